This is an optimization exercise on Yosys and OpenROAD, whose aim is small area, not a production implementation. RTL that was checked went through simulation tests only; none was proved equivalent to the original. Order is by start time. A run may have started before the one above it ended, and the first run may already hold edits. Not every run is shown, and edits may drop behaviour that the tests do not exercise. Function not checked in runs 2 to 4, 7, 9 to 12, 16, 24 and 29: the RTL went through the layout flow alone. Power and IR drop assume default switching activity.

--- flow/config.mk ---
export PLATFORM = sky130hd
export DESIGN_NAME = pid_controller_param
export DESIGN_NICKNAME = pid_controller_param
export VERILOG_FILES = /design/flow/design.v
export SDC_FILE = /design/flow/constraint.sdc
export NUM_CORES = 4
export LEC_CHECK = 0
export CAP_MARGIN = 20
export CORE_MARGIN = 2
export CORE_UTILIZATION = 40
export SLEW_MARGIN = 20
--- flow/constraint.sdc ---
create_clock -name core_clock -period 13.5 [get_ports {clk}]
set_input_delay 2.7000 -clock core_clock [delete_from_list [all_inputs] [get_ports {clk}]]
set_output_delay 2.7000 -clock core_clock [all_outputs]
set_load 0.01 [all_outputs]
--- flow/design.v ---
package pid_pkg;
  localparam int DEF_DW   = 16;
  localparam int DEF_FRAC = 8;
  typedef enum logic [2:0] {
    ST_IDLE  = 3'd0,
    ST_ERR   = 3'd1,
    ST_MUL_P = 3'd2,
    ST_MUL_I = 3'd3,
    ST_MUL_D = 3'd4,
    ST_SUM   = 3'd5
  } state_t;
  typedef enum logic [1:0] {
    SAT_NONE = 2'b00,
    SAT_POS  = 2'b01,
    SAT_NEG  = 2'b10
  } sat_dir_t;
  function automatic logic [1:0] sat_dir(input logic sign_bit, input logic top_all_same);
    if (top_all_same) begin
      sat_dir = pid_pkg::SAT_NONE;
    end else if (sign_bit) begin
      sat_dir = pid_pkg::SAT_NEG;
    end else begin
      sat_dir = pid_pkg::SAT_POS;
    end
  endfunction
endpackage
module pid_sat #(
  parameter int IN_W  = 17,
  parameter int OUT_W = 16
) (
  input  logic signed [IN_W-1:0]  din,
  output logic signed [OUT_W-1:0] dout
);
  logic [IN_W-OUT_W:0] top;
  logic                top_same;
  logic [1:0]          dir;
  always_comb begin
    top      = din[IN_W-1:OUT_W-1];
    top_same = (&top) | ~(|top);
    dir      = pid_pkg::sat_dir(din[IN_W-1], top_same);
    case (dir)
      pid_pkg::SAT_POS: dout = {1'b0, {(OUT_W-1){1'b1}}};
      pid_pkg::SAT_NEG: dout = {1'b1, {(OUT_W-1){1'b0}}};
      default: dout = din[OUT_W-1:0];
    endcase
  end
endmodule
module pid_controller_param #(
  parameter int DW   = pid_pkg::DEF_DW,
  parameter int FRAC = pid_pkg::DEF_FRAC,
  parameter int ACCW = 2*DW+4
) (
  input  logic                 clk,
  input  logic                 rst,
  input  logic                 en,
  input  logic                 clear,
  input  logic signed [DW-1:0] setpoint,
  input  logic signed [DW-1:0] feedback,
  input  logic signed [DW-1:0] kp,
  input  logic signed [DW-1:0] ki,
  input  logic signed [DW-1:0] kd,
  input  logic [ACCW-2:0]      int_limit,
  input  logic [15:0]          clk_times,
  output logic signed [DW-1:0] control_signal,
  output logic                 valid,
  output logic                 busy,
  output logic                 overrun
);
  pid_pkg::state_t                state_q, state_d;
  logic [15:0]           cnt_q, cnt_d;
  logic signed [DW-1:0]  sp_q, sp_d;
  logic signed [DW-1:0]  fb_q, fb_d;
  logic signed [DW-1:0]  e_q, e_d;
  logic signed [DW-1:0]  prev_e_q, prev_e_d;
  logic signed [ACCW-1:0] p_q, p_d;
  logic signed [ACCW-1:0] acc_q, acc_d;
  logic signed [ACCW-1:0] dterm_q, dterm_d;
  logic signed [DW-1:0]  ctrl_q, ctrl_d;
  logic                  valid_q, valid_d;
  logic                  overrun_q, overrun_d;
  logic                  tick;
  logic signed [DW:0]    err_raw;
  logic signed [DW-1:0]  err_sat;
  logic signed [DW:0]    de_raw;
  logic signed [DW-1:0]  de_sat;
  logic signed [DW-1:0]  mul_a, mul_b;
  logic signed [2*DW-1:0] prod;
  logic signed [ACCW-1:0] prod_ext;
  logic signed [ACCW:0]  acc_sum, lim_pos, lim_neg, acc_clamp;
  logic signed [ACCW-1:0] sum_s;
  logic signed [ACCW-FRAC-1:0] sum_shift;
  logic signed [DW-1:0]  out_sat;
  logic                  unused_bits;
  pid_sat #(.IN_W(DW+1), .OUT_W(DW)) u_sat_err (.din(err_raw), .dout(err_sat));
  pid_sat #(.IN_W(DW+1), .OUT_W(DW)) u_sat_de  (.din(de_raw),  .dout(de_sat));
  pid_sat #(.IN_W(ACCW-FRAC), .OUT_W(DW)) u_sat_out (.din(sum_shift), .dout(out_sat));
  assign unused_bits = ^{acc_clamp[ACCW], sum_s[FRAC-1:0]};
  always_ff @(posedge clk or posedge rst) begin
    if (rst) begin
      state_q   <= pid_pkg::ST_IDLE;
      cnt_q     <= '0;
      sp_q      <= '0;
      fb_q      <= '0;
      e_q       <= '0;
      prev_e_q  <= '0;
      p_q       <= '0;
      acc_q     <= '0;
      dterm_q   <= '0;
      ctrl_q    <= '0;
      valid_q   <= 1'b0;
      overrun_q <= 1'b0;
    end else begin
      state_q   <= state_d;
      cnt_q     <= cnt_d;
      sp_q      <= sp_d;
      fb_q      <= fb_d;
      e_q       <= e_d;
      prev_e_q  <= prev_e_d;
      p_q       <= p_d;
      acc_q     <= acc_d;
      dterm_q   <= dterm_d;
      ctrl_q    <= ctrl_d;
      valid_q   <= valid_d;
      overrun_q <= overrun_d;
    end
  end
  always_comb begin
    state_d = state_q;
    case (state_q)
      pid_pkg::ST_IDLE:  if (tick) state_d = pid_pkg::ST_ERR;
      pid_pkg::ST_ERR:   state_d = pid_pkg::ST_MUL_P;
      pid_pkg::ST_MUL_P: state_d = pid_pkg::ST_MUL_I;
      pid_pkg::ST_MUL_I: state_d = pid_pkg::ST_MUL_D;
      pid_pkg::ST_MUL_D: state_d = pid_pkg::ST_SUM;
      pid_pkg::ST_SUM:   state_d = pid_pkg::ST_IDLE;
      default:  state_d = pid_pkg::ST_IDLE;
    endcase
  end
  always_comb begin
    busy  = (state_q != pid_pkg::ST_IDLE);
    mul_a = kp;
    mul_b = e_q;
    case (state_q)
      pid_pkg::ST_MUL_I: begin
        mul_a = ki;
        mul_b = e_q;
      end
      pid_pkg::ST_MUL_D: begin
        mul_a = kd;
        mul_b = de_sat;
      end
      default: begin
        mul_a = kp;
        mul_b = e_q;
      end
    endcase
  end
  always_comb begin
    tick    = en && (cnt_q == clk_times);
    cnt_d   = (!en || tick) ? 16'd0 : cnt_q + 16'd1;
    err_raw = {sp_q[DW-1], sp_q} - {fb_q[DW-1], fb_q};
    de_raw  = {e_q[DW-1], e_q} - {prev_e_q[DW-1], prev_e_q};
    prod     = {{DW{mul_a[DW-1]}}, mul_a} * {{DW{mul_b[DW-1]}}, mul_b};
    prod_ext = {{(ACCW-2*DW){prod[2*DW-1]}}, prod};
    acc_sum = {acc_q[ACCW-1], acc_q} + {prod_ext[ACCW-1], prod_ext};
    lim_pos = {2'b00, int_limit};
    lim_neg = -lim_pos;
    if (acc_sum > lim_pos) begin
      acc_clamp = lim_pos;
    end else if (acc_sum < lim_neg) begin
      acc_clamp = lim_neg;
    end else begin
      acc_clamp = acc_sum;
    end
    sum_s     = p_q + acc_q + dterm_q;
    sum_shift = sum_s[ACCW-1:FRAC];
    sp_d      = sp_q;
    fb_d      = fb_q;
    e_d       = e_q;
    prev_e_d  = prev_e_q;
    p_d       = p_q;
    acc_d     = acc_q;
    dterm_d   = dterm_q;
    ctrl_d    = ctrl_q;
    valid_d   = (state_q == pid_pkg::ST_SUM);
    overrun_d = tick && (state_q != pid_pkg::ST_IDLE);
    case (state_q)
      pid_pkg::ST_IDLE: begin
        if (tick) begin
          sp_d = setpoint;
          fb_d = feedback;
        end
      end
      pid_pkg::ST_ERR:   e_d = err_sat;
      pid_pkg::ST_MUL_P: p_d = prod_ext;
      pid_pkg::ST_MUL_I: acc_d = acc_clamp[ACCW-1:0];
      pid_pkg::ST_MUL_D: begin
        dterm_d  = prod_ext;
        prev_e_d = e_q;
      end
      pid_pkg::ST_SUM:   ctrl_d = out_sat;
      default: ;
    endcase
    if (clear) begin
      acc_d    = '0;
      prev_e_d = '0;
    end
  end
  assign control_signal = ctrl_q;
  assign valid          = valid_q;
  assign overrun        = overrun_q;
endmodule
--- flow/run.sh ---
#!/bin/bash
# synth_recipe.tcl (not shown) runs the flow's synth.tcl, then flattens the netlist and writes it again
# the make line also repeats each setting of config.mk as NAME=value (left out here)
make -C /OpenROAD-flow-scripts/flow DESIGN_CONFIG=/design/flow/config.mk WORK_HOME=/design/flow/orfs CLKGATE_MAP_FILE= SYNTH_SCRIPT=/design/flow/synth_recipe.tcl finish
==> flow_metrics.tcl, run 1 <==
set metrics [dict create \
    cts_hold_buf 0 \
    syn_to_final_growth_pct 18.2 \
    ys.flop_type "dfrtp_1" \
    status "complete, no violations" \
    tightest_slew_ns 0.901 \
    fin_cells 4255 \
    cp-end-kind "register" \
    hold_violations 0 \
    routed_wl_um 74700 \
    reg2reg_depth 64 \
    synth.most_common_cell "inv_1" \
    post_drt_via_cell_ratio 5.29 \
    die_x_um 263 \
    worstReg2RegEnd "acc_q[2]$_DFFE_PP0P_" \
    crit_type "primary input to register" \
    area.sequential_um2 5030 \
    fmax_ghz 0.0780 \
    routabilityCongestion 0.929 \
    ys_ff_latch 201 \
    cp.arrival_ns 13.31 \
    syn_avg_cell_area_um2 8.71 \
    drt_iter0_markers 1395 \
    clkSlewWorstSetupHoldPaths_ns 0.06 \
    hp-class "register to register" \
    slew_viol_final 0 \
    synth_area_leaders "fa_1 22%, dfrtp_1 19%, ha_1 12%" \
    core-area_um2 66800 \
    track_usage_pct 21.8 \
    worstPathRequired_ns 13.98 \
    drt.antenna.violating_nets 0 \
    die_area_um2 69200 \
    async_flop_share_pct 100 \
    multi_input_area_um2 20000 \
    synth.top_cell.area_share_pct 22.4 \
    fp-row-count 95 \
    min_period_over_period_pct 95.0 \
    path_max_fanout 5 \
    synthTopCellsByCount "437 x inv_1, 300 x fa_1, 277 x nand2_1" \
    maxSlewHeadroom_pct 39.9 \
    vias 22503 \
    synth.distinct_cells 81 \
    cp_slowest_cell "fa_1" \
    cts_tree "done" \
    setup_viol 0 \
    synthCells 3083 \
    grt_pass1_wl_um 124000 \
    nets 4055 \
    grt_overflow 0 \
    cts_max_level 1 \
    clock-sinks 201 \
    first_global_vias 23178 \
    portBuffers 153 \
    dp_hpwl_um 61600 \
    drc 0 \
    antenna_found_initial 2 \
    r2r-start "e_q[0]$_DFFE_PP0P_" \
    ctsRootBufferMaster "clkbuf_16" \
    cts_buffer_depth 3 \
    wl_per_cell_um 17.6 \
    numCtsBuffers 26 \
    rrSetupSlack_ns 0.76 \
    dp_cells 4199 \
    synth.cell_area_um2 26900 \
    drive_gt1_share_pct 10.2 \
    fin_skew_ns 0.0536 \
    clk_latency_ns 0.58 \
    antenna_cells 0 \
    synth-seq-area-share_pct 18.7 \
    crit_start "ki[7]" \
    detail_route.first_pass.iterations 5 \
    die_h_um 263 \
    grt_max_degree 79 \
    drv_cap 0 \
    ioPinCount 154 \
    period_minus_slack_ns 12.82 \
    crit_path_start_kind "primary input" \
    synth_edf_count 0 \
    crit_path_end "acc_q[2]$_DFFE_PP0P_" \
    yosysWarningCount 3 \
    yosysTopAreaCell "fa_1" \
    fill_cells 6533 \
    slowest_delay_ns 0.52 \
    initial_utilization_pct 40.2 \
]
==> timing repair <==
action / 4_1_cts / 5_1_grt
resized for setup: 4 / 57
setup endpoints to repair: 36 / 36
gates cloned: 0 / 1
setup buffers: 0 / 7
pin swaps: 0 / 9
==> how the worst min path moves through the flow <==
stage / startpoint / endpoint / slack, ns / cells after the start
3_5_place_dp: dterm_q[0]$_DFFE_PP0P_ / dterm_q[0]$_DFFE_PP0P_ / 0.47 / 2
4_1_cts: dterm_q[0]$_DFFE_PP0P_ / dterm_q[0]$_DFFE_PP0P_ / 0.49 / 2
3_3_place_gp: dterm_q[0]$_DFFE_PP0P_ / dterm_q[0]$_DFFE_PP0P_ / 0.47 / 2
6_report: dterm_q[0]$_DFFE_PP0P_ / dterm_q[0]$_DFFE_PP0P_ / 0.49 / 2
5_1_grt: fb_q[9]$_DFFE_PP0P_ / fb_q[9]$_DFFE_PP0P_ / 0.52 / 1
2_1_floorplan: dterm_q[0]$_DFFE_PP0P_ / dterm_q[0]$_DFFE_PP0P_ / 0.45 / 2
==> critical path, delay by kind of cell <==
family	cells	cell delay (ns)
AO/OA/AOI/OAI	22	3.68
adder cells (fa/ha/maj)	9	3.42
buffers and inverters	13	1.79
AND/OR/NAND/NOR	8	1.26
XOR/XNOR	2	0.43
==> state kept, by name, indices dropped and copies added, names as in the netlist, 3 cells and up <==
register,flops
p_q,32
e_q,16
prev_e_q,16
ctrl_q,16
dterm_q,32
acc_q,36
fb_q,16
state_q,3
sp_q,16
cnt_q,16
==> per-layer routing <==
metal  GRT usage, %  wire [um]
met3           2.17       4000
met2           35.5      33400
met5              0          0
met4           5.47       1840
met1           31.3      35500
==> cell usage in the layout, fill, tap and decap left out, types with 97 or more instances in the layout <==
cell | synthesis | routed
xnor2_1 | 100 | 97
clkdlybuf4s50_1 | 0 | 152
inv_1 | 437 | 435
a21oi_1 | 201 | 198
ha_1 | 258 | 257
fa_1 | 300 | 300
nor2_1 | 226 | 225
dfrtp_1 | 201 | 201
nand2_1 | 277 | 277
o21ai_0 | 180 | 164
buf_4 | 1 | 191
==> logic make-up after synthesis <==
| kind of cell | share of synthesized area [%] |
|---|---|
| compound gates | 17.3 |
| xor+xnor | 5.25 |
| fa+ha+maj | 34.4 |
| buf+inv | 7.73 |
| flops | 18.7 |
| mux | 1.91 |
| simple gates | 14.7 |
==> through the flow <==
stage / hold WS, ns / utilization (%) / setup TNS [ns] / setup WS [ns] / instance area [um^2]
6_report: 0.490 / 47.5 / 0 / 0.678 / 31800
5_1_grt: 0.523 / 47.5 / -0.0953 / -0.0429 / 31800
4_1_cts: 0.487 / 47.2 / 0 / 0.0268 / 31500
3_5_place_dp: 0.472 / 45.8 / -16.05 / -0.584 / 30600
3_3_place_gp: 0.469 / 45.8 / -11.78 / -0.428 / 30600
2_1_floorplan: 0.450 / - / 0 / 0.686 / 26900
==> final cells by class <==
type	count	area share [%]
clock buffer	39	2.39
multi-input combinational	2345	63.0
timing repair buffer	351	9.70
clock inverter	9	0.437
inverter	437	5.19
tap	873	3.44
sequential	201	15.8
Power of run 1 is left out: the tool's default activity adds up to more than one toggle a clock period on the data nets, which glitch-free logic cannot reach.
==> run 2, diff against run 1 <==
==> flow/design.v (replaced) <==
package pid_pkg;
  localparam int DEF_DW   = 16;
  localparam int DEF_FRAC = 8;
  typedef enum logic [2:0] {
    ST_IDLE  = 3'd0,
    ST_ERR   = 3'd1,
    ST_MUL_P = 3'd2,
    ST_MUL_I = 3'd3,
    ST_MUL_D = 3'd4,
    ST_SUM   = 3'd5
  } state_t;
  typedef enum logic [1:0] {
    SAT_NONE = 2'b00,
    SAT_POS  = 2'b01,
    SAT_NEG  = 2'b10
  } sat_dir_t;
  function automatic logic [1:0] sat_dir(input logic sign_bit, input logic top_all_same);
    if (top_all_same) begin
      sat_dir = pid_pkg::SAT_NONE;
    end else if (sign_bit) begin
      sat_dir = pid_pkg::SAT_NEG;
    end else begin
      sat_dir = pid_pkg::SAT_POS;
    end
  endfunction
endpackage
module pid_sat #(
  parameter int IN_W  = 17,
  parameter int OUT_W = 16
) (
  input  logic signed [IN_W-1:0]  din,
  output logic signed [OUT_W-1:0] dout
);
  logic [IN_W-OUT_W:0] top;
  logic                top_same;
  always_comb begin
    top      = din[IN_W-1:OUT_W-1];
    top_same = (&top) | ~(|top);
    if (top_same) dout = din[OUT_W-1:0];
    else          dout = {din[IN_W-1], {(OUT_W-1){~din[IN_W-1]}}};
  end
endmodule
module pid_fa (
  input  logic a,
  input  logic b,
  input  logic c,
  output logic s,
  output logic co
);
  assign s  = a ^ b ^ c;
  assign co = (a & b) | (a & c) | (b & c);
endmodule
module pid_ha (
  input  logic a,
  input  logic b,
  output logic s,
  output logic co
);
  assign s  = a ^ b;
  assign co = a & b;
endmodule
module pid_controller_param #(
  parameter int DW   = pid_pkg::DEF_DW,
  parameter int FRAC = pid_pkg::DEF_FRAC,
  parameter int ACCW = 2*DW+4
) (
  input  logic                 clk,
  input  logic                 rst,
  input  logic                 en,
  input  logic                 clear,
  input  logic signed [DW-1:0] setpoint,
  input  logic signed [DW-1:0] feedback,
  input  logic signed [DW-1:0] kp,
  input  logic signed [DW-1:0] ki,
  input  logic signed [DW-1:0] kd,
  input  logic [ACCW-2:0]      int_limit,
  input  logic [15:0]          clk_times,
  output logic signed [DW-1:0] control_signal,
  output logic                 valid,
  output logic                 busy,
  output logic                 overrun
);
  logic [2:0]       st_q;
  logic [15:0]      cnt_q;
  logic [15:0]      e_q;       
  logic [15:0]      pe_q;      
  logic [ACCW-1:0]  acc_q;     
  logic             acc_c;     
  logic [31:0]      t_q;       
  logic [15:0]      ctrl_q;
  logic             valid_q, overrun_q;
  logic s_idle, s_p, s_i, s_d, s_sum, tick;
  assign s_idle = ~st_q[2] & ~st_q[0];
  assign s_p    = st_q[1] & ~st_q[2];
  assign s_i    = st_q[2] & st_q[0];
  assign s_d    = st_q[1] & ~st_q[0];
  assign s_sum  = st_q[2] & ~st_q[1];
  assign tick = en && (cnt_q == clk_times);
  logic [16:0] err_raw, de_raw;
  logic [15:0] err_sat, de_sat;
  logic [16:0] err_c, de_c;
  assign err_raw[0] = setpoint[0] ^ feedback[0];
  assign err_c[1]   = setpoint[0] | ~feedback[0];
  assign de_raw[0]  = e_q[0] ^ pe_q[0];
  assign de_c[1]    = e_q[0] | ~pe_q[0];
  genvar gk;
  generate
    for (gk = 1; gk < 17; gk++) begin : g_sub
      logic c_unused_e, c_unused_d;
      if (gk < 16) begin : g_mid
        pid_fa u_e (.a(setpoint[gk]), .b(~feedback[gk]), .c(err_c[gk]), .s(err_raw[gk]), .co(err_c[gk+1]));
        pid_fa u_d (.a(e_q[gk]), .b(~pe_q[gk]), .c(de_c[gk]), .s(de_raw[gk]), .co(de_c[gk+1]));
      end else begin : g_top
        pid_fa u_e (.a(setpoint[15]), .b(~feedback[15]), .c(err_c[16]), .s(err_raw[16]), .co(c_unused_e));
        pid_fa u_d (.a(e_q[15]), .b(~pe_q[15]), .c(de_c[16]), .s(de_raw[16]), .co(c_unused_d));
      end
    end
  endgenerate
  pid_sat #(.IN_W(17), .OUT_W(16)) u_sat_err (.din(err_raw), .dout(err_sat));
  pid_sat #(.IN_W(17), .OUT_W(16)) u_sat_de  (.din(de_raw),  .dout(de_sat));
  logic [15:0] cnt_inc;
  logic [16:0] cnt_cy;
  assign cnt_inc[0] = ~cnt_q[0];
  assign cnt_cy[1]  = cnt_q[0];
  generate
    for (gk = 1; gk < 16; gk++) begin : g_inc
      pid_ha u_h (.a(cnt_q[gk]), .b(cnt_cy[gk]), .s(cnt_inc[gk]), .co(cnt_cy[gk+1]));
    end
  endgenerate
  assign tick = en && (cnt_q == clk_times);
  logic [15:0] g;
  assign g = s_i ? ki : (s_d ? kd : kp);
  logic [7:0] one, two, neg, nz;
  logic [15:0] pp0, pp1, pp2, pp3, pp4, pp5, pp6, pp7;
  logic ppn0, ppn1, ppn2, ppn3, ppn4, ppn5, ppn6, ppn7;
  logic [15:0] pp [8];
  logic [7:0] ppn;
  logic [16:0] ge;
  assign ge = {g[15:0], 1'b0};
  genvar gi, gj;
  generate
    for (gi = 0; gi < 8; gi++) begin : g_booth
      logic b2, b1, b0;
      assign b2 = e_q[2*gi+1];
      assign b1 = e_q[2*gi];
      if (gi == 0) begin : g_lsb
        assign b0 = 1'b0;
      end else begin : g_mid
        assign b0 = e_q[2*gi-1];
      end
      assign one[gi] = b1 ^ b0;
      assign two[gi] = (b2 & ~b1 & ~b0) | (~b2 & b1 & b0);
      assign neg[gi] = b2;
      assign nz[gi]  = one[gi] | two[gi];
      for (gj = 0; gj < 16; gj++) begin : g_pp
        assign pp[gi][gj] = ((g[gj] & one[gi]) | (ge[gj] & two[gi])) ^ neg[gi];
      end
      assign ppn[gi] = ~((g[15] & nz[gi]) ^ neg[gi]);
    end
  endgenerate
  assign pp0 = pp[0]; assign pp1 = pp[1]; assign pp2 = pp[2]; assign pp3 = pp[3];
  assign pp4 = pp[4]; assign pp5 = pp[5]; assign pp6 = pp[6]; assign pp7 = pp[7];
  assign {ppn7, ppn6, ppn5, ppn4, ppn3, ppn2, ppn1, ppn0} = ppn;
  logic xen, xc, xan, ytn;
  logic [ACCW-1:0] xa;
  logic [31:0] yt;
  assign xen = (s_i | s_d) & ~clear;
  assign xa  = acc_q & {ACCW{xen}};
  assign xc  = acc_c & xen;
  assign xan = ~xa[ACCW-1];
  assign yt  = t_q & {32{s_d}};
  assign ytn = ~yt[31];
  logic [36:0] ra, rb, sum;
  logic [35:0] cm;
  logic csgn, clamp;
  assign csgn = sum[36];
  assign cm   = sum[35:0] ^ {36{csgn}};
  logic ts1, tc2;
  pid_ha u_ts1 (.a(neg[6]), .b(xa[12]), .s(ts1), .co(tc2));
  logic ts3, tc4;
  pid_ha u_ts3 (.a(xa[13]), .b(yt[13]), .s(ts3), .co(tc4));
  logic ts5, tc6;
  pid_fa u_ts5 (.a(neg[7]), .b(xa[14]), .c(yt[14]), .s(ts5), .co(tc6));
  logic ts7, tc8;
  pid_ha u_ts7 (.a(pp0[14]), .b(pp1[12]), .s(ts7), .co(tc8));
  logic ts9, tc10;
  pid_fa u_ts9 (.a(xa[15]), .b(yt[15]), .c(pp0[15]), .s(ts9), .co(tc10));
  logic ts11, tc12;
  pid_ha u_ts11 (.a(pp1[13]), .b(pp2[11]), .s(ts11), .co(tc12));
  logic ts13, tc14;
  assign ts13 = ~(xa[16] ^ yt[16]);
  assign tc14 = xa[16] | yt[16];
  logic ts15, tc16;
  pid_fa u_ts15 (.a(ppn0), .b(pp1[14]), .c(pp2[12]), .s(ts15), .co(tc16));
  logic ts17, tc18;
  assign ts17 = ~(xa[17] ^ yt[17]);
  assign tc18 = xa[17] | yt[17];
  logic ts19, tc20;
  pid_ha u_ts19 (.a(pp1[15]), .b(pp2[13]), .s(ts19), .co(tc20));
  logic ts21, tc22;
  pid_fa u_ts21 (.a(xa[18]), .b(yt[18]), .c(ppn1), .s(ts21), .co(tc22));
  logic ts23;
  assign ts23 = ~xa[19];
  logic ts24, tc25;
  pid_ha u_ts24 (.a(neg[3]), .b(xa[6]), .s(ts24), .co(tc25));
  logic ts26, tc27;
  pid_ha u_ts26 (.a(xa[7]), .b(yt[7]), .s(ts26), .co(tc27));
  logic ts28, tc29;
  pid_fa u_ts28 (.a(neg[4]), .b(xa[8]), .c(yt[8]), .s(ts28), .co(tc29));
  logic ts30, tc31;
  pid_ha u_ts30 (.a(pp0[8]), .b(pp1[6]), .s(ts30), .co(tc31));
  logic ts32, tc33;
  pid_fa u_ts32 (.a(xa[9]), .b(yt[9]), .c(pp0[9]), .s(ts32), .co(tc33));
  logic ts34, tc35;
  pid_ha u_ts34 (.a(pp1[7]), .b(pp2[5]), .s(ts34), .co(tc35));
  logic ts36, tc37;
  pid_fa u_ts36 (.a(neg[5]), .b(xa[10]), .c(yt[10]), .s(ts36), .co(tc37));
  logic ts38, tc39;
  pid_fa u_ts38 (.a(pp0[10]), .b(pp1[8]), .c(pp2[6]), .s(ts38), .co(tc39));
  logic ts40, tc41;
  pid_ha u_ts40 (.a(pp3[4]), .b(pp4[2]), .s(ts40), .co(tc41));
  logic ts42, tc43;
  pid_fa u_ts42 (.a(xa[11]), .b(yt[11]), .c(pp0[11]), .s(ts42), .co(tc43));
  logic ts44, tc45;
  pid_fa u_ts44 (.a(pp1[9]), .b(pp2[7]), .c(pp3[5]), .s(ts44), .co(tc45));
  logic ts46, tc47;
  pid_ha u_ts46 (.a(pp4[3]), .b(pp5[1]), .s(ts46), .co(tc47));
  logic ts48, tc49;
  pid_fa u_ts48 (.a(yt[12]), .b(ts1), .c(pp0[12]), .s(ts48), .co(tc49));
  logic ts50, tc51;
  pid_fa u_ts50 (.a(pp1[10]), .b(pp2[8]), .c(pp3[6]), .s(ts50), .co(tc51));
  logic ts52, tc53;
  pid_fa u_ts52 (.a(pp4[4]), .b(pp5[2]), .c(pp6[0]), .s(ts52), .co(tc53));
  logic ts54, tc55;
  pid_fa u_ts54 (.a(tc2), .b(ts3), .c(pp0[13]), .s(ts54), .co(tc55));
  logic ts56, tc57;
  pid_fa u_ts56 (.a(pp1[11]), .b(pp2[9]), .c(pp3[7]), .s(ts56), .co(tc57));
  logic ts58, tc59;
  pid_fa u_ts58 (.a(pp4[5]), .b(pp5[3]), .c(pp6[1]), .s(ts58), .co(tc59));
  logic ts60, tc61;
  pid_fa u_ts60 (.a(tc4), .b(ts5), .c(pp2[10]), .s(ts60), .co(tc61));
  logic ts62, tc63;
  pid_fa u_ts62 (.a(pp3[8]), .b(pp4[6]), .c(pp5[4]), .s(ts62), .co(tc63));
  logic ts64, tc65;
  pid_fa u_ts64 (.a(pp6[2]), .b(pp7[0]), .c(ts7), .s(ts64), .co(tc65));
  logic ts66, tc67;
  pid_fa u_ts66 (.a(tc6), .b(pp3[9]), .c(pp4[7]), .s(ts66), .co(tc67));
  logic ts68, tc69;
  pid_fa u_ts68 (.a(pp5[5]), .b(pp6[3]), .c(pp7[1]), .s(ts68), .co(tc69));
  logic ts70, tc71;
  pid_fa u_ts70 (.a(tc8), .b(ts11), .c(ts9), .s(ts70), .co(tc71));
  logic ts72, tc73;
  pid_fa u_ts72 (.a(ts13), .b(pp3[10]), .c(pp4[8]), .s(ts72), .co(tc73));
  logic ts74, tc75;
  pid_fa u_ts74 (.a(pp5[6]), .b(pp6[4]), .c(pp7[2]), .s(ts74), .co(tc75));
  logic ts76, tc77;
  pid_fa u_ts76 (.a(tc12), .b(tc10), .c(ts15), .s(ts76), .co(tc77));
  logic ts78, tc79;
  pid_fa u_ts78 (.a(tc14), .b(ts17), .c(pp3[11]), .s(ts78), .co(tc79));
  logic ts80, tc81;
  pid_fa u_ts80 (.a(pp4[9]), .b(pp5[7]), .c(pp6[5]), .s(ts80), .co(tc81));
  logic ts82, tc83;
  pid_fa u_ts82 (.a(pp7[3]), .b(ts19), .c(tc16), .s(ts82), .co(tc83));
  logic ts84, tc85;
  pid_fa u_ts84 (.a(tc18), .b(pp2[14]), .c(pp3[12]), .s(ts84), .co(tc85));
  logic ts86, tc87;
  pid_fa u_ts86 (.a(pp4[10]), .b(pp5[8]), .c(pp6[6]), .s(ts86), .co(tc87));
  logic ts88, tc89;
  pid_fa u_ts88 (.a(pp7[4]), .b(tc20), .c(ts21), .s(ts88), .co(tc89));
  logic ts90, tc91;
  pid_fa u_ts90 (.a(yt[19]), .b(ts23), .c(pp2[15]), .s(ts90), .co(tc91));
  logic ts92, tc93;
  pid_fa u_ts92 (.a(pp3[13]), .b(pp4[11]), .c(pp5[9]), .s(ts92), .co(tc93));
  logic ts94, tc95;
  pid_fa u_ts94 (.a(pp6[7]), .b(pp7[5]), .c(tc22), .s(ts94), .co(tc95));
  logic ts96, tc97;
  pid_fa u_ts96 (.a(xa[20]), .b(yt[20]), .c(xa[19]), .s(ts96), .co(tc97));
  logic ts98, tc99;
  pid_fa u_ts98 (.a(ppn2), .b(pp3[14]), .c(pp4[12]), .s(ts98), .co(tc99));
  logic ts100, tc101;
  pid_fa u_ts100 (.a(pp5[10]), .b(pp6[8]), .c(pp7[6]), .s(ts100), .co(tc101));
  logic ts102, tc103;
  assign ts102 = ~(xa[21] ^ yt[21]);
  assign tc103 = xa[21] | yt[21];
  logic ts104, tc105;
  pid_fa u_ts104 (.a(pp3[15]), .b(pp4[13]), .c(pp5[11]), .s(ts104), .co(tc105));
  logic ts106, tc107;
  pid_ha u_ts106 (.a(pp6[9]), .b(pp7[7]), .s(ts106), .co(tc107));
  logic ts108, tc109;
  pid_fa u_ts108 (.a(xa[22]), .b(yt[22]), .c(ppn3), .s(ts108), .co(tc109));
  logic ts110, tc111;
  pid_fa u_ts110 (.a(pp4[14]), .b(pp5[12]), .c(pp6[10]), .s(ts110), .co(tc111));
  logic ts112, tc113;
  assign ts112 = ~(xa[23] ^ yt[23]);
  assign tc113 = xa[23] | yt[23];
  logic ts114, tc115;
  pid_ha u_ts114 (.a(pp4[15]), .b(pp5[13]), .s(ts114), .co(tc115));
  logic ts116, tc117;
  pid_fa u_ts116 (.a(xa[24]), .b(yt[24]), .c(ppn4), .s(ts116), .co(tc117));
  logic ts118;
  assign ts118 = ~xa[25];
  logic ts119, tc120;
  pid_ha u_ts119 (.a(neg[0]), .b(xa[0]), .s(ts119), .co(tc120));
  logic ts121, tc122;
  pid_ha u_ts121 (.a(neg[1]), .b(xa[2]), .s(ts121), .co(tc122));
  logic ts123, tc124;
  pid_ha u_ts123 (.a(xa[3]), .b(yt[3]), .s(ts123), .co(tc124));
  logic ts125, tc126;
  pid_fa u_ts125 (.a(neg[2]), .b(xa[4]), .c(yt[4]), .s(ts125), .co(tc126));
  logic ts127, tc128;
  pid_ha u_ts127 (.a(pp0[4]), .b(pp1[2]), .s(ts127), .co(tc128));
  logic ts129, tc130;
  pid_fa u_ts129 (.a(xa[5]), .b(yt[5]), .c(pp0[5]), .s(ts129), .co(tc130));
  logic ts131, tc132;
  pid_ha u_ts131 (.a(pp1[3]), .b(pp2[1]), .s(ts131), .co(tc132));
  logic ts133, tc134;
  pid_fa u_ts133 (.a(yt[6]), .b(ts24), .c(pp0[6]), .s(ts133), .co(tc134));
  logic ts135, tc136;
  pid_fa u_ts135 (.a(pp1[4]), .b(pp2[2]), .c(pp3[0]), .s(ts135), .co(tc136));
  logic ts137, tc138;
  pid_fa u_ts137 (.a(tc25), .b(ts26), .c(pp0[7]), .s(ts137), .co(tc138));
  logic ts139, tc140;
  pid_fa u_ts139 (.a(pp1[5]), .b(pp2[3]), .c(pp3[1]), .s(ts139), .co(tc140));
  logic ts141, tc142;
  pid_fa u_ts141 (.a(tc27), .b(ts28), .c(pp2[4]), .s(ts141), .co(tc142));
  logic ts143, tc144;
  pid_fa u_ts143 (.a(pp3[2]), .b(pp4[0]), .c(ts30), .s(ts143), .co(tc144));
  logic ts145, tc146;
  pid_fa u_ts145 (.a(tc29), .b(pp3[3]), .c(pp4[1]), .s(ts145), .co(tc146));
  logic ts147, tc148;
  pid_fa u_ts147 (.a(tc31), .b(ts34), .c(ts32), .s(ts147), .co(tc148));
  logic ts149, tc150;
  pid_fa u_ts149 (.a(ts36), .b(pp5[0]), .c(tc35), .s(ts149), .co(tc150));
  logic ts151, tc152;
  pid_fa u_ts151 (.a(ts40), .b(tc33), .c(ts38), .s(ts151), .co(tc152));
  logic ts153, tc154;
  pid_fa u_ts153 (.a(tc37), .b(tc41), .c(ts46), .s(ts153), .co(tc154));
  logic ts155, tc156;
  pid_fa u_ts155 (.a(tc39), .b(ts42), .c(ts44), .s(ts155), .co(tc156));
  logic ts157, tc158;
  pid_fa u_ts157 (.a(tc47), .b(tc43), .c(tc45), .s(ts157), .co(tc158));
  logic ts159, tc160;
  pid_fa u_ts159 (.a(ts48), .b(ts50), .c(ts52), .s(ts159), .co(tc160));
  logic ts161, tc162;
  pid_fa u_ts161 (.a(tc49), .b(tc51), .c(tc53), .s(ts161), .co(tc162));
  logic ts163, tc164;
  pid_fa u_ts163 (.a(ts54), .b(ts56), .c(ts58), .s(ts163), .co(tc164));
  logic ts165, tc166;
  pid_fa u_ts165 (.a(tc55), .b(tc57), .c(tc59), .s(ts165), .co(tc166));
  logic ts167, tc168;
  pid_fa u_ts167 (.a(ts60), .b(ts62), .c(ts64), .s(ts167), .co(tc168));
  logic ts169, tc170;
  pid_fa u_ts169 (.a(tc61), .b(tc63), .c(ts66), .s(ts169), .co(tc170));
  logic ts171, tc172;
  pid_fa u_ts171 (.a(ts68), .b(tc65), .c(ts70), .s(ts171), .co(tc172));
  logic ts173, tc174;
  pid_fa u_ts173 (.a(tc67), .b(tc69), .c(ts72), .s(ts173), .co(tc174));
  logic ts175, tc176;
  pid_fa u_ts175 (.a(ts74), .b(tc71), .c(ts76), .s(ts175), .co(tc176));
  logic ts177, tc178;
  pid_fa u_ts177 (.a(tc73), .b(tc75), .c(ts78), .s(ts177), .co(tc178));
  logic ts179, tc180;
  pid_fa u_ts179 (.a(ts80), .b(tc77), .c(ts82), .s(ts179), .co(tc180));
  logic ts181, tc182;
  pid_fa u_ts181 (.a(tc79), .b(tc81), .c(ts84), .s(ts181), .co(tc182));
  logic ts183, tc184;
  pid_fa u_ts183 (.a(ts86), .b(tc83), .c(ts88), .s(ts183), .co(tc184));
  logic ts185, tc186;
  pid_fa u_ts185 (.a(tc85), .b(tc87), .c(ts90), .s(ts185), .co(tc186));
  logic ts187, tc188;
  pid_fa u_ts187 (.a(ts92), .b(tc89), .c(ts94), .s(ts187), .co(tc188));
  logic ts189, tc190;
  pid_fa u_ts189 (.a(ts96), .b(tc91), .c(tc93), .s(ts189), .co(tc190));
  logic ts191, tc192;
  pid_fa u_ts191 (.a(ts98), .b(ts100), .c(tc95), .s(ts191), .co(tc192));
  logic ts193, tc194;
  pid_fa u_ts193 (.a(ts102), .b(tc97), .c(ts106), .s(ts193), .co(tc194));
  logic ts195, tc196;
  pid_fa u_ts195 (.a(tc99), .b(tc101), .c(ts104), .s(ts195), .co(tc196));
  logic ts197, tc198;
  pid_fa u_ts197 (.a(tc103), .b(pp7[8]), .c(tc107), .s(ts197), .co(tc198));
  logic ts199, tc200;
  pid_fa u_ts199 (.a(tc105), .b(ts108), .c(ts110), .s(ts199), .co(tc200));
  logic ts201, tc202;
  pid_fa u_ts201 (.a(ts112), .b(pp6[11]), .c(pp7[9]), .s(ts201), .co(tc202));
  logic ts203, tc204;
  pid_fa u_ts203 (.a(ts114), .b(tc109), .c(tc111), .s(ts203), .co(tc204));
  logic ts205, tc206;
  pid_fa u_ts205 (.a(tc113), .b(pp5[14]), .c(pp6[12]), .s(ts205), .co(tc206));
  logic ts207, tc208;
  pid_fa u_ts207 (.a(pp7[10]), .b(tc115), .c(ts116), .s(ts207), .co(tc208));
  logic ts209, tc210;
  pid_fa u_ts209 (.a(yt[25]), .b(ts118), .c(pp5[15]), .s(ts209), .co(tc210));
  logic ts211, tc212;
  pid_fa u_ts211 (.a(pp6[13]), .b(pp7[11]), .c(tc117), .s(ts211), .co(tc212));
  logic ts213, tc214;
  pid_fa u_ts213 (.a(xa[26]), .b(yt[26]), .c(xa[25]), .s(ts213), .co(tc214));
  logic ts215, tc216;
  pid_fa u_ts215 (.a(ppn5), .b(pp6[14]), .c(pp7[12]), .s(ts215), .co(tc216));
  logic ts217, tc218;
  assign ts217 = ~(xa[27] ^ yt[27]);
  assign tc218 = xa[27] | yt[27];
  logic ts219, tc220;
  pid_ha u_ts219 (.a(pp6[15]), .b(pp7[13]), .s(ts219), .co(tc220));
  logic ts221, tc222;
  pid_fa u_ts221 (.a(xa[28]), .b(yt[28]), .c(ppn6), .s(ts221), .co(tc222));
  logic ts223;
  assign ts223 = ~xa[29];
  logic ts224, tc225;
  pid_ha u_ts224 (.a(xc), .b(yt[0]), .s(ts224), .co(tc225));
  logic ts226, tc227;
  pid_fa u_ts226 (.a(xa[1]), .b(yt[1]), .c(tc120), .s(ts226), .co(tc227));
  logic ts228, tc229;
  pid_fa u_ts228 (.a(yt[2]), .b(ts121), .c(pp0[2]), .s(ts228), .co(tc229));
  logic ts230, tc231;
  pid_fa u_ts230 (.a(tc122), .b(ts123), .c(pp0[3]), .s(ts230), .co(tc231));
  logic ts232, tc233;
  pid_fa u_ts232 (.a(tc124), .b(ts125), .c(pp2[0]), .s(ts232), .co(tc233));
  logic ts234, tc235;
  pid_fa u_ts234 (.a(tc126), .b(tc128), .c(ts131), .s(ts234), .co(tc235));
  logic ts236, tc237;
  pid_fa u_ts236 (.a(tc132), .b(tc130), .c(ts133), .s(ts236), .co(tc237));
  logic ts238, tc239;
  pid_fa u_ts238 (.a(tc134), .b(tc136), .c(ts137), .s(ts238), .co(tc239));
  logic ts240, tc241;
  pid_fa u_ts240 (.a(tc138), .b(tc140), .c(ts141), .s(ts240), .co(tc241));
  logic ts242, tc243;
  pid_fa u_ts242 (.a(tc142), .b(ts145), .c(tc144), .s(ts242), .co(tc243));
  logic ts244, tc245;
  pid_fa u_ts244 (.a(tc146), .b(ts149), .c(tc148), .s(ts244), .co(tc245));
  logic ts246, tc247;
  pid_fa u_ts246 (.a(tc150), .b(ts153), .c(tc152), .s(ts246), .co(tc247));
  logic ts248, tc249;
  pid_fa u_ts248 (.a(tc154), .b(tc156), .c(ts157), .s(ts248), .co(tc249));
  logic ts250, tc251;
  pid_fa u_ts250 (.a(tc158), .b(tc160), .c(ts161), .s(ts250), .co(tc251));
  logic ts252, tc253;
  pid_fa u_ts252 (.a(tc162), .b(tc164), .c(ts165), .s(ts252), .co(tc253));
  logic ts254, tc255;
  pid_fa u_ts254 (.a(tc166), .b(ts169), .c(tc168), .s(ts254), .co(tc255));
  logic ts256, tc257;
  pid_fa u_ts256 (.a(tc170), .b(ts173), .c(tc172), .s(ts256), .co(tc257));
  logic ts258, tc259;
  pid_fa u_ts258 (.a(tc174), .b(ts177), .c(tc176), .s(ts258), .co(tc259));
  logic ts260, tc261;
  pid_fa u_ts260 (.a(tc178), .b(ts181), .c(tc180), .s(ts260), .co(tc261));
  logic ts262, tc263;
  pid_fa u_ts262 (.a(tc182), .b(ts185), .c(tc184), .s(ts262), .co(tc263));
  logic ts264, tc265;
  pid_fa u_ts264 (.a(tc186), .b(ts189), .c(tc188), .s(ts264), .co(tc265));
  logic ts266, tc267;
  pid_fa u_ts266 (.a(ts193), .b(tc190), .c(ts195), .s(ts266), .co(tc267));
  logic ts268, tc269;
  pid_fa u_ts268 (.a(tc194), .b(ts197), .c(tc196), .s(ts268), .co(tc269));
  logic ts270, tc271;
  pid_fa u_ts270 (.a(ts201), .b(tc198), .c(tc200), .s(ts270), .co(tc271));
  logic ts272, tc273;
  pid_fa u_ts272 (.a(tc202), .b(ts205), .c(tc204), .s(ts272), .co(tc273));
  logic ts274, tc275;
  pid_fa u_ts274 (.a(tc206), .b(ts209), .c(tc208), .s(ts274), .co(tc275));
  logic ts276, tc277;
  pid_fa u_ts276 (.a(ts213), .b(tc210), .c(ts215), .s(ts276), .co(tc277));
  logic ts278, tc279;
  pid_fa u_ts278 (.a(ts217), .b(tc214), .c(ts219), .s(ts278), .co(tc279));
  logic ts280, tc281;
  pid_fa u_ts280 (.a(tc218), .b(pp7[14]), .c(tc220), .s(ts280), .co(tc281));
  logic ts282, tc283;
  pid_fa u_ts282 (.a(yt[29]), .b(ts223), .c(pp7[15]), .s(ts282), .co(tc283));
  logic ts284, tc285;
  pid_fa u_ts284 (.a(xa[30]), .b(yt[30]), .c(xa[29]), .s(ts284), .co(tc285));
  logic ts286, tc287;
  pid_ha u_ts286 (.a(ts224), .b(ts119), .s(ts286), .co(tc287));
  logic ts288, tc289;
  pid_fa u_ts288 (.a(tc225), .b(ts226), .c(pp0[1]), .s(ts288), .co(tc289));
  logic ts290, tc291;
  pid_fa u_ts290 (.a(tc227), .b(pp1[0]), .c(ts228), .s(ts290), .co(tc291));
  logic ts292, tc293;
  pid_fa u_ts292 (.a(pp1[1]), .b(tc229), .c(ts230), .s(ts292), .co(tc293));
  logic ts294, tc295;
  pid_fa u_ts294 (.a(ts127), .b(tc231), .c(ts232), .s(ts294), .co(tc295));
  logic ts296, tc297;
  pid_fa u_ts296 (.a(tc233), .b(ts129), .c(ts234), .s(ts296), .co(tc297));
  logic ts298, tc299;
  pid_fa u_ts298 (.a(ts135), .b(tc235), .c(ts236), .s(ts298), .co(tc299));
  logic ts300, tc301;
  pid_fa u_ts300 (.a(ts139), .b(tc237), .c(ts238), .s(ts300), .co(tc301));
  logic ts302, tc303;
  pid_fa u_ts302 (.a(ts143), .b(tc239), .c(ts240), .s(ts302), .co(tc303));
  logic ts304, tc305;
  pid_fa u_ts304 (.a(tc241), .b(ts147), .c(ts242), .s(ts304), .co(tc305));
  logic ts306, tc307;
  pid_fa u_ts306 (.a(ts151), .b(tc243), .c(ts244), .s(ts306), .co(tc307));
  logic ts308, tc309;
  pid_fa u_ts308 (.a(ts155), .b(tc245), .c(ts246), .s(ts308), .co(tc309));
  logic ts310, tc311;
  pid_fa u_ts310 (.a(ts159), .b(tc247), .c(ts248), .s(ts310), .co(tc311));
  logic ts312, tc313;
  pid_fa u_ts312 (.a(ts163), .b(tc249), .c(ts250), .s(ts312), .co(tc313));
  logic ts314, tc315;
  pid_fa u_ts314 (.a(ts167), .b(tc251), .c(ts252), .s(ts314), .co(tc315));
  logic ts316, tc317;
  pid_fa u_ts316 (.a(tc253), .b(ts171), .c(ts254), .s(ts316), .co(tc317));
  logic ts318, tc319;
  pid_fa u_ts318 (.a(ts175), .b(tc255), .c(ts256), .s(ts318), .co(tc319));
  logic ts320, tc321;
  pid_fa u_ts320 (.a(ts179), .b(tc257), .c(ts258), .s(ts320), .co(tc321));
  logic ts322, tc323;
  pid_fa u_ts322 (.a(ts183), .b(tc259), .c(ts260), .s(ts322), .co(tc323));
  logic ts324, tc325;
  pid_fa u_ts324 (.a(ts187), .b(tc261), .c(ts262), .s(ts324), .co(tc325));
  logic ts326, tc327;
  pid_fa u_ts326 (.a(ts191), .b(tc263), .c(ts264), .s(ts326), .co(tc327));
  logic ts328, tc329;
  pid_fa u_ts328 (.a(tc192), .b(ts266), .c(tc265), .s(ts328), .co(tc329));
  logic ts330, tc331;
  pid_fa u_ts330 (.a(ts199), .b(tc267), .c(ts268), .s(ts330), .co(tc331));
  logic ts332, tc333;
  pid_fa u_ts332 (.a(ts203), .b(tc269), .c(ts270), .s(ts332), .co(tc333));
  logic ts334, tc335;
  pid_fa u_ts334 (.a(ts207), .b(tc271), .c(ts272), .s(ts334), .co(tc335));
  logic ts336, tc337;
  pid_fa u_ts336 (.a(ts211), .b(tc273), .c(ts274), .s(ts336), .co(tc337));
  logic ts338, tc339;
  pid_fa u_ts338 (.a(tc212), .b(ts276), .c(tc275), .s(ts338), .co(tc339));
  logic ts340, tc341;
  pid_fa u_ts340 (.a(tc216), .b(ts278), .c(tc277), .s(ts340), .co(tc341));
  logic ts342, tc343;
  pid_fa u_ts342 (.a(ts221), .b(tc279), .c(ts280), .s(ts342), .co(tc343));
  logic ts344, tc345;
  pid_fa u_ts344 (.a(tc222), .b(ts282), .c(tc281), .s(ts344), .co(tc345));
  logic ts346, tc347;
  pid_fa u_ts346 (.a(ts284), .b(ppn7), .c(tc283), .s(ts346), .co(tc347));
  logic ts348, tc349;
  pid_fa u_ts348 (.a(xa[31]), .b(ytn), .c(tc285), .s(ts348), .co(tc349));
  logic ts350;
  assign ts350 = ~xa[32];
  logic ts351;
  assign ts351 = ~xa[33];
  logic ts352;
  assign ts352 = ~xa[34];
  assign ra = {1'b1, xan, xa[33], xa[32], ts350, ts348, ts346, tc343, ts342, ts340, tc337, tc335, tc333, tc331, ts330, tc327, tc325, tc323, tc321, tc319, tc317, tc315, tc313, tc311, tc309, tc307, tc305, tc303, tc301, tc299, tc297, tc295, tc293, tc291, tc289, tc287, ts286};
  assign rb = {1'b0, xa[34], ts352, ts351, tc349, tc347, tc345, ts344, tc341, tc339, ts338, ts336, ts334, ts332, tc329, ts328, ts326, ts324, ts322, ts320, ts318, ts316, ts314, ts312, ts310, ts308, ts306, ts304, ts302, ts300, ts298, ts296, ts294, ts292, ts290, ts288, pp0[0]};
  logic [36:0] cp, cg;
  pid_ha u_pg0 (.a(ra[0]), .b(rb[0]), .s(cp[0]), .co(cg[0]));
  pid_ha u_pg1 (.a(ra[1]), .b(rb[1]), .s(cp[1]), .co(cg[1]));
  pid_ha u_pg2 (.a(ra[2]), .b(rb[2]), .s(cp[2]), .co(cg[2]));
  pid_ha u_pg3 (.a(ra[3]), .b(rb[3]), .s(cp[3]), .co(cg[3]));
  pid_ha u_pg4 (.a(ra[4]), .b(rb[4]), .s(cp[4]), .co(cg[4]));
  pid_ha u_pg5 (.a(ra[5]), .b(rb[5]), .s(cp[5]), .co(cg[5]));
  pid_ha u_pg6 (.a(ra[6]), .b(rb[6]), .s(cp[6]), .co(cg[6]));
  pid_ha u_pg7 (.a(ra[7]), .b(rb[7]), .s(cp[7]), .co(cg[7]));
  pid_ha u_pg8 (.a(ra[8]), .b(rb[8]), .s(cp[8]), .co(cg[8]));
  pid_ha u_pg9 (.a(ra[9]), .b(rb[9]), .s(cp[9]), .co(cg[9]));
  pid_ha u_pg10 (.a(ra[10]), .b(rb[10]), .s(cp[10]), .co(cg[10]));
  pid_ha u_pg11 (.a(ra[11]), .b(rb[11]), .s(cp[11]), .co(cg[11]));
  pid_ha u_pg12 (.a(ra[12]), .b(rb[12]), .s(cp[12]), .co(cg[12]));
  pid_ha u_pg13 (.a(ra[13]), .b(rb[13]), .s(cp[13]), .co(cg[13]));
  pid_ha u_pg14 (.a(ra[14]), .b(rb[14]), .s(cp[14]), .co(cg[14]));
  pid_ha u_pg15 (.a(ra[15]), .b(rb[15]), .s(cp[15]), .co(cg[15]));
  pid_ha u_pg16 (.a(ra[16]), .b(rb[16]), .s(cp[16]), .co(cg[16]));
  pid_ha u_pg17 (.a(ra[17]), .b(rb[17]), .s(cp[17]), .co(cg[17]));
  pid_ha u_pg18 (.a(ra[18]), .b(rb[18]), .s(cp[18]), .co(cg[18]));
  pid_ha u_pg19 (.a(ra[19]), .b(rb[19]), .s(cp[19]), .co(cg[19]));
  pid_ha u_pg20 (.a(ra[20]), .b(rb[20]), .s(cp[20]), .co(cg[20]));
  pid_ha u_pg21 (.a(ra[21]), .b(rb[21]), .s(cp[21]), .co(cg[21]));
  pid_ha u_pg22 (.a(ra[22]), .b(rb[22]), .s(cp[22]), .co(cg[22]));
  pid_ha u_pg23 (.a(ra[23]), .b(rb[23]), .s(cp[23]), .co(cg[23]));
  pid_ha u_pg24 (.a(ra[24]), .b(rb[24]), .s(cp[24]), .co(cg[24]));
  pid_ha u_pg25 (.a(ra[25]), .b(rb[25]), .s(cp[25]), .co(cg[25]));
  pid_ha u_pg26 (.a(ra[26]), .b(rb[26]), .s(cp[26]), .co(cg[26]));
  pid_ha u_pg27 (.a(ra[27]), .b(rb[27]), .s(cp[27]), .co(cg[27]));
  pid_ha u_pg28 (.a(ra[28]), .b(rb[28]), .s(cp[28]), .co(cg[28]));
  pid_ha u_pg29 (.a(ra[29]), .b(rb[29]), .s(cp[29]), .co(cg[29]));
  pid_ha u_pg30 (.a(ra[30]), .b(rb[30]), .s(cp[30]), .co(cg[30]));
  pid_ha u_pg31 (.a(ra[31]), .b(rb[31]), .s(cp[31]), .co(cg[31]));
  pid_ha u_pg32 (.a(ra[32]), .b(rb[32]), .s(cp[32]), .co(cg[32]));
  pid_ha u_pg33 (.a(ra[33]), .b(rb[33]), .s(cp[33]), .co(cg[33]));
  pid_ha u_pg34 (.a(ra[34]), .b(rb[34]), .s(cp[34]), .co(cg[34]));
  pid_ha u_pg35 (.a(ra[35]), .b(rb[35]), .s(cp[35]), .co(cg[35]));
  assign cp[36] = ra[36];
  assign cg[36] = 1'b0;
  wire bg353 = cg[1] | (cp[1] & cg[0]);
  wire bp354 = cp[1] & cp[0];
  wire bg355 = cg[3] | (cp[3] & cg[2]);
  wire bp356 = cp[3] & cp[2];
  wire bg357 = cg[5] | (cp[5] & cg[4]);
  wire bp358 = cp[5] & cp[4];
  wire bg359 = cg[7] | (cp[7] & cg[6]);
  wire bp360 = cp[7] & cp[6];
  wire bg361 = cg[9] | (cp[9] & cg[8]);
  wire bp362 = cp[9] & cp[8];
  wire bg363 = cg[11] | (cp[11] & cg[10]);
  wire bp364 = cp[11] & cp[10];
  wire bg365 = cg[13] | (cp[13] & cg[12]);
  wire bp366 = cp[13] & cp[12];
  wire bg367 = cg[15] | (cp[15] & cg[14]);
  wire bp368 = cp[15] & cp[14];
  wire bg369 = cg[17] | (cp[17] & cg[16]);
  wire bp370 = cp[17] & cp[16];
  wire bg371 = cg[19] | (cp[19] & cg[18]);
  wire bp372 = cp[19] & cp[18];
  wire bg373 = cg[21] | (cp[21] & cg[20]);
  wire bp374 = cp[21] & cp[20];
  wire bg375 = cg[23] | (cp[23] & cg[22]);
  wire bp376 = cp[23] & cp[22];
  wire bg377 = cg[25] | (cp[25] & cg[24]);
  wire bp378 = cp[25] & cp[24];
  wire bg379 = cg[27] | (cp[27] & cg[26]);
  wire bp380 = cp[27] & cp[26];
  wire bg381 = cg[29] | (cp[29] & cg[28]);
  wire bp382 = cp[29] & cp[28];
  wire bg383 = cg[31] | (cp[31] & cg[30]);
  wire bp384 = cp[31] & cp[30];
  wire bg385 = cg[33] | (cp[33] & cg[32]);
  wire bp386 = cp[33] & cp[32];
  wire bg387 = cg[35] | (cp[35] & cg[34]);
  wire bp388 = cp[35] & cp[34];
  wire bg389 = bg355 | (bp356 & bg353);
  wire bp390 = bp356 & bp354;
  wire bg391 = bg359 | (bp360 & bg357);
  wire bp392 = bp360 & bp358;
  wire bg393 = bg363 | (bp364 & bg361);
  wire bp394 = bp364 & bp362;
  wire bg395 = bg367 | (bp368 & bg365);
  wire bp396 = bp368 & bp366;
  wire bg397 = bg371 | (bp372 & bg369);
  wire bp398 = bp372 & bp370;
  wire bg399 = bg375 | (bp376 & bg373);
  wire bp400 = bp376 & bp374;
  wire bg401 = bg379 | (bp380 & bg377);
  wire bp402 = bp380 & bp378;
  wire bg403 = bg383 | (bp384 & bg381);
  wire bp404 = bp384 & bp382;
  wire bg405 = bg387 | (bp388 & bg385);
  wire bp406 = bp388 & bp386;
  wire bg407 = bg391 | (bp392 & bg389);
  wire bp408 = bp392 & bp390;
  wire bg409 = bg395 | (bp396 & bg393);
  wire bp410 = bp396 & bp394;
  wire bg411 = bg399 | (bp400 & bg397);
  wire bp412 = bp400 & bp398;
  wire bg413 = bg403 | (bp404 & bg401);
  wire bp414 = bp404 & bp402;
  wire bg415 = bg409 | (bp410 & bg407);
  wire bp416 = bp410 & bp408;
  wire bg417 = bg413 | (bp414 & bg411);
  wire bp418 = bp414 & bp412;
  wire bg419 = bg417 | (bp418 & bg415);
  wire bp420 = bp418 & bp416;
  wire bg421 = bg411 | (bp412 & bg415);
  wire bp422 = bp412 & bp416;
  wire bg423 = bg393 | (bp394 & bg407);
  wire bp424 = bp394 & bp408;
  wire bg425 = bg397 | (bp398 & bg415);
  wire bp426 = bp398 & bp416;
  wire bg427 = bg401 | (bp402 & bg421);
  wire bp428 = bp402 & bp422;
  wire bg429 = bg405 | (bp406 & bg419);
  wire bp430 = bp406 & bp420;
  wire bg431 = bg357 | (bp358 & bg389);
  wire bp432 = bp358 & bp390;
  wire bg433 = bg361 | (bp362 & bg407);
  wire bp434 = bp362 & bp408;
  wire bg435 = bg365 | (bp366 & bg423);
  wire bp436 = bp366 & bp424;
  wire bg437 = bg369 | (bp370 & bg415);
  wire bp438 = bp370 & bp416;
  wire bg439 = bg373 | (bp374 & bg425);
  wire bp440 = bp374 & bp426;
  wire bg441 = bg377 | (bp378 & bg421);
  wire bp442 = bp378 & bp422;
  wire bg443 = bg381 | (bp382 & bg427);
  wire bp444 = bp382 & bp428;
  wire bg445 = bg385 | (bp386 & bg419);
  wire bp446 = bp386 & bp420;
  wire bg447 = cg[2] | (cp[2] & bg353);
  wire bp448 = cp[2] & bp354;
  wire bg449 = cg[4] | (cp[4] & bg389);
  wire bp450 = cp[4] & bp390;
  wire bg451 = cg[6] | (cp[6] & bg431);
  wire bp452 = cp[6] & bp432;
  wire bg453 = cg[8] | (cp[8] & bg407);
  wire bp454 = cp[8] & bp408;
  wire bg455 = cg[10] | (cp[10] & bg433);
  wire bp456 = cp[10] & bp434;
  wire bg457 = cg[12] | (cp[12] & bg423);
  wire bp458 = cp[12] & bp424;
  wire bg459 = cg[14] | (cp[14] & bg435);
  wire bp460 = cp[14] & bp436;
  wire bg461 = cg[16] | (cp[16] & bg415);
  wire bp462 = cp[16] & bp416;
  wire bg463 = cg[18] | (cp[18] & bg437);
  wire bp464 = cp[18] & bp438;
  wire bg465 = cg[20] | (cp[20] & bg425);
  wire bp466 = cp[20] & bp426;
  wire bg467 = cg[22] | (cp[22] & bg439);
  wire bp468 = cp[22] & bp440;
  wire bg469 = cg[24] | (cp[24] & bg421);
  wire bp470 = cp[24] & bp422;
  wire bg471 = cg[26] | (cp[26] & bg441);
  wire bp472 = cp[26] & bp442;
  wire bg473 = cg[28] | (cp[28] & bg427);
  wire bp474 = cp[28] & bp428;
  wire bg475 = cg[30] | (cp[30] & bg443);
  wire bp476 = cp[30] & bp444;
  wire bg477 = cg[32] | (cp[32] & bg419);
  wire bp478 = cp[32] & bp420;
  wire bg479 = cg[34] | (cp[34] & bg445);
  wire bp480 = cp[34] & bp446;
  wire bg481 = cg[36] | (cp[36] & bg429);
  wire bp482 = cp[36] & bp430;
  assign sum[0] = cp[0];
  assign sum[1] = cp[1] ^ cg[0];
  assign sum[2] = cp[2] ^ bg353;
  assign sum[3] = cp[3] ^ bg447;
  assign sum[4] = cp[4] ^ bg389;
  assign sum[5] = cp[5] ^ bg449;
  assign sum[6] = cp[6] ^ bg431;
  assign sum[7] = cp[7] ^ bg451;
  assign sum[8] = cp[8] ^ bg407;
  assign sum[9] = cp[9] ^ bg453;
  assign sum[10] = cp[10] ^ bg433;
  assign sum[11] = cp[11] ^ bg455;
  assign sum[12] = cp[12] ^ bg423;
  assign sum[13] = cp[13] ^ bg457;
  assign sum[14] = cp[14] ^ bg435;
  assign sum[15] = cp[15] ^ bg459;
  assign sum[16] = cp[16] ^ bg415;
  assign sum[17] = cp[17] ^ bg461;
  assign sum[18] = cp[18] ^ bg437;
  assign sum[19] = cp[19] ^ bg463;
  assign sum[20] = cp[20] ^ bg425;
  assign sum[21] = cp[21] ^ bg465;
  assign sum[22] = cp[22] ^ bg439;
  assign sum[23] = cp[23] ^ bg467;
  assign sum[24] = cp[24] ^ bg421;
  assign sum[25] = cp[25] ^ bg469;
  assign sum[26] = cp[26] ^ bg441;
  assign sum[27] = cp[27] ^ bg471;
  assign sum[28] = cp[28] ^ bg427;
  assign sum[29] = cp[29] ^ bg473;
  assign sum[30] = cp[30] ^ bg443;
  assign sum[31] = cp[31] ^ bg475;
  assign sum[32] = cp[32] ^ bg419;
  assign sum[33] = cp[33] ^ bg477;
  assign sum[34] = cp[34] ^ bg445;
  assign sum[35] = cp[35] ^ bg479;
  assign sum[36] = cp[36] ^ bg429;
  wire kg0 = cm[0] & ~int_limit[0];
  wire kp0 = cm[0] | ~int_limit[0];
  wire kg1 = cm[1] & ~int_limit[1];
  wire kp1 = cm[1] | ~int_limit[1];
  wire kg2 = cm[2] & ~int_limit[2];
  wire kp2 = cm[2] | ~int_limit[2];
  wire kg3 = cm[3] & ~int_limit[3];
  wire kp3 = cm[3] | ~int_limit[3];
  wire kg4 = cm[4] & ~int_limit[4];
  wire kp4 = cm[4] | ~int_limit[4];
  wire kg5 = cm[5] & ~int_limit[5];
  wire kp5 = cm[5] | ~int_limit[5];
  wire kg6 = cm[6] & ~int_limit[6];
  wire kp6 = cm[6] | ~int_limit[6];
  wire kg7 = cm[7] & ~int_limit[7];
  wire kp7 = cm[7] | ~int_limit[7];
  wire kg8 = cm[8] & ~int_limit[8];
  wire kp8 = cm[8] | ~int_limit[8];
  wire kg9 = cm[9] & ~int_limit[9];
  wire kp9 = cm[9] | ~int_limit[9];
  wire kg10 = cm[10] & ~int_limit[10];
  wire kp10 = cm[10] | ~int_limit[10];
  wire kg11 = cm[11] & ~int_limit[11];
  wire kp11 = cm[11] | ~int_limit[11];
  wire kg12 = cm[12] & ~int_limit[12];
  wire kp12 = cm[12] | ~int_limit[12];
  wire kg13 = cm[13] & ~int_limit[13];
  wire kp13 = cm[13] | ~int_limit[13];
  wire kg14 = cm[14] & ~int_limit[14];
  wire kp14 = cm[14] | ~int_limit[14];
  wire kg15 = cm[15] & ~int_limit[15];
  wire kp15 = cm[15] | ~int_limit[15];
  wire kg16 = cm[16] & ~int_limit[16];
  wire kp16 = cm[16] | ~int_limit[16];
  wire kg17 = cm[17] & ~int_limit[17];
  wire kp17 = cm[17] | ~int_limit[17];
  wire kg18 = cm[18] & ~int_limit[18];
  wire kp18 = cm[18] | ~int_limit[18];
  wire kg19 = cm[19] & ~int_limit[19];
  wire kp19 = cm[19] | ~int_limit[19];
  wire kg20 = cm[20] & ~int_limit[20];
  wire kp20 = cm[20] | ~int_limit[20];
  wire kg21 = cm[21] & ~int_limit[21];
  wire kp21 = cm[21] | ~int_limit[21];
  wire kg22 = cm[22] & ~int_limit[22];
  wire kp22 = cm[22] | ~int_limit[22];
  wire kg23 = cm[23] & ~int_limit[23];
  wire kp23 = cm[23] | ~int_limit[23];
  wire kg24 = cm[24] & ~int_limit[24];
  wire kp24 = cm[24] | ~int_limit[24];
  wire kg25 = cm[25] & ~int_limit[25];
  wire kp25 = cm[25] | ~int_limit[25];
  wire kg26 = cm[26] & ~int_limit[26];
  wire kp26 = cm[26] | ~int_limit[26];
  wire kg27 = cm[27] & ~int_limit[27];
  wire kp27 = cm[27] | ~int_limit[27];
  wire kg28 = cm[28] & ~int_limit[28];
  wire kp28 = cm[28] | ~int_limit[28];
  wire kg29 = cm[29] & ~int_limit[29];
  wire kp29 = cm[29] | ~int_limit[29];
  wire kg30 = cm[30] & ~int_limit[30];
  wire kp30 = cm[30] | ~int_limit[30];
  wire kg31 = cm[31] & ~int_limit[31];
  wire kp31 = cm[31] | ~int_limit[31];
  wire kg32 = cm[32] & ~int_limit[32];
  wire kp32 = cm[32] | ~int_limit[32];
  wire kg33 = cm[33] & ~int_limit[33];
  wire kp33 = cm[33] | ~int_limit[33];
  wire kg34 = cm[34] & ~int_limit[34];
  wire kp34 = cm[34] | ~int_limit[34];
  wire kg483 = kg0 | (kp0 & csgn);
  wire kp484 = kp0 & 1'b1;
  wire kg485 = kg2 | (kp2 & kg1);
  wire kp486 = kp2 & kp1;
  wire kg487 = kg4 | (kp4 & kg3);
  wire kp488 = kp4 & kp3;
  wire kg489 = kg6 | (kp6 & kg5);
  wire kp490 = kp6 & kp5;
  wire kg491 = kg8 | (kp8 & kg7);
  wire kp492 = kp8 & kp7;
  wire kg493 = kg10 | (kp10 & kg9);
  wire kp494 = kp10 & kp9;
  wire kg495 = kg12 | (kp12 & kg11);
  wire kp496 = kp12 & kp11;
  wire kg497 = kg14 | (kp14 & kg13);
  wire kp498 = kp14 & kp13;
  wire kg499 = kg16 | (kp16 & kg15);
  wire kp500 = kp16 & kp15;
  wire kg501 = kg18 | (kp18 & kg17);
  wire kp502 = kp18 & kp17;
  wire kg503 = kg20 | (kp20 & kg19);
  wire kp504 = kp20 & kp19;
  wire kg505 = kg22 | (kp22 & kg21);
  wire kp506 = kp22 & kp21;
  wire kg507 = kg24 | (kp24 & kg23);
  wire kp508 = kp24 & kp23;
  wire kg509 = kg26 | (kp26 & kg25);
  wire kp510 = kp26 & kp25;
  wire kg511 = kg28 | (kp28 & kg27);
  wire kp512 = kp28 & kp27;
  wire kg513 = kg30 | (kp30 & kg29);
  wire kp514 = kp30 & kp29;
  wire kg515 = kg32 | (kp32 & kg31);
  wire kp516 = kp32 & kp31;
  wire kg517 = kg34 | (kp34 & kg33);
  wire kp518 = kp34 & kp33;
  wire kg519 = kg485 | (kp486 & kg483);
  wire kp520 = kp486 & kp484;
  wire kg521 = kg489 | (kp490 & kg487);
  wire kp522 = kp490 & kp488;
  wire kg523 = kg493 | (kp494 & kg491);
  wire kp524 = kp494 & kp492;
  wire kg525 = kg497 | (kp498 & kg495);
  wire kp526 = kp498 & kp496;
  wire kg527 = kg501 | (kp502 & kg499);
  wire kp528 = kp502 & kp500;
  wire kg529 = kg505 | (kp506 & kg503);
  wire kp530 = kp506 & kp504;
  wire kg531 = kg509 | (kp510 & kg507);
  wire kp532 = kp510 & kp508;
  wire kg533 = kg513 | (kp514 & kg511);
  wire kp534 = kp514 & kp512;
  wire kg535 = kg517 | (kp518 & kg515);
  wire kp536 = kp518 & kp516;
  wire kg537 = kg521 | (kp522 & kg519);
  wire kp538 = kp522 & kp520;
  wire kg539 = kg525 | (kp526 & kg523);
  wire kp540 = kp526 & kp524;
  wire kg541 = kg529 | (kp530 & kg527);
  wire kp542 = kp530 & kp528;
  wire kg543 = kg533 | (kp534 & kg531);
  wire kp544 = kp534 & kp532;
  wire kg545 = cm[35] | (1'b1 & kg535);
  wire kp546 = 1'b1 & kp536;
  wire kg547 = kg539 | (kp540 & kg537);
  wire kp548 = kp540 & kp538;
  wire kg549 = kg543 | (kp544 & kg541);
  wire kp550 = kp544 & kp542;
  wire kg551 = kg549 | (kp550 & kg547);
  wire kp552 = kp550 & kp548;
  wire kg553 = kg545 | (kp546 & kg551);
  wire kp554 = kp546 & kp552;
  assign clamp = kg553;
  logic [15:0] out_sat;
  pid_sat #(.IN_W(28), .OUT_W(16)) u_sat_out (.din(sum[35:8]), .dout(out_sat));
  always_ff @(posedge clk or posedge rst) begin
    if (rst) begin
      st_q      <= 3'b000;
      cnt_q     <= '0;
      pe_q      <= '0;
      acc_q     <= '0;
      acc_c     <= 1'b0;
      ctrl_q    <= '0;
      valid_q   <= 1'b0;
      overrun_q <= 1'b0;
    end else begin
      cnt_q     <= (!en || tick) ? 16'd0 : cnt_inc;
      valid_q   <= s_sum;
      overrun_q <= tick && !s_idle;
      if (s_idle) begin
        if (tick) st_q <= 3'b001;
      end else begin
        st_q <= {st_q[1:0], ~st_q[2]};
      end
      if (s_i) begin
        pe_q <= e_q;
      end else if (clear) begin
        pe_q <= '0;
      end
      if (clear) begin
        acc_q <= '0;
        acc_c <= 1'b0;
      end else if (s_i) begin
        if (clamp) begin
          acc_q <= {csgn, int_limit ^ {35{csgn}}};
          acc_c <= csgn;
        end else begin
          acc_q <= sum[ACCW-1:0];
          acc_c <= 1'b0;
        end
      end
      if (s_sum) ctrl_q <= t_q[15:0];
    end
  end
  always_ff @(posedge clk) begin
    if (s_idle && tick) e_q <= err_sat;
    else if (s_i && !clear) e_q <= de_sat;
    if (s_p) t_q <= sum[31:0];
    else if (s_d) t_q[15:0] <= out_sat;
  end
  assign control_signal = ctrl_q;
  assign valid          = valid_q;
  assign busy           = ~s_idle;
  assign overrun        = overrun_q;
endmodule
--- a/flow/config.mk
+++ b/flow/config.mk
@@ -5,7 +5,9 @@
 export SDC_FILE = /design/flow/constraint.sdc
 export NUM_CORES = 4
 export LEC_CHECK = 0
+export ABC_AREA = 1
 export CAP_MARGIN = 20
 export CORE_MARGIN = 2
 export CORE_UTILIZATION = 40
 export SLEW_MARGIN = 20
+export SYNTH_HIERARCHICAL = 1
==> run 2 against run 1 <==
  * Critical path depth decreased by 31
  * Critical endpoint is now e_q[1]$_DFFE_PP_
  * Wire length decreased by 32%
  * Utilization decreased by 0.96 points
  * Setup slack improved by 1.6 ns
  * Via count decreased by 35%
  * Flip-flop and latch count decreased by 63
  * Fmax increased by 14%
  * Global-route usage increased by 2.2 points
  * Largest cell class unchanged
  * Still clean
  * Clock skew decreased by 0.043 ns
  * Synthesized area decreased by 37%
  * Non-clock buffer count decreased by 160
  * Critical path type unchanged
  * Synthesized cell count decreased by 33%
==> flow_metrics.tcl, run 2 <==
set metrics [dict create \
    status "complete, no violations" \
    fin_skew_ns 0.0104 \
    final_cell_mix "498 x nand2_1, 225 x inv_1, 179 x fa_1" \
    die_x_um 209 \
    period_minus_slack_ns 11.26 \
    fin_cells 2734 \
    top_regs "acc_q (36), t_q (32)" \
    nets 2597 \
    cts_buffer_depth 2 \
    maxSlewHeadroom_pct 27.6 \
    numCtsBuffers 17 \
    fill_cells 4092 \
    clkSlewWorstSetupHoldPaths_ns 0.06 \
    ctsRootBufferMaster "clkbuf_16" \
    ir_drop_mv 0.0732 \
    antenna_cells 0 \
    grt_overflow 0 \
    track_usage_pct 24.0 \
    grt_max_degree 74 \
    drv_cap 0 \
    regMostFlops "acc_q" \
    synth.top_cell.area_share_pct 21.3 \
    routed_wl_um 50900 \
    clk_latency_ns 0.45 \
    power_density_nw_per_um2 123 \
    post-cts-setup-buffers 0 \
    cp-end-kind "register" \
    vias 14543 \
    routabilityCongestion 0.887 \
    syn_avg_cell_area_um2 8.10 \
    cts_hold_buf 0 \
    rsz0062_at_grt "false" \
    first_global_vias 14890 \
    cts_tree "done" \
    power.net_switching_uw 1120 \
    sw_frac_of_total_pct 46.8 \
    cp.arrival_ns 11.46 \
    synth.distinct_cells 49 \
    ys.flop_type "dfrtp_1" \
    yosysWarningCount 12 \
    largest_register_ff_count 36 \
    async_flop_share_pct 65.2 \
    path_max_fanout 30 \
    tightest_slew_ns 1.08 \
    synth_edf_count 48 \
    wl_per_cell_um 18.6 \
    hp-class "register to register" \
    synth_area_leaders "fa_1 21%, dfrtp_1 13%, nand2_1 11%" \
    hold_violations 0 \
    die_h_um 209 \
    drt_iter0_markers 1352 \
    crit_path_start_kind "primary input" \
    worstPathRequired_ns 13.70 \
    intPower_uw 1270 \
    total_leakage_power_uw 0.00918 \
    clock-sinks 138 \
    synthTopCellsByCount "498 x nand2_1, 226 x inv_1, 179 x fa_1" \
    syn_to_final_growth_pct 15.4 \
    drc 0 \
    dp_cells 2702 \
    synthCells 2080 \
    setup_viol 0 \
    detail_route.first_pass.iterations 6 \
    ys_ff_latch 138 \
    portBuffers 153 \
    dp_hpwl_um 38600 \
    post_drt_via_cell_ratio 5.32 \
    synth-seq-area-share_pct 21.9 \
    initial_utilization_pct 40.4 \
    die_area_um2 43800 \
    p_comb_share_pct 59.7 \
    postCtsResizedCells 0 \
    crit_type "primary input to register" \
    core-area_um2 41800 \
    fmax_ghz 0.0888 \
    drt.antenna.violating_nets 0 \
    yosysTopAreaCell "fa_1" \
    fin_setup_tns_ns 0 \
    p_clk_share_pct 19.3 \
    drive_gt1_share_pct 5.79 \
    layout_commonest_cell "nand2_1" \
    slew_viol_final 0 \
    antenna_found_initial 0 \
    cts_max_level 4 \
    p_seq_share_pct 21.0 \
    ioPinCount 154 \
    grt_pass1_wl_um 82600 \
    synth.most_common_cell "nand2_1" \
    min_period_over_period_pct 83.4 \
    fp-row-count 75 \
    synth.cell_area_um2 16900 \
]
==> run 2: cell count changes after synthesis, sizes merged, moves of 110 or more <==
cell / change
nand2: +233
dfrtp: -111
inv: -207
ha: -157
o22ai: +113
a21oi: -163
xor2: +110
fa: -121
==> run 2: power by group through the flow <==
stage,Sequential (uW),Clock (uW),Combinational (uW)
global route,508,490,1630
global placement,514,0,1390
detailed placement,514,0,1410
finish,504,462,1430
floorplan,518,0,984
CTS,505,474,1420
==> run 2: per-stage QoR <==
stage / worst slack (ns) / util [%] / power [uW] / hold WS (ns) / instance area, um^2
after CTS: 2.26 / 46.6 / 2400 / 0.435 / 19500
final: 2.24 / 46.6 / 2400 / 0.434 / 19500
after global placement: 1.98 / 45.2 / 1900 / 0.428 / 18900
after floorplan: 3.40 / - / 1500 / 0.412 / 16900
after global routing: 1.76 / 46.6 / 2620 / 0.449 / 19500
after detailed placement: 1.78 / 45.2 / 1920 / 0.426 / 18900
==> run 2: routing by layer <==
metal  GRT usage (%)  vias to the layer above  part of all wire, %
li1                -                     6898                    -
met5               0                        -                    0
met2            37.6                      569                   44
met1            34.4                     6996                   47
met4            5.71                        0                  1.9
met3            4.74                       80                  7.2
==> run 2: kinds of logic after synthesis <==
family	Yosys count	synth area share, %
adder cells (fa/ha/maj)	280	28.8
flip-flops	138	21.9
buffers and inverters	342	8.22
multiplexers	1	0.0594
AND/OR/NAND/NOR	827	20.1
XOR/XNOR	200	10.4
AO/OA/AOI/OAI	292	10.6
==> run 2: final cells by class <==
class / count / area, um^2 / area share, %
Clock buffer: 17 / 425 / 2.19
Sequential cell: 138 / 3690 / 19.0
Tap cell: 539 / 674 / 3.47
Inverter: 234 / 881 / 4.53
Clock inverter: 15 / 155 / 0.798
Timing Repair Buffer: 191 / 1820 / 9.34
Multi-Input combinational cell: 1600 / 11800 / 60.7
==> run 2: path summary, 6_finish.rpt <==
kind | startpoint | to | slack (ns) | cells past startpoint
worst max register to register | e_q[0]$_DFFE_PP_ | e_q[4]$_DFFE_PP_ | 4.01 | 23
worst max-delay path | feedback[0] | e_q[1]$_DFFE_PP_ | 2.24 | 23
max in group asynchronous | rst | acc_q[28]$_DFFE_PP0P_ | 9.65 | 3
worst min-delay path | st_q[1]$_DFFE_PP0P_ | valid_q$_DFF_PP0_ | 0.43 | 1
min in group asynchronous | rst | pe_q[11]$_DFFE_PP0P_ | 2.57 | 2
worst min register to register | st_q[1]$_DFFE_PP0P_ | valid_q$_DFF_PP0_ | 0.43 | 1
==> run 2: critical path: stages <==
cell             delay, ns
clkdlybuf4s50_1       0.46
ha_1                  0.14
inv_1                 0.05
fa_1                  0.37
fa_1                  0.39
fa_1                  0.41
fa_1                  0.39
fa_1                  0.43
fa_1                  0.40
fa_1                  0.39
fa_1                  0.40
fa_1                  0.39
fa_1                  0.38
fa_1                  0.40
fa_1                  0.40
fa_1                  0.39
fa_1                  0.38
fa_1                  0.39
fa_1                  0.97
ha_1                  0.85
o21ai_0               0.21
nand2_1               0.11
nand2_1               0.05
==> run 2: Yosys stat by module (local to each module, per instance), excerpt <==
| module | cells | flops+latches | area (um^2) |
|---|---|---|---|
| pid_controller_param | 1694 | 138 | 11700 |
| pid_fa | 1 | 0 | 20.0 |
| pid_ha | 1 | 0 | 12.5 |
==> run 3, diff against run 2 <==
--- a/flow/config.mk
+++ b/flow/config.mk
@@ -8,6 +8,6 @@
 export ABC_AREA = 1
 export CAP_MARGIN = 20
 export CORE_MARGIN = 2
-export CORE_UTILIZATION = 40
+export CORE_UTILIZATION = 65
 export SLEW_MARGIN = 20
 export SYNTH_HIERARCHICAL = 1
==> run 3 against run 2 <==
  * Synthesized area did not move
  * Flip-flop and latch count unchanged
  * Sequential power hardly changed
  * Via count up 3.4%
  * Wire length decreased by 4.6%
  * Die area is 38% lower
  * Global-route usage increased by 13 points
  * Combinational power hardly changed
  * Clock-buffer cell count is 2 higher
  * Setup slack got worse by 0.0014 ns
  * Sequential share of layout area is 0.27 points higher
  * Largest power group unchanged
  * Highest routed layer unchanged
==> flow_metrics.tcl, run 3 <==
set metrics [dict create \
    synth.most_common_cell "nand2_1" \
    cp-end-kind "register" \
    regMostFlops "acc_q" \
    crit_path_frequent_cell "fa_1" \
    sw_frac_of_total_pct 47.3 \
    synthTopCellsByCount "498 x nand2_1, 226 x inv_1, 179 x fa_1" \
    postCtsResizedCells 0 \
    yosysWarningCount 12 \
    cts_max_level 4 \
    clk_latency_ns 0.45 \
    p_comb_share_pct 60.2 \
    ir_drop_mv 0.127 \
    crit_start "setpoint[0]" \
    fin_cells 2530 \
    synth_edf_count 48 \
    synth-simple-area-share_pct 20.1 \
    fin_setup_tns_ns 0 \
    wl_per_cell_um 19.2 \
    crit_cells 24 \
    layout_commonest_cell "nand2_1" \
    min_period_over_period_pct 83.4 \
    drt_iter0_markers 1711 \
    fp-row-count 58 \
    setup_viol 0 \
    cts_hold_buf 0 \
    detail_route.first_pass.iterations 7 \
    critPathBufInv 3 \
    core-area_um2 25300 \
    post_dp_cell_area_um2 18600 \
    cts_buffer_depth 2 \
    synthAdderAreaFrac_pct 28.8 \
    tightest_slew_ns 1.09 \
    synthMuxAreaShare_pct 0.0594 \
    slew_viol_final 0 \
    antenna_cells 0 \
    die_h_um 165 \
    fin_skew_ns 0.0254 \
    crit_path_end "e_q[3]$_DFFE_PP_" \
    synth-xor-area-share_pct 10.4 \
    drt.antenna.violating_nets 0 \
    intPower_uw 1280 \
    clock-sinks 138 \
    r2r-start "e_q[0]$_DFFE_PP_" \
    routabilityCongestion 0.974 \
    final_cell_mix "498 x nand2_1, 225 x inv_1, 179 x fa_1" \
    syn_to_final_growth_pct 13.8 \
    ys_ff_latch 138 \
    numCtsBuffers 17 \
    maxSlewHeadroom_pct 26.7 \
    routed_wl_um 48600 \
    ioPinCount 154 \
    power.net_switching_uw 1140 \
    nets 2602 \
    total_leakage_power_uw 0.00919 \
    initial_utilization_pct 66.5 \
    clkSlewWorstSetupHoldPaths_ns 0.06 \
    p_clk_share_pct 19.1 \
    antenna_found_initial 0 \
    crit_family "adder cells" \
    hold_violations 0 \
    ys.flop_type "dfrtp_1" \
    die_area_um2 27200 \
    p_seq_share_pct 20.7 \
    synth_comb_area_leader "adder cells" \
    path_cells "clkdlybuf4s50_1 > inv_1 > ha_1 > inv_1 > fa_1 > fa_1 > fa_1 > fa_1 > fa_1 > fa_1 > fa_1 > fa_1 > fa_1 > fa_1 > fa_1 > fa_1 > fa_1 > fa_1 > fa_1 > fa_1 > ha_1 > o21ai_0 > nand2_1 > nand2_1" \
    slowest_delay_ns 0.97 \
    rsz0062_at_grt "false" \
    synth.top_cell.area_share_pct 21.3 \
    cp.arrival_ns 11.44 \
    path_max_fanout 30 \
    async_flop_share_pct 65.2 \
    reg2reg_depth 23 \
    hp-class "register to register" \
    fmax_ghz 0.0888 \
    grt_overflow 0 \
    vias 15032 \
    dp_cells 2498 \
    track_usage_pct 37.0 \
    cts_tree "done" \
    yosysTopAreaCell "fa_1" \
    dp_hpwl_um 35400 \
    grt_max_degree 74 \
    syn_avg_cell_area_um2 8.10 \
    first_global_vias 14583 \
    synth.distinct_cells 49 \
    drv_cap 0 \
    largest_register_ff_count 36 \
    cp_slowest_cell "fa_1" \
    synth.cell_area_um2 16900 \
    synth_area_leaders "fa_1 21%, dfrtp_1 13%, nand2_1 11%" \
    synth-seq-area-share_pct 21.9 \
    top_regs "acc_q (36), t_q (32)" \
    status "complete, no violations" \
    rrSetupSlack_ns 3.89 \
    final_area_um2 19200 \
    grt_pass1_wl_um 76900 \
    worstPathRequired_ns 13.69 \
    worstReg2RegEnd "e_q[0]$_DFFE_PP_" \
    period_minus_slack_ns 11.26 \
    synthCells 2080 \
    ctsRootBufferMaster "clkbuf_16" \
    crit_type "primary input to register" \
    fin_ws_ns 2.24 \
    portBuffers 153 \
    post_drt_via_cell_ratio 5.94 \
    power_density_nw_per_um2 126 \
    post-cts-setup-buffers 0 \
    synth-compound-area-share_pct 10.6 \
    pre_cts_ws_ns 1.80 \
    die_x_um 165 \
    drc 0 \
    crit_path_start_kind "primary input" \
    drive_gt1_share_pct 5.73 \
]
-- run 3: changes by cell type in the layout (fill, tap and decap cells not counted), moves of 2 or more --
cell / previous run / this run
buf_4: 38 / 43
clkinv_8: 2 / 0
o21ai_2: 19 / 14
o21ai_1: 18 / 23
clkinv_4: 5 / 3
clkinv_2: 0 / 3
-- run 3: through the flow --
step                      hold slack (ns)  total power (uW)  utilization [%]
after global placement              0.426              1880             73.5
after detailed placement            0.441              1910             73.5
after CTS                           0.449              2380             75.7
after global routing                0.461              2590             75.7
after floorplan                     0.412              1500                -
final                               0.449              2420             75.7
-- run 3: power by group through the flow --
stage | Sequential (uW) | Combinational (uW) | Clock [uW]
2_1_floorplan | 518 | 984 | 0
3_3_place_gp | 510 | 1370 | 0
3_5_place_dp | 510 | 1400 | 0
4_1_cts | 502 | 1420 | 464
5_1_grt | 504 | 1600 | 479
6_report | 501 | 1460 | 461
-- run 3: metal layers --
| metal | vias to the layer above | wire length (um) | GRT usage (%) |
|---|---|---|---|
| li1 | 6898 | - | - |
| met1 | 7111 | 19500 | 51.6 |
| met2 | 895 | 21600 | 56.9 |
| met3 | 128 | 5730 | 8.11 |
| met4 | 0 | 1760 | 13.9 |
| met5 | - | 0 | 0 |
-- run 3: worst min path at each step --
stage	from	to	slack [ns]	cells past startpoint
after floorplan	st_q[1]$_DFFE_PP0P_	valid_q$_DFF_PP0_	0.41	1
after global placement	st_q[1]$_DFFE_PP0P_	valid_q$_DFF_PP0_	0.43	1
after detailed placement	st_q[1]$_DFFE_PP0P_	valid_q$_DFF_PP0_	0.44	1
after CTS	st_q[1]$_DFFE_PP0P_	valid_q$_DFF_PP0_	0.45	1
after global routing	st_q[1]$_DFFE_PP0P_	valid_q$_DFF_PP0_	0.46	1
final	st_q[1]$_DFFE_PP0P_	valid_q$_DFF_PP0_	0.45	1
-- run 3: worst reg2reg max path: cells and delay by family, from the launching register on --
family	cells	cell delay [ns]
adder cells (fa/ha/maj)	18	8.16
AO/OA/AOI/OAI	1	0.23
flip-flops	1	0.43
AND/OR/NAND/NOR	2	0.17
buffers and inverters	2	0.39
-- run 3: Yosys stat by module (local to each module, per instance), excerpt --
module / cells inside / area [um^2] / flops+latches / times used
pid_controller_param: 1694 / 11700 / 138 / 1
pid_fa: 1 / 20.0 / 0 / 179
pid_ha: 1 / 12.5 / 0 / 72
-- run 3: kinds of logic after synthesis --
family,Yosys count
and+or+nand+nor,827
AOI/OAI and AO/OA,292
muxes,1
buffers and inverters,342
xor gates and xnor gates,200
adders and majority gates,280
DFF,138
-- run 3: cell type report --
class,instances,area [um^2]
repair buffers,196,1850
multi-input cells,1600,11800
fillers,1984,6150
inverters,234,880
clock buffers,19,443
well taps,330,413
flip-flops and latches,138,3690
clock inverters,13,110
==> run 4, diff against run 3 <==
--- a/flow/design.v
+++ b/flow/design.v
@@ -84,8 +84,10 @@
   logic [15:0]      cnt_q;
   logic [15:0]      e_q;       
   logic [15:0]      pe_q;      
+  logic             pe_v;      
   logic [ACCW-1:0]  acc_q;     
   logic             acc_c;     
+  logic             acc_v;     
   logic [31:0]      t_q;       
   logic [15:0]      ctrl_q;
   logic             valid_q, overrun_q;
@@ -164,7 +166,7 @@
   logic xen, xc, xan, ytn;
   logic [ACCW-1:0] xa;
   logic [31:0] yt;
-  assign xen = (s_i | s_d) & ~clear;
+  assign xen = (s_i | s_d) & ~clear & acc_v;
   assign xa  = acc_q & {ACCW{xen}};
   assign xc  = acc_c & xen;
   assign xan = ~xa[ACCW-1];
@@ -895,9 +897,8 @@
     if (rst) begin
       st_q      <= 3'b000;
       cnt_q     <= '0;
-      pe_q      <= '0;
-      acc_q     <= '0;
-      acc_c     <= 1'b0;
+      pe_v      <= 1'b0;
+      acc_v     <= 1'b0;
       ctrl_q    <= '0;
       valid_q   <= 1'b0;
       overrun_q <= 1'b0;
@@ -910,29 +911,26 @@
       end else begin
         st_q <= {st_q[1:0], ~st_q[2]};
       end
-      if (s_i) begin
-        pe_q <= e_q;
-      end else if (clear) begin
-        pe_q <= '0;
-      end
-      if (clear) begin
-        acc_q <= '0;
-        acc_c <= 1'b0;
-      end else if (s_i) begin
-        if (clamp) begin
-          acc_q <= {csgn, int_limit ^ {35{csgn}}};
-          acc_c <= csgn;
-        end else begin
-          acc_q <= sum[ACCW-1:0];
-          acc_c <= 1'b0;
-        end
-      end
+      if (s_i) pe_v <= 1'b1;
+      else if (clear) pe_v <= 1'b0;
+      if (clear) acc_v <= 1'b0;
+      else if (s_i) acc_v <= 1'b1;
       if (s_sum) ctrl_q <= t_q[15:0];
     end
   end
   always_ff @(posedge clk) begin
     if (s_idle && tick) e_q <= err_sat;
-    else if (s_i && !clear) e_q <= de_sat;
+    else if (s_i && !clear && pe_v) e_q <= de_sat;
+    if (s_i) pe_q <= e_q;
+    if (s_i) begin
+      if (clamp) begin
+        acc_q <= {csgn, int_limit ^ {35{csgn}}};
+        acc_c <= csgn;
+      end else begin
+        acc_q <= sum[ACCW-1:0];
+        acc_c <= 1'b0;
+      end
+    end
     if (s_p) t_q <= sum[31:0];
     else if (s_d) t_q[15:0] <= out_sat;
   end
==> flow/flow/run.sh (new file) <==
#!/bin/bash
# Standard layout, with the smallest buffer on the ports.
set -euo pipefail
export BUFFER_PORTS_ARGS="-buffer_cell sky130_fd_sc_hd__buf_1"
bash standard.sh > flow_standard.log 2>&1
==> flow/standard.sh (new file) <==
#!/bin/bash
# synth_recipe.tcl (not shown) runs the flow's synth.tcl, then flattens the netlist and writes it again
# the make line also repeats each setting of config.mk as NAME=value (left out here)
make -C /OpenROAD-flow-scripts/flow DESIGN_CONFIG=/design/flow/config.mk WORK_HOME=/design/flow/orfs CLKGATE_MAP_FILE= SYNTH_SCRIPT=/design/flow/synth_recipe.tcl "${@:-finish}"
--- a/flow/config.mk
+++ b/flow/config.mk
@@ -8,6 +8,7 @@
 export ABC_AREA = 1
 export CAP_MARGIN = 20
 export CORE_MARGIN = 2
-export CORE_UTILIZATION = 65
+export CORE_UTILIZATION = 40
+export CTS_BUF_LIST = sky130_fd_sc_hd__clkbuf_8
 export SLEW_MARGIN = 20
 export SYNTH_HIERARCHICAL = 1
removed: flow/run.sh
==> run 4 against run 3 <==
  * Setup slack gained 0.42 ns
  * Flip-flop and latch count grew 2
  * Final cell count grew 3.7%
  * Global-route usage shrank 16 points
  * Combinational power shrank 4%
  * Critical endpoint unchanged
  * Highest routed layer unchanged
==> flow_metrics.tcl, run 4 <==
set metrics [dict create \
    status "complete, no violations" \
    whs_ns 0.466 \
    crit_path_start_kind "primary input" \
    cts_tree "done" \
    clkSlewWorstSetupHoldPaths_ns 0.09 \
    grt_overflow 0 \
    drv_cap 0 \
    hold_violations 0 \
    track_usage_pct 21.5 \
    maxSlewHeadroom_pct 24.7 \
    drt.antenna.violating_nets 0 \
    crit_family "adder cells" \
    crit_path_frequent_cell "fa_1" \
    synth.most_common_cell "nand2_1" \
    synth.distinct_cells 49 \
    ir_drop_mv 0.0787 \
    synthTopCellsByCount "463 x nand2_1, 218 x inv_1, 179 x fa_1" \
    fp-row-count 74 \
    dp_hpwl_um 34800 \
    async_flop_share_pct 27.9 \
    cp_slowest_cell "fa_1" \
    top_regs "acc_q (36), t_q (32)" \
    ys_ff_latch 140 \
    grt_max_degree 73 \
    wl_per_cell_um 17.4 \
    antenna_found_initial 0 \
    fill_cells 4063 \
    post_drt_via_cell_ratio 5.19 \
    power_density_nw_per_um2 128 \
    detail_route.first_pass.iterations 5 \
    path_cells "buf_1 > inv_1 > ha_1 > inv_1 > fa_1 > fa_1 > fa_1 > fa_1 > fa_1 > fa_1 > fa_1 > fa_1 > fa_1 > fa_1 > fa_1 > fa_1 > fa_1 > fa_1 > fa_1 > fa_1 > ha_1 > o21ai_0 > nand2_1 > nand2_1" \
    slew_viol_final 0 \
    rsz0062_at_grt "false" \
    core-area_um2 41000 \
    synthCells 1972 \
    synth-seq-area-share_pct 24.0 \
    final_cell_mix "463 x nand2_1, 218 x inv_1, 179 x fa_1" \
    synth_edf_count 101 \
    clk_latency_ns 0.47 \
    ctsRootBufferMaster "clkbuf_8" \
    p_total_uw 2320 \
    critPathBufInv 3 \
    drc 0 \
    drive_gt1_share_pct 5.98 \
    cp.arrival_ns 11.06 \
    yosysWarningCount 12 \
    vias 13616 \
    ys.flop_type "edfxtp_1" \
    slowest_delay_ns 0.98 \
    drt_iter0_markers 996 \
    portBuffers 153 \
    tightest_slew_ns 1.13 \
    setup_viol 0 \
    yosysTopAreaCell "fa_1" \
    postCtsResizedCells 0 \
    cts_max_level 4 \
    hp-class "register to register" \
    first_global_vias 13863 \
    worstPathRequired_ns 13.72 \
    numCtsBuffers 17 \
    fin_setup_tns_ns 0 \
    cts_buffer_depth 2 \
    antenna_cells 0 \
    fin_skew_ns 0.0246 \
    post-cts-setup-buffers 0 \
    crit_type "primary input to register" \
    synth.top_cell.area_share_pct 21.5 \
    path_max_fanout 30 \
    die_area_um2 43300 \
    die_x_um 208 \
    grt_pass1_wl_um 74100 \
    total_leakage_power_uw 0.00849 \
    cp-end-kind "register" \
    clock-sinks 140 \
    period_minus_slack_ns 10.84 \
    min_period_over_period_pct 80.3 \
    nets 2493 \
    initial_utilization_pct 40.7 \
    routabilityCongestion 0.878 \
    layout_commonest_cell "nand2_1" \
    ioPinCount 154 \
    cts_hold_buf 0 \
    synth.cell_area_um2 16700 \
    syn_to_final_growth_pct 8.88 \
    routed_wl_um 45500 \
    synth_area_leaders "fa_1 21%, edfxtp_1 18%, nand2_1 10%" \
    regMostFlops "acc_q" \
    die_h_um 208 \
    largest_register_ff_count 36 \
    fmax_ghz 0.0923 \
    syn_avg_cell_area_um2 8.46 \
]
## run 4: where the power goes
| part | internal [uW] | leakage, uW | total, uW | switching (uW) |
|---|---|---|---|---|
| Sequential | 535 | 0.00142 | 548 | 13.9 |
| Combinational | 511 | 0.00686 | 1400 | 888 |
| Clock | 179 | 0.000211 | 375 | 197 |
| Total | 1220 | 0.00849 | 2320 | 1100 |
## run 4: final timing paths
path / slack [ns] / depth (start not counted) / endpoint / start
min in group asynchronous: 2.32 / 3 / cnt_q[13]$_DFF_PP0_ / rst
max in group asynchronous: 10.82 / 3 / ctrl_q[15]$_DFFE_PP0P_ / rst
setup / recovery: 2.66 / 24 / e_q[3]$_DFFE_PP_ / setpoint[0]
hold reg to reg: 0.47 / 1 / valid_q$_DFF_PP0_ / st_q[1]$_DFFE_PP0P_
setup reg to reg: 4.04 / 23 / e_q[1]$_DFFE_PP_ / e_q[0]$_DFFE_PP_
hold / removal: 0.47 / 1 / valid_q$_DFF_PP0_ / st_q[1]$_DFFE_PP0P_
## run 4: Yosys stat by module, one instance, submodules excluded, a selection
module,flops+latches,area (um^2),copies in the design,cells inside
pid_ha,0,12.5,72,1
pid_fa,0,20.0,179,1
pid_controller_param,140,11500,1,1586
## run 4: layout make-up
class	count	area [um^2]	share of cell area, %
flip-flops and latches	140	4010	22.1
multi-input cells	1504	11400	62.7
repair buffers	188	837	4.61
well taps	532	666	3.67
inverters	227	852	4.69
clock buffers	19	262	1.44
clock inverters	13	153	0.841
## run 4: cell families after synthesis
group	Yosys count	share of synthesized area (%)
adders and majority gates	280	29.1
xor gates and xnor gates	203	10.7
buffers and inverters	328	8.03
AOI/OAI and AO/OA	269	9.75
muxes	1	0.0600
and+or+nand+nor	751	18.4
DFF	140	24.0
## run 4: metrics by stage
stage	setup WS, ns	util, %	area [um^2]	instances
6_report	2.66	44.3	18200	2623
5_1_grt	2.20	44.3	18200	2623
4_1_cts	2.71	44.3	18200	2623
3_5_place_dp	2.15	43.3	17700	2591
3_3_place_gp	2.26	43.2	17700	2591
2_1_floorplan	3.40	-	16700	1972
## run 4: per-layer routing
| layer | wire length [um] | vias up | global-route usage [%] | share of wire (%) |
|---|---|---|---|---|
| met5 | 0 | - | 0 | 0 |
| met4 | 775 | 0 | 6.18 | 1.7 |
| met2 | 20000 | 551 | 33.0 | 44 |
| met3 | 3750 | 66 | 4.66 | 8.2 |
| met1 | 21000 | 6437 | 30.4 | 46 |
| li1 | - | 6562 | - | - |
==> run 5, diff against run 4 <==
--- a/flow/design.v
+++ b/flow/design.v
@@ -97,7 +97,6 @@
   assign s_i    = st_q[2] & st_q[0];
   assign s_d    = st_q[1] & ~st_q[0];
   assign s_sum  = st_q[2] & ~st_q[1];
-  assign tick = en && (cnt_q == clk_times);
   logic [16:0] err_raw, de_raw;
   logic [15:0] err_sat, de_sat;
   logic [16:0] err_c, de_c;
==> run 5 against run 4 <==
  * Sequential share of layout area unchanged
  * Die area unchanged
  * Register-to-register slack about the same
  * Global-route usage unchanged
  * Power unchanged
  * Via count unchanged
  * Clock power about the same
  * Setup slack unchanged
  * Flip-flop and latch count unchanged
  * Synthesized area unchanged
  * Sequential power about the same
  * Non-clock buffer count unchanged
  * Largest cell class unchanged
==> flow_metrics.tcl, run 5 <==
set metrics [dict create \
    rsz0062_at_grt "false" \
    crit_cells 24 \
    rrSetupSlack_ns 4.04 \
    wl_per_cell_um 17.4 \
    fill_cells 4063 \
    cts_buffer_depth 2 \
    regMostFlops "acc_q" \
    ys_ff_latch 140 \
    crit_start "setpoint[0]" \
    portBuffers 153 \
    yosysTopAreaCell "fa_1" \
    clkSlewWorstSetupHoldPaths_ns 0.09 \
    holdCritStartpoint "st_q[1]$_DFFE_PP0P_" \
    routed_wl_um 45500 \
    drv_cap 0 \
    clk_latency_ns 0.47 \
    total_leakage_power_uw 0.00849 \
    yosysWarningCount 11 \
    hp-class "register to register" \
    power_density_nw_per_um2 128 \
    postCtsResizedCells 0 \
    grt_overflow 0 \
    synth_area_leaders "fa_1 21%, edfxtp_1 18%, nand2_1 10%" \
    core-area_um2 41000 \
    cp-end-kind "register" \
    synth.most_common_cell "nand2_1" \
    crit_path_end "e_q[3]$_DFFE_PP_" \
    fmax_ghz 0.0923 \
    die_area_um2 43300 \
    r2r-start "e_q[0]$_DFFE_PP_" \
    die_h_um 208 \
    hold_path_depth 1 \
    dp_hpwl_um 34800 \
    hold_violations 0 \
    numCtsBuffers 17 \
    syn_avg_cell_area_um2 8.46 \
    drt_iter0_markers 996 \
    drt.antenna.violating_nets 0 \
    crit_path_frequent_cell "fa_1" \
    drc 0 \
    fp-row-count 74 \
    status "complete, no violations" \
    cp_slowest_cell "fa_1" \
    fin_cells 2623 \
    cts_hold_buf 0 \
    ctsRootBufferMaster "clkbuf_8" \
    synth.top_cell.area_share_pct 21.5 \
    fin_skew_ns 0.0246 \
    synthTopCellsByCount "463 x nand2_1, 218 x inv_1, 179 x fa_1" \
    antenna_cells 0 \
    reg2reg_depth 23 \
    grt_pass1_wl_um 74100 \
    fin_setup_tns_ns 0 \
    clock-sinks 140 \
    nets 2493 \
    post_dp_cell_area_um2 17700 \
    async_flop_share_pct 27.9 \
    synth_edf_count 101 \
    post_drt_via_cell_ratio 5.19 \
    crit_family "adder cells" \
    track_usage_pct 21.5 \
    post-cts-setup-buffers 0 \
    vias 13616 \
    largest_register_ff_count 36 \
    synth.cell_area_um2 16700 \
    die_x_um 208 \
    period_minus_slack_ns 10.84 \
    dp_cells 2591 \
    slew_viol_final 0 \
    ys.flop_type "edfxtp_1" \
    syn_to_final_growth_pct 8.88 \
    setup_viol 0 \
    crit_path_start_kind "primary input" \
    cts_max_level 4 \
    ioPinCount 154 \
    first_global_vias 13863 \
    crit_type "primary input to register" \
    critPathBufInv 3 \
    worstReg2RegEnd "e_q[1]$_DFFE_PP_" \
    final_cell_mix "463 x nand2_1, 218 x inv_1, 179 x fa_1" \
    synth.distinct_cells 49 \
    utilization_pct 44.3 \
    tightest_slew_ns 1.13 \
    synthCells 1972 \
    slowest_delay_ns 0.98 \
    cts_tree "done" \
    routabilityCongestion 0.878 \
    min_period_over_period_pct 80.3 \
    grt_max_degree 73 \
    maxSlewHeadroom_pct 24.7 \
    ir_drop_mv 0.0787 \
    synth-seq-area-share_pct 24.0 \
    drive_gt1_share_pct 5.98 \
    antenna_found_initial 0 \
    path_cells "buf_1 > inv_1 > ha_1 > inv_1 > fa_1 > fa_1 > fa_1 > fa_1 > fa_1 > fa_1 > fa_1 > fa_1 > fa_1 > fa_1 > fa_1 > fa_1 > fa_1 > fa_1 > fa_1 > fa_1 > ha_1 > o21ai_0 > nand2_1 > nand2_1" \
    final_area_um2 18200 \
    cp.arrival_ns 11.06 \
    path_max_fanout 30 \
    initial_utilization_pct 40.7 \
    detail_route.first_pass.iterations 5 \
    top_regs "acc_q (36), t_q (32)" \
    worstPathRequired_ns 13.72 \
    layout_commonest_cell "nand2_1" \
]
[run 5: cell counts after synthesis]
Identical to the previous run, type by type.
[run 5: logic make-up (layout without fill, tap and decap cells)]
logic type	after synthesis	after routing	synth area share, %
mux	1	1	0.0600
buf+inv	328	447	8.03
compound gates	269	269	9.75
xor+xnor	203	203	10.7
flops	140	140	24.0
simple gates	751	751	18.4
fa+ha+maj	280	280	29.1
[run 5: where the power goes]
part / switching (uW) / total (uW) / internal, uW
sequential: 13.9 / 548 / 535
combinational: 888 / 1400 / 511
clock: 197 / 375 / 179
[run 5: modules after synthesis, one instance, submodules excluded, excerpt]
module / cell area [um^2] / copies in the design / flops+latches / cells
pid_controller_param: 11500 / 1 / 140 / 1586
pid_fa: 20.0 / 179 / 0 / 1
pid_ha: 12.5 / 72 / 0 / 1
[run 5: final cells by class]
cell class / instances / area, um^2 / area share (%)
flip-flops and latches: 140 / 4010 / 22.1
repair buffers: 188 / 837 / 4.61
inverters: 227 / 852 / 4.69
clock inverters: 13 / 153 / 0.841
clock buffers: 19 / 262 / 1.44
well taps: 532 / 666 / 3.67
multi-input cells: 1504 / 11400 / 62.7
[run 5: routing by layer]
| layer | vias to the layer above | wire length [um] | track usage [%] |
|---|---|---|---|
| met2 | 551 | 20000 | 33.0 |
| met5 | - | 0 | 0 |
| li1 | 6562 | - | - |
| met4 | 0 | 775 | 6.18 |
| met3 | 66 | 3750 | 4.66 |
| met1 | 6437 | 21000 | 30.4 |
[run 5: worst min-delay path by stage]
stage	to	slack, ns
2_1_floorplan	valid_q$_DFF_PP0_	0.41
3_3_place_gp	ctrl_q[1]$_DFFE_PP0P_	0.46
3_5_place_dp	valid_q$_DFF_PP0_	0.47
4_1_cts	valid_q$_DFF_PP0_	0.48
5_1_grt	valid_q$_DFF_PP0_	0.51
6_report	valid_q$_DFF_PP0_	0.47
[run 5: stage by stage]
| step | power, uW | setup slack (ns) | hold slack, ns |
|---|---|---|---|
| after floorplan | 1600 | 3.40 | 0.412 |
| after global placement | 1920 | 2.26 | 0.464 |
| after detailed placement | 1940 | 2.15 | 0.471 |
| after CTS | 2330 | 2.71 | 0.484 |
| after global routing | 2550 | 2.20 | 0.510 |
| final | 2320 | 2.66 | 0.466 |
==> run 6, diff against run 5 <==
==> flow/flow/run.sh (replaced) <==
#!/bin/bash
# Standard layout, with the smallest buffer on the ports and downsizing of
# non-critical gates after global routing.
set -euo pipefail
export BUFFER_PORTS_ARGS="-buffer_cell sky130_fd_sc_hd__buf_1"
export RECOVER_POWER=100
bash standard.sh > flow_standard.log 2>&1
==> run 6 against run 5 <==
  * Now fails the layout checks on capacitance limit, slew limit
  * First-iteration DRC count decreased by 7.5%
  * Fmax is 2.6% lower
  * Synthesized area is the same
  * Final cell count unchanged
  * Setup slack lost 0.29 ns
  * Non-clock buffer count is the same
  * Synthesized cell count unchanged
  * Register-to-register slack worse by 1.7 ns
  * Hold slack hardly changed
  * Clock-buffer cell count did not move
  * Highest routed layer unchanged
  * Critical endpoint is now acc_q[25]$_DFFE_PP_
==> flow_metrics.tcl, run 6 <==
set metrics [dict create \
    slew_viol_final 287 \
    sw_frac_of_total_pct 47.3 \
    power_density_nw_per_um2 128 \
    reg2reg_depth 39 \
    fmax_ghz 0.0899 \
    largest_register_ff_count 36 \
    synth.top_cell.area_share_pct 21.5 \
    cp.arrival_ns 11.35 \
    synthTopCellsByCount "463 x nand2_1, 218 x inv_1, 179 x fa_1" \
    total_leakage_power_uw 0.00843 \
    yosysWarningCount 11 \
    min_to "valid_q$_DFF_PP0_" \
    worstPathRequired_ns 13.72 \
    async_flop_share_pct 27.9 \
    layout_commonest_cell "nand2_1" \
    routabilityCongestion 0.878 \
    dp_hpwl_um 34800 \
    hold_violations 0 \
    fp-row-count 74 \
    syn_to_final_growth_pct 8.31 \
    antenna_cells 0 \
    drt.antenna.violating_nets 0 \
    worstReg2RegEnd "acc_q[25]$_DFFE_PP_" \
    synth.distinct_cells 49 \
    whs_ns 0.466 \
    final_cell_mix "463 x nand2_1, 219 x inv_1, 179 x fa_1" \
    cts_max_level 4 \
    drive_gt1_share_pct 4.73 \
    utilization_pct 44.0 \
    min_period_over_period_pct 82.4 \
    fin_setup_tns_ns 0 \
    yosysTopAreaCell "fa_1" \
    grt_pass1_wl_um 74100 \
    postCtsResizedCells 0 \
    ys_ff_latch 140 \
    crit_path_start_kind "register" \
    portBuffers 153 \
    holdCritStartpoint "st_q[1]$_DFFE_PP0P_" \
    detail_route.first_pass.iterations 6 \
    die_area_um2 43300 \
    setup_viol 0 \
    drv_cap 10 \
    synth-seq-area-share_pct 24.0 \
    wl_per_cell_um 17.3 \
    drc 0 \
    ys.flop_type "edfxtp_1" \
    path_max_fanout 56 \
    ioPinCount 154 \
    top_regs "acc_q (36), t_q (32)" \
    synth_area_leaders "fa_1 21%, edfxtp_1 18%, nand2_1 10%" \
    cp-end-kind "register" \
    grt_max_degree 73 \
    rsz0062_at_grt "false" \
    status "failed layout checks" \
    synthCells 1972 \
    die_h_um 208 \
    initial_utilization_pct 40.7 \
    regMostFlops "acc_q" \
    cts_tree "done" \
    rrSetupSlack_ns 2.37 \
    r2r-start "st_q[0]$_DFFE_PP0P_" \
    antenna_found_initial 0 \
    intPower_uw 1220 \
    vias 13579 \
    power.net_switching_uw 1090 \
    core-area_um2 41000 \
    synth.cell_area_um2 16700 \
    drt_iter0_markers 921 \
    synth.most_common_cell "nand2_1" \
    post-cts-setup-buffers 0 \
    p_seq_share_pct 23.7 \
    grt_overflow 0 \
    die_x_um 208 \
    first_global_vias 13863 \
    track_usage_pct 21.5 \
    crit_type "register to register" \
    nets 2493 \
    hp-class "register to register" \
    cp_slowest_cell "clkbuf_1" \
    hold_path_depth 1 \
    numCtsBuffers 17 \
    cts_hold_buf 0 \
    clkSlewWorstSetupHoldPaths_ns 0.09 \
    syn_avg_cell_area_um2 8.46 \
    period_minus_slack_ns 11.13 \
    post_drt_via_cell_ratio 5.18 \
    tightest_slew_ns 3.23 \
    ctsRootBufferMaster "clkbuf_8" \
    maxSlewHeadroom_pct -115 \
    synth_edf_count 101 \
    fin_skew_ns 0.0249 \
    violations "capacitance limit, slew limit" \
    p_comb_share_pct 60.1 \
    cts_buffer_depth 2 \
    p_clk_share_pct 16.2 \
    ir_drop_mv 0.0788 \
    crit_path_frequent_cell "nand2_1" \
    clk_latency_ns 0.48 \
    clock-sinks 140 \
    slowest_delay_ns 2.23 \
    routed_wl_um 45500 \
]
[run 6: worst max-delay path by stage]
| stage | from | endpoint | slack (ns) | depth (start not counted) |
|---|---|---|---|---|
| 6_report | st_q[0]$_DFFE_PP0P_ | acc_q[25]$_DFFE_PP_ | 2.37 | 39 |
| 5_1_grt | st_q[2]$_DFFE_PP0P_ | acc_q[27]$_DFFE_PP_ | 1.25 | 39 |
| 4_1_cts | setpoint[0] | e_q[3]$_DFFE_PP_ | 2.71 | 24 |
| 3_5_place_dp | setpoint[0] | e_q[3]$_DFFE_PP_ | 2.15 | 24 |
| 3_3_place_gp | setpoint[0] | e_q[0]$_DFFE_PP_ | 2.26 | 24 |
| 2_1_floorplan | setpoint[0] | e_q[1]$_DFFE_PP_ | 3.40 | 25 |
[run 6: cell type report]
type	instances	area (um^2)
sequential	140	4010
tap	532	666
clock buffer	19	262
timing repair buffer	188	788
inverter	227	852
multi-input combinational	1504	11300
fill	4080	23000
clock inverter	13	153
[run 6: cells by family (layout without fill, tap and decap cells)]
| kind of cell | Yosys count | count (layout) | share of synthesized area, % |
|---|---|---|---|
| fa+ha+maj | 280 | 280 | 29.1 |
| flops | 140 | 140 | 24.0 |
| mux | 1 | 1 | 0.0600 |
| xor+xnor | 203 | 203 | 10.7 |
| compound gates | 269 | 269 | 9.75 |
| buf+inv | 328 | 447 | 8.03 |
| simple gates | 751 | 751 | 18.4 |
[run 6: Yosys stat by module, one instance, submodules excluded, excerpt]
module | cells | flip-flops and latches | copies in the design | area (um^2)
pid_ha | 1 | 0 | 72 | 12.5
pid_fa | 1 | 0 | 179 | 20.0
pid_controller_param | 1586 | 140 | 1 | 11500
[run 6: stage by stage]
stage	area [um^2]	power, uW	instances	worst slack [ns]
2_1_floorplan	16700	1600	1972	3.40
3_3_place_gp	17700	1920	2591	2.26
3_5_place_dp	17700	1940	2591	2.15
4_1_cts	18200	2330	2623	2.71
5_1_grt	18100	2540	2623	1.25
6_report	18100	2310	2623	2.37
[run 6: per-layer routing]
metal  wire [um]  vias up  track usage (%)
li1            -     6566                -
met1       20900     6398             30.4
met2       20100      566             33.0
met3        3870       49             4.66
met4         649        0             6.18
met5           0        -                0
[run 6: critical path, delay by kind of cell (launching register included)]
kind | cells | cell delay (ns)
compound gates | 2 | 0.30
fa+ha+maj | 7 | 2.92
buf+inv | 6 | 3.13
xor+xnor | 2 | 0.76
simple gates | 22 | 3.28
flops | 1 | 0.41
[run 6: power by group through the flow]
stage / Clock [uW] / Combinational [uW] / Sequential (uW)
final: 375 / 1390 / 549
after global placement: 0 / 1360 / 557
after detailed placement: 0 / 1380 / 559
after CTS: 384 / 1400 / 549
after global routing: 399 / 1590 / 553
after floorplan: 0 / 1030 / 569
--- run 7: outline of the changes from run 6 ---
flow/design.v: 940 -> 991 lines; modules unchanged: 3
  pid_controller_param: edited, 879 -> 109 lines, not shown
  pid_sub: new, 19 lines
  pid_inc: new, 14 lines
  pid_booth: new, 37 lines
  pid_ppbit: new, 10 lines
  pid_tree: new, 378 lines, shown in part
  pid_cpa: new, 212 lines, not shown
  pid_cmp: new, 151 lines, not shown
==> module pid_sub as of run 7 <==
module pid_sub (
  input  logic [15:0] a,
  input  logic [15:0] b,
  output logic [15:0] d
);
  logic [16:0] r;
  logic [16:0] c;
  logic        c_unused;
  assign r[0] = a[0] ^ b[0];
  assign c[1] = a[0] | ~b[0];
  genvar k;
  generate
    for (k = 1; k < 16; k++) begin : g_bit
      pid_fa u_fa (.a(a[k]), .b(~b[k]), .c(c[k]), .s(r[k]), .co(c[k+1]));
    end
  endgenerate
  pid_fa u_top (.a(a[15]), .b(~b[15]), .c(c[16]), .s(r[16]), .co(c_unused));
  pid_sat #(.IN_W(17), .OUT_W(16)) u_sat (.din(r), .dout(d));
endmodule
==> module pid_inc as of run 7 <==
module pid_inc (
  input  logic [15:0] a,
  output logic [15:0] y
);
  logic [16:0] c;
  assign y[0] = ~a[0];
  assign c[1] = a[0];
  genvar k;
  generate
    for (k = 1; k < 16; k++) begin : g_bit
      pid_ha u_ha (.a(a[k]), .b(c[k]), .s(y[k]), .co(c[k+1]));
    end
  endgenerate
endmodule
==> module pid_booth as of run 7 <==
module pid_booth (
  input  logic [15:0]  kp,
  input  logic [15:0]  ki,
  input  logic [15:0]  kd,
  input  logic         sel_p,
  input  logic         sel_i,
  input  logic         sel_d,
  input  logic [15:0]  e,
  output logic [127:0] pp,
  output logic [7:0]   ppn,
  output logic [7:0]   neg
);
  logic [15:0] g;
  logic [16:0] ge;
  assign g  = (kp & {16{sel_p}}) | (ki & {16{sel_i}}) | (kd & {16{sel_d}});
  assign ge = {g, 1'b0};
  genvar i, j;
  generate
    for (i = 0; i < 8; i++) begin : g_row
      logic b2, b1, b0, one, two;
      assign b2 = e[2*i+1];
      assign b1 = e[2*i];
      if (i == 0) begin : g_lsb
        assign b0 = 1'b0;
      end else begin : g_mid
        assign b0 = e[2*i-1];
      end
      assign one    = b1 ^ b0;
      assign two    = (b2 & ~b1 & ~b0) | (~b2 & b1 & b0);
      assign neg[i] = b2;
      for (j = 0; j < 16; j++) begin : g_pp
        pid_ppbit u_pp (.g1(g[j]), .g0(ge[j]), .one(one), .two(two), .neg(b2), .pp(pp[16*i+j]));
      end
      assign ppn[i] = ~((g[15] & (one | two)) ^ b2);
    end
  endgenerate
endmodule
==> module pid_ppbit as of run 7 <==
module pid_ppbit (
  input  logic g1,
  input  logic g0,
  input  logic one,
  input  logic two,
  input  logic neg,
  output logic pp
);
  assign pp = ((g1 & one) | (g0 & two)) ^ neg;
endmodule
==> module pid_tree as of run 7, first 51 of 378 lines <==
module pid_tree (
  input  logic [127:0] pp,
  input  logic [7:0]   ppn,
  input  logic [7:0]   neg,
  input  logic [35:0]  xa,
  input  logic         xc,
  input  logic [32:0]  yt,
  output logic [36:0]  ra,
  output logic [36:0]  rb
);
  logic s1, c2;
  pid_ha u_s1 (.a(neg[6]), .b(xa[12]), .s(s1), .co(c2));
  logic s3, c4;
  pid_ha u_s3 (.a(xa[13]), .b(yt[13]), .s(s3), .co(c4));
  logic s5, c6;
  pid_fa u_s5 (.a(neg[7]), .b(xa[14]), .c(yt[14]), .s(s5), .co(c6));
  logic s7, c8;
  pid_ha u_s7 (.a(pp[14]), .b(pp[28]), .s(s7), .co(c8));
  logic s9, c10;
  pid_fa u_s9 (.a(xa[15]), .b(yt[15]), .c(pp[15]), .s(s9), .co(c10));
  logic s11, c12;
  pid_ha u_s11 (.a(pp[29]), .b(pp[43]), .s(s11), .co(c12));
  logic s13, c14;
  assign s13 = ~(xa[16] ^ yt[16]);
  assign c14 = xa[16] | yt[16];
  logic s15, c16;
  pid_fa u_s15 (.a(ppn[0]), .b(pp[30]), .c(pp[44]), .s(s15), .co(c16));
  logic s17, c18;
  assign s17 = ~(xa[17] ^ yt[17]);
  assign c18 = xa[17] | yt[17];
  logic s19, c20;
  pid_ha u_s19 (.a(pp[31]), .b(pp[45]), .s(s19), .co(c20));
  logic s21, c22;
  pid_fa u_s21 (.a(xa[18]), .b(yt[18]), .c(ppn[1]), .s(s21), .co(c22));
  logic s23;
  assign s23 = ~xa[19];
  logic s24, c25;
  pid_ha u_s24 (.a(neg[3]), .b(xa[6]), .s(s24), .co(c25));
  logic s26, c27;
  pid_ha u_s26 (.a(xa[7]), .b(yt[7]), .s(s26), .co(c27));
  logic s28, c29;
  pid_fa u_s28 (.a(neg[4]), .b(xa[8]), .c(yt[8]), .s(s28), .co(c29));
  logic s30, c31;
  pid_ha u_s30 (.a(pp[8]), .b(pp[22]), .s(s30), .co(c31));
  logic s32, c33;
  pid_fa u_s32 (.a(xa[9]), .b(yt[9]), .c(pp[9]), .s(s32), .co(c33));
  logic s34, c35;
  pid_ha u_s34 (.a(pp[23]), .b(pp[37]), .s(s34), .co(c35));
  logic s36, c37;
  pid_fa u_s36 (.a(neg[5]), .b(xa[10]), .c(yt[10]), .s(s36), .co(c37));
  logic s38, c39;
--- a/flow/config.mk
+++ b/flow/config.mk
@@ -5,7 +5,7 @@
 export SDC_FILE = /design/flow/constraint.sdc
 export NUM_CORES = 4
 export LEC_CHECK = 0
-export ABC_AREA = 1
+export ABC_AREA = 0
 export CAP_MARGIN = 20
 export CORE_MARGIN = 2
 export CORE_UTILIZATION = 40
==> run 7 against run 6 <==
  * The layout still fails its checks (capacitance limit, slew limit)
  * Critical path type is now primary input to register
  * Sequential power increased by 1%
  * Via count shrank 8.2%
  * Critical endpoint is now acc_q[35]$_DFFE_PP_
  * Clock skew fell by 0.0063 ns
==> flow_metrics.tcl, run 7 <==
set metrics [dict create \
    p_clk_share_pct 16.7 \
    cp-end-kind "register" \
    tightest_slew_ns 2.19 \
    wl_per_cell_um 18.7 \
    hp-class "register to register" \
    numCtsBuffers 17 \
    fp-row-count 77 \
    clk_latency_ns 0.48 \
    synthCells 1643 \
    clkSlewWorstSetupHoldPaths_ns 0.11 \
    pre_cts_ws_ns 2.26 \
    regMostFlops "acc_q" \
    cts_max_level 4 \
    initial_utilization_pct 40.3 \
    vias 12470 \
    drt.antenna.violating_nets 0 \
    detail_route.first_pass.iterations 5 \
    cts_buffer_depth 2 \
    syn_avg_cell_area_um2 10.8 \
    slowest_delay_ns 0.71 \
    cp_slowest_cell "clkbuf_2" \
    synth.cell_area_um2 17700 \
    fin_skew_ns 0.0186 \
    drv_cap 11 \
    clock-sinks 141 \
    power.net_switching_uw 1030 \
    postCtsResizedCells 0 \
    grtUsageMet1_pct 29.2 \
    status "failed layout checks" \
    min_period_over_period_pct 85.0 \
    post_dp_cell_area_um2 18500 \
    critPathBufInv 5 \
    nets 2143 \
    ir_drop_mv 0.112 \
    grt_overflow 0 \
    cts_hold_buf 0 \
    busiest_layer "met2" \
    slew_viol_final 304 \
    portBuffers 153 \
    sw_frac_of_total_pct 45.7 \
    rsz0062_at_grt "false" \
    first_global_vias 12612 \
    ctsRootBufferMaster "clkbuf_8" \
    routabilityCongestion 0.913 \
    grt_pass1_wl_um 71100 \
    grtUsageMet3_pct 3.38 \
    crit_path_start_kind "primary input" \
    crit_type "primary input to register" \
    crit_family "compound AO/OA/AOI/OAI gates" \
    antenna_found_initial 1 \
    track_usage_pct 19.5 \
    ioPinCount 154 \
    layout_commonest_cell "xnor2_1" \
    crit_path_frequent_cell "fa_1" \
    fin_setup_tns_ns 0 \
    drt_iter0_markers 972 \
    die_x_um 215 \
    worstPathRequired_ns 13.73 \
    grt_max_degree 73 \
    yosysWarningCount 9 \
    fmax_ghz 0.0871 \
    cts_tree "done" \
    top_regs "acc_q (36), t_q (33)" \
    violations "capacitance limit, slew limit" \
    intPower_uw 1220 \
    period_minus_slack_ns 11.48 \
    core-area_um2 44000 \
    drc 0 \
    final_cell_mix "201 x xnor2_1, 180 x fa_1, 153 x buf_1" \
    grtUsageMet2_pct 29.6 \
    drive_gt1_share_pct 12.6 \
    hold_violations 0 \
    fin_ws_ns 2.02 \
    dp_hpwl_um 33900 \
    total_leakage_power_uw 0.00727 \
    post_drt_via_cell_ratio 5.35 \
    final_area_um2 18800 \
    power_density_nw_per_um2 120 \
    die_area_um2 46100 \
    routed_wl_um 43700 \
    path_max_fanout 72 \
    p_comb_share_pct 58.7 \
    die_h_um 215 \
    setup_viol 0 \
    post-cts-setup-buffers 0 \
    p_seq_share_pct 24.7 \
    maxSlewHeadroom_pct -45.9 \
    cp.arrival_ns 11.71 \
    largest_register_ff_count 36 \
    syn_to_final_growth_pct 5.76 \
]
[run 7: power groups by stage]
stage               Clock, uW  Sequential, uW  Combinational (uW)
floorplan                   0             574                1020
global placement            0             563                1300
detailed placement          0             564                1320
CTS                       389             555                1330
global route              408             559                1470
finish                    375             556                1320
[run 7: per-stage QoR]
stage / hold slack (ns) / total power [uW] / instances / util (%)
2_1_floorplan: 0.458 / 1590 / 1650 / -
3_3_place_gp: 0.483 / 1860 / 2300 / 42.1
3_5_place_dp: 0.492 / 1890 / 2300 / 42.1
4_1_cts: 0.521 / 2280 / 2332 / 43.1
5_1_grt: 0.542 / 2440 / 2333 / 42.6
6_report: 0.518 / 2250 / 2333 / 42.6
[run 7: path summary, 6_finish.rpt]
kind	cells past startpoint	end	start	slack, ns
worst min-delay path	1	ctrl_q[0]$_DFFE_PP0N_	ctrl_q[0]$_DFFE_PP0N_	0.52
worst min register to register	1	ctrl_q[0]$_DFFE_PP0N_	ctrl_q[0]$_DFFE_PP0N_	0.52
worst max register to register	31	acc_q[35]$_DFFE_PP_	st_q[0]$_DFFE_PP0P_	2.53
worst max-delay path	28	acc_q[35]$_DFFE_PP_	kp[14]	2.02
max in group asynchronous	3	pe_v$_DFFE_PP0P_	rst	9.27
min in group asynchronous	3	ctrl_q[9]$_DFFE_PP0N_	rst	2.98
[run 7: area by class of cell]
type	instances	area, um^2
antenna	1	2.50
clock buffer	17	234
clock inverter	15	198
fill	4245	25300
inverter	135	507
multi-input combinational	1245	12300
sequential	141	4040
tap	592	741
timing repair buffer	187	778
[run 7: routing by layer]
| metal | part of all wire [%] | vias to the layer above |
|---|---|---|
| met5 | 0 | - |
| met4 | 0.80 | 0 |
| met3 | 5.7 | 24 |
| met2 | 44 | 353 |
| met1 | 50 | 6223 |
| li1 | - | 5870 |
==> run 8, diff against run 7 <==
==> flow/design.v: back to that of run 5 <==
==> flow/flow/run.sh (replaced) <==
#!/bin/bash
# Standard synthesis, then the combinational logic re-mapped for area (registers,
# adder cells and tie cells untouched), then the standard layout with the
# smallest buffer on the ports. Each tool writes its log to a file here.
set -euo pipefail
export BUFFER_PORTS_ARGS="-buffer_cell sky130_fd_sc_hd__buf_1"
bash standard.sh synth > log_synth.log 2>&1
R=orfs/results/$FLOW_PLATFORM/pid_controller_param/base
LIB=$FLOW_HOME/platforms/$FLOW_PLATFORM/lib/sky130_fd_sc_hd__tt_025C_1v80.lib
cp $R/1_2_yosys.v std_netlist.v
KEEP=$(grep -oE "sky130_fd_sc_hd__(df|edf|sdf|dl|fa_|ha_|conb)[a-z0-9_]*" std_netlist.v | sort -u | tr '\n' ' ')
sed -e "s|@LIB@|$LIB|g" -e "s|@KEEP@|$KEEP|" -e "s|@TOP@|$FLOW_TOP|g" flow/remap.ys.in > remap.ys
yosys -l log_remap.log -s remap.ys > /dev/null
cp remap_netlist.v $R/1_2_yosys.v
rm -f $R/1_synth.odb $R/1_synth.sdc
bash standard.sh > log_flow.log 2>&1
==> flow/flow/remap.abc (new file) <==
&get -n
&st
&dch
&nf -R 1000
&put
==> flow/flow/remap.ys.in (new file) <==
# Re-map the combinational logic of the standard synthesis netlist for area.
# Registers, full/half adders and tie cells are kept as blackboxes, untouched.
read_liberty -ignore_miss_func -ignore_miss_dir @LIB@
read_verilog std_netlist.v
hierarchy -top @TOP@
blackbox @KEEP@
flatten
hierarchy -top @TOP@
opt_clean -purge
tee -o remap_pre.txt stat
abc -liberty @LIB@ -script flow/remap.abc -dont_use sky130_fd_sc_hd__lpflow_bleeder_1 -dont_use sky130_fd_sc_hd__lpflow_clkbufkapwr_1 -dont_use sky130_fd_sc_hd__lpflow_clkbufkapwr_16 -dont_use sky130_fd_sc_hd__lpflow_clkbufkapwr_2 -dont_use sky130_fd_sc_hd__lpflow_clkbufkapwr_4 -dont_use sky130_fd_sc_hd__lpflow_clkbufkapwr_8 -dont_use sky130_fd_sc_hd__lpflow_clkinvkapwr_1 -dont_use sky130_fd_sc_hd__lpflow_clkinvkapwr_16 -dont_use sky130_fd_sc_hd__lpflow_clkinvkapwr_2 -dont_use sky130_fd_sc_hd__lpflow_clkinvkapwr_4 -dont_use sky130_fd_sc_hd__lpflow_clkinvkapwr_8 -dont_use sky130_fd_sc_hd__lpflow_decapkapwr_12 -dont_use sky130_fd_sc_hd__lpflow_decapkapwr_3 -dont_use sky130_fd_sc_hd__lpflow_decapkapwr_4 -dont_use sky130_fd_sc_hd__lpflow_decapkapwr_6 -dont_use sky130_fd_sc_hd__lpflow_decapkapwr_8 -dont_use sky130_fd_sc_hd__lpflow_inputiso0n_1 -dont_use sky130_fd_sc_hd__lpflow_inputiso0p_1 -dont_use sky130_fd_sc_hd__lpflow_inputiso1n_1 -dont_use sky130_fd_sc_hd__lpflow_inputiso1p_1 -dont_use sky130_fd_sc_hd__lpflow_inputisolatch_1 -dont_use sky130_fd_sc_hd__lpflow_isobufsrc_1 -dont_use sky130_fd_sc_hd__lpflow_isobufsrc_16 -dont_use sky130_fd_sc_hd__lpflow_isobufsrc_2 -dont_use sky130_fd_sc_hd__lpflow_isobufsrc_4 -dont_use sky130_fd_sc_hd__lpflow_isobufsrc_8 -dont_use sky130_fd_sc_hd__lpflow_isobufsrckapwr_16 -dont_use sky130_fd_sc_hd__lpflow_lsbuf_lh_hl_isowell_tap_1 -dont_use sky130_fd_sc_hd__lpflow_lsbuf_lh_hl_isowell_tap_2 -dont_use sky130_fd_sc_hd__lpflow_lsbuf_lh_hl_isowell_tap_4 -dont_use sky130_fd_sc_hd__lpflow_lsbuf_lh_isowell_4 -dont_use sky130_fd_sc_hd__lpflow_lsbuf_lh_isowell_tap_1 -dont_use sky130_fd_sc_hd__lpflow_lsbuf_lh_isowell_tap_2 -dont_use sky130_fd_sc_hd__lpflow_lsbuf_lh_isowell_tap_4 -dont_use sky130_fd_sc_hd__probe_p_8 -dont_use sky130_fd_sc_hd__probec_p_8 
opt_clean -purge
hilomap -singleton -hicell sky130_fd_sc_hd__conb_1 HI -locell sky130_fd_sc_hd__conb_1 LO
rename -hide w:*.*
opt_clean -purge
tee -o remap_stat.txt stat -liberty @LIB@
write_verilog -noattr -nohex -nodec remap_netlist.v
--- a/flow/config.mk
+++ b/flow/config.mk
@@ -5,7 +5,7 @@
 export SDC_FILE = /design/flow/constraint.sdc
 export NUM_CORES = 4
 export LEC_CHECK = 0
-export ABC_AREA = 0
+export ABC_AREA = 1
 export CAP_MARGIN = 20
 export CORE_MARGIN = 2
 export CORE_UTILIZATION = 40
==> run 8 against run 7 <==
  * Now clean on timing, DRC and antenna
  * Utilization rose by 3.5 points
  * Sequential power shrank 2%
  * Hold slack lost 0.038 ns
  * Final cell count down 9.9%
  * Sequential share of layout area is 2.2 points higher
  * Clock skew grew 0.0046 ns
  * Die area fell by 16%
  * Critical path type unchanged
  * Largest power group unchanged
==> flow_metrics.tcl, run 8 <==
set metrics [dict create \
    status "complete, no violations" \
    crit_path_frequent_cell "a21oi_1" \
    cp-end-kind "register" \
    pre_cts_ws_ns 1.93 \
    nets 2035 \
    cts_buffer_depth 2 \
    drive_gt1_share_pct 5.14 \
    whs_ns 0.481 \
    drc 0 \
    grt_max_degree 72 \
    worstReg2RegEnd "acc_q[13]$_DFFE_PP_" \
    clk_latency_ns 0.50 \
    first_global_vias 11841 \
    hp-class "register to register" \
    power_density_nw_per_um2 125 \
    portBuffers 153 \
    ctsRootBufferMaster "clkbuf_8" \
    regMostFlops "acc_q" \
    cts_hold_buf 0 \
    hold_violations 0 \
    vias 11603 \
    clock-sinks 140 \
    initial_utilization_pct 40.7 \
    fin_skew_ns 0.0233 \
    syn_to_final_growth_pct 13.3 \
    slowest_delay_ns 0.82 \
    wl_per_cell_um 19.8 \
    fin_setup_tns_ns 0 \
    maxSlewHeadroom_pct 29.6 \
    tightest_slew_ns 1.05 \
    drt_iter0_markers 1127 \
    syn_avg_cell_area_um2 10.6 \
    grt_pass1_wl_um 66600 \
    yosysWarningCount 11 \
    drt.antenna.violating_nets 0 \
    crit_path_start_kind "primary input" \
    min_to "cnt_q[0]$_DFF_PP0_" \
    rsz0062_at_grt "false" \
    cp_slowest_cell "o21ai_4" \
    critPathBufInv 5 \
    synth.cell_area_um2 14900 \
    total_leakage_power_uw 0.00667 \
    routabilityCongestion 0.873 \
    min_period_over_period_pct 83.0 \
    rrSetupSlack_ns 3.06 \
    postCtsResizedCells 0 \
    largest_register_ff_count 36 \
    post-cts-setup-buffers 0 \
    cts_max_level 4 \
    utilization_pct 46.1 \
    hold_path_depth 1 \
    detail_route.first_pass.iterations 8 \
    cp.arrival_ns 11.43 \
    antenna_found_initial 0 \
    die_x_um 197 \
    fp-row-count 70 \
    r2r-start "st_q[0]$_DFFE_PP0P_" \
    antenna_cells 0 \
    ioPinCount 154 \
    ir_drop_mv 0.0902 \
    layout_commonest_cell "xor2_1" \
    reg2reg_depth 33 \
    crit_type "primary input to register" \
    numCtsBuffers 17 \
    track_usage_pct 22.2 \
    drv_cap 0 \
    period_minus_slack_ns 11.20 \
    crit_family "compound AO/OA/AOI/OAI gates" \
    post_drt_via_cell_ratio 5.52 \
    die_area_um2 38900 \
    slew_viol_final 0 \
    die_h_um 197 \
    routed_wl_um 41500 \
    cts_tree "done" \
    top_regs "acc_q (36), t_q (32)" \
    holdCritStartpoint "cnt_q[0]$_DFF_PP0_" \
    path_max_fanout 71 \
    grt_overflow 0 \
    core-area_um2 36700 \
    fin_ws_ns 2.30 \
    synthCells 1404 \
    worstPathRequired_ns 13.72 \
    clkSlewWorstSetupHoldPaths_ns 0.09 \
    final_cell_mix "195 x xor2_1, 179 x fa_1, 153 x buf_1" \
    setup_viol 0 \
    dp_hpwl_um 31200 \
    fmax_ghz 0.0892 \
]
[run 8: power breakdown]
| group | internal (uW) | switching (uW) | total (uW) | leakage [uW] |
|---|---|---|---|---|
| Combinational | 454 | 728 | 1180 | 0.00503 |
| Clock | 176 | 207 | 383 | 0.000220 |
| Sequential | 531 | 13.2 | 544 | 0.00142 |
| Total | 1160 | 949 | 2110 | 0.00667 |
[run 8: final cells by class]
type,instances,area (um^2)
fill,3458,19800
clock buffer,17,234
timing repair buffer,197,917
inverter,70,263
tap,468,586
multi-input combinational,1194,10700
sequential,140,4010
clock inverter,15,201
[run 8: per-layer routing]
layer	up-vias	global-route usage (%)	routed length [um]
met5	-	0	0
met4	0	6.10	693
met3	58	6.20	3760
met2	490	33.9	18400
met1	5646	31.0	18700
li1	5409	-	-
[run 8: worst register-to-register path: cells and delay by family (launching register included)]
family | cells | cell delay (ns)
buf+inv | 3 | 0.96
xor+xnor | 2 | 0.34
compound gates | 14 | 3.45
simple gates | 8 | 2.28
fa+ha+maj | 6 | 2.68
flops | 1 | 0.42
[run 8: metrics by stage]
step           cell area [um^2]  power [uW]  std cells
6_report                  16900        2110       2101
5_1_grt                   16900        2280       2101
4_1_cts                   16900        2120       2101
3_5_place_dp              16500        1720       2069
3_3_place_gp              16500        1700       2069
2_1_floorplan             15000        1380       1404
[run 8: worst max path at each step]
| stage | end | slack, ns | depth (start not counted) | start |
|---|---|---|---|---|
| 3_5_place_dp | acc_q[10]$_DFFE_PP_ | 1.93 | 33 | ki[15] |
| 3_3_place_gp | acc_q[5]$_DFFE_PP_ | 2.08 | 34 | ki[15] |
| 6_report | acc_q[13]$_DFFE_PP_ | 2.30 | 34 | ki[15] |
| 5_1_grt | acc_q[13]$_DFFE_PP_ | 1.79 | 34 | ki[15] |
| 2_1_floorplan | acc_q[0]$_DFFE_PP_ | 0.25 | 23 | clear |
| 4_1_cts | acc_q[10]$_DFFE_PP_ | 2.47 | 33 | ki[15] |
==> run 9, diff against run 8 <==
==> flow/design.v (replaced) <==
package pid_pkg;
  localparam int DEF_DW   = 16;
  localparam int DEF_FRAC = 8;
  typedef enum logic [2:0] {
    ST_IDLE  = 3'd0,
    ST_ERR   = 3'd1,
    ST_MUL_P = 3'd2,
    ST_MUL_I = 3'd3,
    ST_MUL_D = 3'd4,
    ST_SUM   = 3'd5
  } state_t;
  typedef enum logic [1:0] {
    SAT_NONE = 2'b00,
    SAT_POS  = 2'b01,
    SAT_NEG  = 2'b10
  } sat_dir_t;
  function automatic logic [1:0] sat_dir(input logic sign_bit, input logic top_all_same);
    if (top_all_same) begin
      sat_dir = pid_pkg::SAT_NONE;
    end else if (sign_bit) begin
      sat_dir = pid_pkg::SAT_NEG;
    end else begin
      sat_dir = pid_pkg::SAT_POS;
    end
  endfunction
endpackage
module pid_sat #(
  parameter int IN_W  = 17,
  parameter int OUT_W = 16
) (
  input  logic signed [IN_W-1:0]  din,
  output logic signed [OUT_W-1:0] dout
);
  logic [IN_W-OUT_W:0] top;
  logic                top_same;
  always_comb begin
    top      = din[IN_W-1:OUT_W-1];
    top_same = (&top) | ~(|top);
    if (top_same) dout = din[OUT_W-1:0];
    else          dout = {din[IN_W-1], {(OUT_W-1){~din[IN_W-1]}}};
  end
endmodule
module pid_fa (
  input  logic a,
  input  logic b,
  input  logic c,
  output logic s,
  output logic co
);
  assign s  = a ^ b ^ c;
  assign co = (a & b) | (a & c) | (b & c);
endmodule
module pid_ha (
  input  logic a,
  input  logic b,
  output logic s,
  output logic co
);
  assign s  = a ^ b;
  assign co = a & b;
endmodule
module pid_controller_param #(
  parameter int DW   = pid_pkg::DEF_DW,
  parameter int FRAC = pid_pkg::DEF_FRAC,
  parameter int ACCW = 2*DW+4
) (
  input  logic                 clk,
  input  logic                 rst,
  input  logic                 en,
  input  logic                 clear,
  input  logic signed [DW-1:0] setpoint,
  input  logic signed [DW-1:0] feedback,
  input  logic signed [DW-1:0] kp,
  input  logic signed [DW-1:0] ki,
  input  logic signed [DW-1:0] kd,
  input  logic [ACCW-2:0]      int_limit,
  input  logic [15:0]          clk_times,
  output logic signed [DW-1:0] control_signal,
  output logic                 valid,
  output logic                 busy,
  output logic                 overrun
);
  logic [2:0]       st_q;
  logic [15:0]      cnt_q;
  logic [15:0]      e_q;       
  logic [15:0]      pe_q;      
  logic             pe_v;      
  logic [35:0]      acc_q;     
  logic             acc_c;     
  logic             acc_v;     
  logic [32:0]      t_q;       
  logic [15:0]      ctrl_q;
  logic             valid_q, overrun_q;
  logic s_idle, s_p, s_i, s_d, s_sum, tick;
  assign s_idle = ~st_q[2] & ~st_q[0];
  assign s_p    = st_q[1] & ~st_q[2];
  assign s_i    = st_q[2] & st_q[0];
  assign s_d    = st_q[1] & ~st_q[0];
  assign s_sum  = st_q[2] & ~st_q[1];
  logic [15:0] err_sat, de_sat;
  pid_sub u_sub_err (.a(setpoint), .b(feedback), .d(err_sat));
  pid_sub u_sub_de  (.a(e_q),      .b(pe_q),     .d(de_sat));
  logic [15:0] cnt_inc;
  pid_inc u_inc (.a(cnt_q), .y(cnt_inc));
  assign tick = en && (cnt_q == clk_times);
  logic [127:0] pp;
  logic [7:0]   ppn, neg;
  pid_booth u_booth (.kp(kp), .ki(ki), .kd(kd), .sel_p(~s_i & ~s_d & ~s_sum), .sel_i(s_i),
                     .sel_d(s_d), .e(e_q), .pp(pp), .ppn(ppn), .neg(neg));
  logic        xen, yen, xc;
  logic [35:0] xa;
  logic [32:0] yt;
  assign xen = (s_i | s_sum) & acc_v;
  assign yen = s_d | s_sum;
  assign xa  = acc_q & {36{xen}};
  assign xc  = acc_c & xen;
  assign yt  = t_q & {33{yen}};
  logic [36:0] ra, rb, sum;
  logic        clamp, csgn;
  pid_tree u_tree (.pp(pp), .ppn(ppn), .neg(neg), .xa(xa), .xc(xc), .yt(yt), .ra(ra), .rb(rb));
  pid_cpa  u_cpa  (.a(ra), .b(rb), .s(sum));
  pid_cmp  u_cmp  (.s(sum), .lim(int_limit), .clamp(clamp));
  assign csgn = sum[36];
  logic [15:0] out_sat;
  pid_sat #(.IN_W(28), .OUT_W(16)) u_sat_out (.din(sum[35:8]), .dout(out_sat));
  always_ff @(posedge clk or posedge rst) begin
    if (rst) begin
      st_q      <= 3'b000;
      cnt_q     <= '0;
      pe_v      <= 1'b0;
      acc_v     <= 1'b0;
      ctrl_q    <= '0;
      valid_q   <= 1'b0;
      overrun_q <= 1'b0;
    end else begin
      cnt_q     <= (!en || tick) ? 16'd0 : cnt_inc;
      valid_q   <= s_sum;
      overrun_q <= tick && !s_idle;
      if (s_idle) begin
        if (tick) st_q <= 3'b001;
      end else begin
        st_q <= {st_q[1:0], ~st_q[2]};
      end
      if (s_i) pe_v <= 1'b1;
      else if (clear) pe_v <= 1'b0;
      if (clear) acc_v <= 1'b0;
      else if (s_i) acc_v <= 1'b1;
      if (s_sum) ctrl_q <= out_sat;
    end
  end
  always_ff @(posedge clk) begin
    if (s_idle && tick) e_q <= err_sat;
    else if (s_i && !clear && pe_v) e_q <= de_sat;
    if (s_i) pe_q <= e_q;
    if (s_i) begin
      if (clamp) begin
        acc_q <= {csgn, int_limit ^ {35{csgn}}};
        acc_c <= csgn;
      end else begin
        acc_q <= sum[35:0];
        acc_c <= 1'b0;
      end
    end
    if (s_p || s_d) t_q <= sum[32:0];
  end
  assign control_signal = ctrl_q;
  assign valid          = valid_q;
  assign busy           = ~s_idle;
  assign overrun        = overrun_q;
endmodule
module pid_sub (
  input  logic [15:0] a,
  input  logic [15:0] b,
  output logic [15:0] d
);
  logic [16:0] r;
  logic [16:0] c;
  logic        c_unused;
  assign r[0] = a[0] ^ b[0];
  assign c[1] = a[0] | ~b[0];
  genvar k;
  generate
    for (k = 1; k < 16; k++) begin : g_bit
      pid_fa u_fa (.a(a[k]), .b(~b[k]), .c(c[k]), .s(r[k]), .co(c[k+1]));
    end
  endgenerate
  pid_fa u_top (.a(a[15]), .b(~b[15]), .c(c[16]), .s(r[16]), .co(c_unused));
  pid_sat #(.IN_W(17), .OUT_W(16)) u_sat (.din(r), .dout(d));
endmodule
module pid_inc (
  input  logic [15:0] a,
  output logic [15:0] y
);
  logic [16:0] c;
  assign y[0] = ~a[0];
  assign c[1] = a[0];
  genvar k;
  generate
    for (k = 1; k < 16; k++) begin : g_bit
      pid_ha u_ha (.a(a[k]), .b(c[k]), .s(y[k]), .co(c[k+1]));
    end
  endgenerate
endmodule
module pid_booth (
  input  logic [15:0]  kp,
  input  logic [15:0]  ki,
  input  logic [15:0]  kd,
  input  logic         sel_p,
  input  logic         sel_i,
  input  logic         sel_d,
  input  logic [15:0]  e,
  output logic [127:0] pp,
  output logic [7:0]   ppn,
  output logic [7:0]   neg
);
  logic [15:0] g;
  logic [16:0] ge;
  assign g  = (kp & {16{sel_p}}) | (ki & {16{sel_i}}) | (kd & {16{sel_d}});
  assign ge = {g, 1'b0};
  genvar i, j;
  generate
    for (i = 0; i < 8; i++) begin : g_row
      logic b2, b1, b0, one, two;
      assign b2 = e[2*i+1];
      assign b1 = e[2*i];
      if (i == 0) begin : g_lsb
        assign b0 = 1'b0;
      end else begin : g_mid
        assign b0 = e[2*i-1];
      end
      assign one    = b1 ^ b0;
      assign two    = (b2 & ~b1 & ~b0) | (~b2 & b1 & b0);
      assign neg[i] = b2;
      for (j = 0; j < 16; j++) begin : g_pp
        assign pp[16*i+j] = ((g[j] & one) | (ge[j] & two)) ^ b2;
      end
      assign ppn[i] = ~((g[15] & (one | two)) ^ b2);
    end
  endgenerate
endmodule
module pid_tree (
  input  logic [127:0] pp,
  input  logic [7:0]   ppn,
  input  logic [7:0]   neg,
  input  logic [35:0]  xa,
  input  logic         xc,
  input  logic [32:0]  yt,
  output logic [36:0]  ra,
  output logic [36:0]  rb
);
  logic s1, c2;
  pid_ha u_s1 (.a(neg[6]), .b(xa[12]), .s(s1), .co(c2));
  logic s3, c4;
  pid_ha u_s3 (.a(xa[13]), .b(yt[13]), .s(s3), .co(c4));
  logic s5, c6;
  pid_fa u_s5 (.a(neg[7]), .b(xa[14]), .c(yt[14]), .s(s5), .co(c6));
  logic s7, c8;
  pid_ha u_s7 (.a(pp[14]), .b(pp[28]), .s(s7), .co(c8));
  logic s9, c10;
  pid_fa u_s9 (.a(xa[15]), .b(yt[15]), .c(pp[15]), .s(s9), .co(c10));
  logic s11, c12;
  pid_ha u_s11 (.a(pp[29]), .b(pp[43]), .s(s11), .co(c12));
  logic s13, c14;
  assign s13 = ~(xa[16] ^ yt[16]);
  assign c14 = xa[16] | yt[16];
  logic s15, c16;
  pid_fa u_s15 (.a(ppn[0]), .b(pp[30]), .c(pp[44]), .s(s15), .co(c16));
  logic s17, c18;
  assign s17 = ~(xa[17] ^ yt[17]);
  assign c18 = xa[17] | yt[17];
  logic s19, c20;
  pid_ha u_s19 (.a(pp[31]), .b(pp[45]), .s(s19), .co(c20));
  logic s21, c22;
  pid_fa u_s21 (.a(xa[18]), .b(yt[18]), .c(ppn[1]), .s(s21), .co(c22));
  logic s23;
  assign s23 = ~xa[19];
  logic s24, c25;
  pid_ha u_s24 (.a(neg[3]), .b(xa[6]), .s(s24), .co(c25));
  logic s26, c27;
  pid_ha u_s26 (.a(xa[7]), .b(yt[7]), .s(s26), .co(c27));
  logic s28, c29;
  pid_fa u_s28 (.a(neg[4]), .b(xa[8]), .c(yt[8]), .s(s28), .co(c29));
  logic s30, c31;
  pid_ha u_s30 (.a(pp[8]), .b(pp[22]), .s(s30), .co(c31));
  logic s32, c33;
  pid_fa u_s32 (.a(xa[9]), .b(yt[9]), .c(pp[9]), .s(s32), .co(c33));
  logic s34, c35;
  pid_ha u_s34 (.a(pp[23]), .b(pp[37]), .s(s34), .co(c35));
  logic s36, c37;
  pid_fa u_s36 (.a(neg[5]), .b(xa[10]), .c(yt[10]), .s(s36), .co(c37));
  logic s38, c39;
  pid_fa u_s38 (.a(pp[10]), .b(pp[24]), .c(pp[38]), .s(s38), .co(c39));
  logic s40, c41;
  pid_ha u_s40 (.a(pp[52]), .b(pp[66]), .s(s40), .co(c41));
  logic s42, c43;
  pid_fa u_s42 (.a(xa[11]), .b(yt[11]), .c(pp[11]), .s(s42), .co(c43));
  logic s44, c45;
  pid_fa u_s44 (.a(pp[25]), .b(pp[39]), .c(pp[53]), .s(s44), .co(c45));
  logic s46, c47;
  pid_ha u_s46 (.a(pp[67]), .b(pp[81]), .s(s46), .co(c47));
  logic s48, c49;
  pid_fa u_s48 (.a(yt[12]), .b(s1), .c(pp[12]), .s(s48), .co(c49));
  logic s50, c51;
  pid_fa u_s50 (.a(pp[26]), .b(pp[40]), .c(pp[54]), .s(s50), .co(c51));
  logic s52, c53;
  pid_fa u_s52 (.a(pp[68]), .b(pp[82]), .c(pp[96]), .s(s52), .co(c53));
  logic s54, c55;
  pid_fa u_s54 (.a(c2), .b(s3), .c(pp[13]), .s(s54), .co(c55));
  logic s56, c57;
  pid_fa u_s56 (.a(pp[27]), .b(pp[41]), .c(pp[55]), .s(s56), .co(c57));
  logic s58, c59;
  pid_fa u_s58 (.a(pp[69]), .b(pp[83]), .c(pp[97]), .s(s58), .co(c59));
  logic s60, c61;
  pid_fa u_s60 (.a(c4), .b(s5), .c(pp[42]), .s(s60), .co(c61));
  logic s62, c63;
  pid_fa u_s62 (.a(pp[56]), .b(pp[70]), .c(pp[84]), .s(s62), .co(c63));
  logic s64, c65;
  pid_fa u_s64 (.a(pp[98]), .b(pp[112]), .c(s7), .s(s64), .co(c65));
  logic s66, c67;
  pid_fa u_s66 (.a(c6), .b(pp[57]), .c(pp[71]), .s(s66), .co(c67));
  logic s68, c69;
  pid_fa u_s68 (.a(pp[85]), .b(pp[99]), .c(pp[113]), .s(s68), .co(c69));
  logic s70, c71;
  pid_fa u_s70 (.a(c8), .b(s11), .c(s9), .s(s70), .co(c71));
  logic s72, c73;
  pid_fa u_s72 (.a(s13), .b(pp[58]), .c(pp[72]), .s(s72), .co(c73));
  logic s74, c75;
  pid_fa u_s74 (.a(pp[86]), .b(pp[100]), .c(pp[114]), .s(s74), .co(c75));
  logic s76, c77;
  pid_fa u_s76 (.a(c12), .b(c10), .c(s15), .s(s76), .co(c77));
  logic s78, c79;
  pid_fa u_s78 (.a(c14), .b(s17), .c(pp[59]), .s(s78), .co(c79));
  logic s80, c81;
  pid_fa u_s80 (.a(pp[73]), .b(pp[87]), .c(pp[101]), .s(s80), .co(c81));
  logic s82, c83;
  pid_fa u_s82 (.a(pp[115]), .b(s19), .c(c16), .s(s82), .co(c83));
  logic s84, c85;
  pid_fa u_s84 (.a(c18), .b(pp[46]), .c(pp[60]), .s(s84), .co(c85));
  logic s86, c87;
  pid_fa u_s86 (.a(pp[74]), .b(pp[88]), .c(pp[102]), .s(s86), .co(c87));
  logic s88, c89;
  pid_fa u_s88 (.a(pp[116]), .b(c20), .c(s21), .s(s88), .co(c89));
  logic s90, c91;
  pid_fa u_s90 (.a(yt[19]), .b(s23), .c(pp[47]), .s(s90), .co(c91));
  logic s92, c93;
  pid_fa u_s92 (.a(pp[61]), .b(pp[75]), .c(pp[89]), .s(s92), .co(c93));
  logic s94, c95;
  pid_fa u_s94 (.a(pp[103]), .b(pp[117]), .c(c22), .s(s94), .co(c95));
  logic s96, c97;
  pid_fa u_s96 (.a(xa[20]), .b(yt[20]), .c(xa[19]), .s(s96), .co(c97));
  logic s98, c99;
  pid_fa u_s98 (.a(ppn[2]), .b(pp[62]), .c(pp[76]), .s(s98), .co(c99));
  logic s100, c101;
  pid_fa u_s100 (.a(pp[90]), .b(pp[104]), .c(pp[118]), .s(s100), .co(c101));
  logic s102, c103;
  assign s102 = ~(xa[21] ^ yt[21]);
  assign c103 = xa[21] | yt[21];
  logic s104, c105;
  pid_fa u_s104 (.a(pp[63]), .b(pp[77]), .c(pp[91]), .s(s104), .co(c105));
  logic s106, c107;
  pid_ha u_s106 (.a(pp[105]), .b(pp[119]), .s(s106), .co(c107));
  logic s108, c109;
  pid_fa u_s108 (.a(xa[22]), .b(yt[22]), .c(ppn[3]), .s(s108), .co(c109));
  logic s110, c111;
  pid_fa u_s110 (.a(pp[78]), .b(pp[92]), .c(pp[106]), .s(s110), .co(c111));
  logic s112, c113;
  assign s112 = ~(xa[23] ^ yt[23]);
  assign c113 = xa[23] | yt[23];
  logic s114, c115;
  pid_ha u_s114 (.a(pp[79]), .b(pp[93]), .s(s114), .co(c115));
  logic s116, c117;
  pid_fa u_s116 (.a(xa[24]), .b(yt[24]), .c(ppn[4]), .s(s116), .co(c117));
  logic s118;
  assign s118 = ~xa[25];
  logic s119, c120;
  pid_ha u_s119 (.a(neg[0]), .b(xa[0]), .s(s119), .co(c120));
  logic s121, c122;
  pid_ha u_s121 (.a(neg[1]), .b(xa[2]), .s(s121), .co(c122));
  logic s123, c124;
  pid_ha u_s123 (.a(xa[3]), .b(yt[3]), .s(s123), .co(c124));
  logic s125, c126;
  pid_fa u_s125 (.a(neg[2]), .b(xa[4]), .c(yt[4]), .s(s125), .co(c126));
  logic s127, c128;
  pid_ha u_s127 (.a(pp[4]), .b(pp[18]), .s(s127), .co(c128));
  logic s129, c130;
  pid_fa u_s129 (.a(xa[5]), .b(yt[5]), .c(pp[5]), .s(s129), .co(c130));
  logic s131, c132;
  pid_ha u_s131 (.a(pp[19]), .b(pp[33]), .s(s131), .co(c132));
  logic s133, c134;
  pid_fa u_s133 (.a(yt[6]), .b(s24), .c(pp[6]), .s(s133), .co(c134));
  logic s135, c136;
  pid_fa u_s135 (.a(pp[20]), .b(pp[34]), .c(pp[48]), .s(s135), .co(c136));
  logic s137, c138;
  pid_fa u_s137 (.a(c25), .b(s26), .c(pp[7]), .s(s137), .co(c138));
  logic s139, c140;
  pid_fa u_s139 (.a(pp[21]), .b(pp[35]), .c(pp[49]), .s(s139), .co(c140));
  logic s141, c142;
  pid_fa u_s141 (.a(c27), .b(s28), .c(pp[36]), .s(s141), .co(c142));
  logic s143, c144;
  pid_fa u_s143 (.a(pp[50]), .b(pp[64]), .c(s30), .s(s143), .co(c144));
  logic s145, c146;
  pid_fa u_s145 (.a(c29), .b(pp[51]), .c(pp[65]), .s(s145), .co(c146));
  logic s147, c148;
  pid_fa u_s147 (.a(c31), .b(s34), .c(s32), .s(s147), .co(c148));
  logic s149, c150;
  pid_fa u_s149 (.a(s36), .b(pp[80]), .c(c35), .s(s149), .co(c150));
  logic s151, c152;
  pid_fa u_s151 (.a(s40), .b(c33), .c(s38), .s(s151), .co(c152));
  logic s153, c154;
  pid_fa u_s153 (.a(c37), .b(c41), .c(s46), .s(s153), .co(c154));
  logic s155, c156;
  pid_fa u_s155 (.a(c39), .b(s42), .c(s44), .s(s155), .co(c156));
  logic s157, c158;
  pid_fa u_s157 (.a(c47), .b(c43), .c(c45), .s(s157), .co(c158));
  logic s159, c160;
  pid_fa u_s159 (.a(s48), .b(s50), .c(s52), .s(s159), .co(c160));
  logic s161, c162;
  pid_fa u_s161 (.a(c49), .b(c51), .c(c53), .s(s161), .co(c162));
  logic s163, c164;
  pid_fa u_s163 (.a(s54), .b(s56), .c(s58), .s(s163), .co(c164));
  logic s165, c166;
  pid_fa u_s165 (.a(c55), .b(c57), .c(c59), .s(s165), .co(c166));
  logic s167, c168;
  pid_fa u_s167 (.a(s60), .b(s62), .c(s64), .s(s167), .co(c168));
  logic s169, c170;
  pid_fa u_s169 (.a(c61), .b(c63), .c(s66), .s(s169), .co(c170));
  logic s171, c172;
  pid_fa u_s171 (.a(s68), .b(c65), .c(s70), .s(s171), .co(c172));
  logic s173, c174;
  pid_fa u_s173 (.a(c67), .b(c69), .c(s72), .s(s173), .co(c174));
  logic s175, c176;
  pid_fa u_s175 (.a(s74), .b(c71), .c(s76), .s(s175), .co(c176));
  logic s177, c178;
  pid_fa u_s177 (.a(c73), .b(c75), .c(s78), .s(s177), .co(c178));
  logic s179, c180;
  pid_fa u_s179 (.a(s80), .b(c77), .c(s82), .s(s179), .co(c180));
  logic s181, c182;
  pid_fa u_s181 (.a(c79), .b(c81), .c(s84), .s(s181), .co(c182));
  logic s183, c184;
  pid_fa u_s183 (.a(s86), .b(c83), .c(s88), .s(s183), .co(c184));
  logic s185, c186;
  pid_fa u_s185 (.a(c85), .b(c87), .c(s90), .s(s185), .co(c186));
  logic s187, c188;
  pid_fa u_s187 (.a(s92), .b(c89), .c(s94), .s(s187), .co(c188));
  logic s189, c190;
  pid_fa u_s189 (.a(s96), .b(c91), .c(c93), .s(s189), .co(c190));
  logic s191, c192;
  pid_fa u_s191 (.a(s98), .b(s100), .c(c95), .s(s191), .co(c192));
  logic s193, c194;
  pid_fa u_s193 (.a(s102), .b(c97), .c(s106), .s(s193), .co(c194));
  logic s195, c196;
  pid_fa u_s195 (.a(c99), .b(c101), .c(s104), .s(s195), .co(c196));
  logic s197, c198;
  pid_fa u_s197 (.a(c103), .b(pp[120]), .c(c107), .s(s197), .co(c198));
  logic s199, c200;
  pid_fa u_s199 (.a(c105), .b(s108), .c(s110), .s(s199), .co(c200));
  logic s201, c202;
  pid_fa u_s201 (.a(s112), .b(pp[107]), .c(pp[121]), .s(s201), .co(c202));
  logic s203, c204;
  pid_fa u_s203 (.a(s114), .b(c109), .c(c111), .s(s203), .co(c204));
  logic s205, c206;
  pid_fa u_s205 (.a(c113), .b(pp[94]), .c(pp[108]), .s(s205), .co(c206));
  logic s207, c208;
  pid_fa u_s207 (.a(pp[122]), .b(c115), .c(s116), .s(s207), .co(c208));
  logic s209, c210;
  pid_fa u_s209 (.a(yt[25]), .b(s118), .c(pp[95]), .s(s209), .co(c210));
  logic s211, c212;
  pid_fa u_s211 (.a(pp[109]), .b(pp[123]), .c(c117), .s(s211), .co(c212));
  logic s213, c214;
  pid_fa u_s213 (.a(xa[26]), .b(yt[26]), .c(xa[25]), .s(s213), .co(c214));
  logic s215, c216;
  pid_fa u_s215 (.a(ppn[5]), .b(pp[110]), .c(pp[124]), .s(s215), .co(c216));
  logic s217, c218;
  assign s217 = ~(xa[27] ^ yt[27]);
  assign c218 = xa[27] | yt[27];
  logic s219, c220;
  pid_ha u_s219 (.a(pp[111]), .b(pp[125]), .s(s219), .co(c220));
  logic s221, c222;
  pid_fa u_s221 (.a(xa[28]), .b(yt[28]), .c(ppn[6]), .s(s221), .co(c222));
  logic s223;
  assign s223 = ~xa[29];
  logic s224, c225;
  pid_ha u_s224 (.a(xc), .b(yt[0]), .s(s224), .co(c225));
  logic s226, c227;
  pid_fa u_s226 (.a(xa[1]), .b(yt[1]), .c(c120), .s(s226), .co(c227));
  logic s228, c229;
  pid_fa u_s228 (.a(yt[2]), .b(s121), .c(pp[2]), .s(s228), .co(c229));
  logic s230, c231;
  pid_fa u_s230 (.a(c122), .b(s123), .c(pp[3]), .s(s230), .co(c231));
  logic s232, c233;
  pid_fa u_s232 (.a(c124), .b(s125), .c(pp[32]), .s(s232), .co(c233));
  logic s234, c235;
  pid_fa u_s234 (.a(c126), .b(c128), .c(s131), .s(s234), .co(c235));
  logic s236, c237;
  pid_fa u_s236 (.a(c132), .b(c130), .c(s133), .s(s236), .co(c237));
  logic s238, c239;
  pid_fa u_s238 (.a(c134), .b(c136), .c(s137), .s(s238), .co(c239));
  logic s240, c241;
  pid_fa u_s240 (.a(c138), .b(c140), .c(s141), .s(s240), .co(c241));
  logic s242, c243;
  pid_fa u_s242 (.a(c142), .b(s145), .c(c144), .s(s242), .co(c243));
  logic s244, c245;
  pid_fa u_s244 (.a(c146), .b(s149), .c(c148), .s(s244), .co(c245));
  logic s246, c247;
  pid_fa u_s246 (.a(c150), .b(s153), .c(c152), .s(s246), .co(c247));
  logic s248, c249;
  pid_fa u_s248 (.a(c154), .b(c156), .c(s157), .s(s248), .co(c249));
  logic s250, c251;
  pid_fa u_s250 (.a(c158), .b(c160), .c(s161), .s(s250), .co(c251));
  logic s252, c253;
  pid_fa u_s252 (.a(c162), .b(c164), .c(s165), .s(s252), .co(c253));
  logic s254, c255;
  pid_fa u_s254 (.a(c166), .b(s169), .c(c168), .s(s254), .co(c255));
  logic s256, c257;
  pid_fa u_s256 (.a(c170), .b(s173), .c(c172), .s(s256), .co(c257));
  logic s258, c259;
  pid_fa u_s258 (.a(c174), .b(s177), .c(c176), .s(s258), .co(c259));
  logic s260, c261;
  pid_fa u_s260 (.a(c178), .b(s181), .c(c180), .s(s260), .co(c261));
  logic s262, c263;
  pid_fa u_s262 (.a(c182), .b(s185), .c(c184), .s(s262), .co(c263));
  logic s264, c265;
  pid_fa u_s264 (.a(c186), .b(s189), .c(c188), .s(s264), .co(c265));
  logic s266, c267;
  pid_fa u_s266 (.a(s193), .b(c190), .c(s195), .s(s266), .co(c267));
  logic s268, c269;
  pid_fa u_s268 (.a(c194), .b(s197), .c(c196), .s(s268), .co(c269));
  logic s270, c271;
  pid_fa u_s270 (.a(s201), .b(c198), .c(c200), .s(s270), .co(c271));
  logic s272, c273;
  pid_fa u_s272 (.a(c202), .b(s205), .c(c204), .s(s272), .co(c273));
  logic s274, c275;
  pid_fa u_s274 (.a(c206), .b(s209), .c(c208), .s(s274), .co(c275));
  logic s276, c277;
  pid_fa u_s276 (.a(s213), .b(c210), .c(s215), .s(s276), .co(c277));
  logic s278, c279;
  pid_fa u_s278 (.a(s217), .b(c214), .c(s219), .s(s278), .co(c279));
  logic s280, c281;
  pid_fa u_s280 (.a(c218), .b(pp[126]), .c(c220), .s(s280), .co(c281));
  logic s282, c283;
  pid_fa u_s282 (.a(yt[29]), .b(s223), .c(pp[127]), .s(s282), .co(c283));
  logic s284, c285;
  pid_fa u_s284 (.a(xa[30]), .b(yt[30]), .c(xa[29]), .s(s284), .co(c285));
  logic s286;
  assign s286 = ~xa[31];
  logic s287, c288;
  pid_ha u_s287 (.a(s224), .b(s119), .s(s287), .co(c288));
  logic s289, c290;
  pid_fa u_s289 (.a(c225), .b(s226), .c(pp[1]), .s(s289), .co(c290));
  logic s291, c292;
  pid_fa u_s291 (.a(c227), .b(pp[16]), .c(s228), .s(s291), .co(c292));
  logic s293, c294;
  pid_fa u_s293 (.a(pp[17]), .b(c229), .c(s230), .s(s293), .co(c294));
  logic s295, c296;
  pid_fa u_s295 (.a(s127), .b(c231), .c(s232), .s(s295), .co(c296));
  logic s297, c298;
  pid_fa u_s297 (.a(c233), .b(s129), .c(s234), .s(s297), .co(c298));
  logic s299, c300;
  pid_fa u_s299 (.a(s135), .b(c235), .c(s236), .s(s299), .co(c300));
  logic s301, c302;
  pid_fa u_s301 (.a(s139), .b(c237), .c(s238), .s(s301), .co(c302));
  logic s303, c304;
  pid_fa u_s303 (.a(s143), .b(c239), .c(s240), .s(s303), .co(c304));
  logic s305, c306;
  pid_fa u_s305 (.a(c241), .b(s147), .c(s242), .s(s305), .co(c306));
  logic s307, c308;
  pid_fa u_s307 (.a(s151), .b(c243), .c(s244), .s(s307), .co(c308));
  logic s309, c310;
  pid_fa u_s309 (.a(s155), .b(c245), .c(s246), .s(s309), .co(c310));
  logic s311, c312;
  pid_fa u_s311 (.a(s159), .b(c247), .c(s248), .s(s311), .co(c312));
  logic s313, c314;
  pid_fa u_s313 (.a(s163), .b(c249), .c(s250), .s(s313), .co(c314));
  logic s315, c316;
  pid_fa u_s315 (.a(s167), .b(c251), .c(s252), .s(s315), .co(c316));
  logic s317, c318;
  pid_fa u_s317 (.a(c253), .b(s171), .c(s254), .s(s317), .co(c318));
  logic s319, c320;
  pid_fa u_s319 (.a(s175), .b(c255), .c(s256), .s(s319), .co(c320));
  logic s321, c322;
  pid_fa u_s321 (.a(s179), .b(c257), .c(s258), .s(s321), .co(c322));
  logic s323, c324;
  pid_fa u_s323 (.a(s183), .b(c259), .c(s260), .s(s323), .co(c324));
  logic s325, c326;
  pid_fa u_s325 (.a(s187), .b(c261), .c(s262), .s(s325), .co(c326));
  logic s327, c328;
  pid_fa u_s327 (.a(s191), .b(c263), .c(s264), .s(s327), .co(c328));
  logic s329, c330;
  pid_fa u_s329 (.a(c192), .b(s266), .c(c265), .s(s329), .co(c330));
  logic s331, c332;
  pid_fa u_s331 (.a(s199), .b(c267), .c(s268), .s(s331), .co(c332));
  logic s333, c334;
  pid_fa u_s333 (.a(s203), .b(c269), .c(s270), .s(s333), .co(c334));
  logic s335, c336;
  pid_fa u_s335 (.a(s207), .b(c271), .c(s272), .s(s335), .co(c336));
  logic s337, c338;
  pid_fa u_s337 (.a(s211), .b(c273), .c(s274), .s(s337), .co(c338));
  logic s339, c340;
  pid_fa u_s339 (.a(c212), .b(s276), .c(c275), .s(s339), .co(c340));
  logic s341, c342;
  pid_fa u_s341 (.a(c216), .b(s278), .c(c277), .s(s341), .co(c342));
  logic s343, c344;
  pid_fa u_s343 (.a(s221), .b(c279), .c(s280), .s(s343), .co(c344));
  logic s345, c346;
  pid_fa u_s345 (.a(c222), .b(s282), .c(c281), .s(s345), .co(c346));
  logic s347, c348;
  pid_fa u_s347 (.a(s284), .b(ppn[7]), .c(c283), .s(s347), .co(c348));
  logic s349, c350;
  pid_fa u_s349 (.a(yt[31]), .b(s286), .c(c285), .s(s349), .co(c350));
  logic s351, c352;
  pid_fa u_s351 (.a(xa[32]), .b(~yt[32]), .c(xa[31]), .s(s351), .co(c352));
  logic s353;
  assign s353 = ~xa[33];
  logic s354;
  assign s354 = ~xa[34];
  assign ra = {1'b1, ~xa[35], xa[33], s353, s351, s349, s347, c344, s343, s341, c338, c336, c334, c332, s331, c328, c326, c324, c322, c320, c318, c316, c314, c312, c310, c308, c306, c304, c302, c300, c298, c296, c294, c292, c290, c288, s287};
  assign rb = {1'b0, xa[34], s354, c352, c350, c348, c346, s345, c342, c340, s339, s337, s335, s333, c330, s329, s327, s325, s323, s321, s319, s317, s315, s313, s311, s309, s307, s305, s303, s301, s299, s297, s295, s293, s291, s289, pp[0]};
endmodule
module pid_cpa (
  input  logic [36:0] a,
  input  logic [36:0] b,
  output logic [36:0] s
);
  logic [36:0] p, g;
  pid_ha u_pg0 (.a(a[0]), .b(b[0]), .s(p[0]), .co(g[0]));
  pid_ha u_pg1 (.a(a[1]), .b(b[1]), .s(p[1]), .co(g[1]));
  pid_ha u_pg2 (.a(a[2]), .b(b[2]), .s(p[2]), .co(g[2]));
  pid_ha u_pg3 (.a(a[3]), .b(b[3]), .s(p[3]), .co(g[3]));
  pid_ha u_pg4 (.a(a[4]), .b(b[4]), .s(p[4]), .co(g[4]));
  pid_ha u_pg5 (.a(a[5]), .b(b[5]), .s(p[5]), .co(g[5]));
  pid_ha u_pg6 (.a(a[6]), .b(b[6]), .s(p[6]), .co(g[6]));
  pid_ha u_pg7 (.a(a[7]), .b(b[7]), .s(p[7]), .co(g[7]));
  pid_ha u_pg8 (.a(a[8]), .b(b[8]), .s(p[8]), .co(g[8]));
  pid_ha u_pg9 (.a(a[9]), .b(b[9]), .s(p[9]), .co(g[9]));
  pid_ha u_pg10 (.a(a[10]), .b(b[10]), .s(p[10]), .co(g[10]));
  pid_ha u_pg11 (.a(a[11]), .b(b[11]), .s(p[11]), .co(g[11]));
  pid_ha u_pg12 (.a(a[12]), .b(b[12]), .s(p[12]), .co(g[12]));
  pid_ha u_pg13 (.a(a[13]), .b(b[13]), .s(p[13]), .co(g[13]));
  pid_ha u_pg14 (.a(a[14]), .b(b[14]), .s(p[14]), .co(g[14]));
  pid_ha u_pg15 (.a(a[15]), .b(b[15]), .s(p[15]), .co(g[15]));
  pid_ha u_pg16 (.a(a[16]), .b(b[16]), .s(p[16]), .co(g[16]));
  pid_ha u_pg17 (.a(a[17]), .b(b[17]), .s(p[17]), .co(g[17]));
  pid_ha u_pg18 (.a(a[18]), .b(b[18]), .s(p[18]), .co(g[18]));
  pid_ha u_pg19 (.a(a[19]), .b(b[19]), .s(p[19]), .co(g[19]));
  pid_ha u_pg20 (.a(a[20]), .b(b[20]), .s(p[20]), .co(g[20]));
  pid_ha u_pg21 (.a(a[21]), .b(b[21]), .s(p[21]), .co(g[21]));
  pid_ha u_pg22 (.a(a[22]), .b(b[22]), .s(p[22]), .co(g[22]));
  pid_ha u_pg23 (.a(a[23]), .b(b[23]), .s(p[23]), .co(g[23]));
  pid_ha u_pg24 (.a(a[24]), .b(b[24]), .s(p[24]), .co(g[24]));
  pid_ha u_pg25 (.a(a[25]), .b(b[25]), .s(p[25]), .co(g[25]));
  pid_ha u_pg26 (.a(a[26]), .b(b[26]), .s(p[26]), .co(g[26]));
  pid_ha u_pg27 (.a(a[27]), .b(b[27]), .s(p[27]), .co(g[27]));
  pid_ha u_pg28 (.a(a[28]), .b(b[28]), .s(p[28]), .co(g[28]));
  pid_ha u_pg29 (.a(a[29]), .b(b[29]), .s(p[29]), .co(g[29]));
  pid_ha u_pg30 (.a(a[30]), .b(b[30]), .s(p[30]), .co(g[30]));
  pid_ha u_pg31 (.a(a[31]), .b(b[31]), .s(p[31]), .co(g[31]));
  pid_ha u_pg32 (.a(a[32]), .b(b[32]), .s(p[32]), .co(g[32]));
  pid_ha u_pg33 (.a(a[33]), .b(b[33]), .s(p[33]), .co(g[33]));
  pid_ha u_pg34 (.a(a[34]), .b(b[34]), .s(p[34]), .co(g[34]));
  pid_ha u_pg35 (.a(a[35]), .b(b[35]), .s(p[35]), .co(g[35]));
  assign p[36] = a[36];
  assign g[36] = 1'b0;
  wire bg355 = g[1] | (p[1] & g[0]);
  wire bp356 = p[1] & p[0];
  wire bg357 = g[3] | (p[3] & g[2]);
  wire bp358 = p[3] & p[2];
  wire bg359 = g[5] | (p[5] & g[4]);
  wire bp360 = p[5] & p[4];
  wire bg361 = g[7] | (p[7] & g[6]);
  wire bp362 = p[7] & p[6];
  wire bg363 = g[9] | (p[9] & g[8]);
  wire bp364 = p[9] & p[8];
  wire bg365 = g[11] | (p[11] & g[10]);
  wire bp366 = p[11] & p[10];
  wire bg367 = g[13] | (p[13] & g[12]);
  wire bp368 = p[13] & p[12];
  wire bg369 = g[15] | (p[15] & g[14]);
  wire bp370 = p[15] & p[14];
  wire bg371 = g[17] | (p[17] & g[16]);
  wire bp372 = p[17] & p[16];
  wire bg373 = g[19] | (p[19] & g[18]);
  wire bp374 = p[19] & p[18];
  wire bg375 = g[21] | (p[21] & g[20]);
  wire bp376 = p[21] & p[20];
  wire bg377 = g[23] | (p[23] & g[22]);
  wire bp378 = p[23] & p[22];
  wire bg379 = g[25] | (p[25] & g[24]);
  wire bp380 = p[25] & p[24];
  wire bg381 = g[27] | (p[27] & g[26]);
  wire bp382 = p[27] & p[26];
  wire bg383 = g[29] | (p[29] & g[28]);
  wire bp384 = p[29] & p[28];
  wire bg385 = g[31] | (p[31] & g[30]);
  wire bp386 = p[31] & p[30];
  wire bg387 = g[33] | (p[33] & g[32]);
  wire bp388 = p[33] & p[32];
  wire bg389 = g[35] | (p[35] & g[34]);
  wire bp390 = p[35] & p[34];
  wire bg391 = bg357 | (bp358 & bg355);
  wire bp392 = bp358 & bp356;
  wire bg393 = bg361 | (bp362 & bg359);
  wire bp394 = bp362 & bp360;
  wire bg395 = bg365 | (bp366 & bg363);
  wire bp396 = bp366 & bp364;
  wire bg397 = bg369 | (bp370 & bg367);
  wire bp398 = bp370 & bp368;
  wire bg399 = bg373 | (bp374 & bg371);
  wire bp400 = bp374 & bp372;
  wire bg401 = bg377 | (bp378 & bg375);
  wire bp402 = bp378 & bp376;
  wire bg403 = bg381 | (bp382 & bg379);
  wire bp404 = bp382 & bp380;
  wire bg405 = bg385 | (bp386 & bg383);
  wire bp406 = bp386 & bp384;
  wire bg407 = bg389 | (bp390 & bg387);
  wire bp408 = bp390 & bp388;
  wire bg409 = bg393 | (bp394 & bg391);
  wire bp410 = bp394 & bp392;
  wire bg411 = bg397 | (bp398 & bg395);
  wire bp412 = bp398 & bp396;
  wire bg413 = bg401 | (bp402 & bg399);
  wire bp414 = bp402 & bp400;
  wire bg415 = bg405 | (bp406 & bg403);
  wire bp416 = bp406 & bp404;
  wire bg417 = bg411 | (bp412 & bg409);
  wire bp418 = bp412 & bp410;
  wire bg419 = bg415 | (bp416 & bg413);
  wire bp420 = bp416 & bp414;
  wire bg421 = bg419 | (bp420 & bg417);
  wire bp422 = bp420 & bp418;
  wire bg423 = bg413 | (bp414 & bg417);
  wire bp424 = bp414 & bp418;
  wire bg425 = bg395 | (bp396 & bg409);
  wire bp426 = bp396 & bp410;
  wire bg427 = bg399 | (bp400 & bg417);
  wire bp428 = bp400 & bp418;
  wire bg429 = bg403 | (bp404 & bg423);
  wire bp430 = bp404 & bp424;
  wire bg431 = bg407 | (bp408 & bg421);
  wire bp432 = bp408 & bp422;
  wire bg433 = bg359 | (bp360 & bg391);
  wire bp434 = bp360 & bp392;
  wire bg435 = bg363 | (bp364 & bg409);
  wire bp436 = bp364 & bp410;
  wire bg437 = bg367 | (bp368 & bg425);
  wire bp438 = bp368 & bp426;
  wire bg439 = bg371 | (bp372 & bg417);
  wire bp440 = bp372 & bp418;
  wire bg441 = bg375 | (bp376 & bg427);
  wire bp442 = bp376 & bp428;
  wire bg443 = bg379 | (bp380 & bg423);
  wire bp444 = bp380 & bp424;
  wire bg445 = bg383 | (bp384 & bg429);
  wire bp446 = bp384 & bp430;
  wire bg447 = bg387 | (bp388 & bg421);
  wire bp448 = bp388 & bp422;
  wire bg449 = g[2] | (p[2] & bg355);
  wire bp450 = p[2] & bp356;
  wire bg451 = g[4] | (p[4] & bg391);
  wire bp452 = p[4] & bp392;
  wire bg453 = g[6] | (p[6] & bg433);
  wire bp454 = p[6] & bp434;
  wire bg455 = g[8] | (p[8] & bg409);
  wire bp456 = p[8] & bp410;
  wire bg457 = g[10] | (p[10] & bg435);
  wire bp458 = p[10] & bp436;
  wire bg459 = g[12] | (p[12] & bg425);
  wire bp460 = p[12] & bp426;
  wire bg461 = g[14] | (p[14] & bg437);
  wire bp462 = p[14] & bp438;
  wire bg463 = g[16] | (p[16] & bg417);
  wire bp464 = p[16] & bp418;
  wire bg465 = g[18] | (p[18] & bg439);
  wire bp466 = p[18] & bp440;
  wire bg467 = g[20] | (p[20] & bg427);
  wire bp468 = p[20] & bp428;
  wire bg469 = g[22] | (p[22] & bg441);
  wire bp470 = p[22] & bp442;
  wire bg471 = g[24] | (p[24] & bg423);
  wire bp472 = p[24] & bp424;
  wire bg473 = g[26] | (p[26] & bg443);
  wire bp474 = p[26] & bp444;
  wire bg475 = g[28] | (p[28] & bg429);
  wire bp476 = p[28] & bp430;
  wire bg477 = g[30] | (p[30] & bg445);
  wire bp478 = p[30] & bp446;
  wire bg479 = g[32] | (p[32] & bg421);
  wire bp480 = p[32] & bp422;
  wire bg481 = g[34] | (p[34] & bg447);
  wire bp482 = p[34] & bp448;
  wire bg483 = g[36] | (p[36] & bg431);
  wire bp484 = p[36] & bp432;
  assign s[0] = p[0];
  assign s[1] = p[1] ^ g[0];
  assign s[2] = p[2] ^ bg355;
  assign s[3] = p[3] ^ bg449;
  assign s[4] = p[4] ^ bg391;
  assign s[5] = p[5] ^ bg451;
  assign s[6] = p[6] ^ bg433;
  assign s[7] = p[7] ^ bg453;
  assign s[8] = p[8] ^ bg409;
  assign s[9] = p[9] ^ bg455;
  assign s[10] = p[10] ^ bg435;
  assign s[11] = p[11] ^ bg457;
  assign s[12] = p[12] ^ bg425;
  assign s[13] = p[13] ^ bg459;
  assign s[14] = p[14] ^ bg437;
  assign s[15] = p[15] ^ bg461;
  assign s[16] = p[16] ^ bg417;
  assign s[17] = p[17] ^ bg463;
  assign s[18] = p[18] ^ bg439;
  assign s[19] = p[19] ^ bg465;
  assign s[20] = p[20] ^ bg427;
  assign s[21] = p[21] ^ bg467;
  assign s[22] = p[22] ^ bg441;
  assign s[23] = p[23] ^ bg469;
  assign s[24] = p[24] ^ bg423;
  assign s[25] = p[25] ^ bg471;
  assign s[26] = p[26] ^ bg443;
  assign s[27] = p[27] ^ bg473;
  assign s[28] = p[28] ^ bg429;
  assign s[29] = p[29] ^ bg475;
  assign s[30] = p[30] ^ bg445;
  assign s[31] = p[31] ^ bg477;
  assign s[32] = p[32] ^ bg421;
  assign s[33] = p[33] ^ bg479;
  assign s[34] = p[34] ^ bg447;
  assign s[35] = p[35] ^ bg481;
  assign s[36] = p[36] ^ bg431;
endmodule
module pid_cmp (
  input  logic [36:0] s,
  input  logic [34:0] lim,
  output logic clamp
);
  logic [35:0] m;
  assign m = s[35:0] ^ {36{s[36]}};
  wire kg0 = m[0] & ~lim[0];
  wire kp0 = m[0] | ~lim[0];
  wire kg1 = m[1] & ~lim[1];
  wire kp1 = m[1] | ~lim[1];
  wire kg2 = m[2] & ~lim[2];
  wire kp2 = m[2] | ~lim[2];
  wire kg3 = m[3] & ~lim[3];
  wire kp3 = m[3] | ~lim[3];
  wire kg4 = m[4] & ~lim[4];
  wire kp4 = m[4] | ~lim[4];
  wire kg5 = m[5] & ~lim[5];
  wire kp5 = m[5] | ~lim[5];
  wire kg6 = m[6] & ~lim[6];
  wire kp6 = m[6] | ~lim[6];
  wire kg7 = m[7] & ~lim[7];
  wire kp7 = m[7] | ~lim[7];
  wire kg8 = m[8] & ~lim[8];
  wire kp8 = m[8] | ~lim[8];
  wire kg9 = m[9] & ~lim[9];
  wire kp9 = m[9] | ~lim[9];
  wire kg10 = m[10] & ~lim[10];
  wire kp10 = m[10] | ~lim[10];
  wire kg11 = m[11] & ~lim[11];
  wire kp11 = m[11] | ~lim[11];
  wire kg12 = m[12] & ~lim[12];
  wire kp12 = m[12] | ~lim[12];
  wire kg13 = m[13] & ~lim[13];
  wire kp13 = m[13] | ~lim[13];
  wire kg14 = m[14] & ~lim[14];
  wire kp14 = m[14] | ~lim[14];
  wire kg15 = m[15] & ~lim[15];
  wire kp15 = m[15] | ~lim[15];
  wire kg16 = m[16] & ~lim[16];
  wire kp16 = m[16] | ~lim[16];
  wire kg17 = m[17] & ~lim[17];
  wire kp17 = m[17] | ~lim[17];
  wire kg18 = m[18] & ~lim[18];
  wire kp18 = m[18] | ~lim[18];
  wire kg19 = m[19] & ~lim[19];
  wire kp19 = m[19] | ~lim[19];
  wire kg20 = m[20] & ~lim[20];
  wire kp20 = m[20] | ~lim[20];
  wire kg21 = m[21] & ~lim[21];
  wire kp21 = m[21] | ~lim[21];
  wire kg22 = m[22] & ~lim[22];
  wire kp22 = m[22] | ~lim[22];
  wire kg23 = m[23] & ~lim[23];
  wire kp23 = m[23] | ~lim[23];
  wire kg24 = m[24] & ~lim[24];
  wire kp24 = m[24] | ~lim[24];
  wire kg25 = m[25] & ~lim[25];
  wire kp25 = m[25] | ~lim[25];
  wire kg26 = m[26] & ~lim[26];
  wire kp26 = m[26] | ~lim[26];
  wire kg27 = m[27] & ~lim[27];
  wire kp27 = m[27] | ~lim[27];
  wire kg28 = m[28] & ~lim[28];
  wire kp28 = m[28] | ~lim[28];
  wire kg29 = m[29] & ~lim[29];
  wire kp29 = m[29] | ~lim[29];
  wire kg30 = m[30] & ~lim[30];
  wire kp30 = m[30] | ~lim[30];
  wire kg31 = m[31] & ~lim[31];
  wire kp31 = m[31] | ~lim[31];
  wire kg32 = m[32] & ~lim[32];
  wire kp32 = m[32] | ~lim[32];
  wire kg33 = m[33] & ~lim[33];
  wire kp33 = m[33] | ~lim[33];
  wire kg34 = m[34] & ~lim[34];
  wire kp34 = m[34] | ~lim[34];
  wire kg485 = kg0 | (kp0 & s[36]);
  wire kp486 = kp0 & 1'b1;
  wire kg487 = kg2 | (kp2 & kg1);
  wire kp488 = kp2 & kp1;
  wire kg489 = kg4 | (kp4 & kg3);
  wire kp490 = kp4 & kp3;
  wire kg491 = kg6 | (kp6 & kg5);
  wire kp492 = kp6 & kp5;
  wire kg493 = kg8 | (kp8 & kg7);
  wire kp494 = kp8 & kp7;
  wire kg495 = kg10 | (kp10 & kg9);
  wire kp496 = kp10 & kp9;
  wire kg497 = kg12 | (kp12 & kg11);
  wire kp498 = kp12 & kp11;
  wire kg499 = kg14 | (kp14 & kg13);
  wire kp500 = kp14 & kp13;
  wire kg501 = kg16 | (kp16 & kg15);
  wire kp502 = kp16 & kp15;
  wire kg503 = kg18 | (kp18 & kg17);
  wire kp504 = kp18 & kp17;
  wire kg505 = kg20 | (kp20 & kg19);
  wire kp506 = kp20 & kp19;
  wire kg507 = kg22 | (kp22 & kg21);
  wire kp508 = kp22 & kp21;
  wire kg509 = kg24 | (kp24 & kg23);
  wire kp510 = kp24 & kp23;
  wire kg511 = kg26 | (kp26 & kg25);
  wire kp512 = kp26 & kp25;
  wire kg513 = kg28 | (kp28 & kg27);
  wire kp514 = kp28 & kp27;
  wire kg515 = kg30 | (kp30 & kg29);
  wire kp516 = kp30 & kp29;
  wire kg517 = kg32 | (kp32 & kg31);
  wire kp518 = kp32 & kp31;
  wire kg519 = kg34 | (kp34 & kg33);
  wire kp520 = kp34 & kp33;
  wire kg521 = kg487 | (kp488 & kg485);
  wire kp522 = kp488 & kp486;
  wire kg523 = kg491 | (kp492 & kg489);
  wire kp524 = kp492 & kp490;
  wire kg525 = kg495 | (kp496 & kg493);
  wire kp526 = kp496 & kp494;
  wire kg527 = kg499 | (kp500 & kg497);
  wire kp528 = kp500 & kp498;
  wire kg529 = kg503 | (kp504 & kg501);
  wire kp530 = kp504 & kp502;
  wire kg531 = kg507 | (kp508 & kg505);
  wire kp532 = kp508 & kp506;
  wire kg533 = kg511 | (kp512 & kg509);
  wire kp534 = kp512 & kp510;
  wire kg535 = kg515 | (kp516 & kg513);
  wire kp536 = kp516 & kp514;
  wire kg537 = kg519 | (kp520 & kg517);
  wire kp538 = kp520 & kp518;
  wire kg539 = kg523 | (kp524 & kg521);
  wire kp540 = kp524 & kp522;
  wire kg541 = kg527 | (kp528 & kg525);
  wire kp542 = kp528 & kp526;
  wire kg543 = kg531 | (kp532 & kg529);
  wire kp544 = kp532 & kp530;
  wire kg545 = kg535 | (kp536 & kg533);
  wire kp546 = kp536 & kp534;
  wire kg547 = m[35] | (1'b1 & kg537);
  wire kp548 = 1'b1 & kp538;
  wire kg549 = kg541 | (kp542 & kg539);
  wire kp550 = kp542 & kp540;
  wire kg551 = kg545 | (kp546 & kg543);
  wire kp552 = kp546 & kp544;
  wire kg553 = kg551 | (kp552 & kg549);
  wire kp554 = kp552 & kp550;
  wire kg555 = kg547 | (kp548 & kg553);
  wire kp556 = kp548 & kp554;
  assign clamp = kg555;
endmodule
==> run 9 against run 8 <==
  * Still clean on timing, DRC and antenna
  * Wire length grew 1.3%
  * Register-to-register slack is essentially flat
  * Non-clock buffer count grew 1
  * Sequential share of layout area grew 0.20 points
  * Synthesized area shrank 0.25%
  * Clock power shrank 2%
  * Final cell count grew 0.33%
  * Setup slack lost 0.36 ns
  * Die area shrank 0.24%
  * Clock skew shrank 0.0080 ns
  * Highest routed layer unchanged
==> flow_metrics.tcl, run 9 <==
set metrics [dict create \
    antenna_found_initial 1 \
    top_regs "acc_q (36), t_q (33)" \
    final_cell_mix "180 x fa_1, 153 x buf_1, 123 x xor2_1" \
    largest_register_ff_count 36 \
    status "complete, no violations" \
    postCtsResizedCells 0 \
    post-cts-setup-buffers 0 \
    drt.antenna.violating_nets 0 \
    synthCells 1410 \
    track_usage_pct 22.8 \
    initial_utilization_pct 40.6 \
    crit_type "primary input to register" \
    synth.cell_area_um2 14900 \
    cp-end-kind "register" \
    crit_path_start_kind "primary input" \
    p_clk_share_pct 17.1 \
    clk_latency_ns 0.50 \
    intPower_uw 1190 \
    routed_wl_um 42100 \
    detail_route.first_pass.iterations 5 \
    routabilityCongestion 0.928 \
    wl_per_cell_um 20.0 \
    cts_hold_buf 0 \
    fmax_ghz 0.0865 \
    drc 0 \
    hold_violations 0 \
    hp-class "register to register" \
    grt_max_degree 70 \
    final_area_um2 16900 \
    fp-row-count 70 \
    total_leakage_power_uw 0.00659 \
    die_h_um 197 \
    cts_tree "done" \
    rsz0062_at_grt "false" \
    setup_viol 0 \
    worstPathRequired_ns 13.72 \
    antenna_cells 0 \
    ctsRootBufferMaster "clkbuf_8" \
    vias 11825 \
    p_comb_share_pct 57.4 \
    post_dp_cell_area_um2 16500 \
    fin_setup_tns_ns 0 \
    layout_commonest_cell "fa_1" \
    path_max_fanout 69 \
    fin_skew_ns 0.0152 \
    post_drt_via_cell_ratio 5.61 \
    clock-sinks 141 \
    p_seq_share_pct 25.5 \
    cts_buffer_depth 2 \
    cts_max_level 4 \
    whs_ns 0.507 \
    cp.arrival_ns 11.78 \
    ioPinCount 154 \
    regMostFlops "acc_q" \
    ir_drop_mv 0.0813 \
    portBuffers 153 \
    period_minus_slack_ns 11.57 \
    numCtsBuffers 17 \
    grt_overflow 0 \
    slowest_delay_ns 0.68 \
    dp_hpwl_um 31300 \
    power.net_switching_uw 1000 \
    nets 2043 \
    core-area_um2 36700 \
    grt_pass1_wl_um 67900 \
    slew_viol_final 0 \
    drive_gt1_share_pct 5.49 \
    drt_iter0_markers 958 \
    yosysWarningCount 9 \
    die_area_um2 38800 \
    sw_frac_of_total_pct 45.7 \
    drv_cap 0 \
    min_period_over_period_pct 85.7 \
    tightest_slew_ns 1.12 \
    syn_avg_cell_area_um2 10.6 \
    maxSlewHeadroom_pct 25.5 \
    die_x_um 197 \
    power_density_nw_per_um2 129 \
    crit_path_frequent_cell "fa_1" \
    clkSlewWorstSetupHoldPaths_ns 0.10 \
    cp_slowest_cell "a2111oi_0" \
    first_global_vias 12131 \
    syn_to_final_growth_pct 13.5 \
]
==> run 9: power by group through the flow <==
stage	Combinational, uW	Clock, uW	Sequential (uW)
CTS	1250	385	558
global placement	1210	0	567
detailed placement	1240	0	567
global route	1380	402	562
floorplan	854	0	578
finish	1250	374	557
==> run 9: metrics by stage <==
step           instances  power (uW)  worst slack (ns)  utilization, %
2_1_floorplan       1410        1430             0.635               -
3_3_place_gp        2076        1780              1.71            44.9
3_5_place_dp        2076        1800              1.44            44.9
4_1_cts             2108        2190              1.98            46.1
5_1_grt             2108        2350              1.36            46.1
6_report            2108        2190              1.93            46.1
==> run 9: final cells by class <==
class | instances | area [um^2]
inverter | 64 | 240
multi-input combinational | 1205 | 10700
tap | 468 | 586
timing repair buffer | 198 | 912
fill | 3432 | 19800
sequential | 141 | 4040
clock inverter | 15 | 195
clock buffer | 17 | 234
==> run 9: metal layers <==
| metal | vias to the layer above | GRT usage [%] | routed length (um) |
|---|---|---|---|
| li1 | 5481 | - | - |
| met1 | 5753 | 31.7 | 18400 |
| met2 | 526 | 35.6 | 19300 |
| met3 | 65 | 5.45 | 3560 |
| met4 | 0 | 6.91 | 794 |
| met5 | - | 0 | 0 |
==> run 9: worst paths after layout <==
path	startpoint	endpoint	slack (ns)	cells past startpoint
max in group asynchronous	rst	ctrl_q[0]$_DFFE_PP0N_	10.85	3
worst min register to register	acc_v$_DFFE_PP0P_	acc_v$_DFFE_PP0P_	0.51	2
worst min-delay path	acc_v$_DFFE_PP0P_	acc_v$_DFFE_PP0P_	0.51	2
worst max-delay path	ki[14]	acc_q[4]$_DFFE_PP_	1.93	31
min in group asynchronous	rst	ctrl_q[15]$_DFFE_PP0N_	2.28	3
worst max register to register	st_q[2]$_DFFE_PP0P_	acc_q[4]$_DFFE_PP_	3.07	34
==> run 9: critical path: cells and delay by family <==
kind | cells | cell delay (ns)
compound gates | 15 | 4.16
xor+xnor | 3 | 0.80
fa+ha+maj | 6 | 2.66
buf+inv | 3 | 1.01
simple gates | 4 | 0.37
==> run 10, diff against run 9 <==
--- a/flow/config.mk
+++ b/flow/config.mk
@@ -8,7 +8,7 @@
 export ABC_AREA = 1
 export CAP_MARGIN = 20
 export CORE_MARGIN = 2
-export CORE_UTILIZATION = 40
+export CORE_UTILIZATION = 65
 export CTS_BUF_LIST = sky130_fd_sc_hd__clkbuf_8
 export SLEW_MARGIN = 20
 export SYNTH_HIERARCHICAL = 1
==> run 10 against run 9 <==
  * Still clean
  * Power decreased by 2.8%
  * Via count up 0.92%
  * Design area fell by 1.5%
  * Wire length decreased by 8.6%
  * Synthesized cell count unchanged
  * Sequential share of layout area is 0.36 points higher
  * Utilization increased by 28 points
  * Combinational power shrank 4%
  * First-iteration DRC count down 12%
  * Highest routed layer unchanged
==> flow_metrics.tcl, run 10 <==
set metrics [dict create \
    postCtsResizedCells 0 \
    cts_buffer_depth 2 \
    cts_tree "done" \
    track_usage_pct 33.6 \
    clkSlewWorstSetupHoldPaths_ns 0.09 \
    routabilityCongestion 0.925 \
    die_area_um2 24200 \
    ctsRootBufferMaster "clkbuf_8" \
    portBuffers 153 \
    hold_violations 0 \
    routed_wl_um 38400 \
    antenna_found_initial 2 \
    clk_latency_ns 0.48 \
    largest_register_ff_count 36 \
    path_max_fanout 69 \
    post_drt_via_cell_ratio 6.19 \
    cp_slowest_cell "xor2_4" \
    grt_max_degree 70 \
    grt_pass1_wl_um 62900 \
    nets 2043 \
    syn_to_final_growth_pct 11.8 \
    slew_viol_final 0 \
    crit_path_start_kind "primary input" \
    fin_setup_tns_ns 0 \
    crit_start "kd[14]" \
    pre_cts_ws_ns 1.52 \
    rsz0062_at_grt "false" \
    regMostFlops "acc_q" \
    fin_skew_ns 0.0258 \
    die_h_um 155 \
    synth.cell_area_um2 14900 \
    tightest_slew_ns 0.995 \
    ir_drop_mv 0.220 \
    worstPathRequired_ns 13.69 \
    dp_hpwl_um 29300 \
    top_regs "acc_q (36), t_q (33)" \
    drive_gt1_share_pct 5.24 \
    period_minus_slack_ns 11.60 \
    drc 0 \
    first_global_vias 12143 \
    yosysWarningCount 9 \
    total_leakage_power_uw 0.00658 \
    grt_overflow 0 \
    detail_route.first_pass.iterations 5 \
    grtUsageMet1_pct 42.7 \
    fin_ws_ns 1.90 \
    final_cell_mix "180 x fa_1, 153 x buf_1, 123 x xor2_1" \
    min_period_over_period_pct 85.9 \
    fp-row-count 55 \
    drv_cap 0 \
    wl_per_cell_um 19.9 \
    hp-class "register to register" \
    ioPinCount 154 \
    fmax_ghz 0.0862 \
    maxSlewHeadroom_pct 33.7 \
    crit_type "primary input to register" \
    fill_cells 1657 \
    cts_hold_buf 0 \
    die_x_um 155 \
    slowest_delay_ns 0.80 \
    drt.antenna.violating_nets 0 \
    vias 11934 \
    syn_avg_cell_area_um2 10.6 \
    cp.arrival_ns 11.79 \
    power_density_nw_per_um2 127 \
    core-area_um2 22600 \
    numCtsBuffers 17 \
    r2r-start "st_q[2]$_DFFE_PP0P_" \
    drt_iter0_markers 839 \
    setup_viol 0 \
    status "complete, no violations" \
    initial_utilization_pct 66.0 \
    cts_max_level 4 \
    grtUsageMet2_pct 57.6 \
    post-cts-setup-buffers 0 \
    grtUsageMet3_pct 5.40 \
    synthCells 1410 \
    busiest_layer "met2" \
    holdCritStartpoint "pe_v$_DFFE_PP0P_" \
    cp-end-kind "register" \
    clock-sinks 141 \
    crit_path_frequent_cell "fa_1" \
    layout_commonest_cell "fa_1" \
]
-- run 10: power by group --
| part | leakage, uW | total [uW] | internal [uW] | switching [uW] |
|---|---|---|---|---|
| Sequential | 0.00143 | 558 | 544 | 14.0 |
| Clock | 0.000209 | 370 | 174 | 196 |
| Combinational | 0.00495 | 1200 | 474 | 722 |
-- run 10: area by class of cell --
cell class,instances,area [um^2],share of cell area [%]
Antenna cell,2,5.00,0.0300
Tap cell,285,357,2.14
Timing Repair Buffer,198,925,5.55
Sequential cell,141,4040,24.2
Clock inverter,14,159,0.954
Inverter,64,240,1.44
Multi-Input combinational cell,1205,10700,64.2
Clock buffer,18,248,1.49
-- run 10: routing by layer --
| layer | wire (um) | up-vias |
|---|---|---|
| li1 | - | 5488 |
| met1 | 15000 | 5866 |
| met5 | 0 | - |
| met4 | 1550 | 0 |
| met2 | 19500 | 476 |
| met3 | 2400 | 104 |
-- run 10: worst paths after layout --
kind                            slack (ns)  cells past startpoint                      to
worst min-delay path                  0.50                      2        pe_v$_DFFE_PP0P_
max in group asynchronous            10.78                      3     st_q[2]$_DFFE_PP0P_
worst max-delay path                  1.90                     32      acc_q[2]$_DFFE_PP_
worst min register to register        0.50                      2        pe_v$_DFFE_PP0P_
worst max register to register        2.93                     34      acc_q[2]$_DFFE_PP_
min in group asynchronous             2.30                      3  ctrl_q[10]$_DFFE_PP0N_
-- run 10: worst max-delay path: cells and delay by family --
family	cells	cell delay (ns)
compound gates	17	3.77
fa+ha+maj	6	2.69
buf+inv	4	1.19
xor+xnor	3	1.18
simple gates	2	0.22
-- run 10: stage by stage --
stage / hold WS, ns / power, uW / area [um^2] / utilization [%] / cells
after floorplan: 0.451 / 1430 / 14900 / - / 1410
after global placement: 0.468 / 1710 / 16200 / 72.0 / 1893
after detailed placement: 0.481 / 1750 / 16200 / 72.0 / 1893
after CTS: 0.503 / 2120 / 16600 / 73.8 / 1925
after global routing: 0.509 / 2290 / 16700 / 73.8 / 1927
final: 0.499 / 2120 / 16700 / 73.8 / 1927
==> run 11, diff against run 10 <==
--- a/flow/config.mk
+++ b/flow/config.mk
@@ -6,9 +6,9 @@
 export NUM_CORES = 4
 export LEC_CHECK = 0
 export ABC_AREA = 1
-export CAP_MARGIN = 20
+export CAP_MARGIN = 0
 export CORE_MARGIN = 2
-export CORE_UTILIZATION = 65
+export CORE_UTILIZATION = 40
 export CTS_BUF_LIST = sky130_fd_sc_hd__clkbuf_8
-export SLEW_MARGIN = 20
+export SLEW_MARGIN = 0
 export SYNTH_HIERARCHICAL = 1
==> run 11 against run 10 <==
  * Still clean on timing, DRC and antenna
  * Flip-flop and latch count stayed put
  * Sequential power is essentially flat
  * Synthesized area unchanged
  * Register-to-register slack improved by 0.09 ns
  * Via count decreased by 1.9%
  * Non-clock buffer count unchanged
  * Critical path depth fell by 1
  * Clock power up 2%
  * Combinational power up 3%
  * Hold slack better by 0.0080 ns
  * Sequential share of layout area shrank 0.35 points
  * Wire length up 8.7%
  * Largest power group unchanged
==> flow_metrics.tcl, run 11 <==
set metrics [dict create \
    top_regs "acc_q (36), t_q (33)" \
    maxSlewHeadroom_pct 11.6 \
    worstReg2RegEnd "acc_q[4]$_DFFE_PP_" \
    clkSlewWorstSetupHoldPaths_ns 0.10 \
    cts_buffer_depth 2 \
    critPathBufInv 3 \
    clk_latency_ns 0.51 \
    detail_route.first_pass.iterations 5 \
    track_usage_pct 22.7 \
    min_period_over_period_pct 85.9 \
    portBuffers 153 \
    crit_path_start_kind "primary input" \
    first_global_vias 11970 \
    min_to "ctrl_q[15]$_DFFE_PP0N_" \
    antenna_cells 0 \
    hold_violations 0 \
    syn_avg_cell_area_um2 10.6 \
    p_seq_share_pct 25.6 \
    ir_drop_mv 0.100 \
    cp_slowest_cell "a2111oi_0" \
    hp-class "register to register" \
    hold_path_depth 1 \
    slew_viol_final 0 \
    intPower_uw 1180 \
    regMostFlops "acc_q" \
    drt.antenna.violating_nets 0 \
    drc 0 \
    rrSetupSlack_ns 3.02 \
    nets 2043 \
    initial_utilization_pct 40.6 \
    total_leakage_power_uw 0.00659 \
    die_x_um 197 \
    path_max_fanout 69 \
    p_comb_share_pct 57.1 \
    cts_tree "done" \
    dp_hpwl_um 31200 \
    numCtsBuffers 17 \
    period_minus_slack_ns 11.59 \
    grt_overflow 0 \
    grt_max_degree 70 \
    ctsRootBufferMaster "clkbuf_8" \
    power_density_nw_per_um2 129 \
    cp.arrival_ns 11.82 \
    post-cts-setup-buffers 0 \
    largest_register_ff_count 36 \
    die_area_um2 38800 \
    sw_frac_of_total_pct 45.7 \
    cts_max_level 4 \
    holdCritStartpoint "ctrl_q[15]$_DFFE_PP0N_" \
    tightest_slew_ns 1.33 \
    r2r-start "e_q[1]$_DFFE_PP_" \
    ioPinCount 154 \
    fin_cells 2108 \
    cp-end-kind "register" \
    p_clk_share_pct 17.3 \
    grt_pass1_wl_um 67200 \
    synth.cell_area_um2 14900 \
    drive_gt1_share_pct 5.43 \
    clock-sinks 141 \
    dp_cells 2076 \
    crit_family "compound AO/OA/AOI/OAI gates" \
    fmax_ghz 0.0863 \
    core-area_um2 36700 \
    postCtsResizedCells 0 \
    rsz0062_at_grt "false" \
    drt_iter0_markers 883 \
    vias 11713 \
    die_h_um 197 \
    fin_setup_tns_ns 0 \
    layout_commonest_cell "fa_1" \
    crit_type "primary input to register" \
    synthCells 1410 \
    fp-row-count 70 \
    worstPathRequired_ns 13.73 \
    cts_hold_buf 0 \
    fin_skew_ns 0.0164 \
    syn_to_final_growth_pct 13.4 \
    post_drt_via_cell_ratio 5.56 \
    power.net_switching_uw 995 \
    routabilityCongestion 0.928 \
    slowest_delay_ns 0.65 \
    antenna_found_initial 0 \
    reg2reg_depth 31 \
    status "complete, no violations" \
    drv_cap 0 \
    crit_path_frequent_cell "fa_1" \
    final_cell_mix "180 x fa_1, 153 x buf_1, 123 x xor2_1" \
    setup_viol 0 \
    routed_wl_um 41800 \
    yosysWarningCount 9 \
    wl_per_cell_um 19.8 \
]
## run 11: cell count changes in the layout (fill, tap and decap cells not counted), moves of 2 or more
cell	change
inv_8	+3
a21oi_2	+2
clkinv_8	+5
clkinv_4	-3
nor2_1	+2
inv_6	-2
diode_2	-2
a21oi_1	-2
## run 11: worst max path at each step
stage                      start                   to  slack [ns]  depth (start not counted)
after CTS                 ki[14]   acc_q[4]$_DFFE_PP_        2.01                         31
after floorplan           kd[15]   acc_q[0]$_DFFE_PP_        0.64                         28
final                     ki[14]   acc_q[4]$_DFFE_PP_        1.91                         31
after global routing      kd[14]  acc_q[11]$_DFFE_PP_        1.43                         31
after detailed placement  ki[14]   acc_q[4]$_DFFE_PP_        1.48                         31
after global placement    ki[14]  acc_q[17]$_DFFE_PP_        1.71                         31
## run 11: stage by stage
stage          hold slack (ns)  util [%]  area (um^2)  setup WS (ns)  total power, uW
4_1_cts                  0.510      46.1        16900           2.01             2190
6_report                 0.507      46.1        16900           1.91             2180
3_5_place_dp             0.484      44.9        16500           1.48             1800
3_3_place_gp             0.479      44.9        16500           1.71             1780
5_1_grt                  0.542      46.1        16900           1.43             2340
2_1_floorplan            0.451         -        14900          0.635             1430
## run 11: power by group through the flow
stage | Combinational (uW) | Sequential, uW | Clock, uW
floorplan | 854 | 578 | 0
finish | 1240 | 557 | 378
CTS | 1240 | 558 | 388
detailed placement | 1230 | 567 | 0
global placement | 1210 | 567 | 0
global route | 1380 | 561 | 404
## run 11: final cells by class
cell class	instances	area (um^2)
Clock buffer	17	234
Clock inverter	15	196
Fill cell	3449	19800
Inverter	64	240
Multi-Input combinational cell	1205	10700
Sequential cell	141	4040
Tap cell	468	586
Timing Repair Buffer	198	912
## run 11: layer usage
layer | GRT usage (%) | wire (um) | vias up
li1 | - | - | 5472
met1 | 32.0 | 18900 | 5722
met2 | 35.2 | 19200 | 461
met3 | 4.88 | 2900 | 58
met4 | 6.68 | 783 | 0
met5 | 0 | 0 | -
## run 11: worst reg2reg max path: cells and delay by family (launching register included)
kind	cells	cell delay, ns
AO/OA/AOI/OAI	14	4.55
adder cells (fa/ha/maj)	6	2.67
buffers and inverters	3	1.31
AND/OR/NAND/NOR	5	0.51
XOR/XNOR	3	0.84
flip-flops	1	0.35
==> run 12, diff against run 11 <==
--- a/flow/design.v
+++ b/flow/design.v
@@ -97,9 +97,10 @@
   assign s_i    = st_q[2] & st_q[0];
   assign s_d    = st_q[1] & ~st_q[0];
   assign s_sum  = st_q[2] & ~st_q[1];
-  logic [15:0] err_sat, de_sat;
-  pid_sub u_sub_err (.a(setpoint), .b(feedback), .d(err_sat));
-  pid_sub u_sub_de  (.a(e_q),      .b(pe_q),     .d(de_sat));
+  logic [15:0] sub_a, sub_b, sub_sat;
+  assign sub_a = s_i ? e_q  : setpoint;
+  assign sub_b = s_i ? pe_q : feedback;
+  pid_sub u_sub (.a(sub_a), .b(sub_b), .d(sub_sat));
   logic [15:0] cnt_inc;
   pid_inc u_inc (.a(cnt_q), .y(cnt_inc));
   assign tick = en && (cnt_q == clk_times);
@@ -149,8 +150,7 @@
     end
   end
   always_ff @(posedge clk) begin
-    if (s_idle && tick) e_q <= err_sat;
-    else if (s_i && !clear && pe_v) e_q <= de_sat;
+    if ((s_idle && tick) || (s_i && !clear && pe_v)) e_q <= sub_sat;
     if (s_i) pe_q <= e_q;
     if (s_i) begin
       if (clamp) begin
@@ -622,12 +622,18 @@
   output logic [36:0] s
 );
   logic [36:0] p, g;
-  pid_ha u_pg0 (.a(a[0]), .b(b[0]), .s(p[0]), .co(g[0]));
-  pid_ha u_pg1 (.a(a[1]), .b(b[1]), .s(p[1]), .co(g[1]));
-  pid_ha u_pg2 (.a(a[2]), .b(b[2]), .s(p[2]), .co(g[2]));
-  pid_ha u_pg3 (.a(a[3]), .b(b[3]), .s(p[3]), .co(g[3]));
-  pid_ha u_pg4 (.a(a[4]), .b(b[4]), .s(p[4]), .co(g[4]));
-  pid_ha u_pg5 (.a(a[5]), .b(b[5]), .s(p[5]), .co(g[5]));
+  logic rc355;
+  pid_ha u_r0 (.a(a[0]), .b(b[0]), .s(s[0]), .co(rc355));
+  logic rc356;
+  pid_fa u_r1 (.a(a[1]), .b(b[1]), .c(rc355), .s(s[1]), .co(rc356));
+  logic rc357;
+  pid_fa u_r2 (.a(a[2]), .b(b[2]), .c(rc356), .s(s[2]), .co(rc357));
+  logic rc358;
+  pid_fa u_r3 (.a(a[3]), .b(b[3]), .c(rc357), .s(s[3]), .co(rc358));
+  logic rc359;
+  pid_fa u_r4 (.a(a[4]), .b(b[4]), .c(rc358), .s(s[4]), .co(rc359));
+  logic rc360;
+  pid_fa u_r5 (.a(a[5]), .b(b[5]), .c(rc359), .s(s[5]), .co(rc360));
   pid_ha u_pg6 (.a(a[6]), .b(b[6]), .s(p[6]), .co(g[6]));
   pid_ha u_pg7 (.a(a[7]), .b(b[7]), .s(p[7]), .co(g[7]));
   pid_ha u_pg8 (.a(a[8]), .b(b[8]), .s(p[8]), .co(g[8]));
@@ -660,68 +666,62 @@
   pid_ha u_pg35 (.a(a[35]), .b(b[35]), .s(p[35]), .co(g[35]));
   assign p[36] = a[36];
   assign g[36] = 1'b0;
-  wire bg355 = g[1] | (p[1] & g[0]);
-  wire bp356 = p[1] & p[0];
-  wire bg357 = g[3] | (p[3] & g[2]);
-  wire bp358 = p[3] & p[2];
-  wire bg359 = g[5] | (p[5] & g[4]);
-  wire bp360 = p[5] & p[4];
-  wire bg361 = g[7] | (p[7] & g[6]);
-  wire bp362 = p[7] & p[6];
-  wire bg363 = g[9] | (p[9] & g[8]);
-  wire bp364 = p[9] & p[8];
-  wire bg365 = g[11] | (p[11] & g[10]);
-  wire bp366 = p[11] & p[10];
-  wire bg367 = g[13] | (p[13] & g[12]);
-  wire bp368 = p[13] & p[12];
-  wire bg369 = g[15] | (p[15] & g[14]);
-  wire bp370 = p[15] & p[14];
-  wire bg371 = g[17] | (p[17] & g[16]);
-  wire bp372 = p[17] & p[16];
-  wire bg373 = g[19] | (p[19] & g[18]);
-  wire bp374 = p[19] & p[18];
-  wire bg375 = g[21] | (p[21] & g[20]);
-  wire bp376 = p[21] & p[20];
-  wire bg377 = g[23] | (p[23] & g[22]);
-  wire bp378 = p[23] & p[22];
-  wire bg379 = g[25] | (p[25] & g[24]);
-  wire bp380 = p[25] & p[24];
-  wire bg381 = g[27] | (p[27] & g[26]);
-  wire bp382 = p[27] & p[26];
-  wire bg383 = g[29] | (p[29] & g[28]);
-  wire bp384 = p[29] & p[28];
-  wire bg385 = g[31] | (p[31] & g[30]);
-  wire bp386 = p[31] & p[30];
-  wire bg387 = g[33] | (p[33] & g[32]);
-  wire bp388 = p[33] & p[32];
-  wire bg389 = g[35] | (p[35] & g[34]);
-  wire bp390 = p[35] & p[34];
-  wire bg391 = bg357 | (bp358 & bg355);
-  wire bp392 = bp358 & bp356;
-  wire bg393 = bg361 | (bp362 & bg359);
-  wire bp394 = bp362 & bp360;
-  wire bg395 = bg365 | (bp366 & bg363);
-  wire bp396 = bp366 & bp364;
-  wire bg397 = bg369 | (bp370 & bg367);
-  wire bp398 = bp370 & bp368;
-  wire bg399 = bg373 | (bp374 & bg371);
-  wire bp400 = bp374 & bp372;
-  wire bg401 = bg377 | (bp378 & bg375);
-  wire bp402 = bp378 & bp376;
-  wire bg403 = bg381 | (bp382 & bg379);
-  wire bp404 = bp382 & bp380;
-  wire bg405 = bg385 | (bp386 & bg383);
-  wire bp406 = bp386 & bp384;
-  wire bg407 = bg389 | (bp390 & bg387);
-  wire bp408 = bp390 & bp388;
-  wire bg409 = bg393 | (bp394 & bg391);
-  wire bp410 = bp394 & bp392;
-  wire bg411 = bg397 | (bp398 & bg395);
-  wire bp412 = bp398 & bp396;
-  wire bg413 = bg401 | (bp402 & bg399);
-  wire bp414 = bp402 & bp400;
-  wire bg415 = bg405 | (bp406 & bg403);
-  wire bp416 = bp406 & bp404;
+  wire bg361 = g[6] | (p[6] & rc360);
+  wire bp362 = p[6] & 1'b0;
+  wire bg363 = g[8] | (p[8] & g[7]);
+  wire bp364 = p[8] & p[7];
+  wire bg365 = g[10] | (p[10] & g[9]);
+  wire bp366 = p[10] & p[9];
+  wire bg367 = g[12] | (p[12] & g[11]);
+  wire bp368 = p[12] & p[11];
+  wire bg369 = g[14] | (p[14] & g[13]);
+  wire bp370 = p[14] & p[13];
+  wire bg371 = g[16] | (p[16] & g[15]);
+  wire bp372 = p[16] & p[15];
+  wire bg373 = g[18] | (p[18] & g[17]);
+  wire bp374 = p[18] & p[17];
+  wire bg375 = g[20] | (p[20] & g[19]);
+  wire bp376 = p[20] & p[19];
+  wire bg377 = g[22] | (p[22] & g[21]);
+  wire bp378 = p[22] & p[21];
+  wire bg379 = g[24] | (p[24] & g[23]);
+  wire bp380 = p[24] & p[23];
+  wire bg381 = g[26] | (p[26] & g[25]);
+  wire bp382 = p[26] & p[25];
+  wire bg383 = g[28] | (p[28] & g[27]);
+  wire bp384 = p[28] & p[27];
+  wire bg385 = g[30] | (p[30] & g[29]);
+  wire bp386 = p[30] & p[29];
+  wire bg387 = g[32] | (p[32] & g[31]);
+  wire bp388 = p[32] & p[31];
+  wire bg389 = g[34] | (p[34] & g[33]);
+  wire bp390 = p[34] & p[33];
+  wire bg391 = g[36] | (p[36] & g[35]);
+  wire bp392 = p[36] & p[35];
+  wire bg393 = bg363 | (bp364 & bg361);
+  wire bp394 = bp364 & bp362;
+  wire bg395 = bg367 | (bp368 & bg365);
+  wire bp396 = bp368 & bp366;
+  wire bg397 = bg371 | (bp372 & bg369);
+  wire bp398 = bp372 & bp370;
+  wire bg399 = bg375 | (bp376 & bg373);
+  wire bp400 = bp376 & bp374;
+  wire bg401 = bg379 | (bp380 & bg377);
+  wire bp402 = bp380 & bp378;
+  wire bg403 = bg383 | (bp384 & bg381);
+  wire bp404 = bp384 & bp382;
+  wire bg405 = bg387 | (bp388 & bg385);
+  wire bp406 = bp388 & bp386;
+  wire bg407 = bg391 | (bp392 & bg389);
+  wire bp408 = bp392 & bp390;
+  wire bg409 = bg395 | (bp396 & bg393);
+  wire bp410 = bp396 & bp394;
+  wire bg411 = bg399 | (bp400 & bg397);
+  wire bp412 = bp400 & bp398;
+  wire bg413 = bg403 | (bp404 & bg401);
+  wire bp414 = bp404 & bp402;
+  wire bg415 = bg407 | (bp408 & bg405);
+  wire bp416 = bp408 & bp406;
   wire bg417 = bg411 | (bp412 & bg409);
   wire bp418 = bp412 & bp410;
   wire bg419 = bg415 | (bp416 & bg413);
@@ -730,103 +730,87 @@
   wire bp422 = bp420 & bp418;
   wire bg423 = bg413 | (bp414 & bg417);
   wire bp424 = bp414 & bp418;
-  wire bg425 = bg395 | (bp396 & bg409);
-  wire bp426 = bp396 & bp410;
-  wire bg427 = bg399 | (bp400 & bg417);
-  wire bp428 = bp400 & bp418;
-  wire bg429 = bg403 | (bp404 & bg423);
-  wire bp430 = bp404 & bp424;
-  wire bg431 = bg407 | (bp408 & bg421);
-  wire bp432 = bp408 & bp422;
-  wire bg433 = bg359 | (bp360 & bg391);
-  wire bp434 = bp360 & bp392;
-  wire bg435 = bg363 | (bp364 & bg409);
-  wire bp436 = bp364 & bp410;
-  wire bg437 = bg367 | (bp368 & bg425);
-  wire bp438 = bp368 & bp426;
-  wire bg439 = bg371 | (bp372 & bg417);
-  wire bp440 = bp372 & bp418;
-  wire bg441 = bg375 | (bp376 & bg427);
-  wire bp442 = bp376 & bp428;
-  wire bg443 = bg379 | (bp380 & bg423);
-  wire bp444 = bp380 & bp424;
-  wire bg445 = bg383 | (bp384 & bg429);
-  wire bp446 = bp384 & bp430;
-  wire bg447 = bg387 | (bp388 & bg421);
-  wire bp448 = bp388 & bp422;
-  wire bg449 = g[2] | (p[2] & bg355);
-  wire bp450 = p[2] & bp356;
-  wire bg451 = g[4] | (p[4] & bg391);
-  wire bp452 = p[4] & bp392;
-  wire bg453 = g[6] | (p[6] & bg433);
-  wire bp454 = p[6] & bp434;
-  wire bg455 = g[8] | (p[8] & bg409);
-  wire bp456 = p[8] & bp410;
-  wire bg457 = g[10] | (p[10] & bg435);
-  wire bp458 = p[10] & bp436;
-  wire bg459 = g[12] | (p[12] & bg425);
-  wire bp460 = p[12] & bp426;
-  wire bg461 = g[14] | (p[14] & bg437);
-  wire bp462 = p[14] & bp438;
-  wire bg463 = g[16] | (p[16] & bg417);
-  wire bp464 = p[16] & bp418;
-  wire bg465 = g[18] | (p[18] & bg439);
-  wire bp466 = p[18] & bp440;
-  wire bg467 = g[20] | (p[20] & bg427);
-  wire bp468 = p[20] & bp428;
-  wire bg469 = g[22] | (p[22] & bg441);
-  wire bp470 = p[22] & bp442;
-  wire bg471 = g[24] | (p[24] & bg423);
-  wire bp472 = p[24] & bp424;
-  wire bg473 = g[26] | (p[26] & bg443);
-  wire bp474 = p[26] & bp444;
-  wire bg475 = g[28] | (p[28] & bg429);
-  wire bp476 = p[28] & bp430;
-  wire bg477 = g[30] | (p[30] & bg445);
-  wire bp478 = p[30] & bp446;
-  wire bg479 = g[32] | (p[32] & bg421);
-  wire bp480 = p[32] & bp422;
-  wire bg481 = g[34] | (p[34] & bg447);
-  wire bp482 = p[34] & bp448;
-  wire bg483 = g[36] | (p[36] & bg431);
-  wire bp484 = p[36] & bp432;
-  assign s[0] = p[0];
-  assign s[1] = p[1] ^ g[0];
-  assign s[2] = p[2] ^ bg355;
-  assign s[3] = p[3] ^ bg449;
-  assign s[4] = p[4] ^ bg391;
-  assign s[5] = p[5] ^ bg451;
-  assign s[6] = p[6] ^ bg433;
-  assign s[7] = p[7] ^ bg453;
-  assign s[8] = p[8] ^ bg409;
-  assign s[9] = p[9] ^ bg455;
-  assign s[10] = p[10] ^ bg435;
-  assign s[11] = p[11] ^ bg457;
-  assign s[12] = p[12] ^ bg425;
-  assign s[13] = p[13] ^ bg459;
-  assign s[14] = p[14] ^ bg437;
-  assign s[15] = p[15] ^ bg461;
-  assign s[16] = p[16] ^ bg417;
-  assign s[17] = p[17] ^ bg463;
-  assign s[18] = p[18] ^ bg439;
-  assign s[19] = p[19] ^ bg465;
-  assign s[20] = p[20] ^ bg427;
-  assign s[21] = p[21] ^ bg467;
-  assign s[22] = p[22] ^ bg441;
-  assign s[23] = p[23] ^ bg469;
-  assign s[24] = p[24] ^ bg423;
-  assign s[25] = p[25] ^ bg471;
-  assign s[26] = p[26] ^ bg443;
-  assign s[27] = p[27] ^ bg473;
-  assign s[28] = p[28] ^ bg429;
-  assign s[29] = p[29] ^ bg475;
-  assign s[30] = p[30] ^ bg445;
-  assign s[31] = p[31] ^ bg477;
-  assign s[32] = p[32] ^ bg421;
-  assign s[33] = p[33] ^ bg479;
-  assign s[34] = p[34] ^ bg447;
-  assign s[35] = p[35] ^ bg481;
-  assign s[36] = p[36] ^ bg431;
+  wire bg425 = bg397 | (bp398 & bg409);
+  wire bp426 = bp398 & bp410;
+  wire bg427 = bg401 | (bp402 & bg417);
+  wire bp428 = bp402 & bp418;
+  wire bg429 = bg405 | (bp406 & bg423);
+  wire bp430 = bp406 & bp424;
+  wire bg431 = bg365 | (bp366 & bg393);
+  wire bp432 = bp366 & bp394;
+  wire bg433 = bg369 | (bp370 & bg409);
+  wire bp434 = bp370 & bp410;
+  wire bg435 = bg373 | (bp374 & bg425);
+  wire bp436 = bp374 & bp426;
+  wire bg437 = bg377 | (bp378 & bg417);
+  wire bp438 = bp378 & bp418;
+  wire bg439 = bg381 | (bp382 & bg427);
+  wire bp440 = bp382 & bp428;
+  wire bg441 = bg385 | (bp386 & bg423);
+  wire bp442 = bp386 & bp424;
+  wire bg443 = bg389 | (bp390 & bg429);
+  wire bp444 = bp390 & bp430;
+  wire bg445 = g[7] | (p[7] & bg361);
+  wire bp446 = p[7] & bp362;
+  wire bg447 = g[9] | (p[9] & bg393);
+  wire bp448 = p[9] & bp394;
+  wire bg449 = g[11] | (p[11] & bg431);
+  wire bp450 = p[11] & bp432;
+  wire bg451 = g[13] | (p[13] & bg409);
+  wire bp452 = p[13] & bp410;
+  wire bg453 = g[15] | (p[15] & bg433);
+  wire bp454 = p[15] & bp434;
+  wire bg455 = g[17] | (p[17] & bg425);
+  wire bp456 = p[17] & bp426;
+  wire bg457 = g[19] | (p[19] & bg435);
+  wire bp458 = p[19] & bp436;
+  wire bg459 = g[21] | (p[21] & bg417);
+  wire bp460 = p[21] & bp418;
+  wire bg461 = g[23] | (p[23] & bg437);
+  wire bp462 = p[23] & bp438;
+  wire bg463 = g[25] | (p[25] & bg427);
+  wire bp464 = p[25] & bp428;
+  wire bg465 = g[27] | (p[27] & bg439);
+  wire bp466 = p[27] & bp440;
+  wire bg467 = g[29] | (p[29] & bg423);
+  wire bp468 = p[29] & bp424;
+  wire bg469 = g[31] | (p[31] & bg441);
+  wire bp470 = p[31] & bp442;
+  wire bg471 = g[33] | (p[33] & bg429);
+  wire bp472 = p[33] & bp430;
+  wire bg473 = g[35] | (p[35] & bg443);
+  wire bp474 = p[35] & bp444;
+  assign s[6] = p[6] ^ rc360;
+  assign s[7] = p[7] ^ bg361;
+  assign s[8] = p[8] ^ bg445;
+  assign s[9] = p[9] ^ bg393;
+  assign s[10] = p[10] ^ bg447;
+  assign s[11] = p[11] ^ bg431;
+  assign s[12] = p[12] ^ bg449;
+  assign s[13] = p[13] ^ bg409;
+  assign s[14] = p[14] ^ bg451;
+  assign s[15] = p[15] ^ bg433;
+  assign s[16] = p[16] ^ bg453;
+  assign s[17] = p[17] ^ bg425;
+  assign s[18] = p[18] ^ bg455;
+  assign s[19] = p[19] ^ bg435;
+  assign s[20] = p[20] ^ bg457;
+  assign s[21] = p[21] ^ bg417;
+  assign s[22] = p[22] ^ bg459;
+  assign s[23] = p[23] ^ bg437;
+  assign s[24] = p[24] ^ bg461;
+  assign s[25] = p[25] ^ bg427;
+  assign s[26] = p[26] ^ bg463;
+  assign s[27] = p[27] ^ bg439;
+  assign s[28] = p[28] ^ bg465;
+  assign s[29] = p[29] ^ bg423;
+  assign s[30] = p[30] ^ bg467;
+  assign s[31] = p[31] ^ bg441;
+  assign s[32] = p[32] ^ bg469;
+  assign s[33] = p[33] ^ bg429;
+  assign s[34] = p[34] ^ bg471;
+  assign s[35] = p[35] ^ bg443;
+  assign s[36] = p[36] ^ bg473;
 endmodule
 module pid_cmp (
   input  logic [36:0] s,
@@ -905,77 +889,77 @@
   wire kp33 = m[33] | ~lim[33];
   wire kg34 = m[34] & ~lim[34];
   wire kp34 = m[34] | ~lim[34];
-  wire kg485 = kg0 | (kp0 & s[36]);
-  wire kp486 = kp0 & 1'b1;
-  wire kg487 = kg2 | (kp2 & kg1);
-  wire kp488 = kp2 & kp1;
-  wire kg489 = kg4 | (kp4 & kg3);
-  wire kp490 = kp4 & kp3;
-  wire kg491 = kg6 | (kp6 & kg5);
-  wire kp492 = kp6 & kp5;
-  wire kg493 = kg8 | (kp8 & kg7);
-  wire kp494 = kp8 & kp7;
-  wire kg495 = kg10 | (kp10 & kg9);
-  wire kp496 = kp10 & kp9;
-  wire kg497 = kg12 | (kp12 & kg11);
-  wire kp498 = kp12 & kp11;
-  wire kg499 = kg14 | (kp14 & kg13);
-  wire kp500 = kp14 & kp13;
-  wire kg501 = kg16 | (kp16 & kg15);
-  wire kp502 = kp16 & kp15;
-  wire kg503 = kg18 | (kp18 & kg17);
-  wire kp504 = kp18 & kp17;
-  wire kg505 = kg20 | (kp20 & kg19);
-  wire kp506 = kp20 & kp19;
-  wire kg507 = kg22 | (kp22 & kg21);
-  wire kp508 = kp22 & kp21;
-  wire kg509 = kg24 | (kp24 & kg23);
-  wire kp510 = kp24 & kp23;
-  wire kg511 = kg26 | (kp26 & kg25);
-  wire kp512 = kp26 & kp25;
-  wire kg513 = kg28 | (kp28 & kg27);
-  wire kp514 = kp28 & kp27;
-  wire kg515 = kg30 | (kp30 & kg29);
-  wire kp516 = kp30 & kp29;
-  wire kg517 = kg32 | (kp32 & kg31);
-  wire kp518 = kp32 & kp31;
-  wire kg519 = kg34 | (kp34 & kg33);
-  wire kp520 = kp34 & kp33;
-  wire kg521 = kg487 | (kp488 & kg485);
-  wire kp522 = kp488 & kp486;
-  wire kg523 = kg491 | (kp492 & kg489);
-  wire kp524 = kp492 & kp490;
-  wire kg525 = kg495 | (kp496 & kg493);
-  wire kp526 = kp496 & kp494;
-  wire kg527 = kg499 | (kp500 & kg497);
-  wire kp528 = kp500 & kp498;
-  wire kg529 = kg503 | (kp504 & kg501);
-  wire kp530 = kp504 & kp502;
-  wire kg531 = kg507 | (kp508 & kg505);
-  wire kp532 = kp508 & kp506;
-  wire kg533 = kg511 | (kp512 & kg509);
-  wire kp534 = kp512 & kp510;
-  wire kg535 = kg515 | (kp516 & kg513);
-  wire kp536 = kp516 & kp514;
-  wire kg537 = kg519 | (kp520 & kg517);
-  wire kp538 = kp520 & kp518;
-  wire kg539 = kg523 | (kp524 & kg521);
-  wire kp540 = kp524 & kp522;
-  wire kg541 = kg527 | (kp528 & kg525);
-  wire kp542 = kp528 & kp526;
-  wire kg543 = kg531 | (kp532 & kg529);
-  wire kp544 = kp532 & kp530;
-  wire kg545 = kg535 | (kp536 & kg533);
-  wire kp546 = kp536 & kp534;
-  wire kg547 = m[35] | (1'b1 & kg537);
-  wire kp548 = 1'b1 & kp538;
-  wire kg549 = kg541 | (kp542 & kg539);
-  wire kp550 = kp542 & kp540;
-  wire kg551 = kg545 | (kp546 & kg543);
-  wire kp552 = kp546 & kp544;
-  wire kg553 = kg551 | (kp552 & kg549);
-  wire kp554 = kp552 & kp550;
-  wire kg555 = kg547 | (kp548 & kg553);
-  wire kp556 = kp548 & kp554;
-  assign clamp = kg555;
+  wire kg475 = kg0 | (kp0 & s[36]);
+  wire kp476 = kp0 & 1'b1;
+  wire kg477 = kg2 | (kp2 & kg1);
+  wire kp478 = kp2 & kp1;
+  wire kg479 = kg4 | (kp4 & kg3);
+  wire kp480 = kp4 & kp3;
+  wire kg481 = kg6 | (kp6 & kg5);
+  wire kp482 = kp6 & kp5;
+  wire kg483 = kg8 | (kp8 & kg7);
+  wire kp484 = kp8 & kp7;
+  wire kg485 = kg10 | (kp10 & kg9);
+  wire kp486 = kp10 & kp9;
+  wire kg487 = kg12 | (kp12 & kg11);
+  wire kp488 = kp12 & kp11;
+  wire kg489 = kg14 | (kp14 & kg13);
+  wire kp490 = kp14 & kp13;
+  wire kg491 = kg16 | (kp16 & kg15);
+  wire kp492 = kp16 & kp15;
+  wire kg493 = kg18 | (kp18 & kg17);
+  wire kp494 = kp18 & kp17;
+  wire kg495 = kg20 | (kp20 & kg19);
+  wire kp496 = kp20 & kp19;
+  wire kg497 = kg22 | (kp22 & kg21);
+  wire kp498 = kp22 & kp21;
+  wire kg499 = kg24 | (kp24 & kg23);
+  wire kp500 = kp24 & kp23;
+  wire kg501 = kg26 | (kp26 & kg25);
+  wire kp502 = kp26 & kp25;
+  wire kg503 = kg28 | (kp28 & kg27);
+  wire kp504 = kp28 & kp27;
+  wire kg505 = kg30 | (kp30 & kg29);
+  wire kp506 = kp30 & kp29;
+  wire kg507 = kg32 | (kp32 & kg31);
+  wire kp508 = kp32 & kp31;
+  wire kg509 = kg34 | (kp34 & kg33);
+  wire kp510 = kp34 & kp33;
+  wire kg511 = kg477 | (kp478 & kg475);
+  wire kp512 = kp478 & kp476;
+  wire kg513 = kg481 | (kp482 & kg479);
+  wire kp514 = kp482 & kp480;
+  wire kg515 = kg485 | (kp486 & kg483);
+  wire kp516 = kp486 & kp484;
+  wire kg517 = kg489 | (kp490 & kg487);
+  wire kp518 = kp490 & kp488;
+  wire kg519 = kg493 | (kp494 & kg491);
+  wire kp520 = kp494 & kp492;
+  wire kg521 = kg497 | (kp498 & kg495);
+  wire kp522 = kp498 & kp496;
+  wire kg523 = kg501 | (kp502 & kg499);
+  wire kp524 = kp502 & kp500;
+  wire kg525 = kg505 | (kp506 & kg503);
+  wire kp526 = kp506 & kp504;
+  wire kg527 = kg509 | (kp510 & kg507);
+  wire kp528 = kp510 & kp508;
+  wire kg529 = kg513 | (kp514 & kg511);
+  wire kp530 = kp514 & kp512;
+  wire kg531 = kg517 | (kp518 & kg515);
+  wire kp532 = kp518 & kp516;
+  wire kg533 = kg521 | (kp522 & kg519);
+  wire kp534 = kp522 & kp520;
+  wire kg535 = kg525 | (kp526 & kg523);
+  wire kp536 = kp526 & kp524;
+  wire kg537 = m[35] | (1'b1 & kg527);
+  wire kp538 = 1'b1 & kp528;
+  wire kg539 = kg531 | (kp532 & kg529);
+  wire kp540 = kp532 & kp530;
+  wire kg541 = kg535 | (kp536 & kg533);
+  wire kp542 = kp536 & kp534;
+  wire kg543 = kg541 | (kp542 & kg539);
+  wire kp544 = kp542 & kp540;
+  wire kg545 = kg537 | (kp538 & kg543);
+  wire kp546 = kp538 & kp544;
+  assign clamp = kg545;
 endmodule
--- a/flow/config.mk
+++ b/flow/config.mk
@@ -6,9 +6,9 @@
 export NUM_CORES = 4
 export LEC_CHECK = 0
 export ABC_AREA = 1
-export CAP_MARGIN = 0
+export CAP_MARGIN = 20
 export CORE_MARGIN = 2
-export CORE_UTILIZATION = 40
+export CORE_UTILIZATION = 65
 export CTS_BUF_LIST = sky130_fd_sc_hd__clkbuf_8
-export SLEW_MARGIN = 0
+export SLEW_MARGIN = 20
 export SYNTH_HIERARCHICAL = 1
==> run 12 against run 11 <==
  * Wire length down 6.9%
  * Critical path depth up 12
  * First-iteration DRC count decreased by 10%
  * Power fell by 1.6%
  * Combinational power decreased by 4%
  * Clock skew increased by 0.0044 ns
  * Non-clock buffer count down 1
  * Hold slack worse by 0.014 ns
  * Synthesized area fell by 2.0%
  * Largest cell class unchanged
  * Largest power group unchanged
  * Highest routed layer unchanged
==> flow_metrics.tcl, run 12 <==
set metrics [dict create \
    ir_drop_mv 0.191 \
    antenna_found_initial 3 \
    postCtsResizedCells 0 \
    drt.antenna.violating_nets 0 \
    period_minus_slack_ns 12.33 \
    drive_gt1_share_pct 5.13 \
    detail_route.first_pass.iterations 6 \
    critPathBufInv 4 \
    numCtsBuffers 17 \
    status "complete, no violations" \
    pre_cts_ws_ns 0.681 \
    maxSlewHeadroom_pct 45.5 \
    r2r-start "st_q[1]$_DFFE_PP0P_" \
    drc 0 \
    cts_hold_buf 0 \
    fin_ws_ns 1.17 \
    initial_utilization_pct 66.5 \
    cp_slowest_cell "buf_4" \
    crit_type "primary input to register" \
    clock-sinks 141 \
    grt_overflow 0 \
    hold_violations 0 \
    synth.cell_area_um2 14600 \
    syn_to_final_growth_pct 11.9 \
    ctsRootBufferMaster "clkbuf_8" \
    min_period_over_period_pct 91.3 \
    largest_register_ff_count 36 \
    crit_path_start_kind "primary input" \
    dp_hpwl_um 28900 \
    die_x_um 154 \
    ioPinCount 154 \
    rsz0062_at_grt "false" \
    core-area_um2 22000 \
    cts_buffer_depth 2 \
    fin_skew_ns 0.0208 \
    final_cell_mix "197 x nand2_1, 197 x xnor2_1, 169 x fa_1" \
    yosysWarningCount 9 \
    routed_wl_um 38900 \
    fmax_ghz 0.0811 \
    post-cts-setup-buffers 0 \
    cp-end-kind "register" \
    fin_setup_tns_ns 0 \
    wl_per_cell_um 20.7 \
    reg2reg_depth 43 \
    path_max_fanout 47 \
    vias 11748 \
    cp.arrival_ns 12.54 \
    hp-class "register to register" \
    grt_pass1_wl_um 63500 \
    track_usage_pct 34.9 \
    post_drt_via_cell_ratio 6.24 \
    nets 1982 \
    die_area_um2 23700 \
    slew_viol_final 0 \
    hold_path_depth 2 \
    worstPathRequired_ns 13.71 \
    portBuffers 153 \
    first_global_vias 12035 \
    top_regs "acc_q (36), t_q (33)" \
    routabilityCongestion 0.922 \
    crit_family "simple AND/OR/NAND/NOR gates" \
    die_h_um 154 \
    drv_cap 0 \
    clkSlewWorstSetupHoldPaths_ns 0.09 \
    cts_tree "done" \
    syn_avg_cell_area_um2 10.7 \
    total_leakage_power_uw 0.00645 \
    min_to "pe_v$_DFFE_PP0P_" \
    regMostFlops "acc_q" \
    p_total_uw 2150 \
    setup_viol 0 \
    utilization_pct 74.4 \
    fp-row-count 54 \
    slowest_delay_ns 0.65 \
    grt_max_degree 63 \
    tightest_slew_ns 0.815 \
    holdCritStartpoint "pe_v$_DFFE_PP0P_" \
    drt_iter0_markers 795 \
    power_density_nw_per_um2 131 \
    worstReg2RegEnd "acc_q[1]$_DFFE_PP_" \
    rrSetupSlack_ns 2.08 \
    synthCells 1371 \
    cts_max_level 4 \
    clk_latency_ns 0.48 \
]
## run 12: worst min-delay path, cell delays in order, from the launching register on
cell	delay, ns
dfrtp_1	0.33
nand2b_1	0.07
nand2_1	0.06
## run 12: per-stage QoR
stage | hold WS (ns) | area [um^2] | cells
2_1_floorplan | 0.452 | 14600 | 1371
3_5_place_dp | 0.478 | 15900 | 1847
4_1_cts | 0.498 | 16300 | 1879
5_1_grt | 0.512 | 16300 | 1883
3_3_place_gp | 0.467 | 15900 | 1847
6_report | 0.493 | 16300 | 1883
## run 12: layer usage
layer	global-route usage (%)	part of all wire, %	vias up
met1	42.8	38	5795
li1	-	-	5332
met5	0	0	-
met2	59.9	51	509
met4	17.1	4.9	0
met3	6.62	6.7	112
## run 12: area by class of cell
cell class | count | area (um^2)
Multi-Input combinational cell | 1202 | 10500
Fill cell | 1651 | 5620
Sequential cell | 141 | 4040
Timing Repair Buffer | 197 | 905
Tap cell | 280 | 350
Clock buffer | 18 | 248
Clock inverter | 14 | 180
Inverter | 28 | 108
Antenna cell | 3 | 7.51
## run 12: worst max-delay path by stage
stage | startpoint | endpoint | slack [ns] | cells past startpoint
3_5_place_dp | kd[1] | acc_q[19]$_DFFE_PP_ | 0.68 | 43
6_report | kd[1] | acc_q[1]$_DFFE_PP_ | 1.17 | 43
5_1_grt | kd[1] | acc_q[13]$_DFFE_PP_ | 0.30 | 43
2_1_floorplan | st_q[2]$_DFFE_PP0P_ | acc_q[0]$_DFFE_PP_ | 0.05 | 42
4_1_cts | kd[1] | acc_q[16]$_DFFE_PP_ | 1.16 | 43
3_3_place_gp | kd[1] | acc_q[2]$_DFFE_PP_ | 0.99 | 43
## run 12: where the power goes
part           leakage (uW)  switching (uW)  internal, uW
Clock              0.000219             196           192
Sequential          0.00143            13.2           552
Combinational       0.00480             714           480
==> run 13, diff against run 12 <==
--- a/flow/design.v
+++ b/flow/design.v
@@ -634,10 +634,14 @@
   pid_fa u_r4 (.a(a[4]), .b(b[4]), .c(rc358), .s(s[4]), .co(rc359));
   logic rc360;
   pid_fa u_r5 (.a(a[5]), .b(b[5]), .c(rc359), .s(s[5]), .co(rc360));
-  pid_ha u_pg6 (.a(a[6]), .b(b[6]), .s(p[6]), .co(g[6]));
-  pid_ha u_pg7 (.a(a[7]), .b(b[7]), .s(p[7]), .co(g[7]));
-  pid_ha u_pg8 (.a(a[8]), .b(b[8]), .s(p[8]), .co(g[8]));
-  pid_ha u_pg9 (.a(a[9]), .b(b[9]), .s(p[9]), .co(g[9]));
+  logic rc361;
+  pid_fa u_r6 (.a(a[6]), .b(b[6]), .c(rc360), .s(s[6]), .co(rc361));
+  logic rc362;
+  pid_fa u_r7 (.a(a[7]), .b(b[7]), .c(rc361), .s(s[7]), .co(rc362));
+  logic rc363;
+  pid_fa u_r8 (.a(a[8]), .b(b[8]), .c(rc362), .s(s[8]), .co(rc363));
+  logic rc364;
+  pid_fa u_r9 (.a(a[9]), .b(b[9]), .c(rc363), .s(s[9]), .co(rc364));
   pid_ha u_pg10 (.a(a[10]), .b(b[10]), .s(p[10]), .co(g[10]));
   pid_ha u_pg11 (.a(a[11]), .b(b[11]), .s(p[11]), .co(g[11]));
   pid_ha u_pg12 (.a(a[12]), .b(b[12]), .s(p[12]), .co(g[12]));
@@ -666,12 +670,8 @@
   pid_ha u_pg35 (.a(a[35]), .b(b[35]), .s(p[35]), .co(g[35]));
   assign p[36] = a[36];
   assign g[36] = 1'b0;
-  wire bg361 = g[6] | (p[6] & rc360);
-  wire bp362 = p[6] & 1'b0;
-  wire bg363 = g[8] | (p[8] & g[7]);
-  wire bp364 = p[8] & p[7];
-  wire bg365 = g[10] | (p[10] & g[9]);
-  wire bp366 = p[10] & p[9];
+  wire bg365 = g[10] | (p[10] & rc364);
+  wire bp366 = p[10] & 1'b0;
   wire bg367 = g[12] | (p[12] & g[11]);
   wire bp368 = p[12] & p[11];
   wire bg369 = g[14] | (p[14] & g[13]);
@@ -698,119 +698,101 @@
   wire bp390 = p[34] & p[33];
   wire bg391 = g[36] | (p[36] & g[35]);
   wire bp392 = p[36] & p[35];
-  wire bg393 = bg363 | (bp364 & bg361);
-  wire bp394 = bp364 & bp362;
-  wire bg395 = bg367 | (bp368 & bg365);
-  wire bp396 = bp368 & bp366;
-  wire bg397 = bg371 | (bp372 & bg369);
-  wire bp398 = bp372 & bp370;
-  wire bg399 = bg375 | (bp376 & bg373);
-  wire bp400 = bp376 & bp374;
-  wire bg401 = bg379 | (bp380 & bg377);
-  wire bp402 = bp380 & bp378;
-  wire bg403 = bg383 | (bp384 & bg381);
-  wire bp404 = bp384 & bp382;
-  wire bg405 = bg387 | (bp388 & bg385);
-  wire bp406 = bp388 & bp386;
-  wire bg407 = bg391 | (bp392 & bg389);
-  wire bp408 = bp392 & bp390;
-  wire bg409 = bg395 | (bp396 & bg393);
-  wire bp410 = bp396 & bp394;
-  wire bg411 = bg399 | (bp400 & bg397);
-  wire bp412 = bp400 & bp398;
-  wire bg413 = bg403 | (bp404 & bg401);
-  wire bp414 = bp404 & bp402;
-  wire bg415 = bg407 | (bp408 & bg405);
-  wire bp416 = bp408 & bp406;
-  wire bg417 = bg411 | (bp412 & bg409);
-  wire bp418 = bp412 & bp410;
-  wire bg419 = bg415 | (bp416 & bg413);
-  wire bp420 = bp416 & bp414;
-  wire bg421 = bg419 | (bp420 & bg417);
-  wire bp422 = bp420 & bp418;
-  wire bg423 = bg413 | (bp414 & bg417);
-  wire bp424 = bp414 & bp418;
-  wire bg425 = bg397 | (bp398 & bg409);
-  wire bp426 = bp398 & bp410;
-  wire bg427 = bg401 | (bp402 & bg417);
-  wire bp428 = bp402 & bp418;
-  wire bg429 = bg405 | (bp406 & bg423);
-  wire bp430 = bp406 & bp424;
-  wire bg431 = bg365 | (bp366 & bg393);
-  wire bp432 = bp366 & bp394;
-  wire bg433 = bg369 | (bp370 & bg409);
-  wire bp434 = bp370 & bp410;
-  wire bg435 = bg373 | (bp374 & bg425);
-  wire bp436 = bp374 & bp426;
-  wire bg437 = bg377 | (bp378 & bg417);
-  wire bp438 = bp378 & bp418;
-  wire bg439 = bg381 | (bp382 & bg427);
-  wire bp440 = bp382 & bp428;
-  wire bg441 = bg385 | (bp386 & bg423);
-  wire bp442 = bp386 & bp424;
-  wire bg443 = bg389 | (bp390 & bg429);
-  wire bp444 = bp390 & bp430;
-  wire bg445 = g[7] | (p[7] & bg361);
-  wire bp446 = p[7] & bp362;
-  wire bg447 = g[9] | (p[9] & bg393);
-  wire bp448 = p[9] & bp394;
-  wire bg449 = g[11] | (p[11] & bg431);
-  wire bp450 = p[11] & bp432;
-  wire bg451 = g[13] | (p[13] & bg409);
-  wire bp452 = p[13] & bp410;
-  wire bg453 = g[15] | (p[15] & bg433);
-  wire bp454 = p[15] & bp434;
-  wire bg455 = g[17] | (p[17] & bg425);
-  wire bp456 = p[17] & bp426;
-  wire bg457 = g[19] | (p[19] & bg435);
-  wire bp458 = p[19] & bp436;
-  wire bg459 = g[21] | (p[21] & bg417);
-  wire bp460 = p[21] & bp418;
-  wire bg461 = g[23] | (p[23] & bg437);
-  wire bp462 = p[23] & bp438;
-  wire bg463 = g[25] | (p[25] & bg427);
-  wire bp464 = p[25] & bp428;
-  wire bg465 = g[27] | (p[27] & bg439);
-  wire bp466 = p[27] & bp440;
-  wire bg467 = g[29] | (p[29] & bg423);
-  wire bp468 = p[29] & bp424;
-  wire bg469 = g[31] | (p[31] & bg441);
-  wire bp470 = p[31] & bp442;
-  wire bg471 = g[33] | (p[33] & bg429);
-  wire bp472 = p[33] & bp430;
-  wire bg473 = g[35] | (p[35] & bg443);
-  wire bp474 = p[35] & bp444;
-  assign s[6] = p[6] ^ rc360;
-  assign s[7] = p[7] ^ bg361;
-  assign s[8] = p[8] ^ bg445;
-  assign s[9] = p[9] ^ bg393;
-  assign s[10] = p[10] ^ bg447;
-  assign s[11] = p[11] ^ bg431;
-  assign s[12] = p[12] ^ bg449;
-  assign s[13] = p[13] ^ bg409;
-  assign s[14] = p[14] ^ bg451;
-  assign s[15] = p[15] ^ bg433;
-  assign s[16] = p[16] ^ bg453;
-  assign s[17] = p[17] ^ bg425;
-  assign s[18] = p[18] ^ bg455;
-  assign s[19] = p[19] ^ bg435;
-  assign s[20] = p[20] ^ bg457;
+  wire bg393 = bg367 | (bp368 & bg365);
+  wire bp394 = bp368 & bp366;
+  wire bg395 = bg371 | (bp372 & bg369);
+  wire bp396 = bp372 & bp370;
+  wire bg397 = bg375 | (bp376 & bg373);
+  wire bp398 = bp376 & bp374;
+  wire bg399 = bg379 | (bp380 & bg377);
+  wire bp400 = bp380 & bp378;
+  wire bg401 = bg383 | (bp384 & bg381);
+  wire bp402 = bp384 & bp382;
+  wire bg403 = bg387 | (bp388 & bg385);
+  wire bp404 = bp388 & bp386;
+  wire bg405 = bg391 | (bp392 & bg389);
+  wire bp406 = bp392 & bp390;
+  wire bg407 = bg395 | (bp396 & bg393);
+  wire bp408 = bp396 & bp394;
+  wire bg409 = bg399 | (bp400 & bg397);
+  wire bp410 = bp400 & bp398;
+  wire bg411 = bg403 | (bp404 & bg401);
+  wire bp412 = bp404 & bp402;
+  wire bg413 = bg409 | (bp410 & bg407);
+  wire bp414 = bp410 & bp408;
+  wire bg415 = bg411 | (bp412 & bg413);
+  wire bp416 = bp412 & bp414;
+  wire bg417 = bg397 | (bp398 & bg407);
+  wire bp418 = bp398 & bp408;
+  wire bg419 = bg401 | (bp402 & bg413);
+  wire bp420 = bp402 & bp414;
+  wire bg421 = bg405 | (bp406 & bg415);
+  wire bp422 = bp406 & bp416;
+  wire bg423 = bg369 | (bp370 & bg393);
+  wire bp424 = bp370 & bp394;
+  wire bg425 = bg373 | (bp374 & bg407);
+  wire bp426 = bp374 & bp408;
+  wire bg427 = bg377 | (bp378 & bg417);
+  wire bp428 = bp378 & bp418;
+  wire bg429 = bg381 | (bp382 & bg413);
+  wire bp430 = bp382 & bp414;
+  wire bg431 = bg385 | (bp386 & bg419);
+  wire bp432 = bp386 & bp420;
+  wire bg433 = bg389 | (bp390 & bg415);
+  wire bp434 = bp390 & bp416;
+  wire bg435 = g[11] | (p[11] & bg365);
+  wire bp436 = p[11] & bp366;
+  wire bg437 = g[13] | (p[13] & bg393);
+  wire bp438 = p[13] & bp394;
+  wire bg439 = g[15] | (p[15] & bg423);
+  wire bp440 = p[15] & bp424;
+  wire bg441 = g[17] | (p[17] & bg407);
+  wire bp442 = p[17] & bp408;
+  wire bg443 = g[19] | (p[19] & bg425);
+  wire bp444 = p[19] & bp426;
+  wire bg445 = g[21] | (p[21] & bg417);
+  wire bp446 = p[21] & bp418;
+  wire bg447 = g[23] | (p[23] & bg427);
+  wire bp448 = p[23] & bp428;
+  wire bg449 = g[25] | (p[25] & bg413);
+  wire bp450 = p[25] & bp414;
+  wire bg451 = g[27] | (p[27] & bg429);
+  wire bp452 = p[27] & bp430;
+  wire bg453 = g[29] | (p[29] & bg419);
+  wire bp454 = p[29] & bp420;
+  wire bg455 = g[31] | (p[31] & bg431);
+  wire bp456 = p[31] & bp432;
+  wire bg457 = g[33] | (p[33] & bg415);
+  wire bp458 = p[33] & bp416;
+  wire bg459 = g[35] | (p[35] & bg433);
+  wire bp460 = p[35] & bp434;
+  assign s[10] = p[10] ^ rc364;
+  assign s[11] = p[11] ^ bg365;
+  assign s[12] = p[12] ^ bg435;
+  assign s[13] = p[13] ^ bg393;
+  assign s[14] = p[14] ^ bg437;
+  assign s[15] = p[15] ^ bg423;
+  assign s[16] = p[16] ^ bg439;
+  assign s[17] = p[17] ^ bg407;
+  assign s[18] = p[18] ^ bg441;
+  assign s[19] = p[19] ^ bg425;
+  assign s[20] = p[20] ^ bg443;
   assign s[21] = p[21] ^ bg417;
-  assign s[22] = p[22] ^ bg459;
-  assign s[23] = p[23] ^ bg437;
-  assign s[24] = p[24] ^ bg461;
-  assign s[25] = p[25] ^ bg427;
-  assign s[26] = p[26] ^ bg463;
-  assign s[27] = p[27] ^ bg439;
-  assign s[28] = p[28] ^ bg465;
-  assign s[29] = p[29] ^ bg423;
-  assign s[30] = p[30] ^ bg467;
-  assign s[31] = p[31] ^ bg441;
-  assign s[32] = p[32] ^ bg469;
-  assign s[33] = p[33] ^ bg429;
-  assign s[34] = p[34] ^ bg471;
-  assign s[35] = p[35] ^ bg443;
-  assign s[36] = p[36] ^ bg473;
+  assign s[22] = p[22] ^ bg445;
+  assign s[23] = p[23] ^ bg427;
+  assign s[24] = p[24] ^ bg447;
+  assign s[25] = p[25] ^ bg413;
+  assign s[26] = p[26] ^ bg449;
+  assign s[27] = p[27] ^ bg429;
+  assign s[28] = p[28] ^ bg451;
+  assign s[29] = p[29] ^ bg419;
+  assign s[30] = p[30] ^ bg453;
+  assign s[31] = p[31] ^ bg431;
+  assign s[32] = p[32] ^ bg455;
+  assign s[33] = p[33] ^ bg415;
+  assign s[34] = p[34] ^ bg457;
+  assign s[35] = p[35] ^ bg433;
+  assign s[36] = p[36] ^ bg459;
 endmodule
 module pid_cmp (
   input  logic [36:0] s,
@@ -889,77 +871,77 @@
   wire kp33 = m[33] | ~lim[33];
   wire kg34 = m[34] & ~lim[34];
   wire kp34 = m[34] | ~lim[34];
-  wire kg475 = kg0 | (kp0 & s[36]);
-  wire kp476 = kp0 & 1'b1;
-  wire kg477 = kg2 | (kp2 & kg1);
-  wire kp478 = kp2 & kp1;
-  wire kg479 = kg4 | (kp4 & kg3);
-  wire kp480 = kp4 & kp3;
-  wire kg481 = kg6 | (kp6 & kg5);
-  wire kp482 = kp6 & kp5;
-  wire kg483 = kg8 | (kp8 & kg7);
-  wire kp484 = kp8 & kp7;
-  wire kg485 = kg10 | (kp10 & kg9);
-  wire kp486 = kp10 & kp9;
-  wire kg487 = kg12 | (kp12 & kg11);
-  wire kp488 = kp12 & kp11;
-  wire kg489 = kg14 | (kp14 & kg13);
-  wire kp490 = kp14 & kp13;
-  wire kg491 = kg16 | (kp16 & kg15);
-  wire kp492 = kp16 & kp15;
-  wire kg493 = kg18 | (kp18 & kg17);
-  wire kp494 = kp18 & kp17;
-  wire kg495 = kg20 | (kp20 & kg19);
-  wire kp496 = kp20 & kp19;
-  wire kg497 = kg22 | (kp22 & kg21);
-  wire kp498 = kp22 & kp21;
-  wire kg499 = kg24 | (kp24 & kg23);
-  wire kp500 = kp24 & kp23;
-  wire kg501 = kg26 | (kp26 & kg25);
-  wire kp502 = kp26 & kp25;
-  wire kg503 = kg28 | (kp28 & kg27);
-  wire kp504 = kp28 & kp27;
-  wire kg505 = kg30 | (kp30 & kg29);
-  wire kp506 = kp30 & kp29;
-  wire kg507 = kg32 | (kp32 & kg31);
-  wire kp508 = kp32 & kp31;
-  wire kg509 = kg34 | (kp34 & kg33);
-  wire kp510 = kp34 & kp33;
-  wire kg511 = kg477 | (kp478 & kg475);
-  wire kp512 = kp478 & kp476;
-  wire kg513 = kg481 | (kp482 & kg479);
-  wire kp514 = kp482 & kp480;
-  wire kg515 = kg485 | (kp486 & kg483);
-  wire kp516 = kp486 & kp484;
-  wire kg517 = kg489 | (kp490 & kg487);
-  wire kp518 = kp490 & kp488;
-  wire kg519 = kg493 | (kp494 & kg491);
-  wire kp520 = kp494 & kp492;
-  wire kg521 = kg497 | (kp498 & kg495);
-  wire kp522 = kp498 & kp496;
-  wire kg523 = kg501 | (kp502 & kg499);
-  wire kp524 = kp502 & kp500;
-  wire kg525 = kg505 | (kp506 & kg503);
-  wire kp526 = kp506 & kp504;
-  wire kg527 = kg509 | (kp510 & kg507);
-  wire kp528 = kp510 & kp508;
-  wire kg529 = kg513 | (kp514 & kg511);
-  wire kp530 = kp514 & kp512;
-  wire kg531 = kg517 | (kp518 & kg515);
-  wire kp532 = kp518 & kp516;
-  wire kg533 = kg521 | (kp522 & kg519);
-  wire kp534 = kp522 & kp520;
-  wire kg535 = kg525 | (kp526 & kg523);
-  wire kp536 = kp526 & kp524;
-  wire kg537 = m[35] | (1'b1 & kg527);
-  wire kp538 = 1'b1 & kp528;
-  wire kg539 = kg531 | (kp532 & kg529);
-  wire kp540 = kp532 & kp530;
-  wire kg541 = kg535 | (kp536 & kg533);
-  wire kp542 = kp536 & kp534;
-  wire kg543 = kg541 | (kp542 & kg539);
-  wire kp544 = kp542 & kp540;
-  wire kg545 = kg537 | (kp538 & kg543);
-  wire kp546 = kp538 & kp544;
-  assign clamp = kg545;
+  wire kg461 = kg0 | (kp0 & s[36]);
+  wire kp462 = kp0 & 1'b1;
+  wire kg463 = kg2 | (kp2 & kg1);
+  wire kp464 = kp2 & kp1;
+  wire kg465 = kg4 | (kp4 & kg3);
+  wire kp466 = kp4 & kp3;
+  wire kg467 = kg6 | (kp6 & kg5);
+  wire kp468 = kp6 & kp5;
+  wire kg469 = kg8 | (kp8 & kg7);
+  wire kp470 = kp8 & kp7;
+  wire kg471 = kg10 | (kp10 & kg9);
+  wire kp472 = kp10 & kp9;
+  wire kg473 = kg12 | (kp12 & kg11);
+  wire kp474 = kp12 & kp11;
+  wire kg475 = kg14 | (kp14 & kg13);
+  wire kp476 = kp14 & kp13;
+  wire kg477 = kg16 | (kp16 & kg15);
+  wire kp478 = kp16 & kp15;
+  wire kg479 = kg18 | (kp18 & kg17);
+  wire kp480 = kp18 & kp17;
+  wire kg481 = kg20 | (kp20 & kg19);
+  wire kp482 = kp20 & kp19;
+  wire kg483 = kg22 | (kp22 & kg21);
+  wire kp484 = kp22 & kp21;
+  wire kg485 = kg24 | (kp24 & kg23);
+  wire kp486 = kp24 & kp23;
+  wire kg487 = kg26 | (kp26 & kg25);
+  wire kp488 = kp26 & kp25;
+  wire kg489 = kg28 | (kp28 & kg27);
+  wire kp490 = kp28 & kp27;
+  wire kg491 = kg30 | (kp30 & kg29);
+  wire kp492 = kp30 & kp29;
+  wire kg493 = kg32 | (kp32 & kg31);
+  wire kp494 = kp32 & kp31;
+  wire kg495 = kg34 | (kp34 & kg33);
+  wire kp496 = kp34 & kp33;
+  wire kg497 = kg463 | (kp464 & kg461);
+  wire kp498 = kp464 & kp462;
+  wire kg499 = kg467 | (kp468 & kg465);
+  wire kp500 = kp468 & kp466;
+  wire kg501 = kg471 | (kp472 & kg469);
+  wire kp502 = kp472 & kp470;
+  wire kg503 = kg475 | (kp476 & kg473);
+  wire kp504 = kp476 & kp474;
+  wire kg505 = kg479 | (kp480 & kg477);
+  wire kp506 = kp480 & kp478;
+  wire kg507 = kg483 | (kp484 & kg481);
+  wire kp508 = kp484 & kp482;
+  wire kg509 = kg487 | (kp488 & kg485);
+  wire kp510 = kp488 & kp486;
+  wire kg511 = kg491 | (kp492 & kg489);
+  wire kp512 = kp492 & kp490;
+  wire kg513 = kg495 | (kp496 & kg493);
+  wire kp514 = kp496 & kp494;
+  wire kg515 = kg499 | (kp500 & kg497);
+  wire kp516 = kp500 & kp498;
+  wire kg517 = kg503 | (kp504 & kg501);
+  wire kp518 = kp504 & kp502;
+  wire kg519 = kg507 | (kp508 & kg505);
+  wire kp520 = kp508 & kp506;
+  wire kg521 = kg511 | (kp512 & kg509);
+  wire kp522 = kp512 & kp510;
+  wire kg523 = m[35] | (1'b1 & kg513);
+  wire kp524 = 1'b1 & kp514;
+  wire kg525 = kg517 | (kp518 & kg515);
+  wire kp526 = kp518 & kp516;
+  wire kg527 = kg521 | (kp522 & kg519);
+  wire kp528 = kp522 & kp520;
+  wire kg529 = kg527 | (kp528 & kg525);
+  wire kp530 = kp528 & kp526;
+  wire kg531 = kg523 | (kp524 & kg529);
+  wire kp532 = kp524 & kp530;
+  assign clamp = kg531;
 endmodule
==> run 13 against run 12 <==
  * Utilization up 0.12 points
  * Design area down 0.15%
  * Flip-flop and latch count stayed put
  * Highest routed layer is now met5
==> flow_metrics.tcl, run 13 <==
set metrics [dict create \
    slowest_delay_ns 0.49 \
    slew_viol_final 0 \
    fill_cells 1607 \
    status "complete, no violations" \
    total_leakage_power_uw 0.00647 \
    yosysWarningCount 9 \
    final_cell_mix "196 x nand2_1, 192 x xnor2_1, 173 x fa_1" \
    period_minus_slack_ns 12.76 \
    drt.antenna.violating_nets 0 \
    ioPinCount 154 \
    nets 1973 \
    fp-row-count 54 \
    initial_utilization_pct 66.4 \
    setup_viol 0 \
    maxSlewHeadroom_pct 34.8 \
    vias 11511 \
    cp.arrival_ns 12.99 \
    fmax_ghz 0.0784 \
    post_dp_cell_area_um2 15900 \
    clk_latency_ns 0.49 \
    drt_iter0_markers 820 \
    rsz0062_at_grt "false" \
    reg2reg_depth 46 \
    crit_type "primary input to register" \
    cts_tree "done" \
    first_global_vias 11806 \
    syn_to_final_growth_pct 12.2 \
    routabilityCongestion 0.879 \
    cts_buffer_depth 2 \
    clkSlewWorstSetupHoldPaths_ns 0.09 \
    pre_cts_ws_ns 0.0382 \
    worstPathRequired_ns 13.73 \
    rrSetupSlack_ns 1.40 \
    grt_overflow 0 \
    r2r-start "st_q[2]$_DFFE_PP0P_" \
    layout_commonest_cell "nand2_1" \
    cts_hold_buf 0 \
    track_usage_pct 33.8 \
    grt_max_degree 62 \
    drc 0 \
    fin_setup_tns_ns 0 \
    die_area_um2 23600 \
    antenna_cells 0 \
    cts_max_level 4 \
    final_area_um2 16300 \
    grt_pass1_wl_um 62300 \
    path_max_fanout 24 \
    fin_ws_ns 0.744 \
    die_h_um 154 \
    cp_slowest_cell "fa_1" \
    tightest_slew_ns 0.974 \
    antenna_found_initial 1 \
    largest_register_ff_count 36 \
    crit_path_start_kind "primary input" \
    fin_skew_ns 0.0190 \
    numCtsBuffers 17 \
    routed_wl_um 38200 \
    drv_cap 0 \
    top_regs "acc_q (36), t_q (33)" \
    hold_violations 0 \
    worstReg2RegEnd "acc_q[27]$_DFFE_PP_" \
    holdCritStartpoint "pe_v$_DFFE_PP0P_" \
    synthCells 1352 \
    min_period_over_period_pct 94.5 \
    power_density_nw_per_um2 129 \
    dp_hpwl_um 28400 \
    utilization_pct 74.5 \
    cp-end-kind "register" \
    min_to "pe_v$_DFFE_PP0P_" \
    drive_gt1_share_pct 5.84 \
    hp-class "register to register" \
    ir_drop_mv 0.162 \
    whs_ns 0.498 \
    hold_path_depth 2 \
    ctsRootBufferMaster "clkbuf_8" \
    core-area_um2 21900 \
    syn_avg_cell_area_um2 10.7 \
    detail_route.first_pass.iterations 6 \
    wl_per_cell_um 20.4 \
    crit_path_frequent_cell "fa_1" \
    synth.cell_area_um2 14500 \
    post_drt_via_cell_ratio 6.15 \
    clock-sinks 141 \
    regMostFlops "acc_q" \
    portBuffers 153 \
    die_x_um 154 \
]
==> run 13: final cells by class <==
class	instances	area, um^2	share of cell area (%)
Clock inverter	15	136	0.836
Inverter	28	106	0.652
Sequential cell	141	4040	24.8
Clock buffer	17	234	1.43
Multi-Input combinational cell	1183	10400	64.0
Timing Repair Buffer	209	1010	6.17
Tap cell	280	350	2.15
==> run 13: worst max-delay path by stage <==
| stage | start | endpoint | slack, ns |
|---|---|---|---|
| floorplan | kd[1] | acc_q[0]$_DFFE_PP_ | 0.07 |
| global placement | kd[1] | acc_q[26]$_DFFE_PP_ | 0.34 |
| detailed placement | kd[1] | acc_q[26]$_DFFE_PP_ | 0.04 |
| CTS | kd[1] | acc_q[26]$_DFFE_PP_ | 0.52 |
| global route | kd[1] | acc_q[27]$_DFFE_PP_ | 0.06 |
| finish | kd[1] | acc_q[27]$_DFFE_PP_ | 0.74 |
==> run 13: per-stage QoR <==
stage                     std cells  total power [uW]
after global placement         1834              1710
final                          1873              2110
after global routing           1873              2270
after detailed placement       1834              1750
after floorplan                1352              1430
after CTS                      1866              2090
==> run 13: critical path: cells and delay by family <==
family | cells | cell delay, ns
adders and majority gates | 12 | 4.56
AOI/OAI and AO/OA | 15 | 3.06
and+or+nand+nor | 11 | 1.42
buffers and inverters | 4 | 0.78
xor gates and xnor gates | 2 | 0.44
==> run 13: routing by layer <==
layer  GRT usage (%)  up-vias  wire length, um
li1                -     5289                -
met1            44.8     5652            15100
met2            57.2      473            19300
met3            4.99       95             2410
met4            12.1        2             1380
met5               0        -               19
==> run 13: what timing repair did <==
action,CTS,global route
setup buffers,0,7
endpoints found under the setup margin,0,36
endpoints found under the hold margin,0,0
resized for setup,0,2
==> run 13: power by group <==
group	switching (uW)	internal (uW)	leakage (uW)	total, uW
Sequential	13.0	551	0.00143	564
Clock	194	149	0.000197	343
Combinational	705	494	0.00484	1200
Total	912	1190	0.00647	2110
==> run 14, diff against run 13 <==
--- a/flow/config.mk
+++ b/flow/config.mk
@@ -9,6 +9,6 @@
 export CAP_MARGIN = 20
 export CORE_MARGIN = 2
 export CORE_UTILIZATION = 65
-export CTS_BUF_LIST = sky130_fd_sc_hd__clkbuf_8
+export CTS_BUF_LIST = sky130_fd_sc_hd__clkbuf_4 sky130_fd_sc_hd__clkbuf_8
 export SLEW_MARGIN = 20
 export SYNTH_HIERARCHICAL = 1
==> run 14 against run 13 <==
  * Largest power group unchanged
  * Global-route usage is essentially flat
  * Critical path type unchanged
  * Synthesized cell count stayed put
  * Wire length shrank 0.21%
  * Final cell count unchanged
==> flow_metrics.tcl, run 14 <==
set metrics [dict create \
    cts_buffer_depth 2 \
    track_usage_pct 33.7 \
    min_period_over_period_pct 94.6 \
    status "complete, no violations" \
    cp-end-kind "register" \
    path_max_fanout 24 \
    yosysWarningCount 9 \
    sw_frac_of_total_pct 43.2 \
    total_leakage_power_uw 0.00647 \
    detail_route.first_pass.iterations 6 \
    largest_register_ff_count 36 \
    drive_gt1_share_pct 5.96 \
    tightest_slew_ns 0.967 \
    antenna_cells 0 \
    antenna_found_initial 1 \
    dp_cells 1834 \
    core-area_um2 21900 \
    hold_violations 0 \
    grt_pass1_wl_um 62200 \
    post_drt_via_cell_ratio 6.17 \
    ctsRootBufferMaster "clkbuf_8" \
    crit_path_start_kind "primary input" \
    clk_latency_ns 0.49 \
    crit_path_frequent_cell "fa_1" \
    dp_hpwl_um 28400 \
    period_minus_slack_ns 12.77 \
    synth.cell_area_um2 14500 \
    utilization_pct 74.5 \
    grtUsageMet3_pct 4.68 \
    cts_max_level 4 \
    p_comb_share_pct 56.8 \
    pre_cts_ws_ns 0.0382 \
    p_clk_share_pct 16.5 \
    vias 11560 \
    portBuffers 153 \
    slew_viol_final 0 \
    drt.antenna.violating_nets 0 \
    grtUsageMet1_pct 44.9 \
    syn_to_final_growth_pct 12.3 \
    power_density_nw_per_um2 129 \
    crit_type "primary input to register" \
    final_cell_mix "196 x nand2_1, 192 x xnor2_1, 173 x fa_1" \
    slowest_delay_ns 0.49 \
    fp-row-count 54 \
    p_seq_share_pct 26.7 \
    intPower_uw 1200 \
    p_total_uw 2110 \
    drv_cap 0 \
    grt_max_degree 62 \
    fmax_ghz 0.0783 \
    busiest_layer "met2" \
    syn_avg_cell_area_um2 10.7 \
    routed_wl_um 38100 \
    grtUsageMet2_pct 57.2 \
    ir_drop_mv 0.163 \
    fin_ws_ns 0.727 \
    rrSetupSlack_ns 1.38 \
    cp_slowest_cell "fa_1" \
    wl_per_cell_um 20.4 \
    die_h_um 154 \
    worstPathRequired_ns 13.73 \
    drt_iter0_markers 838 \
    maxSlewHeadroom_pct 35.3 \
    cts_hold_buf 0 \
    synthCells 1352 \
    fin_skew_ns 0.0195 \
    first_global_vias 11809 \
    drc 0 \
    nets 1973 \
    power.net_switching_uw 911 \
    cp.arrival_ns 13.01 \
    cts_tree "done" \
    fin_setup_tns_ns 0 \
    setup_viol 0 \
    top_regs "acc_q (36), t_q (33)" \
    fill_cells 1606 \
    fin_cells 1873 \
    clkSlewWorstSetupHoldPaths_ns 0.09 \
    layout_commonest_cell "nand2_1" \
    hp-class "register to register" \
    ioPinCount 154 \
    die_x_um 154 \
    regMostFlops "acc_q" \
    initial_utilization_pct 66.4 \
    rsz0062_at_grt "false" \
    die_area_um2 23600 \
    numCtsBuffers 17 \
    grt_overflow 0 \
    clock-sinks 141 \
    routabilityCongestion 0.879 \
]
[run 14: critical path, delay by kind of cell]
kind,cells,cell delay (ns)
AO/OA/AOI/OAI,15,3.09
XOR/XNOR,2,0.44
adder cells (fa/ha/maj),12,4.56
buffers and inverters,4,0.78
AND/OR/NAND/NOR,11,1.42
[run 14: power by group through the flow]
| stage | Combinational (uW) | Clock (uW) | Sequential, uW |
|---|---|---|---|
| 2_1_floorplan | 844 | 0 | 585 |
| 3_3_place_gp | 1130 | 0 | 573 |
| 3_5_place_dp | 1170 | 0 | 574 |
| 4_1_cts | 1180 | 352 | 564 |
| 5_1_grt | 1340 | 372 | 567 |
| 6_report | 1200 | 348 | 564 |
[run 14: final cells by class]
cell class / count / area (um^2) / area share (%)
multi-input cells: 1183 / 10400 / 64.0
clock buffers: 19 / 249 / 1.53
flip-flops and latches: 141 / 4040 / 24.7
well taps: 280 / 350 / 2.15
clock inverters: 13 / 129 / 0.790
inverters: 28 / 106 / 0.652
repair buffers: 209 / 1010 / 6.17
[run 14: metal layers]
layer,wire length [um],vias up
li1,-,5285
met1,15000,5663
met2,19400,513
met3,2340,97
met4,1400,2
met5,19,-
[run 14: stage by stage]
stage	cell area [um^2]	hold WS (ns)
2_1_floorplan	14600	0.452
3_3_place_gp	15900	0.469
3_5_place_dp	15900	0.481
4_1_cts	16300	0.502
5_1_grt	16300	0.525
6_report	16300	0.500
[run 14: worst paths after layout]
path,start,endpoint,depth (start not counted)
min reg2reg,ctrl_q[3]$_DFFE_PP0N_,ctrl_q[3]$_DFFE_PP0N_,2
min,ctrl_q[3]$_DFFE_PP0N_,ctrl_q[3]$_DFFE_PP0N_,2
min in group asynchronous,rst,ctrl_q[9]$_DFFE_PP0N_,3
max reg2reg,st_q[2]$_DFFE_PP0P_,acc_q[23]$_DFFE_PP_,46
max,kd[1],acc_q[23]$_DFFE_PP_,44
max in group asynchronous,rst,st_q[2]$_DFFE_PP0P_,3
[run 14: what timing repair did]
action | 4_1_cts | 5_1_grt
endpoints found under the setup margin | 0 | 36
setup buffers | 0 | 7
resized for setup | 0 | 2
==> run 15, diff against run 14 <==
--- a/flow/config.mk
+++ b/flow/config.mk
@@ -9,6 +9,7 @@
 export CAP_MARGIN = 20
 export CORE_MARGIN = 2
 export CORE_UTILIZATION = 65
-export CTS_BUF_LIST = sky130_fd_sc_hd__clkbuf_4 sky130_fd_sc_hd__clkbuf_8
+export CTS_BUF_LIST = sky130_fd_sc_hd__clkbuf_8
+export GPL_TIMING_DRIVEN = 0
 export SLEW_MARGIN = 20
 export SYNTH_HIERARCHICAL = 1
==> run 15 against run 14 <==
  * Still clean
  * Hold slack improved by 0.0016 ns
  * Fmax shrank 1.2%
  * Power increased by 0.53%
==> flow_metrics.tcl, run 15 <==
set metrics [dict create \
    fin_ws_ns 0.574 \
    first_global_vias 11718 \
    area.sequential_um2 4040 \
    antenna_cells 0 \
    hold_violations 0 \
    p_seq_share_pct 26.6 \
    sw_frac_of_total_pct 43.2 \
    ctsRootBufferMaster "clkbuf_8" \
    grt_overflow 0 \
    period_minus_slack_ns 12.93 \
    routabilityCongestion 0.873 \
    setup_viol 0 \
    total_leakage_power_uw 0.00653 \
    syn_to_final_growth_pct 14.4 \
    clk_latency_ns 0.48 \
    numCtsBuffers 17 \
    p_comb_share_pct 56.8 \
    crit_path_start_kind "primary input" \
    fin_cells 1860 \
    path_max_fanout 21 \
    drv_cap 0 \
    drt.antenna.violating_nets 0 \
    cp.arrival_ns 13.13 \
    drc 0 \
    power_density_nw_per_um2 128 \
    drive_gt1_share_pct 6.46 \
    grt_pass1_wl_um 60700 \
    crit_path_frequent_cell "fa_1" \
    cts_tree "done" \
    largest_register_ff_count 36 \
    power.net_switching_uw 916 \
    cp_slowest_cell "a211oi_4" \
    multi_input_area_um2 10500 \
    cts_max_level 4 \
    cp-end-kind "register" \
    grt_max_degree 78 \
    regMostFlops "acc_q" \
    clkSlewWorstSetupHoldPaths_ns 0.09 \
    crit_family "adder cells" \
    routed_wl_um 37300 \
    intPower_uw 1210 \
    maxSlewHeadroom_pct 31.4 \
    worstPathRequired_ns 13.71 \
    yosysWarningCount 9 \
    utilization_pct 76.0 \
    hp-class "register to register" \
    synthCells 1352 \
    cts_buffer_depth 2 \
    post_drt_via_cell_ratio 6.12 \
    slew_viol_final 0 \
    ir_drop_mv 0.122 \
    final_cell_mix "192 x nand2_1, 192 x xnor2_1, 173 x fa_1" \
    track_usage_pct 32.8 \
    dp_cells 1820 \
    synth.cell_area_um2 14500 \
    drt_iter0_markers 906 \
    p_clk_share_pct 16.6 \
    tightest_slew_ns 1.03 \
    antenna_found_initial 1 \
    critPathBufInv 5 \
    detail_route.first_pass.iterations 6 \
    dp_hpwl_um 28400 \
    crit_type "primary input to register" \
    slowest_delay_ns 0.47 \
    fill_cells 1594 \
    portBuffers 153 \
    clock-sinks 141 \
    die_x_um 154 \
    rsz0062_at_grt "false" \
    status "complete, no violations" \
    nets 1960 \
    p_total_uw 2120 \
    die_h_um 154 \
    wl_per_cell_um 20.1 \
    fp-row-count 54 \
    initial_utilization_pct 66.4 \
    fmax_ghz 0.0774 \
    top_regs "acc_q (36), t_q (33)" \
    ioPinCount 154 \
    fin_skew_ns 0.0197 \
    syn_avg_cell_area_um2 10.7 \
    vias 11386 \
    pre_cts_ws_ns -0.920 \
    min_period_over_period_pct 95.7 \
    die_area_um2 23600 \
    core-area_um2 21900 \
]
-- run 15: cell type report --
class | count | share of cell area, %
flip-flops and latches | 141 | 24.3
clock inverters | 15 | 0.948
multi-input cells | 1183 | 63.4
clock buffers | 17 | 1.41
well taps | 280 | 2.11
inverters | 28 | 0.670
repair buffers | 196 | 7.21
-- run 15: tightest hold or removal path: stages, from the launching register on --
cell and delay [ns]:
dfrtp_1 0.35, nor2_1 0.05, nor2_1 0.07
-- run 15: final timing paths --
check                                      start                    end  depth (start not counted)  slack (ns)
max                                        kd[1]    acc_q[12]$_DFFE_PP_                         47        0.57
min                        ctrl_q[0]$_DFFE_PP0N_  ctrl_q[0]$_DFFE_PP0N_                          2        0.50
max reg2reg                  st_q[2]$_DFFE_PP0P_    acc_q[12]$_DFFE_PP_                         49        0.83
min reg2reg                ctrl_q[0]$_DFFE_PP0N_  ctrl_q[0]$_DFFE_PP0N_                          2        0.50
max in group asynchronous                    rst     cnt_q[3]$_DFF_PP0_                          3       10.92
min in group asynchronous                    rst  ctrl_q[9]$_DFFE_PP0N_                          2        2.12
-- run 15: per-stage QoR --
| step | TNS [ns] | hold WS, ns | instance area [um^2] |
|---|---|---|---|
| global route | 0 | 0.525 | 16600 |
| detailed placement | -27.30 | 0.485 | 16100 |
| CTS | 0 | 0.505 | 16500 |
| finish | 0 | 0.502 | 16600 |
| floorplan | 0 | 0.452 | 14600 |
| global placement | -125.79 | 0.467 | 15500 |
-- run 15: timing repair --
action | in CTS | in global routing
gates resized for setup | 5 | 11
pin swaps | 0 | 10
setup buffers | 0 | 7
setup endpoints to repair | 36 | 36
hold buffers | 0 | 0
-- run 15: metal layers --
metal	vias to the layer above	share of wire [%]	track usage (%)
met5	-	0.029	0
met4	2	3.0	11.4
met3	79	6.4	5.55
met2	433	49	54.7
met1	5596	41	44.0
li1	5276	-	-
-- run 15: power by group through the flow --
stage | logic [uW] | clock network [uW] | registers, uW
after floorplan | 844 | 0 | 585
after global placement | 1120 | 0 | 573
after detailed placement | 1170 | 0 | 574
after CTS | 1180 | 358 | 564
after global routing | 1350 | 374 | 567
final | 1200 | 353 | 564
==> run 16, diff against run 15 <==
--- a/flow/design.v
+++ b/flow/design.v
@@ -90,13 +90,14 @@
   logic             acc_v;     
   logic [32:0]      t_q;       
   logic [15:0]      ctrl_q;
-  logic             valid_q, overrun_q;
-  logic s_idle, s_p, s_i, s_d, s_sum, tick;
-  assign s_idle = ~st_q[2] & ~st_q[0];
-  assign s_p    = st_q[1] & ~st_q[2];
+  logic             overrun_q;
+  logic s_idle, s_p, s_i, s_d, s_sum, s_post, tick;
+  assign s_idle = ~st_q[2] & ~st_q[0];             
+  assign s_p    = st_q[1] & st_q[0] & ~st_q[2];
   assign s_i    = st_q[2] & st_q[0];
-  assign s_d    = st_q[1] & ~st_q[0];
+  assign s_d    = st_q[2] & st_q[1] & ~st_q[0];
   assign s_sum  = st_q[2] & ~st_q[1];
+  assign s_post = st_q[1] & ~st_q[2] & ~st_q[0];
   logic [15:0] sub_a, sub_b, sub_sat;
   assign sub_a = s_i ? e_q  : setpoint;
   assign sub_b = s_i ? pe_q : feedback;
@@ -131,17 +132,13 @@
       pe_v      <= 1'b0;
       acc_v     <= 1'b0;
       ctrl_q    <= '0;
-      valid_q   <= 1'b0;
       overrun_q <= 1'b0;
     end else begin
       cnt_q     <= (!en || tick) ? 16'd0 : cnt_inc;
-      valid_q   <= s_sum;
       overrun_q <= tick && !s_idle;
-      if (s_idle) begin
-        if (tick) st_q <= 3'b001;
-      end else begin
-        st_q <= {st_q[1:0], ~st_q[2]};
-      end
+      if (s_idle) st_q <= {2'b00, tick};
+      else if (s_sum) st_q <= 3'b010;
+      else st_q <= {st_q[1:0], ~st_q[2]};
       if (s_i) pe_v <= 1'b1;
       else if (clear) pe_v <= 1'b0;
       if (clear) acc_v <= 1'b0;
@@ -164,7 +161,7 @@
     if (s_p || s_d) t_q <= sum[32:0];
   end
   assign control_signal = ctrl_q;
-  assign valid          = valid_q;
+  assign valid          = s_post;
   assign busy           = ~s_idle;
   assign overrun        = overrun_q;
 endmodule
@@ -638,10 +635,8 @@
   pid_fa u_r6 (.a(a[6]), .b(b[6]), .c(rc360), .s(s[6]), .co(rc361));
   logic rc362;
   pid_fa u_r7 (.a(a[7]), .b(b[7]), .c(rc361), .s(s[7]), .co(rc362));
-  logic rc363;
-  pid_fa u_r8 (.a(a[8]), .b(b[8]), .c(rc362), .s(s[8]), .co(rc363));
-  logic rc364;
-  pid_fa u_r9 (.a(a[9]), .b(b[9]), .c(rc363), .s(s[9]), .co(rc364));
+  pid_ha u_pg8 (.a(a[8]), .b(b[8]), .s(p[8]), .co(g[8]));
+  pid_ha u_pg9 (.a(a[9]), .b(b[9]), .s(p[9]), .co(g[9]));
   pid_ha u_pg10 (.a(a[10]), .b(b[10]), .s(p[10]), .co(g[10]));
   pid_ha u_pg11 (.a(a[11]), .b(b[11]), .s(p[11]), .co(g[11]));
   pid_ha u_pg12 (.a(a[12]), .b(b[12]), .s(p[12]), .co(g[12]));
@@ -670,8 +665,10 @@
   pid_ha u_pg35 (.a(a[35]), .b(b[35]), .s(p[35]), .co(g[35]));
   assign p[36] = a[36];
   assign g[36] = 1'b0;
-  wire bg365 = g[10] | (p[10] & rc364);
-  wire bp366 = p[10] & 1'b0;
+  wire bg363 = g[8] | (p[8] & rc362);
+  wire bp364 = p[8] & 1'b0;
+  wire bg365 = g[10] | (p[10] & g[9]);
+  wire bp366 = p[10] & p[9];
   wire bg367 = g[12] | (p[12] & g[11]);
   wire bp368 = p[12] & p[11];
   wire bg369 = g[14] | (p[14] & g[13]);
@@ -698,20 +695,20 @@
   wire bp390 = p[34] & p[33];
   wire bg391 = g[36] | (p[36] & g[35]);
   wire bp392 = p[36] & p[35];
-  wire bg393 = bg367 | (bp368 & bg365);
-  wire bp394 = bp368 & bp366;
-  wire bg395 = bg371 | (bp372 & bg369);
-  wire bp396 = bp372 & bp370;
-  wire bg397 = bg375 | (bp376 & bg373);
-  wire bp398 = bp376 & bp374;
-  wire bg399 = bg379 | (bp380 & bg377);
-  wire bp400 = bp380 & bp378;
-  wire bg401 = bg383 | (bp384 & bg381);
-  wire bp402 = bp384 & bp382;
-  wire bg403 = bg387 | (bp388 & bg385);
-  wire bp404 = bp388 & bp386;
-  wire bg405 = bg391 | (bp392 & bg389);
-  wire bp406 = bp392 & bp390;
+  wire bg393 = bg365 | (bp366 & bg363);
+  wire bp394 = bp366 & bp364;
+  wire bg395 = bg369 | (bp370 & bg367);
+  wire bp396 = bp370 & bp368;
+  wire bg397 = bg373 | (bp374 & bg371);
+  wire bp398 = bp374 & bp372;
+  wire bg399 = bg377 | (bp378 & bg375);
+  wire bp400 = bp378 & bp376;
+  wire bg401 = bg381 | (bp382 & bg379);
+  wire bp402 = bp382 & bp380;
+  wire bg403 = bg385 | (bp386 & bg383);
+  wire bp404 = bp386 & bp384;
+  wire bg405 = bg389 | (bp390 & bg387);
+  wire bp406 = bp390 & bp388;
   wire bg407 = bg395 | (bp396 & bg393);
   wire bp408 = bp396 & bp394;
   wire bg409 = bg399 | (bp400 & bg397);
@@ -728,71 +725,77 @@
   wire bp420 = bp402 & bp414;
   wire bg421 = bg405 | (bp406 & bg415);
   wire bp422 = bp406 & bp416;
-  wire bg423 = bg369 | (bp370 & bg393);
-  wire bp424 = bp370 & bp394;
-  wire bg425 = bg373 | (bp374 & bg407);
-  wire bp426 = bp374 & bp408;
-  wire bg427 = bg377 | (bp378 & bg417);
-  wire bp428 = bp378 & bp418;
-  wire bg429 = bg381 | (bp382 & bg413);
-  wire bp430 = bp382 & bp414;
-  wire bg431 = bg385 | (bp386 & bg419);
-  wire bp432 = bp386 & bp420;
-  wire bg433 = bg389 | (bp390 & bg415);
-  wire bp434 = bp390 & bp416;
-  wire bg435 = g[11] | (p[11] & bg365);
-  wire bp436 = p[11] & bp366;
-  wire bg437 = g[13] | (p[13] & bg393);
-  wire bp438 = p[13] & bp394;
-  wire bg439 = g[15] | (p[15] & bg423);
-  wire bp440 = p[15] & bp424;
-  wire bg441 = g[17] | (p[17] & bg407);
-  wire bp442 = p[17] & bp408;
-  wire bg443 = g[19] | (p[19] & bg425);
-  wire bp444 = p[19] & bp426;
-  wire bg445 = g[21] | (p[21] & bg417);
-  wire bp446 = p[21] & bp418;
-  wire bg447 = g[23] | (p[23] & bg427);
-  wire bp448 = p[23] & bp428;
-  wire bg449 = g[25] | (p[25] & bg413);
-  wire bp450 = p[25] & bp414;
-  wire bg451 = g[27] | (p[27] & bg429);
-  wire bp452 = p[27] & bp430;
-  wire bg453 = g[29] | (p[29] & bg419);
-  wire bp454 = p[29] & bp420;
-  wire bg455 = g[31] | (p[31] & bg431);
-  wire bp456 = p[31] & bp432;
-  wire bg457 = g[33] | (p[33] & bg415);
-  wire bp458 = p[33] & bp416;
-  wire bg459 = g[35] | (p[35] & bg433);
-  wire bp460 = p[35] & bp434;
-  assign s[10] = p[10] ^ rc364;
-  assign s[11] = p[11] ^ bg365;
-  assign s[12] = p[12] ^ bg435;
-  assign s[13] = p[13] ^ bg393;
-  assign s[14] = p[14] ^ bg437;
-  assign s[15] = p[15] ^ bg423;
-  assign s[16] = p[16] ^ bg439;
-  assign s[17] = p[17] ^ bg407;
-  assign s[18] = p[18] ^ bg441;
-  assign s[19] = p[19] ^ bg425;
-  assign s[20] = p[20] ^ bg443;
-  assign s[21] = p[21] ^ bg417;
-  assign s[22] = p[22] ^ bg445;
-  assign s[23] = p[23] ^ bg427;
-  assign s[24] = p[24] ^ bg447;
-  assign s[25] = p[25] ^ bg413;
-  assign s[26] = p[26] ^ bg449;
-  assign s[27] = p[27] ^ bg429;
-  assign s[28] = p[28] ^ bg451;
-  assign s[29] = p[29] ^ bg419;
-  assign s[30] = p[30] ^ bg453;
-  assign s[31] = p[31] ^ bg431;
-  assign s[32] = p[32] ^ bg455;
-  assign s[33] = p[33] ^ bg415;
-  assign s[34] = p[34] ^ bg457;
-  assign s[35] = p[35] ^ bg433;
-  assign s[36] = p[36] ^ bg459;
+  wire bg423 = bg367 | (bp368 & bg393);
+  wire bp424 = bp368 & bp394;
+  wire bg425 = bg371 | (bp372 & bg407);
+  wire bp426 = bp372 & bp408;
+  wire bg427 = bg375 | (bp376 & bg417);
+  wire bp428 = bp376 & bp418;
+  wire bg429 = bg379 | (bp380 & bg413);
+  wire bp430 = bp380 & bp414;
+  wire bg431 = bg383 | (bp384 & bg419);
+  wire bp432 = bp384 & bp420;
+  wire bg433 = bg387 | (bp388 & bg415);
+  wire bp434 = bp388 & bp416;
+  wire bg435 = bg391 | (bp392 & bg421);
+  wire bp436 = bp392 & bp422;
+  wire bg437 = g[9] | (p[9] & bg363);
+  wire bp438 = p[9] & bp364;
+  wire bg439 = g[11] | (p[11] & bg393);
+  wire bp440 = p[11] & bp394;
+  wire bg441 = g[13] | (p[13] & bg423);
+  wire bp442 = p[13] & bp424;
+  wire bg443 = g[15] | (p[15] & bg407);
+  wire bp444 = p[15] & bp408;
+  wire bg445 = g[17] | (p[17] & bg425);
+  wire bp446 = p[17] & bp426;
+  wire bg447 = g[19] | (p[19] & bg417);
+  wire bp448 = p[19] & bp418;
+  wire bg449 = g[21] | (p[21] & bg427);
+  wire bp450 = p[21] & bp428;
+  wire bg451 = g[23] | (p[23] & bg413);
+  wire bp452 = p[23] & bp414;
+  wire bg453 = g[25] | (p[25] & bg429);
+  wire bp454 = p[25] & bp430;
+  wire bg455 = g[27] | (p[27] & bg419);
+  wire bp456 = p[27] & bp420;
+  wire bg457 = g[29] | (p[29] & bg431);
+  wire bp458 = p[29] & bp432;
+  wire bg459 = g[31] | (p[31] & bg415);
+  wire bp460 = p[31] & bp416;
+  wire bg461 = g[33] | (p[33] & bg433);
+  wire bp462 = p[33] & bp434;
+  wire bg463 = g[35] | (p[35] & bg421);
+  wire bp464 = p[35] & bp422;
+  assign s[8] = p[8] ^ rc362;
+  assign s[9] = p[9] ^ bg363;
+  assign s[10] = p[10] ^ bg437;
+  assign s[11] = p[11] ^ bg393;
+  assign s[12] = p[12] ^ bg439;
+  assign s[13] = p[13] ^ bg423;
+  assign s[14] = p[14] ^ bg441;
+  assign s[15] = p[15] ^ bg407;
+  assign s[16] = p[16] ^ bg443;
+  assign s[17] = p[17] ^ bg425;
+  assign s[18] = p[18] ^ bg445;
+  assign s[19] = p[19] ^ bg417;
+  assign s[20] = p[20] ^ bg447;
+  assign s[21] = p[21] ^ bg427;
+  assign s[22] = p[22] ^ bg449;
+  assign s[23] = p[23] ^ bg413;
+  assign s[24] = p[24] ^ bg451;
+  assign s[25] = p[25] ^ bg429;
+  assign s[26] = p[26] ^ bg453;
+  assign s[27] = p[27] ^ bg419;
+  assign s[28] = p[28] ^ bg455;
+  assign s[29] = p[29] ^ bg431;
+  assign s[30] = p[30] ^ bg457;
+  assign s[31] = p[31] ^ bg415;
+  assign s[32] = p[32] ^ bg459;
+  assign s[33] = p[33] ^ bg433;
+  assign s[34] = p[34] ^ bg461;
+  assign s[35] = p[35] ^ bg421;
+  assign s[36] = p[36] ^ bg463;
 endmodule
 module pid_cmp (
   input  logic [36:0] s,
@@ -871,77 +874,77 @@
   wire kp33 = m[33] | ~lim[33];
   wire kg34 = m[34] & ~lim[34];
   wire kp34 = m[34] | ~lim[34];
-  wire kg461 = kg0 | (kp0 & s[36]);
-  wire kp462 = kp0 & 1'b1;
-  wire kg463 = kg2 | (kp2 & kg1);
-  wire kp464 = kp2 & kp1;
-  wire kg465 = kg4 | (kp4 & kg3);
-  wire kp466 = kp4 & kp3;
-  wire kg467 = kg6 | (kp6 & kg5);
-  wire kp468 = kp6 & kp5;
-  wire kg469 = kg8 | (kp8 & kg7);
-  wire kp470 = kp8 & kp7;
-  wire kg471 = kg10 | (kp10 & kg9);
-  wire kp472 = kp10 & kp9;
-  wire kg473 = kg12 | (kp12 & kg11);
-  wire kp474 = kp12 & kp11;
-  wire kg475 = kg14 | (kp14 & kg13);
-  wire kp476 = kp14 & kp13;
-  wire kg477 = kg16 | (kp16 & kg15);
-  wire kp478 = kp16 & kp15;
-  wire kg479 = kg18 | (kp18 & kg17);
-  wire kp480 = kp18 & kp17;
-  wire kg481 = kg20 | (kp20 & kg19);
-  wire kp482 = kp20 & kp19;
-  wire kg483 = kg22 | (kp22 & kg21);
-  wire kp484 = kp22 & kp21;
-  wire kg485 = kg24 | (kp24 & kg23);
-  wire kp486 = kp24 & kp23;
-  wire kg487 = kg26 | (kp26 & kg25);
-  wire kp488 = kp26 & kp25;
-  wire kg489 = kg28 | (kp28 & kg27);
-  wire kp490 = kp28 & kp27;
-  wire kg491 = kg30 | (kp30 & kg29);
-  wire kp492 = kp30 & kp29;
-  wire kg493 = kg32 | (kp32 & kg31);
-  wire kp494 = kp32 & kp31;
-  wire kg495 = kg34 | (kp34 & kg33);
-  wire kp496 = kp34 & kp33;
-  wire kg497 = kg463 | (kp464 & kg461);
-  wire kp498 = kp464 & kp462;
-  wire kg499 = kg467 | (kp468 & kg465);
-  wire kp500 = kp468 & kp466;
-  wire kg501 = kg471 | (kp472 & kg469);
-  wire kp502 = kp472 & kp470;
-  wire kg503 = kg475 | (kp476 & kg473);
-  wire kp504 = kp476 & kp474;
-  wire kg505 = kg479 | (kp480 & kg477);
-  wire kp506 = kp480 & kp478;
-  wire kg507 = kg483 | (kp484 & kg481);
-  wire kp508 = kp484 & kp482;
-  wire kg509 = kg487 | (kp488 & kg485);
-  wire kp510 = kp488 & kp486;
-  wire kg511 = kg491 | (kp492 & kg489);
-  wire kp512 = kp492 & kp490;
-  wire kg513 = kg495 | (kp496 & kg493);
-  wire kp514 = kp496 & kp494;
-  wire kg515 = kg499 | (kp500 & kg497);
-  wire kp516 = kp500 & kp498;
-  wire kg517 = kg503 | (kp504 & kg501);
-  wire kp518 = kp504 & kp502;
-  wire kg519 = kg507 | (kp508 & kg505);
-  wire kp520 = kp508 & kp506;
-  wire kg521 = kg511 | (kp512 & kg509);
-  wire kp522 = kp512 & kp510;
-  wire kg523 = m[35] | (1'b1 & kg513);
-  wire kp524 = 1'b1 & kp514;
-  wire kg525 = kg517 | (kp518 & kg515);
-  wire kp526 = kp518 & kp516;
-  wire kg527 = kg521 | (kp522 & kg519);
-  wire kp528 = kp522 & kp520;
-  wire kg529 = kg527 | (kp528 & kg525);
-  wire kp530 = kp528 & kp526;
-  wire kg531 = kg523 | (kp524 & kg529);
-  wire kp532 = kp524 & kp530;
-  assign clamp = kg531;
+  wire kg465 = kg0 | (kp0 & s[36]);
+  wire kp466 = kp0 & 1'b1;
+  wire kg467 = kg2 | (kp2 & kg1);
+  wire kp468 = kp2 & kp1;
+  wire kg469 = kg4 | (kp4 & kg3);
+  wire kp470 = kp4 & kp3;
+  wire kg471 = kg6 | (kp6 & kg5);
+  wire kp472 = kp6 & kp5;
+  wire kg473 = kg8 | (kp8 & kg7);
+  wire kp474 = kp8 & kp7;
+  wire kg475 = kg10 | (kp10 & kg9);
+  wire kp476 = kp10 & kp9;
+  wire kg477 = kg12 | (kp12 & kg11);
+  wire kp478 = kp12 & kp11;
+  wire kg479 = kg14 | (kp14 & kg13);
+  wire kp480 = kp14 & kp13;
+  wire kg481 = kg16 | (kp16 & kg15);
+  wire kp482 = kp16 & kp15;
+  wire kg483 = kg18 | (kp18 & kg17);
+  wire kp484 = kp18 & kp17;
+  wire kg485 = kg20 | (kp20 & kg19);
+  wire kp486 = kp20 & kp19;
+  wire kg487 = kg22 | (kp22 & kg21);
+  wire kp488 = kp22 & kp21;
+  wire kg489 = kg24 | (kp24 & kg23);
+  wire kp490 = kp24 & kp23;
+  wire kg491 = kg26 | (kp26 & kg25);
+  wire kp492 = kp26 & kp25;
+  wire kg493 = kg28 | (kp28 & kg27);
+  wire kp494 = kp28 & kp27;
+  wire kg495 = kg30 | (kp30 & kg29);
+  wire kp496 = kp30 & kp29;
+  wire kg497 = kg32 | (kp32 & kg31);
+  wire kp498 = kp32 & kp31;
+  wire kg499 = kg34 | (kp34 & kg33);
+  wire kp500 = kp34 & kp33;
+  wire kg501 = kg467 | (kp468 & kg465);
+  wire kp502 = kp468 & kp466;
+  wire kg503 = kg471 | (kp472 & kg469);
+  wire kp504 = kp472 & kp470;
+  wire kg505 = kg475 | (kp476 & kg473);
+  wire kp506 = kp476 & kp474;
+  wire kg507 = kg479 | (kp480 & kg477);
+  wire kp508 = kp480 & kp478;
+  wire kg509 = kg483 | (kp484 & kg481);
+  wire kp510 = kp484 & kp482;
+  wire kg511 = kg487 | (kp488 & kg485);
+  wire kp512 = kp488 & kp486;
+  wire kg513 = kg491 | (kp492 & kg489);
+  wire kp514 = kp492 & kp490;
+  wire kg515 = kg495 | (kp496 & kg493);
+  wire kp516 = kp496 & kp494;
+  wire kg517 = kg499 | (kp500 & kg497);
+  wire kp518 = kp500 & kp498;
+  wire kg519 = kg503 | (kp504 & kg501);
+  wire kp520 = kp504 & kp502;
+  wire kg521 = kg507 | (kp508 & kg505);
+  wire kp522 = kp508 & kp506;
+  wire kg523 = kg511 | (kp512 & kg509);
+  wire kp524 = kp512 & kp510;
+  wire kg525 = kg515 | (kp516 & kg513);
+  wire kp526 = kp516 & kp514;
+  wire kg527 = m[35] | (1'b1 & kg517);
+  wire kp528 = 1'b1 & kp518;
+  wire kg529 = kg521 | (kp522 & kg519);
+  wire kp530 = kp522 & kp520;
+  wire kg531 = kg525 | (kp526 & kg523);
+  wire kp532 = kp526 & kp524;
+  wire kg533 = kg531 | (kp532 & kg529);
+  wire kp534 = kp532 & kp530;
+  wire kg535 = kg527 | (kp528 & kg533);
+  wire kp536 = kp528 & kp534;
+  assign clamp = kg535;
 endmodule
==> flow/flow/run.sh (replaced) <==
#!/bin/bash
# Standard synthesis; then the combinational logic re-mapped for area by ABC
# (registers, full/half adder cells and tie cells kept exactly as synthesized).
# Re-mapping is tried with 1 to 3 passes; each result gets a quick pre-layout
# timing estimate, and the smallest one whose estimate is within the margin is
# kept (the fastest if none is). Then the standard layout, with the smallest
# buffer on the ports. Each tool logs to a file of its own here.
set -euo pipefail
export BUFFER_PORTS_ARGS="-buffer_cell sky130_fd_sc_hd__buf_1"
bash standard.sh synth > log_synth.log 2>&1
R=orfs/results/$FLOW_PLATFORM/pid_controller_param/base
P=$FLOW_HOME/platforms/$FLOW_PLATFORM
LIB=$P/lib/sky130_fd_sc_hd__tt_025C_1v80.lib
cp $R/1_2_yosys.v std_netlist.v
KEEP=$(grep -oE "sky130_fd_sc_hd__(df|edf|sdf|dl|fa_|ha_|conb)[a-z0-9_]*" std_netlist.v | sort -u | tr '\n' ' ')
MARGIN=-0.5
: > remap_choice.txt
for n in 1 2 3; do
  : > remap_$n.abc
  for i in $(seq 1 $n); do cat flow/remap.abc >> remap_$n.abc; done
  sed -e "s|@LIB@|$LIB|g" -e "s|@KEEP@|$KEEP|" -e "s|@TOP@|$FLOW_TOP|g" \
      -e "s|flow/remap.abc|remap_$n.abc|" -e "s|remap_stat.txt|remap_stat_$n.txt|" \
      -e "s|remap_netlist.v|remap_netlist_$n.v|" -e "s|remap_pre.txt|remap_pre_$n.txt|" \
      flow/remap.ys.in > remap_$n.ys
  yosys -l log_remap_$n.log -s remap_$n.ys > /dev/null
  a=$(awk '/Chip area for module/ {print $NF}' remap_stat_$n.txt | tail -1)
  PSTA_TLEF=$P/lef/sky130_fd_sc_hd.tlef PSTA_LEF=$P/lef/sky130_fd_sc_hd_merged.lef PSTA_LIB=$LIB \
  PSTA_NETLIST=remap_netlist_$n.v PSTA_TOP=$FLOW_TOP PSTA_SDC=$FLOW_SDC \
    openroad -no_init -exit flow/psta.tcl > log_psta_$n.log 2>&1 || true
  s=$(awk '/^BENCHPSTA/ {print $2}' log_psta_$n.log | tail -1)
  [[ -n "$s" ]] || s=-1000
  echo "$n $a $s" >> remap_choice.txt
done
best=$(awk -v m=$MARGIN '
  { if ($3 >= m && (ba == "" || $2 < ba)) { ba = $2; bn = $1 }
    if (fs == "" || $3 > fs) { fs = $3; fn = $1 } }
  END { print (bn != "" ? bn : fn) }' remap_choice.txt)
echo "chosen $best" >> remap_choice.txt
cp remap_netlist_$best.v $R/1_2_yosys.v
rm -f $R/1_synth.odb $R/1_synth.sdc
bash standard.sh > log_flow.log 2>&1
==> flow/flow/psta.tcl (new file) <==
read_lef $::env(PSTA_TLEF)
read_lef $::env(PSTA_LEF)
read_liberty $::env(PSTA_LIB)
read_verilog $::env(PSTA_NETLIST)
link_design $::env(PSTA_TOP)
read_sdc $::env(PSTA_SDC)
buffer_ports -buffer_cell sky130_fd_sc_hd__buf_1
repair_design
puts "BENCHPSTA [sta::worst_slack -max]"
--- a/flow/config.mk
+++ b/flow/config.mk
@@ -10,6 +10,5 @@
 export CORE_MARGIN = 2
 export CORE_UTILIZATION = 65
 export CTS_BUF_LIST = sky130_fd_sc_hd__clkbuf_8
-export GPL_TIMING_DRIVEN = 0
 export SLEW_MARGIN = 20
 export SYNTH_HIERARCHICAL = 1
==> run 16 against run 15 <==
  * Sequential share of layout area up 0.25 points
  * Flip-flop and latch count down 1
  * Utilization down 1.2 points
  * Wire length up 6.0%
  * Hold slack worse by 0.0067 ns
  * Critical endpoint is now acc_q[6]$_DFFE_PP_
  * Still clean on timing, DRC and antenna
==> flow_metrics.tcl, run 16 <==
set metrics [dict create \
    status "complete, no violations" \
    hold_path_depth 1 \
    min_period_over_period_pct 94.1 \
    routed_wl_um 39500 \
    portBuffers 153 \
    cp-end-kind "register" \
    reg2reg_depth 52 \
    largest_register_ff_count 36 \
    synthCells 1356 \
    total_leakage_power_uw 0.00636 \
    rrSetupSlack_ns 1.40 \
    yosysWarningCount 9 \
    final_cell_mix "196 x xnor2_1, 188 x nand2_1, 171 x fa_1" \
    multi_input_area_um2 10400 \
    crit_type "primary input to register" \
    dp_hpwl_um 28900 \
    critPathBufInv 4 \
    drive_gt1_share_pct 6.20 \
    numCtsBuffers 17 \
    holdCritStartpoint "cnt_q[0]$_DFF_PP0_" \
    routabilityCongestion 0.895 \
    vias 11686 \
    clock-sinks 140 \
    worstReg2RegEnd "acc_q[6]$_DFFE_PP_" \
    ir_drop_mv 0.130 \
    area.sequential_um2 4010 \
    wl_per_cell_um 21.1 \
    antenna_found_initial 0 \
    post_drt_via_cell_ratio 6.22 \
    crit_path_frequent_cell "nand2_1" \
    antenna_cells 0 \
    cts_buffer_depth 2 \
    slowest_delay_ns 0.52 \
    drt_iter0_markers 945 \
    tightest_slew_ns 1.14 \
    cts_tree "done" \
    track_usage_pct 35.2 \
    cts_max_level 4 \
    syn_avg_cell_area_um2 10.7 \
    grt_max_degree 72 \
    cp.arrival_ns 12.89 \
    worstPathRequired_ns 13.69 \
    crit_path_start_kind "primary input" \
    clkSlewWorstSetupHoldPaths_ns 0.10 \
    period_minus_slack_ns 12.70 \
    grt_overflow 0 \
    utilization_pct 74.7 \
    power_density_nw_per_um2 127 \
    maxSlewHeadroom_pct 23.8 \
    nets 1979 \
    fp-row-count 54 \
    min_to "cnt_q[0]$_DFF_PP0_" \
    ctsRootBufferMaster "clkbuf_8" \
    crit_family "adder cells" \
    initial_utilization_pct 66.2 \
    drc 0 \
    r2r-start "st_q[2]$_DFF_PP0_" \
    setup_viol 0 \
    clk_latency_ns 0.47 \
    drv_cap 0 \
    syn_to_final_growth_pct 12.8 \
    ioPinCount 154 \
    fill_cells 1621 \
    slew_viol_final 0 \
    synth.cell_area_um2 14500 \
    whs_ns 0.495 \
    core-area_um2 21900 \
    detail_route.first_pass.iterations 6 \
    drt.antenna.violating_nets 0 \
    top_regs "acc_q (36), t_q (33)" \
    layout_commonest_cell "xnor2_1" \
    cp_slowest_cell "nor4_1" \
    hold_violations 0 \
    first_global_vias 12542 \
    die_h_um 153 \
    grt_pass1_wl_um 64400 \
    hp-class "register to register" \
    fin_skew_ns 0.0150 \
    die_x_um 153 \
    regMostFlops "acc_q" \
    die_area_um2 23500 \
    path_max_fanout 71 \
    fmax_ghz 0.0787 \
]
-- run 16: repair_timing --
| item | CTS | global route |
|---|---|---|
| hold buffers | 0 | 0 |
| endpoints found under the setup margin | 0 | 36 |
| setup buffers | 0 | 7 |
| resized for setup | 0 | 7 |
-- run 16: report_power, final --
| part | switching, uW | internal [uW] | total [uW] |
|---|---|---|---|
| logic | 692 | 474 | 1170 |
| registers | 13.3 | 545 | 559 |
| clock network | 189 | 169 | 358 |
| total | 894 | 1190 | 2080 |
-- run 16: layout make-up --
cell class / count / share of cell area (%)
tap: 280 / 2.14
clock inverter: 14 / 0.895
sequential: 140 / 24.5
timing repair buffer: 209 / 6.23
inverter: 42 / 0.971
clock buffer: 18 / 1.51
multi-input combinational: 1175 / 63.7
-- run 16: worst max path at each step --
stage                      from                 end  slack (ns)  cells after the start
final                     kp[1]  acc_q[6]$_DFFE_PP_        0.80                     50
after global routing      kd[2]  acc_q[6]$_DFFE_PP_       -0.09                     51
after CTS                 kp[1]  acc_q[5]$_DFFE_PP_        0.51                     50
after detailed placement  kp[1]  acc_q[5]$_DFFE_PP_        0.05                     50
after global placement    kp[1]  acc_q[0]$_DFFE_PP_        0.33                     50
after floorplan           kp[2]  acc_q[0]$_DFFE_PP_        0.04                     48
-- run 16: metal layers --
metal | vias to the layer above | GRT usage, % | routed length, um
met5 | - | 0 | 0
met4 | 0 | 18.6 | 2150
li1 | 5276 | - | -
met1 | 5708 | 43.6 | 14600
met3 | 136 | 6.63 | 3170
met2 | 566 | 58.9 | 19600
-- run 16: metrics by stage --
| stage | std cells | worst slack, ns | TNS [ns] | total power [uW] | instance area [um^2] |
|---|---|---|---|---|---|
| 2_1_floorplan | 1356 | 0.0360 | 0 | 1390 | 14500 |
| 3_3_place_gp | 1839 | 0.327 | 0 | 1660 | 15900 |
| 3_5_place_dp | 1839 | 0.0547 | 0 | 1700 | 15900 |
| 4_1_cts | 1871 | 0.508 | 0 | 2060 | 16300 |
| 5_1_grt | 1878 | -0.0899 | -0.794 | 2250 | 16400 |
| 6_report | 1878 | 0.800 | 0 | 2080 | 16400 |
==> run 17, diff against run 16 <==
--- a/flow/design.v
+++ b/flow/design.v
@@ -627,14 +627,10 @@
   pid_fa u_r2 (.a(a[2]), .b(b[2]), .c(rc356), .s(s[2]), .co(rc357));
   logic rc358;
   pid_fa u_r3 (.a(a[3]), .b(b[3]), .c(rc357), .s(s[3]), .co(rc358));
-  logic rc359;
-  pid_fa u_r4 (.a(a[4]), .b(b[4]), .c(rc358), .s(s[4]), .co(rc359));
-  logic rc360;
-  pid_fa u_r5 (.a(a[5]), .b(b[5]), .c(rc359), .s(s[5]), .co(rc360));
-  logic rc361;
-  pid_fa u_r6 (.a(a[6]), .b(b[6]), .c(rc360), .s(s[6]), .co(rc361));
-  logic rc362;
-  pid_fa u_r7 (.a(a[7]), .b(b[7]), .c(rc361), .s(s[7]), .co(rc362));
+  pid_ha u_pg4 (.a(a[4]), .b(b[4]), .s(p[4]), .co(g[4]));
+  pid_ha u_pg5 (.a(a[5]), .b(b[5]), .s(p[5]), .co(g[5]));
+  pid_ha u_pg6 (.a(a[6]), .b(b[6]), .s(p[6]), .co(g[6]));
+  pid_ha u_pg7 (.a(a[7]), .b(b[7]), .s(p[7]), .co(g[7]));
   pid_ha u_pg8 (.a(a[8]), .b(b[8]), .s(p[8]), .co(g[8]));
   pid_ha u_pg9 (.a(a[9]), .b(b[9]), .s(p[9]), .co(g[9]));
   pid_ha u_pg10 (.a(a[10]), .b(b[10]), .s(p[10]), .co(g[10]));
@@ -665,8 +661,12 @@
   pid_ha u_pg35 (.a(a[35]), .b(b[35]), .s(p[35]), .co(g[35]));
   assign p[36] = a[36];
   assign g[36] = 1'b0;
-  wire bg363 = g[8] | (p[8] & rc362);
-  wire bp364 = p[8] & 1'b0;
+  wire bg359 = g[4] | (p[4] & rc358);
+  wire bp360 = p[4] & 1'b0;
+  wire bg361 = g[6] | (p[6] & g[5]);
+  wire bp362 = p[6] & p[5];
+  wire bg363 = g[8] | (p[8] & g[7]);
+  wire bp364 = p[8] & p[7];
   wire bg365 = g[10] | (p[10] & g[9]);
   wire bp366 = p[10] & p[9];
   wire bg367 = g[12] | (p[12] & g[11]);
@@ -695,107 +695,125 @@
   wire bp390 = p[34] & p[33];
   wire bg391 = g[36] | (p[36] & g[35]);
   wire bp392 = p[36] & p[35];
-  wire bg393 = bg365 | (bp366 & bg363);
-  wire bp394 = bp366 & bp364;
-  wire bg395 = bg369 | (bp370 & bg367);
-  wire bp396 = bp370 & bp368;
-  wire bg397 = bg373 | (bp374 & bg371);
-  wire bp398 = bp374 & bp372;
-  wire bg399 = bg377 | (bp378 & bg375);
-  wire bp400 = bp378 & bp376;
-  wire bg401 = bg381 | (bp382 & bg379);
-  wire bp402 = bp382 & bp380;
-  wire bg403 = bg385 | (bp386 & bg383);
-  wire bp404 = bp386 & bp384;
-  wire bg405 = bg389 | (bp390 & bg387);
-  wire bp406 = bp390 & bp388;
-  wire bg407 = bg395 | (bp396 & bg393);
-  wire bp408 = bp396 & bp394;
-  wire bg409 = bg399 | (bp400 & bg397);
-  wire bp410 = bp400 & bp398;
-  wire bg411 = bg403 | (bp404 & bg401);
-  wire bp412 = bp404 & bp402;
-  wire bg413 = bg409 | (bp410 & bg407);
-  wire bp414 = bp410 & bp408;
-  wire bg415 = bg411 | (bp412 & bg413);
-  wire bp416 = bp412 & bp414;
-  wire bg417 = bg397 | (bp398 & bg407);
-  wire bp418 = bp398 & bp408;
-  wire bg419 = bg401 | (bp402 & bg413);
-  wire bp420 = bp402 & bp414;
-  wire bg421 = bg405 | (bp406 & bg415);
-  wire bp422 = bp406 & bp416;
-  wire bg423 = bg367 | (bp368 & bg393);
-  wire bp424 = bp368 & bp394;
-  wire bg425 = bg371 | (bp372 & bg407);
-  wire bp426 = bp372 & bp408;
-  wire bg427 = bg375 | (bp376 & bg417);
-  wire bp428 = bp376 & bp418;
-  wire bg429 = bg379 | (bp380 & bg413);
-  wire bp430 = bp380 & bp414;
-  wire bg431 = bg383 | (bp384 & bg419);
-  wire bp432 = bp384 & bp420;
-  wire bg433 = bg387 | (bp388 & bg415);
-  wire bp434 = bp388 & bp416;
-  wire bg435 = bg391 | (bp392 & bg421);
-  wire bp436 = bp392 & bp422;
-  wire bg437 = g[9] | (p[9] & bg363);
-  wire bp438 = p[9] & bp364;
-  wire bg439 = g[11] | (p[11] & bg393);
-  wire bp440 = p[11] & bp394;
-  wire bg441 = g[13] | (p[13] & bg423);
-  wire bp442 = p[13] & bp424;
-  wire bg443 = g[15] | (p[15] & bg407);
-  wire bp444 = p[15] & bp408;
-  wire bg445 = g[17] | (p[17] & bg425);
-  wire bp446 = p[17] & bp426;
-  wire bg447 = g[19] | (p[19] & bg417);
-  wire bp448 = p[19] & bp418;
-  wire bg449 = g[21] | (p[21] & bg427);
-  wire bp450 = p[21] & bp428;
-  wire bg451 = g[23] | (p[23] & bg413);
-  wire bp452 = p[23] & bp414;
-  wire bg453 = g[25] | (p[25] & bg429);
-  wire bp454 = p[25] & bp430;
-  wire bg455 = g[27] | (p[27] & bg419);
-  wire bp456 = p[27] & bp420;
-  wire bg457 = g[29] | (p[29] & bg431);
-  wire bp458 = p[29] & bp432;
-  wire bg459 = g[31] | (p[31] & bg415);
-  wire bp460 = p[31] & bp416;
-  wire bg461 = g[33] | (p[33] & bg433);
-  wire bp462 = p[33] & bp434;
-  wire bg463 = g[35] | (p[35] & bg421);
-  wire bp464 = p[35] & bp422;
-  assign s[8] = p[8] ^ rc362;
-  assign s[9] = p[9] ^ bg363;
-  assign s[10] = p[10] ^ bg437;
-  assign s[11] = p[11] ^ bg393;
-  assign s[12] = p[12] ^ bg439;
-  assign s[13] = p[13] ^ bg423;
-  assign s[14] = p[14] ^ bg441;
-  assign s[15] = p[15] ^ bg407;
-  assign s[16] = p[16] ^ bg443;
-  assign s[17] = p[17] ^ bg425;
-  assign s[18] = p[18] ^ bg445;
+  wire bg393 = bg361 | (bp362 & bg359);
+  wire bp394 = bp362 & bp360;
+  wire bg395 = bg365 | (bp366 & bg363);
+  wire bp396 = bp366 & bp364;
+  wire bg397 = bg369 | (bp370 & bg367);
+  wire bp398 = bp370 & bp368;
+  wire bg399 = bg373 | (bp374 & bg371);
+  wire bp400 = bp374 & bp372;
+  wire bg401 = bg377 | (bp378 & bg375);
+  wire bp402 = bp378 & bp376;
+  wire bg403 = bg381 | (bp382 & bg379);
+  wire bp404 = bp382 & bp380;
+  wire bg405 = bg385 | (bp386 & bg383);
+  wire bp406 = bp386 & bp384;
+  wire bg407 = bg389 | (bp390 & bg387);
+  wire bp408 = bp390 & bp388;
+  wire bg409 = bg395 | (bp396 & bg393);
+  wire bp410 = bp396 & bp394;
+  wire bg411 = bg399 | (bp400 & bg397);
+  wire bp412 = bp400 & bp398;
+  wire bg413 = bg403 | (bp404 & bg401);
+  wire bp414 = bp404 & bp402;
+  wire bg415 = bg407 | (bp408 & bg405);
+  wire bp416 = bp408 & bp406;
+  wire bg417 = bg411 | (bp412 & bg409);
+  wire bp418 = bp412 & bp410;
+  wire bg419 = bg415 | (bp416 & bg413);
+  wire bp420 = bp416 & bp414;
+  wire bg421 = bg419 | (bp420 & bg417);
+  wire bp422 = bp420 & bp418;
+  wire bg423 = bg413 | (bp414 & bg417);
+  wire bp424 = bp414 & bp418;
+  wire bg425 = bg397 | (bp398 & bg409);
+  wire bp426 = bp398 & bp410;
+  wire bg427 = bg401 | (bp402 & bg417);
+  wire bp428 = bp402 & bp418;
+  wire bg429 = bg405 | (bp406 & bg423);
+  wire bp430 = bp406 & bp424;
+  wire bg431 = bg363 | (bp364 & bg393);
+  wire bp432 = bp364 & bp394;
+  wire bg433 = bg367 | (bp368 & bg409);
+  wire bp434 = bp368 & bp410;
+  wire bg435 = bg371 | (bp372 & bg425);
+  wire bp436 = bp372 & bp426;
+  wire bg437 = bg375 | (bp376 & bg417);
+  wire bp438 = bp376 & bp418;
+  wire bg439 = bg379 | (bp380 & bg427);
+  wire bp440 = bp380 & bp428;
+  wire bg441 = bg383 | (bp384 & bg423);
+  wire bp442 = bp384 & bp424;
+  wire bg443 = bg387 | (bp388 & bg429);
+  wire bp444 = bp388 & bp430;
+  wire bg445 = bg391 | (bp392 & bg421);
+  wire bp446 = bp392 & bp422;
+  wire bg447 = g[5] | (p[5] & bg359);
+  wire bp448 = p[5] & bp360;
+  wire bg449 = g[7] | (p[7] & bg393);
+  wire bp450 = p[7] & bp394;
+  wire bg451 = g[9] | (p[9] & bg431);
+  wire bp452 = p[9] & bp432;
+  wire bg453 = g[11] | (p[11] & bg409);
+  wire bp454 = p[11] & bp410;
+  wire bg455 = g[13] | (p[13] & bg433);
+  wire bp456 = p[13] & bp434;
+  wire bg457 = g[15] | (p[15] & bg425);
+  wire bp458 = p[15] & bp426;
+  wire bg459 = g[17] | (p[17] & bg435);
+  wire bp460 = p[17] & bp436;
+  wire bg461 = g[19] | (p[19] & bg417);
+  wire bp462 = p[19] & bp418;
+  wire bg463 = g[21] | (p[21] & bg437);
+  wire bp464 = p[21] & bp438;
+  wire bg465 = g[23] | (p[23] & bg427);
+  wire bp466 = p[23] & bp428;
+  wire bg467 = g[25] | (p[25] & bg439);
+  wire bp468 = p[25] & bp440;
+  wire bg469 = g[27] | (p[27] & bg423);
+  wire bp470 = p[27] & bp424;
+  wire bg471 = g[29] | (p[29] & bg441);
+  wire bp472 = p[29] & bp442;
+  wire bg473 = g[31] | (p[31] & bg429);
+  wire bp474 = p[31] & bp430;
+  wire bg475 = g[33] | (p[33] & bg443);
+  wire bp476 = p[33] & bp444;
+  wire bg477 = g[35] | (p[35] & bg421);
+  wire bp478 = p[35] & bp422;
+  assign s[4] = p[4] ^ rc358;
+  assign s[5] = p[5] ^ bg359;
+  assign s[6] = p[6] ^ bg447;
+  assign s[7] = p[7] ^ bg393;
+  assign s[8] = p[8] ^ bg449;
+  assign s[9] = p[9] ^ bg431;
+  assign s[10] = p[10] ^ bg451;
+  assign s[11] = p[11] ^ bg409;
+  assign s[12] = p[12] ^ bg453;
+  assign s[13] = p[13] ^ bg433;
+  assign s[14] = p[14] ^ bg455;
+  assign s[15] = p[15] ^ bg425;
+  assign s[16] = p[16] ^ bg457;
+  assign s[17] = p[17] ^ bg435;
+  assign s[18] = p[18] ^ bg459;
   assign s[19] = p[19] ^ bg417;
-  assign s[20] = p[20] ^ bg447;
-  assign s[21] = p[21] ^ bg427;
-  assign s[22] = p[22] ^ bg449;
-  assign s[23] = p[23] ^ bg413;
-  assign s[24] = p[24] ^ bg451;
-  assign s[25] = p[25] ^ bg429;
-  assign s[26] = p[26] ^ bg453;
-  assign s[27] = p[27] ^ bg419;
-  assign s[28] = p[28] ^ bg455;
-  assign s[29] = p[29] ^ bg431;
-  assign s[30] = p[30] ^ bg457;
-  assign s[31] = p[31] ^ bg415;
-  assign s[32] = p[32] ^ bg459;
-  assign s[33] = p[33] ^ bg433;
-  assign s[34] = p[34] ^ bg461;
+  assign s[20] = p[20] ^ bg461;
+  assign s[21] = p[21] ^ bg437;
+  assign s[22] = p[22] ^ bg463;
+  assign s[23] = p[23] ^ bg427;
+  assign s[24] = p[24] ^ bg465;
+  assign s[25] = p[25] ^ bg439;
+  assign s[26] = p[26] ^ bg467;
+  assign s[27] = p[27] ^ bg423;
+  assign s[28] = p[28] ^ bg469;
+  assign s[29] = p[29] ^ bg441;
+  assign s[30] = p[30] ^ bg471;
+  assign s[31] = p[31] ^ bg429;
+  assign s[32] = p[32] ^ bg473;
+  assign s[33] = p[33] ^ bg443;
+  assign s[34] = p[34] ^ bg475;
   assign s[35] = p[35] ^ bg421;
-  assign s[36] = p[36] ^ bg463;
+  assign s[36] = p[36] ^ bg477;
 endmodule
 module pid_cmp (
   input  logic [36:0] s,
@@ -874,77 +892,77 @@
   wire kp33 = m[33] | ~lim[33];
   wire kg34 = m[34] & ~lim[34];
   wire kp34 = m[34] | ~lim[34];
-  wire kg465 = kg0 | (kp0 & s[36]);
-  wire kp466 = kp0 & 1'b1;
-  wire kg467 = kg2 | (kp2 & kg1);
-  wire kp468 = kp2 & kp1;
-  wire kg469 = kg4 | (kp4 & kg3);
-  wire kp470 = kp4 & kp3;
-  wire kg471 = kg6 | (kp6 & kg5);
-  wire kp472 = kp6 & kp5;
-  wire kg473 = kg8 | (kp8 & kg7);
-  wire kp474 = kp8 & kp7;
-  wire kg475 = kg10 | (kp10 & kg9);
-  wire kp476 = kp10 & kp9;
-  wire kg477 = kg12 | (kp12 & kg11);
-  wire kp478 = kp12 & kp11;
-  wire kg479 = kg14 | (kp14 & kg13);
-  wire kp480 = kp14 & kp13;
-  wire kg481 = kg16 | (kp16 & kg15);
-  wire kp482 = kp16 & kp15;
-  wire kg483 = kg18 | (kp18 & kg17);
-  wire kp484 = kp18 & kp17;
-  wire kg485 = kg20 | (kp20 & kg19);
-  wire kp486 = kp20 & kp19;
-  wire kg487 = kg22 | (kp22 & kg21);
-  wire kp488 = kp22 & kp21;
-  wire kg489 = kg24 | (kp24 & kg23);
-  wire kp490 = kp24 & kp23;
-  wire kg491 = kg26 | (kp26 & kg25);
-  wire kp492 = kp26 & kp25;
-  wire kg493 = kg28 | (kp28 & kg27);
-  wire kp494 = kp28 & kp27;
-  wire kg495 = kg30 | (kp30 & kg29);
-  wire kp496 = kp30 & kp29;
-  wire kg497 = kg32 | (kp32 & kg31);
-  wire kp498 = kp32 & kp31;
-  wire kg499 = kg34 | (kp34 & kg33);
-  wire kp500 = kp34 & kp33;
-  wire kg501 = kg467 | (kp468 & kg465);
-  wire kp502 = kp468 & kp466;
-  wire kg503 = kg471 | (kp472 & kg469);
-  wire kp504 = kp472 & kp470;
-  wire kg505 = kg475 | (kp476 & kg473);
-  wire kp506 = kp476 & kp474;
-  wire kg507 = kg479 | (kp480 & kg477);
-  wire kp508 = kp480 & kp478;
-  wire kg509 = kg483 | (kp484 & kg481);
-  wire kp510 = kp484 & kp482;
-  wire kg511 = kg487 | (kp488 & kg485);
-  wire kp512 = kp488 & kp486;
-  wire kg513 = kg491 | (kp492 & kg489);
-  wire kp514 = kp492 & kp490;
-  wire kg515 = kg495 | (kp496 & kg493);
-  wire kp516 = kp496 & kp494;
-  wire kg517 = kg499 | (kp500 & kg497);
-  wire kp518 = kp500 & kp498;
-  wire kg519 = kg503 | (kp504 & kg501);
-  wire kp520 = kp504 & kp502;
-  wire kg521 = kg507 | (kp508 & kg505);
-  wire kp522 = kp508 & kp506;
-  wire kg523 = kg511 | (kp512 & kg509);
-  wire kp524 = kp512 & kp510;
-  wire kg525 = kg515 | (kp516 & kg513);
-  wire kp526 = kp516 & kp514;
-  wire kg527 = m[35] | (1'b1 & kg517);
-  wire kp528 = 1'b1 & kp518;
-  wire kg529 = kg521 | (kp522 & kg519);
-  wire kp530 = kp522 & kp520;
-  wire kg531 = kg525 | (kp526 & kg523);
-  wire kp532 = kp526 & kp524;
-  wire kg533 = kg531 | (kp532 & kg529);
-  wire kp534 = kp532 & kp530;
-  wire kg535 = kg527 | (kp528 & kg533);
-  wire kp536 = kp528 & kp534;
-  assign clamp = kg535;
+  wire kg479 = kg0 | (kp0 & s[36]);
+  wire kp480 = kp0 & 1'b1;
+  wire kg481 = kg2 | (kp2 & kg1);
+  wire kp482 = kp2 & kp1;
+  wire kg483 = kg4 | (kp4 & kg3);
+  wire kp484 = kp4 & kp3;
+  wire kg485 = kg6 | (kp6 & kg5);
+  wire kp486 = kp6 & kp5;
+  wire kg487 = kg8 | (kp8 & kg7);
+  wire kp488 = kp8 & kp7;
+  wire kg489 = kg10 | (kp10 & kg9);
+  wire kp490 = kp10 & kp9;
+  wire kg491 = kg12 | (kp12 & kg11);
+  wire kp492 = kp12 & kp11;
+  wire kg493 = kg14 | (kp14 & kg13);
+  wire kp494 = kp14 & kp13;
+  wire kg495 = kg16 | (kp16 & kg15);
+  wire kp496 = kp16 & kp15;
+  wire kg497 = kg18 | (kp18 & kg17);
+  wire kp498 = kp18 & kp17;
+  wire kg499 = kg20 | (kp20 & kg19);
+  wire kp500 = kp20 & kp19;
+  wire kg501 = kg22 | (kp22 & kg21);
+  wire kp502 = kp22 & kp21;
+  wire kg503 = kg24 | (kp24 & kg23);
+  wire kp504 = kp24 & kp23;
+  wire kg505 = kg26 | (kp26 & kg25);
+  wire kp506 = kp26 & kp25;
+  wire kg507 = kg28 | (kp28 & kg27);
+  wire kp508 = kp28 & kp27;
+  wire kg509 = kg30 | (kp30 & kg29);
+  wire kp510 = kp30 & kp29;
+  wire kg511 = kg32 | (kp32 & kg31);
+  wire kp512 = kp32 & kp31;
+  wire kg513 = kg34 | (kp34 & kg33);
+  wire kp514 = kp34 & kp33;
+  wire kg515 = kg481 | (kp482 & kg479);
+  wire kp516 = kp482 & kp480;
+  wire kg517 = kg485 | (kp486 & kg483);
+  wire kp518 = kp486 & kp484;
+  wire kg519 = kg489 | (kp490 & kg487);
+  wire kp520 = kp490 & kp488;
+  wire kg521 = kg493 | (kp494 & kg491);
+  wire kp522 = kp494 & kp492;
+  wire kg523 = kg497 | (kp498 & kg495);
+  wire kp524 = kp498 & kp496;
+  wire kg525 = kg501 | (kp502 & kg499);
+  wire kp526 = kp502 & kp500;
+  wire kg527 = kg505 | (kp506 & kg503);
+  wire kp528 = kp506 & kp504;
+  wire kg529 = kg509 | (kp510 & kg507);
+  wire kp530 = kp510 & kp508;
+  wire kg531 = kg513 | (kp514 & kg511);
+  wire kp532 = kp514 & kp512;
+  wire kg533 = kg517 | (kp518 & kg515);
+  wire kp534 = kp518 & kp516;
+  wire kg535 = kg521 | (kp522 & kg519);
+  wire kp536 = kp522 & kp520;
+  wire kg537 = kg525 | (kp526 & kg523);
+  wire kp538 = kp526 & kp524;
+  wire kg539 = kg529 | (kp530 & kg527);
+  wire kp540 = kp530 & kp528;
+  wire kg541 = m[35] | (1'b1 & kg531);
+  wire kp542 = 1'b1 & kp532;
+  wire kg543 = kg535 | (kp536 & kg533);
+  wire kp544 = kp536 & kp534;
+  wire kg545 = kg539 | (kp540 & kg537);
+  wire kp546 = kp540 & kp538;
+  wire kg547 = kg545 | (kp546 & kg543);
+  wire kp548 = kp546 & kp544;
+  wire kg549 = kg541 | (kp542 & kg547);
+  wire kp550 = kp542 & kp548;
+  assign clamp = kg549;
 endmodule
==> run 17 against run 16 <==
  * Still clean
  * Flip-flop and latch count unchanged
  * First-iteration DRC count increased by 10%
  * Global-route usage decreased by 1.4 points
  * Setup slack improved by 0.51 ns
  * Critical path type unchanged
  * Largest power group unchanged
==> flow_metrics.tcl, run 17 <==
set metrics [dict create \
    clkSlewWorstSetupHoldPaths_ns 0.10 \
    antenna_found_initial 0 \
    top_regs "acc_q (36), t_q (33)" \
    p_seq_share_pct 25.9 \
    status "complete, no violations" \
    core-area_um2 21800 \
    setup_viol 0 \
    grt_pass1_wl_um 61900 \
    crit_path_start_kind "primary input" \
    fill_cells 1638 \
    syn_to_final_growth_pct 12.1 \
    p_clk_share_pct 18.5 \
    cts_tree "done" \
    cts_max_level 4 \
    p_comb_share_pct 55.6 \
    routed_wl_um 38200 \
    grtUsageMet3_pct 7.14 \
    period_minus_slack_ns 12.19 \
    post_drt_via_cell_ratio 6.19 \
    busiest_layer "met2" \
    hp-class "register to register" \
    detail_route.first_pass.iterations 7 \
    fmax_ghz 0.0820 \
    synth.cell_area_um2 14400 \
    worstPathRequired_ns 13.71 \
    layout_commonest_cell "fa_1" \
    grt_overflow 0 \
    syn_avg_cell_area_um2 10.7 \
    regMostFlops "acc_q" \
    first_global_vias 11795 \
    cts_hold_buf 0 \
    drt_iter0_markers 1044 \
    drv_cap 0 \
    fin_skew_ns 0.0218 \
    intPower_uw 1230 \
    initial_utilization_pct 66.1 \
    cts_buffer_depth 2 \
    rsz0062_at_grt "false" \
    min_period_over_period_pct 90.3 \
    portBuffers 153 \
    clk_latency_ns 0.49 \
    sw_frac_of_total_pct 42.8 \
    clock-sinks 140 \
    die_x_um 153 \
    rrSetupSlack_ns 1.84 \
    power_density_nw_per_um2 133 \
    p_total_uw 2160 \
    crit_type "primary input to register" \
    maxSlewHeadroom_pct 27.3 \
    tightest_slew_ns 1.09 \
    wl_per_cell_um 20.6 \
    slowest_delay_ns 0.65 \
    cp.arrival_ns 12.40 \
    postCtsResizedCells 0 \
    track_usage_pct 33.8 \
    fin_setup_tns_ns 0 \
    grtUsageMet1_pct 43.4 \
    slew_viol_final 0 \
    drive_gt1_share_pct 5.08 \
    final_cell_mix "167 x fa_1, 153 x buf_1, 146 x nand2_1" \
    antenna_cells 0 \
    fp-row-count 54 \
    grt_max_degree 72 \
    numCtsBuffers 17 \
    power.net_switching_uw 922 \
    grtUsageMet2_pct 56.2 \
    ioPinCount 154 \
    die_area_um2 23400 \
    cp-end-kind "register" \
    ir_drop_mv 0.267 \
    total_leakage_power_uw 0.00671 \
    path_max_fanout 71 \
    routabilityCongestion 0.953 \
    largest_register_ff_count 36 \
    post-cts-setup-buffers 0 \
    dp_hpwl_um 27500 \
    cp_slowest_cell "buf_4" \
    ctsRootBufferMaster "clkbuf_8" \
    yosysWarningCount 9 \
    vias 11473 \
    drc 0 \
    die_h_um 153 \
    hold_violations 0 \
    nets 1957 \
    drt.antenna.violating_nets 0 \
    synthCells 1344 \
]
==> run 17: power by group through the flow <==
stage	clock network (uW)	registers (uW)	logic [uW]
after detailed placement	0	567	1180
after floorplan	0	579	853
after global routing	418	562	1330
after CTS	402	558	1200
after global placement	0	567	1160
final	399	558	1200
==> run 17: path summary, 6_finish.rpt <==
kind / startpoint / end / cells past startpoint
worst max-delay path: kp[15] / acc_q[1]$_DFFE_PP_ / 37
worst min-delay path: ctrl_q[7]$_DFFE_PP0P_ / ctrl_q[7]$_DFFE_PP0P_ / 2
worst max register to register: st_q[2]$_DFF_PP0_ / acc_q[1]$_DFFE_PP_ / 44
worst min register to register: ctrl_q[7]$_DFFE_PP0P_ / ctrl_q[7]$_DFFE_PP0P_ / 2
max in group asynchronous: rst / ctrl_q[14]$_DFFE_PP0P_ / 3
min in group asynchronous: rst / cnt_q[10]$_DFF_PP0_ / 3
==> run 17: final cells by class <==
class | instances | area (um^2) | area share [%]
clock buffer | 17 | 234 | 1.45
clock inverter | 15 | 209 | 1.29
inverter | 31 | 118 | 0.727
sequential | 140 | 4010 | 24.8
tap | 280 | 350 | 2.17
timing repair buffer | 198 | 912 | 5.64
multi-input combinational | 1173 | 10300 | 63.9
==> run 17: critical path: cells and delay by family <==
kind	cells	cell delay, ns
buffers and inverters	4	1.69
xor gates and xnor gates	3	0.76
adders and majority gates	7	2.69
AOI/OAI and AO/OA	16	3.50
and+or+nand+nor	7	0.99
==> run 17: stage by stage <==
stage	worst slack, ns	instances	cell area (um^2)	hold WS [ns]	utilization, %
2_1_floorplan	0.667	1344	14500	0.450	-
3_3_place_gp	1.26	1822	15700	0.470	72.1
3_5_place_dp	0.966	1822	15700	0.481	72.1
4_1_cts	1.44	1854	16200	0.503	74.1
5_1_grt	0.686	1854	16200	0.527	74.1
6_report	1.31	1854	16200	0.497	74.1
==> run 17: metal layers <==
metal / vias to the layer above / part of all wire [%]
li1: 5266 / -
met1: 5576 / 39
met2: 528 / 48
met3: 103 / 8.7
met4: 0 / 3.7
met5: - / 0
==> run 18, diff against run 17 <==
--- a/flow/config.mk
+++ b/flow/config.mk
@@ -10,5 +10,7 @@
 export CORE_MARGIN = 2
 export CORE_UTILIZATION = 65
 export CTS_BUF_LIST = sky130_fd_sc_hd__clkbuf_8
+export CTS_CLUSTER_DIAMETER = 200
+export CTS_CLUSTER_SIZE = 40
 export SLEW_MARGIN = 20
 export SYNTH_HIERARCHICAL = 1
==> run 18 against run 17 <==
  * Setup slack is the same
  * Fmax is the same
  * Design area is the same
  * Sequential power is essentially flat
  * Power is the same
  * Register-to-register slack is essentially flat
  * Synthesized area is the same
  * Sequential share of layout area is the same
  * Critical path type unchanged
  * Highest routed layer unchanged
==> flow_metrics.tcl, run 18 <==
set metrics [dict create \
    status "complete, no violations" \
    track_usage_pct 33.8 \
    cp_slowest_cell "buf_4" \
    fmax_ghz 0.0820 \
    clk_latency_ns 0.49 \
    cts_hold_buf 0 \
    fp-row-count 54 \
    detail_route.first_pass.iterations 7 \
    cts_tree "done" \
    slowest_delay_ns 0.65 \
    grt_max_degree 72 \
    fin_skew_ns 0.0218 \
    grt_overflow 0 \
    cts_max_level 4 \
    top_regs "acc_q (36), t_q (33)" \
    rsz0062_at_grt "false" \
    drt_iter0_markers 1044 \
    period_minus_slack_ns 12.19 \
    setup_viol 0 \
    drive_gt1_share_pct 5.08 \
    final_cell_mix "167 x fa_1, 153 x buf_1, 146 x nand2_1" \
    die_area_um2 23400 \
    cp.arrival_ns 12.40 \
    r2r-start "st_q[2]$_DFF_PP0_" \
    critPathBufInv 4 \
    crit_family "compound AO/OA/AOI/OAI gates" \
    pre_cts_ws_ns 0.966 \
    crit_path_start_kind "primary input" \
    tightest_slew_ns 1.09 \
    slew_viol_final 0 \
    routed_wl_um 38200 \
    worstPathRequired_ns 13.71 \
    total_leakage_power_uw 0.00671 \
    crit_start "kp[15]" \
    min_period_over_period_pct 90.3 \
    cp-end-kind "register" \
    yosysWarningCount 9 \
    first_global_vias 11795 \
    antenna_found_initial 0 \
    holdCritStartpoint "ctrl_q[7]$_DFFE_PP0P_" \
    fin_ws_ns 1.31 \
    ir_drop_mv 0.267 \
    syn_to_final_growth_pct 12.1 \
    layout_commonest_cell "fa_1" \
    dp_hpwl_um 27500 \
    grt_pass1_wl_um 61900 \
    vias 11473 \
    regMostFlops "acc_q" \
    p_total_uw 2160 \
    drv_cap 0 \
    synthCells 1344 \
    ioPinCount 154 \
    synth.cell_area_um2 14400 \
    clock-sinks 140 \
    antenna_cells 0 \
    portBuffers 153 \
    post_drt_via_cell_ratio 6.19 \
    ctsRootBufferMaster "clkbuf_8" \
    core-area_um2 21800 \
    post-cts-setup-buffers 0 \
    syn_avg_cell_area_um2 10.7 \
    wl_per_cell_um 20.6 \
    hp-class "register to register" \
    path_max_fanout 71 \
    clkSlewWorstSetupHoldPaths_ns 0.10 \
    fin_setup_tns_ns 0 \
    die_x_um 153 \
    drt.antenna.violating_nets 0 \
    cts_buffer_depth 2 \
    numCtsBuffers 17 \
    die_h_um 153 \
    initial_utilization_pct 66.1 \
    crit_type "primary input to register" \
    hold_violations 0 \
    whs_ns 0.497 \
    nets 1957 \
    drc 0 \
    postCtsResizedCells 0 \
    power_density_nw_per_um2 133 \
    largest_register_ff_count 36 \
    maxSlewHeadroom_pct 27.3 \
    routabilityCongestion 0.953 \
]
## run 18: worst paths after layout
kind / end / slack [ns] / cells past startpoint
setup / recovery: acc_q[1]$_DFFE_PP_ / 1.31 / 37
min in group asynchronous: cnt_q[10]$_DFF_PP0_ / 2.31 / 3
hold reg to reg: ctrl_q[7]$_DFFE_PP0P_ / 0.50 / 2
hold / removal: ctrl_q[7]$_DFFE_PP0P_ / 0.50 / 2
max in group asynchronous: ctrl_q[14]$_DFFE_PP0P_ / 10.79 / 3
setup reg to reg: acc_q[1]$_DFFE_PP_ / 1.84 / 44
## run 18: layout make-up
cell class                 instances  area [um^2]
multi-input combinational       1173        10300
fill                            1638         5650
sequential                       140         4010
timing repair buffer             198          912
tap                              280          350
clock buffer                      17          234
clock inverter                    15          209
inverter                          31          118
## run 18: worst register-to-register path, delay by kind of cell, from the launching register on
family | cells | cell delay [ns]
xor gates and xnor gates | 2 | 0.60
adders and majority gates | 8 | 2.72
AOI/OAI and AO/OA | 14 | 3.11
DFF | 1 | 0.45
and+or+nand+nor | 14 | 1.85
buffers and inverters | 6 | 2.65
## run 18: metal layers
layer | wire length [um] | part of all wire [%] | global-route usage (%)
met1 | 15000 | 39 | 43.4
met2 | 18500 | 48 | 56.2
met3 | 3330 | 8.7 | 7.14
met4 | 1410 | 3.7 | 14.1
met5 | 0 | 0 | 0
## run 18: power by group
part           switching (uW)  total [uW]  internal [uW]
combinational             717        1200            483
clock                     193         399            205
sequential               12.7         558            545
## run 18: per-stage QoR
step / instances / util (%) / instance area (um^2)
after floorplan: 1344 / - / 14500
after global placement: 1822 / 72.1 / 15700
after detailed placement: 1822 / 72.1 / 15700
after CTS: 1854 / 74.1 / 16200
after global routing: 1854 / 74.1 / 16200
final: 1854 / 74.1 / 16200
==> run 19, diff against run 18 <==
--- a/flow/flow/run.sh
+++ b/flow/flow/run.sh
@@ -1,7 +1,7 @@
 #!/bin/bash
 # Standard synthesis; then the combinational logic re-mapped for area by ABC
 # (registers, full/half adder cells and tie cells kept exactly as synthesized).
-# Re-mapping is tried with 1 to 3 passes; each result gets a quick pre-layout
+# Re-mapping is tried with two ABC scripts and 1 to 3 passes of each; each result gets a quick pre-layout
 # timing estimate, and the smallest one whose estimate is within the margin is
 # kept (the fastest if none is). Then the standard layout, with the smallest
 # buffer on the ports. Each tool logs to a file of its own here.
@@ -15,9 +15,12 @@
 KEEP=$(grep -oE "sky130_fd_sc_hd__(df|edf|sdf|dl|fa_|ha_|conb)[a-z0-9_]*" std_netlist.v | sort -u | tr '\n' ' ')
 MARGIN=-0.5
 : > remap_choice.txt
-for n in 1 2 3; do
+for v in a b; do
+for k in 1 2 3; do
+  n=$v$k
+  src=flow/remap.abc; [[ $v == b ]] && src=flow/remap_b.abc
   : > remap_$n.abc
-  for i in $(seq 1 $n); do cat flow/remap.abc >> remap_$n.abc; done
+  for i in $(seq 1 $k); do cat $src >> remap_$n.abc; done
   sed -e "s|@LIB@|$LIB|g" -e "s|@KEEP@|$KEEP|" -e "s|@TOP@|$FLOW_TOP|g" \
       -e "s|flow/remap.abc|remap_$n.abc|" -e "s|remap_stat.txt|remap_stat_$n.txt|" \
       -e "s|remap_netlist.v|remap_netlist_$n.v|" -e "s|remap_pre.txt|remap_pre_$n.txt|" \
@@ -31,6 +34,7 @@
   [[ -n "$s" ]] || s=-1000
   echo "$n $a $s" >> remap_choice.txt
 done
+done
 best=$(awk -v m=$MARGIN '
   { if ($3 >= m && (ba == "" || $2 < ba)) { ba = $2; bn = $1 }
     if (fs == "" || $3 > fs) { fs = $3; fn = $1 } }
==> flow/flow/remap_b.abc (new file) <==
&get -n
&st
&dch -f
&nf -R 1000
&put
--- a/flow/config.mk
+++ b/flow/config.mk
@@ -10,7 +10,5 @@
 export CORE_MARGIN = 2
 export CORE_UTILIZATION = 65
 export CTS_BUF_LIST = sky130_fd_sc_hd__clkbuf_8
-export CTS_CLUSTER_DIAMETER = 200
-export CTS_CLUSTER_SIZE = 40
 export SLEW_MARGIN = 20
 export SYNTH_HIERARCHICAL = 1
==> run 19 against run 18 <==
  * Still clean
  * Largest power group unchanged
  * Fmax stayed put
  * Final cell count unchanged
  * Critical endpoint unchanged
  * First-iteration DRC count is the same
  * Utilization unchanged
  * Sequential share of layout area stayed put
  * Die area is the same
==> flow_metrics.tcl, run 19 <==
set metrics [dict create \
    layout_commonest_cell "fa_1" \
    fp-row-count 54 \
    r2r-start "st_q[2]$_DFF_PP0_" \
    regMostFlops "acc_q" \
    power_density_nw_per_um2 133 \
    final_cell_mix "167 x fa_1, 153 x buf_1, 146 x nand2_1" \
    fin_cells 1854 \
    track_usage_pct 33.8 \
    dp_cells 1822 \
    antenna_cells 0 \
    grt_max_degree 72 \
    cts_buffer_depth 2 \
    cp-end-kind "register" \
    crit_path_start_kind "primary input" \
    reg2reg_depth 44 \
    grt_overflow 0 \
    multi_input_area_um2 10300 \
    worstPathRequired_ns 13.71 \
    critPathBufInv 4 \
    portBuffers 153 \
    fin_setup_tns_ns 0 \
    crit_type "primary input to register" \
    hp-class "register to register" \
    total_leakage_power_uw 0.00671 \
    crit_start "kp[15]" \
    yosysWarningCount 9 \
    fmax_ghz 0.0820 \
    drt.antenna.violating_nets 0 \
    drc 0 \
    crit_family "compound AO/OA/AOI/OAI gates" \
    ioPinCount 154 \
    area.sequential_um2 4010 \
    postCtsResizedCells 0 \
    path_max_fanout 71 \
    rsz0062_at_grt "false" \
    crit_cells 37 \
    clk_latency_ns 0.49 \
    vias 11473 \
    nets 1957 \
    initial_utilization_pct 66.1 \
    drive_gt1_share_pct 5.08 \
    min_period_over_period_pct 90.3 \
    ir_drop_mv 0.267 \
    holdCritStartpoint "ctrl_q[7]$_DFFE_PP0P_" \
    antenna_found_initial 0 \
    hold_path_depth 2 \
    syn_to_final_growth_pct 12.1 \
    fin_skew_ns 0.0218 \
    slew_viol_final 0 \
    post_dp_cell_area_um2 15700 \
    tightest_slew_ns 1.09 \
    post_drt_via_cell_ratio 6.19 \
    syn_avg_cell_area_um2 10.7 \
    dp_hpwl_um 27500 \
    synth.cell_area_um2 14400 \
    numCtsBuffers 17 \
    maxSlewHeadroom_pct 27.3 \
    post-cts-setup-buffers 0 \
    fin_ws_ns 1.31 \
    setup_viol 0 \
    core-area_um2 21800 \
    period_minus_slack_ns 12.19 \
    whs_ns 0.497 \
    clock-sinks 140 \
    drt_iter0_markers 1044 \
    routed_wl_um 38200 \
    slowest_delay_ns 0.65 \
    synthCells 1344 \
    clkSlewWorstSetupHoldPaths_ns 0.10 \
    final_area_um2 16200 \
    top_regs "acc_q (36), t_q (33)" \
    drv_cap 0 \
    routabilityCongestion 0.953 \
    cts_max_level 4 \
    fill_cells 1638 \
    die_h_um 153 \
    pre_cts_ws_ns 0.966 \
    cp_slowest_cell "buf_4" \
    largest_register_ff_count 36 \
    grt_pass1_wl_um 61900 \
    status "complete, no violations" \
    ctsRootBufferMaster "clkbuf_8" \
    hold_violations 0 \
    first_global_vias 11795 \
    die_area_um2 23400 \
    cts_tree "done" \
    wl_per_cell_um 20.6 \
    cp.arrival_ns 12.40 \
    die_x_um 153 \
    detail_route.first_pass.iterations 7 \
    cts_hold_buf 0 \
]
[run 19: per-layer routing]
layer | part of all wire [%] | track usage [%]
met1 | 39 | 43.4
met2 | 48 | 56.2
met3 | 8.7 | 7.14
met4 | 3.7 | 14.1
met5 | 0 | 0
[run 19: through the flow]
step / power [uW] / util, %
2_1_floorplan: 1430 / -
3_3_place_gp: 1730 / 72.1
3_5_place_dp: 1750 / 72.1
4_1_cts: 2160 / 74.1
5_1_grt: 2310 / 74.1
6_report: 2160 / 74.1
[run 19: cell type report]
cell class	instances	share of cell area, %
sequential	140	24.8
clock inverter	15	1.29
multi-input combinational	1173	63.9
tap	280	2.17
clock buffer	17	1.45
inverter	31	0.727
timing repair buffer	198	5.64
[run 19: final timing paths]
kind,to,slack (ns)
min,ctrl_q[7]$_DFFE_PP0P_,0.50
max,acc_q[1]$_DFFE_PP_,1.31
min in group asynchronous,cnt_q[10]$_DFF_PP0_,2.31
min reg2reg,ctrl_q[7]$_DFFE_PP0P_,0.50
max in group asynchronous,ctrl_q[14]$_DFFE_PP0P_,10.79
max reg2reg,acc_q[1]$_DFFE_PP_,1.84
[run 19: worst reg2reg max path: cells and delay by family, from the launching register on]
kind,cells,cell delay (ns)
simple gates,14,1.85
fa+ha+maj,8,2.72
xor+xnor,2,0.60
buf+inv,6,2.65
flops,1,0.45
compound gates,14,3.11
[run 19: power by group]
group | internal [uW] | switching, uW | total [uW]
logic | 483 | 717 | 1200
registers | 545 | 12.7 | 558
clock network | 205 | 193 | 399
total | 1230 | 922 | 2160
==> run 20, diff against run 19 <==
--- a/flow/design.v
+++ b/flow/design.v
@@ -627,8 +627,10 @@
   pid_fa u_r2 (.a(a[2]), .b(b[2]), .c(rc356), .s(s[2]), .co(rc357));
   logic rc358;
   pid_fa u_r3 (.a(a[3]), .b(b[3]), .c(rc357), .s(s[3]), .co(rc358));
-  pid_ha u_pg4 (.a(a[4]), .b(b[4]), .s(p[4]), .co(g[4]));
-  pid_ha u_pg5 (.a(a[5]), .b(b[5]), .s(p[5]), .co(g[5]));
+  logic rc359;
+  pid_fa u_r4 (.a(a[4]), .b(b[4]), .c(rc358), .s(s[4]), .co(rc359));
+  logic rc360;
+  pid_fa u_r5 (.a(a[5]), .b(b[5]), .c(rc359), .s(s[5]), .co(rc360));
   pid_ha u_pg6 (.a(a[6]), .b(b[6]), .s(p[6]), .co(g[6]));
   pid_ha u_pg7 (.a(a[7]), .b(b[7]), .s(p[7]), .co(g[7]));
   pid_ha u_pg8 (.a(a[8]), .b(b[8]), .s(p[8]), .co(g[8]));
@@ -661,10 +663,8 @@
   pid_ha u_pg35 (.a(a[35]), .b(b[35]), .s(p[35]), .co(g[35]));
   assign p[36] = a[36];
   assign g[36] = 1'b0;
-  wire bg359 = g[4] | (p[4] & rc358);
-  wire bp360 = p[4] & 1'b0;
-  wire bg361 = g[6] | (p[6] & g[5]);
-  wire bp362 = p[6] & p[5];
+  wire bg361 = g[6] | (p[6] & rc360);
+  wire bp362 = p[6] & 1'b0;
   wire bg363 = g[8] | (p[8] & g[7]);
   wire bp364 = p[8] & p[7];
   wire bg365 = g[10] | (p[10] & g[9]);
@@ -695,22 +695,22 @@
   wire bp390 = p[34] & p[33];
   wire bg391 = g[36] | (p[36] & g[35]);
   wire bp392 = p[36] & p[35];
-  wire bg393 = bg361 | (bp362 & bg359);
-  wire bp394 = bp362 & bp360;
-  wire bg395 = bg365 | (bp366 & bg363);
-  wire bp396 = bp366 & bp364;
-  wire bg397 = bg369 | (bp370 & bg367);
-  wire bp398 = bp370 & bp368;
-  wire bg399 = bg373 | (bp374 & bg371);
-  wire bp400 = bp374 & bp372;
-  wire bg401 = bg377 | (bp378 & bg375);
-  wire bp402 = bp378 & bp376;
-  wire bg403 = bg381 | (bp382 & bg379);
-  wire bp404 = bp382 & bp380;
-  wire bg405 = bg385 | (bp386 & bg383);
-  wire bp406 = bp386 & bp384;
-  wire bg407 = bg389 | (bp390 & bg387);
-  wire bp408 = bp390 & bp388;
+  wire bg393 = bg363 | (bp364 & bg361);
+  wire bp394 = bp364 & bp362;
+  wire bg395 = bg367 | (bp368 & bg365);
+  wire bp396 = bp368 & bp366;
+  wire bg397 = bg371 | (bp372 & bg369);
+  wire bp398 = bp372 & bp370;
+  wire bg399 = bg375 | (bp376 & bg373);
+  wire bp400 = bp376 & bp374;
+  wire bg401 = bg379 | (bp380 & bg377);
+  wire bp402 = bp380 & bp378;
+  wire bg403 = bg383 | (bp384 & bg381);
+  wire bp404 = bp384 & bp382;
+  wire bg405 = bg387 | (bp388 & bg385);
+  wire bp406 = bp388 & bp386;
+  wire bg407 = bg391 | (bp392 & bg389);
+  wire bp408 = bp392 & bp390;
   wire bg409 = bg395 | (bp396 & bg393);
   wire bp410 = bp396 & bp394;
   wire bg411 = bg399 | (bp400 & bg397);
@@ -733,87 +733,81 @@
   wire bp428 = bp402 & bp418;
   wire bg429 = bg405 | (bp406 & bg423);
   wire bp430 = bp406 & bp424;
-  wire bg431 = bg363 | (bp364 & bg393);
-  wire bp432 = bp364 & bp394;
-  wire bg433 = bg367 | (bp368 & bg409);
-  wire bp434 = bp368 & bp410;
-  wire bg435 = bg371 | (bp372 & bg425);
-  wire bp436 = bp372 & bp426;
-  wire bg437 = bg375 | (bp376 & bg417);
-  wire bp438 = bp376 & bp418;
-  wire bg439 = bg379 | (bp380 & bg427);
-  wire bp440 = bp380 & bp428;
-  wire bg441 = bg383 | (bp384 & bg423);
-  wire bp442 = bp384 & bp424;
-  wire bg443 = bg387 | (bp388 & bg429);
-  wire bp444 = bp388 & bp430;
-  wire bg445 = bg391 | (bp392 & bg421);
-  wire bp446 = bp392 & bp422;
-  wire bg447 = g[5] | (p[5] & bg359);
-  wire bp448 = p[5] & bp360;
-  wire bg449 = g[7] | (p[7] & bg393);
-  wire bp450 = p[7] & bp394;
-  wire bg451 = g[9] | (p[9] & bg431);
-  wire bp452 = p[9] & bp432;
-  wire bg453 = g[11] | (p[11] & bg409);
-  wire bp454 = p[11] & bp410;
-  wire bg455 = g[13] | (p[13] & bg433);
-  wire bp456 = p[13] & bp434;
-  wire bg457 = g[15] | (p[15] & bg425);
-  wire bp458 = p[15] & bp426;
-  wire bg459 = g[17] | (p[17] & bg435);
-  wire bp460 = p[17] & bp436;
-  wire bg461 = g[19] | (p[19] & bg417);
-  wire bp462 = p[19] & bp418;
-  wire bg463 = g[21] | (p[21] & bg437);
-  wire bp464 = p[21] & bp438;
-  wire bg465 = g[23] | (p[23] & bg427);
-  wire bp466 = p[23] & bp428;
-  wire bg467 = g[25] | (p[25] & bg439);
-  wire bp468 = p[25] & bp440;
-  wire bg469 = g[27] | (p[27] & bg423);
-  wire bp470 = p[27] & bp424;
-  wire bg471 = g[29] | (p[29] & bg441);
-  wire bp472 = p[29] & bp442;
-  wire bg473 = g[31] | (p[31] & bg429);
-  wire bp474 = p[31] & bp430;
-  wire bg475 = g[33] | (p[33] & bg443);
-  wire bp476 = p[33] & bp444;
-  wire bg477 = g[35] | (p[35] & bg421);
-  wire bp478 = p[35] & bp422;
-  assign s[4] = p[4] ^ rc358;
-  assign s[5] = p[5] ^ bg359;
-  assign s[6] = p[6] ^ bg447;
-  assign s[7] = p[7] ^ bg393;
-  assign s[8] = p[8] ^ bg449;
-  assign s[9] = p[9] ^ bg431;
-  assign s[10] = p[10] ^ bg451;
-  assign s[11] = p[11] ^ bg409;
-  assign s[12] = p[12] ^ bg453;
-  assign s[13] = p[13] ^ bg433;
-  assign s[14] = p[14] ^ bg455;
-  assign s[15] = p[15] ^ bg425;
-  assign s[16] = p[16] ^ bg457;
-  assign s[17] = p[17] ^ bg435;
-  assign s[18] = p[18] ^ bg459;
-  assign s[19] = p[19] ^ bg417;
-  assign s[20] = p[20] ^ bg461;
-  assign s[21] = p[21] ^ bg437;
-  assign s[22] = p[22] ^ bg463;
-  assign s[23] = p[23] ^ bg427;
-  assign s[24] = p[24] ^ bg465;
-  assign s[25] = p[25] ^ bg439;
-  assign s[26] = p[26] ^ bg467;
-  assign s[27] = p[27] ^ bg423;
-  assign s[28] = p[28] ^ bg469;
-  assign s[29] = p[29] ^ bg441;
-  assign s[30] = p[30] ^ bg471;
-  assign s[31] = p[31] ^ bg429;
-  assign s[32] = p[32] ^ bg473;
-  assign s[33] = p[33] ^ bg443;
-  assign s[34] = p[34] ^ bg475;
-  assign s[35] = p[35] ^ bg421;
-  assign s[36] = p[36] ^ bg477;
+  wire bg431 = bg365 | (bp366 & bg393);
+  wire bp432 = bp366 & bp394;
+  wire bg433 = bg369 | (bp370 & bg409);
+  wire bp434 = bp370 & bp410;
+  wire bg435 = bg373 | (bp374 & bg425);
+  wire bp436 = bp374 & bp426;
+  wire bg437 = bg377 | (bp378 & bg417);
+  wire bp438 = bp378 & bp418;
+  wire bg439 = bg381 | (bp382 & bg427);
+  wire bp440 = bp382 & bp428;
+  wire bg441 = bg385 | (bp386 & bg423);
+  wire bp442 = bp386 & bp424;
+  wire bg443 = bg389 | (bp390 & bg429);
+  wire bp444 = bp390 & bp430;
+  wire bg445 = g[7] | (p[7] & bg361);
+  wire bp446 = p[7] & bp362;
+  wire bg447 = g[9] | (p[9] & bg393);
+  wire bp448 = p[9] & bp394;
+  wire bg449 = g[11] | (p[11] & bg431);
+  wire bp450 = p[11] & bp432;
+  wire bg451 = g[13] | (p[13] & bg409);
+  wire bp452 = p[13] & bp410;
+  wire bg453 = g[15] | (p[15] & bg433);
+  wire bp454 = p[15] & bp434;
+  wire bg455 = g[17] | (p[17] & bg425);
+  wire bp456 = p[17] & bp426;
+  wire bg457 = g[19] | (p[19] & bg435);
+  wire bp458 = p[19] & bp436;
+  wire bg459 = g[21] | (p[21] & bg417);
+  wire bp460 = p[21] & bp418;
+  wire bg461 = g[23] | (p[23] & bg437);
+  wire bp462 = p[23] & bp438;
+  wire bg463 = g[25] | (p[25] & bg427);
+  wire bp464 = p[25] & bp428;
+  wire bg465 = g[27] | (p[27] & bg439);
+  wire bp466 = p[27] & bp440;
+  wire bg467 = g[29] | (p[29] & bg423);
+  wire bp468 = p[29] & bp424;
+  wire bg469 = g[31] | (p[31] & bg441);
+  wire bp470 = p[31] & bp442;
+  wire bg471 = g[33] | (p[33] & bg429);
+  wire bp472 = p[33] & bp430;
+  wire bg473 = g[35] | (p[35] & bg443);
+  wire bp474 = p[35] & bp444;
+  assign s[6] = p[6] ^ rc360;
+  assign s[7] = p[7] ^ bg361;
+  assign s[8] = p[8] ^ bg445;
+  assign s[9] = p[9] ^ bg393;
+  assign s[10] = p[10] ^ bg447;
+  assign s[11] = p[11] ^ bg431;
+  assign s[12] = p[12] ^ bg449;
+  assign s[13] = p[13] ^ bg409;
+  assign s[14] = p[14] ^ bg451;
+  assign s[15] = p[15] ^ bg433;
+  assign s[16] = p[16] ^ bg453;
+  assign s[17] = p[17] ^ bg425;
+  assign s[18] = p[18] ^ bg455;
+  assign s[19] = p[19] ^ bg435;
+  assign s[20] = p[20] ^ bg457;
+  assign s[21] = p[21] ^ bg417;
+  assign s[22] = p[22] ^ bg459;
+  assign s[23] = p[23] ^ bg437;
+  assign s[24] = p[24] ^ bg461;
+  assign s[25] = p[25] ^ bg427;
+  assign s[26] = p[26] ^ bg463;
+  assign s[27] = p[27] ^ bg439;
+  assign s[28] = p[28] ^ bg465;
+  assign s[29] = p[29] ^ bg423;
+  assign s[30] = p[30] ^ bg467;
+  assign s[31] = p[31] ^ bg441;
+  assign s[32] = p[32] ^ bg469;
+  assign s[33] = p[33] ^ bg429;
+  assign s[34] = p[34] ^ bg471;
+  assign s[35] = p[35] ^ bg443;
+  assign s[36] = p[36] ^ bg473;
 endmodule
 module pid_cmp (
   input  logic [36:0] s,
@@ -892,77 +886,77 @@
   wire kp33 = m[33] | ~lim[33];
   wire kg34 = m[34] & ~lim[34];
   wire kp34 = m[34] | ~lim[34];
-  wire kg479 = kg0 | (kp0 & s[36]);
-  wire kp480 = kp0 & 1'b1;
-  wire kg481 = kg2 | (kp2 & kg1);
-  wire kp482 = kp2 & kp1;
-  wire kg483 = kg4 | (kp4 & kg3);
-  wire kp484 = kp4 & kp3;
-  wire kg485 = kg6 | (kp6 & kg5);
-  wire kp486 = kp6 & kp5;
-  wire kg487 = kg8 | (kp8 & kg7);
-  wire kp488 = kp8 & kp7;
-  wire kg489 = kg10 | (kp10 & kg9);
-  wire kp490 = kp10 & kp9;
-  wire kg491 = kg12 | (kp12 & kg11);
-  wire kp492 = kp12 & kp11;
-  wire kg493 = kg14 | (kp14 & kg13);
-  wire kp494 = kp14 & kp13;
-  wire kg495 = kg16 | (kp16 & kg15);
-  wire kp496 = kp16 & kp15;
-  wire kg497 = kg18 | (kp18 & kg17);
-  wire kp498 = kp18 & kp17;
-  wire kg499 = kg20 | (kp20 & kg19);
-  wire kp500 = kp20 & kp19;
-  wire kg501 = kg22 | (kp22 & kg21);
-  wire kp502 = kp22 & kp21;
-  wire kg503 = kg24 | (kp24 & kg23);
-  wire kp504 = kp24 & kp23;
-  wire kg505 = kg26 | (kp26 & kg25);
-  wire kp506 = kp26 & kp25;
-  wire kg507 = kg28 | (kp28 & kg27);
-  wire kp508 = kp28 & kp27;
-  wire kg509 = kg30 | (kp30 & kg29);
-  wire kp510 = kp30 & kp29;
-  wire kg511 = kg32 | (kp32 & kg31);
-  wire kp512 = kp32 & kp31;
-  wire kg513 = kg34 | (kp34 & kg33);
-  wire kp514 = kp34 & kp33;
-  wire kg515 = kg481 | (kp482 & kg479);
-  wire kp516 = kp482 & kp480;
-  wire kg517 = kg485 | (kp486 & kg483);
-  wire kp518 = kp486 & kp484;
-  wire kg519 = kg489 | (kp490 & kg487);
-  wire kp520 = kp490 & kp488;
-  wire kg521 = kg493 | (kp494 & kg491);
-  wire kp522 = kp494 & kp492;
-  wire kg523 = kg497 | (kp498 & kg495);
-  wire kp524 = kp498 & kp496;
-  wire kg525 = kg501 | (kp502 & kg499);
-  wire kp526 = kp502 & kp500;
-  wire kg527 = kg505 | (kp506 & kg503);
-  wire kp528 = kp506 & kp504;
-  wire kg529 = kg509 | (kp510 & kg507);
-  wire kp530 = kp510 & kp508;
-  wire kg531 = kg513 | (kp514 & kg511);
-  wire kp532 = kp514 & kp512;
-  wire kg533 = kg517 | (kp518 & kg515);
-  wire kp534 = kp518 & kp516;
-  wire kg535 = kg521 | (kp522 & kg519);
-  wire kp536 = kp522 & kp520;
-  wire kg537 = kg525 | (kp526 & kg523);
-  wire kp538 = kp526 & kp524;
-  wire kg539 = kg529 | (kp530 & kg527);
-  wire kp540 = kp530 & kp528;
-  wire kg541 = m[35] | (1'b1 & kg531);
-  wire kp542 = 1'b1 & kp532;
-  wire kg543 = kg535 | (kp536 & kg533);
-  wire kp544 = kp536 & kp534;
-  wire kg545 = kg539 | (kp540 & kg537);
-  wire kp546 = kp540 & kp538;
-  wire kg547 = kg545 | (kp546 & kg543);
-  wire kp548 = kp546 & kp544;
-  wire kg549 = kg541 | (kp542 & kg547);
-  wire kp550 = kp542 & kp548;
-  assign clamp = kg549;
+  wire kg475 = kg0 | (kp0 & s[36]);
+  wire kp476 = kp0 & 1'b1;
+  wire kg477 = kg2 | (kp2 & kg1);
+  wire kp478 = kp2 & kp1;
+  wire kg479 = kg4 | (kp4 & kg3);
+  wire kp480 = kp4 & kp3;
+  wire kg481 = kg6 | (kp6 & kg5);
+  wire kp482 = kp6 & kp5;
+  wire kg483 = kg8 | (kp8 & kg7);
+  wire kp484 = kp8 & kp7;
+  wire kg485 = kg10 | (kp10 & kg9);
+  wire kp486 = kp10 & kp9;
+  wire kg487 = kg12 | (kp12 & kg11);
+  wire kp488 = kp12 & kp11;
+  wire kg489 = kg14 | (kp14 & kg13);
+  wire kp490 = kp14 & kp13;
+  wire kg491 = kg16 | (kp16 & kg15);
+  wire kp492 = kp16 & kp15;
+  wire kg493 = kg18 | (kp18 & kg17);
+  wire kp494 = kp18 & kp17;
+  wire kg495 = kg20 | (kp20 & kg19);
+  wire kp496 = kp20 & kp19;
+  wire kg497 = kg22 | (kp22 & kg21);
+  wire kp498 = kp22 & kp21;
+  wire kg499 = kg24 | (kp24 & kg23);
+  wire kp500 = kp24 & kp23;
+  wire kg501 = kg26 | (kp26 & kg25);
+  wire kp502 = kp26 & kp25;
+  wire kg503 = kg28 | (kp28 & kg27);
+  wire kp504 = kp28 & kp27;
+  wire kg505 = kg30 | (kp30 & kg29);
+  wire kp506 = kp30 & kp29;
+  wire kg507 = kg32 | (kp32 & kg31);
+  wire kp508 = kp32 & kp31;
+  wire kg509 = kg34 | (kp34 & kg33);
+  wire kp510 = kp34 & kp33;
+  wire kg511 = kg477 | (kp478 & kg475);
+  wire kp512 = kp478 & kp476;
+  wire kg513 = kg481 | (kp482 & kg479);
+  wire kp514 = kp482 & kp480;
+  wire kg515 = kg485 | (kp486 & kg483);
+  wire kp516 = kp486 & kp484;
+  wire kg517 = kg489 | (kp490 & kg487);
+  wire kp518 = kp490 & kp488;
+  wire kg519 = kg493 | (kp494 & kg491);
+  wire kp520 = kp494 & kp492;
+  wire kg521 = kg497 | (kp498 & kg495);
+  wire kp522 = kp498 & kp496;
+  wire kg523 = kg501 | (kp502 & kg499);
+  wire kp524 = kp502 & kp500;
+  wire kg525 = kg505 | (kp506 & kg503);
+  wire kp526 = kp506 & kp504;
+  wire kg527 = kg509 | (kp510 & kg507);
+  wire kp528 = kp510 & kp508;
+  wire kg529 = kg513 | (kp514 & kg511);
+  wire kp530 = kp514 & kp512;
+  wire kg531 = kg517 | (kp518 & kg515);
+  wire kp532 = kp518 & kp516;
+  wire kg533 = kg521 | (kp522 & kg519);
+  wire kp534 = kp522 & kp520;
+  wire kg535 = kg525 | (kp526 & kg523);
+  wire kp536 = kp526 & kp524;
+  wire kg537 = m[35] | (1'b1 & kg527);
+  wire kp538 = 1'b1 & kp528;
+  wire kg539 = kg531 | (kp532 & kg529);
+  wire kp540 = kp532 & kp530;
+  wire kg541 = kg535 | (kp536 & kg533);
+  wire kp542 = kp536 & kp534;
+  wire kg543 = kg541 | (kp542 & kg539);
+  wire kp544 = kp542 & kp540;
+  wire kg545 = kg537 | (kp538 & kg543);
+  wire kp546 = kp538 & kp544;
+  assign clamp = kg545;
 endmodule
--- a/flow/config.mk
+++ b/flow/config.mk
@@ -10,5 +10,6 @@
 export CORE_MARGIN = 2
 export CORE_UTILIZATION = 65
 export CTS_BUF_LIST = sky130_fd_sc_hd__clkbuf_8
+export PLACE_DENSITY = 0.85
 export SLEW_MARGIN = 20
 export SYNTH_HIERARCHICAL = 1
==> run 20 against run 19 <==
  * Critical path depth rose by 4
  * Flip-flop and latch count did not move
  * Combinational power is essentially flat
  * Power is 1.0% lower
  * Utilization up 0.17 points
  * Synthesized area is 0.21% lower
  * Final cell count down 0.22%
  * Hold slack got worse by 0.027 ns
  * Clock power is 1% lower
  * Clock skew fell by 0.0069 ns
  * Wire length rose by 1.5%
  * Fmax down 2.4%
  * Critical endpoint is now acc_q[7]$_DFFE_PP_
==> flow_metrics.tcl, run 20 <==
set metrics [dict create \
    status "complete, no violations" \
    detail_route.first_pass.iterations 8 \
    sw_frac_of_total_pct 43.3 \
    min_period_over_period_pct 92.5 \
    grt_overflow 0 \
    clk_latency_ns 0.48 \
    final_cell_mix "169 x fa_1, 153 x buf_1, 150 x nand2_1" \
    yosysWarningCount 9 \
    dp_hpwl_um 28700 \
    track_usage_pct 33.6 \
    maxSlewHeadroom_pct 35.6 \
    postCtsResizedCells 0 \
    worstPathRequired_ns 13.70 \
    nets 1952 \
    ctsRootBufferMaster "clkbuf_8" \
    power.net_switching_uw 923 \
    first_global_vias 11990 \
    largest_register_ff_count 36 \
    p_comb_share_pct 55.4 \
    regMostFlops "acc_q" \
    intPower_uw 1210 \
    fin_skew_ns 0.0149 \
    tightest_slew_ns 0.966 \
    cp_slowest_cell "a2111oi_0" \
    ir_drop_mv 0.157 \
    drv_cap 0 \
    cts_hold_buf 0 \
    grt_pass1_wl_um 62000 \
    total_leakage_power_uw 0.00670 \
    fin_setup_tns_ns 0 \
    final_area_um2 16200 \
    grt_max_degree 72 \
    initial_utilization_pct 66.2 \
    portBuffers 153 \
    antenna_cells 0 \
    multi_input_area_um2 10300 \
    post_drt_via_cell_ratio 6.42 \
    cp.arrival_ns 12.68 \
    die_area_um2 23400 \
    crit_path_start_kind "primary input" \
    cts_max_level 4 \
    numCtsBuffers 17 \
    crit_type "primary input to register" \
    syn_avg_cell_area_um2 10.7 \
    die_x_um 153 \
    slowest_delay_ns 0.59 \
    drt_iter0_markers 1314 \
    clkSlewWorstSetupHoldPaths_ns 0.10 \
    fin_cells 1850 \
    fp-row-count 54 \
    post_dp_cell_area_um2 15700 \
    rsz0062_at_grt "false" \
    vias 11885 \
    post-cts-setup-buffers 0 \
    layout_commonest_cell "fa_1" \
    cts_buffer_depth 2 \
    fmax_ghz 0.0801 \
    drive_gt1_share_pct 5.10 \
    cp-end-kind "register" \
    antenna_found_initial 0 \
    utilization_pct 74.3 \
    period_minus_slack_ns 12.49 \
    p_seq_share_pct 26.1 \
    hp-class "register to register" \
    routabilityCongestion 0.916 \
    fill_cells 1474 \
    top_regs "acc_q (36), t_q (33)" \
    p_clk_share_pct 18.4 \
    clock-sinks 140 \
    drt.antenna.violating_nets 0 \
    area.sequential_um2 4010 \
    ioPinCount 154 \
    path_max_fanout 71 \
    power_density_nw_per_um2 132 \
    cts_tree "done" \
    dp_cells 1818 \
    synthCells 1341 \
    routed_wl_um 38800 \
    crit_path_frequent_cell "fa_1" \
    hold_violations 0 \
    wl_per_cell_um 21.0 \
    synth.cell_area_um2 14400 \
    slew_viol_final 0 \
    syn_to_final_growth_pct 12.2 \
    setup_viol 0 \
    core-area_um2 21800 \
    die_h_um 153 \
    drc 0 \
]
[run 20: metrics by stage]
step,total power (uW),setup WS (ns),hold slack (ns)
after global placement,1670,0.785,0.435
after detailed placement,1730,0.393,0.448
after CTS,2130,0.801,0.472
after global routing,2280,0.188,0.494
after floorplan,1420,0.323,0.450
final,2130,1.01,0.470
[run 20: worst max-delay path: cells and delay by family]
family | cells | cell delay [ns]
fa+ha+maj | 8 | 2.80
mux | 1 | 0.22
buf+inv | 3 | 0.57
compound gates | 11 | 3.13
simple gates | 16 | 2.70
xor+xnor | 2 | 0.51
[run 20: metal layers]
layer  track usage, %  share of wire [%]  vias to the layer above
met5                0                  0                        -
met2             55.6                 49                      750
li1                 -                  -                     5249
met1             43.9                 37                     5768
met4             11.6                3.1                        0
met3             8.02                 11                      118
[run 20: area by class of cell]
| cell class | count | share of cell area [%] |
|---|---|---|
| clock buffer | 17 | 1.45 |
| clock inverter | 15 | 1.36 |
| inverter | 31 | 0.728 |
| multi-input combinational | 1170 | 63.8 |
| sequential | 140 | 24.8 |
| tap | 280 | 2.17 |
| timing repair buffer | 197 | 5.68 |
[run 20: worst paths after layout]
check	from	end	slack, ns	depth (start not counted)
worst min-delay path	e_q[7]$_DFFE_PP_	pe_q[7]$_DFFE_PP_	0.47	0
worst max register to register	st_q[2]$_DFF_PP0_	acc_q[7]$_DFFE_PP_	1.14	45
min in group asynchronous	rst	cnt_q[13]$_DFF_PP0_	2.32	3
max in group asynchronous	rst	ctrl_q[5]$_DFFE_PP0P_	10.76	3
worst max-delay path	kp[1]	acc_q[7]$_DFFE_PP_	1.01	41
worst min register to register	e_q[7]$_DFFE_PP_	pe_q[7]$_DFFE_PP_	0.47	0
[run 20: power by group through the flow]
stage | clock network [uW] | logic (uW) | registers (uW)
floorplan | 0 | 837 | 579
global placement | 0 | 1100 | 566
detailed placement | 0 | 1160 | 567
CTS | 395 | 1170 | 558
global route | 412 | 1310 | 561
finish | 394 | 1180 | 558
==> run 21, diff against run 20 <==
--- a/flow/config.mk
+++ b/flow/config.mk
@@ -8,8 +8,7 @@
 export ABC_AREA = 1
 export CAP_MARGIN = 20
 export CORE_MARGIN = 2
-export CORE_UTILIZATION = 65
+export CORE_UTILIZATION = 80
 export CTS_BUF_LIST = sky130_fd_sc_hd__clkbuf_8
-export PLACE_DENSITY = 0.85
 export SLEW_MARGIN = 20
 export SYNTH_HIERARCHICAL = 1
==> run 21 against run 20 <==
  * Still clean
  * Setup slack got worse by 0.24 ns
  * Synthesized area unchanged
  * Global-route usage increased by 12 points
  * Sequential share of layout area increased by 0.20 points
  * Clock skew increased by 0.0050 ns
  * Via count increased by 6.9%
  * Sequential power about the same
  * Fmax decreased by 1.9%
  * Die area decreased by 18%
  * Clock-buffer cell count increased by 2
  * Utilization increased by 16 points
==> flow_metrics.tcl, run 21 <==
set metrics [dict create \
    clk_latency_ns 0.49 \
    dp_hpwl_um 30300 \
    synth.cell_area_um2 14400 \
    grt_pass1_wl_um 67300 \
    crit_path_frequent_cell "fa_1" \
    drv_cap 0 \
    multi_input_area_um2 10300 \
    crit_path_start_kind "primary input" \
    ir_drop_mv 0.216 \
    tightest_slew_ns 1.08 \
    drive_gt1_share_pct 5.22 \
    crit_start "kp[2]" \
    min_period_over_period_pct 94.2 \
    hp-class "register to register" \
    area.sequential_um2 4010 \
    path_max_fanout 47 \
    wl_per_cell_um 23.9 \
    core-area_um2 17800 \
    cts_max_level 4 \
    final_cell_mix "169 x fa_1, 153 x buf_1, 150 x nand2_1" \
    die_area_um2 19100 \
    dp_cells 1768 \
    grt_overflow 0 \
    p_total_uw 2140 \
    final_area_um2 16000 \
    cp-end-kind "register" \
    r2r-start "st_q[2]$_DFF_PP0_" \
    routed_wl_um 43100 \
    top_regs "acc_q (36), t_q (33)" \
    fin_setup_tns_ns 0 \
    maxSlewHeadroom_pct 27.4 \
    layout_commonest_cell "fa_1" \
    syn_to_final_growth_pct 11.3 \
    syn_avg_cell_area_um2 10.7 \
    worstPathRequired_ns 13.71 \
    routabilityCongestion 0.961 \
    yosysWarningCount 9 \
    fin_cells 1804 \
    pre_cts_ws_ns 0.386 \
    cts_tree "done" \
    portBuffers 153 \
    largest_register_ff_count 36 \
    drt.antenna.violating_nets 0 \
    fill_cells 802 \
    antenna_found_initial 3 \
    vias 12700 \
    fp-row-count 49 \
    numCtsBuffers 17 \
    initial_utilization_pct 80.7 \
    cts_hold_buf 0 \
    power_density_nw_per_um2 133 \
    slew_viol_final 0 \
    period_minus_slack_ns 12.72 \
    first_global_vias 12826 \
    cp.arrival_ns 12.94 \
    detail_route.first_pass.iterations 9 \
    hold_violations 0 \
    holdCritStartpoint "ctrl_q[15]$_DFFE_PP0P_" \
    rrSetupSlack_ns 1.40 \
    clock-sinks 140 \
    cts_buffer_depth 2 \
    cp_slowest_cell "a221oi_1" \
    post_drt_via_cell_ratio 7.04 \
    clkSlewWorstSetupHoldPaths_ns 0.09 \
    grt_max_degree 48 \
    status "complete, no violations" \
    fin_ws_ns 0.776 \
    die_x_um 138 \
    total_leakage_power_uw 0.00667 \
    post_dp_cell_area_um2 15600 \
    ioPinCount 154 \
    rsz0062_at_grt "false" \
    nets 1954 \
    slowest_delay_ns 0.50 \
    ctsRootBufferMaster "clkbuf_8" \
    setup_viol 0 \
    drc 0 \
    fin_skew_ns 0.0199 \
    drt_iter0_markers 1741 \
    fmax_ghz 0.0786 \
    crit_type "primary input to register" \
    track_usage_pct 45.6 \
    regMostFlops "acc_q" \
    die_h_um 138 \
    synthCells 1341 \
]
-- run 21: what timing repair did --
item	4_1_cts	5_1_grt
resized for setup	0	2
setup buffers	0	0
endpoints found under the setup margin	0	23
-- run 21: layer usage --
layer / track usage [%] / routed length (um)
met1: 54.8 / 13800
met2: 74.2 / 20700
met3: 9.73 / 4710
met4: 31.5 / 3930
met5: 0 / 0
-- run 21: through the flow --
step / utilization, % / hold slack (ns)
floorplan: - / 0.450
global placement: 87.6 / 0.466
detailed placement: 87.6 / 0.476
CTS: 89.6 / 0.496
global route: 89.9 / 0.512
finish: 89.9 / 0.492
-- run 21: worst max-delay path, delay by kind of cell --
| kind | cells | cell delay (ns) |
|---|---|---|
| fa+ha+maj | 8 | 2.89 |
| buf+inv | 6 | 1.40 |
| xor+xnor | 2 | 0.46 |
| compound gates | 12 | 2.72 |
| simple gates | 15 | 2.47 |
| mux | 1 | 0.23 |
-- run 21: final cells by class --
type / count / area share [%]
multi-input cells: 1170 / 64.3
flip-flops and latches: 140 / 25.0
repair buffers: 199 / 5.94
well taps: 229 / 1.79
clock buffers: 19 / 1.63
inverters: 31 / 0.734
clock inverters: 13 / 0.562
diodes: 3 / 0.0468
-- run 21: worst paths after layout --
path                                                to  cells past startpoint
worst max-delay path                acc_q[5]$_DFFE_PP_                     44
worst min-delay path            ctrl_q[15]$_DFFE_PP0P_                      1
worst max register to register      acc_q[5]$_DFFE_PP_                     46
worst min register to register  ctrl_q[15]$_DFFE_PP0P_                      1
max in group asynchronous        ctrl_q[4]$_DFFE_PP0P_                      3
min in group asynchronous          overrun_q$_DFF_PP0_                      3
-- run 21: power breakdown --
| part | leakage (uW) | switching (uW) | total [uW] | internal (uW) |
|---|---|---|---|---|
| logic | 0.00507 | 770 | 1250 | 485 |
| clock network | 0.000190 | 189 | 327 | 138 |
| registers | 0.00142 | 13.2 | 559 | 545 |
==> run 22, diff against run 21 <==
--- a/flow/config.mk
+++ b/flow/config.mk
@@ -8,7 +8,7 @@
 export ABC_AREA = 1
 export CAP_MARGIN = 20
 export CORE_MARGIN = 2
-export CORE_UTILIZATION = 80
+export CORE_UTILIZATION = 65
 export CTS_BUF_LIST = sky130_fd_sc_hd__clkbuf_8
 export SLEW_MARGIN = 20
 export SYNTH_HIERARCHICAL = 1
==> run 22 against run 21 <==
  * Die area increased by 22%
  * Largest power group unchanged
  * Combinational power decreased by 6%
  * Still clean on timing, DRC and antenna
  * Hold slack improved by 0.0074 ns
  * Register-to-register slack improved by 0.02 ns
  * Global-route usage decreased by 12 points
  * Via count decreased by 9.5%
  * Fmax increased by 2.6%
==> flow_metrics.tcl, run 22 <==
set metrics [dict create \
    drc 0 \
    crit_path_start_kind "primary input" \
    post_dp_cell_area_um2 15700 \
    min_period_over_period_pct 91.9 \
    cp_slowest_cell "and3_2" \
    ctsRootBufferMaster "clkbuf_8" \
    regMostFlops "acc_q" \
    drive_gt1_share_pct 5.22 \
    clock-sinks 140 \
    fmax_ghz 0.0806 \
    reg2reg_depth 44 \
    tightest_slew_ns 0.992 \
    die_x_um 153 \
    maxSlewHeadroom_pct 33.6 \
    worstPathRequired_ns 13.70 \
    yosysWarningCount 9 \
    final_area_um2 16100 \
    synthCells 1341 \
    vias 11497 \
    fp-row-count 54 \
    nets 1955 \
    fin_skew_ns 0.0173 \
    post-cts-setup-buffers 0 \
    crit_path_frequent_cell "fa_1" \
    postCtsResizedCells 0 \
    rsz0062_at_grt "false" \
    fill_cells 1615 \
    status "complete, no violations" \
    worstReg2RegEnd "acc_q[10]$_DFFE_PP_" \
    period_minus_slack_ns 12.40 \
    cp-end-kind "register" \
    layout_commonest_cell "fa_1" \
    routed_wl_um 38100 \
    holdCritStartpoint "ctrl_q[3]$_DFFE_PP0P_" \
    area.sequential_um2 4010 \
    die_h_um 153 \
    first_global_vias 11410 \
    portBuffers 153 \
    multi_input_area_um2 10300 \
    cp.arrival_ns 12.60 \
    dp_hpwl_um 28600 \
    crit_type "primary input to register" \
    hold_path_depth 2 \
    drt_iter0_markers 1085 \
    core-area_um2 21800 \
    setup_viol 0 \
    fin_ws_ns 1.10 \
    top_regs "acc_q (36), t_q (33)" \
    final_cell_mix "169 x fa_1, 153 x buf_1, 150 x nand2_1" \
    wl_per_cell_um 20.6 \
    ir_drop_mv 0.180 \
    drv_cap 0 \
    grt_overflow 0 \
    fin_setup_tns_ns 0 \
    cts_hold_buf 0 \
    numCtsBuffers 17 \
    cts_max_level 4 \
    largest_register_ff_count 36 \
    hold_violations 0 \
    total_leakage_power_uw 0.00670 \
    cts_buffer_depth 2 \
    syn_to_final_growth_pct 12.0 \
    slowest_delay_ns 0.56 \
    grt_pass1_wl_um 61000 \
    post_drt_via_cell_ratio 6.20 \
    syn_avg_cell_area_um2 10.7 \
    hp-class "register to register" \
    die_area_um2 23400 \
    cts_tree "done" \
    rrSetupSlack_ns 1.42 \
    track_usage_pct 33.3 \
    utilization_pct 74.2 \
    grt_max_degree 56 \
    drt.antenna.violating_nets 0 \
    pre_cts_ws_ns 0.797 \
    ioPinCount 154 \
    path_max_fanout 39 \
    r2r-start "st_q[2]$_DFF_PP0_" \
    initial_utilization_pct 66.2 \
    clk_latency_ns 0.47 \
    power_density_nw_per_um2 131 \
    min_to "ctrl_q[3]$_DFFE_PP0P_" \
    slew_viol_final 0 \
    detail_route.first_pass.iterations 6 \
    antenna_found_initial 1 \
    routabilityCongestion 0.914 \
    synth.cell_area_um2 14400 \
    clkSlewWorstSetupHoldPaths_ns 0.08 \
]
[run 22: how the worst max path moves through the flow]
stage	depth (start not counted)	slack [ns]	to	start
4_1_cts	42	1.10	acc_q[10]$_DFFE_PP_	kp[1]
3_5_place_dp	42	0.80	acc_q[10]$_DFFE_PP_	kp[1]
5_1_grt	42	0.35	acc_q[10]$_DFFE_PP_	kp[0]
3_3_place_gp	43	1.06	acc_q[4]$_DFFE_PP_	kp[0]
6_report	43	1.10	acc_q[10]$_DFFE_PP_	kp[0]
2_1_floorplan	38	0.32	acc_q[0]$_DFFE_PP_	kp[2]
[run 22: power by group]
group	internal [uW]	switching, uW
combinational	472	707
sequential	545	13.0
clock	189	187
[run 22: layout make-up]
class                           instances  area share (%)
Tap cell                              280            2.17
Timing Repair Buffer                  200            5.82
Inverter                               31           0.729
Clock inverter                         13            1.01
Antenna cell                            1          0.0155
Sequential cell                       140            24.9
Clock buffer                           18            1.54
Multi-Input combinational cell       1170            63.8
[run 22: stage by stage]
step / hold slack [ns] / power (uW) / cells
3_3_place_gp: 0.465 / 1700 / 1821
3_5_place_dp: 0.475 / 1730 / 1821
5_1_grt: 0.520 / 2260 / 1852
6_report: 0.500 / 2110 / 1853
2_1_floorplan: 0.450 / 1420 / 1341
4_1_cts: 0.497 / 2120 / 1852
[run 22: routing by layer]
layer  up-vias  wire length [um]  global-route usage, %
met5         -                 0                      0
met1      5619             14800                   43.7
met2       540             19200                   56.8
met4         0              1260                   11.9
met3        92              2830                   5.25
li1       5246                 -                      -
[run 22: critical path: cells and delay by family]
family / cells / cell delay [ns]
multiplexers: 1 / 0.20
AND/OR/NAND/NOR: 14 / 2.30
XOR/XNOR: 2 / 0.52
buffers and inverters: 5 / 1.20
adder cells (fa/ha/maj): 8 / 2.76
AO/OA/AOI/OAI: 13 / 2.91
==> run 23, diff against run 22 <==
--- a/flow/design.v
+++ b/flow/design.v
@@ -119,9 +119,10 @@
   assign yt  = t_q & {33{yen}};
   logic [36:0] ra, rb, sum;
   logic        clamp, csgn;
+  logic [34:0] limx;
   pid_tree u_tree (.pp(pp), .ppn(ppn), .neg(neg), .xa(xa), .xc(xc), .yt(yt), .ra(ra), .rb(rb));
   pid_cpa  u_cpa  (.a(ra), .b(rb), .s(sum));
-  pid_cmp  u_cmp  (.s(sum), .lim(int_limit), .clamp(clamp));
+  pid_cmp  u_cmp  (.s(sum), .lim(int_limit), .limx(limx), .clamp(clamp));
   assign csgn = sum[36];
   logic [15:0] out_sat;
   pid_sat #(.IN_W(28), .OUT_W(16)) u_sat_out (.din(sum[35:8]), .dout(out_sat));
@@ -151,7 +152,7 @@
     if (s_i) pe_q <= e_q;
     if (s_i) begin
       if (clamp) begin
-        acc_q <= {csgn, int_limit ^ {35{csgn}}};
+        acc_q <= {csgn, limx};
         acc_c <= csgn;
       end else begin
         acc_q <= sum[35:0];
@@ -812,151 +813,149 @@
 module pid_cmp (
   input  logic [36:0] s,
   input  logic [34:0] lim,
+  output logic [34:0] limx,
   output logic clamp
 );
-  logic [35:0] m;
-  assign m = s[35:0] ^ {36{s[36]}};
-  wire kg0 = m[0] & ~lim[0];
-  wire kp0 = m[0] | ~lim[0];
-  wire kg1 = m[1] & ~lim[1];
-  wire kp1 = m[1] | ~lim[1];
-  wire kg2 = m[2] & ~lim[2];
-  wire kp2 = m[2] | ~lim[2];
-  wire kg3 = m[3] & ~lim[3];
-  wire kp3 = m[3] | ~lim[3];
-  wire kg4 = m[4] & ~lim[4];
-  wire kp4 = m[4] | ~lim[4];
-  wire kg5 = m[5] & ~lim[5];
-  wire kp5 = m[5] | ~lim[5];
-  wire kg6 = m[6] & ~lim[6];
-  wire kp6 = m[6] | ~lim[6];
-  wire kg7 = m[7] & ~lim[7];
-  wire kp7 = m[7] | ~lim[7];
-  wire kg8 = m[8] & ~lim[8];
-  wire kp8 = m[8] | ~lim[8];
-  wire kg9 = m[9] & ~lim[9];
-  wire kp9 = m[9] | ~lim[9];
-  wire kg10 = m[10] & ~lim[10];
-  wire kp10 = m[10] | ~lim[10];
-  wire kg11 = m[11] & ~lim[11];
-  wire kp11 = m[11] | ~lim[11];
-  wire kg12 = m[12] & ~lim[12];
-  wire kp12 = m[12] | ~lim[12];
-  wire kg13 = m[13] & ~lim[13];
-  wire kp13 = m[13] | ~lim[13];
-  wire kg14 = m[14] & ~lim[14];
-  wire kp14 = m[14] | ~lim[14];
-  wire kg15 = m[15] & ~lim[15];
-  wire kp15 = m[15] | ~lim[15];
-  wire kg16 = m[16] & ~lim[16];
-  wire kp16 = m[16] | ~lim[16];
-  wire kg17 = m[17] & ~lim[17];
-  wire kp17 = m[17] | ~lim[17];
-  wire kg18 = m[18] & ~lim[18];
-  wire kp18 = m[18] | ~lim[18];
-  wire kg19 = m[19] & ~lim[19];
-  wire kp19 = m[19] | ~lim[19];
-  wire kg20 = m[20] & ~lim[20];
-  wire kp20 = m[20] | ~lim[20];
-  wire kg21 = m[21] & ~lim[21];
-  wire kp21 = m[21] | ~lim[21];
-  wire kg22 = m[22] & ~lim[22];
-  wire kp22 = m[22] | ~lim[22];
-  wire kg23 = m[23] & ~lim[23];
-  wire kp23 = m[23] | ~lim[23];
-  wire kg24 = m[24] & ~lim[24];
-  wire kp24 = m[24] | ~lim[24];
-  wire kg25 = m[25] & ~lim[25];
-  wire kp25 = m[25] | ~lim[25];
-  wire kg26 = m[26] & ~lim[26];
-  wire kp26 = m[26] | ~lim[26];
-  wire kg27 = m[27] & ~lim[27];
-  wire kp27 = m[27] | ~lim[27];
-  wire kg28 = m[28] & ~lim[28];
-  wire kp28 = m[28] | ~lim[28];
-  wire kg29 = m[29] & ~lim[29];
-  wire kp29 = m[29] | ~lim[29];
-  wire kg30 = m[30] & ~lim[30];
-  wire kp30 = m[30] | ~lim[30];
-  wire kg31 = m[31] & ~lim[31];
-  wire kp31 = m[31] | ~lim[31];
-  wire kg32 = m[32] & ~lim[32];
-  wire kp32 = m[32] | ~lim[32];
-  wire kg33 = m[33] & ~lim[33];
-  wire kp33 = m[33] | ~lim[33];
-  wire kg34 = m[34] & ~lim[34];
-  wire kp34 = m[34] | ~lim[34];
-  wire kg475 = kg0 | (kp0 & s[36]);
-  wire kp476 = kp0 & 1'b1;
-  wire kg477 = kg2 | (kp2 & kg1);
-  wire kp478 = kp2 & kp1;
-  wire kg479 = kg4 | (kp4 & kg3);
-  wire kp480 = kp4 & kp3;
-  wire kg481 = kg6 | (kp6 & kg5);
-  wire kp482 = kp6 & kp5;
-  wire kg483 = kg8 | (kp8 & kg7);
-  wire kp484 = kp8 & kp7;
-  wire kg485 = kg10 | (kp10 & kg9);
-  wire kp486 = kp10 & kp9;
-  wire kg487 = kg12 | (kp12 & kg11);
-  wire kp488 = kp12 & kp11;
-  wire kg489 = kg14 | (kp14 & kg13);
-  wire kp490 = kp14 & kp13;
-  wire kg491 = kg16 | (kp16 & kg15);
-  wire kp492 = kp16 & kp15;
-  wire kg493 = kg18 | (kp18 & kg17);
-  wire kp494 = kp18 & kp17;
-  wire kg495 = kg20 | (kp20 & kg19);
-  wire kp496 = kp20 & kp19;
-  wire kg497 = kg22 | (kp22 & kg21);
-  wire kp498 = kp22 & kp21;
-  wire kg499 = kg24 | (kp24 & kg23);
-  wire kp500 = kp24 & kp23;
-  wire kg501 = kg26 | (kp26 & kg25);
-  wire kp502 = kp26 & kp25;
-  wire kg503 = kg28 | (kp28 & kg27);
-  wire kp504 = kp28 & kp27;
-  wire kg505 = kg30 | (kp30 & kg29);
-  wire kp506 = kp30 & kp29;
-  wire kg507 = kg32 | (kp32 & kg31);
-  wire kp508 = kp32 & kp31;
-  wire kg509 = kg34 | (kp34 & kg33);
-  wire kp510 = kp34 & kp33;
-  wire kg511 = kg477 | (kp478 & kg475);
-  wire kp512 = kp478 & kp476;
-  wire kg513 = kg481 | (kp482 & kg479);
-  wire kp514 = kp482 & kp480;
-  wire kg515 = kg485 | (kp486 & kg483);
-  wire kp516 = kp486 & kp484;
-  wire kg517 = kg489 | (kp490 & kg487);
-  wire kp518 = kp490 & kp488;
-  wire kg519 = kg493 | (kp494 & kg491);
-  wire kp520 = kp494 & kp492;
-  wire kg521 = kg497 | (kp498 & kg495);
-  wire kp522 = kp498 & kp496;
-  wire kg523 = kg501 | (kp502 & kg499);
-  wire kp524 = kp502 & kp500;
-  wire kg525 = kg505 | (kp506 & kg503);
-  wire kp526 = kp506 & kp504;
-  wire kg527 = kg509 | (kp510 & kg507);
-  wire kp528 = kp510 & kp508;
-  wire kg529 = kg513 | (kp514 & kg511);
-  wire kp530 = kp514 & kp512;
-  wire kg531 = kg517 | (kp518 & kg515);
-  wire kp532 = kp518 & kp516;
-  wire kg533 = kg521 | (kp522 & kg519);
-  wire kp534 = kp522 & kp520;
-  wire kg535 = kg525 | (kp526 & kg523);
-  wire kp536 = kp526 & kp524;
-  wire kg537 = m[35] | (1'b1 & kg527);
-  wire kp538 = 1'b1 & kp528;
-  wire kg539 = kg531 | (kp532 & kg529);
-  wire kp540 = kp532 & kp530;
-  wire kg541 = kg535 | (kp536 & kg533);
-  wire kp542 = kp536 & kp534;
-  wire kg543 = kg541 | (kp542 & kg539);
-  wire kp544 = kp542 & kp540;
-  wire kg545 = kg537 | (kp538 & kg543);
-  wire kp546 = kp538 & kp544;
-  assign clamp = kg545;
+  logic [34:0] k;
+  assign k = lim ^ {35{~s[36]}};
+  assign limx = ~k;
+  wire kg0 = s[0] & k[0];
+  wire kp0 = s[0] | k[0];
+  wire kg1 = s[1] & k[1];
+  wire kp1 = s[1] | k[1];
+  wire kg2 = s[2] & k[2];
+  wire kp2 = s[2] | k[2];
+  wire kg3 = s[3] & k[3];
+  wire kp3 = s[3] | k[3];
+  wire kg4 = s[4] & k[4];
+  wire kp4 = s[4] | k[4];
+  wire kg5 = s[5] & k[5];
+  wire kp5 = s[5] | k[5];
+  wire kg6 = s[6] & k[6];
+  wire kp6 = s[6] | k[6];
+  wire kg7 = s[7] & k[7];
+  wire kp7 = s[7] | k[7];
+  wire kg8 = s[8] & k[8];
+  wire kp8 = s[8] | k[8];
+  wire kg9 = s[9] & k[9];
+  wire kp9 = s[9] | k[9];
+  wire kg10 = s[10] & k[10];
+  wire kp10 = s[10] | k[10];
+  wire kg11 = s[11] & k[11];
+  wire kp11 = s[11] | k[11];
+  wire kg12 = s[12] & k[12];
+  wire kp12 = s[12] | k[12];
+  wire kg13 = s[13] & k[13];
+  wire kp13 = s[13] | k[13];
+  wire kg14 = s[14] & k[14];
+  wire kp14 = s[14] | k[14];
+  wire kg15 = s[15] & k[15];
+  wire kp15 = s[15] | k[15];
+  wire kg16 = s[16] & k[16];
+  wire kp16 = s[16] | k[16];
+  wire kg17 = s[17] & k[17];
+  wire kp17 = s[17] | k[17];
+  wire kg18 = s[18] & k[18];
+  wire kp18 = s[18] | k[18];
+  wire kg19 = s[19] & k[19];
+  wire kp19 = s[19] | k[19];
+  wire kg20 = s[20] & k[20];
+  wire kp20 = s[20] | k[20];
+  wire kg21 = s[21] & k[21];
+  wire kp21 = s[21] | k[21];
+  wire kg22 = s[22] & k[22];
+  wire kp22 = s[22] | k[22];
+  wire kg23 = s[23] & k[23];
+  wire kp23 = s[23] | k[23];
+  wire kg24 = s[24] & k[24];
+  wire kp24 = s[24] | k[24];
+  wire kg25 = s[25] & k[25];
+  wire kp25 = s[25] | k[25];
+  wire kg26 = s[26] & k[26];
+  wire kp26 = s[26] | k[26];
+  wire kg27 = s[27] & k[27];
+  wire kp27 = s[27] | k[27];
+  wire kg28 = s[28] & k[28];
+  wire kp28 = s[28] | k[28];
+  wire kg29 = s[29] & k[29];
+  wire kp29 = s[29] | k[29];
+  wire kg30 = s[30] & k[30];
+  wire kp30 = s[30] | k[30];
+  wire kg31 = s[31] & k[31];
+  wire kp31 = s[31] | k[31];
+  wire kg32 = s[32] & k[32];
+  wire kp32 = s[32] | k[32];
+  wire kg33 = s[33] & k[33];
+  wire kp33 = s[33] | k[33];
+  wire kg34 = s[34] & k[34];
+  wire kp34 = s[34] | k[34];
+  wire kg475 = kg1 | (kp1 & kg0);
+  wire kp476 = kp1 & kp0;
+  wire kg477 = kg3 | (kp3 & kg2);
+  wire kp478 = kp3 & kp2;
+  wire kg479 = kg5 | (kp5 & kg4);
+  wire kp480 = kp5 & kp4;
+  wire kg481 = kg7 | (kp7 & kg6);
+  wire kp482 = kp7 & kp6;
+  wire kg483 = kg9 | (kp9 & kg8);
+  wire kp484 = kp9 & kp8;
+  wire kg485 = kg11 | (kp11 & kg10);
+  wire kp486 = kp11 & kp10;
+  wire kg487 = kg13 | (kp13 & kg12);
+  wire kp488 = kp13 & kp12;
+  wire kg489 = kg15 | (kp15 & kg14);
+  wire kp490 = kp15 & kp14;
+  wire kg491 = kg17 | (kp17 & kg16);
+  wire kp492 = kp17 & kp16;
+  wire kg493 = kg19 | (kp19 & kg18);
+  wire kp494 = kp19 & kp18;
+  wire kg495 = kg21 | (kp21 & kg20);
+  wire kp496 = kp21 & kp20;
+  wire kg497 = kg23 | (kp23 & kg22);
+  wire kp498 = kp23 & kp22;
+  wire kg499 = kg25 | (kp25 & kg24);
+  wire kp500 = kp25 & kp24;
+  wire kg501 = kg27 | (kp27 & kg26);
+  wire kp502 = kp27 & kp26;
+  wire kg503 = kg29 | (kp29 & kg28);
+  wire kp504 = kp29 & kp28;
+  wire kg505 = kg31 | (kp31 & kg30);
+  wire kp506 = kp31 & kp30;
+  wire kg507 = kg33 | (kp33 & kg32);
+  wire kp508 = kp33 & kp32;
+  wire kg509 = kg477 | (kp478 & kg475);
+  wire kp510 = kp478 & kp476;
+  wire kg511 = kg481 | (kp482 & kg479);
+  wire kp512 = kp482 & kp480;
+  wire kg513 = kg485 | (kp486 & kg483);
+  wire kp514 = kp486 & kp484;
+  wire kg515 = kg489 | (kp490 & kg487);
+  wire kp516 = kp490 & kp488;
+  wire kg517 = kg493 | (kp494 & kg491);
+  wire kp518 = kp494 & kp492;
+  wire kg519 = kg497 | (kp498 & kg495);
+  wire kp520 = kp498 & kp496;
+  wire kg521 = kg501 | (kp502 & kg499);
+  wire kp522 = kp502 & kp500;
+  wire kg523 = kg505 | (kp506 & kg503);
+  wire kp524 = kp506 & kp504;
+  wire kg525 = kg34 | (kp34 & kg507);
+  wire kp526 = kp34 & kp508;
+  wire kg527 = kg511 | (kp512 & kg509);
+  wire kp528 = kp512 & kp510;
+  wire kg529 = kg515 | (kp516 & kg513);
+  wire kp530 = kp516 & kp514;
+  wire kg531 = kg519 | (kp520 & kg517);
+  wire kp532 = kp520 & kp518;
+  wire kg533 = kg523 | (kp524 & kg521);
+  wire kp534 = kp524 & kp522;
+  wire kg535 = kg529 | (kp530 & kg527);
+  wire kp536 = kp530 & kp528;
+  wire kg537 = kg533 | (kp534 & kg531);
+  wire kp538 = kp534 & kp532;
+  wire kg539 = kg537 | (kp538 & kg535);
+  wire kp540 = kp538 & kp536;
+  wire kg541 = kg525 | (kp526 & kg539);
+  wire kp542 = kp526 & kp540;
+  assign clamp = (s[36] ^ s[35]) | (kg541 ^ s[36]);
 endmodule
==> run 23 against run 22 <==
  * Via count is 1.9% lower
  * Fmax is 3.2% lower
  * Sequential share of layout area is 0.62 points higher
  * Sequential power hardly changed
  * Utilization is 0.25 points higher
  * Critical endpoint is now acc_q[9]$_DFFE_PP_
  * Largest cell class unchanged
==> flow_metrics.tcl, run 23 <==
set metrics [dict create \
    vias 11284 \
    routabilityCongestion 0.883 \
    crit_type "primary input to register" \
    holdCritStartpoint "ctrl_q[1]$_DFFE_PP0P_" \
    worstReg2RegEnd "acc_q[9]$_DFFE_PP_" \
    cts_tree "done" \
    syn_avg_cell_area_um2 10.8 \
    ir_drop_mv 0.184 \
    p_clk_share_pct 17.2 \
    dp_hpwl_um 27300 \
    total_leakage_power_uw 0.00660 \
    drt_iter0_markers 1013 \
    drv_cap 0 \
    fin_ws_ns 0.695 \
    grt_max_degree 72 \
    post_drt_via_cell_ratio 6.26 \
    p_seq_share_pct 28.4 \
    grt_overflow 0 \
    die_area_um2 22800 \
    synth.cell_area_um2 14100 \
    fp-row-count 53 \
    routed_wl_um 37800 \
    top_regs "acc_q (36), t_q (33)" \
    rsz0062_at_grt "false" \
    portBuffers 153 \
    die_h_um 151 \
    clk_latency_ns 0.48 \
    slew_viol_final 0 \
    cp.arrival_ns 13.03 \
    ioPinCount 154 \
    hp-class "register to register" \
    regMostFlops "acc_q" \
    layout_commonest_cell "fa_1" \
    initial_utilization_pct 66.5 \
    grtUsageMet1_pct 47.2 \
    wl_per_cell_um 21.0 \
    reg2reg_depth 48 \
    r2r-start "st_q[2]$_DFF_PP0_" \
    fmax_ghz 0.0781 \
    power.net_switching_uw 879 \
    detail_route.first_pass.iterations 8 \
    grtUsageMet2_pct 56.3 \
    setup_viol 0 \
    fin_skew_ns 0.0194 \
    ctsRootBufferMaster "clkbuf_8" \
    largest_register_ff_count 36 \
    drive_gt1_share_pct 5.17 \
    crit_start "kp[2]" \
    post-cts-setup-buffers 0 \
    drc 0 \
    first_global_vias 11261 \
    clkSlewWorstSetupHoldPaths_ns 0.10 \
    die_x_um 151 \
    hold_path_depth 2 \
    worstPathRequired_ns 13.73 \
    cts_hold_buf 0 \
    core-area_um2 21200 \
    status "complete, no violations" \
    nets 1909 \
    fin_setup_tns_ns 0 \
    pre_cts_ws_ns 0.416 \
    busiest_layer "met2" \
    track_usage_pct 34.6 \
    numCtsBuffers 17 \
    postCtsResizedCells 0 \
    synthCells 1298 \
    crit_path_start_kind "primary input" \
    p_comb_share_pct 54.4 \
    min_to "ctrl_q[1]$_DFFE_PP0P_" \
    clock-sinks 140 \
    grt_pass1_wl_um 59600 \
    min_period_over_period_pct 94.9 \
    path_max_fanout 71 \
    period_minus_slack_ns 12.81 \
    rrSetupSlack_ns 1.07 \
    cp-end-kind "register" \
    power_density_nw_per_um2 125 \
    sw_frac_of_total_pct 44.8 \
    drt.antenna.violating_nets 0 \
    intPower_uw 1080 \
    antenna_cells 0 \
    slowest_delay_ns 0.48 \
    tightest_slew_ns 1.11 \
    antenna_found_initial 0 \
    final_cell_mix "169 x fa_1, 153 x buf_1, 133 x nor2_1" \
    yosysWarningCount 9 \
    cp_slowest_cell "fa_1" \
    cts_buffer_depth 2 \
    hold_violations 0 \
    crit_path_frequent_cell "fa_1" \
    maxSlewHeadroom_pct 26.0 \
    syn_to_final_growth_pct 11.8 \
    cts_max_level 4 \
    grtUsageMet3_pct 6.02 \
]
run 23: through the flow:
step	cell area (um^2)	total power (uW)	hold WS, ns	instances	util, %
after floorplan	14100	1300	0.450	1298	-
after global placement	15400	1590	0.463	1770	72.7
after detailed placement	15400	1610	0.486	1770	72.7
after CTS	15700	1960	0.506	1802	74.4
after global routing	15700	2100	0.529	1802	74.4
final	15700	1960	0.498	1802	74.4
run 23: worst max-delay path by stage:
stage	to	depth (start not counted)
after floorplan	acc_q[0]$_DFFE_PP_	40
final	acc_q[9]$_DFFE_PP_	46
after global placement	acc_c$_SDFFCE_PN0P_	45
after detailed placement	acc_q[9]$_DFFE_PP_	46
after CTS	acc_q[28]$_DFFE_PP_	46
after global routing	acc_q[15]$_DFFE_PP_	46
run 23: critical path: cells and delay by family:
family,cells,cell delay (ns)
adder cells (fa/ha/maj),8,2.95
AO/OA/AOI/OAI,13,2.89
AND/OR/NAND/NOR,18,2.62
buffers and inverters,4,0.98
XOR/XNOR,2,0.57
multiplexers,1,0.26
run 23: cell type report:
cell class / instances / area [um^2]
Clock buffer: 17 / 234
Clock inverter: 15 / 133
Fill cell: 1545 / 5420
Inverter: 32 / 121
Multi-Input combinational cell: 1126 / 9960
Sequential cell: 140 / 4010
Tap cell: 275 / 344
Timing Repair Buffer: 197 / 930
run 23: per-layer routing:
layer,vias up,routed length (um)
li1,5109,-
met1,5487,14900
met2,594,18400
met3,94,3360
met4,0,1230
met5,-,0
run 23: power groups by stage:
stage | registers, uW | clock network (uW) | logic [uW]
6_report | 557 | 338 | 1070
5_1_grt | 560 | 359 | 1180
4_1_cts | 557 | 341 | 1060
3_5_place_dp | 566 | 0 | 1050
3_3_place_gp | 566 | 0 | 1020
2_1_floorplan | 579 | 0 | 726
==> run 24, diff against run 23 <==
--- a/flow/design.v
+++ b/flow/design.v
@@ -632,8 +632,10 @@
   pid_fa u_r4 (.a(a[4]), .b(b[4]), .c(rc358), .s(s[4]), .co(rc359));
   logic rc360;
   pid_fa u_r5 (.a(a[5]), .b(b[5]), .c(rc359), .s(s[5]), .co(rc360));
-  pid_ha u_pg6 (.a(a[6]), .b(b[6]), .s(p[6]), .co(g[6]));
-  pid_ha u_pg7 (.a(a[7]), .b(b[7]), .s(p[7]), .co(g[7]));
+  logic rc361;
+  pid_fa u_r6 (.a(a[6]), .b(b[6]), .c(rc360), .s(s[6]), .co(rc361));
+  logic rc362;
+  pid_fa u_r7 (.a(a[7]), .b(b[7]), .c(rc361), .s(s[7]), .co(rc362));
   pid_ha u_pg8 (.a(a[8]), .b(b[8]), .s(p[8]), .co(g[8]));
   pid_ha u_pg9 (.a(a[9]), .b(b[9]), .s(p[9]), .co(g[9]));
   pid_ha u_pg10 (.a(a[10]), .b(b[10]), .s(p[10]), .co(g[10]));
@@ -664,10 +666,8 @@
   pid_ha u_pg35 (.a(a[35]), .b(b[35]), .s(p[35]), .co(g[35]));
   assign p[36] = a[36];
   assign g[36] = 1'b0;
-  wire bg361 = g[6] | (p[6] & rc360);
-  wire bp362 = p[6] & 1'b0;
-  wire bg363 = g[8] | (p[8] & g[7]);
-  wire bp364 = p[8] & p[7];
+  wire bg363 = g[8] | (p[8] & rc362);
+  wire bp364 = p[8] & 1'b0;
   wire bg365 = g[10] | (p[10] & g[9]);
   wire bp366 = p[10] & p[9];
   wire bg367 = g[12] | (p[12] & g[11]);
@@ -696,119 +696,107 @@
   wire bp390 = p[34] & p[33];
   wire bg391 = g[36] | (p[36] & g[35]);
   wire bp392 = p[36] & p[35];
-  wire bg393 = bg363 | (bp364 & bg361);
-  wire bp394 = bp364 & bp362;
-  wire bg395 = bg367 | (bp368 & bg365);
-  wire bp396 = bp368 & bp366;
-  wire bg397 = bg371 | (bp372 & bg369);
-  wire bp398 = bp372 & bp370;
-  wire bg399 = bg375 | (bp376 & bg373);
-  wire bp400 = bp376 & bp374;
-  wire bg401 = bg379 | (bp380 & bg377);
-  wire bp402 = bp380 & bp378;
-  wire bg403 = bg383 | (bp384 & bg381);
-  wire bp404 = bp384 & bp382;
-  wire bg405 = bg387 | (bp388 & bg385);
-  wire bp406 = bp388 & bp386;
-  wire bg407 = bg391 | (bp392 & bg389);
-  wire bp408 = bp392 & bp390;
-  wire bg409 = bg395 | (bp396 & bg393);
-  wire bp410 = bp396 & bp394;
-  wire bg411 = bg399 | (bp400 & bg397);
-  wire bp412 = bp400 & bp398;
-  wire bg413 = bg403 | (bp404 & bg401);
-  wire bp414 = bp404 & bp402;
-  wire bg415 = bg407 | (bp408 & bg405);
-  wire bp416 = bp408 & bp406;
-  wire bg417 = bg411 | (bp412 & bg409);
-  wire bp418 = bp412 & bp410;
-  wire bg419 = bg415 | (bp416 & bg413);
-  wire bp420 = bp416 & bp414;
-  wire bg421 = bg419 | (bp420 & bg417);
-  wire bp422 = bp420 & bp418;
-  wire bg423 = bg413 | (bp414 & bg417);
-  wire bp424 = bp414 & bp418;
-  wire bg425 = bg397 | (bp398 & bg409);
-  wire bp426 = bp398 & bp410;
-  wire bg427 = bg401 | (bp402 & bg417);
-  wire bp428 = bp402 & bp418;
-  wire bg429 = bg405 | (bp406 & bg423);
-  wire bp430 = bp406 & bp424;
-  wire bg431 = bg365 | (bp366 & bg393);
-  wire bp432 = bp366 & bp394;
-  wire bg433 = bg369 | (bp370 & bg409);
-  wire bp434 = bp370 & bp410;
-  wire bg435 = bg373 | (bp374 & bg425);
-  wire bp436 = bp374 & bp426;
-  wire bg437 = bg377 | (bp378 & bg417);
-  wire bp438 = bp378 & bp418;
-  wire bg439 = bg381 | (bp382 & bg427);
-  wire bp440 = bp382 & bp428;
-  wire bg441 = bg385 | (bp386 & bg423);
-  wire bp442 = bp386 & bp424;
-  wire bg443 = bg389 | (bp390 & bg429);
-  wire bp444 = bp390 & bp430;
-  wire bg445 = g[7] | (p[7] & bg361);
-  wire bp446 = p[7] & bp362;
-  wire bg447 = g[9] | (p[9] & bg393);
-  wire bp448 = p[9] & bp394;
-  wire bg449 = g[11] | (p[11] & bg431);
-  wire bp450 = p[11] & bp432;
-  wire bg451 = g[13] | (p[13] & bg409);
-  wire bp452 = p[13] & bp410;
-  wire bg453 = g[15] | (p[15] & bg433);
-  wire bp454 = p[15] & bp434;
-  wire bg455 = g[17] | (p[17] & bg425);
-  wire bp456 = p[17] & bp426;
-  wire bg457 = g[19] | (p[19] & bg435);
-  wire bp458 = p[19] & bp436;
-  wire bg459 = g[21] | (p[21] & bg417);
-  wire bp460 = p[21] & bp418;
-  wire bg461 = g[23] | (p[23] & bg437);
-  wire bp462 = p[23] & bp438;
-  wire bg463 = g[25] | (p[25] & bg427);
-  wire bp464 = p[25] & bp428;
-  wire bg465 = g[27] | (p[27] & bg439);
-  wire bp466 = p[27] & bp440;
-  wire bg467 = g[29] | (p[29] & bg423);
-  wire bp468 = p[29] & bp424;
-  wire bg469 = g[31] | (p[31] & bg441);
-  wire bp470 = p[31] & bp442;
-  wire bg471 = g[33] | (p[33] & bg429);
-  wire bp472 = p[33] & bp430;
-  wire bg473 = g[35] | (p[35] & bg443);
-  wire bp474 = p[35] & bp444;
-  assign s[6] = p[6] ^ rc360;
-  assign s[7] = p[7] ^ bg361;
-  assign s[8] = p[8] ^ bg445;
-  assign s[9] = p[9] ^ bg393;
-  assign s[10] = p[10] ^ bg447;
-  assign s[11] = p[11] ^ bg431;
-  assign s[12] = p[12] ^ bg449;
-  assign s[13] = p[13] ^ bg409;
-  assign s[14] = p[14] ^ bg451;
-  assign s[15] = p[15] ^ bg433;
-  assign s[16] = p[16] ^ bg453;
+  wire bg393 = bg365 | (bp366 & bg363);
+  wire bp394 = bp366 & bp364;
+  wire bg395 = bg369 | (bp370 & bg367);
+  wire bp396 = bp370 & bp368;
+  wire bg397 = bg373 | (bp374 & bg371);
+  wire bp398 = bp374 & bp372;
+  wire bg399 = bg377 | (bp378 & bg375);
+  wire bp400 = bp378 & bp376;
+  wire bg401 = bg381 | (bp382 & bg379);
+  wire bp402 = bp382 & bp380;
+  wire bg403 = bg385 | (bp386 & bg383);
+  wire bp404 = bp386 & bp384;
+  wire bg405 = bg389 | (bp390 & bg387);
+  wire bp406 = bp390 & bp388;
+  wire bg407 = bg395 | (bp396 & bg393);
+  wire bp408 = bp396 & bp394;
+  wire bg409 = bg399 | (bp400 & bg397);
+  wire bp410 = bp400 & bp398;
+  wire bg411 = bg403 | (bp404 & bg401);
+  wire bp412 = bp404 & bp402;
+  wire bg413 = bg409 | (bp410 & bg407);
+  wire bp414 = bp410 & bp408;
+  wire bg415 = bg411 | (bp412 & bg413);
+  wire bp416 = bp412 & bp414;
+  wire bg417 = bg397 | (bp398 & bg407);
+  wire bp418 = bp398 & bp408;
+  wire bg419 = bg401 | (bp402 & bg413);
+  wire bp420 = bp402 & bp414;
+  wire bg421 = bg405 | (bp406 & bg415);
+  wire bp422 = bp406 & bp416;
+  wire bg423 = bg367 | (bp368 & bg393);
+  wire bp424 = bp368 & bp394;
+  wire bg425 = bg371 | (bp372 & bg407);
+  wire bp426 = bp372 & bp408;
+  wire bg427 = bg375 | (bp376 & bg417);
+  wire bp428 = bp376 & bp418;
+  wire bg429 = bg379 | (bp380 & bg413);
+  wire bp430 = bp380 & bp414;
+  wire bg431 = bg383 | (bp384 & bg419);
+  wire bp432 = bp384 & bp420;
+  wire bg433 = bg387 | (bp388 & bg415);
+  wire bp434 = bp388 & bp416;
+  wire bg435 = bg391 | (bp392 & bg421);
+  wire bp436 = bp392 & bp422;
+  wire bg437 = g[9] | (p[9] & bg363);
+  wire bp438 = p[9] & bp364;
+  wire bg439 = g[11] | (p[11] & bg393);
+  wire bp440 = p[11] & bp394;
+  wire bg441 = g[13] | (p[13] & bg423);
+  wire bp442 = p[13] & bp424;
+  wire bg443 = g[15] | (p[15] & bg407);
+  wire bp444 = p[15] & bp408;
+  wire bg445 = g[17] | (p[17] & bg425);
+  wire bp446 = p[17] & bp426;
+  wire bg447 = g[19] | (p[19] & bg417);
+  wire bp448 = p[19] & bp418;
+  wire bg449 = g[21] | (p[21] & bg427);
+  wire bp450 = p[21] & bp428;
+  wire bg451 = g[23] | (p[23] & bg413);
+  wire bp452 = p[23] & bp414;
+  wire bg453 = g[25] | (p[25] & bg429);
+  wire bp454 = p[25] & bp430;
+  wire bg455 = g[27] | (p[27] & bg419);
+  wire bp456 = p[27] & bp420;
+  wire bg457 = g[29] | (p[29] & bg431);
+  wire bp458 = p[29] & bp432;
+  wire bg459 = g[31] | (p[31] & bg415);
+  wire bp460 = p[31] & bp416;
+  wire bg461 = g[33] | (p[33] & bg433);
+  wire bp462 = p[33] & bp434;
+  wire bg463 = g[35] | (p[35] & bg421);
+  wire bp464 = p[35] & bp422;
+  assign s[8] = p[8] ^ rc362;
+  assign s[9] = p[9] ^ bg363;
+  assign s[10] = p[10] ^ bg437;
+  assign s[11] = p[11] ^ bg393;
+  assign s[12] = p[12] ^ bg439;
+  assign s[13] = p[13] ^ bg423;
+  assign s[14] = p[14] ^ bg441;
+  assign s[15] = p[15] ^ bg407;
+  assign s[16] = p[16] ^ bg443;
   assign s[17] = p[17] ^ bg425;
-  assign s[18] = p[18] ^ bg455;
-  assign s[19] = p[19] ^ bg435;
-  assign s[20] = p[20] ^ bg457;
-  assign s[21] = p[21] ^ bg417;
-  assign s[22] = p[22] ^ bg459;
-  assign s[23] = p[23] ^ bg437;
-  assign s[24] = p[24] ^ bg461;
-  assign s[25] = p[25] ^ bg427;
-  assign s[26] = p[26] ^ bg463;
-  assign s[27] = p[27] ^ bg439;
-  assign s[28] = p[28] ^ bg465;
-  assign s[29] = p[29] ^ bg423;
-  assign s[30] = p[30] ^ bg467;
-  assign s[31] = p[31] ^ bg441;
-  assign s[32] = p[32] ^ bg469;
-  assign s[33] = p[33] ^ bg429;
-  assign s[34] = p[34] ^ bg471;
-  assign s[35] = p[35] ^ bg443;
-  assign s[36] = p[36] ^ bg473;
+  assign s[18] = p[18] ^ bg445;
+  assign s[19] = p[19] ^ bg417;
+  assign s[20] = p[20] ^ bg447;
+  assign s[21] = p[21] ^ bg427;
+  assign s[22] = p[22] ^ bg449;
+  assign s[23] = p[23] ^ bg413;
+  assign s[24] = p[24] ^ bg451;
+  assign s[25] = p[25] ^ bg429;
+  assign s[26] = p[26] ^ bg453;
+  assign s[27] = p[27] ^ bg419;
+  assign s[28] = p[28] ^ bg455;
+  assign s[29] = p[29] ^ bg431;
+  assign s[30] = p[30] ^ bg457;
+  assign s[31] = p[31] ^ bg415;
+  assign s[32] = p[32] ^ bg459;
+  assign s[33] = p[33] ^ bg433;
+  assign s[34] = p[34] ^ bg461;
+  assign s[35] = p[35] ^ bg421;
+  assign s[36] = p[36] ^ bg463;
 endmodule
 module pid_cmp (
   input  logic [36:0] s,
@@ -889,73 +877,73 @@
   wire kp33 = s[33] | k[33];
   wire kg34 = s[34] & k[34];
   wire kp34 = s[34] | k[34];
-  wire kg475 = kg1 | (kp1 & kg0);
-  wire kp476 = kp1 & kp0;
-  wire kg477 = kg3 | (kp3 & kg2);
-  wire kp478 = kp3 & kp2;
-  wire kg479 = kg5 | (kp5 & kg4);
-  wire kp480 = kp5 & kp4;
-  wire kg481 = kg7 | (kp7 & kg6);
-  wire kp482 = kp7 & kp6;
-  wire kg483 = kg9 | (kp9 & kg8);
-  wire kp484 = kp9 & kp8;
-  wire kg485 = kg11 | (kp11 & kg10);
-  wire kp486 = kp11 & kp10;
-  wire kg487 = kg13 | (kp13 & kg12);
-  wire kp488 = kp13 & kp12;
-  wire kg489 = kg15 | (kp15 & kg14);
-  wire kp490 = kp15 & kp14;
-  wire kg491 = kg17 | (kp17 & kg16);
-  wire kp492 = kp17 & kp16;
-  wire kg493 = kg19 | (kp19 & kg18);
-  wire kp494 = kp19 & kp18;
-  wire kg495 = kg21 | (kp21 & kg20);
-  wire kp496 = kp21 & kp20;
-  wire kg497 = kg23 | (kp23 & kg22);
-  wire kp498 = kp23 & kp22;
-  wire kg499 = kg25 | (kp25 & kg24);
-  wire kp500 = kp25 & kp24;
-  wire kg501 = kg27 | (kp27 & kg26);
-  wire kp502 = kp27 & kp26;
-  wire kg503 = kg29 | (kp29 & kg28);
-  wire kp504 = kp29 & kp28;
-  wire kg505 = kg31 | (kp31 & kg30);
-  wire kp506 = kp31 & kp30;
-  wire kg507 = kg33 | (kp33 & kg32);
-  wire kp508 = kp33 & kp32;
-  wire kg509 = kg477 | (kp478 & kg475);
-  wire kp510 = kp478 & kp476;
-  wire kg511 = kg481 | (kp482 & kg479);
-  wire kp512 = kp482 & kp480;
-  wire kg513 = kg485 | (kp486 & kg483);
-  wire kp514 = kp486 & kp484;
-  wire kg515 = kg489 | (kp490 & kg487);
-  wire kp516 = kp490 & kp488;
-  wire kg517 = kg493 | (kp494 & kg491);
-  wire kp518 = kp494 & kp492;
-  wire kg519 = kg497 | (kp498 & kg495);
-  wire kp520 = kp498 & kp496;
-  wire kg521 = kg501 | (kp502 & kg499);
-  wire kp522 = kp502 & kp500;
-  wire kg523 = kg505 | (kp506 & kg503);
-  wire kp524 = kp506 & kp504;
-  wire kg525 = kg34 | (kp34 & kg507);
-  wire kp526 = kp34 & kp508;
-  wire kg527 = kg511 | (kp512 & kg509);
-  wire kp528 = kp512 & kp510;
-  wire kg529 = kg515 | (kp516 & kg513);
-  wire kp530 = kp516 & kp514;
-  wire kg531 = kg519 | (kp520 & kg517);
-  wire kp532 = kp520 & kp518;
-  wire kg533 = kg523 | (kp524 & kg521);
-  wire kp534 = kp524 & kp522;
-  wire kg535 = kg529 | (kp530 & kg527);
-  wire kp536 = kp530 & kp528;
-  wire kg537 = kg533 | (kp534 & kg531);
-  wire kp538 = kp534 & kp532;
-  wire kg539 = kg537 | (kp538 & kg535);
-  wire kp540 = kp538 & kp536;
-  wire kg541 = kg525 | (kp526 & kg539);
-  wire kp542 = kp526 & kp540;
-  assign clamp = (s[36] ^ s[35]) | (kg541 ^ s[36]);
+  wire kg465 = kg1 | (kp1 & kg0);
+  wire kp466 = kp1 & kp0;
+  wire kg467 = kg3 | (kp3 & kg2);
+  wire kp468 = kp3 & kp2;
+  wire kg469 = kg5 | (kp5 & kg4);
+  wire kp470 = kp5 & kp4;
+  wire kg471 = kg7 | (kp7 & kg6);
+  wire kp472 = kp7 & kp6;
+  wire kg473 = kg9 | (kp9 & kg8);
+  wire kp474 = kp9 & kp8;
+  wire kg475 = kg11 | (kp11 & kg10);
+  wire kp476 = kp11 & kp10;
+  wire kg477 = kg13 | (kp13 & kg12);
+  wire kp478 = kp13 & kp12;
+  wire kg479 = kg15 | (kp15 & kg14);
+  wire kp480 = kp15 & kp14;
+  wire kg481 = kg17 | (kp17 & kg16);
+  wire kp482 = kp17 & kp16;
+  wire kg483 = kg19 | (kp19 & kg18);
+  wire kp484 = kp19 & kp18;
+  wire kg485 = kg21 | (kp21 & kg20);
+  wire kp486 = kp21 & kp20;
+  wire kg487 = kg23 | (kp23 & kg22);
+  wire kp488 = kp23 & kp22;
+  wire kg489 = kg25 | (kp25 & kg24);
+  wire kp490 = kp25 & kp24;
+  wire kg491 = kg27 | (kp27 & kg26);
+  wire kp492 = kp27 & kp26;
+  wire kg493 = kg29 | (kp29 & kg28);
+  wire kp494 = kp29 & kp28;
+  wire kg495 = kg31 | (kp31 & kg30);
+  wire kp496 = kp31 & kp30;
+  wire kg497 = kg33 | (kp33 & kg32);
+  wire kp498 = kp33 & kp32;
+  wire kg499 = kg467 | (kp468 & kg465);
+  wire kp500 = kp468 & kp466;
+  wire kg501 = kg471 | (kp472 & kg469);
+  wire kp502 = kp472 & kp470;
+  wire kg503 = kg475 | (kp476 & kg473);
+  wire kp504 = kp476 & kp474;
+  wire kg505 = kg479 | (kp480 & kg477);
+  wire kp506 = kp480 & kp478;
+  wire kg507 = kg483 | (kp484 & kg481);
+  wire kp508 = kp484 & kp482;
+  wire kg509 = kg487 | (kp488 & kg485);
+  wire kp510 = kp488 & kp486;
+  wire kg511 = kg491 | (kp492 & kg489);
+  wire kp512 = kp492 & kp490;
+  wire kg513 = kg495 | (kp496 & kg493);
+  wire kp514 = kp496 & kp494;
+  wire kg515 = kg34 | (kp34 & kg497);
+  wire kp516 = kp34 & kp498;
+  wire kg517 = kg501 | (kp502 & kg499);
+  wire kp518 = kp502 & kp500;
+  wire kg519 = kg505 | (kp506 & kg503);
+  wire kp520 = kp506 & kp504;
+  wire kg521 = kg509 | (kp510 & kg507);
+  wire kp522 = kp510 & kp508;
+  wire kg523 = kg513 | (kp514 & kg511);
+  wire kp524 = kp514 & kp512;
+  wire kg525 = kg519 | (kp520 & kg517);
+  wire kp526 = kp520 & kp518;
+  wire kg527 = kg523 | (kp524 & kg521);
+  wire kp528 = kp524 & kp522;
+  wire kg529 = kg527 | (kp528 & kg525);
+  wire kp530 = kp528 & kp526;
+  wire kg531 = kg515 | (kp516 & kg529);
+  wire kp532 = kp516 & kp530;
+  assign clamp = (s[36] ^ s[35]) | (kg531 ^ s[36]);
 endmodule
==> run 24 against run 23 <==
  * Still clean
  * Power decreased by 1.8%
  * Fmax up 0.57%
  * Design area is the same
  * Flip-flop and latch count unchanged
  * Register-to-register slack improved by 0.13 ns
  * Final cell count down 0.39%
  * Clock-buffer cell count unchanged
  * Synthesized cell count down 0.77%
  * Utilization rose by 0.23 points
  * Critical path depth fell by 2
  * Synthesized area is 0.20% lower
  * Setup slack better by 0.073 ns
  * Largest cell class unchanged
  * Largest power group unchanged
  * Highest routed layer unchanged
==> flow_metrics.tcl, run 24 <==
set metrics [dict create \
    grt_max_degree 50 \
    drv_cap 0 \
    top_regs "acc_q (36), t_q (33)" \
    regMostFlops "acc_q" \
    die_x_um 151 \
    final_cell_mix "171 x fa_1, 153 x buf_1, 132 x nor2_1" \
    cts_tree "done" \
    min_period_over_period_pct 94.3 \
    die_h_um 151 \
    syn_avg_cell_area_um2 10.9 \
    crit_path_frequent_cell "fa_1" \
    initial_utilization_pct 66.6 \
    drt_iter0_markers 1252 \
    hold_path_depth 2 \
    die_area_um2 22800 \
    cts_buffer_depth 2 \
    clkSlewWorstSetupHoldPaths_ns 0.09 \
    post_drt_via_cell_ratio 6.28 \
    p_clk_share_pct 18.2 \
    crit_path_end "acc_q[1]$_DFFE_PP_" \
    tightest_slew_ns 1.08 \
    ctsRootBufferMaster "clkbuf_8" \
    synthCells 1288 \
    r2r-start "st_q[2]$_DFF_PP0_" \
    power.net_switching_uw 826 \
    cts_hold_buf 0 \
    routed_wl_um 38500 \
    final_area_um2 15700 \
    crit_path_start_kind "primary input" \
    synth.cell_area_um2 14000 \
    cp.arrival_ns 12.95 \
    cts_max_level 4 \
    path_max_fanout 49 \
    fmax_ghz 0.0785 \
    nets 1900 \
    reg2reg_depth 45 \
    crit_start "kp[0]" \
    grt_pass1_wl_um 60000 \
    rsz0062_at_grt "false" \
    routabilityCongestion 0.895 \
    core-area_um2 21100 \
    clock-sinks 140 \
    hold_violations 0 \
    status "complete, no violations" \
    dp_hpwl_um 28700 \
    cp-end-kind "register" \
    drt.antenna.violating_nets 0 \
    grt_overflow 0 \
    post_dp_cell_area_um2 15300 \
    p_comb_share_pct 52.9 \
    intPower_uw 1100 \
    largest_register_ff_count 36 \
    fin_cells 1795 \
    setup_viol 0 \
    worstReg2RegEnd "acc_q[1]$_DFFE_PP_" \
    crit_type "primary input to register" \
    power_density_nw_per_um2 122 \
    detail_route.first_pass.iterations 10 \
    total_leakage_power_uw 0.00662 \
    vias 11275 \
    yosysWarningCount 9 \
    drive_gt1_share_pct 5.33 \
    cp_slowest_cell "fa_1" \
    dp_cells 1762 \
    sw_frac_of_total_pct 42.9 \
    track_usage_pct 35.2 \
    fp-row-count 53 \
    p_seq_share_pct 28.9 \
    antenna_found_initial 1 \
    period_minus_slack_ns 12.73 \
    wl_per_cell_um 21.5 \
    ioPinCount 154 \
    fin_skew_ns 0.0217 \
    drc 0 \
    portBuffers 153 \
    layout_commonest_cell "fa_1" \
    first_global_vias 11218 \
    worstPathRequired_ns 13.72 \
    hp-class "register to register" \
    numCtsBuffers 17 \
    rrSetupSlack_ns 1.20 \
    slowest_delay_ns 0.48 \
    ir_drop_mv 0.109 \
    fin_setup_tns_ns 0 \
    clk_latency_ns 0.48 \
    maxSlewHeadroom_pct 28.2 \
    syn_to_final_growth_pct 12.1 \
    slew_viol_final 0 \
]
[run 24: critical path, delay by kind of cell]
| family | cells | cell delay, ns |
|---|---|---|
| mux | 1 | 0.24 |
| fa+ha+maj | 10 | 3.57 |
| xor+xnor | 2 | 0.57 |
| simple gates | 12 | 2.04 |
| compound gates | 15 | 2.80 |
| buf+inv | 4 | 0.94 |
[run 24: worst min path at each step]
stage | startpoint | endpoint | slack (ns)
final | pe_v$_DFFE_PP0P_ | pe_v$_DFFE_PP0P_ | 0.50
after floorplan | pe_v$_DFFE_PP0P_ | pe_v$_DFFE_PP0P_ | 0.45
after CTS | pe_v$_DFFE_PP0P_ | pe_v$_DFFE_PP0P_ | 0.50
after detailed placement | pe_v$_DFFE_PP0P_ | pe_v$_DFFE_PP0P_ | 0.47
after global placement | pe_v$_DFFE_PP0P_ | pe_v$_DFFE_PP0P_ | 0.46
after global routing | ctrl_q[15]$_DFFE_PP0P_ | ctrl_q[15]$_DFFE_PP0P_ | 0.51
[run 24: power groups by stage]
stage          clock network [uW]  logic [uW]  registers [uW]
2_1_floorplan                   0         707             578
3_3_place_gp                    0         971             566
3_5_place_dp                    0         999             567
4_1_cts                       353        1010             558
5_1_grt                       370        1140             561
6_report                      351        1020             558
[run 24: metrics by stage]
stage | total power (uW) | setup slack [ns] | hold WS [ns] | utilization, %
2_1_floorplan | 1280 | 0.0893 | 0.450 | -
3_3_place_gp | 1540 | 0.395 | 0.463 | 72.8
3_5_place_dp | 1570 | 0.135 | 0.475 | 72.8
4_1_cts | 1920 | 0.632 | 0.496 | 74.6
5_1_grt | 2070 | 0.0498 | 0.515 | 74.6
6_report | 1930 | 0.767 | 0.500 | 74.6
[run 24: timing repair]
item,CTS,global route
setup endpoints to repair,0,25
setup buffers,0,0
gates resized for setup,0,3
[run 24: final cells by class]
| cell class | count | area (um^2) |
|---|---|---|
| Timing Repair Buffer | 199 | 927 |
| Multi-Input combinational cell | 1116 | 9950 |
| Inverter | 32 | 121 |
| Fill cell | 1551 | 5350 |
| Clock buffer | 17 | 234 |
| Antenna cell | 1 | 2.50 |
| Tap cell | 275 | 344 |
| Clock inverter | 15 | 145 |
| Sequential cell | 140 | 4010 |
[run 24: per-layer routing]
| metal | wire length, um | part of all wire, % | vias to the layer above | GRT usage (%) |
|---|---|---|---|---|
| met5 | 0 | 0 | - | 0 |
| met1 | 13700 | 36 | 5449 | 43.8 |
| met2 | 19200 | 50 | 585 | 58.4 |
| met4 | 2420 | 6.3 | 0 | 20.0 |
| li1 | - | - | 5083 | - |
| met3 | 3190 | 8.3 | 158 | 6.11 |
==> run 25, diff against run 24 <==
==> flow/design.v: back to that of run 23 <==
--- a/flow/config.mk
+++ b/flow/config.mk
@@ -6,9 +6,9 @@
 export NUM_CORES = 4
 export LEC_CHECK = 0
 export ABC_AREA = 1
-export CAP_MARGIN = 20
+export CAP_MARGIN = 0
 export CORE_MARGIN = 2
 export CORE_UTILIZATION = 65
 export CTS_BUF_LIST = sky130_fd_sc_hd__clkbuf_8
-export SLEW_MARGIN = 20
+export SLEW_MARGIN = 0
 export SYNTH_HIERARCHICAL = 1
==> run 25 against run 24 <==
  * Synthesized area up 0.20%
  * Flip-flop and latch count unchanged
  * Critical path type unchanged
  * Register-to-register slack lost 0.13 ns
  * Fmax down 0.57%
  * Sequential share of layout area is the same
  * Via count is essentially flat
==> flow_metrics.tcl, run 25 <==
set metrics [dict create \
    rsz0062_at_grt "false" \
    slowest_delay_ns 0.48 \
    maxSlewHeadroom_pct 26.0 \
    regMostFlops "acc_q" \
    worstPathRequired_ns 13.73 \
    routabilityCongestion 0.883 \
    fin_skew_ns 0.0194 \
    portBuffers 153 \
    die_x_um 151 \
    core-area_um2 21200 \
    hp-class "register to register" \
    cp-end-kind "register" \
    ioPinCount 154 \
    period_minus_slack_ns 12.81 \
    drc 0 \
    ctsRootBufferMaster "clkbuf_8" \
    drv_cap 0 \
    p_comb_share_pct 54.4 \
    multi_input_area_um2 9960 \
    post-cts-setup-buffers 0 \
    grt_max_degree 72 \
    fmax_ghz 0.0781 \
    nets 1909 \
    syn_to_final_growth_pct 11.8 \
    sw_frac_of_total_pct 44.8 \
    drt.antenna.violating_nets 0 \
    synthCells 1298 \
    holdCritStartpoint "ctrl_q[1]$_DFFE_PP0P_" \
    initial_utilization_pct 66.5 \
    final_cell_mix "169 x fa_1, 153 x buf_1, 133 x nor2_1" \
    grt_pass1_wl_um 59600 \
    tightest_slew_ns 1.11 \
    antenna_found_initial 0 \
    syn_avg_cell_area_um2 10.8 \
    utilization_pct 74.4 \
    p_seq_share_pct 28.4 \
    antenna_cells 0 \
    postCtsResizedCells 0 \
    crit_path_start_kind "primary input" \
    die_h_um 151 \
    total_leakage_power_uw 0.00660 \
    cts_tree "done" \
    layout_commonest_cell "fa_1" \
    fp-row-count 53 \
    track_usage_pct 34.6 \
    slew_viol_final 0 \
    cts_max_level 4 \
    clkSlewWorstSetupHoldPaths_ns 0.10 \
    setup_viol 0 \
    synth.cell_area_um2 14100 \
    cts_buffer_depth 2 \
    post_drt_via_cell_ratio 6.26 \
    status "complete, no violations" \
    largest_register_ff_count 36 \
    power.net_switching_uw 879 \
    critPathBufInv 4 \
    area.sequential_um2 4010 \
    min_period_over_period_pct 94.9 \
    cp.arrival_ns 13.03 \
    crit_family "adder cells" \
    clk_latency_ns 0.48 \
    numCtsBuffers 17 \
    detail_route.first_pass.iterations 8 \
    cp_slowest_cell "fa_1" \
    top_regs "acc_q (36), t_q (33)" \
    hold_violations 0 \
    dp_hpwl_um 27300 \
    yosysWarningCount 9 \
    fin_setup_tns_ns 0 \
    wl_per_cell_um 21.0 \
    p_clk_share_pct 17.2 \
    ir_drop_mv 0.184 \
    crit_type "primary input to register" \
    vias 11284 \
    drive_gt1_share_pct 5.17 \
    fill_cells 1545 \
    die_area_um2 22800 \
    drt_iter0_markers 1013 \
    power_density_nw_per_um2 125 \
    r2r-start "st_q[2]$_DFF_PP0_" \
    first_global_vias 11261 \
    crit_path_frequent_cell "fa_1" \
    path_max_fanout 71 \
    routed_wl_um 37800 \
    clock-sinks 140 \
    intPower_uw 1080 \
    grt_overflow 0 \
    crit_start "kp[2]" \
    cts_hold_buf 0 \
]
==> run 25: final timing paths <==
kind	cells past startpoint	slack, ns	end
worst min register to register	2	0.50	ctrl_q[1]$_DFFE_PP0P_
min in group asynchronous	3	2.31	overrun_q$_DFF_PP0_
worst min-delay path	2	0.50	ctrl_q[1]$_DFFE_PP0P_
worst max register to register	48	1.07	acc_q[9]$_DFFE_PP_
max in group asynchronous	3	10.77	ctrl_q[4]$_DFFE_PP0P_
worst max-delay path	46	0.69	acc_q[9]$_DFFE_PP_
==> run 25: final cells by class <==
cell class / instances / area share (%)
Clock buffer: 17 / 1.49
Clock inverter: 15 / 0.843
Inverter: 32 / 0.771
Multi-Input combinational cell: 1126 / 63.3
Sequential cell: 140 / 25.5
Tap cell: 275 / 2.19
Timing Repair Buffer: 197 / 5.91
==> run 25: tightest hold or removal path: stages (launching register included) <==
cell	delay (ns)
dfrtp_1	0.35
nor2_1	0.05
nor2_1	0.07
==> run 25: stage by stage <==
| step | instance area, um^2 | instances | hold slack (ns) | setup WS (ns) | power (uW) |
|---|---|---|---|---|---|
| floorplan | 14100 | 1298 | 0.450 | 0.0812 | 1300 |
| global placement | 15400 | 1770 | 0.463 | 0.777 | 1590 |
| detailed placement | 15400 | 1770 | 0.486 | 0.416 | 1610 |
| CTS | 15700 | 1802 | 0.506 | 0.872 | 1960 |
| global route | 15700 | 1802 | 0.529 | 0.0824 | 2100 |
| finish | 15700 | 1802 | 0.498 | 0.695 | 1960 |
==> run 25: metal layers <==
| layer | GRT usage [%] | vias to the layer above | share of wire [%] |
|---|---|---|---|
| met4 | 12.3 | 0 | 3.2 |
| met5 | 0 | - | 0 |
| met1 | 47.2 | 5487 | 39 |
| met2 | 56.3 | 594 | 49 |
| li1 | - | 5109 | - |
| met3 | 6.02 | 94 | 8.9 |
==> run 25: power groups by stage <==
| stage | clock network, uW | logic (uW) | registers [uW] |
|---|---|---|---|
| finish | 338 | 1070 | 557 |
| global route | 359 | 1180 | 560 |
| CTS | 341 | 1060 | 557 |
| detailed placement | 0 | 1050 | 566 |
| global placement | 0 | 1020 | 566 |
| floorplan | 0 | 726 | 579 |
==> run 26, diff against run 25 <==
--- a/flow/flow/run.sh
+++ b/flow/flow/run.sh
@@ -7,6 +7,7 @@
 # buffer on the ports. Each tool logs to a file of its own here.
 set -euo pipefail
 export BUFFER_PORTS_ARGS="-buffer_cell sky130_fd_sc_hd__buf_1"
+export CTS_ARGS="-sink_clustering_enable -repair_clock_nets -buf_list sky130_fd_sc_hd__clkbuf_8 -sink_clustering_buffer sky130_fd_sc_hd__clkbuf_4"
 bash standard.sh synth > log_synth.log 2>&1
 R=orfs/results/$FLOW_PLATFORM/pid_controller_param/base
 P=$FLOW_HOME/platforms/$FLOW_PLATFORM
--- a/flow/config.mk
+++ b/flow/config.mk
@@ -6,9 +6,9 @@
 export NUM_CORES = 4
 export LEC_CHECK = 0
 export ABC_AREA = 1
-export CAP_MARGIN = 0
+export CAP_MARGIN = 20
 export CORE_MARGIN = 2
 export CORE_UTILIZATION = 65
 export CTS_BUF_LIST = sky130_fd_sc_hd__clkbuf_8
-export SLEW_MARGIN = 0
+export SLEW_MARGIN = 20
 export SYNTH_HIERARCHICAL = 1
==> run 26 against run 25 <==
  * Still clean
  * Via count unchanged
  * Clock-buffer cell count is the same
  * Setup slack is the same
  * Sequential share of layout area unchanged
  * Synthesized cell count unchanged
  * Power unchanged
  * Utilization stayed put
  * Critical path depth stayed put
  * Die area did not move
  * Clock skew is the same
  * Critical endpoint unchanged
  * Largest cell class unchanged
  * Highest routed layer unchanged
==> flow_metrics.tcl, run 26 <==
set metrics [dict create \
    status "complete, no violations" \
    hold_violations 0 \
    synth.cell_area_um2 14100 \
    cp_slowest_cell "fa_1" \
    power.net_switching_uw 879 \
    ctsRootBufferMaster "clkbuf_8" \
    drc 0 \
    slew_viol_final 0 \
    largest_register_ff_count 36 \
    p_comb_share_pct 54.4 \
    layout_commonest_cell "fa_1" \
    core-area_um2 21200 \
    maxSlewHeadroom_pct 26.0 \
    drt.antenna.violating_nets 0 \
    syn_avg_cell_area_um2 10.8 \
    regMostFlops "acc_q" \
    fin_setup_tns_ns 0 \
    top_regs "acc_q (36), t_q (33)" \
    wl_per_cell_um 21.0 \
    clkSlewWorstSetupHoldPaths_ns 0.10 \
    worstPathRequired_ns 13.73 \
    routed_wl_um 37800 \
    crit_path_frequent_cell "fa_1" \
    portBuffers 153 \
    crit_path_start_kind "primary input" \
    vias 11284 \
    rsz0062_at_grt "false" \
    ir_drop_mv 0.184 \
    die_h_um 151 \
    period_minus_slack_ns 12.81 \
    yosysWarningCount 9 \
    sw_frac_of_total_pct 44.8 \
    die_x_um 151 \
    post-cts-setup-buffers 0 \
    cts_buffer_depth 2 \
    cts_max_level 4 \
    final_cell_mix "169 x fa_1, 153 x buf_1, 133 x nor2_1" \
    setup_viol 0 \
    total_leakage_power_uw 0.00660 \
    cp-end-kind "register" \
    drv_cap 0 \
    postCtsResizedCells 0 \
    cts_hold_buf 0 \
    initial_utilization_pct 66.5 \
    slowest_delay_ns 0.48 \
    nets 1909 \
    crit_type "primary input to register" \
    hp-class "register to register" \
    ioPinCount 154 \
    post_dp_cell_area_um2 15400 \
    p_seq_share_pct 28.4 \
    cp.arrival_ns 13.03 \
    syn_to_final_growth_pct 11.8 \
    grt_overflow 0 \
    dp_hpwl_um 27300 \
    final_area_um2 15700 \
    routabilityCongestion 0.883 \
    numCtsBuffers 17 \
    antenna_found_initial 0 \
    path_max_fanout 71 \
    fin_skew_ns 0.0194 \
    first_global_vias 11261 \
    cts_tree "done" \
    post_drt_via_cell_ratio 6.26 \
    track_usage_pct 34.6 \
    drt_iter0_markers 1013 \
    fmax_ghz 0.0781 \
    drive_gt1_share_pct 5.17 \
    grt_pass1_wl_um 59600 \
    tightest_slew_ns 1.11 \
    detail_route.first_pass.iterations 8 \
    fp-row-count 53 \
    antenna_cells 0 \
    min_period_over_period_pct 94.9 \
    clock-sinks 140 \
    p_clk_share_pct 17.2 \
    power_density_nw_per_um2 125 \
    clk_latency_ns 0.48 \
    synthCells 1298 \
    grt_max_degree 72 \
    die_area_um2 22800 \
    intPower_uw 1080 \
]
run 26: critical path, delay by kind of cell:
family | cells | cell delay (ns)
AOI/OAI and AO/OA | 13 | 2.89
xor gates and xnor gates | 2 | 0.57
adders and majority gates | 8 | 2.95
buffers and inverters | 4 | 0.98
muxes | 1 | 0.26
and+or+nand+nor | 18 | 2.62
run 26: layout make-up:
| cell class | count | area, um^2 |
|---|---|---|
| clock inverter | 15 | 133 |
| sequential | 140 | 4010 |
| clock buffer | 17 | 234 |
| multi-input combinational | 1126 | 9960 |
| fill | 1545 | 5420 |
| timing repair buffer | 197 | 930 |
| tap | 275 | 344 |
| inverter | 32 | 121 |
run 26: worst paths after layout:
check | startpoint | endpoint | slack, ns | cells past startpoint
min in group asynchronous | rst | overrun_q$_DFF_PP0_ | 2.31 | 3
max in group asynchronous | rst | ctrl_q[4]$_DFFE_PP0P_ | 10.77 | 3
min | ctrl_q[1]$_DFFE_PP0P_ | ctrl_q[1]$_DFFE_PP0P_ | 0.50 | 2
max reg2reg | st_q[2]$_DFF_PP0_ | acc_q[9]$_DFFE_PP_ | 1.07 | 48
max | kp[2] | acc_q[9]$_DFFE_PP_ | 0.69 | 46
min reg2reg | ctrl_q[1]$_DFFE_PP0P_ | ctrl_q[1]$_DFFE_PP0P_ | 0.50 | 2
run 26: routing by layer:
metal  up-vias  GRT usage, %  routed length (um)
li1       5109             -                   -
met1      5487          47.2               14900
met2       594          56.3               18400
met3        94          6.02                3360
met4         0          12.3                1230
met5         -             0                   0
run 26: power by group through the flow:
stage,sequential [uW],clock [uW],combinational [uW]
6_report,557,338,1070
5_1_grt,560,359,1180
4_1_cts,557,341,1060
3_5_place_dp,566,0,1050
3_3_place_gp,566,0,1020
2_1_floorplan,579,0,726
run 26: metrics by stage:
| step | hold slack (ns) | total power (uW) | instances | worst slack [ns] | utilization, % |
|---|---|---|---|---|---|
| after global placement | 0.463 | 1590 | 1770 | 0.777 | 72.7 |
| after global routing | 0.529 | 2100 | 1802 | 0.0824 | 74.4 |
| final | 0.498 | 1960 | 1802 | 0.695 | 74.4 |
| after CTS | 0.506 | 1960 | 1802 | 0.872 | 74.4 |
| after detailed placement | 0.486 | 1610 | 1770 | 0.416 | 72.7 |
| after floorplan | 0.450 | 1300 | 1298 | 0.0812 | - |
==> run 27, diff against run 26 <==
--- a/flow/flow/run.sh
+++ b/flow/flow/run.sh
@@ -7,7 +7,7 @@
 # buffer on the ports. Each tool logs to a file of its own here.
 set -euo pipefail
 export BUFFER_PORTS_ARGS="-buffer_cell sky130_fd_sc_hd__buf_1"
-export CTS_ARGS="-sink_clustering_enable -repair_clock_nets -buf_list sky130_fd_sc_hd__clkbuf_8 -sink_clustering_buffer sky130_fd_sc_hd__clkbuf_4"
+export CTS_ARGS="-sink_clustering_enable -repair_clock_nets -buf_list sky130_fd_sc_hd__clkbuf_8 -sink_clustering_buffer sky130_fd_sc_hd__clkbuf_4 -sink_clustering_size 8 -sink_clustering_max_diameter 40"
 bash standard.sh synth > log_synth.log 2>&1
 R=orfs/results/$FLOW_PLATFORM/pid_controller_param/base
 P=$FLOW_HOME/platforms/$FLOW_PLATFORM
==> run 27 against run 26 <==
  * Fmax did not move
  * Clock skew did not move
  * Synthesized area is the same
  * Critical path type unchanged
==> flow_metrics.tcl, run 27 <==
set metrics [dict create \
    setup_viol 0 \
    rsz0062_at_grt "false" \
    clock-sinks 140 \
    cp.arrival_ns 13.03 \
    portBuffers 153 \
    wl_per_cell_um 21.0 \
    fmax_ghz 0.0781 \
    postCtsResizedCells 0 \
    routabilityCongestion 0.883 \
    crit_path_frequent_cell "fa_1" \
    die_area_um2 22800 \
    cts_hold_buf 0 \
    total_leakage_power_uw 0.00660 \
    initial_utilization_pct 66.5 \
    grt_overflow 0 \
    syn_avg_cell_area_um2 10.8 \
    rrSetupSlack_ns 1.07 \
    cp-end-kind "register" \
    worstPathRequired_ns 13.73 \
    routed_wl_um 37800 \
    drt.antenna.violating_nets 0 \
    nets 1909 \
    busiest_layer "met2" \
    fin_skew_ns 0.0194 \
    slew_viol_final 0 \
    antenna_cells 0 \
    grt_max_degree 72 \
    slowest_delay_ns 0.48 \
    cts_max_level 4 \
    yosysWarningCount 9 \
    crit_start "kp[2]" \
    fin_cells 1802 \
    power_density_nw_per_um2 125 \
    hp-class "register to register" \
    fin_setup_tns_ns 0 \
    maxSlewHeadroom_pct 26.0 \
    die_h_um 151 \
    cts_tree "done" \
    first_global_vias 11261 \
    post_drt_via_cell_ratio 6.26 \
    layout_commonest_cell "fa_1" \
    grtUsageMet3_pct 6.02 \
    grt_pass1_wl_um 59600 \
    track_usage_pct 34.6 \
    grtUsageMet2_pct 56.3 \
    synthCells 1298 \
    final_cell_mix "169 x fa_1, 153 x buf_1, 133 x nor2_1" \
    path_max_fanout 71 \
    drv_cap 0 \
    ioPinCount 154 \
    hold_violations 0 \
    utilization_pct 74.4 \
    crit_type "primary input to register" \
    drc 0 \
    cts_buffer_depth 2 \
    r2r-start "st_q[2]$_DFF_PP0_" \
    vias 11284 \
    post-cts-setup-buffers 0 \
    crit_path_end "acc_q[9]$_DFFE_PP_" \
    tightest_slew_ns 1.11 \
    dp_cells 1770 \
    period_minus_slack_ns 12.81 \
    clk_latency_ns 0.48 \
    fp-row-count 53 \
    min_period_over_period_pct 94.9 \
    top_regs "acc_q (36), t_q (33)" \
    drt_iter0_markers 1013 \
    syn_to_final_growth_pct 11.8 \
    die_x_um 151 \
    cp_slowest_cell "fa_1" \
    antenna_found_initial 0 \
    core-area_um2 21200 \
    dp_hpwl_um 27300 \
    clkSlewWorstSetupHoldPaths_ns 0.10 \
    regMostFlops "acc_q" \
    numCtsBuffers 17 \
    grtUsageMet1_pct 47.2 \
    ir_drop_mv 0.184 \
    drive_gt1_share_pct 5.17 \
    reg2reg_depth 48 \
    ctsRootBufferMaster "clkbuf_8" \
    status "complete, no violations" \
    detail_route.first_pass.iterations 8 \
    crit_path_start_kind "primary input" \
    worstReg2RegEnd "acc_q[9]$_DFFE_PP_" \
    synth.cell_area_um2 14100 \
    largest_register_ff_count 36 \
]
run 27: worst min path at each step:
stage                               start                    end  cells past startpoint
floorplan                pe_v$_DFFE_PP0P_       pe_v$_DFFE_PP0P_                      2
CTS                 ctrl_q[1]$_DFFE_PP0P_  ctrl_q[1]$_DFFE_PP0P_                      2
global placement         pe_v$_DFFE_PP0P_       pe_v$_DFFE_PP0P_                      2
detailed placement  ctrl_q[1]$_DFFE_PP0P_  ctrl_q[1]$_DFFE_PP0P_                      2
finish              ctrl_q[1]$_DFFE_PP0P_  ctrl_q[1]$_DFFE_PP0P_                      2
global route        ctrl_q[1]$_DFFE_PP0P_  ctrl_q[1]$_DFFE_PP0P_                      2
run 27: metrics by stage:
| stage | hold WS (ns) | instance area [um^2] | setup slack, ns | power, uW |
|---|---|---|---|---|
| 5_1_grt | 0.529 | 15700 | 0.0824 | 2100 |
| 3_5_place_dp | 0.486 | 15400 | 0.416 | 1610 |
| 3_3_place_gp | 0.463 | 15400 | 0.777 | 1590 |
| 4_1_cts | 0.506 | 15700 | 0.872 | 1960 |
| 2_1_floorplan | 0.450 | 14100 | 0.0812 | 1300 |
| 6_report | 0.498 | 15700 | 0.695 | 1960 |
run 27: where the power goes:
part           total, uW  switching, uW  leakage, uW  internal, uW
combinational       1070            663      0.00501           405
sequential           557           11.9      0.00141           545
clock                338            204     0.000181           133
run 27: area by class of cell:
cell class	count	area [um^2]
repair buffers	197	930
multi-input cells	1126	9960
well taps	275	344
clock inverters	15	133
inverters	32	121
fillers	1545	5420
flip-flops and latches	140	4010
clock buffers	17	234
run 27: layer usage:
metal | vias up | share of wire (%)
met5 | - | 0
met4 | 0 | 3.2
li1 | 5109 | -
met1 | 5487 | 39
met3 | 94 | 8.9
met2 | 594 | 49
run 27: critical path, delay by kind of cell:
kind	cells	cell delay [ns]
simple gates	18	2.62
compound gates	13	2.89
xor+xnor	2	0.57
buf+inv	4	0.98
fa+ha+maj	8	2.95
mux	1	0.26
==> run 28, diff against run 27 <==
--- a/flow/flow/run.sh
+++ b/flow/flow/run.sh
@@ -1,28 +1,30 @@
 #!/bin/bash
 # Standard synthesis; then the combinational logic re-mapped for area by ABC
 # (registers, full/half adder cells and tie cells kept exactly as synthesized).
-# Re-mapping is tried with two ABC scripts and 1 to 3 passes of each; each result gets a quick pre-layout
+# Re-mapping is tried with two ABC scripts and 1 to 3 passes of each, and
+# with the half adder cells re-mapped too (c); each result gets a quick pre-layout
 # timing estimate, and the smallest one whose estimate is within the margin is
 # kept (the fastest if none is). Then the standard layout, with the smallest
 # buffer on the ports. Each tool logs to a file of its own here.
 set -euo pipefail
 export BUFFER_PORTS_ARGS="-buffer_cell sky130_fd_sc_hd__buf_1"
-export CTS_ARGS="-sink_clustering_enable -repair_clock_nets -buf_list sky130_fd_sc_hd__clkbuf_8 -sink_clustering_buffer sky130_fd_sc_hd__clkbuf_4 -sink_clustering_size 8 -sink_clustering_max_diameter 40"
 bash standard.sh synth > log_synth.log 2>&1
 R=orfs/results/$FLOW_PLATFORM/pid_controller_param/base
 P=$FLOW_HOME/platforms/$FLOW_PLATFORM
 LIB=$P/lib/sky130_fd_sc_hd__tt_025C_1v80.lib
 cp $R/1_2_yosys.v std_netlist.v
 KEEP=$(grep -oE "sky130_fd_sc_hd__(df|edf|sdf|dl|fa_|ha_|conb)[a-z0-9_]*" std_netlist.v | sort -u | tr '\n' ' ')
+KEEPC=$(grep -oE "sky130_fd_sc_hd__(df|edf|sdf|dl|fa_|conb)[a-z0-9_]*" std_netlist.v | sort -u | tr '\n' ' ')
 MARGIN=-0.5
 : > remap_choice.txt
-for v in a b; do
+for v in a b c; do
 for k in 1 2 3; do
   n=$v$k
   src=flow/remap.abc; [[ $v == b ]] && src=flow/remap_b.abc
+  keep=$KEEP; [[ $v == c ]] && keep=$KEEPC
   : > remap_$n.abc
   for i in $(seq 1 $k); do cat $src >> remap_$n.abc; done
-  sed -e "s|@LIB@|$LIB|g" -e "s|@KEEP@|$KEEP|" -e "s|@TOP@|$FLOW_TOP|g" \
+  sed -e "s|@LIB@|$LIB|g" -e "s|@KEEP@|$keep|" -e "s|@TOP@|$FLOW_TOP|g" \
       -e "s|flow/remap.abc|remap_$n.abc|" -e "s|remap_stat.txt|remap_stat_$n.txt|" \
       -e "s|remap_netlist.v|remap_netlist_$n.v|" -e "s|remap_pre.txt|remap_pre_$n.txt|" \
       flow/remap.ys.in > remap_$n.ys
==> run 28 against run 27 <==
  * Highest routed layer unchanged
  * Still clean on timing, DRC and antenna
  * Clock power is essentially flat
  * Largest power group unchanged
  * Flip-flop and latch count did not move
  * Via count grew 5.3%
==> flow_metrics.tcl, run 28 <==
set metrics [dict create \
    clk_latency_ns 0.47 \
    fin_skew_ns 0.0268 \
    ctsRootBufferMaster "clkbuf_8" \
    crit_type "primary input to register" \
    p_total_uw 1930 \
    fin_cells 1908 \
    die_area_um2 22800 \
    wl_per_cell_um 20.2 \
    status "complete, no violations" \
    drt.antenna.violating_nets 0 \
    crit_path_frequent_cell "fa_1" \
    crit_path_start_kind "primary input" \
    ir_drop_mv 0.107 \
    yosysWarningCount 9 \
    fill_cells 1610 \
    drive_gt1_share_pct 5.15 \
    maxSlewHeadroom_pct 30.9 \
    post_drt_via_cell_ratio 6.23 \
    cp-end-kind "register" \
    fp-row-count 53 \
    first_global_vias 12371 \
    largest_register_ff_count 36 \
    cp.arrival_ns 12.19 \
    total_leakage_power_uw 0.00615 \
    period_minus_slack_ns 12.00 \
    detail_route.first_pass.iterations 8 \
    fmax_ghz 0.0833 \
    holdCritStartpoint "ctrl_q[15]$_DFFE_PP0P_" \
    nets 1922 \
    syn_to_final_growth_pct 11.9 \
    grt_pass1_wl_um 62100 \
    reg2reg_depth 38 \
    min_period_over_period_pct 88.9 \
    grt_overflow 0 \
    path_max_fanout 40 \
    hold_path_depth 1 \
    whs_ns 0.498 \
    tightest_slew_ns 1.03 \
    fin_setup_tns_ns 0 \
    postCtsResizedCells 0 \
    r2r-start "st_q[2]$_DFF_PP0_" \
    drv_cap 0 \
    vias 11880 \
    post_dp_cell_area_um2 15300 \
    synth.cell_area_um2 14000 \
    worstPathRequired_ns 13.69 \
    cts_hold_buf 0 \
    cts_tree "done" \
    setup_viol 0 \
    final_cell_mix "170 x nor2_1, 169 x fa_1, 166 x xor2_1" \
    slew_viol_final 0 \
    drt_iter0_markers 989 \
    cts_buffer_depth 2 \
    clkSlewWorstSetupHoldPaths_ns 0.09 \
    min_to "ctrl_q[15]$_DFFE_PP0P_" \
    regMostFlops "acc_q" \
    post-cts-setup-buffers 0 \
    track_usage_pct 35.8 \
    synthCells 1402 \
    hold_violations 0 \
    grt_max_degree 52 \
    cts_max_level 4 \
    power_density_nw_per_um2 123 \
    final_area_um2 15700 \
    slowest_delay_ns 0.47 \
    layout_commonest_cell "nor2_1" \
    dp_cells 1874 \
    portBuffers 153 \
    routabilityCongestion 0.906 \
    routed_wl_um 38500 \
    antenna_found_initial 2 \
    drc 0 \
    core-area_um2 21100 \
    worstReg2RegEnd "acc_q[15]$_DFFE_PP_" \
    dp_hpwl_um 28600 \
    die_x_um 151 \
    die_h_um 151 \
    numCtsBuffers 17 \
    clock-sinks 140 \
    rsz0062_at_grt "false" \
    rrSetupSlack_ns 1.58 \
    top_regs "acc_q (36), t_q (33)" \
    hp-class "register to register" \
    initial_utilization_pct 66.6 \
    syn_avg_cell_area_um2 10.0 \
    cp_slowest_cell "fa_1" \
    ioPinCount 154 \
]
[run 28: changes by cell type in the layout (fill, tap and decap cells not counted), moves of 16 or more]
cell,previous run,this run
xnor2_1,52,72
nor2_1,133,170
a21o_1,17,1
ha_1,91,0
nand2_1,94,147
xor2_1,126,166
o21ai_0,29,58
[run 28: routing by layer]
layer  share of wire (%)  routed length, um  GRT usage (%)
met1                  37              14200           43.1
met2                  51              19700           62.7
met3                 7.5               2870           6.45
met4                 4.5               1710           16.9
met5                   0                  0              0
[run 28: worst max path at each step]
stage	start	end	slack (ns)	depth (start not counted)
final	kd[2]	acc_q[15]$_DFFE_PP_	1.50	36
after global routing	st_q[2]$_DFF_PP0_	acc_q[12]$_DFFE_PP_	0.82	38
after CTS	kd[2]	acc_q[15]$_DFFE_PP_	1.50	36
after detailed placement	kd[2]	acc_q[15]$_DFFE_PP_	1.08	36
after global placement	kd[2]	acc_q[15]$_DFFE_PP_	1.36	36
after floorplan	kp[2]	acc_q[0]$_DFFE_PP_	0.14	29
[run 28: worst max-delay path, delay by kind of cell]
| family | cells | cell delay [ns] |
|---|---|---|
| adder cells (fa/ha/maj) | 7 | 2.98 |
| buffers and inverters | 5 | 1.15 |
| XOR/XNOR | 2 | 0.34 |
| AND/OR/NAND/NOR | 5 | 0.98 |
| AO/OA/AOI/OAI | 16 | 3.73 |
| multiplexers | 1 | 0.24 |
[run 28: where the power goes]
part | internal [uW] | total (uW) | switching [uW]
logic | 380 | 1040 | 662
clock network | 148 | 338 | 190
registers | 541 | 554 | 13.1
[run 28: area by class of cell]
class	instances	area (um^2)	area share, %
Sequential cell	140	4010	25.6
Clock inverter	15	135	0.861
Multi-Input combinational cell	1236	9960	63.4
Tap cell	275	344	2.19
Clock buffer	17	234	1.49
Antenna cell	2	5.00	0.0319
Timing Repair Buffer	198	912	5.81
Inverter	25	95.1	0.606
[run 28: metrics by stage]
step | utilization [%] | setup WS (ns)
after global routing | 74.5 | 0.825
after floorplan | - | 0.145
after detailed placement | 72.7 | 1.08
after CTS | 74.4 | 1.50
after global placement | 72.6 | 1.36
final | 74.5 | 1.50
==> run 29, diff against run 28 <==
==> flow/design.v: back to that of run 24 <==
==> run 29 against run 28 <==
  * Clock power grew 11%
  * Fmax is 6.8% lower
  * Register-to-register slack improved by 0.22 ns
  * Flip-flop and latch count unchanged
  * First-iteration DRC count is 9.2% higher
  * Synthesized area fell by 0.38%
  * Sequential share of layout area decreased by 0.065 points
  * Hold slack lost 0.0031 ns
  * Largest cell class unchanged
  * Largest power group unchanged
  * Global-route usage is essentially flat
==> flow_metrics.tcl, run 29 <==
set metrics [dict create \
    status "complete, no violations" \
    period_minus_slack_ns 12.88 \
    slowest_delay_ns 0.48 \
    cts_tree "done" \
    portBuffers 153 \
    top_layer_used "met4" \
    die_area_um2 22700 \
    cts_max_level 4 \
    antenna_cells 0 \
    vias 11843 \
    pre_cts_ws_ns 0.191 \
    fin_setup_tns_ns 0 \
    numCtsBuffers 17 \
    detail_route.first_pass.iterations 8 \
    drt.antenna.violating_nets 0 \
    p_comb_share_pct 53.1 \
    wl_met1_um 15300 \
    rsz0062_at_grt "false" \
    die_x_um 151 \
    crit_start "kp[1]" \
    post_drt_via_cell_ratio 6.22 \
    cts_buffer_depth 2 \
    p_total_uw 1980 \
    final_cell_mix "192 x nor2_1, 171 x fa_1, 162 x xor2_1" \
    area.sequential_um2 4010 \
    syn_to_final_growth_pct 12.6 \
    fmax_ghz 0.0776 \
    yosysWarningCount 9 \
    critPathBufInv 5 \
    wl_met2_um 19100 \
    setup_viol 0 \
    first_global_vias 11685 \
    min_period_over_period_pct 95.4 \
    routabilityCongestion 0.945 \
    fin_skew_ns 0.0160 \
    crit_type "primary input to register" \
    slew_viol_final 0 \
    drc 0 \
    path_max_fanout 47 \
    crit_path_frequent_cell "fa_1" \
    dp_hpwl_um 28700 \
    ctsRootBufferMaster "clkbuf_8" \
    fill_cells 1562 \
    tightest_slew_ns 1.17 \
    top_regs "acc_q (36), t_q (33)" \
    cp-end-kind "register" \
    die_h_um 151 \
    layout_commonest_cell "nor2_1" \
    ioPinCount 154 \
    fin_ws_ns 0.619 \
    drt_iter0_markers 1080 \
    grt_max_degree 48 \
    core-area_um2 21100 \
    largest_register_ff_count 36 \
    synth.cell_area_um2 14000 \
    hold_violations 0 \
    maxSlewHeadroom_pct 22.3 \
    clock-sinks 140 \
    fp-row-count 53 \
    multi_input_area_um2 9940 \
    wl_per_cell_um 20.5 \
    sw_frac_of_total_pct 45.2 \
    antenna_found_initial 0 \
    cp.arrival_ns 13.10 \
    grt_overflow 0 \
    wl_met3_um 3190 \
    regMostFlops "acc_q" \
    routed_wl_um 39000 \
    r2r-start "st_q[2]$_DFF_PP0_" \
    crit_family "adder cells" \
    power_density_nw_per_um2 126 \
    nets 1922 \
    grt_pass1_wl_um 61700 \
    clkSlewWorstSetupHoldPaths_ns 0.09 \
    worstPathRequired_ns 13.72 \
    p_clk_share_pct 18.9 \
    cp_slowest_cell "fa_1" \
    post-cts-setup-buffers 0 \
    ir_drop_mv 0.147 \
    holdCritStartpoint "pe_v$_DFFE_PP0P_" \
    crit_path_start_kind "primary input" \
    syn_avg_cell_area_um2 10.0 \
    drive_gt1_share_pct 5.40 \
    p_seq_share_pct 28.0 \
    hp-class "register to register" \
    initial_utilization_pct 66.3 \
    total_leakage_power_uw 0.00615 \
    clk_latency_ns 0.49 \
    power.net_switching_uw 894 \
    drv_cap 0 \
    intPower_uw 1080 \
    synthCells 1396 \
    track_usage_pct 35.9 \
]
## run 29: per-layer routing
layer / up-vias / GRT usage (%)
met2: 637 / 60.0
met1: 5735 / 45.8
li1: 5359 / -
met3: 112 / 7.00
met4: 0 / 15.3
met5: - / 0
## run 29: final timing paths
path                            cells after the start  slack, ns                    end
worst max-delay path                               41       0.62     acc_q[0]$_DFFE_PP_
worst min-delay path                                2       0.50       pe_v$_DFFE_PP0P_
worst max register to register                     42       1.80     acc_q[0]$_DFFE_PP_
worst min register to register                      2       0.50       pe_v$_DFFE_PP0P_
max in group asynchronous                           3      10.81  ctrl_q[5]$_DFFE_PP0P_
min in group asynchronous                           3       2.30    cnt_q[14]$_DFF_PP0_
## run 29: what timing repair did
action | in CTS | in global routing
hold buffers | 0 | 0
resized for setup | 0 | 2
endpoints found under the setup margin | 0 | 24
## run 29: power groups by stage
stage | clock network, uW | logic (uW) | registers (uW)
after floorplan | 0 | 720 | 575
after global placement | 0 | 992 | 563
after detailed placement | 0 | 1020 | 563
after CTS | 376 | 1030 | 554
after global routing | 389 | 1160 | 557
final | 375 | 1050 | 554
## run 29: final cells by class
class                   count  area share [%]
clock buffers              17            1.49
clock inverters            15            1.12
inverters                  22           0.533
multi-input cells        1234            63.2
flip-flops and latches    140            25.5
well taps                 275            2.19
repair buffers            201            6.02
## run 29: tightest hold or removal path, delay by kind of cell (launching register included)
| kind | cells | cell delay, ns |
|---|---|---|
| simple gates | 2 | 0.14 |
| flops | 1 | 0.33 |
## run 29: through the flow
stage          cells  utilization, %  hold slack (ns)  area (um^2)
6_report        1904            74.6            0.495        15700
3_5_place_dp    1871            72.6            0.475        15300
4_1_cts         1903            74.6            0.496        15700
3_3_place_gp    1871            72.6            0.466        15300
5_1_grt         1904            74.6            0.520        15700
2_1_floorplan   1396               -            0.450        14000

## re-timing with driven ports
No port has a modelled driver above. Below, the same layouts with a new extraction and two added sets of constraints.
Step 1 sets driving cells, clkbuf_16 on the clock port and buf_2 on the other inputs (assumed; they add their load-dependent delay and slew).
Step 2 times the ports against the registers' clock, not the clock port: input delays grow and output delays shrink by t, the midpoint of the rising clock arrivals with the driver on.
Three values: no drivers, after step 1, after step 2; two values: the first two.
| run | t, ns | slack for setup (ns) | clock arrival spread, ns | slew at the worst register clock pin (ns) | pins driven straight from the clock port |
|---|---|---|---|---|---|
| run 1 | 0.613 | 0.678 / 0.710 / 0.096 | 0.055 / 0.055 | 0.06 / 0.06 | 1 |
| run 2 | 0.496 | 2.243 / 2.269 / 1.773 | 0.012 / 0.012 | 0.07 / 0.07 | 1 |
| run 3 | 0.487 | 2.241 / 2.255 / 1.768 | 0.026 / 0.026 | 0.09 / 0.09 | 1 |
| run 4 | 0.509 | 2.662 / 2.686 / 2.177 | 0.025 / 0.024 | 0.10 / 0.10 | 1 |
| run 5 | 0.509 | 2.662 / 2.686 / 2.177 | 0.025 / 0.024 | 0.10 / 0.10 | 1 |
| run 6 | 0.510 | 2.371 / 2.371 / 2.371 | 0.025 / 0.025 | 0.10 / 0.10 | 1 |
| run 7 | 0.528 | 2.022 / 2.056 / 1.528 | 0.019 / 0.019 | 0.11 / 0.11 | 1 |
| run 8 | 0.532 | 2.295 / 2.317 / 1.784 | 0.025 / 0.025 | 0.11 / 0.11 | 1 |
| run 9 | 0.542 | 1.935 / 1.959 / 1.418 | 0.017 / 0.017 | 0.10 / 0.10 | 1 |
| run 10 | 0.509 | 1.905 / 1.927 / 1.418 | 0.026 / 0.026 | 0.10 / 0.10 | 1 |
| run 11 | 0.548 | 1.909 / 1.938 / 1.389 | 0.017 / 0.017 | 0.11 / 0.11 | 1 |
| run 12 | 0.516 | 1.173 / 1.194 / 0.678 | 0.021 / 0.021 | 0.10 / 0.10 | 1 |
| run 13 | 0.524 | 0.744 / 0.765 / 0.241 | 0.019 / 0.019 | 0.10 / 0.10 | 1 |
| run 14 | 0.522 | 0.727 / 0.749 / 0.226 | 0.020 / 0.019 | 0.09 / 0.09 | 1 |
| run 15 | 0.514 | 0.574 / 0.590 / 0.076 | 0.020 / 0.020 | 0.10 / 0.10 | 1 |
| run 16 | 0.504 | 0.800 / 0.822 / 0.318 | 0.016 / 0.016 | 0.10 / 0.10 | 1 |
| run 17 | 0.526 | 1.311 / 1.332 / 0.806 | 0.022 / 0.021 | 0.10 / 0.10 | 1 |
| run 18 | 0.526 | 1.311 / 1.332 / 0.806 | 0.022 / 0.021 | 0.10 / 0.10 | 1 |
| run 19 | 0.526 | 1.311 / 1.332 / 0.806 | 0.022 / 0.021 | 0.10 / 0.10 | 1 |
| run 20 | 0.510 | 1.014 / 1.033 / 0.523 | 0.016 / 0.016 | 0.10 / 0.10 | 1 |
| run 21 | 0.518 | 0.776 / 0.797 / 0.279 | 0.020 / 0.020 | 0.10 / 0.10 | 1 |
| run 22 | 0.503 | 1.098 / 1.120 / 0.617 | 0.017 / 0.018 | 0.10 / 0.10 | 1 |
| run 23 | 0.519 | 0.695 / 0.712 / 0.193 | 0.020 / 0.020 | 0.10 / 0.10 | 1 |
| run 24 | 0.516 | 0.767 / 0.788 / 0.272 | 0.022 / 0.022 | 0.10 / 0.10 | 1 |
| run 25 | 0.519 | 0.695 / 0.712 / 0.193 | 0.020 / 0.020 | 0.10 / 0.10 | 1 |
| run 26 | 0.519 | 0.695 / 0.712 / 0.193 | 0.020 / 0.020 | 0.10 / 0.10 | 1 |
| run 27 | 0.519 | 0.695 / 0.712 / 0.193 | 0.020 / 0.020 | 0.10 / 0.10 | 1 |
| run 28 | 0.504 | 1.495 / 1.522 / 1.019 | 0.027 / 0.027 | 0.10 / 0.10 | 1 |
| run 29 | 0.523 | 0.619 / 0.644 / 0.121 | 0.016 / 0.016 | 0.10 / 0.10 | 1 |
The setup slack of run 1, which loses most, moves by +0.032 ns with the drivers and by -0.582 ns with both steps.
